From an optimization exercise on the open Yosys and OpenROAD flow, aimed at small area and a short achievable clock period; shortcuts taken in it are not production practice.
Where RTL was checked, it was by simulation tests only, not by an equivalence proof against the original.
Order is by start time. A run may have started before the one above it ended, and the first run may already hold edits.
The series may have gaps, and a smaller design here may also do less where the tests do not look.
Function not checked in runs 14, 16, 20, 27, 33, 36, 45 and 46: the RTL went through the layout flow alone.
Power figures rest on the tool's default switching activity, not on a simulated workload.

===== flow/config.mk =====
export PLATFORM = sky130hd
export DESIGN_NAME = mem_responder
export DESIGN_NICKNAME = mem_responder
export VERILOG_FILES = /design/flow/design.v
export SDC_FILE = /design/flow/constraint.sdc
export NUM_CORES = 4
export LEC_CHECK = 0
export CAP_MARGIN = 20
export CELL_PAD_IN_SITES_DETAIL_PLACEMENT = 1
export CELL_PAD_IN_SITES_GLOBAL_PLACEMENT = 2
export CORE_MARGIN = 2
export CORE_UTILIZATION = 30
export SLEW_MARGIN = 20

===== flow/constraint.sdc =====
create_clock -name core_clock -period 5.0 [get_ports {clock}]
set_input_delay 1.0000 -clock core_clock [delete_from_list [all_inputs] [get_ports {clock}]]
set_output_delay 1.0000 -clock core_clock [all_outputs]
set_load 0.01 [all_outputs]

===== flow/design.v =====
module mem_responder #(
  parameter int ADDR_BITS  = 6,
  parameter int RD_LATENCY = 1
) (
  input  logic                 clock,
  input  logic                 reset,
  input  logic [31:0]          Address,
  input  logic                 Wr,
  input  logic [31:0]          Datain,
  output logic [31:0]          Dataout,
  output logic                 rd_valid,
  output logic                 addr_err,
  input  logic                 ld_en,
  input  logic [ADDR_BITS-1:0] ld_addr,
  input  logic [31:0]          ld_data,
  output logic                 ld_clash
);
  localparam int DEPTH = 1 << ADDR_BITS;
  typedef logic [ADDR_BITS-1:0] idx_t;
  typedef struct packed {
    logic [31:0] data;
    logic        err;
    logic        valid;
  } rd_stage_t;
  if (RD_LATENCY < 1 || RD_LATENCY > 3) begin : g_bad_latency
    $error("mem_responder: RD_LATENCY must be in 1..3");
  end
  logic [7:0] mem [DEPTH];
  idx_t rd_idx0, rd_idx1, rd_idx2, rd_idx3;
  idx_t wr_idx0, wr_idx1, wr_idx2, wr_idx3;
  idx_t wr_base;
  logic [31:0] wr_word;
  logic [31:0] rd_word;
  logic        wr_en;
  logic        rd_err;
  always_comb begin
    rd_idx0 = Address[ADDR_BITS-1:0];
    rd_idx1 = rd_idx0 + idx_t'(1);
    rd_idx2 = rd_idx0 + idx_t'(2);
    rd_idx3 = rd_idx0 + idx_t'(3);
    rd_word = {mem[rd_idx0], mem[rd_idx1], mem[rd_idx2], mem[rd_idx3]};
    rd_err  = (Address[31:ADDR_BITS] != '0);
  end
  always_comb begin
    wr_en   = ld_en | Wr;
    wr_base = ld_en ? ld_addr : Address[ADDR_BITS-1:0];
    wr_word = ld_en ? ld_data : Datain;
    wr_idx0 = wr_base;
    wr_idx1 = wr_base + idx_t'(1);
    wr_idx2 = wr_base + idx_t'(2);
    wr_idx3 = wr_base + idx_t'(3);
  end
  always_ff @(posedge clock) begin
    if (reset && wr_en) begin
      mem[wr_idx0] <= wr_word[31:24];
      mem[wr_idx1] <= wr_word[23:16];
      mem[wr_idx2] <= wr_word[15:8];
      mem[wr_idx3] <= wr_word[7:0];
    end
  end
  logic [RD_LATENCY-1:0][33:0] pipe;
  always_ff @(posedge clock or negedge reset) begin
    if (!reset) begin
      pipe <= '0;
    end else begin
      pipe[0] <= {rd_word, rd_err, 1'b1};
      for (int i = 1; i < RD_LATENCY; i++) begin
        pipe[i] <= pipe[i-1];
      end
    end
  end
  always_ff @(posedge clock or negedge reset) begin
    if (!reset) begin
      ld_clash <= 1'b0;
    end else begin
      ld_clash <= ld_en & Wr;
    end
  end
  assign {Dataout, addr_err, rd_valid} = pipe[RD_LATENCY-1];
endmodule

===== flow/run.sh =====
#!/bin/bash
# synth_recipe.tcl (not shown) runs the flow's synth.tcl, then flattens the netlist and writes it again
# the make line also repeats each setting of config.mk as NAME=value (left out here)
make -C /OpenROAD-flow-scripts/flow DESIGN_CONFIG=/design/flow/config.mk WORK_HOME=/design/flow/orfs CLKGATE_MAP_FILE= SYNTH_SCRIPT=/design/flow/synth_recipe.tcl finish

==> results.py, run 1 <==
metrics = {
    "logic_synthesis": {
        "syn-instance-count": 4687,
        "syn_area_per_cell_um2": 10.9,
        "synth_compound_area_frac": 0.237,
        "synth-adder-area-share": 0.00147,
        "synthTopCellsByArea": "edfxtp_1 30%, mux4_2 26%, nand2_1 3.7%, o21ai_0 2.7%, a21oi_1 2.6%",
        "synth_top_cell_area_share": 0.301,
        "synth_xor_area_frac": 0.00426,
        "yosys.area_share.simple": 0.0960,
        "ys_async_sr_fraction": 0.0640,
        "synth.largest_area_cell": "edfxtp_1",
        "synth_edf_count": 512,
        "yosys_warnings": 1,
        "muxShareOfSynthArea": 0.293,
        "syn_nets": 4799,
        "synthFlopType": "edfxtp_1",
        "netlist_area_um2": 51100,
        "synth_comb_area_leader": "multiplexers",
        "synth_cell_type_count": 99,
        "ys_seq_elements": 547,
        "yosysSeqAreaShare": 0.318,
    },
    "timing": {
        "fin_skew_ns": 0.0230,
        "max-slew-margin-rel": 0.135,
        "tightest_slew_ns": 1.29,
        "hold_viol": 0,
        "slew_violations": 0,
        "fin_hold_ws_ns": 0.284,
        "post-route-period-util": 0.880,
        "fmax_ghz": 0.227,
        "final.setup.tns_ns": 0,
        "grt_setup_unrepaired": "false",
        "period_needed_ns": 4.40,
        "final-setup-viol-count": 0,
    },
    "power_and_ir_drop": {
        "power_density_nw_per_um2": 278,
        "total_power_uw": 17000,
        "vdd_drop_max_v": 0.000208,
        "power.leakage_uw": 0.0200,
    },
    "worst_setup_path": {
        "start_kind": "input pin",
        "critical_path_class": "in2reg",
        "end_kind": "flip-flop",
        "cp_max_fo": 16,
        "worstPathArrival_ns": 4.84,
        "cp.required_ns": 5.44,
    },
    "clock_network": {
        "clock_latency_ns": 0.72,
        "cts_tree": "done",
        "postCtsHoldBufs": 0,
        "htree_levels": 3,
        "cts_setup_buffers": 0,
        "cts_sinks": 547,
        "cts_inserted_buffers": 75,
        "clk_path_buf_depth": 3,
        "cts-root-buf": "clkbuf_16",
        "clk_pin_slew_ns": 0.06,
        "cts_resized": 0,
    },
    "final_layout": {
        "fillCellCount": 18300,
        "drive_above_1_share": 0.301,
        "seqCellArea_um2": 16300,
        "syn2layout_area_growth_pct": 19.6,
        "multi_input_area_um2": 33000,
        "nets": 5059,
    },
    "grt": {
        "grt_pass1_vias": 50800,
        "antenna_found_initial": 50,
        "grt.total_usage": 0.431,
        "grt.overflow.total": 0,
        "grt_start_max_net_pins": 123,
        "grt_pass1_wl_mm": 499,
    },
    "place": {
        "io_buffers": 140,
        "finalWeightedCongestion": 1.09,
        "hpwl_mm": 289,
    },
    "die": {
        "num_rows": 151,
        "floorplan.initialDensity": 0.302,
        "die_w_um": 417,
        "core_area_um2": 169000,
        "die_h_um": 417,
        "die_area_um2": 174000,
        "io_pins": 141,
    },
    "routing": {
        "wire_per_inst_um": 53.1,
        "dr.first_iter.drc_count": 11500,
        "ant_nets": 0,
        "first_pass_iters": 13,
        "via_per_inst": 7.65,
        "wl_mm": 385,
        "vias": 55400,
        "route.detailed.drc": 0,
    },
    "hold_path": {
        "hp-class": "in2async",
    },
    "run_status": {
        "status": "complete, no violations",
    },
    "flow_run": {
        "max-cap-violations": 0,
    },
}
==> through the flow <==
stage               cell area, um2  setup WS [ns]  utilization  instances
finish                       61100          0.598        0.361       7243
CTS                          61000          0.927        0.360       7224
floorplan                    51100         -0.110            -       4687
detailed placement           58700          0.195        0.347       7088
global placement             58700         0.0747        0.347       7086
global route                 61000          0.494        0.361       7224
==> sequential cells by signal, indices dropped and copies added, names as in the netlist <==
| signal | flops |
|---|---|
| pipe | 34 |
| ld_clash | 1 |
| mem | 512 |
==> placed cells by master, fill, tap and decap left out, types with 105 or more instances in the layout <==
cell / synthesis / final
a222oi_1: 105 / 105
a22oi_1: 173 / 173
mux4_2: 597 / 597
o21ai_0: 271 / 271
edfxtp_1: 512 / 512
o221ai_1: 115 / 115
a21oi_1: 262 / 261
o211ai_1: 126 / 126
clkdlybuf4s50_1: 0 / 133
nor2_1: 320 / 315
buf_4: 26 / 547
nand2_1: 500 / 500
==> report_power, final <==
group | internal, uW | total (uW) | switching, uW
clock | 3070 | 5440 | 2370
combinational | 2050 | 6010 | 3960
sequential | 5270 | 5530 | 255
==> logic make-up after synthesis <==
logic type,count (synthesis)
XOR/XNOR,24
AO/OA/AOI/OAI,1685
AND/OR/NAND/NOR,1117
buffers and inverters,570
adder cells (fa/ha/maj),6
multiplexers,737
other,1
flip-flops,547
==> cell type report <==
type,instances,area share
timing repair buffer,743,0.109
tap,2218,0.0454
antenna,19,0.000778
clock inverter,39,0.00442
multi-input combinational,3570,0.540
inverter,10,0.000737
sequential,547,0.266
clock buffer,97,0.0340
==> worst max-delay path, cell delays in order <==
cell and delay (ns):
buf_8 0.10, inv_1 0.55, o21a_1 0.21, inv_1 0.05
ha_1 0.26, xnor2_1 0.22, a22o_1 0.24, mux2i_2 0.12
buf_4 0.27, nor2_1 1.01, a222oi_1 0.29, mux2i_1 0.49
==> synthesized netlist by cell type (10+ instances only) <==
library cell / instances
a211oi_1: 91
a21oi_1: 262
a21oi_2: 11
a221o_1: 19
a221oi_1: 86
a222oi_1: 105
a22o_1: 10
a22oi_1: 173
a31oi_1: 98
a32oi_1: 19
and2_1: 45
and3_1: 17
buf_1: 27
buf_2: 170
buf_4: 26
clkbuf_1: 328
dfrtp_1: 35
edfxtp_1: 512
mux2_2: 38
mux2i_1: 89
mux4_2: 597
nand2_1: 500
nand2b_1: 10
nand3_1: 57
nand3b_1: 11
nand4_1: 21
nor2_1: 320
nor2_2: 16
nor2b_1: 10
nor3_1: 50
o211ai_1: 126
o21ai_0: 271
o21ai_1: 10
o221ai_1: 115
o22a_1: 95
o22ai_1: 86
o31ai_1: 12
or3_1: 11
xnor2_1: 15
==> final timing paths <==
path                                 startpoint                    to  slack (ns)  depth (start not counted)
max                                  Address[1]  mem[34][2]$_DFFE_PP_        0.60                         12
min                                       reset    ld_clash$_DFF_PN0_        0.28                          1
max reg2reg                mem[44][4]$_DFFE_PP_    pipe[22]$_DFF_PN0_        2.07                          7
min reg2reg                 mem[3][0]$_DFFE_PP_    pipe[18]$_DFF_PN0_        0.92                          3
max in group asynchronous                 reset     pipe[0]$_DFF_PN0_        3.89                          2
min in group core_clock             Address[17]     pipe[1]$_DFF_PN0_        0.91                          3
==> layer usage <==
| metal | wire [um] | share of wire | track usage | vias to the layer above |
|---|---|---|---|---|
| met4 | 30600 | 0.080 | 0.276 | 31 |
| li1 | - | - | - | 20200 |
| met3 | 59600 | 0.15 | 0.189 | 1126 |
| met1 | 144000 | 0.37 | 0.558 | 28800 |
| met2 | 150000 | 0.39 | 0.580 | 5254 |
| met5 | 595 | 0.0015 | 0.00806 | - |
==> run 2, diff against run 1 <==
==> flow/design.v (replaced) <==
module mem_responder #(
  parameter int ADDR_BITS  = 6,
  parameter int RD_LATENCY = 1
) (
  input  logic                 clock,
  input  logic                 reset,
  input  logic [31:0]          Address,
  input  logic                 Wr,
  input  logic [31:0]          Datain,
  output logic [31:0]          Dataout,
  output logic                 rd_valid,
  output logic                 addr_err,
  input  logic                 ld_en,
  input  logic [ADDR_BITS-1:0] ld_addr,
  input  logic [31:0]          ld_data,
  output logic                 ld_clash
);
  localparam int ROWS = 1 << (ADDR_BITS - 2);
  logic [7:0] bank [4][ROWS];
  logic [ADDR_BITS-3:0] rd_row;
  logic [1:0]           rd_off;
  logic [ROWS-1:0]      rd_dec;
  logic [7:0]           bank_rd [4];
  logic [31:0]          rd_word;
  assign rd_row = Address[ADDR_BITS-1:2];
  assign rd_off = Address[1:0];
  always_comb begin
    rd_dec = '0;
    rd_dec[rd_row] = 1'b1;
  end
  always_comb begin
    for (int b = 0; b < 4; b++) begin
      logic            nxt;
      logic [ROWS-1:0] sel;
      nxt = (2'(b) < rd_off);
      sel = nxt ? {rd_dec[ROWS-2:0], rd_dec[ROWS-1]} : rd_dec;
      bank_rd[b] = '0;
      for (int r = 0; r < ROWS; r++)
        bank_rd[b] = bank_rd[b] | (bank[b][r] & {8{sel[r]}});
    end
  end
  always_comb begin
    for (int k = 0; k < 4; k++)
      rd_word[31-8*k -: 8] = bank_rd[2'(rd_off + 2'(k))];
  end
  logic                 wr_en;
  logic [ADDR_BITS-1:0] wr_base;
  logic [31:0]          wr_word;
  logic [ADDR_BITS-3:0] wr_row;
  logic [1:0]           wr_off;
  logic [ROWS-1:0]      wr_dec;
  logic [ROWS-1:0]      wr_sel [4];
  logic [7:0]           wr_byte [4];
  assign wr_en   = reset & (ld_en | Wr);
  assign wr_base = ld_en ? ld_addr : Address[ADDR_BITS-1:0];
  assign wr_word = ld_en ? ld_data : Datain;
  assign wr_row  = wr_base[ADDR_BITS-1:2];
  assign wr_off  = wr_base[1:0];
  always_comb begin
    wr_dec = '0;
    wr_dec[wr_row] = wr_en;
  end
  always_comb begin
    for (int b = 0; b < 4; b++) begin
      wr_sel[b]  = (2'(b) < wr_off) ? {wr_dec[ROWS-2:0], wr_dec[ROWS-1]} : wr_dec;
      wr_byte[b] = wr_word[31-8*(2'(2'(b) - wr_off)) -: 8];
    end
  end
  always_ff @(posedge clock) begin
    for (int b = 0; b < 4; b++)
      for (int r = 0; r < ROWS; r++)
        if (wr_sel[b][r]) bank[b][r] <= wr_byte[b];
  end
  always_ff @(posedge clock or negedge reset) begin
    if (!reset) begin
      Dataout  <= '0;
      addr_err <= 1'b0;
      rd_valid <= 1'b0;
      ld_clash <= 1'b0;
    end else begin
      Dataout  <= rd_word;
      addr_err <= (Address[31:ADDR_BITS] != '0);
      rd_valid <= 1'b1;
      ld_clash <= ld_en & Wr;
    end
  end
endmodule
==> run 2 against run 1 <==
Via count fell by 62%. Largest cell class is now sequential cells. Worst setup slack lost 0.28 ns. Largest power group is now registers. Fmax shrank 5.9%.
==> results.py, run 2 <==
metrics = {
    "run_status": {
        "status": "complete, no violations",
    },
    "place": {
        "dp.cells": 3431,
        "hpwl_mm": 85.9,
        "pre_cts_ws_ns": -0.108,
        "io_buffers": 140,
        "finalWeightedCongestion": 0.914,
    },
    "logic_synthesis": {
        "netlist_area_um2": 25700,
        "synthTopCellsByCount": "512 x edfxtp_1, 200 x nand2_1, 99 x nor2_1",
        "synthFlopType": "edfxtp_1",
        "syn-instance-count": 2030,
        "synth.largest_area_cell": "edfxtp_1",
        "synth_cell_type_count": 89,
        "ys_async_sr_fraction": 0.0640,
        "syn_nets": 2146,
        "ys_seq_elements": 547,
        "yosysSeqAreaShare": 0.632,
        "synthTopCellsByArea": "edfxtp_1 60%, dfrtp_1 3.4%, mux2i_1 3.4%, nand2_1 2.9%, a22oi_1 2.5%",
        "synth_most_common_cell": "edfxtp_1",
        "synth_top_cell_area_share": 0.598,
        "syn_area_per_cell_um2": 12.7,
        "yosys_warnings": 5,
        "synth_edf_count": 512,
    },
    "power_and_ir_drop": {
        "power_leader": "registers",
        "vdd_drop_max_v": 0.000265,
        "switching_share": 0.281,
        "total_power_uw": 11900,
        "power_frac_clock": 0.361,
        "power_density_nw_per_um2": 373,
        "power.leakage_uw": 0.0105,
        "p_seq_frac": 0.461,
        "p_switching_uw": 3340,
        "comb_power_share": 0.179,
        "internal_power_uw": 8540,
        "seq-power_uw": 5470,
        "p_comb_uw": 2120,
        "pg_clk_uw": 4290,
    },
    "final_layout": {
        "seqCellArea_um2": 16300,
        "fillCellCount": 9000,
        "fin_cells": 3537,
        "nets": 2463,
        "largest_reg_flops": 512,
        "drive_above_1_share": 0.181,
        "multi_input_area_um2": 8750,
        "mostFrequentLayoutCells": "512 x edfxtp_1, 260 x buf_4, 200 x nand2_1",
        "syn2layout_area_growth_pct": 23.9,
        "final_common_cell": "edfxtp_1",
        "diodes": 0,
        "reg.largest.list": "bank (512), Dataout (32)",
        "registers.top_by_ff_count": "bank",
    },
    "clock_network": {
        "cts_inserted_buffers": 58,
        "clk_pin_slew_ns": 0.06,
        "clock_latency_ns": 0.63,
        "cts_tree": "done",
        "cts-root-buf": "clkbuf_16",
        "cts_sinks": 547,
        "postCtsHoldBufs": 0,
        "clk_path_buf_depth": 3,
        "htree_levels": 2,
        "cts_resized": 0,
        "cts_setup_buffers": 0,
    },
    "timing": {
        "max-slew-margin-rel": 0.250,
        "tightest_slew_ns": 1.12,
        "fin_skew_ns": 0.0134,
        "fin_hold_ws_ns": 0.256,
        "grt_setup_unrepaired": "false",
        "fmax_ghz": 0.214,
        "hold_viol": 0,
        "slew_violations": 0,
        "setup_ws_ns": 0.322,
        "final-setup-viol-count": 0,
        "period_needed_ns": 4.68,
        "post-route-period-util": 0.936,
    },
    "grt": {
        "antenna_found_initial": 2,
        "grt.overflow.total": 0,
        "grt.total_usage": 0.258,
        "grt_pass1_vias": 21200,
        "grt_start_max_net_pins": 46,
        "grt_pass1_wl_mm": 164,
    },
    "routing": {
        "via_per_inst": 5.89,
        "vias": 20800,
        "ant_nets": 0,
        "dr.first_iter.drc_count": 2527,
        "first_pass_iters": 6,
        "wl_mm": 117,
        "route.detailed.drc": 0,
        "wire_per_inst_um": 33.1,
    },
    "worst_setup_path": {
        "worstPathArrival_ns": 5.17,
        "end_kind": "flip-flop",
        "start_kind": "input pin",
        "cp.required_ns": 5.49,
        "critical_path_class": "in2reg",
        "cp_max_fo": 11,
    },
    "hold_path": {
        "hp-class": "in2async",
    },
    "die": {
        "floorplan.initialDensity": 0.302,
        "num_rows": 107,
        "die_w_um": 297,
        "core_area_um2": 85000,
        "die_h_um": 297,
        "die_area_um2": 88100,
        "io_pins": 141,
    },
    "flow_run": {
        "max-cap-violations": 0,
    },
}
run 2: cell types whose count changed after synthesis, sizes merged, moves of 162 or more:
| cell | before | now |
|---|---|---|
| nor2 | 336 | 102 |
| a21oi | 273 | 68 |
| mux4 | 597 | 0 |
| nand2 | 503 | 200 |
| o21ai | 283 | 97 |
| clkbuf | 329 | 81 |
| buf | 231 | 69 |
run 2: area by class of cell:
| type | instances | area share |
|---|---|---|
| well taps | 1144 | 0.0449 |
| multi-input cells | 1308 | 0.275 |
| clock inverters | 27 | 0.00636 |
| inverters | 25 | 0.00294 |
| clock buffers | 79 | 0.0513 |
| flip-flops and latches | 547 | 0.510 |
| repair buffers | 407 | 0.110 |
run 2: critical path, stage by stage:
cell	delay, ns
clkdlybuf4s50_1	0.62
inv_1	0.11
ha_1	0.37
buf_4	0.21
a21oi_1	0.16
o21ai_1	0.21
buf_4	0.26
and3_1	0.31
buf_4	0.23
a2111oi_1	1.00
buf_4	0.25
nand2_1	0.05
nor2_1	0.15
a31o_2	0.14
mux2i_1	0.08
run 2: path summary, 6_finish.rpt:
check / startpoint / to / slack [ns] / cells past startpoint
min in group core_clock: ld_en / ld_clash$_DFF_PN0_ / 0.78 / 2
worst min register to register: bank[0][6]$_DFFE_PP_ / Dataout[30]$_DFF_PN0_ / 0.80 / 4
worst max register to register: bank[34][2]$_DFFE_PP_ / Dataout[18]$_DFF_PN0_ / 2.24 / 8
worst max-delay path: Address[2] / Dataout[18]$_DFF_PN0_ / 0.32 / 15
max in group asynchronous: reset / Dataout[16]$_DFF_PN0_ / 4.04 / 2
worst min-delay path: reset / ld_clash$_DFF_PN0_ / 0.26 / 1
run 2: per-stage QoR:
| stage | area (um2) | TNS, ns | utilization |
|---|---|---|---|
| 2_1_floorplan | 25700 | 0 | - |
| 3_3_place_gp | 30000 | -3.13 | 0.353 |
| 3_5_place_dp | 30000 | -0.379 | 0.353 |
| 4_1_cts | 31900 | 0 | 0.375 |
| 5_1_grt | 31900 | 0 | 0.375 |
| 6_report | 31900 | 0 | 0.375 |
run 2: logic make-up after synthesis:
| logic type | synth area share |
|---|---|
| fa+ha+maj | 0.00487 |
| buf+inv | 0.0290 |
| compound gates | 0.173 |
| xor+xnor | 0.00238 |
| flops | 0.632 |
| mux | 0.0545 |
| other cells | 0.000146 |
| simple gates | 0.104 |
run 2: metal layers:
layer | up-vias | wire [um] | GRT usage
li1 | 8787 | - | -
met2 | 993 | 54900 | 0.425
met4 | 0 | 3540 | 0.0760
met3 | 189 | 8580 | 0.0424
met1 | 10900 | 50200 | 0.350
met5 | - | 0 | 0
==> run 3, diff against run 2 <==
--- a/flow/config.mk
+++ b/flow/config.mk
@@ -11,3 +11,4 @@
 export CORE_MARGIN = 2
 export CORE_UTILIZATION = 30
+export SETUP_SLACK_MARGIN = 2.0
 export SLEW_MARGIN = 20
==> run 3 against run 2 <==
Clock power up 5.6%. Non-clock buffer count grew 111. First-iteration DRC count shrank 1.4%. Wire length grew 1.6%. Global-route usage increased by 0.34 points. Design area rose by 14%. Power up 7.2%. Register-to-register slack better by 0.18 ns. Utilization grew 5.1 points. Worst hold slack better by 0.43 ns. Worst setup slack improved by 1.2 ns. Fmax rose by 36%. Critical path type unchanged. Largest cell class unchanged. Highest routed layer unchanged.
==> results.py, run 3 <==
metrics = {
    "logic_synthesis": {
        "netlist_area_um2": 25700,
        "synth.largest_area_cell": "edfxtp_1",
        "syn_area_per_cell_um2": 12.7,
        "synth_most_common_cell": "edfxtp_1",
        "synth_compound_area_frac": 0.173,
        "yosysSeqAreaShare": 0.632,
        "syn-instance-count": 2030,
        "synth_xor_area_frac": 0.00238,
        "syn_nets": 2146,
        "muxShareOfSynthArea": 0.0544,
        "synth_comb_area_leader": "compound AO/OA/AOI/OAI gates",
        "synth_edf_count": 512,
        "synth-adder-area-share": 0.00487,
        "synthFlopType": "edfxtp_1",
        "yosys_warnings": 5,
        "ys_seq_elements": 547,
        "synth_cell_type_count": 89,
        "ys_async_sr_fraction": 0.0640,
        "synthTopCellsByArea": "edfxtp_1 60%, dfrtp_1 3.4%, mux2i_1 3.4%, nand2_1 2.9%, a22oi_1 2.5%",
        "synth_top_cell_area_share": 0.598,
        "synthTopCellsByCount": "512 x edfxtp_1, 200 x nand2_1, 99 x nor2_1",
        "yosys.area_share.simple": 0.104,
    },
    "grt": {
        "grt_pass1_vias": 22100,
        "antenna_found_initial": 2,
        "grt.total_usage": 0.262,
        "grt_pass1_wl_mm": 167,
        "grt.overflow.total": 0,
        "grt_start_max_net_pins": 47,
    },
    "flow_run": {
        "max-cap-violations": 0,
    },
    "die": {
        "io_pins": 141,
        "die_w_um": 297,
        "die_h_um": 297,
        "die_area_um2": 88100,
        "num_rows": 107,
        "core_area_um2": 85000,
        "floorplan.initialDensity": 0.302,
    },
    "power_and_ir_drop": {
        "power_frac_clock": 0.355,
        "internal_power_uw": 9080,
        "vdd_drop_max_v": 0.000252,
        "power_density_nw_per_um2": 352,
        "total_power_uw": 12700,
        "comb_power_share": 0.214,
        "p_switching_uw": 3660,
        "p_seq_frac": 0.430,
        "power.leakage_uw": 0.0120,
        "switching_share": 0.287,
    },
    "timing": {
        "fmax_ghz": 0.291,
        "max-slew-margin-rel": 0.390,
        "hold_viol": 0,
        "final-setup-viol-count": 0,
        "fin_skew_ns": 0.0228,
        "period_needed_ns": 3.43,
        "tightest_slew_ns": 0.889,
        "final.setup.tns_ns": 0,
        "slew_violations": 0,
        "post-route-period-util": 0.687,
        "setup_ws_ns": 1.57,
        "grt_setup_unrepaired": "true",
    },
    "place": {
        "io_buffers": 140,
        "finalWeightedCongestion": 0.891,
        "hpwl_mm": 82.9,
        "place_area_um2": 30600,
        "pre_cts_ws_ns": -0.128,
        "dp.cells": 3371,
    },
    "clock_network": {
        "clk_pin_slew_ns": 0.06,
        "htree_levels": 2,
        "clock_latency_ns": 0.64,
        "cts-root-buf": "clkbuf_16",
        "postCtsHoldBufs": 0,
        "cts_tree": "done",
        "cts_sinks": 547,
        "cts_inserted_buffers": 60,
        "clk_path_buf_depth": 3,
    },
    "final_layout": {
        "nets": 2577,
        "seqCellArea_um2": 16300,
        "design_area_um2": 36200,
        "fin_cells": 3657,
        "multi_input_area_um2": 10900,
        "diodes": 0,
        "fillCellCount": 8609,
        "drive_above_1_share": 0.333,
        "mostFrequentLayoutCells": "512 x edfxtp_1, 242 x buf_4, 180 x nand2_1",
        "largest_reg_flops": 512,
        "final_common_cell": "edfxtp_1",
        "syn2layout_area_growth_pct": 40.9,
        "reg.largest.list": "bank (512), Dataout (32)",
        "registers.top_by_ff_count": "bank",
    },
    "worst_setup_path": {
        "end_kind": "flip-flop",
        "regToRegSetupSlack_ns": 2.42,
        "r2r_start": "bank[6][3]$_DFFE_PP_",
        "start_kind": "input pin",
        "worst_r2r_endpoint": "Dataout[19]$_DFF_PN0_",
        "critical_path.slowest_cell": "a2111o_1",
        "cp_max_fo": 10,
        "startpoint": "Address[3]",
        "crit_path_max_incr_delay_ns": 0.55,
        "cp_cell_sequence": "buf_6 > buf_8 > buf_12 > or2_4 > buf_6 > buf_6 > a211oi_4 > nor2_4 > buf_12 > a32oi_1 > nand3_1 > a2111o_1 > mux2_4 > mux2_4",
        "crit_path_end": "Dataout[22]$_DFF_PN0_",
        "cp.required_ns": 5.52,
        "r2r_cells": 8,
        "critical_path_class": "in2reg",
        "worstPathArrival_ns": 3.95,
        "cpMostUsedCell": "buf_6",
    },
    "run_status": {
        "status": "complete, no violations",
    },
    "hold_path": {
        "hp-class": "in2async",
    },
    "routing": {
        "route.detailed.drc": 0,
        "first_pass_iters": 6,
        "ant_nets": 0,
        "wl_mm": 119,
        "vias": 21600,
        "via_per_inst": 5.90,
        "wire_per_inst_um": 32.5,
        "dr.first_iter.drc_count": 2491,
    },
}
## run 3: cells by family (layout without fill, tap and decap cells)
| group | Yosys count | after routing |
|---|---|---|
| AND/OR/NAND/NOR | 555 | 555 |
| multiplexers | 134 | 134 |
| other | 1 | 1 |
| XOR/XNOR | 7 | 7 |
| flip-flops | 547 | 547 |
| buffers and inverters | 175 | 658 |
| adder cells (fa/ha/maj) | 10 | 10 |
| AO/OA/AOI/OAI | 601 | 601 |
## run 3: worst max-delay path: cells and delay by family
kind                   cells  cell delay, ns
buffers and inverters      6            0.76
AND/OR/NAND/NOR            3            0.47
multiplexers               2            0.58
AO/OA/AOI/OAI              3            1.10
## run 3: metrics by stage
| stage | hold slack [ns] | utilization |
|---|---|---|
| after floorplan | 0.656 | - |
| final | 0.683 | 0.426 |
| after detailed placement | 0.775 | 0.359 |
| after global routing | 0.683 | 0.426 |
| after CTS | 0.646 | 0.417 |
| after global placement | 0.737 | 0.359 |
## run 3: repair_timing
item	4_1_cts	5_1_grt
pin swaps	101	41
setup buffers	142	27
endpoints found under the setup margin	1056	701
gates cloned	2	1
gates resized for setup	277	96
## run 3: area by class of cell
type	instances	share of cell area
Inverter	25	0.00449
Clock buffer	69	0.0435
Clock inverter	45	0.0117
Timing Repair Buffer	518	0.151
Tap cell	1144	0.0395
Sequential cell	547	0.449
Timing Repair inverter	1	0.000242
Multi-Input combinational cell	1308	0.301
## run 3: per-layer routing
layer | wire [um] | vias up | track usage
li1 | - | 9049 | -
met1 | 49400 | 11300 | 0.351
met2 | 56000 | 1015 | 0.431
met3 | 9180 | 219 | 0.0426
met4 | 4470 | 0 | 0.0871
met5 | 0 | - | 0
## run 3: power groups by stage
| stage | clock (uW) | combinational, uW | sequential (uW) |
|---|---|---|---|
| final | 4530 | 2730 | 5480 |
| after global routing | 4730 | 2840 | 5500 |
| after CTS | 4590 | 2620 | 5480 |
| after detailed placement | 0 | 2160 | 5580 |
| after global placement | 0 | 2130 | 5570 |
| after floorplan | 0 | 1070 | 5560 |
## run 3: worst min path at each step
stage	startpoint	to	slack, ns	depth (start not counted)
floorplan	bank[17][1]$_DFFE_PP_	Dataout[25]$_DFF_PN0_	0.66	4
global placement	bank[16][2]$_DFFE_PP_	Dataout[18]$_DFF_PN0_	0.74	4
detailed placement	bank[16][0]$_DFFE_PP_	Dataout[24]$_DFF_PN0_	0.78	4
CTS	reset	Dataout[13]$_DFF_PN0_	0.65	2
global route	reset	rd_valid$_DFF_PN0_	0.68	2
finish	reset	rd_valid$_DFF_PN0_	0.68	2
==> run 4, diff against run 3 <==
--- a/flow/config.mk
+++ b/flow/config.mk
@@ -11,4 +11,4 @@
 export CORE_MARGIN = 2
 export CORE_UTILIZATION = 30
-export SETUP_SLACK_MARGIN = 2.0
+export SETUP_SLACK_MARGIN = 2.8
 export SLEW_MARGIN = 20
==> run 4 against run 3 <==
Flip-flop and latch count unchanged. Non-clock buffer count is 124 higher. Clock power increased by 2%. Sequential power hardly changed. Critical path type unchanged.
==> results.py, run 4 <==
metrics = {
    "routing": {
        "route.detailed.drc": 0,
        "top_layer_used": "met5",
        "wl_mm": 126,
        "ant_nets": 0,
        "drt-met1-wl_mm": 51.5,
        "wire_per_inst_um": 33.4,
        "dr.first_iter.drc_count": 2152,
        "vias": 22400,
        "first_pass_iters": 5,
        "via_per_inst": 5.92,
        "wl_met3_mm": 9.82,
        "wl_met2_mm": 59.6,
    },
    "timing": {
        "fin_hold_ws_ns": 0.271,
        "final-setup-viol-count": 0,
        "setup_ws_ns": 1.55,
        "tightest_slew_ns": 0.784,
        "final.setup.tns_ns": 0,
        "max-slew-margin-rel": 0.477,
        "slew_violations": 0,
        "period_needed_ns": 3.45,
        "hold_viol": 0,
        "fmax_ghz": 0.290,
        "grt_setup_unrepaired": "true",
        "fin_skew_ns": 0.0147,
        "post-route-period-util": 0.690,
    },
    "clock_network": {
        "cts_sinks": 547,
        "clk_pin_slew_ns": 0.07,
        "clk_path_buf_depth": 3,
        "cts_tree": "done",
        "htree_levels": 2,
        "cts_inserted_buffers": 61,
        "clock_latency_ns": 0.63,
        "cts-root-buf": "clkbuf_16",
    },
    "die": {
        "core_area_um2": 85000,
        "io_pins": 141,
        "die_h_um": 297,
        "floorplan.initialDensity": 0.302,
        "die_area_um2": 88100,
        "die_w_um": 297,
        "num_rows": 107,
    },
    "final_layout": {
        "fin_cells": 3780,
        "reg.largest.list": "bank (512), Dataout (32)",
        "final_common_cell": "edfxtp_1",
        "nets": 2701,
        "fillCellCount": 8483,
        "syn2layout_area_growth_pct": 52.7,
        "drive_above_1_share": 0.419,
        "design_area_um2": 39300,
        "registers.top_by_ff_count": "bank",
        "largest_reg_flops": 512,
        "utilization": 0.462,
        "mostFrequentLayoutCells": "512 x edfxtp_1, 242 x buf_4, 146 x buf_12",
    },
    "logic_synthesis": {
        "synthFlopType": "edfxtp_1",
        "synth_cell_type_count": 89,
        "yosys_warnings": 5,
        "synth_edf_count": 512,
        "ys_async_sr_fraction": 0.0640,
        "synthTopCellsByCount": "512 x edfxtp_1, 200 x nand2_1, 99 x nor2_1",
        "syn-instance-count": 2030,
        "syn_nets": 2146,
        "synth_most_common_cell": "edfxtp_1",
        "synth.largest_area_cell": "edfxtp_1",
        "synthTopCellsByArea": "edfxtp_1 60%, dfrtp_1 3.4%, mux2i_1 3.4%, nand2_1 2.9%, a22oi_1 2.5%",
        "netlist_area_um2": 25700,
        "syn_area_per_cell_um2": 12.7,
        "ys_seq_elements": 547,
        "synth_top_cell_area_share": 0.598,
        "yosysSeqAreaShare": 0.632,
    },
    "power_and_ir_drop": {
        "power.leakage_uw": 0.0134,
        "total_power_uw": 13200,
        "power_density_nw_per_um2": 337,
        "vdd_drop_max_v": 0.000327,
    },
    "place": {
        "place_area_um2": 30600,
        "finalWeightedCongestion": 0.914,
        "io_buffers": 140,
        "dp.cells": 3346,
        "pre_cts_ws_ns": -0.0571,
        "hpwl_mm": 82.2,
    },
    "grt": {
        "grt_pass1_wl_mm": 173,
        "grt.total_usage": 0.271,
        "grt_pass1_vias": 22700,
        "antenna_found_initial": 5,
        "grt_start_max_net_pins": 39,
        "grt.overflow.total": 0,
    },
    "worst_setup_path": {
        "startpoint": "Address[3]",
        "crit_path_max_incr_delay_ns": 0.57,
        "r2r_cells": 7,
        "worst_r2r_endpoint": "Dataout[19]$_DFF_PN0_",
        "regToRegSetupSlack_ns": 2.50,
        "worstPathArrival_ns": 3.93,
        "cp_max_fo": 7,
        "end_kind": "flip-flop",
        "r2r_start": "bank[6][3]$_DFFE_PP_",
        "critical_path_class": "in2reg",
        "cp.required_ns": 5.48,
        "cpMostUsedCell": "buf_6",
        "cp_cell_sequence": "buf_6 > buf_8 > inv_4 > ha_4 > buf_8 > nor2b_4 > buf_6 > a211oi_4 > buf_4 > nor2_4 > buf_12 > a22o_1 > a222oi_1 > o2111ai_2 > buf_6 > mux2i_2 > mux2i_1",
        "start_kind": "input pin",
        "critical_path.slowest_cell": "a222oi_1",
        "crit_path_end": "Dataout[1]$_DFF_PN0_",
    },
    "run_status": {
        "status": "complete, no violations",
    },
    "flow_run": {
        "max-cap-violations": 0,
    },
    "hold_path": {
        "hp-class": "in2async",
    },
}
[run 4: cell types whose count changed in the layout (fill, tap and decap cells not counted), moves of 16 or more]
cell | previous run | this run
a21oi_1 | 52 | 34
a21oi_2 | 13 | 29
a22oi_1 | 81 | 64
a22oi_2 | 6 | 23
buf_12 | 76 | 146
buf_2 | 1 | 37
buf_6 | 55 | 87
clkdlybuf4s50_1 | 131 | 94
nand2_1 | 180 | 144
nand2_4 | 12 | 31
o21ai_2 | 30 | 8
o21ai_4 | 32 | 55
[run 4: area by class of cell]
cell class / instances / area (um2) / area share
clock buffers: 74 / 1620 / 0.0412
well taps: 1144 / 1430 / 0.0365
flip-flops and latches: 547 / 16300 / 0.414
clock inverters: 38 / 392 / 0.00998
repair buffers: 642 / 7520 / 0.192
diodes: 2 / 5.00 / 0.000128
multi-input cells: 1308 / 11800 / 0.300
inverters: 25 / 258 / 0.00657
[run 4: critical path: cells and delay by family]
family	cells	cell delay (ns)
AOI/OAI and AO/OA	4	1.24
muxes	2	0.27
buffers and inverters	8	1.08
adders and majority gates	1	0.19
and+or+nand+nor	2	0.11
[run 4: cells by family after synthesis]
group | count (synthesis) | synth area share
XOR/XNOR | 7 | 0.00238
flip-flops | 547 | 0.632
buffers and inverters | 175 | 0.0290
AND/OR/NAND/NOR | 555 | 0.104
AO/OA/AOI/OAI | 601 | 0.173
multiplexers | 134 | 0.0545
other | 1 | 0.000146
adder cells (fa/ha/maj) | 10 | 0.00487
[run 4: timing repair]
item	4_1_cts	5_1_grt
setup buffers	226	84
pin swaps	145	79
gates cloned	5	5
resized for setup	661	186
hold buffers	0	0
setup endpoints to repair	1091	1056
[run 4: worst min-delay path by stage]
stage / from / to / slack (ns) / cells after the start
global placement: bank[16][2]$_DFFE_PP_ / Dataout[2]$_DFF_PN0_ / 0.73 / 4
finish: reset / ld_clash$_DFF_PN0_ / 0.27 / 1
global route: reset / ld_clash$_DFF_PN0_ / 0.23 / 1
detailed placement: bank[17][2]$_DFFE_PP_ / Dataout[2]$_DFF_PN0_ / 0.76 / 4
CTS: reset / ld_clash$_DFF_PN0_ / 0.23 / 1
floorplan: bank[17][1]$_DFFE_PP_ / Dataout[25]$_DFF_PN0_ / 0.66 / 4
[run 4: power breakdown]
part,internal (uW),switching [uW]
Combinational,1320,1810
Clock,2690,1930
Sequential,5380,79.1
[run 4: metal layers]
metal / vias to the layer above / track usage
li1: 9296 / -
met1: 11700 / 0.363
met2: 1081 / 0.440
met3: 276 / 0.0462
met4: 2 / 0.103
met5: - / 0
==> run 5, diff against run 4 <==
==> flow/design.v (replaced) <==
module mem_responder #(
  parameter int ADDR_BITS  = 6,
  parameter int RD_LATENCY = 1
) (
  input  logic                 clock,
  input  logic                 reset,
  input  logic [31:0]          Address,
  input  logic                 Wr,
  input  logic [31:0]          Datain,
  output logic [31:0]          Dataout,
  output logic                 rd_valid,
  output logic                 addr_err,
  input  logic                 ld_en,
  input  logic [ADDR_BITS-1:0] ld_addr,
  input  logic [31:0]          ld_data,
  output logic                 ld_clash
);
  localparam int ROWS = 1 << (ADDR_BITS - 2);
  localparam int RB   = ADDR_BITS - 2;
  logic [7:0] bank [4][ROWS];
  function automatic logic [4*ROWS-1:0] row_selects(input logic [RB-1:0] row, input logic [1:0] off);
    logic [ROWS-1:0] dec;
    logic [ROWS-1:0] dec_nx;
    for (int r = 0; r < ROWS; r++) begin
      dec[r]    = (row == RB'(r));
      dec_nx[r] = (row == RB'(r - 1));
    end
    for (int b = 0; b < 4; b++)
      row_selects[b*ROWS +: ROWS] = (2'(b) < off) ? dec_nx : dec;
  endfunction
  logic [3:0][ROWS-1:0] rd_sel;
  logic [3:0][7:0]      bank_rd;
  logic [31:0]          rd_word;
  assign rd_sel = row_selects(Address[ADDR_BITS-1:2], Address[1:0]);
  always_comb begin
    for (int b = 0; b < 4; b++) begin
      bank_rd[b] = '0;
      for (int r = 0; r < ROWS; r++)
        bank_rd[b] = bank_rd[b] | (bank[b][r] & {8{rd_sel[b][r]}});
    end
  end
  always_comb begin
    for (int k = 0; k < 4; k++) begin
      rd_word[31-8*k -: 8] = '0;
      for (int b = 0; b < 4; b++)
        rd_word[31-8*k -: 8] = rd_word[31-8*k -: 8] | (bank_rd[b] & {8{Address[1:0] == 2'(b - k)}});
    end
  end
  logic                 wr_en;
  logic [ADDR_BITS-1:0] wr_base;
  logic [31:0]          wr_word;
  logic [3:0][ROWS-1:0] wr_sel;
  logic [3:0][7:0]      wr_byte;
  assign wr_en   = reset & (ld_en | Wr);
  assign wr_base = ld_en ? ld_addr : Address[ADDR_BITS-1:0];
  assign wr_word = ld_en ? ld_data : Datain;
  assign wr_sel  = row_selects(wr_base[ADDR_BITS-1:2], wr_base[1:0]);
  always_comb begin
    for (int b = 0; b < 4; b++) begin
      wr_byte[b] = '0;
      for (int k = 0; k < 4; k++)
        wr_byte[b] = wr_byte[b] | (wr_word[31-8*k -: 8] & {8{wr_base[1:0] == 2'(b - k)}});
    end
  end
  always_ff @(posedge clock) begin
    for (int b = 0; b < 4; b++)
      for (int r = 0; r < ROWS; r++)
        if (wr_en && wr_sel[b][r]) bank[b][r] <= wr_byte[b];
  end
  always_ff @(posedge clock or negedge reset) begin
    if (!reset) begin
      Dataout  <= '0;
      addr_err <= 1'b0;
      rd_valid <= 1'b0;
      ld_clash <= 1'b0;
    end else begin
      Dataout  <= rd_word;
      addr_err <= (Address[31:ADDR_BITS] != '0);
      rd_valid <= 1'b1;
      ld_clash <= ld_en & Wr;
    end
  end
endmodule
==> run 5 against run 4 <==
Still clean. Register-to-register slack improved by 0.38 ns. Sequential share of layout area fell by 0.80 points. Combinational power fell by 19%. Global-route usage rose by 0.56 points. Wire length rose by 0.77%. Worst setup slack improved by 0.86 ns. First-iteration DRC count rose by 9.0%. Flip-flop and latch count did not move. Worst hold slack improved by 0.0030 ns. Final cell count fell by 4.5%.
==> results.py, run 5 <==
metrics = {
    "power_and_ir_drop": {
        "power.leakage_uw": 0.0136,
        "power_density_nw_per_um2": 310,
        "vdd_drop_max_v": 0.000258,
    },
    "routing": {
        "vias": 21600,
        "ant_nets": 0,
        "via_per_inst": 5.98,
        "route.detailed.drc": 0,
        "dr.first_iter.drc_count": 2346,
        "first_pass_iters": 6,
        "wire_per_inst_um": 35.2,
        "wl_mm": 127,
    },
    "clock_network": {
        "clock_latency_ns": 0.63,
        "htree_levels": 2,
        "cts-root-buf": "clkbuf_16",
        "cts_setup_buffers": 274,
        "cts_tree": "done",
        "postCtsHoldBufs": 0,
        "clk_pin_slew_ns": 0.06,
        "cts_inserted_buffers": 58,
        "clk_path_buf_depth": 3,
        "cts_sinks": 547,
        "cts_resized": 588,
    },
    "timing": {
        "final.setup.tns_ns": 0,
        "fmax_ghz": 0.386,
        "max-slew-margin-rel": 0.520,
        "fin_skew_ns": 0.0245,
        "hold_viol": 0,
        "period_needed_ns": 2.59,
        "slew_violations": 0,
        "setup_ws_ns": 2.41,
        "final-setup-viol-count": 0,
        "post-route-period-util": 0.519,
        "tightest_slew_ns": 0.715,
        "grt_setup_unrepaired": "true",
    },
    "final_layout": {
        "diodes": 0,
        "nets": 2512,
        "drive_above_1_share": 0.463,
        "largest_reg_flops": 512,
        "registers.top_by_ff_count": "bank",
        "utilization": 0.463,
        "reg.largest.list": "bank (512), Dataout (32)",
        "final_common_cell": "edfxtp_1",
        "syn2layout_area_growth_pct": 53.4,
        "mostFrequentLayoutCells": "512 x edfxtp_1, 183 x buf_4, 152 x buf_12",
        "fillCellCount": 8391,
    },
    "logic_synthesis": {
        "yosys_warnings": 2,
        "syn_nets": 2037,
        "ys_async_sr_fraction": 0.0640,
        "yosysSeqAreaShare": 0.622,
        "syn_area_per_cell_um2": 13.5,
        "synth_cell_type_count": 100,
        "ys_seq_elements": 547,
        "synthTopCellsByArea": "edfxtp_1 59%, mux2i_1 4.0%, dfrtp_1 3.4%, mux2_2 2.7%, a22oi_1 2.6%",
        "syn-instance-count": 1931,
        "synthTopCellsByCount": "512 x edfxtp_1, 144 x nand2_1, 116 x a21oi_1",
        "synth_most_common_cell": "edfxtp_1",
        "synth.largest_area_cell": "edfxtp_1",
        "synth_edf_count": 512,
        "synthFlopType": "edfxtp_1",
        "netlist_area_um2": 26100,
        "synth_top_cell_area_share": 0.589,
    },
    "place": {
        "io_buffers": 140,
        "finalWeightedCongestion": 0.889,
        "pre_cts_ws_ns": 0.615,
        "hpwl_mm": 78.9,
    },
    "grt": {
        "grt_pass1_wl_mm": 176,
        "antenna_found_initial": 6,
        "grt.overflow.total": 0,
        "grt_pass1_vias": 22200,
        "grt.total_usage": 0.277,
        "grt_start_max_net_pins": 65,
    },
    "worst_setup_path": {
        "cpMostUsedCell": "buf_16",
        "critPathBufInv": 3,
        "crit_path_max_incr_delay_ns": 0.57,
        "worstPathArrival_ns": 3.12,
        "critical_path_class": "in2reg",
        "path_depth": 9,
        "critical_path.slowest_cell": "nor4b_4",
        "cpLargestDelayFamily": "simple AND/OR/NAND/NOR gates",
        "r2r_cells": 5,
        "start_kind": "input pin",
        "cp_max_fo": 6,
        "cp_cell_sequence": "buf_16 > buf_16 > nor4b_4 > buf_12 > a221o_1 > a32oi_2 > nand4_1 > nor2_2 > o31ai_1",
        "end_kind": "flip-flop",
        "cp.required_ns": 5.52,
    },
    "die": {
        "num_rows": 108,
        "io_pins": 141,
        "die_area_um2": 89400,
        "floorplan.initialDensity": 0.302,
        "die_w_um": 299,
        "die_h_um": 299,
        "core_area_um2": 86500,
    },
    "run_status": {
        "status": "complete, no violations",
    },
    "flow_run": {
        "max-cap-violations": 0,
    },
    "hold_path": {
        "hp-class": "in2async",
    },
}
-- run 5: changes by cell type in the layout (fill, tap and decap cells not counted), moves of 22 or more --
cell	previous run	this run
nor2_1	75	32
buf_16	5	32
buf_6	87	56
mux2_2	28	58
o211ai_1	7	32
a21oi_4	5	71
mux2i_4	8	36
nand2_2	15	37
buf_4	242	183
o22ai_4	25	1
a32oi_1	37	10
o21ai_4	55	3
nand2_1	144	54
nand3_1	85	41
-- run 5: cell families after synthesis --
logic type,Yosys count,synth area share
xor+xnor,1,0.000336
compound gates,532,0.156
mux,179,0.0757
flops,547,0.622
buf+inv,167,0.0362
simple gates,504,0.110
other cells,1,0.000144
-- run 5: cell type report --
cell class | count | area, um2 | area share
inverters | 12 | 87.6 | 0.00219
well taps | 1155 | 1450 | 0.0361
multi-input cells | 1219 | 12600 | 0.316
repair inverters | 1 | 8.76 | 0.000219
repair buffers | 567 | 7620 | 0.190
clock inverters | 37 | 405 | 0.0101
clock buffers | 73 | 1570 | 0.0392
flip-flops and latches | 547 | 16300 | 0.406
-- run 5: final timing paths --
check                      slack (ns)                     to             startpoint
max reg2reg                      2.88  Dataout[19]$_DFF_PN0_  bank[20][3]$_DFFE_PP_
min                              0.27     rd_valid$_DFF_PN0_                  reset
min in group core_clock          0.74   Dataout[0]$_DFF_PN0_  bank[28][0]$_DFFE_PP_
max                              2.41  Dataout[31]$_DFF_PN0_             Address[3]
min reg2reg                      0.74   Dataout[0]$_DFF_PN0_  bank[28][0]$_DFFE_PP_
max in group asynchronous        3.86  Dataout[14]$_DFF_PN0_                  reset
-- run 5: per-layer routing --
layer / wire length, um / global-route usage / up-vias
met5: 70 / 0 / -
met4: 6100 / 0.107 / 8
met3: 11100 / 0.0544 / 322
met2: 57900 / 0.441 / 1241
met1: 51900 / 0.373 / 11200
li1: - / - / 8855
-- run 5: metrics by stage --
step | instances | cell area, um2 | total power, uW | hold WS, ns
floorplan | 1931 | 28500 | 6400 | 0.611
global placement | 3143 | 30600 | 7110 | 0.713
detailed placement | 3143 | 30600 | 7140 | 0.725
CTS | 3564 | 39200 | 12300 | 0.234
global route | 3611 | 40000 | 12700 | 0.256
finish | 3611 | 40000 | 12400 | 0.274
-- run 5: power by group --
group / switching [uW] / leakage [uW] / internal [uW] / total, uW
logic: 1450 / 0.00779 / 1070 / 2520
clock network: 1860 / 0.000969 / 2680 / 4540
registers: 70.3 / 0.00487 / 5260 / 5330
total: 3390 / 0.0136 / 9010 / 12400
==> run 6, diff against run 5 <==
--- a/flow/config.mk
+++ b/flow/config.mk
@@ -11,4 +11,4 @@
 export CORE_MARGIN = 2
 export CORE_UTILIZATION = 30
-export SETUP_SLACK_MARGIN = 2.8
+export SETUP_SLACK_MARGIN = 2.2
 export SLEW_MARGIN = 20
==> run 6 against run 5 <==
Still clean on timing, DRC and antenna. Sequential power is essentially flat. Critical path depth shrank 3. Register-to-register slack lost 0.03 ns. Worst setup slack lost 0.20 ns. Synthesized cell count is the same. Wire length shrank 13%. Clock skew shrank 0.0035 ns. Final cell count shrank 6.8%. Flip-flop and latch count is the same. Combinational power shrank 27%. Sequential share of layout area grew 7.1 points. Non-clock buffer count shrank 243. Critical path type unchanged. Largest power group unchanged. Highest routed layer is now met4.
==> results.py, run 6 <==
metrics = {
    "logic_synthesis": {
        "syn-instance-count": 1931,
        "synth.largest_area_cell": "edfxtp_1",
        "yosys_warnings": 2,
        "synthTopCellsByCount": "512 x edfxtp_1, 144 x nand2_1, 116 x a21oi_1",
        "synthFlopType": "edfxtp_1",
        "synth_cell_type_count": 100,
        "synth_edf_count": 512,
        "syn_area_per_cell_um2": 13.5,
        "syn_nets": 2037,
        "synth_top_cell_area_share": 0.589,
        "synthTopCellsByArea": "edfxtp_1 59%, mux2i_1 4.0%, dfrtp_1 3.4%, mux2_2 2.7%, a22oi_1 2.6%",
        "yosysSeqAreaShare": 0.622,
        "ys_async_sr_fraction": 0.0640,
        "netlist_area_um2": 26100,
        "synth_most_common_cell": "edfxtp_1",
        "ys_seq_elements": 547,
    },
    "final_layout": {
        "multi_input_area_share": 0.313,
        "clk_share": 0.0601,
        "nets": 2268,
        "multi_input_area_um2": 10700,
        "seq_area_frac": 0.477,
        "mostFrequentLayoutCells": "512 x edfxtp_1, 131 x clkdlybuf4s50_1, 120 x nand2_1",
        "buf_share": 0.106,
        "drive_above_1_share": 0.285,
        "reg.largest.list": "bank (512), Dataout (32)",
        "final_common_cell": "edfxtp_1",
        "dominant_cells": "sequential cells",
        "nNonClkBuffers": 324,
        "seq_cells": 547,
        "registers.top_by_ff_count": "bank",
        "fillCellCount": 8827,
        "n_clock_buffer": 67,
        "nMultiInputCombCells": 1217,
        "fin_cells": 3367,
        "n_all_inverters": 12,
        "diodes": 0,
        "seqCellArea_um2": 16300,
        "syn2layout_area_growth_pct": 30.5,
        "largest_reg_flops": 512,
    },
    "routing": {
        "wire_per_inst_um": 33.0,
        "wl_met3_mm": 7.39,
        "first_pass_iters": 7,
        "top_layer_used": "met4",
        "route.detailed.drc": 0,
        "vias": 19500,
        "via_per_inst": 5.78,
        "ant_nets": 0,
        "dr.first_iter.drc_count": 1853,
        "drt-met1-wl_mm": 47.5,
        "wl_mm": 111,
        "wl_met2_mm": 51.5,
    },
    "place": {
        "io_buffers": 140,
        "hpwl_mm": 79.2,
        "finalWeightedCongestion": 0.914,
        "dp.cells": 3168,
    },
    "die": {
        "floorplan.initialDensity": 0.302,
        "die_area_um2": 89400,
        "io_pins": 141,
        "die_w_um": 299,
        "core_area_um2": 86500,
        "nWellTaps": 1155,
        "die_h_um": 299,
        "num_rows": 108,
    },
    "grt": {
        "grt_pass1_vias": 20300,
        "grt.total_usage": 0.243,
        "grt_pass1_wl_mm": 155,
        "grt_start_max_net_pins": 66,
        "antenna_found_initial": 5,
        "grt.overflow.total": 0,
    },
    "worst_setup_path": {
        "end_kind": "flip-flop",
        "cp.required_ns": 5.29,
        "start_kind": "input pin",
        "cp_max_fo": 8,
        "critical_path_class": "in2reg",
        "regToRegSetupSlack_ns": 2.85,
        "worstPathArrival_ns": 3.08,
    },
    "timing": {
        "fin_skew_ns": 0.0210,
        "fmax_ghz": 0.358,
        "grt_setup_unrepaired": "true",
        "hold_viol": 0,
        "period_needed_ns": 2.79,
        "post-route-period-util": 0.559,
        "slew_violations": 0,
        "tightest_slew_ns": 1.12,
        "final-setup-viol-count": 0,
        "max-slew-margin-rel": 0.257,
        "final.setup.tns_ns": 0,
    },
    "flow_run": {
        "max-cap-violations": 0,
    },
    "run_status": {
        "status": "complete, no violations",
    },
    "clock_network": {
        "cts-root-buf": "clkbuf_16",
        "clk_pin_slew_ns": 0.06,
        "cts_inserted_buffers": 60,
        "clk_path_buf_depth": 3,
        "clock_latency_ns": 0.64,
        "htree_levels": 2,
        "cts_tree": "done",
        "cts_sinks": 547,
    },
    "hold_path": {
        "hp-class": "in2async",
    },
    "power_and_ir_drop": {
        "power.leakage_uw": 0.0107,
        "vdd_drop_max_v": 0.000294,
        "power_density_nw_per_um2": 349,
    },
}
[run 6: cell types whose count changed in the layout (fill, tap and decap cells not counted), sizes merged, moves of 2 or more]
cell           before  now
bufinv              9   11
clkdlybuf4s15       2    0
clkinvlp            2    5
clkdlybuf4s50      91  131
clkinv             27   29
buf               453  188
clkbuf             76   70
dlygate4sd2         3    0
bufbuf             15    1
[run 6: report_power, final]
part	switching, uW	internal [uW]
Sequential	74.5	5270
Clock	1910	2780
Combinational	1170	683
Total	3160	8730
[run 6: path summary, 6_finish.rpt]
check,from,end,cells past startpoint
worst min register to register,bank[21][3]$_DFFE_PP_,Dataout[27]$_DFF_PN0_,4
worst max register to register,bank[2][1]$_DFFE_PP_,Dataout[9]$_DFF_PN0_,7
min in group core_clock,bank[21][3]$_DFFE_PP_,Dataout[27]$_DFF_PN0_,4
worst max-delay path,ld_addr[2],bank[28][2]$_DFFE_PP_,6
worst min-delay path,reset,Dataout[8]$_DFF_PN0_,2
max in group asynchronous,reset,ld_clash$_DFF_PN0_,2
[run 6: worst max-delay path, stage by stage]
cell and delay [ns]:
clkdlybuf4s50_1 0.57, nand2b_1 0.26, o22a_4 0.33, nor2_4 0.32, nand2_1 0.15, a21oi_4 0.44
[run 6: through the flow]
stage / total power (uW) / hold WS, ns / setup WS, ns / cell area, um2 / utilization
after floorplan: 6280 / 0.597 / 2.03 / 27400 / -
after global placement: 7040 / 0.671 / 0.599 / 30000 / 0.347
after detailed placement: 7070 / 0.668 / 0.528 / 30000 / 0.347
after CTS: 11800 / 0.638 / 2.13 / 33200 / 0.383
after global routing: 12200 / 0.666 / 2.17 / 34100 / 0.394
final: 11900 / 0.630 / 2.21 / 34100 / 0.394
[run 6: timing repair]
action | in CTS | in global routing
gates resized for setup | 104 | 51
cloned | 1 | 2
pin swaps | 27 | 29
setup endpoints to repair | 944 | 685
setup buffers | 43 | 41
hold buffers | 0 | 0
[run 6: cells by family (layout without fill, tap and decap cells)]
kind of cell / Yosys count / count (layout) / synth area share
flops: 547 / 547 / 0.622
buf+inv: 167 / 448 / 0.0362
other cells: 1 / 1 / 0.000144
xor+xnor: 1 / 1 / 0.000336
compound gates: 532 / 532 / 0.156
simple gates: 504 / 504 / 0.110
mux: 179 / 179 / 0.0757
[run 6: metal layers]
metal	vias to the layer above	GRT usage
li1	8324	-
met1	10200	0.332
met2	799	0.395
met3	190	0.0354
met4	0	0.0864
met5	-	0
==> run 7, diff against run 6 <==
--- a/flow/config.mk
+++ b/flow/config.mk
@@ -10,5 +10,5 @@
 export CELL_PAD_IN_SITES_GLOBAL_PLACEMENT = 2
 export CORE_MARGIN = 2
-export CORE_UTILIZATION = 30
-export SETUP_SLACK_MARGIN = 2.2
+export CORE_UTILIZATION = 50
+export SETUP_SLACK_MARGIN = 2.5
 export SLEW_MARGIN = 20
==> run 7 against run 6 <==
First-iteration DRC count rose to 2.6 times the previous value. Critical path type unchanged. Highest routed layer is now met5. Largest cell class unchanged. Sequential share of layout area decreased by 4.2 points. Worst hold slack improved by 0.013 ns. Synthesized cell count unchanged.
==> results.py, run 7 <==
metrics = {
    "run_status": {
        "status": "complete, no violations",
    },
    "routing": {
        "wl_mm": 140,
        "dr.first_iter.drc_count": 4813,
        "wire_per_inst_um": 45.5,
        "via_per_inst": 7.97,
        "first_pass_iters": 8,
        "vias": 24500,
        "route.detailed.drc": 0,
        "ant_nets": 0,
    },
    "power_and_ir_drop": {
        "comb_power_share": 0.201,
        "power_frac_clock": 0.363,
        "power.leakage_uw": 0.0125,
        "power_density_nw_per_um2": 327,
        "vdd_drop_max_v": 0.000420,
        "p_switching_uw": 3620,
        "switching_share": 0.296,
        "p_seq_frac": 0.436,
        "internal_power_uw": 8620,
        "total_power_uw": 12200,
    },
    "final_layout": {
        "final_common_cell": "edfxtp_1",
        "registers.top_by_ff_count": "bank",
        "largest_reg_flops": 512,
        "reg.largest.list": "bank (512), Dataout (32)",
        "design_area_um2": 37400,
        "mostFrequentLayoutCells": "512 x edfxtp_1, 191 x buf_4, 114 x buf_12",
        "nets": 2448,
        "drive_above_1_share": 0.402,
        "utilization": 0.726,
        "fillCellCount": 4383,
        "syn2layout_area_growth_pct": 43.2,
    },
    "grt": {
        "grt.overflow.total": 0,
        "grt.total_usage": 0.435,
        "grt_pass1_wl_mm": 165,
        "grt_pass1_vias": 22500,
        "grt_start_max_net_pins": 66,
        "antenna_found_initial": 18,
    },
    "die": {
        "die_area_um2": 54100,
        "io_pins": 141,
        "core_area_um2": 51500,
        "floorplan.initialDensity": 0.507,
        "die_h_um": 233,
        "die_w_um": 233,
        "num_rows": 83,
    },
    "worst_setup_path": {
        "critical_path_class": "in2reg",
        "r2r_start": "bank[56][4]$_DFFE_PP_",
        "worstPathArrival_ns": 4.03,
        "critical_path.slowest_cell": "nor3_1",
        "cpMostUsedCell": "buf_4",
        "cp_max_fo": 11,
        "worst_r2r_endpoint": "Dataout[20]$_DFF_PN0_",
        "start_kind": "input pin",
        "cpLargestDelayFamily": "simple AND/OR/NAND/NOR gates",
        "end_kind": "flip-flop",
        "cp.required_ns": 5.58,
        "r2r_cells": 6,
        "crit_path_max_incr_delay_ns": 1.15,
        "regToRegSetupSlack_ns": 2.33,
        "cp_cell_sequence": "buf_16 > buf_4 > buf_12 > or3b_4 > nor3_1 > a311oi_2 > nand4_1 > buf_4 > nor4_1 > buf_4 > a211oi_1",
        "critPathBufInv": 5,
    },
    "logic_synthesis": {
        "syn-instance-count": 1931,
        "yosys_warnings": 2,
        "ys_async_sr_fraction": 0.0640,
        "synthTopCellsByArea": "edfxtp_1 59%, mux2i_1 4.0%, dfrtp_1 3.4%, mux2_2 2.7%, a22oi_1 2.6%",
        "synthTopCellsByCount": "512 x edfxtp_1, 144 x nand2_1, 116 x a21oi_1",
        "yosysSeqAreaShare": 0.622,
        "syn_nets": 2037,
        "synth_most_common_cell": "edfxtp_1",
        "synth_edf_count": 512,
        "ys_seq_elements": 547,
        "synthFlopType": "edfxtp_1",
        "synth_top_cell_area_share": 0.589,
        "synth_cell_type_count": 100,
        "netlist_area_um2": 26100,
        "synth.largest_area_cell": "edfxtp_1",
        "syn_area_per_cell_um2": 13.5,
    },
    "clock_network": {
        "clk_path_buf_depth": 3,
        "clock_latency_ns": 0.68,
        "postCtsHoldBufs": 0,
        "clk_pin_slew_ns": 0.06,
        "cts_inserted_buffers": 58,
        "cts_tree": "done",
        "cts-root-buf": "clkbuf_16",
        "htree_levels": 2,
        "cts_sinks": 547,
    },
    "hold_path": {
        "holdPathEnd": "Dataout[28]$_DFF_PN0_",
        "hold_depth": 2,
        "hp-start": "Address[0]",
        "hp-class": "in2reg",
    },
    "flow_run": {
        "max-cap-violations": 0,
    },
    "timing": {
        "hold_viol": 0,
        "slew_violations": 0,
        "final-setup-viol-count": 0,
        "post-route-period-util": 0.690,
        "final.setup.tns_ns": 0,
        "grt_setup_unrepaired": "true",
        "fmax_ghz": 0.290,
        "period_needed_ns": 3.45,
        "tightest_slew_ns": 1.44,
        "fin_skew_ns": 0.0483,
        "max-slew-margin-rel": 0.0313,
    },
    "place": {
        "hpwl_mm": 70.5,
        "place_area_um2": 29800,
        "io_buffers": 140,
        "finalWeightedCongestion": 0.932,
    },
}
## run 7: metrics by stage
stage,hold slack [ns],setup slack (ns),std cells
6_report,0.643,1.55,3077
4_1_cts,0.645,2.36,2930
3_5_place_dp,0.669,0.674,2651
5_1_grt,0.658,1.68,3068
2_1_floorplan,0.604,2.05,1931
3_3_place_gp,0.658,0.716,2651
## run 7: layout make-up
cell class / instances / area, um2 / share of cell area
Antenna cell: 9 / 22.5 / 0.000602
Sequential cell: 547 / 16300 / 0.435
Tap cell: 680 / 851 / 0.0228
Clock inverter: 31 / 297 / 0.00793
Timing Repair Buffer: 503 / 6370 / 0.170
Clock buffer: 75 / 1560 / 0.0416
Inverter: 12 / 57.6 / 0.00154
Multi-Input combinational cell: 1220 / 12000 / 0.321
## run 7: cell families (layout without fill, tap and decap cells)
family / count (synthesis) / after routing / share of synthesized area
AOI/OAI and AO/OA: 532 / 532 / 0.156
muxes: 179 / 179 / 0.0757
buffers and inverters: 167 / 621 / 0.0362
other: 1 / 10 / 0.000144
xor gates and xnor gates: 1 / 1 / 0.000336
and+or+nand+nor: 504 / 507 / 0.110
DFF: 547 / 547 / 0.622
## run 7: worst max path at each step
stage	from	endpoint	cells past startpoint
5_1_grt	Address[4]	Dataout[28]$_DFF_PN0_	11
6_report	Address[4]	Dataout[28]$_DFF_PN0_	11
2_1_floorplan	Address[4]	bank[1][0]$_DFFE_PP_	9
4_1_cts	Address[2]	Dataout[29]$_DFF_PN0_	11
3_3_place_gp	Address[2]	Dataout[7]$_DFF_PN0_	8
3_5_place_dp	Address[2]	Dataout[5]$_DFF_PN0_	8
## run 7: what timing repair did
item,4_1_cts,5_1_grt
setup buffers,155,128
gates cloned,18,10
pin swaps,103,84
resized for setup,245,133
endpoints found under the setup margin,1090,605
## run 7: power by group through the flow
stage | combinational, uW | clock, uW | sequential (uW)
2_1_floorplan | 954 | 0 | 5410
3_3_place_gp | 1580 | 0 | 5420
3_5_place_dp | 1610 | 0 | 5420
4_1_cts | 1970 | 4250 | 5330
5_1_grt | 2440 | 4510 | 5340
6_report | 2460 | 4440 | 5340
## run 7: metal layers
metal  part of all wire  up-vias  track usage
li1                   -     8749            -
met1               0.32    12000        0.528
met2               0.42     2739        0.657
met3               0.16      978        0.156
met4              0.094       14        0.276
met5            0.00093        -       0.0110
==> run 8, diff against run 7 <==
--- a/flow/config.mk
+++ b/flow/config.mk
@@ -6,9 +6,10 @@
 export NUM_CORES = 4
 export LEC_CHECK = 0
+export ABC_AREA = 1
 export CAP_MARGIN = 20
 export CELL_PAD_IN_SITES_DETAIL_PLACEMENT = 1
 export CELL_PAD_IN_SITES_GLOBAL_PLACEMENT = 2
 export CORE_MARGIN = 2
-export CORE_UTILIZATION = 50
-export SETUP_SLACK_MARGIN = 2.5
+export CORE_UTILIZATION = 30
+export SETUP_SLACK_MARGIN = 2.2
 export SLEW_MARGIN = 20
==> run 8 against run 7 <==
Still clean. Worst setup slack better by 0.68 ns. Register-to-register slack better by 0.91 ns. Synthesized cell count up 24%. Area after synthesis decreased by 8.2%. Wire length fell by 36%. Via count shrank 24%. Power shrank 3.8%. Count of clock-buffer cells in the layout down 4.
==> results.py, run 8 <==
metrics = {
    "final_layout": {
        "registers.top_by_ff_count": "bank",
        "nets": 2796,
        "drive_above_1_share": 0.175,
        "fillCellCount": 8681,
        "multi_input_area_um2": 8320,
        "mostFrequentLayoutCells": "878 x nand2_1, 512 x edfxtp_1, 312 x nor2_1",
        "reg.largest.list": "bank (512), Dataout (32)",
        "final_common_cell": "nand2_1",
        "fin_cells": 3787,
        "utilization": 0.397,
        "largest_reg_flops": 512,
        "seqCellArea_um2": 16300,
        "syn2layout_area_growth_pct": 30.7,
    },
    "power_and_ir_drop": {
        "power.leakage_uw": 0.0115,
        "vdd_drop_max_v": 0.000286,
        "total_power_uw": 11800,
        "power_density_nw_per_um2": 376,
    },
    "logic_synthesis": {
        "synth_edf_count": 512,
        "ys_seq_elements": 547,
        "netlist_area_um2": 24000,
        "synth.largest_area_cell": "edfxtp_1",
        "yosysSeqAreaShare": 0.678,
        "yosys_warnings": 2,
        "syn_nets": 2499,
        "synthTopCellsByCount": "944 x nand2_1, 512 x edfxtp_1, 358 x nor2_1",
        "synth_top_cell_area_share": 0.641,
        "synthFlopType": "edfxtp_1",
        "syn-instance-count": 2393,
        "synthTopCellsByArea": "edfxtp_1 64%, nand2_1 15%, nor2_1 5.6%, nand3_1 4.6%, dfrtp_1 3.7%",
        "syn_area_per_cell_um2": 10.0,
        "ys_async_sr_fraction": 0.0640,
        "synth_most_common_cell": "nand2_1",
        "synth_cell_type_count": 26,
    },
    "grt": {
        "grt_pass1_vias": 19300,
        "grt.total_usage": 0.218,
        "grt_start_max_net_pins": 35,
        "antenna_found_initial": 4,
        "grt.overflow.total": 0,
        "grt_pass1_wl_mm": 131,
    },
    "die": {
        "die_area_um2": 82200,
        "num_rows": 103,
        "floorplan.initialDensity": 0.303,
        "core_area_um2": 79000,
        "die_w_um": 287,
        "io_pins": 141,
        "die_h_um": 287,
    },
    "routing": {
        "first_pass_iters": 5,
        "vias": 18600,
        "wire_per_inst_um": 23.7,
        "ant_nets": 0,
        "wl_mm": 89.7,
        "dr.first_iter.drc_count": 1239,
        "route.detailed.drc": 0,
        "via_per_inst": 4.90,
    },
    "place": {
        "finalWeightedCongestion": 0.817,
        "dp.cells": 3588,
        "pre_cts_ws_ns": 0.447,
        "io_buffers": 140,
        "hpwl_mm": 63.0,
    },
    "worst_setup_path": {
        "start_kind": "input pin",
        "cp.required_ns": 5.29,
        "worstPathArrival_ns": 3.06,
        "regToRegSetupSlack_ns": 3.24,
        "worst_r2r_endpoint": "Dataout[13]$_DFF_PN0_",
        "r2r_start": "bank[56][5]$_DFFE_PP_",
        "r2r_cells": 7,
        "cp_max_fo": 8,
        "critical_path_class": "in2reg",
        "end_kind": "flip-flop",
    },
    "timing": {
        "final-setup-viol-count": 0,
        "fin_skew_ns": 0.0418,
        "period_needed_ns": 2.77,
        "setup_ws_ns": 2.23,
        "fmax_ghz": 0.361,
        "final.setup.tns_ns": 0,
        "post-route-period-util": 0.554,
        "grt_setup_unrepaired": "true",
        "max-slew-margin-rel": 0.599,
        "slew_violations": 0,
        "hold_viol": 0,
        "tightest_slew_ns": 0.601,
    },
    "clock_network": {
        "clk_pin_slew_ns": 0.06,
        "cts_inserted_buffers": 61,
        "cts_sinks": 547,
        "cts_tree": "done",
        "clock_latency_ns": 0.66,
        "cts-root-buf": "clkbuf_16",
        "clk_path_buf_depth": 3,
        "htree_levels": 2,
    },
    "flow_run": {
        "max-cap-violations": 0,
    },
    "run_status": {
        "status": "complete, no violations",
    },
    "hold_path": {
        "hp-class": "in2async",
    },
}
==> run 8: how the worst max path moves through the flow <==
stage,start,to,slack (ns)
floorplan,ld_en,bank[11][0]$_DFFE_PP_,2.08
global placement,ld_en,bank[9][4]$_DFFE_PP_,0.61
detailed placement,ld_en,bank[9][4]$_DFFE_PP_,0.45
CTS,ld_en,bank[10][1]$_DFFE_PP_,2.11
global route,ld_en,bank[50][5]$_DFFE_PP_,2.11
finish,ld_addr[2],bank[3][1]$_DFFE_PP_,2.23
==> run 8: repair_timing <==
item,4_1_cts,5_1_grt
pin swaps,57,10
endpoints found under the setup margin,1056,549
gates cloned,5,1
hold buffers,0,0
resized for setup,196,87
setup buffers,75,8
==> run 8: final cells by class <==
type	instances	share of cell area
Antenna cell	1	0.0000799
Tap cell	1050	0.0419
Inverter	37	0.00559
Multi-Input combinational cell	1731	0.266
Timing Repair Buffer	312	0.105
Sequential cell	547	0.519
Clock inverter	38	0.0138
Clock buffer	71	0.0499
==> run 8: through the flow <==
step	hold WS, ns	instance area [um2]
6_report	0.602	31300
5_1_grt	0.623	31300
4_1_cts	0.564	31000
3_5_place_dp	0.763	27200
3_3_place_gp	0.762	27200
2_1_floorplan	0.678	24100
==> run 8: logic make-up (layout without fill, tap and decap cells) <==
group,after synthesis,count (layout),share of synthesized area
AO/OA/AOI/OAI,87,87,0.0190
buffers and inverters,120,458,0.0221
flip-flops,547,547,0.678
other,1,2,0.000156
AND/OR/NAND/NOR,1638,1643,0.281
==> run 8: routing by layer <==
layer,up-vias,share of wire,GRT usage
met1,9352,0.47,0.305
met2,399,0.47,0.361
met4,6,0.015,0.0402
met5,-,0.00045,0
met3,88,0.049,0.0333
li1,8725,-,-
==> run 8: power by group <==
part | switching (uW) | total (uW) | internal, uW
Clock | 1920 | 4520 | 2600
Combinational | 1190 | 1760 | 573
Sequential | 68.2 | 5490 | 5420
Total | 3180 | 11800 | 8600
==> run 8: critical path, stage by stage <==
cell and delay, ns:
clkdlybuf4s50_1 0.42, or2_2 0.29, o21ai_1 0.18, inv_1 0.12
nor2_1 0.12, inv_1 0.12, nor2_2 0.19, clkinvlp_4 0.14
buf_12 0.16, a21oi_4 0.30
==> run 9, diff against run 8 <==
--- a/flow/config.mk
+++ b/flow/config.mk
@@ -12,4 +12,4 @@
 export CORE_MARGIN = 2
 export CORE_UTILIZATION = 30
-export SETUP_SLACK_MARGIN = 2.2
+export SETUP_SLACK_MARGIN = 2.5
 export SLEW_MARGIN = 20
==> run 9 against run 8 <==
Wire length rose by 4.8%. Still clean on timing, DRC and antenna. Critical path depth stayed put. Largest power group unchanged. Final cell count increased by 0.82%. Design area rose by 4.5%. Combinational power is 8% higher. Via count is 2.8% higher. Synthesized cell count unchanged.
==> results.py, run 9 <==
metrics = {
    "worst_setup_path": {
        "crit_path_max_incr_delay_ns": 0.40,
        "critical_path.slowest_cell": "clkdlybuf4s50_1",
        "cp.required_ns": 5.30,
        "cpLargestDelayFamily": "buffers and inverters",
        "cp_max_fo": 8,
        "start_kind": "input pin",
        "critPathBufInv": 5,
        "cpMostUsedCell": "buf_12",
        "end_kind": "flip-flop",
        "worstPathArrival_ns": 2.83,
        "regToRegSetupSlack_ns": 3.32,
        "critical_path_class": "in2reg",
        "cp_cell_sequence": "clkdlybuf4s50_1 > or2_4 > o21ai_4 > inv_2 > nor2_4 > buf_12 > buf_12 > o21ai_0 > a21oi_4 > buf_12",
    },
    "timing": {
        "max-slew-margin-rel": 0.429,
        "final-setup-viol-count": 0,
        "slew_violations": 0,
        "fmax_ghz": 0.396,
        "hold_viol": 0,
        "post-route-period-util": 0.505,
        "setup_ws_ns": 2.48,
        "fin_skew_ns": 0.0221,
        "tightest_slew_ns": 0.855,
        "grt_setup_unrepaired": "true",
        "final.setup.tns_ns": 0,
        "period_needed_ns": 2.52,
    },
    "logic_synthesis": {
        "synth_cell_type_count": 26,
        "syn-instance-count": 2393,
        "syn_area_per_cell_um2": 10.0,
        "synth_edf_count": 512,
        "synthFlopType": "edfxtp_1",
        "synth_top_cell_area_share": 0.641,
        "netlist_area_um2": 24000,
        "synth.largest_area_cell": "edfxtp_1",
        "synthTopCellsByArea": "edfxtp_1 64%, nand2_1 15%, nor2_1 5.6%, nand3_1 4.6%, dfrtp_1 3.7%",
        "ys_seq_elements": 547,
        "syn_nets": 2499,
        "yosysSeqAreaShare": 0.678,
        "yosys_warnings": 2,
        "synthTopCellsByCount": "944 x nand2_1, 512 x edfxtp_1, 358 x nor2_1",
        "ys_async_sr_fraction": 0.0640,
        "synth_most_common_cell": "nand2_1",
    },
    "routing": {
        "vias": 19100,
        "wl_mm": 94.0,
        "dr.first_iter.drc_count": 1247,
        "route.detailed.drc": 0,
        "ant_nets": 0,
        "wire_per_inst_um": 24.6,
        "via_per_inst": 5.00,
        "first_pass_iters": 7,
    },
    "power_and_ir_drop": {
        "power_density_nw_per_um2": 371,
        "vdd_drop_max_v": 0.000318,
        "power.leakage_uw": 0.0120,
    },
    "grt": {
        "grt_pass1_vias": 19700,
        "antenna_found_initial": 6,
        "grt.total_usage": 0.227,
        "grt_pass1_wl_mm": 135,
        "grt_start_max_net_pins": 41,
        "grt.overflow.total": 0,
    },
    "clock_network": {
        "clock_latency_ns": 0.61,
        "cts-root-buf": "clkbuf_16",
        "clk_path_buf_depth": 3,
        "postCtsHoldBufs": 0,
        "cts_inserted_buffers": 66,
        "htree_levels": 3,
        "cts_sinks": 547,
        "clk_pin_slew_ns": 0.06,
        "cts_tree": "done",
    },
    "final_layout": {
        "mostFrequentLayoutCells": "874 x nand2_1, 512 x edfxtp_1, 295 x nor2_1",
        "syn2layout_area_growth_pct": 36.6,
        "final_common_cell": "nand2_1",
        "fillCellCount": 8523,
        "drive_above_1_share": 0.203,
        "largest_reg_flops": 512,
        "reg.largest.list": "bank (512), Dataout (32)",
        "diodes": 0,
        "registers.top_by_ff_count": "bank",
        "nets": 2830,
    },
    "die": {
        "floorplan.initialDensity": 0.303,
        "die_h_um": 287,
        "core_area_um2": 79000,
        "die_area_um2": 82200,
        "die_w_um": 287,
        "io_pins": 141,
        "num_rows": 103,
    },
    "place": {
        "io_buffers": 140,
        "finalWeightedCongestion": 0.841,
        "pre_cts_ws_ns": 0.673,
        "hpwl_mm": 62.9,
    },
    "run_status": {
        "status": "complete, no violations",
    },
    "hold_path": {
        "hp-class": "in2async",
    },
    "flow_run": {
        "max-cap-violations": 0,
    },
}
==> run 9: cell counts after synthesis <==
Identical to the previous run, type by type.
==> run 9: worst paths after layout <==
path,from,to,cells after the start
worst max-delay path,ld_addr[0],bank[6][5]$_DFFE_PP_,10
worst min-delay path,reset,Dataout[31]$_DFF_PN0_,2
worst max register to register,bank[48][0]$_DFFE_PP_,Dataout[8]$_DFF_PN0_,7
worst min register to register,bank[26][2]$_DFFE_PP_,Dataout[18]$_DFF_PN0_,8
max in group asynchronous,reset,ld_clash$_DFF_PN0_,2
min in group core_clock,bank[26][2]$_DFFE_PP_,Dataout[18]$_DFF_PN0_,8
==> run 9: timing repair <==
| action | in CTS | in global routing |
|---|---|---|
| pin swaps | 60 | 32 |
| gates cloned | 9 | 2 |
| setup buffers | 121 | 25 |
| endpoints found under the setup margin | 1082 | 740 |
| resized for setup | 211 | 121 |
==> run 9: cell families (layout without fill, tap and decap cells) <==
logic type      after synthesis  count (layout)  synth area share
flops                       547             547             0.678
simple gates               1638            1644             0.281
other cells                   1               1          0.000156
compound gates               87              87            0.0190
buf+inv                     120             489            0.0221
==> run 9: area by class of cell <==
class	instances	area (um2)	area share
repair buffers	340	4120	0.126
multi-input cells	1732	8730	0.267
inverters	37	203	0.00619
clock inverters	24	297	0.00906
well taps	1050	1310	0.0401
flip-flops and latches	547	16300	0.496
clock buffers	88	1830	0.0558
==> run 9: where the power goes <==
part	internal (uW)	total [uW]	switching (uW)
clock	2920	4770	1860
combinational	644	1900	1250
sequential	5420	5490	75.6
==> run 9: per-layer routing <==
layer / global-route usage / part of all wire
met1: 0.296 / 0.44
met2: 0.372 / 0.47
met3: 0.0491 / 0.057
met4: 0.0826 / 0.035
met5: 0 / 0.00032
==> run 9: metrics by stage <==
step                      hold slack [ns]  instance area [um2]  instances  utilization  total power (uW)
after floorplan                     0.678                24900       2393            -              6350
after global placement              0.775                27500       3549        0.349              7130
after detailed placement            0.794                27500       3549        0.349              7160
after CTS                           0.647                32000       3791        0.405             12200
after global routing                0.668                32700       3818        0.414             12600
final                               0.659                32700       3818        0.414             12200
==> run 10, diff against run 9 <==
==> flow/flow/run.sh (new file) <==
#!/bin/bash
# Own layout flow: the standard ORFS flow, with
#  - extra ORFS make variables from flow/make_vars.txt (one NAME=VALUE per line).
# Every tool's output goes to ORFS's own logs (orfs/logs/...) and the make output to flow_make.log.
set -euo pipefail
W=$(pwd)
F=$W/flow
{
  echo "proc abc {args} {"
  echo "  set i [lsearch -exact \$args -script]"
  echo "  if {\$i >= 0} { lset args [expr {\$i + 1}] {$F/abc.script} }"
  echo "  yosys abc {*}\$args"
  echo "}"
  cat "$W/synth_recipe.tcl"
} > "$W/own_synth.tcl"
vars=("SYNTH_SCRIPT=$W/own_synth.tcl")
if [[ -f $F/make_vars.txt ]]; then
  while IFS= read -r line; do
    [[ -z $line || $line == \#* ]] && continue
    vars+=("$line")
  done < "$F/make_vars.txt"
fi
bash "$W/standard.sh" "${vars[@]}" finish > "$W/flow_make.log" 2>&1
==> flow/flow/abc.script (new file) <==
strash
dch
map -B 0.9
topo
stime -c
buffer -c
upsize -c
dnsize -c
==> flow/flow/make_vars.txt (new file) <==
MATCH_CELL_FOOTPRINT=0
BUFFER_PORTS_ARGS=-buffer_cell sky130_fd_sc_hd__buf_2
==> flow/standard.sh (new file) <==
#!/bin/bash
# synth_recipe.tcl (not shown) runs the flow's synth.tcl, then flattens the netlist and writes it again
# the make line also repeats each setting of config.mk as NAME=value (left out here)
make -C /OpenROAD-flow-scripts/flow DESIGN_CONFIG=/design/flow/config.mk WORK_HOME=/design/flow/orfs CLKGATE_MAP_FILE= SYNTH_SCRIPT=/design/flow/synth_recipe.tcl "${@:-finish}"
removed: flow/run.sh
==> run 10 against run 9 <==
Worst setup slack better by 0.022 ns. Clock skew up 0.0083 ns. Fmax up 0.88%. Highest routed layer is now met4.
==> results.py, run 10 <==
metrics = {
    "run_status": {
        "status": "complete, no violations",
    },
    "worst_setup_path": {
        "worstPathArrival_ns": 2.80,
        "crit_path_max_incr_delay_ns": 0.32,
        "end_kind": "flip-flop",
        "start_kind": "input pin",
        "cp_max_fo": 40,
        "cp_cell_sequence": "buf_12 > inv_16 > or2_4 > o21ai_2 > inv_1 > or2_4 > nor2_4 > clkinv_4 > a21oi_4 > buf_12",
        "cp.required_ns": 5.30,
        "critical_path_class": "in2reg",
        "critical_path.slowest_cell": "or2_4",
    },
    "logic_synthesis": {
        "syn_area_per_cell_um2": 10.0,
        "synthTopCellsByArea": "edfxtp_1 64%, nand2_1 15%, nor2_1 5.6%, nand3_1 4.6%, dfrtp_1 3.7%",
        "ys_seq_elements": 547,
        "synth_top_cell_area_share": 0.641,
        "synth_cell_type_count": 26,
        "syn-instance-count": 2393,
        "synth_edf_count": 512,
        "netlist_area_um2": 24000,
        "synth_most_common_cell": "nand2_1",
        "synth.largest_area_cell": "edfxtp_1",
        "synthFlopType": "edfxtp_1",
        "ys_async_sr_fraction": 0.0640,
        "synthTopCellsByCount": "944 x nand2_1, 512 x edfxtp_1, 358 x nor2_1",
        "yosysSeqAreaShare": 0.678,
        "yosys_warnings": 2,
        "syn_nets": 2499,
    },
    "die": {
        "io_pins": 141,
        "die_area_um2": 82200,
        "num_rows": 103,
        "die_h_um": 287,
        "floorplan.initialDensity": 0.303,
        "die_w_um": 287,
        "core_area_um2": 79000,
    },
    "timing": {
        "post-route-period-util": 0.500,
        "fmax_ghz": 0.400,
        "final-setup-viol-count": 0,
        "grt_setup_unrepaired": "true",
        "fin_skew_ns": 0.0304,
        "final.setup.tns_ns": 0,
        "tightest_slew_ns": 0.711,
        "slew_violations": 0,
        "period_needed_ns": 2.50,
        "fin_hold_ws_ns": 0.647,
        "max-slew-margin-rel": 0.524,
        "hold_viol": 0,
    },
    "clock_network": {
        "clk_pin_slew_ns": 0.05,
        "postCtsHoldBufs": 0,
        "cts-root-buf": "clkbuf_16",
        "cts_inserted_buffers": 66,
        "clock_latency_ns": 0.60,
        "cts_tree": "done",
        "clk_path_buf_depth": 3,
        "htree_levels": 3,
        "cts_sinks": 547,
    },
    "final_layout": {
        "nets": 2818,
        "mostFrequentLayoutCells": "875 x nand2_1, 512 x edfxtp_1, 290 x nor2_1",
        "fin_cells": 3812,
        "registers.top_by_ff_count": "bank",
        "final_common_cell": "nand2_1",
        "drive_above_1_share": 0.249,
        "diodes": 0,
        "syn2layout_area_growth_pct": 31.9,
        "largest_reg_flops": 512,
        "reg.largest.list": "bank (512), Dataout (32)",
    },
    "routing": {
        "first_pass_iters": 5,
        "dr.first_iter.drc_count": 1214,
        "wl_mm": 90.9,
        "via_per_inst": 4.96,
        "vias": 18900,
        "ant_nets": 0,
        "wire_per_inst_um": 23.8,
        "route.detailed.drc": 0,
    },
    "power_and_ir_drop": {
        "power.leakage_uw": 0.0118,
        "vdd_drop_max_v": 0.000196,
        "power_density_nw_per_um2": 375,
    },
    "place": {
        "finalWeightedCongestion": 0.819,
        "hpwl_mm": 63.1,
        "io_buffers": 140,
        "dp.cells": 3549,
    },
    "grt": {
        "top_usage_layer": "met2",
        "grt_pass1_wl_mm": 133,
        "grt_start_max_net_pins": 41,
        "antenna_found_initial": 2,
        "grtUsageMet2": 0.358,
        "grt_pass1_vias": 19600,
        "use_met3": 0.0287,
        "grt.total_usage": 0.221,
        "grtUsageMet1": 0.310,
        "grt.overflow.total": 0,
    },
    "hold_path": {
        "hp-class": "in2reg",
    },
    "flow_run": {
        "max-cap-violations": 0,
    },
}
run 10: logic make-up after synthesis:
| kind of cell | after synthesis | synth area share |
|---|---|---|
| AO/OA/AOI/OAI | 87 | 0.0190 |
| buffers and inverters | 120 | 0.0221 |
| flip-flops | 547 | 0.678 |
| other | 1 | 0.000156 |
| AND/OR/NAND/NOR | 1638 | 0.281 |
run 10: power breakdown:
part           switching [uW]  leakage (uW)  internal, uW
clock                    1890      0.000994          2670
combinational            1240       0.00602           567
sequential               63.7       0.00477          5420
run 10: layout make-up:
| cell class | count | area [um2] |
|---|---|---|
| Clock buffer | 83 | 1740 |
| Clock inverter | 35 | 288 |
| Fill cell | 8659 | 47400 |
| Inverter | 37 | 196 |
| Multi-Input combinational cell | 1729 | 8700 |
| Sequential cell | 547 | 16300 |
| Tap cell | 1050 | 1310 |
| Timing Repair Buffer | 331 | 3130 |
run 10: routing by layer:
metal | up-vias | share of wire
met5 | - | 0
met1 | 9495 | 0.46
met2 | 508 | 0.46
met3 | 122 | 0.048
met4 | 0 | 0.025
li1 | 8780 | -
run 10: worst paths after layout:
kind	startpoint	end	slack [ns]	cells past startpoint
worst min-delay path	Address[30]	addr_err$_DFF_PN0_	0.65	3
worst max register to register	bank[48][1]$_DFFE_PP_	Dataout[25]$_DFF_PN0_	3.43	7
worst min register to register	bank[2][0]$_DFFE_PP_	Dataout[16]$_DFF_PN0_	0.77	8
min in group asynchronous	reset	ld_clash$_DFF_PN0_	0.66	2
max in group asynchronous	reset	addr_err$_DFF_PN0_	3.97	2
worst max-delay path	ld_en	bank[44][4]$_DFFE_PP_	2.50	10
run 10: worst max-delay path, delay by kind of cell:
family,cells,cell delay (ns)
AND/OR/NAND/NOR,3,0.81
AO/OA/AOI/OAI,2,0.31
buffers and inverters,5,0.62
run 10: what timing repair did:
item                       in CTS  in global routing
resized for setup             146                110
setup endpoints to repair    1056                654
pin swaps                      48                 28
setup buffers                 106                 33
cloned                          3                  3
run 10: per-stage QoR:
step	util	area [um2]	power (uW)	setup slack [ns]
detailed placement	0.339	26800	7070	0.972
floorplan	-	24800	6340	2.44
CTS	0.390	30800	11900	2.47
global placement	0.339	26800	7050	1.15
global route	0.400	31600	12300	2.47
finish	0.400	31600	11900	2.50
==> run 11, diff against run 10 <==
==> flow/flow/abc.script (replaced) <==
strash
dch
map -a
topo
stime -c
buffer -c
upsize -c
dnsize -c
==> run 11 against run 10 <==
Die area fell by 4.0%. Flip-flop and latch count did not move. Worst hold slack got worse by 0.053 ns. Area after synthesis fell by 4.1%. First-iteration DRC count fell by 2.9%. Clock power barely moved. Worst setup slack got worse by 0.23 ns. Power barely moved. Synthesized cell count fell by 23%. Utilization rose by 1.9 points.
==> results.py, run 11 <==
metrics = {
    "run_status": {
        "status": "complete, no violations",
    },
    "logic_synthesis": {
        "synthTopCellsByArea": "edfxtp_1 67%, a22oi_1 5.7%, nand2_1 5.1%, dfrtp_1 3.8%, inv_1 3.2%",
        "synth_xor_area_frac": 0,
        "synth_edf_count": 512,
        "ys_seq_elements": 547,
        "synth_cell_type_count": 37,
        "synthFlopType": "edfxtp_1",
        "muxShareOfSynthArea": 0,
        "yosys.area_share.simple": 0.0990,
        "synth.largest_area_cell": "edfxtp_1",
        "ys_async_sr_fraction": 0.0640,
        "synthTopCellsByCount": "512 x edfxtp_1, 312 x nand2_1, 198 x inv_1",
        "synth_compound_area_frac": 0.146,
        "yosysSeqAreaShare": 0.706,
        "syn-instance-count": 1852,
        "synth-adder-area-share": 0,
        "syn_area_per_cell_um2": 12.4,
        "synth_top_cell_area_share": 0.668,
        "syn_nets": 1958,
        "netlist_area_um2": 23000,
        "synth_most_common_cell": "edfxtp_1",
        "yosys_warnings": 2,
        "synth_comb_area_leader": "compound AO/OA/AOI/OAI gates",
    },
    "power_and_ir_drop": {
        "power.leakage_uw": 0.0110,
        "vdd_drop_max_v": 0.000350,
        "power_frac_clock": 0.383,
        "power_density_nw_per_um2": 372,
        "switching_share": 0.266,
        "p_seq_frac": 0.464,
        "comb_power_share": 0.153,
        "internal_power_uw": 8700,
        "p_switching_uw": 3150,
    },
    "die": {
        "die_h_um": 281,
        "core_area_um2": 75900,
        "io_pins": 141,
        "num_rows": 101,
        "die_w_um": 281,
        "floorplan.initialDensity": 0.303,
        "die_area_um2": 78900,
    },
    "final_layout": {
        "drive_above_1_share": 0.371,
        "largest_reg_flops": 512,
        "multi_input_area_um2": 8040,
        "registers.top_by_ff_count": "bank",
        "mostFrequentLayoutCells": "512 x edfxtp_1, 282 x nand2_1, 156 x inv_1",
        "fin_cells": 3275,
        "fillCellCount": 7806,
        "seqCellArea_um2": 16300,
        "reg.largest.list": "bank (512), Dataout (32)",
        "nets": 2299,
        "design_area_um2": 31900,
        "utilization": 0.420,
        "final_common_cell": "edfxtp_1",
        "syn2layout_area_growth_pct": 38.6,
        "diodes": 0,
    },
    "worst_setup_path": {
        "cp.required_ns": 5.51,
        "cp_max_fo": 8,
        "worstPathArrival_ns": 3.23,
        "critical_path.slowest_cell": "or4_4",
        "crit_path_max_incr_delay_ns": 0.53,
        "cp_cell_sequence": "buf_12 > clkinv_16 > nor2_4 > inv_4 > nor2_4 > buf_4 > buf_4 > nand2_1 > o21ai_2 > a22oi_1 > nand4_1 > or4_4 > a22oi_2 > nand2_1",
        "critical_path_class": "in2reg",
        "cpLargestDelayFamily": "simple AND/OR/NAND/NOR gates",
        "end_kind": "flip-flop",
        "start_kind": "input pin",
        "critPathBufInv": 5,
        "regToRegSetupSlack_ns": 2.61,
    },
    "place": {
        "finalWeightedCongestion": 0.806,
        "place_area_um2": 26500,
        "dp.cells": 2988,
        "io_buffers": 140,
        "hpwl_mm": 56.5,
    },
    "grt": {
        "grt_start_max_net_pins": 40,
        "grt_pass1_vias": 17100,
        "grt.overflow.total": 0,
        "antenna_found_initial": 1,
        "grt_pass1_wl_mm": 119,
        "grt.total_usage": 0.207,
    },
    "routing": {
        "dr.first_iter.drc_count": 1179,
        "first_pass_iters": 5,
        "ant_nets": 0,
        "vias": 16700,
        "via_per_inst": 5.10,
        "wire_per_inst_um": 25.1,
        "wl_mm": 82.1,
        "route.detailed.drc": 0,
    },
    "timing": {
        "period_needed_ns": 2.73,
        "tightest_slew_ns": 0.826,
        "slew_violations": 0,
        "fin_skew_ns": 0.0264,
        "max-slew-margin-rel": 0.444,
        "final-setup-viol-count": 0,
        "final.setup.tns_ns": 0,
        "hold_viol": 0,
        "post-route-period-util": 0.545,
        "fmax_ghz": 0.367,
        "grt_setup_unrepaired": "true",
    },
    "flow_run": {
        "max-cap-violations": 0,
    },
    "clock_network": {
        "clock_latency_ns": 0.65,
        "cts-root-buf": "clkbuf_16",
        "postCtsHoldBufs": 0,
        "clk_path_buf_depth": 3,
        "cts_tree": "done",
        "cts_sinks": 547,
        "clk_pin_slew_ns": 0.06,
        "cts_inserted_buffers": 61,
        "htree_levels": 2,
    },
    "hold_path": {
        "hp-class": "in2reg",
    },
}
==> run 11: routing by layer <==
layer  wire length [um]  track usage  vias up
met1              36700        0.287     8603
met5                  0            0        -
met3               3680       0.0241      107
met4               1700       0.0477        0
li1                   -            -     7547
met2              40000        0.348      450
==> run 11: timing repair <==
action / in CTS / in global routing
gates resized for setup: 183 / 112
gates cloned: 4 / 2
setup buffers: 116 / 50
endpoints found under the setup margin: 965 / 886
pin swaps: 102 / 89
==> run 11: power groups by stage <==
stage	Clock, uW	Combinational, uW	Sequential, uW
2_1_floorplan	0	812	5580
3_3_place_gp	0	1390	5590
3_5_place_dp	0	1420	5600
4_1_cts	4630	1720	5500
5_1_grt	4800	1940	5520
6_report	4540	1810	5500
==> run 11: worst paths after layout <==
path                                       start                    end  cells after the start
max                                   Address[2]  Dataout[15]$_DFF_PN0_                     14
max in group asynchronous                  reset   Dataout[0]$_DFF_PN0_                      2
min                                   Address[7]     addr_err$_DFF_PN0_                      3
min in group asynchronous                  reset     ld_clash$_DFF_PN0_                      2
max reg2reg                bank[48][4]$_DFFE_PP_  Dataout[28]$_DFF_PN0_                      9
min reg2reg                bank[61][4]$_DFFE_PP_  Dataout[20]$_DFF_PN0_                      4
==> run 11: logic make-up after synthesis <==
family | Yosys count
AO/OA/AOI/OAI | 496
flip-flops | 547
AND/OR/NAND/NOR | 533
buffers and inverters | 275
other | 1
==> run 11: tightest hold or removal path, stage by stage <==
cell and delay (ns):
buf_2 0.07, nor4_1 0.04, nand4_1 0.07
==> run 11: layout make-up <==
| cell class | count | share of cell area |
|---|---|---|
| Tap cell | 1030 | 0.0404 |
| Timing Repair inverter | 1 | 0.000275 |
| Timing Repair Buffer | 338 | 0.103 |
| Clock inverter | 37 | 0.0128 |
| Sequential cell | 547 | 0.510 |
| Inverter | 212 | 0.0309 |
| Clock buffer | 78 | 0.0505 |
| Multi-Input combinational cell | 1032 | 0.252 |
==> run 11: metrics by stage <==
stage / worst slack [ns] / hold WS [ns] / power, uW
4_1_cts: 2.30 / 0.553 / 11900
5_1_grt: 2.15 / 0.560 / 12300
3_5_place_dp: 0.901 / 0.732 / 7020
6_report: 2.27 / 0.594 / 11800
2_1_floorplan: 2.32 / 0.589 / 6400
3_3_place_gp: 0.972 / 0.706 / 6980
==> run 12, diff against run 11 <==
==> flow/flow/abc.script (replaced) <==
strash
dch
map -B 0.9
topo
stime -c
buffer -c
upsize -c
dnsize -c
--- a/flow/config.mk
+++ b/flow/config.mk
@@ -12,4 +12,4 @@
 export CORE_MARGIN = 2
 export CORE_UTILIZATION = 30
-export SETUP_SLACK_MARGIN = 2.5
+export SETUP_SLACK_MARGIN = 2.7
 export SLEW_MARGIN = 20
==> run 12 against run 11 <==
Still clean on timing, DRC and antenna. Wire length rose by 12%. Register-to-register slack improved by 0.75 ns. Design area rose by 4.0%. Die area rose by 4.2%. Sequential power barely moved. Via count rose by 15%. Area after synthesis rose by 4.2%. Sequential share of layout area fell by 2.0 points. Worst setup slack improved by 0.36 ns. Critical endpoint is now bank[35][0]$_DFFE_PP_. Highest routed layer is now met5.
==> results.py, run 12 <==
metrics = {
    "clock_network": {
        "cts-root-buf": "clkbuf_16",
        "clock_latency_ns": 0.62,
        "postCtsHoldBufs": 0,
        "cts_tree": "done",
        "clk_pin_slew_ns": 0.05,
        "cts_inserted_buffers": 68,
        "htree_levels": 3,
        "cts_sinks": 547,
        "clk_path_buf_depth": 3,
    },
    "timing": {
        "tightest_slew_ns": 0.685,
        "fin_hold_ws_ns": 0.620,
        "fin_skew_ns": 0.0267,
        "hold_viol": 0,
        "max-slew-margin-rel": 0.542,
        "final-setup-viol-count": 0,
        "setup_ws_ns": 2.64,
        "period_needed_ns": 2.36,
        "grt_setup_unrepaired": "true",
        "post-route-period-util": 0.473,
        "slew_violations": 0,
        "fmax_ghz": 0.423,
        "final.setup.tns_ns": 0,
    },
    "logic_synthesis": {
        "synth.largest_area_cell": "edfxtp_1",
        "synth_compound_area_frac": 0.0190,
        "netlist_area_um2": 24000,
        "synth_cell_type_count": 26,
        "synthTopCellsByCount": "944 x nand2_1, 512 x edfxtp_1, 358 x nor2_1",
        "yosys.area_share.simple": 0.281,
        "synth_edf_count": 512,
        "ys_seq_elements": 547,
        "ys_async_sr_fraction": 0.0640,
        "yosysSeqAreaShare": 0.678,
        "syn_nets": 2499,
        "synth_top_cell_area_share": 0.641,
        "syn-instance-count": 2393,
        "synth-adder-area-share": 0,
        "syn_area_per_cell_um2": 10.0,
        "synth_xor_area_frac": 0,
        "yosys_warnings": 2,
        "synth_comb_area_leader": "simple AND/OR/NAND/NOR gates",
        "synthTopCellsByArea": "edfxtp_1 64%, nand2_1 15%, nor2_1 5.6%, nand3_1 4.6%, dfrtp_1 3.7%",
        "muxShareOfSynthArea": 0,
        "synth_most_common_cell": "nand2_1",
        "synthFlopType": "edfxtp_1",
    },
    "power_and_ir_drop": {
        "internal_power_uw": 9070,
        "vdd_drop_max_v": 0.000248,
        "p_switching_uw": 3290,
        "p_seq_frac": 0.444,
        "power_frac_clock": 0.400,
        "switching_share": 0.266,
        "power.leakage_uw": 0.0123,
        "comb_power_share": 0.157,
        "power_density_nw_per_um2": 373,
    },
    "die": {
        "die_w_um": 287,
        "io_pins": 141,
        "core_area_um2": 79000,
        "floorplan.initialDensity": 0.303,
        "die_h_um": 287,
        "num_rows": 103,
        "die_area_um2": 82200,
    },
    "worst_setup_path": {
        "start_kind": "input pin",
        "cpLargestDelayFamily": "buffers and inverters",
        "regToRegSetupSlack_ns": 3.36,
        "cp.required_ns": 5.37,
        "cpMostUsedCell": "buf_4",
        "critical_path_class": "in2reg",
        "critPathBufInv": 5,
        "critical_path.slowest_cell": "o21ai_0",
        "end_kind": "flip-flop",
        "cp_cell_sequence": "buf_16 > clkinv_16 > or2_4 > o21ai_4 > buf_4 > nor2_4 > buf_4 > o21ai_0 > a21oi_4 > buf_12",
        "crit_path_max_incr_delay_ns": 0.39,
        "cp_max_fo": 9,
        "r2r_cells": 7,
        "worstPathArrival_ns": 2.73,
        "path_depth": 10,
    },
    "place": {
        "hpwl_mm": 60.8,
        "finalWeightedCongestion": 0.828,
        "io_buffers": 140,
        "pre_cts_ws_ns": 0.895,
        "dp.cells": 3537,
    },
    "grt": {
        "grt.overflow.total": 0,
        "grt_start_max_net_pins": 41,
        "grt_pass1_vias": 19500,
        "antenna_found_initial": 3,
        "grt.total_usage": 0.219,
        "grt_pass1_wl_mm": 131,
    },
    "hold_path": {
        "hp-class": "in2reg",
        "hold_depth": 3,
    },
    "final_layout": {
        "drive_above_1_share": 0.294,
        "nets": 2852,
        "mostFrequentLayoutCells": "839 x nand2_1, 512 x edfxtp_1, 254 x nor2_1",
        "syn2layout_area_growth_pct": 38.3,
        "largest_reg_flops": 512,
        "registers.top_by_ff_count": "bank",
        "reg.largest.list": "bank (512), Dataout (32)",
        "final_common_cell": "nand2_1",
        "fin_cells": 3850,
    },
    "routing": {
        "ant_nets": 0,
        "vias": 19100,
        "wl_mm": 92.2,
        "route.detailed.drc": 0,
        "dr.first_iter.drc_count": 1242,
        "first_pass_iters": 7,
        "via_per_inst": 4.97,
        "wire_per_inst_um": 23.9,
    },
    "flow_run": {
        "max-cap-violations": 0,
    },
    "run_status": {
        "status": "complete, no violations",
    },
}
## run 12: routing by layer
metal  part of all wire  GRT usage
met1               0.45      0.299
met2               0.46      0.349
met3              0.049     0.0399
met4              0.031     0.0788
met5            0.00024          0
## run 12: cell type report
cell class / count / area [um2]
Tap cell: 1050 / 1310
Fill cell: 8546 / 45800
Timing Repair inverter: 2 / 22.5
Multi-Input combinational cell: 1734 / 9400
Timing Repair Buffer: 356 / 3670
Antenna cell: 1 / 2.50
Clock buffer: 87 / 1840
Inverter: 37 / 253
Sequential cell: 547 / 16300
Clock inverter: 36 / 407
## run 12: metrics by stage
stage	util	total power, uW	cell area [um2]
2_1_floorplan	-	6370	25000
3_3_place_gp	0.340	7030	26900
3_5_place_dp	0.340	7060	26900
4_1_cts	0.403	12300	31900
5_1_grt	0.420	12800	33200
6_report	0.420	12400	33200
## run 12: logic make-up after synthesis
family                 after synthesis
other                                1
DFF                                547
AOI/OAI and AO/OA                   87
buffers and inverters              120
and+or+nand+nor                   1638
## run 12: timing repair
action / in CTS / in global routing
cloned: 7 / 8
gates resized for setup: 247 / 181
setup buffers: 125 / 49
pin swaps: 76 / 73
setup endpoints to repair: 1056 / 667
## run 12: power by group through the flow
stage               Clock [uW]  Combinational (uW)  Sequential (uW)
finish                    4940                1940             5480
global route              5230                2080             5500
CTS                       5060                1800             5480
detailed placement           0                1480             5580
global placement             0                1450             5580
floorplan                    0                 774             5590
## run 12: worst paths after layout
path                                         end                   from
max                        bank[35][0]$_DFFE_PP_                  ld_en
min                           addr_err$_DFF_PN0_            Address[30]
max reg2reg                Dataout[17]$_DFF_PN0_  bank[49][1]$_DFFE_PP_
min reg2reg                Dataout[27]$_DFF_PN0_  bank[26][3]$_DFFE_PP_
max in group asynchronous     addr_err$_DFF_PN0_                  reset
min in group asynchronous     ld_clash$_DFF_PN0_                  reset
## run 12: tightest hold or removal path, delay by kind of cell
kind | cells | cell delay [ns]
buf+inv | 1 | 0.08
simple gates | 2 | 0.10
==> run 13, diff against run 12 <==
--- a/flow/config.mk
+++ b/flow/config.mk
@@ -12,4 +12,4 @@
 export CORE_MARGIN = 2
 export CORE_UTILIZATION = 30
-export SETUP_SLACK_MARGIN = 2.7
+export SETUP_SLACK_MARGIN = 2.9
 export SLEW_MARGIN = 20
==> run 13 against run 12 <==
Still clean on timing, DRC and antenna. Sequential power about the same. Area after synthesis unchanged. First-iteration DRC count up 20%. Count of clock-buffer cells in the layout down 4. Non-clock buffer count up 88. Largest cell class unchanged. Largest power group unchanged.
==> results.py, run 13 <==
metrics = {
    "logic_synthesis": {
        "synth_edf_count": 512,
        "yosys_warnings": 2,
        "synthFlopType": "edfxtp_1",
        "ys_async_sr_fraction": 0.0640,
        "yosysSeqAreaShare": 0.678,
        "synthTopCellsByArea": "edfxtp_1 64%, nand2_1 15%, nor2_1 5.6%, nand3_1 4.6%, dfrtp_1 3.7%",
        "synth.largest_area_cell": "edfxtp_1",
        "syn_nets": 2499,
        "synthTopCellsByCount": "944 x nand2_1, 512 x edfxtp_1, 358 x nor2_1",
        "netlist_area_um2": 24000,
        "syn_area_per_cell_um2": 10.0,
        "synth_cell_type_count": 26,
        "syn-instance-count": 2393,
        "synth_top_cell_area_share": 0.641,
        "ys_seq_elements": 547,
        "synth_most_common_cell": "nand2_1",
    },
    "timing": {
        "grt_setup_unrepaired": "true",
        "tightest_slew_ns": 0.773,
        "post-route-period-util": 0.471,
        "final.setup.tns_ns": 0,
        "max-slew-margin-rel": 0.483,
        "setup_ws_ns": 2.65,
        "fin_skew_ns": 0.0351,
        "slew_violations": 0,
        "hold_viol": 0,
        "period_needed_ns": 2.35,
        "fmax_ghz": 0.425,
        "final-setup-viol-count": 0,
    },
    "clock_network": {
        "cts_sinks": 547,
        "cts-root-buf": "clkbuf_16",
        "cts_tree": "done",
        "htree_levels": 2,
        "clk_pin_slew_ns": 0.05,
        "clk_path_buf_depth": 3,
        "cts_inserted_buffers": 60,
        "clock_latency_ns": 0.64,
    },
    "worst_setup_path": {
        "r2r_start": "bank[56][5]$_DFFE_PP_",
        "critical_path_class": "in2reg",
        "cp_cell_sequence": "buf_16 > clkinv_8 > o21ai_2 > nand2_4 > nor2_4 > clkinvlp_4 > buf_6 > o22ai_4 > buf_12",
        "cp_max_fo": 8,
        "worst_r2r_endpoint": "Dataout[21]$_DFF_PN0_",
        "start_kind": "input pin",
        "crit_path_max_incr_delay_ns": 0.38,
        "worstPathArrival_ns": 2.69,
        "r2r_cells": 7,
        "end_kind": "flip-flop",
        "critical_path.slowest_cell": "o21ai_2",
        "regToRegSetupSlack_ns": 3.49,
        "cpLargestDelayFamily": "buffers and inverters",
        "critPathBufInv": 5,
        "cp.required_ns": 5.34,
    },
    "die": {
        "die_area_um2": 82200,
        "core_area_um2": 79000,
        "io_pins": 141,
        "die_w_um": 287,
        "die_h_um": 287,
        "num_rows": 103,
        "floorplan.initialDensity": 0.303,
    },
    "grt": {
        "grt_pass1_wl_mm": 140,
        "grt_start_max_net_pins": 36,
        "grt_pass1_vias": 20100,
        "grt.total_usage": 0.235,
        "grt.overflow.total": 0,
        "antenna_found_initial": 2,
    },
    "place": {
        "finalWeightedCongestion": 0.803,
        "pre_cts_ws_ns": 0.911,
        "io_buffers": 140,
        "place_area_um2": 27000,
        "hpwl_mm": 62.9,
    },
    "routing": {
        "first_pass_iters": 6,
        "vias": 20000,
        "route.detailed.drc": 0,
        "ant_nets": 0,
        "wl_mm": 102,
        "wl_met2_mm": 46.6,
        "via_per_inst": 5.11,
        "top_layer_used": "met4",
        "wl_met3_mm": 5.55,
        "wire_per_inst_um": 25.9,
        "drt-met1-wl_mm": 45.8,
        "dr.first_iter.drc_count": 1485,
    },
    "final_layout": {
        "largest_reg_flops": 512,
        "registers.top_by_ff_count": "bank",
        "final_common_cell": "nand2_1",
        "drive_above_1_share": 0.361,
        "nets": 2927,
        "reg.largest.list": "bank (512), Dataout (32)",
        "diodes": 0,
        "syn2layout_area_growth_pct": 47.0,
        "mostFrequentLayoutCells": "777 x nand2_1, 512 x edfxtp_1, 228 x nor2_1",
        "design_area_um2": 35300,
    },
    "power_and_ir_drop": {
        "power.leakage_uw": 0.0130,
        "power_density_nw_per_um2": 345,
        "vdd_drop_max_v": 0.000204,
    },
    "run_status": {
        "status": "complete, no violations",
    },
    "hold_path": {
        "holdPathEnd": "addr_err$_DFF_PN0_",
        "hp-class": "in2reg",
        "hp-start": "Address[30]",
        "hold_depth": 3,
    },
    "flow_run": {
        "max-cap-violations": 0,
    },
}
run 13: cell counts after synthesis:
No cell type changed its count.
run 13: worst max-delay path by stage:
stage	to	depth (start not counted)	from	slack [ns]
3_3_place_gp	Dataout[15]$_DFF_PN0_	14	Address[1]	0.94
4_1_cts	Dataout[23]$_DFF_PN0_	14	Address[4]	2.71
3_5_place_dp	Dataout[1]$_DFF_PN0_	13	Address[1]	0.91
5_1_grt	Dataout[10]$_DFF_PN0_	15	Address[2]	2.62
6_report	bank[17][1]$_DFFE_PP_	9	ld_en	2.65
2_1_floorplan	bank[34][0]$_DFFE_PP_	10	ld_en	2.44
run 13: area by class of cell:
type	count	area, um2
clock buffer	83	1630
clock inverter	29	259
fill	8332	43700
inverter	37	298
multi-input combinational	1728	10300
sequential	547	16300
tap	1050	1310
timing repair buffer	444	5200
timing repair inverter	3	26.3
run 13: layer usage:
metal | track usage | vias up
met5 | 0 | -
met4 | 0.0869 | 0
met3 | 0.0421 | 185
met2 | 0.370 | 636
met1 | 0.325 | 10200
li1 | - | 9022
run 13: stage by stage:
step	hold WS [ns]	utilization	std cells	total power, uW
after floorplan	0.665	-	2393	6380
after global placement	0.783	0.342	3530	7060
after detailed placement	0.798	0.342	3530	7100
after CTS	0.578	0.420	3848	11900
after global routing	0.610	0.446	3921	12600
final	0.609	0.446	3921	12200
run 13: worst reg2reg max path, stage by stage (launching register included):
cell and delay, ns:
edfxtp_1 0.37, nand3_1 0.09, nand4_1 0.18, or2_4 0.30, nor2_4 0.19, nor2_1 0.07
nor2_1 0.13, nand2_1 0.07
run 13: power breakdown:
group | internal, uW | total (uW) | switching (uW)
combinational | 850 | 2340 | 1490
clock | 2480 | 4340 | 1860
sequential | 5420 | 5500 | 78.8
total | 8740 | 12200 | 3430
run 13: kinds of logic (layout without fill, tap and decap cells):
| logic type | count (synthesis) | count (layout) | share of synthesized area |
|---|---|---|---|
| compound gates | 87 | 87 | 0.0190 |
| buf+inv | 120 | 596 | 0.0221 |
| flops | 547 | 547 | 0.678 |
| other cells | 1 | 1 | 0.000156 |
| simple gates | 1638 | 1640 | 0.281 |
run 13: timing repair:
item,4_1_cts,5_1_grt
cloned,13,15
gates resized for setup,417,338
pin swaps,153,178
setup buffers,193,58
endpoints found under the setup margin,1091,1083
hold buffers,0,0
==> run 14, diff against run 13 <==
--- a/flow/design.v
+++ b/flow/design.v
@@ -47,18 +47,23 @@
     end
   end
-  logic                 wr_en;
-  logic [ADDR_BITS-1:0] wr_base;
-  logic [31:0]          wr_word;
+  logic                 wr_cpu;
+  logic [3:0][ROWS-1:0] ld_sel;
+  logic [3:0][ROWS-1:0] cpu_sel;
   logic [3:0][ROWS-1:0] wr_sel;
   logic [3:0][7:0]      wr_byte;
-  assign wr_en   = reset & (ld_en | Wr);
-  assign wr_base = ld_en ? ld_addr : Address[ADDR_BITS-1:0];
-  assign wr_word = ld_en ? ld_data : Datain;
-  assign wr_sel  = row_selects(wr_base[ADDR_BITS-1:2], wr_base[1:0]);
+  assign wr_cpu  = ~ld_en & Wr;
+  assign ld_sel  = row_selects(ld_addr[ADDR_BITS-1:2], ld_addr[1:0]);
+  assign cpu_sel = row_selects(Address[ADDR_BITS-1:2], Address[1:0]);
+  always_comb begin
+    for (int b = 0; b < 4; b++)
+      wr_sel[b] = {ROWS{reset}} & (({ROWS{ld_en}} & ld_sel[b]) | ({ROWS{wr_cpu}} & cpu_sel[b]));
+  end
   always_comb begin
     for (int b = 0; b < 4; b++) begin
       wr_byte[b] = '0;
       for (int k = 0; k < 4; k++)
-        wr_byte[b] = wr_byte[b] | (wr_word[31-8*k -: 8] & {8{wr_base[1:0] == 2'(b - k)}});
+        wr_byte[b] = wr_byte[b]
+                   | (ld_data[31-8*k -: 8] & {8{ld_en & (ld_addr[1:0] == 2'(b - k))}})
+                   | (Datain[31-8*k -: 8]  & {8{~ld_en & (Address[1:0] == 2'(b - k))}});
     end
   end
@@ -66,5 +71,5 @@
     for (int b = 0; b < 4; b++)
       for (int r = 0; r < ROWS; r++)
-        if (wr_en && wr_sel[b][r]) bank[b][r] <= wr_byte[b];
+        if (wr_sel[b][r]) bank[b][r] <= wr_byte[b];
   end
   always_ff @(posedge clock or negedge reset) begin
--- a/flow/config.mk
+++ b/flow/config.mk
@@ -12,4 +12,4 @@
 export CORE_MARGIN = 2
 export CORE_UTILIZATION = 30
-export SETUP_SLACK_MARGIN = 2.9
+export SETUP_SLACK_MARGIN = 2.6
 export SLEW_MARGIN = 20
==> run 14 against run 13 <==
Still clean on timing, DRC and antenna. Worst hold slack worse by 0.037 ns. First-iteration DRC count grew 6.3%. Final cell count down 0.36%. Worst setup slack worse by 0.096 ns. Die area grew 3.3%. Via count grew 2.7%. Flip-flop and latch count unchanged. Critical endpoint is now bank[17][4]$_DFFE_PP_.
==> results.py, run 14 <==
metrics = {
    "run_status": {
        "status": "complete, no violations",
    },
    "routing": {
        "first_pass_iters": 6,
        "vias": 20600,
        "wire_per_inst_um": 26.5,
        "via_per_inst": 5.27,
        "dr.first_iter.drc_count": 1578,
        "wl_mm": 103,
        "ant_nets": 0,
        "route.detailed.drc": 0,
    },
    "power_and_ir_drop": {
        "power.leakage_uw": 0.0125,
        "power_density_nw_per_um2": 355,
        "p_seq_frac": 0.452,
        "comb_power_share": 0.155,
        "switching_share": 0.275,
        "internal_power_uw": 8720,
        "power_frac_clock": 0.393,
        "p_switching_uw": 3300,
        "vdd_drop_max_v": 0.000212,
    },
    "logic_synthesis": {
        "synth_compound_area_frac": 0.0646,
        "netlist_area_um2": 24800,
        "syn-instance-count": 2473,
        "synth_most_common_cell": "nand2_1",
        "synthTopCellsByCount": "794 x nand2_1, 512 x edfxtp_1, 359 x nor2_1",
        "ys_async_sr_fraction": 0.0640,
        "synthTopCellsByArea": "edfxtp_1 62%, nand2_1 12%, nor2_1 5.4%, nand3_1 4.9%, dfrtp_1 3.5%",
        "synth_cell_type_count": 28,
        "synth_top_cell_area_share": 0.621,
        "synth_comb_area_leader": "simple AND/OR/NAND/NOR gates",
        "synth_xor_area_frac": 0,
        "synth_edf_count": 512,
        "syn_area_per_cell_um2": 10.0,
        "yosys.area_share.simple": 0.247,
        "yosys_warnings": 2,
        "synth-adder-area-share": 0,
        "synth.largest_area_cell": "edfxtp_1",
        "yosysSeqAreaShare": 0.656,
        "synthFlopType": "edfxtp_1",
        "muxShareOfSynthArea": 0,
        "syn_nets": 2579,
        "ys_seq_elements": 547,
    },
    "die": {
        "die_area_um2": 84900,
        "die_w_um": 291,
        "num_rows": 105,
        "floorplan.initialDensity": 0.302,
        "core_area_um2": 82000,
        "die_h_um": 291,
        "io_pins": 141,
    },
    "clock_network": {
        "clock_latency_ns": 0.62,
        "cts_sinks": 547,
        "htree_levels": 3,
        "postCtsHoldBufs": 0,
        "clk_pin_slew_ns": 0.06,
        "clk_path_buf_depth": 3,
        "cts-root-buf": "clkbuf_16",
        "cts_inserted_buffers": 66,
        "cts_tree": "done",
    },
    "final_layout": {
        "nets": 2893,
        "registers.top_by_ff_count": "bank",
        "seqCellArea_um2": 16300,
        "fillCellCount": 8875,
        "drive_above_1_share": 0.284,
        "syn2layout_area_growth_pct": 36.6,
        "largest_reg_flops": 512,
        "reg.largest.list": "bank (512), Dataout (32)",
        "utilization": 0.413,
        "final_common_cell": "nand2_1",
        "mostFrequentLayoutCells": "701 x nand2_1, 512 x edfxtp_1, 282 x nor2_1",
        "multi_input_area_um2": 10500,
    },
    "flow_run": {
        "max-cap-violations": 0,
    },
    "timing": {
        "tightest_slew_ns": 0.900,
        "fmax_ghz": 0.408,
        "grt_setup_unrepaired": "true",
        "period_needed_ns": 2.45,
        "final.setup.tns_ns": 0,
        "hold_viol": 0,
        "fin_skew_ns": 0.0286,
        "slew_violations": 0,
        "post-route-period-util": 0.490,
        "final-setup-viol-count": 0,
        "max-slew-margin-rel": 0.400,
        "fin_hold_ws_ns": 0.572,
    },
    "worst_setup_path": {
        "cp_max_fo": 8,
        "cp.required_ns": 5.27,
        "critical_path_class": "in2reg",
        "end_kind": "flip-flop",
        "start_kind": "input pin",
        "worstPathArrival_ns": 2.72,
    },
    "grt": {
        "grtUsageMet1": 0.333,
        "grt_pass1_vias": 20700,
        "grt.total_usage": 0.235,
        "antenna_found_initial": 4,
        "grt.overflow.total": 0,
        "top_usage_layer": "met2",
        "use_met3": 0.0370,
        "grtUsageMet2": 0.373,
        "grt_pass1_wl_mm": 146,
        "grt_start_max_net_pins": 44,
    },
    "place": {
        "io_buffers": 140,
        "finalWeightedCongestion": 0.890,
        "hpwl_mm": 66.8,
    },
    "hold_path": {
        "hp-class": "in2async",
    },
}
==> run 14: cell types whose count changed after synthesis, moves of 9 or more <==
cell,delta
nand2_1,-150
o22ai_1,+70
inv_1,+57
a21oi_1,+44
a221oi_1,+38
o21ai_0,-33
nand4_1,-32
nand3_1,+23
o2111ai_1,+18
a22oi_1,+16
clkbuf_1,+16
nand2_2,+16
or2_2,+9
==> run 14: cells by family (layout without fill, tap and decap cells) <==
logic type	after synthesis	count (layout)
compound gates	245	245
buf+inv	194	535
simple gates	1486	1508
other cells	1	2
flops	547	547
==> run 14: metrics by stage <==
step	area (um2)	total power (uW)	cells	worst slack, ns
global route	33800	12500	3906	2.55
global placement	27700	6930	3630	0.933
detailed placement	27700	6960	3631	0.821
finish	33800	12000	3907	2.55
CTS	32200	12000	3839	2.48
floorplan	25900	6250	2473	2.49
==> run 14: power by group through the flow <==
stage               Sequential (uW)  Combinational (uW)  Clock, uW
CTS                            5440                1720       4850
global route                   5450                1990       5010
detailed placement             5540                1420          0
finish                         5430                1870       4720
floorplan                      5530                 722          0
global placement               5530                1400          0
==> run 14: cell type report <==
cell class,count,area share
tap,1070,0.0396
clock buffer,78,0.0511
inverter,99,0.0129
timing repair buffer,319,0.0944
clock inverter,39,0.0107
multi-input combinational,1754,0.311
sequential,547,0.480
antenna,1,0.0000740
==> run 14: worst paths after layout <==
| check | from | to | slack (ns) | depth (start not counted) |
|---|---|---|---|---|
| max | ld_addr[5] | bank[17][4]$_DFFE_PP_ | 2.55 | 8 |
| min | reset | Dataout[3]$_DFF_PN0_ | 0.57 | 2 |
| max reg2reg | bank[48][6]$_DFFE_PP_ | Dataout[14]$_DFF_PN0_ | 3.36 | 7 |
| min reg2reg | bank[53][7]$_DFFE_PP_ | Dataout[7]$_DFF_PN0_ | 0.77 | 6 |
| max in group asynchronous | reset | Dataout[28]$_DFF_PN0_ | 4.09 | 2 |
| min in group core_clock | Address[30] | addr_err$_DFF_PN0_ | 0.60 | 3 |
==> run 14: timing repair <==
item	in CTS	in global routing
gates resized for setup	280	167
pin swaps	69	92
setup buffers	79	52
setup endpoints to repair	1056	701
cloned	12	15
hold endpoints to repair	0	0
==> run 14: layer usage <==
layer | up-vias | routed length, um
li1 | 9309 | -
met1 | 10400 | 47300
met2 | 657 | 47000
met3 | 163 | 6460
met4 | 8 | 2600
met5 | - | 53
==> run 14: worst max-delay path, stage by stage <==
cell and delay [ns]:
buf_2 0.14, nor2_1 0.11, inv_1 0.12, nor2_2 0.35
nand2_1 0.18, inv_1 0.25, o22ai_1 0.18, a21oi_4 0.36
==> run 15, diff against run 14 <==
--- a/flow/design.v
+++ b/flow/design.v
@@ -47,23 +47,18 @@
     end
   end
-  logic                 wr_cpu;
-  logic [3:0][ROWS-1:0] ld_sel;
-  logic [3:0][ROWS-1:0] cpu_sel;
+  logic                 wr_en;
+  logic [ADDR_BITS-1:0] wr_base;
+  logic [31:0]          wr_word;
   logic [3:0][ROWS-1:0] wr_sel;
   logic [3:0][7:0]      wr_byte;
-  assign wr_cpu  = ~ld_en & Wr;
-  assign ld_sel  = row_selects(ld_addr[ADDR_BITS-1:2], ld_addr[1:0]);
-  assign cpu_sel = row_selects(Address[ADDR_BITS-1:2], Address[1:0]);
-  always_comb begin
-    for (int b = 0; b < 4; b++)
-      wr_sel[b] = {ROWS{reset}} & (({ROWS{ld_en}} & ld_sel[b]) | ({ROWS{wr_cpu}} & cpu_sel[b]));
-  end
+  assign wr_en   = reset & (ld_en | Wr);
+  assign wr_base = ld_en ? ld_addr : Address[ADDR_BITS-1:0];
+  assign wr_word = ld_en ? ld_data : Datain;
+  assign wr_sel  = row_selects(wr_base[ADDR_BITS-1:2], wr_base[1:0]);
   always_comb begin
     for (int b = 0; b < 4; b++) begin
       wr_byte[b] = '0;
       for (int k = 0; k < 4; k++)
-        wr_byte[b] = wr_byte[b]
-                   | (ld_data[31-8*k -: 8] & {8{ld_en & (ld_addr[1:0] == 2'(b - k))}})
-                   | (Datain[31-8*k -: 8]  & {8{~ld_en & (Address[1:0] == 2'(b - k))}});
+        wr_byte[b] = wr_byte[b] | (wr_word[31-8*k -: 8] & {8{wr_base[1:0] == 2'(b - k)}});
     end
   end
@@ -71,5 +66,5 @@
     for (int b = 0; b < 4; b++)
       for (int r = 0; r < ROWS; r++)
-        if (wr_sel[b][r]) bank[b][r] <= wr_byte[b];
+        if (wr_en && wr_sel[b][r]) bank[b][r] <= wr_byte[b];
   end
   always_ff @(posedge clock or negedge reset) begin
--- a/flow/config.mk
+++ b/flow/config.mk
@@ -12,4 +12,5 @@
 export CORE_MARGIN = 2
 export CORE_UTILIZATION = 30
+export CTS_BUF_LIST = sky130_fd_sc_hd__clkbuf_8
 export SETUP_SLACK_MARGIN = 2.6
 export SLEW_MARGIN = 20
==> run 15 against run 14 <==
Critical endpoint is now bank[60][4]$_DFFE_PP_. Still clean. Global-route usage down 0.94 points. Area after synthesis shrank 3.2%. Count of clock-buffer cells in the layout up 27. Critical path depth did not move.
==> results.py, run 15 <==
metrics = {
    "timing": {
        "hold_viol": 0,
        "final-setup-viol-count": 0,
        "setup_ws_ns": 2.61,
        "fin_skew_ns": 0.0307,
        "grt_setup_unrepaired": "true",
        "post-route-period-util": 0.478,
        "tightest_slew_ns": 0.766,
        "slew_violations": 0,
        "final.setup.tns_ns": 0,
        "max-slew-margin-rel": 0.488,
        "period_needed_ns": 2.39,
        "fmax_ghz": 0.418,
    },
    "clock_network": {
        "clk_pin_slew_ns": 0.06,
        "htree_levels": 3,
        "cts_tree": "done",
        "postCtsHoldBufs": 0,
        "cts-root-buf": "clkbuf_8",
        "clock_latency_ns": 0.70,
        "cts_inserted_buffers": 96,
        "clk_path_buf_depth": 3,
        "cts_sinks": 547,
    },
    "routing": {
        "wl_mm": 93.3,
        "top_layer_used": "met5",
        "first_pass_iters": 5,
        "dr.first_iter.drc_count": 1106,
        "drt-met1-wl_mm": 42.3,
        "ant_nets": 0,
        "route.detailed.drc": 0,
        "vias": 19000,
        "wl_met3_mm": 5.06,
        "wire_per_inst_um": 24.2,
        "via_per_inst": 4.92,
        "wl_met2_mm": 43.1,
    },
    "die": {
        "core_area_um2": 79000,
        "die_w_um": 287,
        "die_area_um2": 82200,
        "num_rows": 103,
        "floorplan.initialDensity": 0.303,
        "io_pins": 141,
        "die_h_um": 287,
    },
    "worst_setup_path": {
        "worst_r2r_endpoint": "Dataout[5]$_DFF_PN0_",
        "crit_path_max_incr_delay_ns": 0.44,
        "r2r_cells": 7,
        "cp_max_fo": 9,
        "critPathBufInv": 3,
        "cpMostUsedCell": "nor2_4",
        "critical_path_class": "in2reg",
        "path_depth": 8,
        "crit_path_end": "bank[60][4]$_DFFE_PP_",
        "critical_path.slowest_cell": "nor2_4",
        "r2r_start": "bank[60][5]$_DFFE_PP_",
        "end_kind": "flip-flop",
        "cpLargestDelayFamily": "simple AND/OR/NAND/NOR gates",
        "regToRegSetupSlack_ns": 3.41,
        "startpoint": "ld_en",
        "cp.required_ns": 5.31,
        "worstPathArrival_ns": 2.70,
        "start_kind": "input pin",
        "cp_cell_sequence": "buf_12 > clkinv_8 > or2_4 > o21ai_4 > nand2_2 > nor2_4 > inv_2 > nor2_4",
    },
    "logic_synthesis": {
        "ys_seq_elements": 547,
        "synth_edf_count": 512,
        "synth_cell_type_count": 26,
        "syn-instance-count": 2393,
        "synth_top_cell_area_share": 0.641,
        "netlist_area_um2": 24000,
        "synth.largest_area_cell": "edfxtp_1",
        "synthFlopType": "edfxtp_1",
        "syn_nets": 2499,
        "synthTopCellsByArea": "edfxtp_1 64%, nand2_1 15%, nor2_1 5.6%, nand3_1 4.6%, dfrtp_1 3.7%",
        "yosysSeqAreaShare": 0.678,
        "synth_most_common_cell": "nand2_1",
        "yosys_warnings": 2,
        "ys_async_sr_fraction": 0.0640,
        "syn_area_per_cell_um2": 10.0,
        "synthTopCellsByCount": "944 x nand2_1, 512 x edfxtp_1, 358 x nor2_1",
    },
    "grt": {
        "grt_pass1_vias": 19400,
        "antenna_found_initial": 3,
        "grt_start_max_net_pins": 50,
        "grt.overflow.total": 0,
        "grt.total_usage": 0.226,
        "grt_pass1_wl_mm": 134,
    },
    "place": {
        "hpwl_mm": 63.9,
        "io_buffers": 140,
        "place_area_um2": 26900,
        "pre_cts_ws_ns": 1.01,
        "finalWeightedCongestion": 0.820,
    },
    "power_and_ir_drop": {
        "power.leakage_uw": 0.0118,
        "power_density_nw_per_um2": 358,
        "total_power_uw": 11300,
        "vdd_drop_max_v": 0.000181,
    },
    "hold_path": {
        "hp-class": "in2reg",
        "hp-start": "Address[30]",
        "hold_depth": 3,
    },
    "final_layout": {
        "nets": 2833,
        "reg.largest.list": "bank (512), Dataout (32)",
        "mostFrequentLayoutCells": "846 x nand2_1, 512 x edfxtp_1, 272 x nor2_1",
        "largest_reg_flops": 512,
        "fillCellCount": 8771,
        "design_area_um2": 31600,
        "drive_above_1_share": 0.271,
        "syn2layout_area_growth_pct": 31.6,
        "final_common_cell": "nand2_1",
        "seqCellArea_um2": 16300,
        "registers.top_by_ff_count": "bank",
        "multi_input_area_um2": 9030,
    },
    "run_status": {
        "status": "complete, no violations",
    },
    "flow_run": {
        "max-cap-violations": 0,
    },
}
-- run 15: how the worst min path moves through the flow --
stage,to,slack (ns)
global route,addr_err$_DFF_PN0_,0.50
floorplan,Dataout[0]$_DFF_PN0_,0.68
global placement,Dataout[13]$_DFF_PN0_,0.77
CTS,addr_err$_DFF_PN0_,0.46
detailed placement,Dataout[5]$_DFF_PN0_,0.79
finish,addr_err$_DFF_PN0_,0.53
-- run 15: cells by family after synthesis --
logic type	synth area share
compound gates	0.0190
buf+inv	0.0221
other cells	0.000156
simple gates	0.281
flops	0.678
-- run 15: stage by stage --
step           std cells  hold slack, ns   util
4_1_cts             3837           0.461  0.390
2_1_floorplan       2393           0.678      -
3_3_place_gp        3549           0.772  0.340
6_report            3860           0.528  0.400
5_1_grt             3859           0.499  0.399
3_5_place_dp        3549           0.792  0.341
-- run 15: layout make-up --
class	count	area share
antenna	2	0.000159
tap	1050	0.0416
sequential	547	0.515
inverter	37	0.00682
clock inverter	74	0.0128
timing repair inverter	2	0.000555
timing repair buffer	314	0.0913
clock buffer	105	0.0458
multi-input combinational	1729	0.286
-- run 15: timing repair --
action,4_1_cts,5_1_grt
setup endpoints to repair,1052,489
cloned,5,2
gates resized for setup,209,122
pin swaps,73,50
setup buffers,104,19
-- run 15: worst reg2reg max path: cells and delay by family, from the launching register on --
family	cells	cell delay, ns
and+or+nand+nor	7	1.06
DFF	1	0.38
-- run 15: report_power, final --
group | switching (uW) | internal [uW]
logic | 1260 | 539
registers | 70.1 | 5420
clock network | 1900 | 2090
total | 3240 | 8050
-- run 15: per-layer routing --
metal | GRT usage | vias up
li1 | - | 8836
met2 | 0.359 | 548
met5 | 0.00756 | -
met1 | 0.311 | 9457
met4 | 0.0781 | 2
met3 | 0.0371 | 143
==> run 16, diff against run 15 <==
==> flow/design.v (replaced) <==
module mr_aoi22 (input logic a, b, c, d, output logic y);
  assign y = ~((a & b) | (c & d));
endmodule
module mr_nand4 (input logic a, b, c, d, output logic y);
  assign y = ~(a & b & c & d);
endmodule
module mr_oai21 (input logic a, b, c, output logic y);
  assign y = ~((a | b) & c);
endmodule
module mr_nor2 (input logic a, b, output logic y);
  assign y = ~(a | b);
endmodule
module mr_sel8 (input logic [7:0] d, input logic [7:0] s, output logic y);
  logic [3:0] n;
  for (genvar j = 0; j < 4; j++) begin : g_a
    mr_aoi22 u_a (.a(d[2*j]), .b(s[2*j]), .c(d[2*j+1]), .d(s[2*j+1]), .y(n[j]));
  end
  mr_nand4 u_o (.a(n[0]), .b(n[1]), .c(n[2]), .d(n[3]), .y(y));
endmodule
module mem_responder #(
  parameter int ADDR_BITS  = 6,
  parameter int RD_LATENCY = 1
) (
  input  logic                 clock,
  input  logic                 reset,
  input  logic [31:0]          Address,
  input  logic                 Wr,
  input  logic [31:0]          Datain,
  output logic [31:0]          Dataout,
  output logic                 rd_valid,
  output logic                 addr_err,
  input  logic                 ld_en,
  input  logic [ADDR_BITS-1:0] ld_addr,
  input  logic [31:0]          ld_data,
  output logic                 ld_clash
);
  localparam int ROWS = 1 << (ADDR_BITS - 2);
  localparam int RB   = ADDR_BITS - 2;
  localparam int NH   = ROWS / 8;    
  logic [7:0] bank [4][ROWS];
  function automatic logic [4*ROWS-1:0] row_selects(input logic [RB-1:0] row, input logic [1:0] off);
    logic [ROWS-1:0] dec;
    logic [ROWS-1:0] dec_nx;
    for (int r = 0; r < ROWS; r++) begin
      dec[r]    = (row == RB'(r));
      dec_nx[r] = (row == RB'(r - 1));
    end
    for (int b = 0; b < 4; b++)
      row_selects[b*ROWS +: ROWS] = (2'(b) < off) ? dec_nx : dec;
  endfunction
  logic [3:0][ROWS-1:0] rd_sel;
  logic [3:0][3:0]      rot_sel;    
  logic [31:0]          rd_word;
  assign rd_sel = row_selects(Address[ADDR_BITS-1:2], Address[1:0]);
  always_comb begin
    for (int k = 0; k < 4; k++)
      for (int b = 0; b < 4; b++)
        rot_sel[k][b] = (Address[1:0] == 2'(b - k));
  end
  logic [7:0] part [4][NH];
  for (genvar b = 0; b < 4; b++) begin : g_bank
    for (genvar h = 0; h < NH; h++) begin : g_half
      for (genvar i = 0; i < 8; i++) begin : g_bit
        logic [7:0] d;
        for (genvar r = 0; r < 8; r++) begin : g_row
          assign d[r] = bank[b][8*h+r][i];
        end
        mr_sel8 u_sel (.d(d), .s(rd_sel[b][8*h +: 8]), .y(part[b][h][i]));
      end
    end
  end
  for (genvar k = 0; k < 4; k++) begin : g_lane
    for (genvar i = 0; i < 8; i++) begin : g_bit
      logic [3:0] t;
      for (genvar b = 0; b < 4; b++) begin : g_b
        if (NH == 2) begin : g_two
          mr_oai21 u_t (.a(part[b][0][i]), .b(part[b][1][i]), .c(rot_sel[k][b]), .y(t[b]));
        end else begin : g_any
          logic any;
          always_comb begin
            any = 1'b0;
            for (int h = 0; h < NH; h++) any = any | part[b][h][i];
          end
          assign t[b] = ~(any & rot_sel[k][b]);
        end
      end
      mr_nand4 u_o (.a(t[0]), .b(t[1]), .c(t[2]), .d(t[3]), .y(rd_word[31-8*k-7+i]));
    end
  end
  logic                 wr_cpu;
  logic                 n_reset;
  logic [3:0][ROWS-1:0] ld_sel;
  logic [3:0][ROWS-1:0] wr_sel;
  logic [3:0][7:0]      wr_byte;
  logic [3:0][7:0]      wd_sel;     
  assign wr_cpu  = ~ld_en & Wr;
  assign n_reset = ~reset;
  assign ld_sel  = row_selects(ld_addr[ADDR_BITS-1:2], ld_addr[1:0]);
  for (genvar b = 0; b < 4; b++) begin : g_wen
    for (genvar r = 0; r < ROWS; r++) begin : g_row
      logic n;
      mr_aoi22 u_a (.a(ld_en), .b(ld_sel[b][r]), .c(wr_cpu), .d(rd_sel[b][r]), .y(n));
      mr_nor2  u_e (.a(n), .b(n_reset), .y(wr_sel[b][r]));
    end
  end
  always_comb begin
    for (int b = 0; b < 4; b++)
      for (int k = 0; k < 4; k++) begin
        wd_sel[b][2*k]   = ld_en & (ld_addr[1:0] == 2'(b - k));
        wd_sel[b][2*k+1] = ~ld_en & (Address[1:0] == 2'(b - k));
      end
  end
  for (genvar b = 0; b < 4; b++) begin : g_wd
    for (genvar i = 0; i < 8; i++) begin : g_bit
      logic [7:0] d;
      for (genvar k = 0; k < 4; k++) begin : g_lane
        assign d[2*k]   = ld_data[31-8*k-7+i];
        assign d[2*k+1] = Datain[31-8*k-7+i];
      end
      mr_sel8 u_sel (.d(d), .s(wd_sel[b]), .y(wr_byte[b][i]));
    end
  end
  always_ff @(posedge clock) begin
    for (int b = 0; b < 4; b++)
      for (int r = 0; r < ROWS; r++)
        if (wr_sel[b][r]) bank[b][r] <= wr_byte[b];
  end
  always_ff @(posedge clock or negedge reset) begin
    if (!reset) begin
      Dataout  <= '0;
      addr_err <= 1'b0;
      rd_valid <= 1'b0;
      ld_clash <= 1'b0;
    end else begin
      Dataout  <= rd_word;
      addr_err <= (Address[31:ADDR_BITS] != '0);
      rd_valid <= 1'b1;
      ld_clash <= ld_en & Wr;
    end
  end
endmodule
==> flow/flow/abc.script (replaced) <==
strash
dch
map
topo
stime -c
--- a/flow/config.mk
+++ b/flow/config.mk
@@ -12,5 +12,6 @@
 export CORE_MARGIN = 2
 export CORE_UTILIZATION = 30
-export CTS_BUF_LIST = sky130_fd_sc_hd__clkbuf_8
 export SETUP_SLACK_MARGIN = 2.6
 export SLEW_MARGIN = 20
+export SYNTH_HIERARCHICAL = 1
+export SYNTH_MINIMUM_KEEP_SIZE = 0
==> run 16 against run 15 <==
Still clean. Non-clock buffer count up 85. Worst hold slack improved by 0.073 ns. Fmax fell by 10%. First-iteration DRC count increased by 63%. Critical endpoint is now bank[13][6]$_DFFE_PP_.
==> results.py, run 16 <==
metrics = {
    "final_layout": {
        "largest_reg_flops": 512,
        "syn2layout_area_growth_pct": 34.9,
        "final_common_cell": "edfxtp_1",
        "fillCellCount": 7680,
        "fin_cells": 3117,
        "reg.largest.list": "bank (512), Dataout (32)",
        "nets": 2201,
        "drive_above_1_share": 0.331,
        "design_area_um2": 30700,
        "seqCellArea_um2": 16300,
        "registers.top_by_ff_count": "bank",
        "mostFrequentLayoutCells": "512 x edfxtp_1, 403 x a22oi_1, 187 x buf_4",
        "multi_input_area_um2": 7540,
    },
    "clock_network": {
        "cts_tree": "done",
        "cts-root-buf": "clkbuf_16",
        "htree_levels": 2,
        "clk_path_buf_depth": 3,
        "cts_sinks": 547,
        "clk_pin_slew_ns": 0.06,
        "cts_inserted_buffers": 59,
        "clock_latency_ns": 0.65,
    },
    "logic_synthesis": {
        "synth_edf_count": 512,
        "syn-instance-count": 1620,
        "yosysSeqAreaShare": 0.715,
        "synth_cell_type_count": 12,
        "ys_async_sr_fraction": 0.0640,
        "synthTopCellsByCount": "512 x edfxtp_1, 448 x a22oi_1, 202 x o21ai_0",
        "synthFlopType": "edfxtp_1",
        "netlist_area_um2": 22700,
        "synthTopCellsByArea": "edfxtp_1 68%, a22oi_1 15%, o21ai_0 4.4%, dfrtp_1 3.9%, nand4_1 3.6%",
        "synth_most_common_cell": "edfxtp_1",
        "ys_seq_elements": 547,
        "synth_top_cell_area_share": 0.676,
        "yosys_warnings": 10,
        "synth.largest_area_cell": "edfxtp_1",
        "syn_area_per_cell_um2": 14.0,
        "syn_nets": 1726,
    },
    "timing": {
        "post-route-period-util": 0.532,
        "period_needed_ns": 2.66,
        "slew_violations": 0,
        "final-setup-viol-count": 0,
        "grt_setup_unrepaired": "true",
        "fmax_ghz": 0.376,
        "setup_ws_ns": 2.34,
        "final.setup.tns_ns": 0,
        "fin_skew_ns": 0.0318,
        "max-slew-margin-rel": 0.360,
        "tightest_slew_ns": 0.959,
        "hold_viol": 0,
    },
    "grt": {
        "grtUsageMet2": 0.382,
        "antenna_found_initial": 5,
        "grt.total_usage": 0.234,
        "grt_start_max_net_pins": 52,
        "grt.overflow.total": 0,
        "grt_pass1_vias": 18300,
        "use_met3": 0.0294,
        "grtUsageMet1": 0.332,
        "top_usage_layer": "met2",
        "grt_pass1_wl_mm": 133,
    },
    "worst_setup_path": {
        "r2r_start": "bank[10][1]$_DFFE_PP_",
        "regToRegSetupSlack_ns": 3.45,
        "startpoint": "reset",
        "start_kind": "input pin",
        "critical_path_class": "in2reg",
        "critical_path.slowest_cell": "clkinvlp_4",
        "crit_path_max_incr_delay_ns": 0.69,
        "cp_cell_sequence": "buf_2 > clkinvlp_4 > buf_12 > nor2_2",
        "r2r_cells": 4,
        "cp_max_fo": 25,
        "end_kind": "flip-flop",
        "worstPathArrival_ns": 2.94,
        "cp.required_ns": 5.28,
        "worst_r2r_endpoint": "Dataout[1]$_DFF_PN0_",
    },
    "power_and_ir_drop": {
        "comb_power_share": 0.127,
        "power_density_nw_per_um2": 368,
        "switching_share": 0.256,
        "vdd_drop_max_v": 0.000323,
        "power.leakage_uw": 0.00975,
        "p_seq_frac": 0.471,
        "p_switching_uw": 2890,
        "power_frac_clock": 0.402,
        "internal_power_uw": 8390,
    },
    "routing": {
        "ant_nets": 0,
        "wire_per_inst_um": 30.4,
        "first_pass_iters": 6,
        "drt-met1-wl_mm": 41.4,
        "vias": 18300,
        "top_layer_used": "met5",
        "via_per_inst": 5.88,
        "wl_met2_mm": 44.6,
        "wl_mm": 94.7,
        "wl_met3_mm": 6.38,
        "route.detailed.drc": 0,
        "dr.first_iter.drc_count": 1798,
    },
    "die": {
        "die_area_um2": 78000,
        "num_rows": 100,
        "floorplan.initialDensity": 0.304,
        "die_w_um": 279,
        "core_area_um2": 74700,
        "io_pins": 141,
        "die_h_um": 279,
    },
    "flow_run": {
        "max-cap-violations": 0,
    },
    "place": {
        "pre_cts_ws_ns": 1.01,
        "hpwl_mm": 63.3,
        "dp.cells": 2812,
        "io_buffers": 140,
        "place_area_um2": 25600,
        "finalWeightedCongestion": 0.865,
    },
    "run_status": {
        "status": "complete, no violations",
    },
    "hold_path": {
        "hp-class": "in2async",
    },
}
==> run 16: critical path, delay by kind of cell <==
| family | cells | cell delay (ns) |
|---|---|---|
| buffers and inverters | 3 | 1.36 |
| AND/OR/NAND/NOR | 1 | 0.53 |
==> run 16: modules after synthesis (local to each module, per instance), a selection <==
module | cells | area [um2]
mem_responder | 852 | 17700
mr_aoi22 | 1 | 7.51
mr_nand4 | 1 | 6.26
mr_oai21 | 1 | 5.00
mr_nor2 | 1 | 3.75
==> run 16: timing repair <==
action | 4_1_cts | 5_1_grt
endpoints found under the setup margin | 1056 | 878
gates cloned | 9 | 13
pin swaps | 83 | 64
resized for setup | 178 | 181
hold buffers | 0 | 0
setup buffers | 127 | 42
==> run 16: cell type report <==
class / instances / area share
Multi-Input combinational cell: 1033 / 0.246
Antenna cell: 3 / 0.000245
Clock inverter: 38 / 0.0149
Clock buffer: 73 / 0.0505
Timing Repair Buffer: 399 / 0.109
Timing Repair inverter: 9 / 0.00196
Sequential cell: 547 / 0.530
Inverter: 46 / 0.00857
Tap cell: 969 / 0.0395
==> run 16: how the worst max path moves through the flow <==
stage,end,slack (ns),cells after the start
global route,bank[60][6]$_DFFE_PP_,2.30,4
finish,bank[13][6]$_DFFE_PP_,2.34,4
global placement,Dataout[21]$_DFF_PN0_,1.08,9
CTS,bank[60][6]$_DFFE_PP_,2.40,4
floorplan,bank[5][0]$_DFFE_PP_,1.89,5
detailed placement,bank[8][5]$_DFFE_PP_,1.01,6
==> run 16: logic make-up after synthesis <==
logic type             Yosys count  synth area share
AOI/OAI and AO/OA              650             0.192
buffers and inverters           46           0.00759
DFF                            547             0.715
muxes                           22           0.00968
other                            1          0.000165
and+or+nand+nor                354            0.0755
==> run 16: through the flow <==
| step | util | hold slack [ns] | total power [uW] |
|---|---|---|---|
| 6_report | 0.411 | 0.601 | 11300 |
| 5_1_grt | 0.411 | 0.631 | 11600 |
| 4_1_cts | 0.396 | 0.587 | 11300 |
| 3_5_place_dp | 0.342 | 0.709 | 6530 |
| 3_3_place_gp | 0.342 | 0.695 | 6500 |
| 2_1_floorplan | - | 0.621 | 5850 |
==> run 16: power by group through the flow <==
stage	Clock (uW)	Sequential, uW	Combinational [uW]
4_1_cts	4630	5320	1320
3_5_place_dp	0	5420	1100
3_3_place_gp	0	5420	1080
6_report	4540	5320	1430
2_1_floorplan	0	5420	438
5_1_grt	4790	5330	1510
==> run 17, diff against run 16 <==
--- a/flow/design.v
+++ b/flow/design.v
@@ -7,7 +7,4 @@
 module mr_oai21 (input logic a, b, c, output logic y);
   assign y = ~((a | b) & c);
-endmodule
-module mr_nor2 (input logic a, b, output logic y);
-  assign y = ~(a | b);
 endmodule
 module mr_sel8 (input logic [7:0] d, input logic [7:0] s, output logic y);
@@ -39,10 +36,11 @@
   localparam int NH   = ROWS / 8;    
   logic [7:0] bank [4][ROWS];
-  function automatic logic [4*ROWS-1:0] row_selects(input logic [RB-1:0] row, input logic [1:0] off);
+  function automatic logic [4*ROWS-1:0] row_selects(input logic [RB-1:0] row, input logic [1:0] off,
+                                                     input logic en);
     logic [ROWS-1:0] dec;
     logic [ROWS-1:0] dec_nx;
     for (int r = 0; r < ROWS; r++) begin
-      dec[r]    = (row == RB'(r));
-      dec_nx[r] = (row == RB'(r - 1));
+      dec[r]    = en & (row == RB'(r));
+      dec_nx[r] = en & (row == RB'(r - 1));
     end
     for (int b = 0; b < 4; b++)
@@ -52,5 +50,5 @@
   logic [3:0][3:0]      rot_sel;    
   logic [31:0]          rd_word;
-  assign rd_sel = row_selects(Address[ADDR_BITS-1:2], Address[1:0]);
+  assign rd_sel = row_selects(Address[ADDR_BITS-1:2], Address[1:0], 1'b1);
   always_comb begin
     for (int k = 0; k < 4; k++)
@@ -88,20 +86,16 @@
     end
   end
-  logic                 wr_cpu;
-  logic                 n_reset;
+  logic                 ld_go;
+  logic                 cpu_go;
   logic [3:0][ROWS-1:0] ld_sel;
+  logic [3:0][ROWS-1:0] cpu_sel;
   logic [3:0][ROWS-1:0] wr_sel;
   logic [3:0][7:0]      wr_byte;
   logic [3:0][7:0]      wd_sel;     
-  assign wr_cpu  = ~ld_en & Wr;
-  assign n_reset = ~reset;
-  assign ld_sel  = row_selects(ld_addr[ADDR_BITS-1:2], ld_addr[1:0]);
-  for (genvar b = 0; b < 4; b++) begin : g_wen
-    for (genvar r = 0; r < ROWS; r++) begin : g_row
-      logic n;
-      mr_aoi22 u_a (.a(ld_en), .b(ld_sel[b][r]), .c(wr_cpu), .d(rd_sel[b][r]), .y(n));
-      mr_nor2  u_e (.a(n), .b(n_reset), .y(wr_sel[b][r]));
-    end
-  end
+  assign ld_go   = reset & ld_en;
+  assign cpu_go  = reset & ~ld_en & Wr;
+  assign ld_sel  = row_selects(ld_addr[ADDR_BITS-1:2], ld_addr[1:0], ld_go);
+  assign cpu_sel = row_selects(Address[ADDR_BITS-1:2], Address[1:0], cpu_go);
+  assign wr_sel  = ld_sel | cpu_sel;
   always_comb begin
     for (int b = 0; b < 4; b++)
--- a/flow/config.mk
+++ b/flow/config.mk
@@ -12,4 +12,5 @@
 export CORE_MARGIN = 2
 export CORE_UTILIZATION = 30
+export CTS_BUF_LIST = sky130_fd_sc_hd__clkbuf_8
 export SETUP_SLACK_MARGIN = 2.6
 export SLEW_MARGIN = 20
==> run 17 against run 16 <==
Still clean. Combinational power shrank 5%. Register-to-register slack gained 0.07 ns. Area after synthesis rose by 1.6%. Design area shrank 2.8%. Worst hold slack worse by 0.37 ns. Final cell count up 2.1%. First-iteration DRC count increased by 1.6%. Critical path type unchanged. Critical endpoint is now bank[54][6]$_DFFE_PP_. Largest cell class unchanged. Highest routed layer unchanged.
==> results.py, run 17 <==
metrics = {
    "grt": {
        "grt_pass1_wl_mm": 135,
        "grt.total_usage": 0.234,
        "grt.overflow.total": 0,
        "grt_start_max_net_pins": 67,
        "antenna_found_initial": 9,
        "grt_pass1_vias": 18900,
    },
    "routing": {
        "first_pass_iters": 6,
        "via_per_inst": 5.96,
        "wl_mm": 94.4,
        "vias": 19000,
        "ant_nets": 0,
        "dr.first_iter.drc_count": 1826,
        "wire_per_inst_um": 29.7,
        "route.detailed.drc": 0,
    },
    "power_and_ir_drop": {
        "p_comb_uw": 1360,
        "switching_share": 0.270,
        "power_leader": "registers",
        "pg_clk_uw": 3780,
        "p_switching_uw": 2830,
        "internal_power_uw": 7630,
        "comb_power_share": 0.130,
        "power_density_nw_per_um2": 351,
        "vdd_drop_max_v": 0.000156,
        "power.leakage_uw": 0.00952,
        "seq-power_uw": 5320,
        "p_seq_frac": 0.509,
        "power_frac_clock": 0.362,
    },
    "timing": {
        "period_needed_ns": 2.44,
        "final.setup.tns_ns": 0,
        "fmax_ghz": 0.410,
        "post-route-period-util": 0.488,
        "fin_hold_ws_ns": 0.234,
        "final-setup-viol-count": 0,
        "fin_skew_ns": 0.0262,
        "slew_violations": 0,
        "hold_viol": 0,
        "max-slew-margin-rel": 0.435,
        "tightest_slew_ns": 0.847,
        "grt_setup_unrepaired": "true",
    },
    "worst_setup_path": {
        "regToRegSetupSlack_ns": 3.52,
        "crit_path_max_incr_delay_ns": 0.72,
        "worst_r2r_endpoint": "Dataout[8]$_DFF_PN0_",
        "critical_path_class": "in2reg",
        "worstPathArrival_ns": 2.77,
        "r2r_cells": 5,
        "end_kind": "flip-flop",
        "cpLargestDelayFamily": "simple AND/OR/NAND/NOR gates",
        "cp_cell_sequence": "buf_2 > and2b_2 > nand2_1 > o22ai_2",
        "r2r_start": "bank[60][0]$_DFFE_PP_",
        "cp.required_ns": 5.33,
        "critical_path.slowest_cell": "and2b_2",
        "critPathBufInv": 1,
        "cp_max_fo": 26,
        "start_kind": "input pin",
    },
    "hold_path": {
        "hp-class": "in2async",
    },
    "logic_synthesis": {
        "yosys.area_share.simple": 0.119,
        "synthFlopType": "edfxtp_1",
        "synth_cell_type_count": 17,
        "synthTopCellsByArea": "edfxtp_1 67%, a22oi_1 12%, nand4_1 9.0%, dfrtp_1 3.8%, o21ai_0 3.3%",
        "synth_edf_count": 512,
        "ys_async_sr_fraction": 0.0640,
        "syn_nets": 1729,
        "synth_compound_area_frac": 0.161,
        "syn_area_per_cell_um2": 14.2,
        "synth_xor_area_frac": 0,
        "netlist_area_um2": 23100,
        "ys_seq_elements": 547,
        "synth_top_cell_area_share": 0.666,
        "yosysSeqAreaShare": 0.703,
        "synth.largest_area_cell": "edfxtp_1",
        "synthTopCellsByCount": "512 x edfxtp_1, 384 x a22oi_1, 332 x nand4_1",
        "yosys_warnings": 10,
        "synth_most_common_cell": "edfxtp_1",
        "synth_comb_area_leader": "compound AO/OA/AOI/OAI gates",
        "synth-adder-area-share": 0,
        "syn-instance-count": 1623,
        "muxShareOfSynthArea": 0.0130,
    },
    "clock_network": {
        "htree_levels": 3,
        "clk_path_buf_depth": 3,
        "cts_inserted_buffers": 92,
        "cts-root-buf": "clkbuf_8",
        "cts_tree": "done",
        "clk_pin_slew_ns": 0.06,
        "clock_latency_ns": 0.69,
        "cts_sinks": 547,
        "postCtsHoldBufs": 0,
    },
    "final_layout": {
        "utilization": 0.392,
        "final_common_cell": "edfxtp_1",
        "mostFrequentLayoutCells": "512 x edfxtp_1, 353 x a22oi_1, 332 x nand4_1",
        "registers.top_by_ff_count": "bank",
        "largest_reg_flops": 512,
        "syn2layout_area_growth_pct": 29.1,
        "nets": 2182,
        "reg.largest.list": "bank (512), Dataout (32)",
        "drive_above_1_share": 0.280,
    },
    "place": {
        "io_buffers": 140,
        "finalWeightedCongestion": 0.842,
        "hpwl_mm": 62.2,
    },
    "flow_run": {
        "max-cap-violations": 0,
    },
    "die": {
        "floorplan.initialDensity": 0.304,
        "die_h_um": 281,
        "num_rows": 101,
        "die_area_um2": 79200,
        "core_area_um2": 76100,
        "die_w_um": 281,
        "io_pins": 141,
    },
    "run_status": {
        "status": "complete, no violations",
    },
}
==> run 17: changes by cell type in the layout (fill, tap and decap cells not counted), moves of 14 or more <==
cell	change
inv_1	+31
nor2_2	-27
a22oi_2	-14
nor2_1	-20
o21ai_1	-36
clkbuf_16	-62
nor2_4	-25
a22oi_1	-50
nand4_1	+200
clkbuf_8	+94
o21ai_4	-16
clkinvlp_4	-16
buf_6	-23
buf_4	-19
==> run 17: cell type report <==
| class | count | area (um2) |
|---|---|---|
| clock inverters | 73 | 434 |
| repair buffers | 350 | 2760 |
| flip-flops and latches | 547 | 16300 |
| well taps | 1030 | 1290 |
| fillers | 7946 | 46300 |
| inverters | 22 | 135 |
| diodes | 2 | 5.00 |
| multi-input cells | 1063 | 7650 |
| clock buffers | 94 | 1290 |
==> run 17: repair_timing <==
action                                  in CTS  in global routing
setup buffers                              100                 21
resized for setup                           99                 82
gates cloned                                 8                  2
endpoints found under the setup margin     896                658
pin swaps                                   76                 19
==> run 17: stage by stage <==
stage	setup slack, ns	std cells	total power (uW)	area [um2]
floorplan	2.08	1623	5870	23400
global placement	0.637	2880	6530	26000
detailed placement	0.649	2881	6560	26100
CTS	2.57	3156	10500	29200
global route	2.53	3180	10900	29800
finish	2.56	3181	10500	29800
==> run 17: how the worst max path moves through the flow <==
| stage | start | to | slack, ns | cells past startpoint |
|---|---|---|---|---|
| after global routing | ld_addr[2] | bank[54][2]$_DFFE_PP_ | 2.53 | 4 |
| after CTS | ld_en | bank[58][2]$_DFFE_PP_ | 2.57 | 4 |
| after detailed placement | Address[3] | Dataout[27]$_DFF_PN0_ | 0.65 | 9 |
| final | ld_addr[2] | bank[54][6]$_DFFE_PP_ | 2.56 | 4 |
| after floorplan | Wr | bank[11][0]$_DFFE_PP_ | 2.08 | 4 |
| after global placement | Address[3] | Dataout[11]$_DFF_PN0_ | 0.64 | 9 |
==> run 17: Yosys stat by module, one instance, submodules excluded, a selection <==
module	flip-flops and latches	times used	area, um2
mem_responder	547	1	18800
mr_aoi22	0	384	7.51
mr_nand4	0	128	6.26
mr_oai21	0	128	5.00
==> run 17: metal layers <==
| metal | vias up | part of all wire | routed length, um | global-route usage |
|---|---|---|---|---|
| met3 | 175 | 0.081 | 7680 | 0.0547 |
| met1 | 9821 | 0.43 | 40100 | 0.316 |
| met4 | 10 | 0.029 | 2760 | 0.0742 |
| li1 | 8066 | - | - | - |
| met5 | - | 0.00062 | 59 | 0 |
| met2 | 901 | 0.46 | 43800 | 0.374 |
==> run 18, diff against run 17 <==
==> flow/design.v: back to that of run 5 <==
==> flow/flow/abc.script (replaced) <==
strash
dch
map -B 0.9
topo
stime -c
buffer -c
upsize -c
dnsize -c
--- a/flow/config.mk
+++ b/flow/config.mk
@@ -13,6 +13,6 @@
 export CORE_UTILIZATION = 30
 export CTS_BUF_LIST = sky130_fd_sc_hd__clkbuf_8
+export CTS_CLUSTER_DIAMETER = 80
+export CTS_CLUSTER_SIZE = 16
 export SETUP_SLACK_MARGIN = 2.6
 export SLEW_MARGIN = 20
-export SYNTH_HIERARCHICAL = 1
-export SYNTH_MINIMUM_KEEP_SIZE = 0
==> run 18 against run 17 <==
Final cell count is 18% higher. Still clean on timing, DRC and antenna. Area after synthesis is 3.8% higher. Die area is 3.7% higher. Largest power group unchanged. Worst setup slack better by 0.0089 ns. Design area is 2.2% higher. Largest cell class unchanged. Critical path type unchanged.
==> results.py, run 18 <==
metrics = {
    "run_status": {
        "status": "complete, no violations",
    },
    "logic_synthesis": {
        "synthTopCellsByCount": "944 x nand2_1, 512 x edfxtp_1, 358 x nor2_1",
        "synth_comb_area_leader": "simple AND/OR/NAND/NOR gates",
        "yosysSeqAreaShare": 0.678,
        "netlist_area_um2": 24000,
        "ys_seq_elements": 547,
        "ys_async_sr_fraction": 0.0640,
        "synth.largest_area_cell": "edfxtp_1",
        "synth_top_cell_area_share": 0.641,
        "muxShareOfSynthArea": 0,
        "synth_compound_area_frac": 0.0190,
        "synth_xor_area_frac": 0,
        "synth_most_common_cell": "nand2_1",
        "syn_area_per_cell_um2": 10.0,
        "syn-instance-count": 2393,
        "synth-adder-area-share": 0,
        "synth_cell_type_count": 26,
        "synth_edf_count": 512,
        "yosys.area_share.simple": 0.281,
        "yosys_warnings": 2,
        "synthTopCellsByArea": "edfxtp_1 64%, nand2_1 15%, nor2_1 5.6%, nand3_1 4.6%, dfrtp_1 3.7%",
        "synthFlopType": "edfxtp_1",
        "syn_nets": 2499,
    },
    "clock_network": {
        "cts-root-buf": "clkbuf_8",
        "cts_tree": "done",
        "htree_levels": 2,
        "cts_inserted_buffers": 44,
        "postCtsHoldBufs": 0,
        "clk_pin_slew_ns": 0.10,
        "cts_sinks": 547,
        "clk_path_buf_depth": 3,
        "clock_latency_ns": 0.68,
    },
    "die": {
        "die_w_um": 287,
        "core_area_um2": 79000,
        "io_pins": 141,
        "die_area_um2": 82200,
        "die_h_um": 287,
        "floorplan.initialDensity": 0.303,
        "num_rows": 103,
    },
    "routing": {
        "vias": 18600,
        "route.detailed.drc": 0,
        "wire_per_inst_um": 24.6,
        "via_per_inst": 4.95,
        "dr.first_iter.drc_count": 1273,
        "first_pass_iters": 5,
        "ant_nets": 0,
        "wl_mm": 92.3,
    },
    "timing": {
        "post-route-period-util": 0.486,
        "fmax_ghz": 0.411,
        "hold_viol": 0,
        "fin_skew_ns": 0.0409,
        "final.setup.tns_ns": 0,
        "final-setup-viol-count": 0,
        "grt_setup_unrepaired": "true",
        "max-slew-margin-rel": 0.494,
        "tightest_slew_ns": 0.757,
        "period_needed_ns": 2.43,
        "slew_violations": 0,
    },
    "final_layout": {
        "nets": 2784,
        "registers.top_by_ff_count": "bank",
        "reg.largest.list": "bank (512), Dataout (32)",
        "mostFrequentLayoutCells": "851 x nand2_1, 512 x edfxtp_1, 280 x nor2_1",
        "design_area_um2": 30500,
        "drive_above_1_share": 0.253,
        "largest_reg_flops": 512,
        "final_common_cell": "nand2_1",
        "syn2layout_area_growth_pct": 27.1,
    },
    "worst_setup_path": {
        "cp.required_ns": 5.45,
        "regToRegSetupSlack_ns": 3.43,
        "worst_r2r_endpoint": "Dataout[17]$_DFF_PN0_",
        "start_kind": "input pin",
        "worstPathArrival_ns": 2.88,
        "end_kind": "flip-flop",
        "cp_max_fo": 18,
        "r2r_start": "bank[56][1]$_DFFE_PP_",
        "r2r_cells": 7,
        "critical_path_class": "in2reg",
    },
    "grt": {
        "grt.overflow.total": 0,
        "grt_start_max_net_pins": 50,
        "grt_pass1_vias": 18900,
        "grt.total_usage": 0.223,
        "antenna_found_initial": 4,
        "grt_pass1_wl_mm": 133,
    },
    "power_and_ir_drop": {
        "comb_power_share": 0.185,
        "vdd_drop_max_v": 0.000196,
        "p_seq_frac": 0.565,
        "power.leakage_uw": 0.0112,
        "internal_power_uw": 6800,
        "power_density_nw_per_um2": 319,
        "p_switching_uw": 2910,
        "power_frac_clock": 0.250,
        "switching_share": 0.300,
    },
    "place": {
        "place_area_um2": 26900,
        "finalWeightedCongestion": 0.820,
        "io_buffers": 140,
        "hpwl_mm": 63.9,
    },
    "hold_path": {
        "hp-class": "in2async",
    },
    "flow_run": {
        "max-cap-violations": 0,
    },
}
run 18: area by class of cell:
type	count	area (um2)
Fill cell	8743	48500
Sequential cell	547	16300
Timing Repair inverter	2	17.5
Antenna cell	2	5.00
Multi-Input combinational cell	1729	8930
Timing Repair Buffer	317	3000
Tap cell	1050	1310
Inverter	37	209
Clock buffer	44	606
Clock inverter	23	136
run 18: through the flow:
step	worst slack [ns]	hold WS [ns]	total power (uW)	std cells	util
2_1_floorplan	2.44	0.678	6350	2393	-
5_1_grt	2.51	0.518	10100	3750	0.386
6_report	2.57	0.516	9700	3751	0.386
3_3_place_gp	0.960	0.772	7070	3549	0.340
4_1_cts	2.60	0.476	9770	3727	0.377
3_5_place_dp	1.01	0.792	7090	3549	0.341
run 18: critical path: stages:
cell	delay [ns]
buf_12	0.14
clkinv_8	0.12
or2_1	0.27
o21ai_4	0.16
inv_6	0.13
nor2_4	0.19
buf_12	0.19
inv_6	0.13
o21ai_1	0.28
a21oi_4	0.06
buf_12	0.16
run 18: power by group through the flow:
stage / logic [uW] / clock network, uW / registers (uW)
final: 1800 / 2430 / 5480
after global routing: 1940 / 2650 / 5500
after CTS: 1760 / 2530 / 5480
after detailed placement: 1490 / 0 / 5600
after global placement: 1470 / 0 / 5590
after floorplan: 761 / 0 / 5590
run 18: timing repair:
item                       4_1_cts  5_1_grt
gates resized for setup        191      109
gates cloned                     6        1
setup endpoints to repair     1056      419
pin swaps                       62       41
setup buffers                  105       21
run 18: kinds of logic (layout without fill, tap and decap cells):
group           after synthesis  count (layout)
flops                       547             547
buf+inv                     120             423
other cells                   1               3
simple gates               1638            1641
compound gates               87              87
run 18: worst max path at each step:
stage | startpoint | to | slack, ns | cells after the start
finish | ld_en | bank[3][6]$_DFFE_PP_ | 2.57 | 11
floorplan | ld_en | bank[34][0]$_DFFE_PP_ | 2.44 | 10
global placement | Address[4] | Dataout[28]$_DFF_PN0_ | 0.96 | 13
CTS | ld_en | bank[57][3]$_DFFE_PP_ | 2.60 | 9
global route | Address[0] | Dataout[1]$_DFF_PN0_ | 2.51 | 13
detailed placement | Address[4] | Dataout[28]$_DFF_PN0_ | 1.01 | 13
run 18: per-layer routing:
| layer | routed length (um) | vias up | global-route usage | part of all wire |
|---|---|---|---|---|
| li1 | - | 8668 | - | - |
| met1 | 42300 | 9338 | 0.313 | 0.46 |
| met2 | 42800 | 449 | 0.359 | 0.46 |
| met3 | 4500 | 117 | 0.0319 | 0.049 |
| met4 | 2720 | 0 | 0.0675 | 0.030 |
| met5 | 0 | - | 0 | 0 |
==> run 19, diff against run 18 <==
==> flow/design.v: back to that of run 17 <==
==> flow/flow/abc.script (replaced) <==
strash
dch
map
topo
stime -c
--- a/flow/config.mk
+++ b/flow/config.mk
@@ -17,2 +17,4 @@
 export SETUP_SLACK_MARGIN = 2.6
 export SLEW_MARGIN = 20
+export SYNTH_HIERARCHICAL = 1
+export SYNTH_MINIMUM_KEEP_SIZE = 0
==> run 19 against run 18 <==
Flip-flop and latch count did not move. Largest cell class unchanged. Wire length up 1.5%. Critical path depth stayed put. Worst setup slack gained 0.0065 ns. Still clean.
==> results.py, run 19 <==
metrics = {
    "place": {
        "dp.cells": 2881,
        "io_buffers": 140,
        "finalWeightedCongestion": 0.842,
        "hpwl_mm": 62.2,
    },
    "final_layout": {
        "syn2layout_area_growth_pct": 25.8,
        "drive_above_1_share": 0.271,
        "fin_cells": 3100,
        "reg.largest.list": "bank (512), Dataout (32)",
        "fillCellCount": 7971,
        "mostFrequentLayoutCells": "512 x edfxtp_1, 358 x a22oi_1, 332 x nand4_1",
        "final_common_cell": "edfxtp_1",
        "utilization": 0.382,
        "nets": 2153,
        "registers.top_by_ff_count": "bank",
        "largest_reg_flops": 512,
    },
    "logic_synthesis": {
        "syn_area_per_cell_um2": 14.2,
        "ys_async_sr_fraction": 0.0640,
        "yosys_warnings": 10,
        "synth_cell_type_count": 17,
        "synth_most_common_cell": "edfxtp_1",
        "netlist_area_um2": 23100,
        "synthTopCellsByArea": "edfxtp_1 67%, a22oi_1 12%, nand4_1 9.0%, dfrtp_1 3.8%, o21ai_0 3.3%",
        "syn-instance-count": 1623,
        "synth.largest_area_cell": "edfxtp_1",
        "synthFlopType": "edfxtp_1",
        "syn_nets": 1729,
        "synth_edf_count": 512,
        "ys_seq_elements": 547,
        "synthTopCellsByCount": "512 x edfxtp_1, 384 x a22oi_1, 332 x nand4_1",
        "synth_top_cell_area_share": 0.666,
        "yosysSeqAreaShare": 0.703,
    },
    "clock_network": {
        "postCtsHoldBufs": 0,
        "cts-root-buf": "clkbuf_8",
        "clk_path_buf_depth": 3,
        "htree_levels": 2,
        "clk_pin_slew_ns": 0.10,
        "clock_latency_ns": 0.66,
        "cts_sinks": 547,
        "cts_inserted_buffers": 43,
        "cts_tree": "done",
    },
    "grt": {
        "grt.total_usage": 0.232,
        "grt_pass1_vias": 18500,
        "grt.overflow.total": 0,
        "grt_start_max_net_pins": 67,
        "antenna_found_initial": 7,
        "grt_pass1_wl_mm": 134,
    },
    "worst_setup_path": {
        "end_kind": "flip-flop",
        "regToRegSetupSlack_ns": 3.50,
        "worst_r2r_endpoint": "Dataout[0]$_DFF_PN0_",
        "cp_max_fo": 8,
        "critical_path_class": "in2reg",
        "r2r_start": "bank[60][0]$_DFFE_PP_",
        "worstPathArrival_ns": 2.95,
        "cp.required_ns": 5.53,
        "r2r_cells": 5,
        "start_kind": "input pin",
    },
    "routing": {
        "vias": 18600,
        "wire_per_inst_um": 30.2,
        "drt-met1-wl_mm": 40.4,
        "wl_mm": 93.7,
        "dr.first_iter.drc_count": 1819,
        "via_per_inst": 5.99,
        "ant_nets": 0,
        "wl_met2_mm": 43.4,
        "first_pass_iters": 5,
        "wl_met3_mm": 6.82,
        "top_layer_used": "met5",
        "route.detailed.drc": 0,
    },
    "timing": {
        "hold_viol": 0,
        "post-route-period-util": 0.485,
        "final.setup.tns_ns": 0,
        "tightest_slew_ns": 0.883,
        "period_needed_ns": 2.42,
        "max-slew-margin-rel": 0.411,
        "fin_hold_ws_ns": 0.272,
        "fin_skew_ns": 0.0386,
        "slew_violations": 0,
        "final-setup-viol-count": 0,
        "fmax_ghz": 0.412,
        "grt_setup_unrepaired": "true",
    },
    "run_status": {
        "status": "complete, no violations",
    },
    "die": {
        "floorplan.initialDensity": 0.304,
        "io_pins": 141,
        "die_area_um2": 79200,
        "core_area_um2": 76100,
        "die_h_um": 281,
        "num_rows": 101,
        "die_w_um": 281,
    },
    "power_and_ir_drop": {
        "vdd_drop_max_v": 0.000126,
        "power.leakage_uw": 0.00905,
        "power_density_nw_per_um2": 311,
    },
    "hold_path": {
        "hp-class": "in2async",
    },
    "flow_run": {
        "max-cap-violations": 0,
    },
}
run 19: power breakdown:
part	total [uW]	switching [uW]	internal, uW
registers	5310	57.5	5250
clock network	2350	1510	844
logic	1370	955	413
run 19: what timing repair did:
action	CTS	global route
setup buffers	115	26
gates cloned	8	2
endpoints found under the setup margin	960	772
pin swaps	84	31
gates resized for setup	111	89
run 19: layout make-up:
cell class | count | area (um2) | area share
multi-input combinational | 1063 | 7640 | 0.263
tap | 1030 | 1290 | 0.0444
clock inverter | 22 | 136 | 0.00469
inverter | 22 | 139 | 0.00478
clock buffer | 44 | 606 | 0.0208
antenna | 2 | 5.00 | 0.000172
sequential | 547 | 16300 | 0.559
timing repair buffer | 370 | 2980 | 0.103
run 19: layer usage:
metal	up-vias	GRT usage
met1	9647	0.322
met5	-	0
met4	8	0.0649
met3	150	0.0397
met2	816	0.374
li1	7963	-
run 19: worst max path at each step:
stage                from                    end  slack (ns)  cells past startpoint
4_1_cts             ld_en  bank[58][5]$_DFFE_PP_        2.52                      4
3_5_place_dp   Address[3]  Dataout[27]$_DFF_PN0_        0.65                      9
2_1_floorplan          Wr  bank[11][0]$_DFFE_PP_        2.08                      4
3_3_place_gp   Address[3]  Dataout[11]$_DFF_PN0_        0.64                      9
5_1_grt        Address[5]   Dataout[4]$_DFF_PN0_        2.54                     11
6_report       Address[5]   Dataout[3]$_DFF_PN0_        2.58                     11
run 19: worst max-delay path, stage by stage:
cell and delay [ns]:
buf_4 0.16, and2b_4 0.24, buf_4 0.17, nand2_8 0.12
mux2i_1 0.09, buf_4 0.18, a22oi_2 0.33, nand4_1 0.13
buf_4 0.18, o21ai_0 0.21, nand4_1 0.11
run 19: modules after synthesis, one instance, submodules excluded, excerpt:
module | cell area (um2) | cells inside
mem_responder | 18800 | 983
mr_aoi22 | 7.51 | 1
mr_nand4 | 6.26 | 1
mr_oai21 | 5.00 | 1
run 19: cells by family (layout without fill, tap and decap cells):
group	after synthesis	after routing	share of synthesized area
other	1	3	0.000162
DFF	547	547	0.703
muxes	30	30	0.0130
AOI/OAI and AO/OA	546	546	0.161
and+or+nand+nor	477	486	0.119
buffers and inverters	22	458	0.00357
run 19: metrics by stage:
| step | power [uW] | cell area [um2] | setup slack [ns] |
|---|---|---|---|
| after CTS | 9060 | 28400 | 2.52 |
| after global placement | 6530 | 26000 | 0.637 |
| after global routing | 9350 | 29000 | 2.54 |
| after floorplan | 5870 | 23400 | 2.08 |
| after detailed placement | 6560 | 26100 | 0.649 |
| final | 9030 | 29100 | 2.58 |
==> run 20, diff against run 19 <==
--- a/flow/design.v
+++ b/flow/design.v
@@ -1,4 +1,7 @@
 module mr_aoi22 (input logic a, b, c, d, output logic y);
   assign y = ~((a & b) | (c & d));
+endmodule
+module mr_ao22 (input logic a, b, c, d, output logic y);
+  assign y = (a & b) | (c & d);
 endmodule
 module mr_nand4 (input logic a, b, c, d, output logic y);
@@ -89,5 +92,4 @@
   logic                 cpu_go;
   logic [3:0][ROWS-1:0] ld_sel;
-  logic [3:0][ROWS-1:0] cpu_sel;
   logic [3:0][ROWS-1:0] wr_sel;
   logic [3:0][7:0]      wr_byte;
@@ -95,7 +97,10 @@
   assign ld_go   = reset & ld_en;
   assign cpu_go  = reset & ~ld_en & Wr;
-  assign ld_sel  = row_selects(ld_addr[ADDR_BITS-1:2], ld_addr[1:0], ld_go);
-  assign cpu_sel = row_selects(Address[ADDR_BITS-1:2], Address[1:0], cpu_go);
-  assign wr_sel  = ld_sel | cpu_sel;
+  assign ld_sel  = row_selects(ld_addr[ADDR_BITS-1:2], ld_addr[1:0], 1'b1);
+  for (genvar b = 0; b < 4; b++) begin : g_wen
+    for (genvar r = 0; r < ROWS; r++) begin : g_row
+      mr_ao22 u_e (.a(ld_go), .b(ld_sel[b][r]), .c(cpu_go), .d(rd_sel[b][r]), .y(wr_sel[b][r]));
+    end
+  end
   always_comb begin
     for (int b = 0; b < 4; b++)
==> run 20 against run 19 <==
Sequential share of layout area up 0.23 points. Power down 1.1%. Combinational power about the same. Worst hold slack better by 0.075 ns. Area after synthesis down 1.5%. Clock skew down 0.016 ns. Flip-flop and latch count unchanged. Global-route usage down 0.47 points. Via count down 5.3%. Register-to-register slack better by 0.03 ns. Design area down 0.40%. Highest routed layer is now met4.
==> results.py, run 20 <==
metrics = {
    "routing": {
        "vias": 17600,
        "via_per_inst": 5.71,
        "wire_per_inst_um": 29.6,
        "wl_mm": 91.1,
        "ant_nets": 0,
        "route.detailed.drc": 0,
        "dr.first_iter.drc_count": 1548,
        "first_pass_iters": 5,
    },
    "place": {
        "hpwl_mm": 63.3,
        "io_buffers": 140,
        "pre_cts_ws_ns": 0.832,
        "finalWeightedCongestion": 0.883,
    },
    "logic_synthesis": {
        "yosys_warnings": 10,
        "netlist_area_um2": 22700,
        "ys_seq_elements": 547,
        "synth_top_cell_area_share": 0.676,
        "synth.largest_area_cell": "edfxtp_1",
        "syn_nets": 1791,
        "synthTopCellsByCount": "512 x edfxtp_1, 384 x a22oi_1, 262 x nand2_1",
        "synthTopCellsByArea": "edfxtp_1 68%, a22oi_1 13%, o21ai_0 4.4%, nand2_1 4.3%, dfrtp_1 3.9%",
        "synth_edf_count": 512,
        "synthFlopType": "edfxtp_1",
        "synth_cell_type_count": 12,
        "syn_area_per_cell_um2": 13.5,
        "ys_async_sr_fraction": 0.0640,
        "syn-instance-count": 1685,
        "yosysSeqAreaShare": 0.714,
        "synth_most_common_cell": "edfxtp_1",
    },
    "final_layout": {
        "registers.top_by_ff_count": "bank",
        "largest_reg_flops": 512,
        "reg.largest.list": "bank (512), Dataout (32)",
        "syn2layout_area_growth_pct": 27.2,
        "drive_above_1_share": 0.301,
        "mostFrequentLayoutCells": "512 x edfxtp_1, 332 x a22oi_1, 176 x nand2_1",
        "final_common_cell": "edfxtp_1",
        "nets": 2198,
        "fillCellCount": 7819,
    },
    "die": {
        "core_area_um2": 74700,
        "floorplan.initialDensity": 0.304,
        "die_h_um": 279,
        "die_w_um": 279,
        "io_pins": 141,
        "die_area_um2": 78000,
        "num_rows": 100,
    },
    "flow_run": {
        "max-cap-violations": 0,
    },
    "worst_setup_path": {
        "start_kind": "input pin",
        "end_kind": "flip-flop",
        "r2r_start": "bank[12][1]$_DFFE_PP_",
        "crit_path_max_incr_delay_ns": 0.26,
        "critical_path.slowest_cell": "clkdlybuf4s15_2",
        "cpMostUsedCell": "buf_12",
        "cpLargestDelayFamily": "buffers and inverters",
        "worstPathArrival_ns": 3.04,
        "regToRegSetupSlack_ns": 3.53,
        "worst_r2r_endpoint": "Dataout[17]$_DFF_PN0_",
        "cp_max_fo": 26,
        "cp_cell_sequence": "buf_12 > nor2_4 > buf_12 > buf_12 > nand3_1 > o21ai_4 > clkdlybuf4s15_2 > a22oi_1 > nand4_1 > buf_4 > o21ai_0 > nand4_1",
        "cp.required_ns": 5.53,
        "critical_path_class": "in2reg",
        "r2r_cells": 5,
        "critPathBufInv": 5,
    },
    "clock_network": {
        "cts_sinks": 547,
        "clk_path_buf_depth": 3,
        "cts-root-buf": "clkbuf_8",
        "clock_latency_ns": 0.65,
        "cts_inserted_buffers": 40,
        "htree_levels": 2,
        "cts_tree": "done",
        "clk_pin_slew_ns": 0.11,
    },
    "timing": {
        "post-route-period-util": 0.501,
        "final.setup.tns_ns": 0,
        "hold_viol": 0,
        "tightest_slew_ns": 0.758,
        "setup_ws_ns": 2.49,
        "final-setup-viol-count": 0,
        "fin_skew_ns": 0.0225,
        "fmax_ghz": 0.399,
        "slew_violations": 0,
        "grt_setup_unrepaired": "true",
        "max-slew-margin-rel": 0.493,
        "period_needed_ns": 2.51,
    },
    "hold_path": {
        "hp-class": "in2async",
    },
    "grt": {
        "antenna_found_initial": 4,
        "grt.overflow.total": 0,
        "grt_start_max_net_pins": 37,
        "grt.total_usage": 0.227,
        "grt_pass1_vias": 17800,
        "grt_pass1_wl_mm": 129,
    },
    "power_and_ir_drop": {
        "power.leakage_uw": 0.00927,
        "vdd_drop_max_v": 0.000140,
        "power_density_nw_per_um2": 309,
    },
    "run_status": {
        "status": "complete, no violations",
    },
}
[run 20: metal layers]
metal | track usage | part of all wire | vias up | wire [um]
met5 | 0 | 0 | - | 0
met4 | 0.0525 | 0.023 | 0 | 2140
met3 | 0.0308 | 0.056 | 91 | 5110
met2 | 0.375 | 0.48 | 627 | 43300
met1 | 0.318 | 0.45 | 9179 | 40600
li1 | - | - | 7696 | -
[run 20: how the worst max path moves through the flow]
| stage | startpoint | end | cells past startpoint |
|---|---|---|---|
| 2_1_floorplan | Address[1] | bank[5][0]$_DFFE_PP_ | 5 |
| 3_3_place_gp | Address[3] | Dataout[15]$_DFF_PN0_ | 9 |
| 4_1_cts | ld_addr[2] | bank[4][3]$_DFFE_PP_ | 7 |
| 3_5_place_dp | Address[3] | Dataout[31]$_DFF_PN0_ | 9 |
| 6_report | Address[1] | Dataout[17]$_DFF_PN0_ | 12 |
| 5_1_grt | Address[1] | Dataout[17]$_DFF_PN0_ | 12 |
[run 20: report_power, final]
| part | switching [uW] | leakage (uW) | internal, uW |
|---|---|---|---|
| clock | 1460 | 0.000390 | 780 |
| combinational | 920 | 0.00406 | 447 |
| sequential | 72.8 | 0.00481 | 5250 |
[run 20: timing repair]
action	4_1_cts	5_1_grt
setup buffers	101	25
endpoints found under the setup margin	1057	665
cloned	5	11
pin swaps	71	24
hold buffers	0	0
resized for setup	143	171
[run 20: cell families after synthesis]
family / Yosys count / share of synthesized area
AOI/OAI and AO/OA: 586 / 0.171
buffers and inverters: 46 / 0.00759
DFF: 547 / 0.714
muxes: 22 / 0.00968
other: 1 / 0.000165
and+or+nand+nor: 483 / 0.0969
[run 20: stage by stage]
step	util	instance area [um2]	hold slack [ns]	total power [uW]	cells
global route	0.387	28900	0.327	9230	3079
global placement	0.346	25800	0.731	6500	2877
floorplan	-	23300	0.621	5840	1685
finish	0.387	28900	0.347	8930	3079
CTS	0.376	28100	0.315	8920	3042
detailed placement	0.346	25800	0.750	6520	2877
[run 20: area by class of cell]
cell class | instances | area, um2 | share of cell area
Antenna cell | 1 | 2.50 | 0.0000865
Clock buffer | 42 | 578 | 0.0200
Clock inverter | 17 | 76.3 | 0.00264
Timing Repair Buffer | 356 | 2810 | 0.0972
Inverter | 46 | 251 | 0.00869
Multi-Input combinational cell | 1096 | 7720 | 0.267
Tap cell | 969 | 1210 | 0.0419
Timing Repair inverter | 5 | 30.0 | 0.00104
Sequential cell | 547 | 16300 | 0.562
==> run 21, diff against run 20 <==
--- a/flow/design.v
+++ b/flow/design.v
@@ -1,7 +1,4 @@
 module mr_aoi22 (input logic a, b, c, d, output logic y);
   assign y = ~((a & b) | (c & d));
-endmodule
-module mr_ao22 (input logic a, b, c, d, output logic y);
-  assign y = (a & b) | (c & d);
 endmodule
 module mr_nand4 (input logic a, b, c, d, output logic y);
@@ -92,4 +89,5 @@
   logic                 cpu_go;
   logic [3:0][ROWS-1:0] ld_sel;
+  logic [3:0][ROWS-1:0] cpu_sel;
   logic [3:0][ROWS-1:0] wr_sel;
   logic [3:0][7:0]      wr_byte;
@@ -97,10 +95,7 @@
   assign ld_go   = reset & ld_en;
   assign cpu_go  = reset & ~ld_en & Wr;
-  assign ld_sel  = row_selects(ld_addr[ADDR_BITS-1:2], ld_addr[1:0], 1'b1);
-  for (genvar b = 0; b < 4; b++) begin : g_wen
-    for (genvar r = 0; r < ROWS; r++) begin : g_row
-      mr_ao22 u_e (.a(ld_go), .b(ld_sel[b][r]), .c(cpu_go), .d(rd_sel[b][r]), .y(wr_sel[b][r]));
-    end
-  end
+  assign ld_sel  = row_selects(ld_addr[ADDR_BITS-1:2], ld_addr[1:0], ld_go);
+  assign cpu_sel = row_selects(Address[ADDR_BITS-1:2], Address[1:0], cpu_go);
+  assign wr_sel  = ld_sel | cpu_sel;
   always_comb begin
     for (int b = 0; b < 4; b++)
--- a/flow/config.mk
+++ b/flow/config.mk
@@ -8,11 +8,12 @@
 export ABC_AREA = 1
 export CAP_MARGIN = 20
-export CELL_PAD_IN_SITES_DETAIL_PLACEMENT = 1
-export CELL_PAD_IN_SITES_GLOBAL_PLACEMENT = 2
+export CELL_PAD_IN_SITES_DETAIL_PLACEMENT = 0
+export CELL_PAD_IN_SITES_GLOBAL_PLACEMENT = 1
 export CORE_MARGIN = 2
-export CORE_UTILIZATION = 30
+export CORE_UTILIZATION = 45
 export CTS_BUF_LIST = sky130_fd_sc_hd__clkbuf_8
 export CTS_CLUSTER_DIAMETER = 80
 export CTS_CLUSTER_SIZE = 16
+export PLACE_DENSITY = 0.75
 export SETUP_SLACK_MARGIN = 2.6
 export SLEW_MARGIN = 20
==> run 21 against run 20 <==
Die area shrank 32%. Combinational power grew 4%. Count of clock-buffer cells in the layout shrank 1. Clock skew grew 0.021 ns. Synthesized cell count shrank 3.7%. Sequential power is essentially flat. Fmax grew 2.6%. First-iteration DRC count grew 94%. Critical path type unchanged. Largest cell class unchanged.
==> results.py, run 21 <==
metrics = {
    "run_status": {
        "status": "complete, no violations",
    },
    "final_layout": {
        "largest_reg_flops": 512,
        "final_common_cell": "edfxtp_1",
        "mostFrequentLayoutCells": "512 x edfxtp_1, 361 x a22oi_1, 332 x nand4_1",
        "multi_input_area_um2": 8050,
        "syn2layout_area_growth_pct": 28.0,
        "reg.largest.list": "bank (512), Dataout (32)",
        "seqCellArea_um2": 16300,
        "registers.top_by_ff_count": "bank",
        "drive_above_1_share": 0.276,
        "nets": 2153,
        "design_area_um2": 29600,
        "utilization": 0.580,
        "fillCellCount": 4000,
    },
    "routing": {
        "via_per_inst": 6.91,
        "wl_met2_mm": 36.9,
        "ant_nets": 0,
        "first_pass_iters": 8,
        "top_layer_used": "met5",
        "route.detailed.drc": 0,
        "vias": 19000,
        "drt-met1-wl_mm": 30.3,
        "wire_per_inst_um": 29.7,
        "dr.first_iter.drc_count": 3002,
        "wl_mm": 81.8,
        "wl_met3_mm": 9.98,
    },
    "logic_synthesis": {
        "synth_most_common_cell": "edfxtp_1",
        "ys_seq_elements": 547,
        "syn-instance-count": 1623,
        "synth_top_cell_area_share": 0.666,
        "syn_area_per_cell_um2": 14.2,
        "synthTopCellsByCount": "512 x edfxtp_1, 384 x a22oi_1, 332 x nand4_1",
        "synth.largest_area_cell": "edfxtp_1",
        "synthFlopType": "edfxtp_1",
        "yosysSeqAreaShare": 0.703,
        "syn_nets": 1729,
        "synth_edf_count": 512,
        "netlist_area_um2": 23100,
        "synth_cell_type_count": 17,
        "yosys_warnings": 10,
        "ys_async_sr_fraction": 0.0640,
        "synthTopCellsByArea": "edfxtp_1 67%, a22oi_1 12%, nand4_1 9.0%, dfrtp_1 3.8%, o21ai_0 3.3%",
    },
    "power_and_ir_drop": {
        "power.leakage_uw": 0.00923,
        "total_power_uw": 8950,
        "vdd_drop_max_v": 0.000172,
        "p_switching_uw": 2390,
        "internal_power_uw": 6570,
        "power_frac_clock": 0.248,
        "switching_share": 0.267,
        "p_seq_frac": 0.593,
        "comb_power_share": 0.159,
        "power_density_nw_per_um2": 303,
    },
    "timing": {
        "fin_skew_ns": 0.0438,
        "fmax_ghz": 0.410,
        "post-route-period-util": 0.488,
        "final.setup.tns_ns": 0,
        "setup_ws_ns": 2.56,
        "final-setup-viol-count": 0,
        "grt_setup_unrepaired": "true",
        "max-slew-margin-rel": 0.491,
        "slew_violations": 0,
        "hold_viol": 0,
        "period_needed_ns": 2.44,
        "tightest_slew_ns": 0.762,
    },
    "clock_network": {
        "cts_inserted_buffers": 40,
        "clk_path_buf_depth": 3,
        "htree_levels": 2,
        "cts-root-buf": "clkbuf_8",
        "cts_sinks": 547,
        "cts_tree": "done",
        "clk_pin_slew_ns": 0.12,
        "postCtsHoldBufs": 0,
        "clock_latency_ns": 0.66,
    },
    "place": {
        "place_area_um2": 25400,
        "io_buffers": 140,
        "hpwl_mm": 51.7,
        "pre_cts_ws_ns": 0.903,
        "finalWeightedCongestion": 0.943,
    },
    "die": {
        "io_pins": 141,
        "die_w_um": 231,
        "floorplan.initialDensity": 0.453,
        "num_rows": 83,
        "die_h_um": 231,
        "core_area_um2": 51000,
        "die_area_um2": 53200,
    },
    "worst_setup_path": {
        "worstPathArrival_ns": 2.98,
        "worst_r2r_endpoint": "Dataout[0]$_DFF_PN0_",
        "crit_path_max_incr_delay_ns": 0.30,
        "cpLargestDelayFamily": "simple AND/OR/NAND/NOR gates",
        "critical_path.slowest_cell": "and2b_4",
        "cp_max_fo": 8,
        "critical_path_class": "in2reg",
        "critPathBufInv": 3,
        "r2r_start": "bank[42][0]$_DFFE_PP_",
        "regToRegSetupSlack_ns": 3.50,
        "path_depth": 10,
        "r2r_cells": 4,
        "cp_cell_sequence": "buf_4 > and2b_4 > nand2_8 > buf_4 > mux2i_4 > buf_12 > a22oi_1 > nand4_1 > o21ai_0 > nand4_1",
        "end_kind": "flip-flop",
        "start_kind": "input pin",
        "cp.required_ns": 5.54,
    },
    "hold_path": {
        "hp-class": "in2async",
    },
    "grt": {
        "grt.total_usage": 0.298,
        "antenna_found_initial": 5,
        "grt_start_max_net_pins": 41,
        "grt.overflow.total": 0,
        "grt_pass1_vias": 17600,
        "grt_pass1_wl_mm": 116,
    },
    "flow_run": {
        "max-cap-violations": 0,
    },
}
==> run 21: layout make-up <==
type | instances | area share
flip-flops and latches | 547 | 0.550
clock inverters | 26 | 0.00461
inverters | 22 | 0.00495
diodes | 3 | 0.000254
clock buffers | 41 | 0.0191
repair buffers | 370 | 0.120
multi-input cells | 1066 | 0.272
well taps | 680 | 0.0288
==> run 21: worst max-delay path by stage <==
stage                    start                     to  slack [ns]
finish              Address[5]  Dataout[25]$_DFF_PN0_        2.56
CTS                      ld_en  bank[61][0]$_DFFE_PP_        2.42
floorplan                   Wr  bank[11][0]$_DFFE_PP_        2.08
global placement    Address[3]   Dataout[7]$_DFF_PN0_        1.03
global route        Address[4]  Dataout[30]$_DFF_PN0_        2.57
detailed placement  Address[4]  Dataout[19]$_DFF_PN0_        0.90
==> run 21: cells by family after synthesis <==
kind of cell / Yosys count / synth area share
multiplexers: 30 / 0.0130
other: 1 / 0.000162
AO/OA/AOI/OAI: 546 / 0.161
buffers and inverters: 22 / 0.00357
AND/OR/NAND/NOR: 477 / 0.119
flip-flops: 547 / 0.703
==> run 21: worst register-to-register path: stages, from the launching register on <==
cell and delay (ns):
edfxtp_1 0.39, a22oi_2 0.34, nand4_1 0.28, o21ai_0 0.29, nand4_1 0.12
==> run 21: modules after synthesis (local to each module, per instance), a selection <==
module	cells	flops+latches	copies in the design
mr_nand4	1	0	128
mem_responder	983	547	1
mr_oai21	1	0	128
mr_aoi22	1	0	384
==> run 21: per-layer routing <==
layer  vias to the layer above  GRT usage
li1                       7978          -
met1                      9368      0.400
met2                      1417      0.461
met3                       261     0.0704
met4                         6      0.141
met5                         -          0
==> run 21: per-stage QoR <==
step                      std cells  hold WS (ns)
after floorplan                1623         0.621
after global placement         2500         0.689
after detailed placement       2500         0.708
after CTS                      2691         0.256
after global routing           2754         0.225
final                          2755         0.249
==> run 21: power groups by stage <==
stage / Clock, uW / Sequential, uW / Combinational (uW)
floorplan: 0 / 5420 / 457
global placement: 0 / 5420 / 1000
detailed placement: 0 / 5420 / 1020
CTS: 2260 / 5310 / 1300
global route: 2420 / 5320 / 1480
finish: 2220 / 5310 / 1420
==> run 21: what timing repair did <==
action | CTS | global route
gates cloned | 9 | 3
setup buffers | 115 | 58
setup endpoints to repair | 1048 | 970
resized for setup | 157 | 111
pin swaps | 90 | 48
==> run 22, diff against run 21 <==
--- a/flow/config.mk
+++ b/flow/config.mk
@@ -8,13 +8,12 @@
 export ABC_AREA = 1
 export CAP_MARGIN = 20
-export CELL_PAD_IN_SITES_DETAIL_PLACEMENT = 0
-export CELL_PAD_IN_SITES_GLOBAL_PLACEMENT = 1
+export CELL_PAD_IN_SITES_DETAIL_PLACEMENT = 1
+export CELL_PAD_IN_SITES_GLOBAL_PLACEMENT = 2
 export CORE_MARGIN = 2
-export CORE_UTILIZATION = 45
+export CORE_UTILIZATION = 30
 export CTS_BUF_LIST = sky130_fd_sc_hd__clkbuf_8
 export CTS_CLUSTER_DIAMETER = 80
 export CTS_CLUSTER_SIZE = 16
-export PLACE_DENSITY = 0.75
-export SETUP_SLACK_MARGIN = 2.6
+export SETUP_SLACK_MARGIN = 2.8
 export SLEW_MARGIN = 20
 export SYNTH_HIERARCHICAL = 1
==> run 22 against run 21 <==
Sequential power barely moved. Highest routed layer is now met4. Still clean. Final cell count rose by 16%. Via count rose by 0.98%. Global-route usage fell by 6.2 points.
==> results.py, run 22 <==
metrics = {
    "run_status": {
        "status": "complete, no violations",
    },
    "logic_synthesis": {
        "synthTopCellsByArea": "edfxtp_1 67%, a22oi_1 12%, nand4_1 9.0%, dfrtp_1 3.8%, o21ai_0 3.3%",
        "syn_nets": 1729,
        "yosysSeqAreaShare": 0.703,
        "yosys_warnings": 10,
        "synth_edf_count": 512,
        "synthTopCellsByCount": "512 x edfxtp_1, 384 x a22oi_1, 332 x nand4_1",
        "ys_seq_elements": 547,
        "synthFlopType": "edfxtp_1",
        "synth_most_common_cell": "edfxtp_1",
        "netlist_area_um2": 23100,
        "syn-instance-count": 1623,
        "synth_cell_type_count": 17,
        "syn_area_per_cell_um2": 14.2,
        "synth.largest_area_cell": "edfxtp_1",
        "ys_async_sr_fraction": 0.0640,
        "synth_top_cell_area_share": 0.666,
    },
    "final_layout": {
        "final_common_cell": "edfxtp_1",
        "nets": 2240,
        "fillCellCount": 7819,
        "largest_reg_flops": 512,
        "utilization": 0.414,
        "drive_above_1_share": 0.348,
        "design_area_um2": 31500,
        "reg.largest.list": "bank (512), Dataout (32)",
        "registers.top_by_ff_count": "bank",
        "mostFrequentLayoutCells": "512 x edfxtp_1, 332 x nand4_1, 295 x a22oi_1",
        "syn2layout_area_growth_pct": 36.4,
    },
    "routing": {
        "via_per_inst": 6.03,
        "first_pass_iters": 6,
        "wire_per_inst_um": 29.9,
        "vias": 19200,
        "ant_nets": 0,
        "dr.first_iter.drc_count": 1876,
        "wl_mm": 95.4,
        "route.detailed.drc": 0,
    },
    "timing": {
        "final-setup-viol-count": 0,
        "fin_skew_ns": 0.0377,
        "post-route-period-util": 0.460,
        "hold_viol": 0,
        "period_needed_ns": 2.30,
        "setup_ws_ns": 2.70,
        "fmax_ghz": 0.435,
        "fin_hold_ws_ns": 0.262,
        "tightest_slew_ns": 0.918,
        "final.setup.tns_ns": 0,
        "grt_setup_unrepaired": "true",
        "slew_violations": 0,
        "max-slew-margin-rel": 0.387,
    },
    "hold_path": {
        "hp-class": "in2async",
    },
    "clock_network": {
        "cts-root-buf": "clkbuf_8",
        "htree_levels": 2,
        "postCtsHoldBufs": 0,
        "cts_inserted_buffers": 41,
        "clk_path_buf_depth": 3,
        "clk_pin_slew_ns": 0.10,
        "clock_latency_ns": 0.67,
        "cts_tree": "done",
        "cts_sinks": 547,
    },
    "place": {
        "pre_cts_ws_ns": 0.838,
        "io_buffers": 140,
        "hpwl_mm": 62.1,
        "finalWeightedCongestion": 0.827,
        "place_area_um2": 26200,
    },
    "grt": {
        "grt.overflow.total": 0,
        "grt_pass1_vias": 19500,
        "grt_pass1_wl_mm": 137,
        "antenna_found_initial": 4,
        "grt.total_usage": 0.236,
        "grt_start_max_net_pins": 100,
    },
    "die": {
        "floorplan.initialDensity": 0.304,
        "num_rows": 101,
        "io_pins": 141,
        "die_w_um": 281,
        "core_area_um2": 76100,
        "die_area_um2": 79200,
        "die_h_um": 281,
    },
    "worst_setup_path": {
        "crit_path_max_incr_delay_ns": 0.46,
        "cp_cell_sequence": "buf_2",
        "end_kind": "output port",
        "path_depth": 1,
        "worstPathArrival_ns": 1.30,
        "critical_path_class": "reg2out",
        "cp_max_fo": 1,
        "cp.required_ns": 4.00,
        "r2r_cells": 4,
        "cpLargestDelayFamily": "flip-flops",
        "start_kind": "flip-flop",
        "critPathBufInv": 1,
        "critical_path.slowest_cell": "dfrtp_1",
    },
    "flow_run": {
        "max-cap-violations": 0,
    },
    "power_and_ir_drop": {
        "vdd_drop_max_v": 0.000169,
        "power_density_nw_per_um2": 293,
        "power.leakage_uw": 0.00983,
    },
}
## run 22: cell counts after synthesis
Identical to the previous run, type by type.
## run 22: cell type report
cell class / count / area (um2) / area share
Timing Repair Buffer: 456 / 4700 / 0.149
Tap cell: 1030 / 1290 / 0.0409
Antenna cell: 1 / 2.50 / 0.0000794
Sequential cell: 547 / 16300 / 0.516
Clock inverter: 21 / 120 / 0.00381
Inverter: 22 / 146 / 0.00465
Timing Repair inverter: 1 / 7.51 / 0.000238
Clock buffer: 44 / 606 / 0.0192
Multi-Input combinational cell: 1065 / 8370 / 0.266
## run 22: logic make-up (layout without fill, tap and decap cells)
kind of cell	after synthesis	count (layout)	synth area share
multiplexers	30	30	0.0130
AO/OA/AOI/OAI	546	546	0.161
flip-flops	547	547	0.703
other	1	2	0.000162
buffers and inverters	22	544	0.00357
AND/OR/NAND/NOR	477	488	0.119
## run 22: worst paths after layout
check	startpoint	to	slack [ns]
min in group core_clock	Wr	ld_clash$_DFF_PN0_	0.64
min	reset	ld_clash$_DFF_PN0_	0.26
max reg2reg	bank[8][0]$_DFFE_PP_	Dataout[16]$_DFF_PN0_	3.57
max	Dataout[3]$_DFF_PN0_	Dataout[3]	2.70
max in group asynchronous	reset	Dataout[8]$_DFF_PN0_	3.95
min reg2reg	bank[3][1]$_DFFE_PP_	Dataout[1]$_DFF_PN0_	0.75
## run 22: Yosys stat by module (local to each module, per instance), excerpt
| module | flops+latches | area (um2) |
|---|---|---|
| mr_aoi22 | 0 | 7.51 |
| mem_responder | 547 | 18800 |
| mr_nand4 | 0 | 6.26 |
| mr_oai21 | 0 | 5.00 |
## run 22: power breakdown
| part | leakage (uW) | internal (uW) | switching, uW | total [uW] |
|---|---|---|---|---|
| Combinational | 0.00461 | 554 | 1000 | 1550 |
| Clock | 0.000416 | 869 | 1460 | 2330 |
| Sequential | 0.00481 | 5260 | 78.7 | 5340 |
| Total | 0.00983 | 6680 | 2540 | 9220 |
## run 22: routing by layer
metal	GRT usage	up-vias	part of all wire	wire (um)
li1	-	8152	-	-
met1	0.312	10100	0.42	39900
met2	0.393	829	0.48	45800
met3	0.0392	175	0.068	6460
met4	0.0779	0	0.033	3190
met5	0	-	0	0
## run 22: per-stage QoR
stage               total power (uW)  cells
finish                          9220   3187
global route                    9530   3187
CTS                             9170   3147
detailed placement              6570   2871
global placement                6540   2870
floorplan                       5890   1623
## run 22: timing repair
item	in CTS	in global routing
gates resized for setup	220	220
gates cloned	11	2
setup buffers	200	37
pin swaps	166	78
setup endpoints to repair	1091	706
hold endpoints to repair	0	0
==> run 23, diff against run 22 <==
--- a/flow/config.mk
+++ b/flow/config.mk
@@ -15,5 +15,5 @@
 export CTS_CLUSTER_DIAMETER = 80
 export CTS_CLUSTER_SIZE = 16
-export SETUP_SLACK_MARGIN = 2.8
+export SETUP_SLACK_MARGIN = 2.4
 export SLEW_MARGIN = 20
 export SYNTH_HIERARCHICAL = 1
==> run 23 against run 22 <==
Flip-flop and latch count is the same. Utilization down 3.9 points. Worst setup slack worse by 0.31 ns. Die area unchanged. Critical endpoint is now Dataout[9]$_DFF_PN0_. Wire length decreased by 4.4%. Critical path type is now in2reg.
==> results.py, run 23 <==
metrics = {
    "routing": {
        "wire_per_inst_um": 29.8,
        "first_pass_iters": 5,
        "wl_mm": 91.1,
        "via_per_inst": 6.01,
        "vias": 18400,
        "dr.first_iter.drc_count": 1899,
        "route.detailed.drc": 0,
        "ant_nets": 0,
    },
    "grt": {
        "use_met3": 0.0278,
        "grt_pass1_vias": 18200,
        "antenna_found_initial": 4,
        "grt.overflow.total": 0,
        "top_usage_layer": "met2",
        "grt.total_usage": 0.225,
        "grtUsageMet1": 0.321,
        "grt_start_max_net_pins": 65,
        "grtUsageMet2": 0.362,
        "grt_pass1_wl_mm": 131,
    },
    "clock_network": {
        "clk_path_buf_depth": 3,
        "cts_inserted_buffers": 41,
        "clock_latency_ns": 0.66,
        "cts-root-buf": "clkbuf_8",
        "htree_levels": 2,
        "cts_tree": "done",
        "clk_pin_slew_ns": 0.10,
        "cts_sinks": 547,
    },
    "logic_synthesis": {
        "synthFlopType": "edfxtp_1",
        "synth_cell_type_count": 17,
        "ys_seq_elements": 547,
        "synth_edf_count": 512,
        "synthTopCellsByCount": "512 x edfxtp_1, 384 x a22oi_1, 332 x nand4_1",
        "syn_area_per_cell_um2": 14.2,
        "netlist_area_um2": 23100,
        "syn-instance-count": 1623,
        "syn_nets": 1729,
        "synth_top_cell_area_share": 0.666,
        "synthTopCellsByArea": "edfxtp_1 67%, a22oi_1 12%, nand4_1 9.0%, dfrtp_1 3.8%, o21ai_0 3.3%",
        "synth_most_common_cell": "edfxtp_1",
        "ys_async_sr_fraction": 0.0640,
        "synth.largest_area_cell": "edfxtp_1",
        "yosysSeqAreaShare": 0.703,
        "yosys_warnings": 10,
    },
    "final_layout": {
        "fillCellCount": 8057,
        "utilization": 0.375,
        "mostFrequentLayoutCells": "512 x edfxtp_1, 364 x a22oi_1, 332 x nand4_1",
        "reg.largest.list": "bank (512), Dataout (32)",
        "drive_above_1_share": 0.254,
        "largest_reg_flops": 512,
        "final_common_cell": "edfxtp_1",
        "syn2layout_area_growth_pct": 23.5,
        "nets": 2112,
        "multi_input_area_um2": 7610,
        "registers.top_by_ff_count": "bank",
        "seqCellArea_um2": 16300,
    },
    "power_and_ir_drop": {
        "power_density_nw_per_um2": 312,
        "p_comb_uw": 1310,
        "p_seq_frac": 0.597,
        "p_switching_uw": 2450,
        "internal_power_uw": 6450,
        "power.leakage_uw": 0.00884,
        "seq-power_uw": 5320,
        "vdd_drop_max_v": 0.000151,
        "comb_power_share": 0.148,
        "power_leader": "registers",
        "switching_share": 0.275,
        "pg_clk_uw": 2270,
        "power_frac_clock": 0.255,
    },
    "place": {
        "io_buffers": 140,
        "finalWeightedCongestion": 0.850,
        "hpwl_mm": 62.4,
    },
    "die": {
        "die_w_um": 281,
        "floorplan.initialDensity": 0.304,
        "core_area_um2": 76100,
        "io_pins": 141,
        "num_rows": 101,
        "die_h_um": 281,
        "die_area_um2": 79200,
    },
    "timing": {
        "max-slew-margin-rel": 0.368,
        "post-route-period-util": 0.521,
        "tightest_slew_ns": 0.946,
        "fmax_ghz": 0.384,
        "hold_viol": 0,
        "grt_setup_unrepaired": "true",
        "final-setup-viol-count": 0,
        "final.setup.tns_ns": 0,
        "period_needed_ns": 2.61,
        "fin_skew_ns": 0.0379,
        "slew_violations": 0,
    },
    "worst_setup_path": {
        "cp.required_ns": 5.53,
        "end_kind": "flip-flop",
        "worstPathArrival_ns": 3.14,
        "start_kind": "input pin",
        "critical_path_class": "in2reg",
        "cp_max_fo": 13,
        "regToRegSetupSlack_ns": 3.46,
    },
    "flow_run": {
        "max-cap-violations": 0,
    },
    "hold_path": {
        "hp-class": "in2async",
    },
    "run_status": {
        "status": "complete, no violations",
    },
}
run 23: cell counts after synthesis:
No cell type changed its count.
run 23: logic make-up (layout without fill, tap and decap cells):
kind of cell	after synthesis	count (layout)	synth area share
and+or+nand+nor	477	484	0.119
muxes	30	30	0.0130
DFF	547	547	0.703
buffers and inverters	22	421	0.00357
AOI/OAI and AO/OA	546	546	0.161
other	1	2	0.000162
run 23: what timing repair did:
item,4_1_cts,5_1_grt
hold buffers,0,0
cloned,6,2
pin swaps,57,38
gates resized for setup,101,62
setup buffers,70,43
endpoints found under the setup margin,918,456
run 23: layout make-up:
class / instances / share of cell area
well taps: 1030 / 0.0452
repair buffers: 333 / 0.0887
inverters: 22 / 0.00487
diodes: 1 / 0.0000877
flip-flops and latches: 547 / 0.570
clock buffers: 43 / 0.0207
clock inverters: 23 / 0.00373
multi-input cells: 1061 / 0.267
run 23: path summary, 6_finish.rpt:
kind / from / to / cells after the start
setup / recovery: Address[3] / Dataout[9]$_DFF_PN0_ / 10
hold / removal: reset / ld_clash$_DFF_PN0_ / 2
setup reg to reg: bank[32][5]$_DFFE_PP_ / Dataout[13]$_DFF_PN0_ / 4
hold reg to reg: bank[45][2]$_DFFE_PP_ / Dataout[18]$_DFF_PN0_ / 4
max in group asynchronous: reset / Dataout[21]$_DFF_PN0_ / 2
min in group core_clock: Address[26] / addr_err$_DFF_PN0_ / 5
run 23: per-layer routing:
metal,part of all wire,vias to the layer above
met1,0.44,9615
li1,-,7875
met4,0.028,2
met3,0.061,114
met5,0.00012,-
met2,0.47,778
run 23: stage by stage:
| stage | hold slack (ns) | setup slack, ns | cells | power (uW) | area (um2) |
|---|---|---|---|---|---|
| after global routing | 0.635 | 2.37 | 3060 | 9210 | 28500 |
| after CTS | 0.595 | 2.36 | 3014 | 8920 | 27700 |
| final | 0.623 | 2.39 | 3060 | 8910 | 28500 |
| after global placement | 0.743 | 0.725 | 2872 | 6530 | 25900 |
| after detailed placement | 0.749 | 0.665 | 2872 | 6560 | 25900 |
| after floorplan | 0.621 | 2.08 | 1623 | 5870 | 23300 |
run 23: worst max-delay path: stages:
cell     delay [ns]
buf_2          0.20
and2b_4        0.29
buf_4          0.22
nand2_8        0.18
mux2i_1        0.10
buf_4          0.21
a22oi_1        0.22
nand4_1        0.29
o21ai_0        0.27
nand4_1        0.12
run 23: Yosys stat by module, one instance, submodules excluded, a selection:
module         area (um2)  flops+latches  copies in the design  cells
mr_aoi22             7.51              0                   384      1
mr_nand4             6.26              0                   128      1
mr_oai21             5.00              0                   128      1
mem_responder       18800            547                     1    983
==> run 24, diff against run 23 <==
--- a/flow/config.mk
+++ b/flow/config.mk
@@ -15,5 +15,5 @@
 export CTS_CLUSTER_DIAMETER = 80
 export CTS_CLUSTER_SIZE = 16
-export SETUP_SLACK_MARGIN = 2.4
+export SETUP_SLACK_MARGIN = 2.5
 export SLEW_MARGIN = 20
 export SYNTH_HIERARCHICAL = 1
==> run 24 against run 23 <==
Still clean on timing, DRC and antenna. Combinational power increased by 7%. Worst setup slack improved by 0.10 ns. Register-to-register slack better by 0.07 ns. Wire length rose by 6.1%. Largest power group unchanged. Clock power about the same.
==> results.py, run 24 <==
metrics = {
    "final_layout": {
        "mostFrequentLayoutCells": "512 x edfxtp_1, 342 x a22oi_1, 332 x nand4_1",
        "syn2layout_area_growth_pct": 25.8,
        "largest_reg_flops": 512,
        "registers.top_by_ff_count": "bank",
        "nets": 2140,
        "design_area_um2": 29100,
        "drive_above_1_share": 0.282,
        "final_common_cell": "edfxtp_1",
        "reg.largest.list": "bank (512), Dataout (32)",
        "fillCellCount": 7963,
    },
    "timing": {
        "fin_hold_ws_ns": 0.629,
        "post-route-period-util": 0.501,
        "fmax_ghz": 0.400,
        "fin_skew_ns": 0.0354,
        "slew_violations": 0,
        "max-slew-margin-rel": 0.344,
        "final.setup.tns_ns": 0,
        "tightest_slew_ns": 0.979,
        "final-setup-viol-count": 0,
        "period_needed_ns": 2.50,
        "grt_setup_unrepaired": "true",
        "hold_viol": 0,
    },
    "logic_synthesis": {
        "synth_xor_area_frac": 0,
        "synth.largest_area_cell": "edfxtp_1",
        "ys_seq_elements": 547,
        "syn-instance-count": 1623,
        "yosysSeqAreaShare": 0.703,
        "syn_area_per_cell_um2": 14.2,
        "synth_cell_type_count": 17,
        "synth_top_cell_area_share": 0.666,
        "muxShareOfSynthArea": 0.0130,
        "yosys_warnings": 10,
        "synth_most_common_cell": "edfxtp_1",
        "synth_comb_area_leader": "compound AO/OA/AOI/OAI gates",
        "synth_edf_count": 512,
        "ys_async_sr_fraction": 0.0640,
        "synthTopCellsByArea": "edfxtp_1 67%, a22oi_1 12%, nand4_1 9.0%, dfrtp_1 3.8%, o21ai_0 3.3%",
        "netlist_area_um2": 23100,
        "syn_nets": 1729,
        "synthTopCellsByCount": "512 x edfxtp_1, 384 x a22oi_1, 332 x nand4_1",
        "synthFlopType": "edfxtp_1",
        "yosys.area_share.simple": 0.119,
        "synth-adder-area-share": 0,
        "synth_compound_area_frac": 0.161,
    },
    "clock_network": {
        "clk_pin_slew_ns": 0.11,
        "cts_tree": "done",
        "postCtsHoldBufs": 0,
        "cts_sinks": 547,
        "htree_levels": 2,
        "clock_latency_ns": 0.65,
        "cts-root-buf": "clkbuf_8",
        "clk_path_buf_depth": 3,
        "cts_inserted_buffers": 41,
    },
    "die": {
        "die_w_um": 281,
        "die_h_um": 281,
        "core_area_um2": 76100,
        "io_pins": 141,
        "floorplan.initialDensity": 0.304,
        "die_area_um2": 79200,
        "num_rows": 101,
    },
    "worst_setup_path": {
        "start_kind": "input pin",
        "startpoint": "Address[1]",
        "cp_max_fo": 14,
        "end_kind": "flip-flop",
        "worst_r2r_endpoint": "Dataout[19]$_DFF_PN0_",
        "r2r_start": "bank[26][3]$_DFFE_PP_",
        "worstPathArrival_ns": 3.01,
        "cp.required_ns": 5.51,
        "r2r_cells": 5,
        "regToRegSetupSlack_ns": 3.53,
        "critical_path_class": "in2reg",
    },
    "place": {
        "place_area_um2": 26100,
        "io_buffers": 140,
        "finalWeightedCongestion": 0.865,
        "hpwl_mm": 65.2,
    },
    "routing": {
        "route.detailed.drc": 0,
        "wl_mm": 96.7,
        "ant_nets": 0,
        "vias": 18700,
        "dr.first_iter.drc_count": 2101,
        "wire_per_inst_um": 31.3,
        "via_per_inst": 6.07,
        "first_pass_iters": 5,
    },
    "run_status": {
        "status": "complete, no violations",
    },
    "grt": {
        "grt.overflow.total": 0,
        "antenna_found_initial": 9,
        "grt_pass1_vias": 18500,
        "grt_start_max_net_pins": 100,
        "grt_pass1_wl_mm": 138,
        "grt.total_usage": 0.240,
    },
    "power_and_ir_drop": {
        "power.leakage_uw": 0.00899,
        "power_density_nw_per_um2": 310,
        "vdd_drop_max_v": 0.000182,
    },
    "hold_path": {
        "hp-class": "in2async",
    },
    "flow_run": {
        "max-cap-violations": 0,
    },
}
-- run 24: cell counts after synthesis --
Identical to the previous run, type by type.
-- run 24: cells by family (layout without fill, tap and decap cells) --
logic type,after synthesis,count (layout)
AOI/OAI and AO/OA,546,546
muxes,30,30
and+or+nand+nor,477,486
buffers and inverters,22,445
DFF,547,547
other,1,4
-- run 24: per-stage QoR --
| step | total power [uW] | utilization | worst slack, ns | instances |
|---|---|---|---|---|
| 2_1_floorplan | 5870 | - | 2.08 | 1623 |
| 3_3_place_gp | 6570 | 0.343 | 0.893 | 2887 |
| 3_5_place_dp | 6600 | 0.343 | 0.859 | 2887 |
| 4_1_cts | 9010 | 0.371 | 2.31 | 3046 |
| 5_1_grt | 9320 | 0.382 | 2.47 | 3086 |
| 6_report | 9010 | 0.382 | 2.50 | 3088 |
-- run 24: critical path, cell delays in order --
cell        delay, ns
buf_6            0.22
clkinvlp_4       0.14
buf_4            0.18
buf_4            0.23
mux2i_4          0.27
a22oi_1          0.30
nand4_1          0.15
buf_4            0.18
o21ai_0          0.19
nand4_1          0.13
-- run 24: final cells by class --
cell class                 count  area, um2  share of cell area
tap                         1030       1290              0.0444
clock buffer                  43        592              0.0204
inverter                      22        135             0.00465
timing repair buffer         359       2860              0.0985
clock inverter                21        104             0.00357
multi-input combinational   1063       7810               0.269
antenna                        3       7.51            0.000258
sequential                   547      16300               0.559
-- run 24: report_power, final --
| part | internal (uW) | switching (uW) | leakage (uW) |
|---|---|---|---|
| Clock | 808 | 1470 | 0.000416 |
| Combinational | 423 | 976 | 0.00376 |
| Sequential | 5260 | 77.6 | 0.00481 |
| Total | 6490 | 2520 | 0.00899 |
-- run 24: worst max-delay path by stage --
stage                     depth (start not counted)  slack [ns]               endpoint
after global placement                            8        0.89  Dataout[14]$_DFF_PN0_
after detailed placement                          8        0.86  Dataout[29]$_DFF_PN0_
after floorplan                                   4        2.08  bank[11][0]$_DFFE_PP_
after global routing                              5        2.47  bank[24][2]$_DFFE_PP_
final                                            10        2.50  Dataout[19]$_DFF_PN0_
after CTS                                         9        2.31  bank[13][5]$_DFFE_PP_
-- run 24: repair_timing --
action                                  CTS  global route
setup buffers                            88            36
pin swaps                                64            38
resized for setup                       145           117
endpoints found under the setup margin  897           725
cloned                                    7             3
-- run 24: layer usage --
metal	GRT usage	part of all wire	routed length (um)	vias up
li1	-	-	-	7946
met1	0.331	0.43	41500	9832
met2	0.400	0.48	46500	821
met3	0.0340	0.064	6170	129
met4	0.0544	0.025	2420	8
met5	0	0.00050	48	-
==> run 25, diff against run 24 <==
--- a/flow/config.mk
+++ b/flow/config.mk
@@ -15,6 +15,7 @@
 export CTS_CLUSTER_DIAMETER = 80
 export CTS_CLUSTER_SIZE = 16
-export SETUP_SLACK_MARGIN = 2.5
+export SETUP_SLACK_MARGIN = 2.6
 export SLEW_MARGIN = 20
 export SYNTH_HIERARCHICAL = 1
 export SYNTH_MINIMUM_KEEP_SIZE = 0
+export TNS_END_PERCENT = 10
==> run 25 against run 24 <==
Clock power up 5%. Clock skew is 0.028 ns higher. Power up 0.89%. Still clean on timing, DRC and antenna. Global-route usage down 0.59 points. Utilization shrank 0.24 points. Via count shrank 1.0%. Sequential power barely moved. Worst setup slack worse by 0.15 ns. Critical path depth shrank 4. Largest cell class unchanged. Sequential share of layout area up 0.35 points.
==> results.py, run 25 <==
metrics = {
    "final_layout": {
        "registers.top_by_ff_count": "bank",
        "reg.largest.list": "bank (512), Dataout (32)",
        "final_common_cell": "edfxtp_1",
        "multi_input_area_um2": 7680,
        "design_area_um2": 28900,
        "fin_cells": 3091,
        "fillCellCount": 7984,
        "syn2layout_area_growth_pct": 25.0,
        "mostFrequentLayoutCells": "512 x edfxtp_1, 354 x a22oi_1, 332 x nand4_1",
        "seqCellArea_um2": 16300,
        "drive_above_1_share": 0.266,
        "largest_reg_flops": 512,
        "utilization": 0.379,
        "nets": 2145,
    },
    "logic_synthesis": {
        "ys_seq_elements": 547,
        "netlist_area_um2": 23100,
        "synthFlopType": "edfxtp_1",
        "syn_nets": 1729,
        "yosys_warnings": 10,
        "syn_area_per_cell_um2": 14.2,
        "synthTopCellsByArea": "edfxtp_1 67%, a22oi_1 12%, nand4_1 9.0%, dfrtp_1 3.8%, o21ai_0 3.3%",
        "synth_edf_count": 512,
        "synth_cell_type_count": 17,
        "synthTopCellsByCount": "512 x edfxtp_1, 384 x a22oi_1, 332 x nand4_1",
        "synth_top_cell_area_share": 0.666,
        "syn-instance-count": 1623,
        "ys_async_sr_fraction": 0.0640,
        "yosysSeqAreaShare": 0.703,
        "synth.largest_area_cell": "edfxtp_1",
        "synth_most_common_cell": "edfxtp_1",
    },
    "die": {
        "io_pins": 141,
        "die_area_um2": 79200,
        "floorplan.initialDensity": 0.304,
        "core_area_um2": 76100,
        "die_w_um": 281,
        "num_rows": 101,
        "die_h_um": 281,
    },
    "flow_run": {
        "max-cap-violations": 0,
    },
    "grt": {
        "grt_pass1_wl_mm": 135,
        "grt.total_usage": 0.234,
        "grt_start_max_net_pins": 67,
        "grt_pass1_vias": 18800,
        "grt.overflow.total": 0,
        "antenna_found_initial": 8,
    },
    "routing": {
        "dr.first_iter.drc_count": 1903,
        "vias": 18500,
        "via_per_inst": 6.00,
        "wire_per_inst_um": 30.4,
        "wl_mm": 93.9,
        "route.detailed.drc": 0,
        "ant_nets": 0,
        "first_pass_iters": 8,
    },
    "clock_network": {
        "cts_sinks": 547,
        "postCtsHoldBufs": 0,
        "htree_levels": 2,
        "cts_tree": "done",
        "cts-root-buf": "clkbuf_8",
        "cts_inserted_buffers": 42,
        "clock_latency_ns": 0.66,
        "clk_pin_slew_ns": 0.11,
        "clk_path_buf_depth": 3,
    },
    "worst_setup_path": {
        "cp_max_fo": 20,
        "critical_path_class": "in2reg",
        "critical_path.slowest_cell": "nand4_1",
        "cp_cell_sequence": "buf_2 > nand2_1 > nor2_2 > buf_4 > nand3_1 > nand4_1",
        "end_kind": "flip-flop",
        "cp.required_ns": 5.30,
        "worstPathArrival_ns": 2.96,
        "crit_path_max_incr_delay_ns": 0.54,
        "start_kind": "input pin",
    },
    "power_and_ir_drop": {
        "total_power_uw": 9090,
        "vdd_drop_max_v": 0.000134,
        "power_density_nw_per_um2": 315,
        "power.leakage_uw": 0.00895,
    },
    "timing": {
        "fin_hold_ws_ns": 0.619,
        "grt_setup_unrepaired": "true",
        "final-setup-viol-count": 0,
        "tightest_slew_ns": 0.939,
        "setup_ws_ns": 2.34,
        "period_needed_ns": 2.66,
        "hold_viol": 0,
        "max-slew-margin-rel": 0.373,
        "final.setup.tns_ns": 0,
        "fin_skew_ns": 0.0635,
        "post-route-period-util": 0.531,
        "slew_violations": 0,
        "fmax_ghz": 0.376,
    },
    "place": {
        "finalWeightedCongestion": 0.872,
        "io_buffers": 140,
        "dp.cells": 2905,
        "pre_cts_ws_ns": 0.693,
        "hpwl_mm": 64.7,
        "place_area_um2": 26100,
    },
    "hold_path": {
        "hp-class": "in2reg",
    },
    "run_status": {
        "status": "complete, no violations",
    },
}
==> run 25: path summary, 6_finish.rpt <==
path,to,depth (start not counted),start,slack [ns]
worst max register to register,Dataout[14]$_DFF_PN0_,4,bank[32][6]$_DFFE_PP_,3.48
worst max-delay path,bank[11][2]$_DFFE_PP_,6,reset,2.34
worst min-delay path,addr_err$_DFF_PN0_,5,Address[18],0.62
worst min register to register,Dataout[0]$_DFF_PN0_,4,bank[37][0]$_DFFE_PP_,0.72
max in group asynchronous,Dataout[25]$_DFF_PN0_,2,reset,3.96
min in group asynchronous,ld_clash$_DFF_PN0_,2,reset,0.68
==> run 25: timing repair <==
item | 4_1_cts | 5_1_grt
cloned | 6 | 2
setup buffers | 94 | 18
pin swaps | 71 | 14
hold endpoints to repair | 0 | 0
resized for setup | 201 | 25
setup endpoints to repair | 1013 | 1042
==> run 25: layer usage <==
metal | vias to the layer above | part of all wire | track usage
met1 | 9698 | 0.43 | 0.315
li1 | 7956 | - | -
met4 | 8 | 0.037 | 0.0739
met2 | 746 | 0.47 | 0.389
met5 | - | 0.00054 | 0
met3 | 133 | 0.062 | 0.0341
==> run 25: critical path, delay by kind of cell <==
| family | cells | cell delay [ns] |
|---|---|---|
| and+or+nand+nor | 4 | 1.21 |
| buffers and inverters | 2 | 0.71 |
==> run 25: area by class of cell <==
type / instances / share of cell area
clock buffer: 42 / 0.0200
sequential: 547 / 0.563
multi-input combinational: 1061 / 0.266
antenna: 1 / 0.0000867
clock inverter: 23 / 0.00594
tap: 1030 / 0.0446
inverter: 22 / 0.00442
timing repair buffer: 365 / 0.0958
==> run 25: modules after synthesis (local to each module, per instance), a selection <==
module | copies in the design | flip-flops and latches
mr_nand4 | 128 | 0
mr_oai21 | 128 | 0
mr_aoi22 | 384 | 0
mem_responder | 1 | 547
==> run 25: cells by family after synthesis <==
group,after synthesis,share of synthesized area
DFF,547,0.703
AOI/OAI and AO/OA,546,0.161
and+or+nand+nor,477,0.119
muxes,30,0.0130
buffers and inverters,22,0.00357
other,1,0.000162
==> run 25: power breakdown <==
part / internal [uW] / switching, uW / total, uW
clock: 903 / 1480 / 2380
sequential: 5260 / 80.7 / 5340
combinational: 413 / 958 / 1370
total: 6570 / 2510 / 9090
==> run 26, diff against run 25 <==
--- a/flow/config.mk
+++ b/flow/config.mk
@@ -7,5 +7,5 @@
 export LEC_CHECK = 0
 export ABC_AREA = 1
-export CAP_MARGIN = 20
+export CAP_MARGIN = 5
 export CELL_PAD_IN_SITES_DETAIL_PLACEMENT = 1
 export CELL_PAD_IN_SITES_GLOBAL_PLACEMENT = 2
@@ -16,6 +16,5 @@
 export CTS_CLUSTER_SIZE = 16
 export SETUP_SLACK_MARGIN = 2.6
-export SLEW_MARGIN = 20
+export SLEW_MARGIN = 5
 export SYNTH_HIERARCHICAL = 1
 export SYNTH_MINIMUM_KEEP_SIZE = 0
-export TNS_END_PERCENT = 10
==> run 26 against run 25 <==
Non-clock buffer count grew 6. Power shrank 1.2%. Area after synthesis is the same.
==> results.py, run 26 <==
metrics = {
    "clock_network": {
        "postCtsHoldBufs": 0,
        "cts_inserted_buffers": 42,
        "cts-root-buf": "clkbuf_8",
        "clk_pin_slew_ns": 0.10,
        "htree_levels": 2,
        "cts_tree": "done",
        "clk_path_buf_depth": 3,
        "cts_sinks": 547,
        "clock_latency_ns": 0.66,
    },
    "timing": {
        "final.setup.tns_ns": 0,
        "fin_skew_ns": 0.0455,
        "hold_viol": 0,
        "grt_setup_unrepaired": "true",
        "post-route-period-util": 0.482,
        "max-slew-margin-rel": 0.423,
        "tightest_slew_ns": 0.865,
        "final-setup-viol-count": 0,
        "slew_violations": 0,
        "period_needed_ns": 2.41,
        "fmax_ghz": 0.415,
    },
    "logic_synthesis": {
        "ys_async_sr_fraction": 0.0640,
        "syn_nets": 1729,
        "synth-adder-area-share": 0,
        "syn-instance-count": 1623,
        "synth_edf_count": 512,
        "netlist_area_um2": 23100,
        "synthFlopType": "edfxtp_1",
        "muxShareOfSynthArea": 0.0130,
        "ys_seq_elements": 547,
        "yosys_warnings": 10,
        "synth.largest_area_cell": "edfxtp_1",
        "synth_compound_area_frac": 0.161,
        "synth_cell_type_count": 17,
        "synth_xor_area_frac": 0,
        "synthTopCellsByCount": "512 x edfxtp_1, 384 x a22oi_1, 332 x nand4_1",
        "yosys.area_share.simple": 0.119,
        "synth_comb_area_leader": "compound AO/OA/AOI/OAI gates",
        "synth_most_common_cell": "edfxtp_1",
        "syn_area_per_cell_um2": 14.2,
        "synthTopCellsByArea": "edfxtp_1 67%, a22oi_1 12%, nand4_1 9.0%, dfrtp_1 3.8%, o21ai_0 3.3%",
        "synth_top_cell_area_share": 0.666,
        "yosysSeqAreaShare": 0.703,
    },
    "grt": {
        "antenna_found_initial": 7,
        "grt.total_usage": 0.231,
        "grt.overflow.total": 0,
        "grt_pass1_vias": 18500,
        "grt_start_max_net_pins": 67,
        "grt_pass1_wl_mm": 133,
    },
    "run_status": {
        "status": "complete, no violations",
    },
    "routing": {
        "via_per_inst": 6.01,
        "wl_mm": 93.1,
        "dr.first_iter.drc_count": 1873,
        "wire_per_inst_um": 30.0,
        "first_pass_iters": 6,
        "ant_nets": 0,
        "vias": 18600,
        "route.detailed.drc": 0,
    },
    "final_layout": {
        "syn2layout_area_growth_pct": 26.0,
        "seqCellArea_um2": 16300,
        "reg.largest.list": "bank (512), Dataout (32)",
        "registers.top_by_ff_count": "bank",
        "nets": 2153,
        "drive_above_1_share": 0.268,
        "design_area_um2": 29100,
        "final_common_cell": "edfxtp_1",
        "fillCellCount": 7931,
        "multi_input_area_um2": 7700,
        "mostFrequentLayoutCells": "512 x edfxtp_1, 359 x a22oi_1, 332 x nand4_1",
        "largest_reg_flops": 512,
    },
    "die": {
        "core_area_um2": 76100,
        "io_pins": 141,
        "num_rows": 101,
        "floorplan.initialDensity": 0.304,
        "die_h_um": 281,
        "die_w_um": 281,
        "die_area_um2": 79200,
    },
    "worst_setup_path": {
        "worstPathArrival_ns": 2.93,
        "critPathBufInv": 4,
        "cp_cell_sequence": "buf_4 > and2b_4 > buf_4 > nand2_8 > mux2i_1 > buf_4 > a22oi_1 > nand4_1 > buf_4 > o21ai_0 > nand4_1",
        "cp_max_fo": 8,
        "cpLargestDelayFamily": "buffers and inverters",
        "critical_path.slowest_cell": "and2b_4",
        "end_kind": "flip-flop",
        "critical_path_class": "in2reg",
        "cp.required_ns": 5.52,
        "crit_path_max_incr_delay_ns": 0.26,
        "start_kind": "input pin",
        "cpMostUsedCell": "buf_4",
    },
    "flow_run": {
        "max-cap-violations": 0,
    },
    "power_and_ir_drop": {
        "power_density_nw_per_um2": 308,
        "vdd_drop_max_v": 0.000115,
        "power.leakage_uw": 0.00905,
    },
    "place": {
        "io_buffers": 140,
        "place_area_um2": 26000,
        "hpwl_mm": 62.3,
        "finalWeightedCongestion": 0.842,
    },
    "hold_path": {
        "hp-class": "in2async",
    },
}
[run 26: cell types whose count changed in the layout (fill, tap and decap cells not counted), moves of 8 or more]
cell / change
o21ai_1: +12
buf_4: -10
buf_12: +15
mux2i_4: -9
o21ai_4: +8
o21ai_0: -16
[run 26: final timing paths]
check,from,to,slack [ns],cells after the start
setup / recovery,Address[3],Dataout[27]$_DFF_PN0_,2.59,11
max in group asynchronous,reset,Dataout[26]$_DFF_PN0_,3.94,2
min in group core_clock,Address[30],addr_err$_DFF_PN0_,0.63,5
hold / removal,reset,ld_clash$_DFF_PN0_,0.28,1
hold reg to reg,bank[45][4]$_DFFE_PP_,Dataout[28]$_DFF_PN0_,0.75,4
setup reg to reg,bank[60][5]$_DFFE_PP_,Dataout[5]$_DFF_PN0_,3.52,5
[run 26: worst register-to-register path: cells and delay by family (launching register included)]
| kind | cells | cell delay [ns] |
|---|---|---|
| buf+inv | 1 | 0.18 |
| compound gates | 2 | 0.53 |
| simple gates | 2 | 0.26 |
| flops | 1 | 0.37 |
[run 26: per-layer routing]
layer  vias to the layer above  track usage  wire length (um)
li1                       7966            -                 -
met3                       160       0.0350              6290
met5                         -            0                44
met4                         6       0.0616              2750
met2                       779        0.376             43700
met1                      9729        0.321             40300
[run 26: cells by family after synthesis]
kind of cell,Yosys count
AOI/OAI and AO/OA,546
DFF,547
and+or+nand+nor,477
other,1
buffers and inverters,22
muxes,30
[run 26: cell type report]
cell class | count | share of cell area
sequential | 547 | 0.558
multi-input combinational | 1063 | 0.265
timing repair buffer | 371 | 0.103
tap | 1030 | 0.0443
clock buffer | 43 | 0.0203
inverter | 22 | 0.00490
clock inverter | 22 | 0.00421
antenna | 6 | 0.000516
[run 26: what timing repair did]
action / in CTS / in global routing
cloned: 8 / 1
endpoints found under the hold margin: 0 / 0
gates resized for setup: 108 / 95
pin swaps: 87 / 22
setup endpoints to repair: 976 / 728
setup buffers: 117 / 27
[run 26: modules after synthesis (local to each module, per instance), a selection]
module / copies in the design / area (um2)
mr_oai21: 128 / 5.00
mr_aoi22: 384 / 7.51
mr_nand4: 128 / 6.26
mem_responder: 1 / 18800
[run 26: power by group]
group	internal, uW	switching, uW	total [uW]
registers	5250	56.4	5310
logic	421	956	1380
clock network	815	1480	2290
total	6490	2490	8980
[run 26: stage by stage]
step	instances	util	hold slack (ns)	power [uW]	setup slack, ns
detailed placement	2880	0.342	0.730	6560	0.645
global route	3099	0.383	0.265	9300	2.54
finish	3104	0.383	0.280	8980	2.59
floorplan	1623	-	0.621	5870	2.08
CTS	3070	0.373	0.230	9000	2.48
global placement	2880	0.342	0.724	6530	0.637
==> run 27, diff against run 26 <==
--- a/flow/design.v
+++ b/flow/design.v
@@ -38,12 +38,10 @@
   function automatic logic [4*ROWS-1:0] row_selects(input logic [RB-1:0] row, input logic [1:0] off,
                                                      input logic en);
-    logic [ROWS-1:0] dec;
-    logic [ROWS-1:0] dec_nx;
-    for (int r = 0; r < ROWS; r++) begin
-      dec[r]    = en & (row == RB'(r));
-      dec_nx[r] = en & (row == RB'(r - 1));
+    for (int b = 0; b < 4; b++) begin
+      logic [RB-1:0] rb;
+      rb = row + RB'(2'(b) < off);
+      for (int r = 0; r < ROWS; r++)
+        row_selects[b*ROWS + r] = en & (rb == RB'(r));
     end
-    for (int b = 0; b < 4; b++)
-      row_selects[b*ROWS +: ROWS] = (2'(b) < off) ? dec_nx : dec;
   endfunction
   logic [3:0][ROWS-1:0] rd_sel;
--- a/flow/config.mk
+++ b/flow/config.mk
@@ -7,5 +7,5 @@
 export LEC_CHECK = 0
 export ABC_AREA = 1
-export CAP_MARGIN = 5
+export CAP_MARGIN = 20
 export CELL_PAD_IN_SITES_DETAIL_PLACEMENT = 1
 export CELL_PAD_IN_SITES_GLOBAL_PLACEMENT = 2
@@ -16,5 +16,5 @@
 export CTS_CLUSTER_SIZE = 16
 export SETUP_SLACK_MARGIN = 2.6
-export SLEW_MARGIN = 5
+export SLEW_MARGIN = 20
 export SYNTH_HIERARCHICAL = 1
 export SYNTH_MINIMUM_KEEP_SIZE = 0
==> run 27 against run 26 <==
Via count shrank 6.4%. Sequential share of layout area shrank 3.1 points. Count of clock-buffer cells in the layout grew 2. Worst setup slack lost 0.19 ns. Area after synthesis shrank 1.9%. Die area shrank 1.9%. Sequential power grew 0.8%. Design area grew 5.9%. First-iteration DRC count shrank 21%. Clock skew shrank 0.024 ns. Combinational power grew 29%. Fmax shrank 7.2%. Largest cell class unchanged. Largest power group unchanged.
==> results.py, run 27 <==
metrics = {
    "run_status": {
        "status": "complete, no violations",
    },
    "final_layout": {
        "fillCellCount": 7614,
        "reg.largest.list": "bank (512), Dataout (32)",
        "fin_cells": 3053,
        "final_common_cell": "edfxtp_1",
        "nets": 2176,
        "utilization": 0.414,
        "largest_reg_flops": 512,
        "syn2layout_area_growth_pct": 36.2,
        "registers.top_by_ff_count": "bank",
        "design_area_um2": 30800,
        "drive_above_1_share": 0.393,
        "mostFrequentLayoutCells": "512 x edfxtp_1, 311 x a22oi_1, 190 x nand4_1",
    },
    "place": {
        "dp.cells": 2754,
        "hpwl_mm": 58.1,
        "pre_cts_ws_ns": 0.682,
        "finalWeightedCongestion": 0.786,
        "place_area_um2": 25600,
        "io_buffers": 140,
    },
    "routing": {
        "ant_nets": 0,
        "route.detailed.drc": 0,
        "first_pass_iters": 5,
        "wl_mm": 86.1,
        "via_per_inst": 5.71,
        "wire_per_inst_um": 28.2,
        "dr.first_iter.drc_count": 1478,
        "vias": 17400,
    },
    "logic_synthesis": {
        "syn_nets": 1733,
        "synth-adder-area-share": 0.00773,
        "synthTopCellsByCount": "512 x edfxtp_1, 384 x a22oi_1, 190 x nand4_1",
        "synthFlopType": "edfxtp_1",
        "ys_seq_elements": 547,
        "synthTopCellsByArea": "edfxtp_1 68%, a22oi_1 13%, nand4_1 5.2%, o21ai_0 4.1%, dfrtp_1 3.9%",
        "synth_xor_area_frac": 0.00387,
        "synth.largest_area_cell": "edfxtp_1",
        "synth_cell_type_count": 19,
        "yosys.area_share.simple": 0.0946,
        "syn-instance-count": 1613,
        "synth_compound_area_frac": 0.170,
        "syn_area_per_cell_um2": 14.0,
        "yosys_warnings": 10,
        "muxShareOfSynthArea": 0,
        "synth_comb_area_leader": "compound AO/OA/AOI/OAI gates",
        "synth_top_cell_area_share": 0.679,
        "yosysSeqAreaShare": 0.717,
        "ys_async_sr_fraction": 0.0640,
        "synth_most_common_cell": "edfxtp_1",
        "netlist_area_um2": 22700,
        "synth_edf_count": 512,
    },
    "die": {
        "io_pins": 141,
        "die_area_um2": 77700,
        "die_w_um": 279,
        "core_area_um2": 74600,
        "num_rows": 100,
        "floorplan.initialDensity": 0.304,
        "die_h_um": 279,
    },
    "grt": {
        "antenna_found_initial": 6,
        "grt_pass1_vias": 17800,
        "grt.overflow.total": 0,
        "grt.total_usage": 0.217,
        "grt_start_max_net_pins": 33,
        "grt_pass1_wl_mm": 124,
    },
    "timing": {
        "post-route-period-util": 0.520,
        "max-slew-margin-rel": 0.494,
        "final.setup.tns_ns": 0,
        "setup_ws_ns": 2.40,
        "grt_setup_unrepaired": "true",
        "tightest_slew_ns": 0.756,
        "slew_violations": 0,
        "hold_viol": 0,
        "fin_hold_ws_ns": 0.195,
        "fmax_ghz": 0.385,
        "final-setup-viol-count": 0,
        "period_needed_ns": 2.60,
        "fin_skew_ns": 0.0214,
    },
    "worst_setup_path": {
        "r2r_start": "bank[52][6]$_DFFE_PP_",
        "critical_path_class": "in2reg",
        "worst_r2r_endpoint": "Dataout[14]$_DFF_PN0_",
        "crit_path_max_incr_delay_ns": 0.29,
        "regToRegSetupSlack_ns": 3.52,
        "cp.required_ns": 5.59,
        "critical_path.slowest_cell": "ha_4",
        "r2r_cells": 4,
        "cp_cell_sequence": "buf_12 > buf_6 > buf_6 > ha_4 > ha_4 > clkinvlp_4 > nor2_4 > clkinv_4 > nor2_4 > buf_12 > a22oi_2 > nand4_1 > buf_12 > o21ai_1 > nand4_1",
        "cpMostUsedCell": "buf_12",
        "end_kind": "flip-flop",
        "start_kind": "input pin",
        "cp_max_fo": 5,
        "worstPathArrival_ns": 3.19,
    },
    "power_and_ir_drop": {
        "total_power_uw": 9720,
        "power.leakage_uw": 0.00959,
        "power_density_nw_per_um2": 315,
        "vdd_drop_max_v": 0.000134,
    },
    "flow_run": {
        "max-cap-violations": 0,
    },
    "clock_network": {
        "clk_path_buf_depth": 3,
        "clock_latency_ns": 0.66,
        "cts-root-buf": "clkbuf_8",
        "clk_pin_slew_ns": 0.11,
        "postCtsHoldBufs": 0,
        "htree_levels": 2,
        "cts_tree": "done",
        "cts_sinks": 547,
        "cts_inserted_buffers": 42,
    },
    "hold_path": {
        "hp-class": "in2async",
    },
}
run 27: cell types whose count changed after synthesis, moves of 6 or more:
cell	change
ha_1	+14
nand2_1	+53
and2_2	-6
and2b_2	-8
clkinv_1	+16
nor2_1	+63
nand3_1	-14
mux2i_1	-30
nand4_1	-142
o22ai_1	-6
o21ai_0	+31
run 27: area by class of cell:
| class | count | area [um2] | share of cell area |
|---|---|---|---|
| tap | 969 | 1210 | 0.0393 |
| clock inverter | 24 | 235 | 0.00763 |
| timing repair inverter | 3 | 22.5 | 0.000730 |
| sequential | 547 | 16300 | 0.527 |
| antenna | 3 | 7.51 | 0.000243 |
| multi-input combinational | 1028 | 8600 | 0.279 |
| clock buffer | 45 | 619 | 0.0201 |
| inverter | 38 | 220 | 0.00714 |
| timing repair buffer | 396 | 3680 | 0.119 |
run 27: cell families after synthesis:
group / after synthesis
DFF: 547
AOI/OAI and AO/OA: 575
other: 1
adders and majority gates: 14
xor gates and xnor gates: 10
and+or+nand+nor: 428
buffers and inverters: 38
run 27: worst max path at each step:
| stage | cells past startpoint | startpoint | slack (ns) | to |
|---|---|---|---|---|
| detailed placement | 13 | Address[1] | 0.68 | Dataout[20]$_DFF_PN0_ |
| finish | 15 | Address[1] | 2.40 | Dataout[21]$_DFF_PN0_ |
| floorplan | 11 | Address[0] | 1.96 | Dataout[0]$_DFF_PN0_ |
| CTS | 6 | ld_en | 2.40 | bank[18][5]$_DFFE_PP_ |
| global route | 12 | Address[0] | 2.38 | Dataout[8]$_DFF_PN0_ |
| global placement | 13 | Address[1] | 0.80 | Dataout[4]$_DFF_PN0_ |
run 27: power by group:
part / leakage [uW] / switching (uW) / total (uW) / internal [uW]
clock network: 0.000490 / 1500 / 2590 / 1100
logic: 0.00429 / 1170 / 1780 / 613
registers: 0.00481 / 68.9 / 5350 / 5280
total: 0.00959 / 2730 / 9720 / 6990
run 27: critical path: cells and delay by family:
| kind | cells | cell delay [ns] |
|---|---|---|
| buffers and inverters | 7 | 0.88 |
| and+or+nand+nor | 4 | 0.66 |
| adders and majority gates | 2 | 0.46 |
| AOI/OAI and AO/OA | 2 | 0.18 |
run 27: timing repair:
action                                 in CTS  in global routing
endpoints found under the hold margin       0                  0
setup buffers                             178                 46
setup endpoints to repair                1056                505
gates resized for setup                   433                 89
cloned                                      3                  0
pin swaps                                 206                 79
run 27: metal layers:
| metal | track usage | routed length, um |
|---|---|---|
| met1 | 0.303 | 38100 |
| met2 | 0.358 | 41200 |
| met3 | 0.0296 | 4840 |
| met4 | 0.0513 | 1930 |
| met5 | 0 | 34 |
==> run 28, diff against run 27 <==
--- a/flow/design.v
+++ b/flow/design.v
@@ -38,10 +38,12 @@
   function automatic logic [4*ROWS-1:0] row_selects(input logic [RB-1:0] row, input logic [1:0] off,
                                                      input logic en);
-    for (int b = 0; b < 4; b++) begin
-      logic [RB-1:0] rb;
-      rb = row + RB'(2'(b) < off);
-      for (int r = 0; r < ROWS; r++)
-        row_selects[b*ROWS + r] = en & (rb == RB'(r));
+    logic [ROWS-1:0] dec;
+    logic [ROWS-1:0] dec_nx;
+    for (int r = 0; r < ROWS; r++) begin
+      dec[r]    = en & (row == RB'(r));
+      dec_nx[r] = en & (row == RB'(r - 1));
     end
+    for (int b = 0; b < 4; b++)
+      row_selects[b*ROWS +: ROWS] = (2'(b) < off) ? dec_nx : dec;
   endfunction
   logic [3:0][ROWS-1:0] rd_sel;
--- a/flow/config.mk
+++ b/flow/config.mk
@@ -12,7 +12,7 @@
 export CORE_MARGIN = 2
 export CORE_UTILIZATION = 30
-export CTS_BUF_LIST = sky130_fd_sc_hd__clkbuf_8
-export CTS_CLUSTER_DIAMETER = 80
-export CTS_CLUSTER_SIZE = 16
+export CTS_BUF_LIST = sky130_fd_sc_hd__clkbuf_16
+export CTS_CLUSTER_DIAMETER = 100
+export CTS_CLUSTER_SIZE = 30
 export SETUP_SLACK_MARGIN = 2.6
 export SLEW_MARGIN = 20
==> run 28 against run 27 <==
Still clean. Area after synthesis up 2.0%. Count of clock-buffer cells in the layout down 20. Sequential power down 0.7%. Fmax up 4.6%. Register-to-register slack about the same. Flip-flop and latch count unchanged. Combinational power down 21%. Non-clock buffer count down 10. Final cell count up 1.3%. Sequential share of layout area up 2.3 points. Die area up 1.9%. Worst hold slack better by 0.12 ns. Largest power group unchanged.
==> results.py, run 28 <==
metrics = {
    "worst_setup_path": {
        "crit_path_max_incr_delay_ns": 0.78,
        "cp_cell_sequence": "buf_2 > nand3_2 > o22ai_2",
        "r2r_cells": 5,
        "worstPathArrival_ns": 2.72,
        "end_kind": "flip-flop",
        "critical_path.slowest_cell": "o22ai_2",
        "r2r_start": "bank[60][0]$_DFFE_PP_",
        "critical_path_class": "in2reg",
        "startpoint": "reset",
        "start_kind": "input pin",
        "cp_max_fo": 13,
        "cp.required_ns": 5.24,
    },
    "routing": {
        "dr.first_iter.drc_count": 1832,
        "wl_mm": 93.7,
        "vias": 18700,
        "ant_nets": 0,
        "via_per_inst": 6.05,
        "wire_per_inst_um": 30.3,
        "route.detailed.drc": 0,
        "first_pass_iters": 6,
    },
    "final_layout": {
        "syn2layout_area_growth_pct": 28.0,
        "registers.top_by_ff_count": "bank",
        "reg.largest.list": "bank (512), Dataout (32)",
        "nets": 2150,
        "utilization": 0.389,
        "largest_reg_flops": 512,
        "fin_cells": 3093,
        "mostFrequentLayoutCells": "512 x edfxtp_1, 332 x nand4_1, 323 x a22oi_1",
        "drive_above_1_share": 0.288,
        "final_common_cell": "edfxtp_1",
        "fillCellCount": 7915,
    },
    "timing": {
        "max-slew-margin-rel": 0.447,
        "period_needed_ns": 2.48,
        "fmax_ghz": 0.403,
        "grt_setup_unrepaired": "true",
        "post-route-period-util": 0.497,
        "tightest_slew_ns": 0.828,
        "setup_ws_ns": 2.52,
        "final.setup.tns_ns": 0,
        "hold_viol": 0,
        "fin_hold_ws_ns": 0.314,
        "slew_violations": 0,
        "final-setup-viol-count": 0,
        "fin_skew_ns": 0.0295,
    },
    "die": {
        "floorplan.initialDensity": 0.304,
        "die_area_um2": 79200,
        "die_w_um": 281,
        "num_rows": 101,
        "core_area_um2": 76100,
        "io_pins": 141,
        "die_h_um": 281,
    },
    "clock_network": {
        "cts_tree": "done",
        "clk_path_buf_depth": 3,
        "clock_latency_ns": 0.61,
        "clk_pin_slew_ns": 0.11,
        "cts_inserted_buffers": 24,
        "cts_sinks": 547,
        "cts-root-buf": "clkbuf_16",
        "postCtsHoldBufs": 0,
        "htree_levels": 1,
    },
    "place": {
        "hpwl_mm": 62.2,
        "dp.cells": 2881,
        "finalWeightedCongestion": 0.842,
        "pre_cts_ws_ns": 0.649,
        "io_buffers": 140,
    },
    "grt": {
        "grt_start_max_net_pins": 67,
        "grt.total_usage": 0.230,
        "grt.overflow.total": 0,
        "grt_pass1_wl_mm": 134,
        "antenna_found_initial": 7,
        "grt_pass1_vias": 18500,
    },
    "logic_synthesis": {
        "synth_top_cell_area_share": 0.666,
        "netlist_area_um2": 23100,
        "syn_nets": 1729,
        "synthTopCellsByCount": "512 x edfxtp_1, 384 x a22oi_1, 332 x nand4_1",
        "ys_async_sr_fraction": 0.0640,
        "yosys_warnings": 10,
        "synthFlopType": "edfxtp_1",
        "syn_area_per_cell_um2": 14.2,
        "synth_edf_count": 512,
        "ys_seq_elements": 547,
        "synth_cell_type_count": 17,
        "synthTopCellsByArea": "edfxtp_1 67%, a22oi_1 12%, nand4_1 9.0%, dfrtp_1 3.8%, o21ai_0 3.3%",
        "synth_most_common_cell": "edfxtp_1",
        "syn-instance-count": 1623,
        "synth.largest_area_cell": "edfxtp_1",
        "yosysSeqAreaShare": 0.703,
    },
    "power_and_ir_drop": {
        "vdd_drop_max_v": 0.000266,
        "power_density_nw_per_um2": 310,
        "power.leakage_uw": 0.00916,
    },
    "flow_run": {
        "max-cap-violations": 0,
    },
    "run_status": {
        "status": "complete, no violations",
    },
    "hold_path": {
        "hp-class": "in2async",
    },
}
run 28: cell count changes after synthesis, sizes merged, moves of 14 or more:
| cell | delta |
|---|---|
| clkinv | -16 |
| ha | -14 |
| mux2i | +30 |
| nand2 | -53 |
| nand3 | +14 |
| nand4 | +142 |
| nor2 | -63 |
| o21ai | -31 |
run 28: kinds of logic (layout without fill, tap and decap cells):
logic type,after synthesis,in the layout,synth area share
compound gates,546,546,0.161
buf+inv,22,452,0.00357
flops,547,547,0.703
mux,30,30,0.0130
other cells,1,2,0.000162
simple gates,477,486,0.119
run 28: final cells by class:
type / count / area [um2] / area share
clock buffer: 25 / 626 / 0.0212
timing repair buffer: 386 / 3260 / 0.110
sequential: 547 / 16300 / 0.550
inverter: 22 / 143 / 0.00482
clock inverter: 19 / 150 / 0.00508
antenna: 1 / 2.50 / 0.0000846
tap: 1030 / 1290 / 0.0436
multi-input combinational: 1063 / 7860 / 0.266
run 28: timing repair:
action	in CTS	in global routing
resized for setup	136	148
setup buffers	126	32
hold endpoints to repair	0	0
gates cloned	8	1
endpoints found under the setup margin	1010	651
pin swaps	92	36
run 28: path summary, 6_finish.rpt:
check / end / slack [ns]
max: bank[62][5]$_DFFE_PP_ / 2.52
min reg2reg: Dataout[7]$_DFF_PN0_ / 0.76
max reg2reg: Dataout[0]$_DFF_PN0_ / 3.52
max in group asynchronous: Dataout[27]$_DFF_PN0_ / 3.86
min in group core_clock: ld_clash$_DFF_PN0_ / 0.66
min: ld_clash$_DFF_PN0_ / 0.31
run 28: stage by stage:
stage	cell area, um2	total power (uW)
after floorplan	23400	5870
after global placement	26000	6530
after detailed placement	26100	6560
after CTS	28700	9150
after global routing	29600	9460
final	29600	9160
run 28: where the power goes:
group	switching [uW]	total (uW)	internal, uW
sequential	58.4	5310	5260
combinational	970	1410	441
clock	1480	2430	956
total	2500	9160	6650
run 28: per-module statistics from Yosys, one instance, submodules excluded, a selection:
module	flops+latches	copies in the design
mem_responder	547	1
mr_aoi22	0	384
mr_oai21	0	128
mr_nand4	0	128
run 28: per-layer routing:
metal	track usage	part of all wire	vias to the layer above
li1	-	-	7954
met1	0.322	0.43	9750
met2	0.375	0.47	853
met3	0.0334	0.076	143
met4	0.0615	0.031	6
met5	0	0.00041	-
run 28: critical path, delay by kind of cell:
family	cells	cell delay, ns
AOI/OAI and AO/OA	1	0.78
buffers and inverters	1	0.34
and+or+nand+nor	1	0.56
==> run 29, diff against run 28 <==
==> flow/flow/make_vars.txt (replaced) <==
MATCH_CELL_FOOTPRINT=0
BUFFER_PORTS_ARGS=-buffer_cell sky130_fd_sc_hd__buf_1
--- a/flow/config.mk
+++ b/flow/config.mk
@@ -12,7 +12,7 @@
 export CORE_MARGIN = 2
 export CORE_UTILIZATION = 30
-export CTS_BUF_LIST = sky130_fd_sc_hd__clkbuf_16
-export CTS_CLUSTER_DIAMETER = 100
-export CTS_CLUSTER_SIZE = 30
+export CTS_BUF_LIST = sky130_fd_sc_hd__clkbuf_8
+export CTS_CLUSTER_DIAMETER = 80
+export CTS_CLUSTER_SIZE = 16
 export SETUP_SLACK_MARGIN = 2.6
 export SLEW_MARGIN = 20
==> run 29 against run 28 <==
Combinational power hardly changed. Power is 1.7% lower. First-iteration DRC count is 1.5% higher. Wire length is 0.72% lower. Sequential share of layout area is 0.18 points lower. Sequential power hardly changed. Critical path depth stayed put. Count of clock-buffer cells in the layout is 18 higher. Utilization is 0.13 points higher. Register-to-register slack worse by 0.07 ns. Largest cell class unchanged.
==> results.py, run 29 <==
metrics = {
    "run_status": {
        "status": "complete, no violations",
    },
    "logic_synthesis": {
        "yosys_warnings": 10,
        "synth.largest_area_cell": "edfxtp_1",
        "syn-instance-count": 1623,
        "synth_cell_type_count": 17,
        "synthFlopType": "edfxtp_1",
        "yosysSeqAreaShare": 0.703,
        "synth_most_common_cell": "edfxtp_1",
        "netlist_area_um2": 23100,
        "synth_top_cell_area_share": 0.666,
        "synthTopCellsByCount": "512 x edfxtp_1, 384 x a22oi_1, 332 x nand4_1",
        "ys_seq_elements": 547,
        "ys_async_sr_fraction": 0.0640,
        "syn_nets": 1729,
        "synthTopCellsByArea": "edfxtp_1 67%, a22oi_1 12%, nand4_1 9.0%, dfrtp_1 3.8%, o21ai_0 3.3%",
        "syn_area_per_cell_um2": 14.2,
        "synth_edf_count": 512,
    },
    "routing": {
        "dr.first_iter.drc_count": 1860,
        "route.detailed.drc": 0,
        "wl_mm": 93.0,
        "vias": 18700,
        "wire_per_inst_um": 29.8,
        "ant_nets": 0,
        "first_pass_iters": 8,
        "via_per_inst": 5.99,
    },
    "worst_setup_path": {
        "regToRegSetupSlack_ns": 3.45,
        "critical_path_class": "in2reg",
        "start_kind": "input pin",
        "cp_max_fo": 13,
        "end_kind": "flip-flop",
        "cp.required_ns": 5.28,
        "worstPathArrival_ns": 2.75,
    },
    "final_layout": {
        "largest_reg_flops": 512,
        "reg.largest.list": "bank (512), Dataout (32)",
        "registers.top_by_ff_count": "bank",
        "final_common_cell": "edfxtp_1",
        "nets": 2170,
        "syn2layout_area_growth_pct": 28.4,
        "fin_cells": 3123,
        "fillCellCount": 7929,
        "drive_above_1_share": 0.227,
        "utilization": 0.390,
        "mostFrequentLayoutCells": "512 x edfxtp_1, 340 x a22oi_1, 332 x nand4_1",
    },
    "place": {
        "hpwl_mm": 63.9,
        "finalWeightedCongestion": 0.889,
        "dp.cells": 2878,
        "io_buffers": 140,
    },
    "grt": {
        "grtUsageMet2": 0.366,
        "grtUsageMet1": 0.325,
        "use_met3": 0.0396,
        "grt_pass1_wl_mm": 133,
        "antenna_found_initial": 6,
        "grt_pass1_vias": 18700,
        "grt.total_usage": 0.229,
        "grt_start_max_net_pins": 48,
        "grt.overflow.total": 0,
        "top_usage_layer": "met2",
    },
    "flow_run": {
        "max-cap-violations": 0,
    },
    "timing": {
        "post-route-period-util": 0.495,
        "period_needed_ns": 2.48,
        "slew_violations": 0,
        "grt_setup_unrepaired": "true",
        "max-slew-margin-rel": 0.437,
        "final-setup-viol-count": 0,
        "hold_viol": 0,
        "fin_hold_ws_ns": 0.323,
        "tightest_slew_ns": 0.841,
        "fmax_ghz": 0.404,
        "final.setup.tns_ns": 0,
        "fin_skew_ns": 0.0689,
    },
    "die": {
        "io_pins": 141,
        "core_area_um2": 76100,
        "num_rows": 101,
        "die_area_um2": 79200,
        "floorplan.initialDensity": 0.304,
        "die_w_um": 281,
        "die_h_um": 281,
    },
    "clock_network": {
        "cts_inserted_buffers": 42,
        "cts_tree": "done",
        "clk_pin_slew_ns": 0.10,
        "cts-root-buf": "clkbuf_8",
        "htree_levels": 2,
        "clk_path_buf_depth": 3,
        "clock_latency_ns": 0.66,
        "cts_sinks": 547,
    },
    "hold_path": {
        "hp-class": "in2async",
    },
    "power_and_ir_drop": {
        "power_density_nw_per_um2": 303,
        "power.leakage_uw": 0.00888,
        "vdd_drop_max_v": 0.000148,
        "total_power_uw": 9000,
    },
}
[run 29: final cells by class]
type	count	area, um2	area share
Multi-Input combinational cell	1060	7880	0.266
Antenna cell	2	5.00	0.000169
Timing Repair Buffer	391	3370	0.114
Tap cell	1030	1290	0.0434
Sequential cell	547	16300	0.548
Inverter	22	139	0.00468
Clock inverter	28	144	0.00485
Clock buffer	43	592	0.0199
[run 29: per-module statistics from Yosys, one instance, submodules excluded, a selection]
module         copies in the design  cell area (um2)  flops+latches  cells inside
mem_responder                     1            18800            547           983
mr_aoi22                        384             7.51              0             1
mr_nand4                        128             6.26              0             1
mr_oai21                        128             5.00              0             1
[run 29: critical path, stage by stage]
cell and delay [ns]:
clkbuf_2 0.37, nand3_2 0.59, o21ai_2 0.74
[run 29: metrics by stage]
step                instance area, um2  setup WS, ns
finish                           29700          2.52
global route                     29700          2.51
CTS                              28900          2.58
detailed placement               25800         0.719
global placement                 25800         0.706
floorplan                        23400          2.08
[run 29: path summary, 6_finish.rpt]
path | cells past startpoint | endpoint | start
max | 3 | bank[59][0]$_DFFE_PP_ | reset
min reg2reg | 4 | Dataout[22]$_DFF_PN0_ | bank[43][6]$_DFFE_PP_
min in group core_clock | 5 | addr_err$_DFF_PN0_ | Address[25]
min | 1 | ld_clash$_DFF_PN0_ | reset
max in group asynchronous | 2 | Dataout[17]$_DFF_PN0_ | reset
max reg2reg | 5 | Dataout[3]$_DFF_PN0_ | bank[24][3]$_DFFE_PP_
[run 29: cell families (layout without fill, tap and decap cells)]
logic type      Yosys count  after routing  share of synthesized area
compound gates          546            546                      0.161
buf+inv                  22            484                    0.00357
flops                   547            547                      0.703
other cells               1              3                   0.000162
mux                      30             30                     0.0130
simple gates            477            483                      0.119
[run 29: what timing repair did]
action	4_1_cts	5_1_grt
endpoints found under the setup margin	1040	314
endpoints found under the hold margin	0	0
cloned	6	0
pin swaps	92	31
setup buffers	133	33
gates resized for setup	163	123
hold buffers	0	0
[run 29: power breakdown]
part	total (uW)	leakage, uW	switching [uW]	internal [uW]
sequential	5310	0.00481	58.5	5260
clock	2310	0.000453	1480	823
combinational	1380	0.00362	961	419
[run 29: per-layer routing]
metal,vias to the layer above,share of wire
met5,-,0.00059
met1,9796,0.44
met2,755,0.46
met3,141,0.068
li1,8014,-
met4,8,0.024
==> run 30, diff against run 29 <==
==> flow/flow/make_vars.txt (replaced) <==
MATCH_CELL_FOOTPRINT=0
BUFFER_PORTS_ARGS=-buffer_cell sky130_fd_sc_hd__buf_2
--- a/flow/config.mk
+++ b/flow/config.mk
@@ -8,6 +8,6 @@
 export ABC_AREA = 1
 export CAP_MARGIN = 20
-export CELL_PAD_IN_SITES_DETAIL_PLACEMENT = 1
-export CELL_PAD_IN_SITES_GLOBAL_PLACEMENT = 2
+export CELL_PAD_IN_SITES_DETAIL_PLACEMENT = 0
+export CELL_PAD_IN_SITES_GLOBAL_PLACEMENT = 0
 export CORE_MARGIN = 2
 export CORE_UTILIZATION = 30
==> run 30 against run 29 <==
Sequential share of layout area shrank 0.45 points. Non-clock buffer count is 2 lower. Worst hold slack improved by 0.30 ns. Final cell count about the same. Register-to-register slack gained 0.05 ns. Design area up 0.82%. Flip-flop and latch count stayed put. Combinational power about the same. Utilization up 0.32 points. Critical path type unchanged.
==> results.py, run 30 <==
metrics = {
    "worst_setup_path": {
        "cp.required_ns": 5.59,
        "startpoint": "Address[5]",
        "critPathBufInv": 4,
        "critical_path_class": "in2reg",
        "cpLargestDelayFamily": "buffers and inverters",
        "worstPathArrival_ns": 3.36,
        "cp_max_fo": 9,
        "crit_path_end": "Dataout[16]$_DFF_PN0_",
        "r2r_cells": 5,
        "path_depth": 11,
        "regToRegSetupSlack_ns": 3.50,
        "cp_cell_sequence": "buf_6 > and2b_4 > nand2_1 > buf_6 > mux2i_1 > buf_4 > a22oi_1 > nand4_1 > buf_4 > o21ai_0 > nand4_1",
        "worst_r2r_endpoint": "Dataout[18]$_DFF_PN0_",
        "end_kind": "flip-flop",
        "critical_path.slowest_cell": "mux2i_1",
        "start_kind": "input pin",
        "r2r_start": "bank[62][2]$_DFFE_PP_",
        "crit_path_max_incr_delay_ns": 0.63,
    },
    "power_and_ir_drop": {
        "vdd_drop_max_v": 0.000163,
        "power.leakage_uw": 0.00929,
        "internal_power_uw": 6520,
        "p_seq_frac": 0.595,
        "p_switching_uw": 2440,
        "power_density_nw_per_um2": 300,
        "power_frac_clock": 0.251,
        "comb_power_share": 0.154,
        "switching_share": 0.272,
    },
    "timing": {
        "post-route-period-util": 0.555,
        "setup_ws_ns": 2.22,
        "final-setup-viol-count": 0,
        "tightest_slew_ns": 0.873,
        "max-slew-margin-rel": 0.417,
        "fin_hold_ws_ns": 0.625,
        "slew_violations": 0,
        "hold_viol": 0,
        "final.setup.tns_ns": 0,
        "period_needed_ns": 2.78,
        "grt_setup_unrepaired": "true",
        "fin_skew_ns": 0.0220,
        "fmax_ghz": 0.360,
    },
    "final_layout": {
        "multi_input_area_um2": 7960,
        "drive_above_1_share": 0.284,
        "seqCellArea_um2": 16300,
        "registers.top_by_ff_count": "bank",
        "fillCellCount": 7057,
        "final_common_cell": "edfxtp_1",
        "mostFrequentLayoutCells": "512 x edfxtp_1, 346 x a22oi_1, 332 x nand4_1",
        "nets": 2174,
        "largest_reg_flops": 512,
        "reg.largest.list": "bank (512), Dataout (32)",
        "fin_cells": 3126,
        "syn2layout_area_growth_pct": 29.5,
    },
    "logic_synthesis": {
        "synth_top_cell_area_share": 0.666,
        "synthFlopType": "edfxtp_1",
        "syn_nets": 1729,
        "synth_cell_type_count": 17,
        "netlist_area_um2": 23100,
        "synth.largest_area_cell": "edfxtp_1",
        "synth_most_common_cell": "edfxtp_1",
        "ys_async_sr_fraction": 0.0640,
        "syn_area_per_cell_um2": 14.2,
        "synthTopCellsByCount": "512 x edfxtp_1, 384 x a22oi_1, 332 x nand4_1",
        "synthTopCellsByArea": "edfxtp_1 67%, a22oi_1 12%, nand4_1 9.0%, dfrtp_1 3.8%, o21ai_0 3.3%",
        "ys_seq_elements": 547,
        "yosys_warnings": 10,
        "syn-instance-count": 1623,
        "yosysSeqAreaShare": 0.703,
        "synth_edf_count": 512,
    },
    "routing": {
        "vias": 19400,
        "first_pass_iters": 11,
        "ant_nets": 0,
        "via_per_inst": 6.19,
        "route.detailed.drc": 0,
        "dr.first_iter.drc_count": 3193,
        "wl_mm": 86.2,
        "wire_per_inst_um": 27.6,
    },
    "grt": {
        "grt_start_max_net_pins": 41,
        "grt_pass1_wl_mm": 120,
        "grt.total_usage": 0.207,
        "antenna_found_initial": 7,
        "grt.overflow.total": 0,
        "grt_pass1_vias": 17400,
    },
    "flow_run": {
        "max-cap-violations": 0,
    },
    "die": {
        "floorplan.initialDensity": 0.304,
        "die_w_um": 281,
        "io_pins": 141,
        "core_area_um2": 76100,
        "die_area_um2": 79200,
        "die_h_um": 281,
        "num_rows": 101,
    },
    "place": {
        "finalWeightedCongestion": 0.948,
        "pre_cts_ws_ns": 0.911,
        "dp.cells": 2849,
        "hpwl_mm": 55.4,
        "io_buffers": 140,
    },
    "hold_path": {
        "hp-class": "in2reg",
    },
    "clock_network": {
        "clock_latency_ns": 0.65,
        "cts_sinks": 547,
        "cts_inserted_buffers": 41,
        "cts-root-buf": "clkbuf_8",
        "clk_path_buf_depth": 3,
        "clk_pin_slew_ns": 0.10,
        "postCtsHoldBufs": 0,
        "cts_tree": "done",
        "htree_levels": 2,
    },
    "run_status": {
        "status": "complete, no violations",
    },
}
-- run 30: cell counts after synthesis --
No cell type changed its count.
-- run 30: how the worst min path moves through the flow --
| stage | start | endpoint | slack [ns] | cells past startpoint |
|---|---|---|---|---|
| floorplan | bank[19][0]$_DFFE_PP_ | Dataout[0]$_DFF_PN0_ | 0.62 | 4 |
| global placement | bank[19][6]$_DFFE_PP_ | Dataout[22]$_DFF_PN0_ | 0.70 | 4 |
| detailed placement | bank[19][5]$_DFFE_PP_ | Dataout[5]$_DFF_PN0_ | 0.70 | 4 |
| CTS | reset | addr_err$_DFF_PN0_ | 0.57 | 2 |
| global route | Address[26] | addr_err$_DFF_PN0_ | 0.65 | 5 |
| finish | Address[26] | addr_err$_DFF_PN0_ | 0.62 | 5 |
-- run 30: stage by stage --
step	total power, uW	utilization	cell area, um2
after detailed placement	6480	0.340	25800
final	8960	0.393	29900
after CTS	8860	0.371	28200
after global routing	9240	0.393	29900
after global placement	6450	0.340	25800
after floorplan	5870	-	23400
-- run 30: layout make-up --
type | instances | area share
Antenna cell | 3 | 0.000251
Clock buffer | 43 | 0.0198
Clock inverter | 25 | 0.00397
Inverter | 22 | 0.00439
Multi-Input combinational cell | 1067 | 0.266
Sequential cell | 547 | 0.543
Tap cell | 1030 | 0.0431
Timing Repair Buffer | 389 | 0.119
-- run 30: Yosys stat by module (local to each module, per instance), excerpt --
module,flops+latches,area [um2]
mem_responder,547,18800
mr_nand4,0,6.26
mr_oai21,0,5.00
mr_aoi22,0,7.51
-- run 30: power by group through the flow --
stage               Sequential [uW]  Combinational [uW]  Clock [uW]
floorplan                      5420                 457           0
global placement               5450                 997           0
detailed placement             5450                1030           0
CTS                            5340                1230        2290
global route                   5350                1450        2450
finish                         5340                1380        2250
-- run 30: per-layer routing --
metal	vias to the layer above	part of all wire	global-route usage
met3	328	0.12	0.0510
met5	-	0.00051	0
met1	9553	0.39	0.285
li1	8036	-	-
met4	8	0.057	0.0896
met2	1426	0.43	0.311
-- run 30: kinds of logic after synthesis --
| family | after synthesis | share of synthesized area |
|---|---|---|
| AO/OA/AOI/OAI | 546 | 0.161 |
| buffers and inverters | 22 | 0.00357 |
| flip-flops | 547 | 0.703 |
| multiplexers | 30 | 0.0130 |
| other | 1 | 0.000162 |
| AND/OR/NAND/NOR | 477 | 0.119 |
-- run 30: what timing repair did --
action | CTS | global route
setup endpoints to repair | 1024 | 969
gates resized for setup | 132 | 112
setup buffers | 94 | 98
cloned | 11 | 3
pin swaps | 81 | 69
==> run 31, diff against run 30 <==
==> flow/flow/make_vars.txt (replaced) <==
MATCH_CELL_FOOTPRINT=0
BUFFER_PORTS_ARGS=-buffer_cell sky130_fd_sc_hd__buf_2
REMOVE_ABC_BUFFERS=1
--- a/flow/config.mk
+++ b/flow/config.mk
@@ -8,6 +8,6 @@
 export ABC_AREA = 1
 export CAP_MARGIN = 20
-export CELL_PAD_IN_SITES_DETAIL_PLACEMENT = 0
-export CELL_PAD_IN_SITES_GLOBAL_PLACEMENT = 0
+export CELL_PAD_IN_SITES_DETAIL_PLACEMENT = 1
+export CELL_PAD_IN_SITES_GLOBAL_PLACEMENT = 2
 export CORE_MARGIN = 2
 export CORE_UTILIZATION = 30
==> run 31 against run 30 <==
Register-to-register slack better by 0.02 ns. Fmax up 12%. Combinational power up 4%. Global-route usage up 2.8 points. Worst hold slack worse by 0.36 ns. Critical path depth unchanged. Area after synthesis unchanged. Die area unchanged. Clock power up 2%. Clock skew up 0.0030 ns. Power up 1.1%. Via count down 2.0%. Largest cell class unchanged.
==> results.py, run 31 <==
metrics = {
    "clock_network": {
        "postCtsHoldBufs": 0,
        "clk_path_buf_depth": 3,
        "cts_inserted_buffers": 42,
        "clk_pin_slew_ns": 0.10,
        "htree_levels": 2,
        "cts-root-buf": "clkbuf_8",
        "clock_latency_ns": 0.67,
        "cts_tree": "done",
        "cts_sinks": 547,
    },
    "grt": {
        "grt_pass1_wl_mm": 136,
        "antenna_found_initial": 6,
        "grt_pass1_vias": 19000,
        "grt.overflow.total": 0,
        "grt.total_usage": 0.236,
        "grt_start_max_net_pins": 61,
    },
    "final_layout": {
        "design_area_um2": 30200,
        "utilization": 0.397,
        "registers.top_by_ff_count": "bank",
        "final_common_cell": "edfxtp_1",
        "fin_cells": 3167,
        "largest_reg_flops": 512,
        "drive_above_1_share": 0.316,
        "syn2layout_area_growth_pct": 30.7,
        "nets": 2220,
        "seqCellArea_um2": 16300,
        "fillCellCount": 7938,
        "multi_input_area_um2": 7850,
        "mostFrequentLayoutCells": "512 x edfxtp_1, 332 x nand4_1, 308 x a22oi_1",
        "reg.largest.list": "bank (512), Dataout (32)",
    },
    "logic_synthesis": {
        "syn_area_per_cell_um2": 14.2,
        "muxShareOfSynthArea": 0.0130,
        "synth_compound_area_frac": 0.161,
        "synth_cell_type_count": 17,
        "synth.largest_area_cell": "edfxtp_1",
        "synth_top_cell_area_share": 0.666,
        "yosys.area_share.simple": 0.119,
        "yosysSeqAreaShare": 0.703,
        "synthFlopType": "edfxtp_1",
        "synthTopCellsByArea": "edfxtp_1 67%, a22oi_1 12%, nand4_1 9.0%, dfrtp_1 3.8%, o21ai_0 3.3%",
        "yosys_warnings": 10,
        "ys_seq_elements": 547,
        "synth-adder-area-share": 0,
        "syn-instance-count": 1623,
        "ys_async_sr_fraction": 0.0640,
        "synth_xor_area_frac": 0,
        "synthTopCellsByCount": "512 x edfxtp_1, 384 x a22oi_1, 332 x nand4_1",
        "synth_edf_count": 512,
        "synth_comb_area_leader": "compound AO/OA/AOI/OAI gates",
        "netlist_area_um2": 23100,
        "synth_most_common_cell": "edfxtp_1",
    },
    "timing": {
        "grt_setup_unrepaired": "true",
        "max-slew-margin-rel": 0.334,
        "slew_violations": 0,
        "hold_viol": 0,
        "final.setup.tns_ns": 0,
        "final-setup-viol-count": 0,
        "fin_skew_ns": 0.0250,
        "fmax_ghz": 0.402,
        "post-route-period-util": 0.498,
        "tightest_slew_ns": 0.998,
        "period_needed_ns": 2.49,
    },
    "worst_setup_path": {
        "worstPathArrival_ns": 3.03,
        "crit_path_max_incr_delay_ns": 0.28,
        "end_kind": "flip-flop",
        "r2r_start": "bank[46][3]$_DFFE_PP_",
        "start_kind": "input pin",
        "cpLargestDelayFamily": "simple AND/OR/NAND/NOR gates",
        "cp.required_ns": 5.54,
        "cp_cell_sequence": "buf_4 > and2b_4 > buf_6 > nand2_8 > buf_4 > mux2i_4 > buf_12 > a22oi_2 > nand4_1 > o21ai_0 > nand4_1",
        "startpoint": "Address[3]",
        "critPathBufInv": 4,
        "critical_path.slowest_cell": "nand4_1",
        "cp_max_fo": 10,
        "critical_path_class": "in2reg",
    },
    "power_and_ir_drop": {
        "total_power_uw": 9060,
        "vdd_drop_max_v": 0.000177,
        "power.leakage_uw": 0.00948,
        "power_density_nw_per_um2": 300,
    },
    "die": {
        "num_rows": 101,
        "io_pins": 141,
        "floorplan.initialDensity": 0.304,
        "die_h_um": 281,
        "die_w_um": 281,
        "core_area_um2": 76100,
        "die_area_um2": 79200,
    },
    "routing": {
        "dr.first_iter.drc_count": 1913,
        "route.detailed.drc": 0,
        "wl_mm": 95.7,
        "wire_per_inst_um": 30.2,
        "vias": 19000,
        "ant_nets": 0,
        "via_per_inst": 5.99,
        "first_pass_iters": 6,
    },
    "place": {
        "dp.cells": 2901,
        "place_area_um2": 26000,
        "hpwl_mm": 63.9,
        "finalWeightedCongestion": 0.859,
        "io_buffers": 140,
    },
    "hold_path": {
        "hp-class": "in2async",
    },
    "run_status": {
        "status": "complete, no violations",
    },
    "flow_run": {
        "max-cap-violations": 0,
    },
}
## run 31: cell counts after synthesis
Identical to the previous run, type by type.
## run 31: through the flow
step	hold WS [ns]	worst slack, ns
2_1_floorplan	0.621	0.0326
3_3_place_gp	0.744	0.684
3_5_place_dp	0.754	0.632
4_1_cts	0.219	2.49
5_1_grt	0.237	2.52
6_report	0.267	2.51
## run 31: cell type report
class	instances	share of cell area
antenna	2	0.000166
clock buffer	42	0.0191
clock inverter	23	0.00439
inverter	22	0.00448
multi-input combinational	1060	0.260
sequential	547	0.538
tap	1030	0.0427
timing repair buffer	441	0.131
## run 31: logic make-up after synthesis
group / Yosys count
flip-flops: 547
AO/OA/AOI/OAI: 546
AND/OR/NAND/NOR: 477
multiplexers: 30
buffers and inverters: 22
other: 1
## run 31: report_power, final
group / switching, uW / internal (uW) / total, uW
logic: 978 / 464 / 1440
clock network: 1480 / 803 / 2290
registers: 75.5 / 5260 / 5330
## run 31: per-module statistics from Yosys (local to each module, per instance), a selection
module         area [um2]  flip-flops and latches
mem_responder       18800                     547
mr_oai21             5.00                       0
mr_aoi22             7.51                       0
mr_nand4             6.26                       0
## run 31: path summary, 6_finish.rpt
check,endpoint,cells after the start,slack (ns)
worst max-delay path,Dataout[19]$_DFF_PN0_,11,2.51
worst min-delay path,Dataout[8]$_DFF_PN0_,1,0.27
worst max register to register,Dataout[19]$_DFF_PN0_,4,3.52
worst min register to register,Dataout[24]$_DFF_PN0_,4,0.77
max in group asynchronous,ld_clash$_DFF_PN0_,2,4.07
min in group core_clock,ld_clash$_DFF_PN0_,3,0.62
## run 31: metal layers
| layer | GRT usage | up-vias | part of all wire |
|---|---|---|---|
| met4 | 0.0788 | 6 | 0.036 |
| met1 | 0.319 | 9901 | 0.43 |
| li1 | - | 8099 | - |
| met5 | 0 | - | 0.00036 |
| met2 | 0.387 | 802 | 0.47 |
| met3 | 0.0344 | 148 | 0.061 |
## run 31: repair_timing
item	in CTS	in global routing
resized for setup	190	135
gates cloned	8	2
endpoints found under the setup margin	1048	450
setup buffers	138	51
pin swaps	102	37
==> run 32, diff against run 31 <==
==> flow/flow/abc.script (replaced) <==
strash
dch
map -B 0.9
topo
stime -c
buffer -c
upsize -c
dnsize -c
==> flow/flow/make_vars.txt (replaced) <==
MATCH_CELL_FOOTPRINT=0
BUFFER_PORTS_ARGS=-buffer_cell sky130_fd_sc_hd__buf_2
==> run 32 against run 31 <==
Still clean on timing, DRC and antenna. Global-route usage down 0.47 points. Sequential power is 6.2% higher. Design area up 7.5%. Flip-flop and latch count stayed put. Combinational power rose by 33%. Sequential share of layout area shrank 3.7 points. Fmax increased by 2.4%. Critical path type unchanged.
==> results.py, run 32 <==
metrics = {
    "run_status": {
        "status": "complete, no violations",
    },
    "final_layout": {
        "reg.largest.list": "bank (512), Dataout (32)",
        "final_common_cell": "nand2_1",
        "fillCellCount": 10800,
        "largest_reg_flops": 512,
        "multi_input_area_um2": 9770,
        "drive_above_1_share": 0.153,
        "syn2layout_area_growth_pct": 18.2,
        "nets": 3777,
        "seqCellArea_um2": 16300,
        "design_area_um2": 32400,
        "mostFrequentLayoutCells": "1756 x nand2_1, 623 x inv_1, 512 x edfxtp_1",
        "fin_cells": 4872,
        "registers.top_by_ff_count": "bank",
    },
    "grt": {
        "grt_pass1_vias": 22700,
        "antenna_found_initial": 15,
        "grt_start_max_net_pins": 37,
        "grt.total_usage": 0.231,
        "grt.overflow.total": 0,
        "grt_pass1_wl_mm": 158,
    },
    "logic_synthesis": {
        "yosys_warnings": 10,
        "synthTopCellsByCount": "1908 x nand2_1, 669 x inv_1, 512 x edfxtp_1",
        "ys_seq_elements": 547,
        "syn-instance-count": 3425,
        "syn_nets": 3531,
        "netlist_area_um2": 27400,
        "synth.largest_area_cell": "edfxtp_1",
        "synth_cell_type_count": 21,
        "yosysSeqAreaShare": 0.592,
        "synth_edf_count": 512,
        "synth_most_common_cell": "nand2_1",
        "syn_area_per_cell_um2": 8.01,
        "synth_top_cell_area_share": 0.560,
        "synthTopCellsByArea": "edfxtp_1 56%, nand2_1 26%, inv_1 9.2%, dfrtp_1 3.2%, o21ai_1 2.3%",
        "ys_async_sr_fraction": 0.0640,
        "synthFlopType": "edfxtp_1",
    },
    "hold_path": {
        "hp-class": "in2async",
    },
    "place": {
        "place_area_um2": 30100,
        "dp.cells": 4745,
        "io_buffers": 140,
        "hpwl_mm": 77.7,
        "pre_cts_ws_ns": 1.13,
        "finalWeightedCongestion": 0.846,
    },
    "power_and_ir_drop": {
        "internal_power_uw": 6850,
        "p_seq_frac": 0.566,
        "comb_power_share": 0.191,
        "vdd_drop_max_v": 0.000218,
        "total_power_uw": 10000,
        "p_comb_uw": 1910,
        "p_switching_uw": 3150,
        "pg_clk_uw": 2430,
        "power_leader": "registers",
        "power.leakage_uw": 0.0150,
        "seq-power_uw": 5660,
        "switching_share": 0.315,
        "power_frac_clock": 0.243,
        "power_density_nw_per_um2": 308,
    },
    "routing": {
        "wire_per_inst_um": 22.3,
        "ant_nets": 0,
        "first_pass_iters": 5,
        "vias": 22400,
        "dr.first_iter.drc_count": 1500,
        "via_per_inst": 4.59,
        "route.detailed.drc": 0,
        "wl_mm": 109,
    },
    "die": {
        "die_area_um2": 93900,
        "die_h_um": 306,
        "core_area_um2": 90300,
        "floorplan.initialDensity": 0.304,
        "die_w_um": 306,
        "io_pins": 141,
        "num_rows": 110,
    },
    "worst_setup_path": {
        "critPathBufInv": 3,
        "cp_max_fo": 8,
        "end_kind": "flip-flop",
        "critical_path.slowest_cell": "nand2_1",
        "cpMostUsedCell": "nand2_1",
        "cp_cell_sequence": "clkbuf_4 > nand2_1 > clkinvlp_4 > buf_4 > nand3_4 > nand2_1 > nand2_1 > nand2_1",
        "crit_path_max_incr_delay_ns": 0.35,
        "cpLargestDelayFamily": "simple AND/OR/NAND/NOR gates",
        "worstPathArrival_ns": 2.73,
        "critical_path_class": "in2reg",
        "start_kind": "input pin",
        "cp.required_ns": 5.30,
    },
    "clock_network": {
        "cts_tree": "done",
        "htree_levels": 2,
        "clk_pin_slew_ns": 0.12,
        "cts_sinks": 547,
        "clk_path_buf_depth": 3,
        "cts_inserted_buffers": 43,
        "cts-root-buf": "clkbuf_8",
        "clock_latency_ns": 0.69,
    },
    "timing": {
        "fin_skew_ns": 0.0736,
        "slew_violations": 0,
        "final-setup-viol-count": 0,
        "grt_setup_unrepaired": "true",
        "tightest_slew_ns": 0.710,
        "period_needed_ns": 2.43,
        "fmax_ghz": 0.411,
        "hold_viol": 0,
        "setup_ws_ns": 2.57,
        "post-route-period-util": 0.486,
        "max-slew-margin-rel": 0.525,
        "final.setup.tns_ns": 0,
    },
    "flow_run": {
        "max-cap-violations": 0,
    },
}
## run 32: cell count changes after synthesis, sizes merged, moves of 21 or more
cell | previous run | this run
a22oi | 384 | 0
buf | 0 | 21
nand4 | 332 | 0
and2 | 6 | 31
nand2 | 49 | 1911
mux2i | 30 | 0
o21ai | 153 | 128
inv | 0 | 671
## run 32: routing by layer
| metal | GRT usage | vias to the layer above | routed length (um) |
|---|---|---|---|
| met3 | 0.0303 | 95 | 4140 |
| met1 | 0.328 | 11000 | 52200 |
| li1 | - | 10800 | - |
| met2 | 0.378 | 411 | 50000 |
| met4 | 0.0434 | 10 | 2140 |
| met5 | 0 | - | 70 |
## run 32: path summary, 6_finish.rpt
| kind | slack (ns) | depth (start not counted) | endpoint | from |
|---|---|---|---|---|
| setup reg to reg | 3.61 | 10 | Dataout[20]$_DFF_PN0_ | bank[57][4]$_DFFE_PP_ |
| max in group asynchronous | 4.02 | 2 | Dataout[6]$_DFF_PN0_ | reset |
| min in group core_clock | 0.63 | 5 | addr_err$_DFF_PN0_ | Address[26] |
| setup / recovery | 2.57 | 8 | bank[43][7]$_DFFE_PP_ | ld_en |
| hold reg to reg | 0.88 | 10 | Dataout[22]$_DFF_PN0_ | bank[36][6]$_DFFE_PP_ |
| hold / removal | 0.55 | 2 | Dataout[25]$_DFF_PN0_ | reset |
## run 32: logic make-up after synthesis
| logic type | count (synthesis) | synth area share |
|---|---|---|
| AND/OR/NAND/NOR | 2050 | 0.287 |
| buffers and inverters | 696 | 0.0962 |
| flip-flops | 547 | 0.592 |
| AO/OA/AOI/OAI | 131 | 0.0242 |
| other | 1 | 0.000137 |
## run 32: repair_timing
action / CTS / global route
cloned: 4 / 5
endpoints found under the setup margin: 1016 / 875
hold buffers: 0 / 0
gates resized for setup: 165 / 133
setup buffers: 29 / 19
pin swaps: 8 / 6
## run 32: metrics by stage
stage,utilization,hold slack [ns]
3_5_place_dp,0.334,0.909
2_1_floorplan,-,0.704
5_1_grt,0.359,0.546
6_report,0.359,0.552
4_1_cts,0.351,0.497
3_3_place_gp,0.334,0.874
## run 32: final cells by class
| cell class | instances | area share |
|---|---|---|
| well taps | 1176 | 0.0454 |
| clock buffers | 44 | 0.0187 |
| diodes | 5 | 0.000386 |
| repair inverters | 8 | 0.00150 |
| repair buffers | 215 | 0.0477 |
| clock inverters | 21 | 0.00405 |
| inverters | 673 | 0.0801 |
| multi-input cells | 2183 | 0.301 |
| flip-flops and latches | 547 | 0.501 |
==> run 33, diff against run 32 <==
--- a/flow/design.v
+++ b/flow/design.v
@@ -7,4 +7,10 @@
 module mr_oai21 (input logic a, b, c, output logic y);
   assign y = ~((a | b) & c);
+endmodule
+module mr_oai22 (input logic a, b, c, d, output logic y);
+  assign y = ~((a | b) & (c | d));
+endmodule
+module mr_nand2 (input logic a, b, output logic y);
+  assign y = ~(a & b);
 endmodule
 module mr_sel8 (input logic [7:0] d, input logic [7:0] s, output logic y);
@@ -36,19 +42,26 @@
   localparam int NH   = ROWS / 8;    
   logic [7:0] bank [4][ROWS];
-  function automatic logic [4*ROWS-1:0] row_selects(input logic [RB-1:0] row, input logic [1:0] off,
-                                                     input logic en);
-    logic [ROWS-1:0] dec;
-    logic [ROWS-1:0] dec_nx;
-    for (int r = 0; r < ROWS; r++) begin
-      dec[r]    = en & (row == RB'(r));
-      dec_nx[r] = en & (row == RB'(r - 1));
-    end
+  function automatic logic [3:0] shifts(input logic [1:0] off);
     for (int b = 0; b < 4; b++)
-      row_selects[b*ROWS +: ROWS] = (2'(b) < off) ? dec_nx : dec;
+      shifts[b] = (2'(b) < off);
+  endfunction
+  function automatic logic [ROWS-1:0] decode(input logic [RB-1:0] row, input logic en);
+    for (int r = 0; r < ROWS; r++)
+      decode[r] = en & (row == RB'(r));
   endfunction
   logic [3:0][ROWS-1:0] rd_sel;
   logic [3:0][3:0]      rot_sel;    
   logic [31:0]          rd_word;
-  assign rd_sel = row_selects(Address[ADDR_BITS-1:2], Address[1:0], 1'b1);
+  logic [ROWS-1:0] rd_ndec;    
+  logic [3:0]      rd_sh;
+  assign rd_ndec = ~decode(Address[ADDR_BITS-1:2], 1'b1);
+  assign rd_sh   = shifts(Address[1:0]);
+  for (genvar b = 0; b < 3; b++) begin : g_rsel
+    for (genvar r = 0; r < ROWS; r++) begin : g_row
+      mr_oai22 u_s (.a(rd_ndec[r]), .b(rd_sh[b]), .c(rd_ndec[(r+ROWS-1)%ROWS]), .d(~rd_sh[b]),
+                    .y(rd_sel[b][r]));
+    end
+  end
+  assign rd_sel[3] = ~rd_ndec;
   always_comb begin
     for (int k = 0; k < 4; k++)
@@ -88,6 +101,7 @@
   logic                 ld_go;
   logic                 cpu_go;
-  logic [3:0][ROWS-1:0] ld_sel;
-  logic [3:0][ROWS-1:0] cpu_sel;
+  logic [ROWS-1:0]      ld_dec;
+  logic [ROWS-1:0]      cpu_dec;
+  logic [3:0]           ld_sh;
   logic [3:0][ROWS-1:0] wr_sel;
   logic [3:0][7:0]      wr_byte;
@@ -95,7 +109,16 @@
   assign ld_go   = reset & ld_en;
   assign cpu_go  = reset & ~ld_en & Wr;
-  assign ld_sel  = row_selects(ld_addr[ADDR_BITS-1:2], ld_addr[1:0], ld_go);
-  assign cpu_sel = row_selects(Address[ADDR_BITS-1:2], Address[1:0], cpu_go);
-  assign wr_sel  = ld_sel | cpu_sel;
+  assign ld_dec  = decode(ld_addr[ADDR_BITS-1:2], ld_go);
+  assign cpu_dec = decode(Address[ADDR_BITS-1:2], cpu_go);
+  assign ld_sh   = shifts(ld_addr[1:0]);
+  for (genvar b = 0; b < 3; b++) begin : g_wen
+    for (genvar r = 0; r < ROWS; r++) begin : g_row
+      logic n_ld, n_cpu;
+      mr_aoi22 u_l (.a(ld_dec[r]), .b(~ld_sh[b]), .c(ld_dec[(r+ROWS-1)%ROWS]), .d(ld_sh[b]), .y(n_ld));
+      mr_aoi22 u_c (.a(cpu_dec[r]), .b(~rd_sh[b]), .c(cpu_dec[(r+ROWS-1)%ROWS]), .d(rd_sh[b]), .y(n_cpu));
+      mr_nand2 u_e (.a(n_ld), .b(n_cpu), .y(wr_sel[b][r]));
+    end
+  end
+  assign wr_sel[3] = ld_dec | cpu_dec;
   always_comb begin
     for (int b = 0; b < 4; b++)
==> flow/flow/abc.script (replaced) <==
strash
dch
map
topo
stime -c
==> run 33 against run 32 <==
Synthesized cell count decreased by 55%. Die area decreased by 18%. Non-clock buffer count increased by 173. Worst hold slack got worse by 0.28 ns. Combinational power decreased by 27%. Global-route usage decreased by 0.93 points. Worst setup slack got worse by 0.093 ns. Area after synthesis decreased by 18%. Critical endpoint is now Dataout[7]$_DFF_PN0_.
==> results.py, run 33 <==
metrics = {
    "run_status": {
        "status": "complete, no violations",
    },
    "routing": {
        "wl_met3_mm": 5.89,
        "drt-met1-wl_mm": 38.1,
        "route.detailed.drc": 0,
        "top_layer_used": "met4",
        "first_pass_iters": 6,
        "via_per_inst": 5.92,
        "vias": 17600,
        "ant_nets": 0,
        "dr.first_iter.drc_count": 1762,
        "wl_mm": 88.1,
        "wl_met2_mm": 41.1,
        "wire_per_inst_um": 29.7,
    },
    "timing": {
        "period_needed_ns": 2.52,
        "tightest_slew_ns": 0.642,
        "setup_ws_ns": 2.48,
        "post-route-period-util": 0.505,
        "max-slew-margin-rel": 0.572,
        "final-setup-viol-count": 0,
        "grt_setup_unrepaired": "true",
        "fmax_ghz": 0.396,
        "hold_viol": 0,
        "final.setup.tns_ns": 0,
        "fin_skew_ns": 0.0474,
        "slew_violations": 0,
    },
    "logic_synthesis": {
        "synthTopCellsByArea": "edfxtp_1 69%, a22oi_1 16%, dfrtp_1 3.9%, nand4_1 3.8%, o21ai_0 2.9%",
        "synthTopCellsByCount": "512 x edfxtp_1, 480 x a22oi_1, 135 x nand4_1",
        "syn-instance-count": 1535,
        "syn_area_per_cell_um2": 14.6,
        "ys_async_sr_fraction": 0.0640,
        "synth_most_common_cell": "edfxtp_1",
        "yosysSeqAreaShare": 0.724,
        "synth.largest_area_cell": "edfxtp_1",
        "netlist_area_um2": 22400,
        "ys_seq_elements": 547,
        "synthFlopType": "edfxtp_1",
        "synth_cell_type_count": 12,
        "synth_top_cell_area_share": 0.685,
        "syn_nets": 1641,
        "synth_edf_count": 512,
        "yosys_warnings": 10,
    },
    "place": {
        "finalWeightedCongestion": 0.859,
        "io_buffers": 140,
        "hpwl_mm": 60.1,
        "pre_cts_ws_ns": 0.664,
    },
    "worst_setup_path": {
        "crit_path_max_incr_delay_ns": 0.28,
        "cp.required_ns": 5.53,
        "critical_path_class": "in2reg",
        "startpoint": "Address[0]",
        "r2r_start": "bank[44][7]$_DFFE_PP_",
        "cpMostUsedCell": "buf_4",
        "cp_cell_sequence": "buf_8 > clkinvlp_4 > nor2_4 > buf_4 > clkbuf_16 > buf_4 > o22ai_4 > a22oi_1 > nand4_1 > buf_4 > o21ai_0 > nand4_1",
        "cp_max_fo": 8,
        "start_kind": "input pin",
        "cpLargestDelayFamily": "buffers and inverters",
        "end_kind": "flip-flop",
        "worstPathArrival_ns": 3.05,
        "critical_path.slowest_cell": "o21ai_0",
        "critPathBufInv": 6,
    },
    "power_and_ir_drop": {
        "p_switching_uw": 2480,
        "seq-power_uw": 5310,
        "vdd_drop_max_v": 0.000132,
        "power_frac_clock": 0.264,
        "internal_power_uw": 6640,
        "power_leader": "registers",
        "comb_power_share": 0.154,
        "switching_share": 0.272,
        "pg_clk_uw": 2410,
        "power.leakage_uw": 0.00910,
        "p_comb_uw": 1400,
        "p_seq_frac": 0.582,
        "power_density_nw_per_um2": 310,
    },
    "clock_network": {
        "cts_tree": "done",
        "cts-root-buf": "clkbuf_8",
        "clk_pin_slew_ns": 0.11,
        "cts_sinks": 547,
        "clock_latency_ns": 0.67,
        "cts_setup_buffers": 136,
        "cts_inserted_buffers": 42,
        "cts_resized": 302,
        "clk_path_buf_depth": 3,
        "htree_levels": 2,
        "postCtsHoldBufs": 0,
    },
    "grt": {
        "antenna_found_initial": 2,
        "grt.overflow.total": 0,
        "grt_start_max_net_pins": 35,
        "grt_pass1_wl_mm": 125,
        "grt_pass1_vias": 17400,
        "grt.total_usage": 0.222,
    },
    "final_layout": {
        "largest_reg_flops": 512,
        "syn2layout_area_growth_pct": 31.1,
        "final_common_cell": "edfxtp_1",
        "nets": 2075,
        "drive_above_1_share": 0.335,
        "mostFrequentLayoutCells": "512 x edfxtp_1, 448 x a22oi_1, 167 x buf_4",
        "reg.largest.list": "bank (512), Dataout (32)",
        "registers.top_by_ff_count": "bank",
    },
    "die": {
        "die_w_um": 277,
        "io_pins": 141,
        "floorplan.initialDensity": 0.302,
        "num_rows": 100,
        "core_area_um2": 74200,
        "die_h_um": 277,
        "die_area_um2": 77000,
    },
    "hold_path": {
        "hp-class": "in2async",
    },
    "flow_run": {
        "max-cap-violations": 0,
    },
}
## run 33: cell count changes after synthesis, moves of 26 or more
cell	before	now
a22oi_1	0	480
and2_1	31	0
clkinv_1	1	34
inv_1	669	0
nand2_1	1908	68
nand3_1	60	9
nand4_1	0	135
nor2_1	39	65
o21ai_0	0	128
o21ai_1	128	0
o22ai_1	0	64
## run 33: per-layer routing
| layer | vias up | global-route usage |
|---|---|---|
| li1 | 7536 | - |
| met1 | 9149 | 0.303 |
| met2 | 748 | 0.352 |
| met3 | 126 | 0.0437 |
| met4 | 0 | 0.0753 |
| met5 | - | 0 |
## run 33: cell type report
type,instances,area (um2)
Tap cell,969,1210
Multi-Input combinational cell,955,7540
Timing Repair inverter,1,7.51
Clock inverter,26,161
Inverter,34,195
Antenna cell,2,5.00
Fill cell,7579,44800
Sequential cell,547,16300
Clock buffer,45,619
Timing Repair Buffer,388,3430
## run 33: logic make-up (layout without fill, tap and decap cells)
group	Yosys count	count (layout)	synth area share
other	1	3	0.000167
flip-flops	547	547	0.724
AO/OA/AOI/OAI	672	672	0.207
AND/OR/NAND/NOR	281	282	0.0628
buffers and inverters	34	494	0.00569
## run 33: per-stage QoR
stage	instance area, um2	hold slack (ns)	util	total power, uW	instances
5_1_grt	29400	0.255	0.397	9430	2966
4_1_cts	28300	0.239	0.382	9090	2895
2_1_floorplan	22500	0.621	-	5820	1535
3_3_place_gp	24700	0.709	0.333	6420	2682
3_5_place_dp	24700	0.715	0.333	6450	2682
6_report	29400	0.273	0.397	9120	2967
## run 33: worst paths after layout
check | end | slack, ns | depth (start not counted)
max in group asynchronous | Dataout[22]$_DFF_PN0_ | 3.78 | 2
setup reg to reg | Dataout[7]$_DFF_PN0_ | 3.48 | 5
min in group core_clock | ld_clash$_DFF_PN0_ | 0.61 | 3
setup / recovery | Dataout[7]$_DFF_PN0_ | 2.48 | 12
hold / removal | Dataout[6]$_DFF_PN0_ | 0.27 | 1
hold reg to reg | Dataout[30]$_DFF_PN0_ | 0.75 | 4
## run 33: modules after synthesis (local to each module, per instance), a selection
| module | area, um2 | cells inside |
|---|---|---|
| mr_oai21 | 5.00 | 1 |
| mr_oai22 | 6.26 | 1 |
| mem_responder | 16900 | 703 |
| mr_aoi22 | 7.51 | 1 |
| mr_nand4 | 6.26 | 1 |
| mr_nand2 | 3.75 | 1 |
## run 33: worst register-to-register path: stages (launching register included)
cell and delay (ns):
edfxtp_1 0.40, a22oi_1 0.26, nand4_1 0.15, buf_4 0.19, o21ai_0 0.28, nand4_1 0.13
==> run 34, diff against run 33 <==
==> flow/design.v: back to that of run 17 <==
--- a/flow/config.mk
+++ b/flow/config.mk
@@ -15,4 +15,5 @@
 export CTS_CLUSTER_DIAMETER = 80
 export CTS_CLUSTER_SIZE = 16
+export PLACE_DENSITY = 0.7
 export SETUP_SLACK_MARGIN = 2.6
 export SLEW_MARGIN = 20
==> run 34 against run 33 <==
Still clean on timing, DRC and antenna. Critical path depth fell by 6. Combinational power about the same. Worst setup slack improved by 0.064 ns. Critical path type unchanged. Critical endpoint is now bank[27][7]$_DFFE_PP_.
==> results.py, run 34 <==
metrics = {
    "worst_setup_path": {
        "cpLargestDelayFamily": "simple AND/OR/NAND/NOR gates",
        "cp.required_ns": 5.27,
        "critPathBufInv": 3,
        "start_kind": "input pin",
        "cp_cell_sequence": "clkbuf_4 > and2b_4 > buf_4 > buf_4 > nand4_1 > nand4_1",
        "worstPathArrival_ns": 2.73,
        "critical_path.slowest_cell": "nand4_1",
        "cp_max_fo": 17,
        "critical_path_class": "in2reg",
        "crit_path_max_incr_delay_ns": 0.48,
        "end_kind": "flip-flop",
    },
    "power_and_ir_drop": {
        "power_density_nw_per_um2": 306,
        "vdd_drop_max_v": 0.000159,
        "power.leakage_uw": 0.00916,
    },
    "logic_synthesis": {
        "syn-instance-count": 1623,
        "synth_edf_count": 512,
        "synth_cell_type_count": 17,
        "synthTopCellsByArea": "edfxtp_1 67%, a22oi_1 12%, nand4_1 9.0%, dfrtp_1 3.8%, o21ai_0 3.3%",
        "netlist_area_um2": 23100,
        "synth.largest_area_cell": "edfxtp_1",
        "syn_nets": 1729,
        "synth_top_cell_area_share": 0.666,
        "yosysSeqAreaShare": 0.703,
        "ys_seq_elements": 547,
        "syn_area_per_cell_um2": 14.2,
        "ys_async_sr_fraction": 0.0640,
        "synth_most_common_cell": "edfxtp_1",
        "synthFlopType": "edfxtp_1",
        "synthTopCellsByCount": "512 x edfxtp_1, 384 x a22oi_1, 332 x nand4_1",
        "yosys_warnings": 10,
    },
    "clock_network": {
        "clock_latency_ns": 0.64,
        "clk_pin_slew_ns": 0.11,
        "htree_levels": 2,
        "clk_path_buf_depth": 3,
        "cts_tree": "done",
        "cts-root-buf": "clkbuf_8",
        "cts_sinks": 547,
        "cts_inserted_buffers": 41,
    },
    "routing": {
        "drt-met1-wl_mm": 37.8,
        "wl_mm": 89.6,
        "wl_met3_mm": 7.15,
        "vias": 18800,
        "first_pass_iters": 6,
        "top_layer_used": "met5",
        "ant_nets": 0,
        "route.detailed.drc": 0,
        "via_per_inst": 6.07,
        "wire_per_inst_um": 28.9,
        "dr.first_iter.drc_count": 2115,
        "wl_met2_mm": 42.0,
    },
    "final_layout": {
        "seqCellArea_um2": 16300,
        "multi_input_area_share": 0.264,
        "buf_share": 0.109,
        "mostFrequentLayoutCells": "512 x edfxtp_1, 357 x a22oi_1, 332 x nand4_1",
        "utilization": 0.386,
        "nNonClkBuffers": 376,
        "nMultiInputCombCells": 1065,
        "n_all_inverters": 22,
        "registers.top_by_ff_count": "bank",
        "drive_above_1_share": 0.274,
        "fillCellCount": 8041,
        "multi_input_area_um2": 7760,
        "n_clock_buffer": 41,
        "seq_area_frac": 0.554,
        "diodes": 1,
        "syn2layout_area_growth_pct": 27.0,
        "dominant_cells": "sequential cells",
        "final_common_cell": "edfxtp_1",
        "reg.largest.list": "bank (512), Dataout (32)",
        "largest_reg_flops": 512,
        "nets": 2159,
        "fin_cells": 3102,
        "seq_cells": 547,
        "clk_share": 0.0234,
    },
    "hold_path": {
        "hp-class": "in2async",
    },
    "grt": {
        "grt.overflow.total": 0,
        "grt_pass1_vias": 18800,
        "antenna_found_initial": 4,
        "grt_pass1_wl_mm": 130,
        "grt.total_usage": 0.221,
        "grt_start_max_net_pins": 41,
    },
    "run_status": {
        "status": "complete, no violations",
    },
    "timing": {
        "fin_hold_ws_ns": 0.302,
        "final-setup-viol-count": 0,
        "tightest_slew_ns": 0.855,
        "fmax_ghz": 0.407,
        "fin_skew_ns": 0.0358,
        "hold_viol": 0,
        "final.setup.tns_ns": 0,
        "post-route-period-util": 0.492,
        "period_needed_ns": 2.46,
        "max-slew-margin-rel": 0.429,
        "slew_violations": 0,
        "grt_setup_unrepaired": "true",
    },
    "die": {
        "die_area_um2": 79200,
        "io_pins": 141,
        "core_area_um2": 76100,
        "num_rows": 101,
        "nWellTaps": 1030,
        "die_w_um": 281,
        "floorplan.initialDensity": 0.304,
        "die_h_um": 281,
    },
    "place": {
        "finalWeightedCongestion": 0.873,
        "io_buffers": 140,
        "hpwl_mm": 60.6,
        "dp.cells": 2873,
    },
    "flow_run": {
        "max-cap-violations": 0,
    },
}
run 34: cell count changes after synthesis, moves of 6 or more:
cell / change
nand4_1: +197
and2b_2: +8
nand3_1: +35
and2_2: +6
mux2i_1: +30
a22oi_1: -96
nand2_1: -19
nor2_1: -33
o21ai_0: +25
clkinv_1: -12
o22ai_1: -58
run 34: routing by layer:
layer / track usage / vias up
li1: - / 7974
met1: 0.304 / 9755
met2: 0.361 / 929
met3: 0.0377 / 169
met4: 0.0589 / 2
met5: 0 / -
run 34: modules after synthesis (local to each module, per instance), excerpt:
| module | copies in the design | cell area, um2 | flip-flops and latches |
|---|---|---|---|
| mr_aoi22 | 384 | 7.51 | 0 |
| mr_nand4 | 128 | 6.26 | 0 |
| mr_oai21 | 128 | 5.00 | 0 |
| mem_responder | 1 | 18800 | 547 |
run 34: path summary, 6_finish.rpt:
path | slack (ns) | depth (start not counted) | start | end
min | 0.30 | 1 | reset | ld_clash$_DFF_PN0_
min reg2reg | 0.73 | 4 | bank[51][5]$_DFFE_PP_ | Dataout[29]$_DFF_PN0_
min in group core_clock | 0.64 | 3 | Wr | ld_clash$_DFF_PN0_
max in group asynchronous | 3.86 | 2 | reset | Dataout[13]$_DFF_PN0_
max | 2.54 | 6 | Address[2] | bank[27][7]$_DFFE_PP_
max reg2reg | 3.47 | 4 | bank[48][3]$_DFFE_PP_ | Dataout[19]$_DFF_PN0_
run 34: repair_timing:
item	4_1_cts	5_1_grt
gates resized for setup	105	115
hold buffers	0	0
setup buffers	124	30
setup endpoints to repair	1041	692
pin swaps	87	27
gates cloned	10	3
run 34: per-stage QoR:
stage          worst slack (ns)  total power, uW  area (um2)
2_1_floorplan              2.08             5870       23400
3_3_place_gp               1.07             6490       26000
3_5_place_dp               1.08             6540       26000
4_1_cts                    2.44             8950       28600
5_1_grt                    2.55             9260       29300
6_report                   2.54             8970       29300
run 34: power breakdown:
| part | internal, uW | switching [uW] |
|---|---|---|
| logic | 442 | 950 |
| registers | 5260 | 69.3 |
| clock network | 822 | 1430 |
| total | 6520 | 2450 |
run 34: logic make-up (layout without fill, tap and decap cells):
group	count (synthesis)	count (layout)	share of synthesized area
flip-flops	547	547	0.703
AO/OA/AOI/OAI	546	546	0.161
AND/OR/NAND/NOR	477	488	0.119
multiplexers	30	30	0.0130
buffers and inverters	22	459	0.00357
other	1	2	0.000162
run 34: worst register-to-register path: stages (launching register included):
cell	delay [ns]
edfxtp_1	0.38
a22oi_1	0.27
nand4_1	0.30
o21ai_0	0.31
nand4_1	0.16
==> run 35, diff against run 34 <==
--- a/flow/config.mk
+++ b/flow/config.mk
@@ -15,5 +15,5 @@
 export CTS_CLUSTER_DIAMETER = 80
 export CTS_CLUSTER_SIZE = 16
-export PLACE_DENSITY = 0.7
+export GPL_ROUTABILITY_DRIVEN = 0
 export SETUP_SLACK_MARGIN = 2.6
 export SLEW_MARGIN = 20
==> run 35 against run 34 <==
Flip-flop and latch count did not move. Worst hold slack got worse by 0.030 ns. Non-clock buffer count fell by 6. Combinational power barely moved. Sequential power barely moved. Design area fell by 0.97%. Clock skew rose by 0.0028 ns. Synthesized cell count did not move. Via count fell by 1.3%. Utilization fell by 0.38 points. Largest power group unchanged. Highest routed layer unchanged.
==> results.py, run 35 <==
metrics = {
    "run_status": {
        "status": "complete, no violations",
    },
    "timing": {
        "period_needed_ns": 2.42,
        "tightest_slew_ns": 0.883,
        "slew_violations": 0,
        "max-slew-margin-rel": 0.411,
        "hold_viol": 0,
        "fin_skew_ns": 0.0386,
        "final.setup.tns_ns": 0,
        "post-route-period-util": 0.485,
        "grt_setup_unrepaired": "true",
        "fmax_ghz": 0.412,
        "final-setup-viol-count": 0,
    },
    "worst_setup_path": {
        "cp_max_fo": 8,
        "worstPathArrival_ns": 2.95,
        "r2r_cells": 5,
        "worst_r2r_endpoint": "Dataout[0]$_DFF_PN0_",
        "r2r_start": "bank[60][0]$_DFFE_PP_",
        "startpoint": "Address[5]",
        "crit_path_end": "Dataout[3]$_DFF_PN0_",
        "start_kind": "input pin",
        "end_kind": "flip-flop",
        "critical_path_class": "in2reg",
        "regToRegSetupSlack_ns": 3.50,
        "cp.required_ns": 5.53,
    },
    "logic_synthesis": {
        "synth.largest_area_cell": "edfxtp_1",
        "netlist_area_um2": 23100,
        "synth_edf_count": 512,
        "syn-instance-count": 1623,
        "synthTopCellsByArea": "edfxtp_1 67%, a22oi_1 12%, nand4_1 9.0%, dfrtp_1 3.8%, o21ai_0 3.3%",
        "synth_cell_type_count": 17,
        "yosys_warnings": 10,
        "synthFlopType": "edfxtp_1",
        "synthTopCellsByCount": "512 x edfxtp_1, 384 x a22oi_1, 332 x nand4_1",
        "ys_async_sr_fraction": 0.0640,
        "ys_seq_elements": 547,
        "yosysSeqAreaShare": 0.703,
        "syn_area_per_cell_um2": 14.2,
        "synth_top_cell_area_share": 0.666,
        "syn_nets": 1729,
        "synth_most_common_cell": "edfxtp_1",
    },
    "clock_network": {
        "htree_levels": 2,
        "cts_sinks": 547,
        "cts-root-buf": "clkbuf_8",
        "postCtsHoldBufs": 0,
        "cts_tree": "done",
        "clk_path_buf_depth": 3,
        "clk_pin_slew_ns": 0.10,
        "cts_inserted_buffers": 43,
        "clock_latency_ns": 0.66,
    },
    "grt": {
        "grt.overflow.total": 0,
        "grt_start_max_net_pins": 67,
        "grt.total_usage": 0.232,
        "antenna_found_initial": 7,
        "grt_pass1_vias": 18500,
        "grt_pass1_wl_mm": 134,
    },
    "power_and_ir_drop": {
        "total_power_uw": 9030,
        "power_density_nw_per_um2": 311,
        "vdd_drop_max_v": 0.000126,
        "power.leakage_uw": 0.00905,
    },
    "place": {
        "place_area_um2": 26100,
        "dp.cells": 2881,
        "hpwl_mm": 62.2,
        "io_buffers": 140,
    },
    "final_layout": {
        "syn2layout_area_growth_pct": 25.8,
        "largest_reg_flops": 512,
        "mostFrequentLayoutCells": "512 x edfxtp_1, 358 x a22oi_1, 332 x nand4_1",
        "drive_above_1_share": 0.271,
        "fin_cells": 3100,
        "final_common_cell": "edfxtp_1",
        "utilization": 0.382,
        "nets": 2153,
        "reg.largest.list": "bank (512), Dataout (32)",
        "design_area_um2": 29100,
        "registers.top_by_ff_count": "bank",
    },
    "routing": {
        "wire_per_inst_um": 30.2,
        "ant_nets": 0,
        "route.detailed.drc": 0,
        "first_pass_iters": 5,
        "dr.first_iter.drc_count": 1819,
        "wl_mm": 93.7,
        "via_per_inst": 5.99,
        "vias": 18600,
    },
    "die": {
        "io_pins": 141,
        "die_w_um": 281,
        "core_area_um2": 76100,
        "die_h_um": 281,
        "floorplan.initialDensity": 0.304,
        "num_rows": 101,
        "die_area_um2": 79200,
    },
    "flow_run": {
        "max-cap-violations": 0,
    },
    "hold_path": {
        "hp-class": "in2async",
    },
}
## run 35: logic make-up after synthesis
group / count (synthesis) / share of synthesized area
DFF: 547 / 0.703
buffers and inverters: 22 / 0.00357
muxes: 30 / 0.0130
and+or+nand+nor: 477 / 0.119
AOI/OAI and AO/OA: 546 / 0.161
other: 1 / 0.000162
## run 35: how the worst min path moves through the flow
stage | startpoint | to | cells past startpoint
finish | reset | ld_clash$_DFF_PN0_ | 1
global route | reset | ld_clash$_DFF_PN0_ | 1
CTS | reset | ld_clash$_DFF_PN0_ | 1
detailed placement | bank[43][4]$_DFFE_PP_ | Dataout[4]$_DFF_PN0_ | 4
global placement | bank[49][7]$_DFFE_PP_ | Dataout[7]$_DFF_PN0_ | 4
floorplan | bank[19][0]$_DFFE_PP_ | Dataout[0]$_DFF_PN0_ | 4
## run 35: critical path, cell delays in order
cell and delay (ns):
buf_4 0.16, and2b_4 0.24, buf_4 0.17, nand2_8 0.12, mux2i_1 0.09, buf_4 0.18, a22oi_2 0.33, nand4_1 0.13
buf_4 0.18, o21ai_0 0.21, nand4_1 0.11
## run 35: power breakdown
part	internal, uW	total (uW)	switching [uW]
clock	844	2350	1510
combinational	413	1370	955
sequential	5250	5310	57.5
## run 35: Yosys stat by module, one instance, submodules excluded, excerpt
module         flip-flops and latches  area, um2  copies in the design  cells inside
mr_aoi22                            0       7.51                   384             1
mem_responder                     547      18800                     1           983
mr_oai21                            0       5.00                   128             1
mr_nand4                            0       6.26                   128             1
## run 35: cell type report
type	instances	area, um2
diodes	2	5.00
clock buffers	44	606
clock inverters	22	136
fillers	7971	47000
inverters	22	139
multi-input cells	1063	7640
flip-flops and latches	547	16300
well taps	1030	1290
repair buffers	370	2980
## run 35: per-layer routing
metal	vias to the layer above	track usage	wire, um
met3	150	0.0397	6820
met2	816	0.374	43400
li1	7963	-	-
met1	9647	0.322	40400
met5	-	0	46
met4	8	0.0649	2960
## run 35: stage by stage
stage | hold slack (ns) | worst slack [ns]
2_1_floorplan | 0.621 | 2.08
3_3_place_gp | 0.724 | 0.637
3_5_place_dp | 0.730 | 0.649
4_1_cts | 0.231 | 2.52
5_1_grt | 0.259 | 2.54
6_report | 0.272 | 2.58
## run 35: repair_timing
| item | 4_1_cts | 5_1_grt |
|---|---|---|
| gates resized for setup | 111 | 89 |
| gates cloned | 8 | 2 |
| pin swaps | 84 | 31 |
| endpoints found under the setup margin | 960 | 772 |
| setup buffers | 115 | 26 |
==> run 36, diff against run 35 <==
--- a/flow/design.v
+++ b/flow/design.v
@@ -5,6 +5,6 @@
   assign y = ~(a & b & c & d);
 endmodule
-module mr_oai21 (input logic a, b, c, output logic y);
-  assign y = ~((a | b) & c);
+module mr_nand2 (input logic a, b, output logic y);
+  assign y = ~(a & b);
 endmodule
 module mr_sel8 (input logic [7:0] d, input logic [7:0] s, output logic y);
@@ -49,5 +49,4 @@
   logic [3:0][ROWS-1:0] rd_sel;
   logic [3:0][3:0]      rot_sel;    
-  logic [31:0]          rd_word;
   assign rd_sel = row_selects(Address[ADDR_BITS-1:2], Address[1:0], 1'b1);
   always_comb begin
@@ -68,20 +67,9 @@
     end
   end
-  for (genvar k = 0; k < 4; k++) begin : g_lane
-    for (genvar i = 0; i < 8; i++) begin : g_bit
-      logic [3:0] t;
-      for (genvar b = 0; b < 4; b++) begin : g_b
-        if (NH == 2) begin : g_two
-          mr_oai21 u_t (.a(part[b][0][i]), .b(part[b][1][i]), .c(rot_sel[k][b]), .y(t[b]));
-        end else begin : g_any
-          logic any;
-          always_comb begin
-            any = 1'b0;
-            for (int h = 0; h < NH; h++) any = any | part[b][h][i];
-          end
-          assign t[b] = ~(any & rot_sel[k][b]);
-        end
-      end
-      mr_nand4 u_o (.a(t[0]), .b(t[1]), .c(t[2]), .d(t[3]), .y(rd_word[31-8*k-7+i]));
+  logic [3:0][7:0] bank_rd;
+  for (genvar b = 0; b < 4; b++) begin : g_merge
+    always_comb begin
+      bank_rd[b] = '0;
+      for (int h = 0; h < NH; h++) bank_rd[b] = bank_rd[b] | part[b][h];
     end
   end
@@ -120,12 +108,14 @@
         if (wr_sel[b][r]) bank[b][r] <= wr_byte[b];
   end
+  logic [3:0][7:0] bank_q;     
+  logic [3:0][3:0] rot_q;      
   always_ff @(posedge clock or negedge reset) begin
     if (!reset) begin
-      Dataout  <= '0;
+      bank_q   <= '0;
       addr_err <= 1'b0;
       rd_valid <= 1'b0;
       ld_clash <= 1'b0;
     end else begin
-      Dataout  <= rd_word;
+      bank_q   <= bank_rd;
       addr_err <= (Address[31:ADDR_BITS] != '0);
       rd_valid <= 1'b1;
@@ -133,3 +123,14 @@
     end
   end
+  always_ff @(posedge clock) begin
+    rot_q <= rot_sel;
+  end
+  for (genvar k = 0; k < 4; k++) begin : g_lane
+    for (genvar i = 0; i < 8; i++) begin : g_bit
+      logic [1:0] t;
+      mr_aoi22 u_a0 (.a(bank_q[0][i]), .b(rot_q[k][0]), .c(bank_q[1][i]), .d(rot_q[k][1]), .y(t[0]));
+      mr_aoi22 u_a1 (.a(bank_q[2][i]), .b(rot_q[k][2]), .c(bank_q[3][i]), .d(rot_q[k][3]), .y(t[1]));
+      mr_nand2 u_o (.a(t[0]), .b(t[1]), .y(Dataout[31-8*k-7+i]));
+    end
+  end
 endmodule
--- a/flow/config.mk
+++ b/flow/config.mk
@@ -15,5 +15,4 @@
 export CTS_CLUSTER_DIAMETER = 80
 export CTS_CLUSTER_SIZE = 16
-export GPL_ROUTABILITY_DRIVEN = 0
 export SETUP_SLACK_MARGIN = 2.6
 export SLEW_MARGIN = 20
==> run 36 against run 35 <==
Still clean on timing, DRC and antenna. Area after synthesis shrank 0.81%. First-iteration DRC count shrank 7.6%. Global-route usage shrank 0.91 points. Wire length shrank 5.1%. Non-clock buffer count grew 15. Sequential share of layout area shrank 0.33 points. Flip-flop and latch count grew 4. Register-to-register slack gained 0.10 ns. Critical path type is now reg2out.
==> results.py, run 36 <==
metrics = {
    "final_layout": {
        "multi_input_area_um2": 7490,
        "fillCellCount": 7903,
        "fin_cells": 3069,
        "largest_reg_flops": 512,
        "reg.largest.list": "bank (512), bank_q (32), rot_q (4)",
        "drive_above_1_share": 0.316,
        "registers.top_by_ff_count": "bank",
        "seqCellArea_um2": 16400,
        "syn2layout_area_growth_pct": 28.5,
        "nets": 2172,
        "mostFrequentLayoutCells": "512 x edfxtp_1, 373 x a22oi_1, 179 x nand4_1",
        "design_area_um2": 29400,
        "final_common_cell": "edfxtp_1",
    },
    "hold_path": {
        "hp-class": "reg2reg",
        "hp-start": "bank[45][7]$_DFFE_PP_",
        "hold_depth": 3,
        "holdPathEnd": "bank_q[23]$_DFF_PN0_",
    },
    "logic_synthesis": {
        "synth_top_cell_area_share": 0.671,
        "ys_seq_elements": 551,
        "synth_edf_count": 512,
        "synth.largest_area_cell": "edfxtp_1",
        "ys_async_sr_fraction": 0.0635,
        "netlist_area_um2": 22900,
        "synthTopCellsByCount": "512 x edfxtp_1, 448 x a22oi_1, 179 x nand4_1",
        "yosysSeqAreaShare": 0.713,
        "syn_area_per_cell_um2": 14.0,
        "synthFlopType": "edfxtp_1",
        "synth_most_common_cell": "edfxtp_1",
        "syn-instance-count": 1633,
        "syn_nets": 1739,
        "synthTopCellsByArea": "edfxtp_1 67%, a22oi_1 15%, nand4_1 4.9%, dfrtp_1 3.8%, nand3_1 3.0%",
        "yosys_warnings": 10,
        "synth_cell_type_count": 19,
    },
    "clock_network": {
        "cts_inserted_buffers": 41,
        "clk_pin_slew_ns": 0.10,
        "cts_tree": "done",
        "clk_path_buf_depth": 3,
        "clock_latency_ns": 0.63,
        "cts_sinks": 551,
        "cts-root-buf": "clkbuf_8",
        "htree_levels": 2,
    },
    "worst_setup_path": {
        "worst_r2r_endpoint": "bank_q[28]$_DFF_PN0_",
        "end_kind": "output port",
        "worstPathArrival_ns": 1.64,
        "r2r_start": "bank[50][4]$_DFFE_PP_",
        "startpoint": "rot_q[14]$_DFF_P_",
        "critical_path_class": "reg2out",
        "cp.required_ns": 4.00,
        "critical_path.slowest_cell": "dfxtp_4",
        "start_kind": "flip-flop",
        "cp_cell_sequence": "buf_12 > a22oi_1 > nand2_1 > buf_2",
        "r2r_cells": 3,
        "regToRegSetupSlack_ns": 3.60,
        "crit_path_max_incr_delay_ns": 0.41,
        "cp_max_fo": 7,
    },
    "routing": {
        "wire_per_inst_um": 29.0,
        "wl_mm": 88.9,
        "vias": 18000,
        "dr.first_iter.drc_count": 1680,
        "route.detailed.drc": 0,
        "via_per_inst": 5.87,
        "first_pass_iters": 7,
        "ant_nets": 0,
    },
    "power_and_ir_drop": {
        "switching_share": 0.270,
        "power_density_nw_per_um2": 305,
        "vdd_drop_max_v": 0.000157,
        "power_frac_clock": 0.246,
        "comb_power_share": 0.147,
        "p_switching_uw": 2420,
        "p_seq_frac": 0.607,
        "internal_power_uw": 6550,
        "power.leakage_uw": 0.00942,
    },
    "place": {
        "dp.cells": 2856,
        "finalWeightedCongestion": 0.861,
        "hpwl_mm": 59.5,
        "place_area_um2": 25900,
        "io_buffers": 140,
    },
    "timing": {
        "max-slew-margin-rel": 0.540,
        "period_needed_ns": 2.64,
        "final-setup-viol-count": 0,
        "grt_setup_unrepaired": "true",
        "final.setup.tns_ns": 0,
        "post-route-period-util": 0.527,
        "fin_skew_ns": 0.0207,
        "hold_viol": 0,
        "tightest_slew_ns": 0.684,
        "fmax_ghz": 0.379,
        "slew_violations": 0,
    },
    "flow_run": {
        "max-cap-violations": 0,
    },
    "die": {
        "num_rows": 101,
        "io_pins": 141,
        "die_h_um": 280,
        "core_area_um2": 75800,
        "die_area_um2": 78600,
        "floorplan.initialDensity": 0.302,
        "die_w_um": 280,
    },
    "grt": {
        "grt.total_usage": 0.223,
        "grt.overflow.total": 0,
        "grt_start_max_net_pins": 42,
        "antenna_found_initial": 9,
        "grt_pass1_vias": 18000,
        "grt_pass1_wl_mm": 129,
    },
    "run_status": {
        "status": "complete, no violations",
    },
}
## run 36: cell families (layout without fill, tap and decap cells)
| kind of cell | Yosys count | count (layout) | synth area share |
|---|---|---|---|
| AOI/OAI and AO/OA | 513 | 513 | 0.162 |
| DFF | 551 | 551 | 0.713 |
| buffers and inverters | 19 | 470 | 0.00311 |
| and+or+nand+nor | 549 | 553 | 0.122 |
| other | 1 | 4 | 0.000164 |
## run 36: worst max-delay path by stage
stage,to,slack (ns),cells past startpoint
after global routing,Dataout[11],2.29,4
after detailed placement,bank_q[18]$_DFF_PN0_,1.15,8
after global placement,bank_q[16]$_DFF_PN0_,1.08,8
after floorplan,bank[0][0]$_DFFE_PP_,1.89,5
final,Dataout[13],2.36,4
after CTS,Dataout[2],2.33,4
## run 36: power groups by stage
stage,Combinational [uW],Sequential [uW],Clock [uW]
2_1_floorplan,463,5460,0
5_1_grt,1400,5460,2440
3_5_place_dp,1030,5540,0
4_1_cts,1250,5440,2290
6_report,1310,5440,2210
3_3_place_gp,1010,5530,0
## run 36: per-stage QoR
stage | total power [uW] | hold WS, ns | setup slack [ns] | utilization
floorplan | 5920 | 0.531 | 1.89 | -
global placement | 6540 | 0.550 | 1.08 | 0.342
detailed placement | 6570 | 0.567 | 1.15 | 0.342
CTS | 8980 | 0.565 | 2.33 | 0.380
global route | 9300 | 0.593 | 2.29 | 0.388
finish | 8970 | 0.577 | 2.36 | 0.388
## run 36: critical path: cells and delay by family (launching register included)
kind                   cells  cell delay (ns)
AND/OR/NAND/NOR            1             0.13
buffers and inverters      2             0.32
AO/OA/AOI/OAI              1             0.16
flip-flops                 1             0.41
## run 36: timing repair
action                                  4_1_cts  5_1_grt
endpoints found under the setup margin     1016      392
gates cloned                                  8        4
resized for setup                           172       88
hold buffers                                  0        0
pin swaps                                    96       31
setup buffers                               116       17
## run 36: area by class of cell
type,count,area share
clock buffer,41,0.0192
inverter,19,0.00395
timing repair inverter,1,0.000255
multi-input combinational,1067,0.254
clock inverter,24,0.00370
tap,978,0.0416
timing repair buffer,385,0.121
antenna,3,0.000255
sequential,551,0.556
## run 36: Yosys stat by module (local to each module, per instance), excerpt
module	cells inside	times used
mr_nand2	1	32
mr_nand4	1	96
mr_aoi22	1	448
mem_responder	1057	1
## run 36: layer usage
layer	part of all wire	global-route usage	up-vias
met1	0.44	0.317	9363
met4	0.025	0.0557	6
met2	0.47	0.363	723
met3	0.067	0.0266	129
li1	-	-	7807
met5	0.00043	0	-
==> run 37, diff against run 36 <==
--- a/flow/design.v
+++ b/flow/design.v
@@ -5,6 +5,6 @@
   assign y = ~(a & b & c & d);
 endmodule
-module mr_nand2 (input logic a, b, output logic y);
-  assign y = ~(a & b);
+module mr_oai21 (input logic a, b, c, output logic y);
+  assign y = ~((a | b) & c);
 endmodule
 module mr_sel8 (input logic [7:0] d, input logic [7:0] s, output logic y);
@@ -49,4 +49,5 @@
   logic [3:0][ROWS-1:0] rd_sel;
   logic [3:0][3:0]      rot_sel;    
+  logic [31:0]          rd_word;
   assign rd_sel = row_selects(Address[ADDR_BITS-1:2], Address[1:0], 1'b1);
   always_comb begin
@@ -67,9 +68,20 @@
     end
   end
-  logic [3:0][7:0] bank_rd;
-  for (genvar b = 0; b < 4; b++) begin : g_merge
-    always_comb begin
-      bank_rd[b] = '0;
-      for (int h = 0; h < NH; h++) bank_rd[b] = bank_rd[b] | part[b][h];
+  for (genvar k = 0; k < 4; k++) begin : g_lane
+    for (genvar i = 0; i < 8; i++) begin : g_bit
+      logic [3:0] t;
+      for (genvar b = 0; b < 4; b++) begin : g_b
+        if (NH == 2) begin : g_two
+          mr_oai21 u_t (.a(part[b][0][i]), .b(part[b][1][i]), .c(rot_sel[k][b]), .y(t[b]));
+        end else begin : g_any
+          logic any;
+          always_comb begin
+            any = 1'b0;
+            for (int h = 0; h < NH; h++) any = any | part[b][h][i];
+          end
+          assign t[b] = ~(any & rot_sel[k][b]);
+        end
+      end
+      mr_nand4 u_o (.a(t[0]), .b(t[1]), .c(t[2]), .d(t[3]), .y(rd_word[31-8*k-7+i]));
     end
   end
@@ -108,14 +120,12 @@
         if (wr_sel[b][r]) bank[b][r] <= wr_byte[b];
   end
-  logic [3:0][7:0] bank_q;     
-  logic [3:0][3:0] rot_q;      
   always_ff @(posedge clock or negedge reset) begin
     if (!reset) begin
-      bank_q   <= '0;
+      Dataout  <= '0;
       addr_err <= 1'b0;
       rd_valid <= 1'b0;
       ld_clash <= 1'b0;
     end else begin
-      bank_q   <= bank_rd;
+      Dataout  <= rd_word;
       addr_err <= (Address[31:ADDR_BITS] != '0);
       rd_valid <= 1'b1;
@@ -123,14 +133,3 @@
     end
   end
-  always_ff @(posedge clock) begin
-    rot_q <= rot_sel;
-  end
-  for (genvar k = 0; k < 4; k++) begin : g_lane
-    for (genvar i = 0; i < 8; i++) begin : g_bit
-      logic [1:0] t;
-      mr_aoi22 u_a0 (.a(bank_q[0][i]), .b(rot_q[k][0]), .c(bank_q[1][i]), .d(rot_q[k][1]), .y(t[0]));
-      mr_aoi22 u_a1 (.a(bank_q[2][i]), .b(rot_q[k][2]), .c(bank_q[3][i]), .d(rot_q[k][3]), .y(t[1]));
-      mr_nand2 u_o (.a(t[0]), .b(t[1]), .y(Dataout[31-8*k-7+i]));
-    end
-  end
 endmodule
--- a/flow/flow/run.sh
+++ b/flow/flow/run.sh
@@ -1,6 +1,9 @@
 #!/bin/bash
 # Own layout flow: the standard ORFS flow, with
-#  - extra ORFS make variables from flow/make_vars.txt (one NAME=VALUE per line).
-# Every tool's output goes to ORFS's own logs (orfs/logs/...) and the make output to flow_make.log.
+#  - extra ORFS make variables from flow/make_vars.txt (one NAME=VALUE per line),
+#  - optionally, the ORFS make targets run one after another as flow/stages.txt lists them
+#    (one per line: a target, then NAME=VALUE words that apply to that target only).
+# Every tool's output goes to ORFS's own logs (orfs/logs/...); each make's output goes to
+# flow_make_N.log in the folder this runs in.
 set -euo pipefail
 W=$(pwd)
@@ -21,3 +24,12 @@
   done < "$F/make_vars.txt"
 fi
-bash "$W/standard.sh" "${vars[@]}" finish > "$W/flow_make.log" 2>&1
+n=0
+if [[ -f $F/stages.txt ]]; then
+  while read -r -a words; do
+    [[ ${#words[@]} -eq 0 || ${words[0]} == \#* ]] && continue
+    n=$((n + 1))
+    bash "$W/standard.sh" "${vars[@]}" "${words[@]:1}" "${words[0]}" > "$W/flow_make_$n.log" 2>&1
+  done < "$F/stages.txt"
+else
+  bash "$W/standard.sh" "${vars[@]}" finish > "$W/flow_make_1.log" 2>&1
+fi
==> flow/flow/stages.txt (new file) <==
floorplan SETUP_SLACK_MARGIN=0
finish
==> run 37 against run 36 <==
Register-to-register slack got worse by 0.08 ns. Design area increased by 2.6%. Utilization increased by 0.87 points. Final cell count increased by 3.2%. Clock power increased by 4%. Sequential share of layout area decreased by 1.8 points. First-iteration DRC count increased by 14%.
==> results.py, run 37 <==
metrics = {
    "logic_synthesis": {
        "yosysSeqAreaShare": 0.703,
        "ys_seq_elements": 547,
        "synth_edf_count": 512,
        "syn_area_per_cell_um2": 14.2,
        "synthTopCellsByArea": "edfxtp_1 67%, a22oi_1 12%, nand4_1 9.0%, dfrtp_1 3.8%, o21ai_0 3.3%",
        "synth_top_cell_area_share": 0.666,
        "netlist_area_um2": 23100,
        "synth_most_common_cell": "edfxtp_1",
        "synthFlopType": "edfxtp_1",
        "syn-instance-count": 1623,
        "ys_async_sr_fraction": 0.0640,
        "synth.largest_area_cell": "edfxtp_1",
        "synthTopCellsByCount": "512 x edfxtp_1, 384 x a22oi_1, 332 x nand4_1",
        "syn_nets": 1729,
        "yosys_warnings": 10,
        "synth_cell_type_count": 17,
    },
    "power_and_ir_drop": {
        "power_density_nw_per_um2": 300,
        "switching_share": 0.280,
        "total_power_uw": 9060,
        "pg_clk_uw": 2290,
        "p_seq_frac": 0.588,
        "p_comb_uw": 1440,
        "p_switching_uw": 2540,
        "internal_power_uw": 6520,
        "comb_power_share": 0.159,
        "power_leader": "registers",
        "power.leakage_uw": 0.00948,
        "power_frac_clock": 0.252,
        "vdd_drop_max_v": 0.000177,
        "seq-power_uw": 5330,
    },
    "worst_setup_path": {
        "crit_path_end": "Dataout[19]$_DFF_PN0_",
        "cp.required_ns": 5.54,
        "startpoint": "Address[3]",
        "worstPathArrival_ns": 3.03,
        "critical_path_class": "in2reg",
        "worst_r2r_endpoint": "Dataout[19]$_DFF_PN0_",
        "start_kind": "input pin",
        "r2r_cells": 4,
        "regToRegSetupSlack_ns": 3.52,
        "cp_max_fo": 10,
        "end_kind": "flip-flop",
        "r2r_start": "bank[46][3]$_DFFE_PP_",
    },
    "die": {
        "num_rows": 101,
        "core_area_um2": 76100,
        "die_h_um": 281,
        "io_pins": 141,
        "floorplan.initialDensity": 0.304,
        "die_area_um2": 79200,
        "die_w_um": 281,
    },
    "final_layout": {
        "syn2layout_area_growth_pct": 30.7,
        "utilization": 0.397,
        "reg.largest.list": "bank (512), Dataout (32)",
        "final_common_cell": "edfxtp_1",
        "mostFrequentLayoutCells": "512 x edfxtp_1, 332 x nand4_1, 308 x a22oi_1",
        "drive_above_1_share": 0.316,
        "largest_reg_flops": 512,
        "fillCellCount": 7938,
        "design_area_um2": 30200,
        "nets": 2220,
        "registers.top_by_ff_count": "bank",
        "fin_cells": 3167,
    },
    "timing": {
        "final.setup.tns_ns": 0,
        "period_needed_ns": 2.49,
        "fmax_ghz": 0.402,
        "post-route-period-util": 0.498,
        "hold_viol": 0,
        "max-slew-margin-rel": 0.334,
        "setup_ws_ns": 2.51,
        "grt_setup_unrepaired": "true",
        "fin_hold_ws_ns": 0.267,
        "final-setup-viol-count": 0,
        "tightest_slew_ns": 0.998,
        "fin_skew_ns": 0.0250,
        "slew_violations": 0,
    },
    "clock_network": {
        "clk_path_buf_depth": 3,
        "cts-root-buf": "clkbuf_8",
        "htree_levels": 2,
        "clk_pin_slew_ns": 0.10,
        "cts_inserted_buffers": 42,
        "cts_tree": "done",
        "clock_latency_ns": 0.67,
        "cts_sinks": 547,
        "postCtsHoldBufs": 0,
    },
    "place": {
        "pre_cts_ws_ns": 0.632,
        "dp.cells": 2901,
        "hpwl_mm": 63.9,
        "io_buffers": 140,
        "finalWeightedCongestion": 0.859,
        "place_area_um2": 26000,
    },
    "grt": {
        "grtUsageMet2": 0.387,
        "use_met3": 0.0344,
        "top_usage_layer": "met2",
        "grt_start_max_net_pins": 61,
        "grtUsageMet1": 0.319,
        "antenna_found_initial": 6,
        "grt.overflow.total": 0,
        "grt_pass1_vias": 19000,
        "grt_pass1_wl_mm": 136,
        "grt.total_usage": 0.236,
    },
    "routing": {
        "ant_nets": 0,
        "vias": 19000,
        "dr.first_iter.drc_count": 1913,
        "via_per_inst": 5.99,
        "first_pass_iters": 6,
        "wl_mm": 95.7,
        "route.detailed.drc": 0,
        "wire_per_inst_um": 30.2,
    },
    "run_status": {
        "status": "complete, no violations",
    },
    "flow_run": {
        "max-cap-violations": 0,
    },
    "hold_path": {
        "hp-class": "in2async",
    },
}
==> run 37: changes by cell type after synthesis, sizes merged, moves of 4 or more <==
cell | before | now
nand4 | 179 | 332
nand3 | 139 | 44
o21ai | 59 | 153
nand2 | 138 | 49
a22oi | 448 | 384
or2 | 33 | 0
mux2i | 0 | 30
nor2 | 46 | 32
and2b | 0 | 8
o22ai | 0 | 6
and2 | 1 | 6
dfxtp | 4 | 0
==> run 37: cell type report <==
type	count	area, um2	share of cell area
inverter	22	135	0.00448
multi-input combinational	1060	7850	0.260
tap	1030	1290	0.0427
timing repair buffer	441	3950	0.131
antenna	2	5.00	0.000166
clock inverter	23	133	0.00439
sequential	547	16300	0.538
clock buffer	42	578	0.0191
==> run 37: kinds of logic (layout without fill, tap and decap cells) <==
| logic type | after synthesis | after routing | share of synthesized area |
|---|---|---|---|
| flip-flops | 547 | 547 | 0.703 |
| AO/OA/AOI/OAI | 546 | 546 | 0.161 |
| AND/OR/NAND/NOR | 477 | 483 | 0.119 |
| multiplexers | 30 | 30 | 0.0130 |
| buffers and inverters | 22 | 528 | 0.00357 |
| other | 1 | 3 | 0.000162 |
==> run 37: critical path, cell delays in order <==
cell and delay (ns):
buf_4 0.16, and2b_4 0.23, buf_6 0.18, nand2_8 0.15, buf_4 0.15, mux2i_4 0.07
buf_12 0.15, a22oi_2 0.24, nand4_1 0.28, o21ai_0 0.27, nand4_1 0.12
==> run 37: what timing repair did <==
| action | CTS | global route |
|---|---|---|
| pin swaps | 102 | 37 |
| gates resized for setup | 190 | 135 |
| setup buffers | 138 | 51 |
| endpoints found under the setup margin | 1048 | 450 |
| gates cloned | 8 | 2 |
==> run 37: metal layers <==
layer | vias to the layer above | wire [um]
met5 | - | 34
met4 | 6 | 3400
met1 | 9901 | 41200
met2 | 802 | 45300
li1 | 8099 | -
met3 | 148 | 5860
==> run 37: how the worst min path moves through the flow <==
stage,start,end,slack (ns),cells past startpoint
floorplan,bank[19][0]$_DFFE_PP_,Dataout[0]$_DFF_PN0_,0.62,4
global placement,bank[3][6]$_DFFE_PP_,Dataout[14]$_DFF_PN0_,0.74,4
detailed placement,bank[49][4]$_DFFE_PP_,Dataout[28]$_DFF_PN0_,0.75,4
CTS,reset,Dataout[2]$_DFF_PN0_,0.22,1
global route,reset,Dataout[0]$_DFF_PN0_,0.24,1
finish,reset,Dataout[8]$_DFF_PN0_,0.27,1
==> run 38, diff against run 37 <==
==> flow/flow/stages.txt (replaced) <==
floorplan SETUP_SLACK_MARGIN=0
cts SETUP_SLACK_MARGIN=2.2
finish
==> run 38 against run 37 <==
Still clean on timing, DRC and antenna. Count of clock-buffer cells in the layout stayed put. Wire length is 1.9% lower. Register-to-register slack worse by 0.11 ns. Synthesized cell count stayed put. Sequential power hardly changed. Non-clock buffer count is 30 lower. Worst hold slack better by 0.0026 ns. Clock skew is 0.0035 ns higher. Critical path type unchanged. Critical endpoint is now Dataout[11]$_DFF_PN0_. Largest power group unchanged.
==> results.py, run 38 <==
metrics = {
    "run_status": {
        "status": "complete, no violations",
    },
    "worst_setup_path": {
        "end_kind": "flip-flop",
        "start_kind": "input pin",
        "cp.required_ns": 5.52,
        "worstPathArrival_ns": 2.96,
        "crit_path_max_incr_delay_ns": 0.37,
        "cp_cell_sequence": "buf_6 > and2b_4 > buf_6 > nand2_8 > mux2i_4 > a22oi_1 > nand4_1 > o21ai_0 > nand4_1",
        "cp_max_fo": 8,
        "critical_path.slowest_cell": "a22oi_1",
        "r2r_cells": 4,
        "critical_path_class": "in2reg",
    },
    "clock_network": {
        "clock_latency_ns": 0.67,
        "htree_levels": 2,
        "clk_path_buf_depth": 3,
        "cts_sinks": 547,
        "cts_tree": "done",
        "clk_pin_slew_ns": 0.10,
        "cts_inserted_buffers": 42,
        "cts-root-buf": "clkbuf_8",
        "postCtsHoldBufs": 0,
    },
    "final_layout": {
        "largest_reg_flops": 512,
        "multi_input_area_um2": 7690,
        "fillCellCount": 7948,
        "final_common_cell": "edfxtp_1",
        "reg.largest.list": "bank (512), Dataout (32)",
        "seqCellArea_um2": 16300,
        "nets": 2189,
        "drive_above_1_share": 0.293,
        "mostFrequentLayoutCells": "512 x edfxtp_1, 339 x a22oi_1, 332 x nand4_1",
        "syn2layout_area_growth_pct": 28.9,
        "registers.top_by_ff_count": "bank",
    },
    "logic_synthesis": {
        "synth_edf_count": 512,
        "syn-instance-count": 1623,
        "synth.largest_area_cell": "edfxtp_1",
        "synth_most_common_cell": "edfxtp_1",
        "synthTopCellsByArea": "edfxtp_1 67%, a22oi_1 12%, nand4_1 9.0%, dfrtp_1 3.8%, o21ai_0 3.3%",
        "synthFlopType": "edfxtp_1",
        "ys_async_sr_fraction": 0.0640,
        "ys_seq_elements": 547,
        "synth_top_cell_area_share": 0.666,
        "syn_nets": 1729,
        "netlist_area_um2": 23100,
        "syn_area_per_cell_um2": 14.2,
        "yosysSeqAreaShare": 0.703,
        "synth_cell_type_count": 17,
        "synthTopCellsByCount": "512 x edfxtp_1, 384 x a22oi_1, 332 x nand4_1",
        "yosys_warnings": 10,
    },
    "timing": {
        "grt_setup_unrepaired": "true",
        "tightest_slew_ns": 0.972,
        "fmax_ghz": 0.410,
        "final.setup.tns_ns": 0,
        "final-setup-viol-count": 0,
        "period_needed_ns": 2.44,
        "slew_violations": 0,
        "hold_viol": 0,
        "max-slew-margin-rel": 0.351,
        "fin_skew_ns": 0.0285,
        "post-route-period-util": 0.488,
    },
    "die": {
        "num_rows": 101,
        "die_area_um2": 79200,
        "die_w_um": 281,
        "core_area_um2": 76100,
        "io_pins": 141,
        "floorplan.initialDensity": 0.304,
        "die_h_um": 281,
    },
    "routing": {
        "via_per_inst": 5.97,
        "vias": 18700,
        "ant_nets": 0,
        "wl_mm": 93.9,
        "wire_per_inst_um": 30.0,
        "route.detailed.drc": 0,
        "first_pass_iters": 6,
        "dr.first_iter.drc_count": 1856,
    },
    "grt": {
        "grt.total_usage": 0.228,
        "grt.overflow.total": 0,
        "grt_pass1_wl_mm": 131,
        "grt_start_max_net_pins": 61,
        "top_usage_layer": "met2",
        "grt_pass1_vias": 18200,
        "antenna_found_initial": 6,
        "use_met3": 0.0311,
        "grtUsageMet2": 0.372,
        "grtUsageMet1": 0.315,
    },
    "power_and_ir_drop": {
        "power_density_nw_per_um2": 303,
        "total_power_uw": 9030,
        "vdd_drop_max_v": 0.000183,
        "power.leakage_uw": 0.00932,
    },
    "place": {
        "hpwl_mm": 63.9,
        "io_buffers": 140,
        "finalWeightedCongestion": 0.859,
    },
    "hold_path": {
        "hp-class": "in2async",
    },
    "flow_run": {
        "max-cap-violations": 0,
    },
}
## run 38: cell counts after synthesis
Identical to the previous run, type by type.
## run 38: power breakdown
group | switching, uW | internal (uW)
sequential | 72.0 | 5250
clock | 1480 | 803
combinational | 966 | 451
total | 2520 | 6510
## run 38: logic make-up (layout without fill, tap and decap cells)
logic type             after synthesis  count (layout)  share of synthesized area
multiplexers                        30              30                     0.0130
AND/OR/NAND/NOR                    477             482                      0.119
buffers and inverters               22             498                    0.00357
other                                1               2                   0.000162
AO/OA/AOI/OAI                      546             546                      0.161
flip-flops                         547             547                      0.703
## run 38: metal layers
layer,part of all wire,vias up
met2,0.47,785
met1,0.43,9752
met4,0.039,6
met5,0.00036,-
li1,-,8022
met3,0.060,152
## run 38: worst max-delay path: cells and delay by family
kind                   cells  cell delay, ns
AOI/OAI and AO/OA          2            0.66
buffers and inverters      2            0.27
muxes                      1            0.16
and+or+nand+nor            4            0.84
## run 38: cell type report
class | instances | share of cell area
timing repair buffer | 411 | 0.124
antenna | 1 | 0.0000840
clock buffer | 42 | 0.0194
sequential | 547 | 0.546
inverter | 22 | 0.00441
clock inverter | 23 | 0.00445
tap | 1030 | 0.0433
multi-input combinational | 1059 | 0.258
## run 38: modules after synthesis (local to each module, per instance), excerpt
module         flops+latches  area (um2)  times used  cells
mr_nand4                   0        6.26         128      1
mr_aoi22                   0        7.51         384      1
mr_oai21                   0        5.00         128      1
mem_responder            547       18800           1    983
## run 38: worst paths after layout
kind	startpoint	to	slack, ns
setup / recovery	Address[2]	Dataout[11]$_DFF_PN0_	2.56
hold / removal	reset	Dataout[2]$_DFF_PN0_	0.27
setup reg to reg	bank[42][3]$_DFFE_PP_	Dataout[11]$_DFF_PN0_	3.41
hold reg to reg	bank[45][0]$_DFFE_PP_	Dataout[8]$_DFF_PN0_	0.78
max in group asynchronous	reset	ld_clash$_DFF_PN0_	4.07
min in group core_clock	Wr	ld_clash$_DFF_PN0_	0.62
## run 38: what timing repair did
item | 4_1_cts | 5_1_grt
pin swaps | 39 | 100
endpoints found under the hold margin | 0 | 0
resized for setup | 80 | 208
setup buffers | 41 | 118
gates cloned | 3 | 6
setup endpoints to repair | 781 | 1056
## run 38: through the flow
step	hold slack, ns	area (um2)	std cells	setup WS (ns)	utilization
global route	0.237	29800	3135	2.52	0.391
CTS	0.279	27500	3010	2.20	0.362
detailed placement	0.754	26000	2901	0.632	0.342
floorplan	0.621	23100	1623	0.0326	-
finish	0.269	29800	3135	2.56	0.391
global placement	0.744	26000	2901	0.684	0.342
==> run 39, diff against run 38 <==
==> flow/flow/stages.txt (replaced) <==
floorplan SETUP_SLACK_MARGIN=3.0
finish
==> run 39 against run 38 <==
Global-route usage is 1.1 points higher. Via count up 1.6%. Fmax rose by 0.80%. Utilization down 0.12 points. Still clean. Largest cell class unchanged. Critical path type unchanged. Sequential share of layout area is 0.16 points higher. Worst setup slack improved by 0.019 ns. Power increased by 1.6%. Final cell count is 1.0% lower. Count of clock-buffer cells in the layout is 1 higher. Sequential power barely moved. Register-to-register slack improved by 0.15 ns.
==> results.py, run 39 <==
metrics = {
    "grt": {
        "antenna_found_initial": 2,
        "grt.total_usage": 0.238,
        "grt.overflow.total": 0,
        "grt_pass1_wl_mm": 137,
        "grt_start_max_net_pins": 43,
        "grt_pass1_vias": 18700,
    },
    "final_layout": {
        "mostFrequentLayoutCells": "512 x edfxtp_1, 344 x a22oi_1, 332 x nand4_1",
        "syn2layout_area_growth_pct": 28.5,
        "final_common_cell": "edfxtp_1",
        "nets": 2157,
        "largest_reg_flops": 512,
        "reg.largest.list": "bank (512), Dataout (32)",
        "registers.top_by_ff_count": "bank",
        "drive_above_1_share": 0.280,
    },
    "logic_synthesis": {
        "synthTopCellsByArea": "edfxtp_1 67%, a22oi_1 12%, nand4_1 9.0%, dfrtp_1 3.8%, o21ai_0 3.3%",
        "ys_async_sr_fraction": 0.0640,
        "synth_top_cell_area_share": 0.666,
        "yosys_warnings": 10,
        "synthFlopType": "edfxtp_1",
        "synthTopCellsByCount": "512 x edfxtp_1, 384 x a22oi_1, 332 x nand4_1",
        "synth_edf_count": 512,
        "synth_cell_type_count": 17,
        "netlist_area_um2": 23100,
        "ys_seq_elements": 547,
        "synth_most_common_cell": "edfxtp_1",
        "syn-instance-count": 1623,
        "syn_area_per_cell_um2": 14.2,
        "syn_nets": 1729,
        "synth.largest_area_cell": "edfxtp_1",
        "yosysSeqAreaShare": 0.703,
    },
    "clock_network": {
        "htree_levels": 2,
        "clk_pin_slew_ns": 0.11,
        "cts_tree": "done",
        "clock_latency_ns": 0.68,
        "cts_setup_buffers": 119,
        "cts_resized": 101,
        "cts_inserted_buffers": 41,
        "postCtsHoldBufs": 0,
        "cts-root-buf": "clkbuf_8",
        "clk_path_buf_depth": 3,
        "cts_sinks": 547,
    },
    "routing": {
        "wl_mm": 96.4,
        "route.detailed.drc": 0,
        "first_pass_iters": 6,
        "via_per_inst": 6.13,
        "dr.first_iter.drc_count": 1865,
        "wire_per_inst_um": 31.1,
        "vias": 19000,
        "ant_nets": 0,
    },
    "die": {
        "num_rows": 101,
        "io_pins": 141,
        "die_w_um": 281,
        "die_h_um": 281,
        "floorplan.initialDensity": 0.304,
        "die_area_um2": 79200,
        "core_area_um2": 76100,
    },
    "worst_setup_path": {
        "critPathBufInv": 5,
        "worst_r2r_endpoint": "Dataout[26]$_DFF_PN0_",
        "r2r_cells": 5,
        "regToRegSetupSlack_ns": 3.56,
        "start_kind": "input pin",
        "crit_path_end": "Dataout[1]$_DFF_PN0_",
        "cpLargestDelayFamily": "buffers and inverters",
        "critical_path.slowest_cell": "and2b_4",
        "cp.required_ns": 5.54,
        "end_kind": "flip-flop",
        "cp_cell_sequence": "buf_4 > and2b_4 > buf_12 > nand2_8 > clkinvlp_4 > buf_4 > a22oi_1 > nand4_1 > buf_4 > o21ai_0 > nand4_1",
        "crit_path_max_incr_delay_ns": 0.27,
        "worstPathArrival_ns": 2.97,
        "path_depth": 11,
        "r2r_start": "bank[14][2]$_DFFE_PP_",
        "startpoint": "Address[4]",
        "cpMostUsedCell": "buf_4",
        "cp_max_fo": 8,
        "critical_path_class": "in2reg",
    },
    "timing": {
        "final-setup-viol-count": 0,
        "period_needed_ns": 2.42,
        "max-slew-margin-rel": 0.314,
        "fmax_ghz": 0.413,
        "fin_skew_ns": 0.0297,
        "grt_setup_unrepaired": "true",
        "post-route-period-util": 0.484,
        "hold_viol": 0,
        "slew_violations": 0,
        "final.setup.tns_ns": 0,
        "tightest_slew_ns": 1.03,
    },
    "place": {
        "io_buffers": 140,
        "finalWeightedCongestion": 0.856,
        "hpwl_mm": 62.3,
    },
    "power_and_ir_drop": {
        "vdd_drop_max_v": 0.000133,
        "total_power_uw": 9170,
        "power.leakage_uw": 0.00918,
        "power_density_nw_per_um2": 309,
    },
    "run_status": {
        "status": "complete, no violations",
    },
    "hold_path": {
        "hp-class": "in2async",
    },
    "flow_run": {
        "max-cap-violations": 0,
    },
}
[run 39: cell families after synthesis]
family | count (synthesis) | share of synthesized area
buf+inv | 22 | 0.00357
simple gates | 477 | 0.119
compound gates | 546 | 0.161
other cells | 1 | 0.000162
flops | 547 | 0.703
mux | 30 | 0.0130
[run 39: worst register-to-register path, delay by kind of cell (launching register included)]
kind | cells | cell delay [ns]
AO/OA/AOI/OAI | 2 | 0.52
flip-flops | 1 | 0.37
buffers and inverters | 1 | 0.18
AND/OR/NAND/NOR | 2 | 0.25
[run 39: how the worst min path moves through the flow]
stage,to,depth (start not counted),from
6_report,addr_err$_DFF_PN0_,2,reset
5_1_grt,addr_err$_DFF_PN0_,2,reset
4_1_cts,addr_err$_DFF_PN0_,2,reset
3_5_place_dp,Dataout[18]$_DFF_PN0_,4,bank[3][2]$_DFFE_PP_
3_3_place_gp,Dataout[10]$_DFF_PN0_,4,bank[3][2]$_DFFE_PP_
2_1_floorplan,Dataout[0]$_DFF_PN0_,4,bank[19][0]$_DFFE_PP_
[run 39: layout make-up]
class / instances / area, um2
Timing Repair Buffer: 370 / 3300
Antenna cell: 1 / 2.50
Inverter: 22 / 143
Clock inverter: 21 / 174
Sequential cell: 547 / 16300
Fill cell: 7948 / 46400
Timing Repair inverter: 1 / 7.51
Multi-Input combinational cell: 1068 / 7930
Tap cell: 1030 / 1290
Clock buffer: 43 / 592
[run 39: per-stage QoR]
step                hold WS [ns]  setup WS (ns)  std cells   util  cell area (um2)
detailed placement         0.733          0.798       2863  0.343            26100
finish                     0.577           2.58       3103  0.390            29700
CTS                        0.547           2.54       3059  0.378            28800
floorplan                  0.621           2.08       1623      -            23600
global placement           0.702          0.912       2863  0.343            26100
global route               0.563           2.54       3103  0.390            29700
[run 39: where the power goes]
part	internal, uW	switching, uW
clock network	958	1480
logic	430	981
registers	5250	64.4
[run 39: metal layers]
layer / up-vias / GRT usage / wire length, um
met1: 9871 / 0.337 / 41500
met4: 2 / 0.0767 / 3620
met5: - / 0 / 13
li1: 7979 / - / -
met2: 981 / 0.379 / 44200
met3: 186 / 0.0324 / 7020
[run 39: modules after synthesis, one instance, submodules excluded, a selection]
module | cell area (um2) | cells | times used | flops+latches
mem_responder | 18800 | 983 | 1 | 547
mr_aoi22 | 7.51 | 1 | 384 | 0
mr_nand4 | 6.26 | 1 | 128 | 0
mr_oai21 | 5.00 | 1 | 128 | 0
==> run 40, diff against run 39 <==
==> flow/flow/stages.txt (replaced) <==
floorplan SETUP_SLACK_MARGIN=3.3
finish
==> run 40 against run 39 <==
Still clean. Clock power barely moved. Final cell count did not move. Worst setup slack did not move. Clock skew did not move. First-iteration DRC count did not move. Via count did not move. Critical endpoint unchanged. Largest power group unchanged.
==> results.py, run 40 <==
metrics = {
    "logic_synthesis": {
        "syn_area_per_cell_um2": 14.2,
        "netlist_area_um2": 23100,
        "syn_nets": 1729,
        "synthTopCellsByArea": "edfxtp_1 67%, a22oi_1 12%, nand4_1 9.0%, dfrtp_1 3.8%, o21ai_0 3.3%",
        "yosysSeqAreaShare": 0.703,
        "synthTopCellsByCount": "512 x edfxtp_1, 384 x a22oi_1, 332 x nand4_1",
        "ys_seq_elements": 547,
        "synth_edf_count": 512,
        "synth_xor_area_frac": 0,
        "synth_compound_area_frac": 0.161,
        "yosys.area_share.simple": 0.119,
        "synth-adder-area-share": 0,
        "synth.largest_area_cell": "edfxtp_1",
        "syn-instance-count": 1623,
        "synth_comb_area_leader": "compound AO/OA/AOI/OAI gates",
        "muxShareOfSynthArea": 0.0130,
        "yosys_warnings": 10,
        "ys_async_sr_fraction": 0.0640,
        "synth_most_common_cell": "edfxtp_1",
        "synthFlopType": "edfxtp_1",
        "synth_cell_type_count": 17,
        "synth_top_cell_area_share": 0.666,
    },
    "timing": {
        "period_needed_ns": 2.42,
        "setup_ws_ns": 2.58,
        "slew_violations": 0,
        "fmax_ghz": 0.413,
        "post-route-period-util": 0.484,
        "grt_setup_unrepaired": "true",
        "tightest_slew_ns": 1.03,
        "hold_viol": 0,
        "final.setup.tns_ns": 0,
        "final-setup-viol-count": 0,
        "max-slew-margin-rel": 0.314,
        "fin_hold_ws_ns": 0.577,
        "fin_skew_ns": 0.0297,
    },
    "final_layout": {
        "nets": 2157,
        "syn2layout_area_growth_pct": 28.5,
        "final_common_cell": "edfxtp_1",
        "drive_above_1_share": 0.280,
        "registers.top_by_ff_count": "bank",
        "fillCellCount": 7948,
        "utilization": 0.390,
        "multi_input_area_um2": 7930,
        "reg.largest.list": "bank (512), Dataout (32)",
        "mostFrequentLayoutCells": "512 x edfxtp_1, 344 x a22oi_1, 332 x nand4_1",
        "largest_reg_flops": 512,
        "seqCellArea_um2": 16300,
    },
    "worst_setup_path": {
        "critical_path_class": "in2reg",
        "cp.required_ns": 5.54,
        "worstPathArrival_ns": 2.97,
        "end_kind": "flip-flop",
        "cp_max_fo": 8,
        "r2r_cells": 5,
        "start_kind": "input pin",
    },
    "power_and_ir_drop": {
        "total_power_uw": 9170,
        "comb_power_share": 0.154,
        "power.leakage_uw": 0.00918,
        "p_switching_uw": 2530,
        "vdd_drop_max_v": 0.000133,
        "p_seq_frac": 0.580,
        "internal_power_uw": 6640,
        "switching_share": 0.276,
        "power_density_nw_per_um2": 309,
        "power_frac_clock": 0.266,
    },
    "routing": {
        "first_pass_iters": 6,
        "dr.first_iter.drc_count": 1865,
        "vias": 19000,
        "wl_mm": 96.4,
        "via_per_inst": 6.13,
        "route.detailed.drc": 0,
        "wire_per_inst_um": 31.1,
        "ant_nets": 0,
    },
    "place": {
        "hpwl_mm": 62.3,
        "io_buffers": 140,
        "finalWeightedCongestion": 0.856,
        "pre_cts_ws_ns": 0.798,
    },
    "hold_path": {
        "hp-class": "in2async",
    },
    "flow_run": {
        "max-cap-violations": 0,
    },
    "clock_network": {
        "cts-root-buf": "clkbuf_8",
        "cts_sinks": 547,
        "clk_pin_slew_ns": 0.11,
        "clock_latency_ns": 0.68,
        "cts_inserted_buffers": 41,
        "clk_path_buf_depth": 3,
        "cts_tree": "done",
        "htree_levels": 2,
    },
    "grt": {
        "grt.overflow.total": 0,
        "antenna_found_initial": 2,
        "grt.total_usage": 0.238,
        "grt_pass1_wl_mm": 137,
        "grt_start_max_net_pins": 43,
        "grt_pass1_vias": 18700,
    },
    "die": {
        "die_h_um": 281,
        "floorplan.initialDensity": 0.304,
        "die_area_um2": 79200,
        "core_area_um2": 76100,
        "num_rows": 101,
        "io_pins": 141,
        "die_w_um": 281,
    },
    "run_status": {
        "status": "complete, no violations",
    },
}
[run 40: critical path, stage by stage]
cell and delay (ns):
buf_4 0.18, and2b_4 0.27, buf_12 0.15, nand2_8 0.12
clkinvlp_4 0.27, buf_4 0.23, a22oi_1 0.13, nand4_1 0.12
buf_4 0.19, o21ai_0 0.17, nand4_1 0.13
[run 40: timing repair]
| action | 4_1_cts | 5_1_grt |
|---|---|---|
| endpoints found under the setup margin | 1044 | 468 |
| pin swaps | 94 | 33 |
| cloned | 13 | 3 |
| hold buffers | 0 | 0 |
| resized for setup | 101 | 113 |
| setup buffers | 119 | 40 |
[run 40: area by class of cell]
type / count / area share
Multi-Input combinational cell: 1068 / 0.267
Clock buffer: 43 / 0.0199
Antenna cell: 1 / 0.0000843
Inverter: 22 / 0.00480
Tap cell: 1030 / 0.0434
Timing Repair inverter: 1 / 0.000253
Clock inverter: 21 / 0.00586
Sequential cell: 547 / 0.547
Timing Repair Buffer: 370 / 0.111
[run 40: worst paths after layout]
path	slack [ns]	end	startpoint
max	2.58	Dataout[1]$_DFF_PN0_	Address[4]
min	0.58	addr_err$_DFF_PN0_	reset
max reg2reg	3.56	Dataout[26]$_DFF_PN0_	bank[14][2]$_DFFE_PP_
min reg2reg	0.73	Dataout[10]$_DFF_PN0_	bank[3][2]$_DFFE_PP_
max in group asynchronous	4.12	Dataout[14]$_DFF_PN0_	reset
min in group core_clock	0.60	addr_err$_DFF_PN0_	Address[6]
[run 40: power groups by stage]
stage                     logic [uW]  registers [uW]  clock network [uW]
final                           1410            5320                2440
after global routing            1490            5330                2650
after CTS                       1330            5320                2500
after detailed placement        1140            5430                   0
after global placement          1120            5430                   0
after floorplan                  470            5420                   0
[run 40: per-layer routing]
layer / GRT usage / wire length (um) / up-vias
met3: 0.0324 / 7020 / 186
met1: 0.337 / 41500 / 9871
met5: 0 / 13 / -
li1: - / - / 7979
met2: 0.379 / 44200 / 981
met4: 0.0767 / 3620 / 2
[run 40: per-stage QoR]
stage / cells / area [um2]
3_5_place_dp: 2863 / 26100
6_report: 3103 / 29700
2_1_floorplan: 1623 / 23600
3_3_place_gp: 2863 / 26100
4_1_cts: 3059 / 28800
5_1_grt: 3103 / 29700
[run 40: modules after synthesis (local to each module, per instance), a selection]
module	cells	area (um2)	flip-flops and latches
mr_oai21	1	5.00	0
mr_nand4	1	6.26	0
mem_responder	983	18800	547
mr_aoi22	1	7.51	0
==> run 41, diff against run 40 <==
==> flow/flow/make_vars.txt (replaced) <==
MATCH_CELL_FOOTPRINT=0
BUFFER_PORTS_ARGS=-buffer_cell sky130_fd_sc_hd__buf_2
SKIP_GATE_CLONING=1
removed: flow/flow/stages.txt
==> run 41 against run 40 <==
Flip-flop and latch count is the same. Clock skew increased by 0.0076 ns. Wire length down 4.0%. Still clean on timing, DRC and antenna. Register-to-register slack lost 0.03 ns. Area after synthesis unchanged. Power down 1.6%. Critical path type unchanged.
==> results.py, run 41 <==
metrics = {
    "logic_synthesis": {
        "netlist_area_um2": 23100,
        "syn-instance-count": 1623,
        "synthFlopType": "edfxtp_1",
        "synth_most_common_cell": "edfxtp_1",
        "synthTopCellsByArea": "edfxtp_1 67%, a22oi_1 12%, nand4_1 9.0%, dfrtp_1 3.8%, o21ai_0 3.3%",
        "syn_nets": 1729,
        "yosysSeqAreaShare": 0.703,
        "synthTopCellsByCount": "512 x edfxtp_1, 384 x a22oi_1, 332 x nand4_1",
        "ys_async_sr_fraction": 0.0640,
        "syn_area_per_cell_um2": 14.2,
        "synth.largest_area_cell": "edfxtp_1",
        "ys_seq_elements": 547,
        "synth_top_cell_area_share": 0.666,
        "synth_cell_type_count": 17,
        "yosys_warnings": 10,
        "synth_edf_count": 512,
    },
    "die": {
        "die_w_um": 281,
        "io_pins": 141,
        "num_rows": 101,
        "core_area_um2": 76100,
        "floorplan.initialDensity": 0.304,
        "die_h_um": 281,
        "die_area_um2": 79200,
    },
    "place": {
        "io_buffers": 140,
        "dp.cells": 2881,
        "pre_cts_ws_ns": 0.649,
        "hpwl_mm": 62.2,
        "finalWeightedCongestion": 0.842,
    },
    "clock_network": {
        "cts-root-buf": "clkbuf_8",
        "clock_latency_ns": 0.65,
        "cts_inserted_buffers": 43,
        "clk_pin_slew_ns": 0.10,
        "htree_levels": 2,
        "clk_path_buf_depth": 3,
        "cts_tree": "done",
        "cts_sinks": 547,
        "postCtsHoldBufs": 0,
    },
    "final_layout": {
        "largest_reg_flops": 512,
        "syn2layout_area_growth_pct": 26.0,
        "utilization": 0.383,
        "final_common_cell": "edfxtp_1",
        "registers.top_by_ff_count": "bank",
        "mostFrequentLayoutCells": "512 x edfxtp_1, 355 x a22oi_1, 332 x nand4_1",
        "nets": 2149,
        "fin_cells": 3097,
        "drive_above_1_share": 0.272,
        "reg.largest.list": "bank (512), Dataout (32)",
    },
    "worst_setup_path": {
        "end_kind": "flip-flop",
        "r2r_cells": 5,
        "cp.required_ns": 5.29,
        "start_kind": "input pin",
        "worstPathArrival_ns": 2.75,
        "critical_path_class": "in2reg",
        "cp_max_fo": 13,
    },
    "power_and_ir_drop": {
        "vdd_drop_max_v": 0.000126,
        "power.leakage_uw": 0.00906,
        "power_density_nw_per_um2": 310,
    },
    "routing": {
        "via_per_inst": 5.99,
        "first_pass_iters": 6,
        "wire_per_inst_um": 29.9,
        "wl_mm": 92.5,
        "route.detailed.drc": 0,
        "dr.first_iter.drc_count": 1833,
        "ant_nets": 0,
        "vias": 18600,
    },
    "timing": {
        "fin_skew_ns": 0.0372,
        "setup_ws_ns": 2.53,
        "tightest_slew_ns": 0.781,
        "final.setup.tns_ns": 0,
        "hold_viol": 0,
        "period_needed_ns": 2.47,
        "max-slew-margin-rel": 0.478,
        "grt_setup_unrepaired": "true",
        "slew_violations": 0,
        "final-setup-viol-count": 0,
        "fmax_ghz": 0.405,
        "post-route-period-util": 0.494,
    },
    "hold_path": {
        "hp-class": "in2async",
    },
    "grt": {
        "grt_pass1_vias": 18300,
        "grt_start_max_net_pins": 67,
        "grt.total_usage": 0.229,
        "grt_pass1_wl_mm": 132,
        "grt.overflow.total": 0,
        "antenna_found_initial": 10,
    },
    "run_status": {
        "status": "complete, no violations",
    },
    "flow_run": {
        "max-cap-violations": 0,
    },
}
[run 41: Yosys stat by module, one instance, submodules excluded, excerpt]
module	cells inside	times used	area, um2
mem_responder	983	1	18800
mr_aoi22	1	384	7.51
mr_nand4	1	128	6.26
mr_oai21	1	128	5.00
[run 41: cells by family after synthesis]
kind of cell	after synthesis	share of synthesized area
mux	30	0.0130
simple gates	477	0.119
other cells	1	0.000162
buf+inv	22	0.00357
flops	547	0.703
compound gates	546	0.161
[run 41: layout make-up]
class / instances / area (um2)
Fill cell: 7963 / 47000
Inverter: 22 / 135
Sequential cell: 547 / 16300
Multi-Input combinational cell: 1054 / 7570
Timing Repair Buffer: 375 / 3100
Clock buffer: 44 / 606
Antenna cell: 3 / 7.51
Tap cell: 1030 / 1290
Clock inverter: 22 / 136
[run 41: where the power goes]
| part | leakage [uW] | switching, uW | total, uW | internal (uW) |
|---|---|---|---|---|
| combinational | 0.00382 | 949 | 1370 | 422 |
| sequential | 0.00481 | 55.6 | 5310 | 5260 |
| clock | 0.000422 | 1500 | 2350 | 844 |
| total | 0.00906 | 2510 | 9030 | 6520 |
[run 41: timing repair]
item,4_1_cts,5_1_grt
endpoints found under the setup margin,960,500
pin swaps,78,30
setup buffers,109,38
gates resized for setup,94,91
[run 41: path summary, 6_finish.rpt]
path                                  startpoint                    end  slack, ns
hold reg to reg            bank[43][4]$_DFFE_PP_   Dataout[4]$_DFF_PN0_       0.76
hold / removal                             reset     ld_clash$_DFF_PN0_       0.27
setup reg to reg           bank[60][0]$_DFFE_PP_   Dataout[8]$_DFF_PN0_       3.53
min in group core_clock              Address[27]     addr_err$_DFF_PN0_       0.63
setup / recovery                           ld_en  bank[59][5]$_DFFE_PP_       2.53
max in group asynchronous                  reset   Dataout[9]$_DFF_PN0_       3.98
[run 41: layer usage]
metal  track usage  vias to the layer above  routed length (um)
li1              -                     7949                   -
met2         0.372                      770               43400
met4        0.0554                       10                2200
met3        0.0339                      123                6190
met5             0                        -                  62
met1         0.323                     9706               40600
[run 41: worst max-delay path, cell delays in order]
cell	delay [ns]
buf_2	0.22
clkinvlp_4	0.20
nand3_2	0.48
o21ai_2	0.82
[run 41: per-stage QoR]
stage	total power [uW]	hold WS [ns]	instance area [um2]
6_report	9030	0.268	29100
5_1_grt	9350	0.239	29100
4_1_cts	9050	0.221	28200
3_5_place_dp	6560	0.730	26100
3_3_place_gp	6530	0.724	26000
2_1_floorplan	5870	0.621	23400
==> run 42, diff against run 41 <==
==> flow/flow/make_vars.txt (replaced) <==
MATCH_CELL_FOOTPRINT=0
BUFFER_PORTS_ARGS=-buffer_cell sky130_fd_sc_hd__buf_2
SETUP_MOVE_SEQUENCE=unbuffer,sizeup,swap,buffer
==> run 42 against run 41 <==
Worst hold slack gained 0.022 ns. Still clean. Flip-flop and latch count is the same. Critical path depth grew 7. Register-to-register slack is essentially flat. Count of clock-buffer cells in the layout is the same. Final cell count grew 0.77%.
==> results.py, run 42 <==
metrics = {
    "run_status": {
        "status": "complete, no violations",
    },
    "logic_synthesis": {
        "synthTopCellsByCount": "512 x edfxtp_1, 384 x a22oi_1, 332 x nand4_1",
        "synth_most_common_cell": "edfxtp_1",
        "synth.largest_area_cell": "edfxtp_1",
        "synthFlopType": "edfxtp_1",
        "syn_nets": 1729,
        "yosys_warnings": 10,
        "synth_cell_type_count": 17,
        "netlist_area_um2": 23100,
        "synth_top_cell_area_share": 0.666,
        "syn_area_per_cell_um2": 14.2,
        "synth_edf_count": 512,
        "yosysSeqAreaShare": 0.703,
        "synthTopCellsByArea": "edfxtp_1 67%, a22oi_1 12%, nand4_1 9.0%, dfrtp_1 3.8%, o21ai_0 3.3%",
        "ys_async_sr_fraction": 0.0640,
        "syn-instance-count": 1623,
        "ys_seq_elements": 547,
    },
    "final_layout": {
        "final_common_cell": "edfxtp_1",
        "nets": 2173,
        "fin_cells": 3121,
        "drive_above_1_share": 0.322,
        "mostFrequentLayoutCells": "512 x edfxtp_1, 332 x nand4_1, 293 x a22oi_1",
        "largest_reg_flops": 512,
        "design_area_um2": 30400,
        "registers.top_by_ff_count": "bank",
        "reg.largest.list": "bank (512), Dataout (32)",
        "utilization": 0.399,
        "syn2layout_area_growth_pct": 31.5,
    },
    "worst_setup_path": {
        "crit_path_max_incr_delay_ns": 0.66,
        "r2r_cells": 5,
        "regToRegSetupSlack_ns": 3.53,
        "cp.required_ns": 5.59,
        "cpLargestDelayFamily": "simple AND/OR/NAND/NOR gates",
        "cpMostUsedCell": "buf_12",
        "end_kind": "flip-flop",
        "worst_r2r_endpoint": "Dataout[8]$_DFF_PN0_",
        "critPathBufInv": 4,
        "cp_cell_sequence": "buf_12 > and2b_4 > nand2_8 > buf_12 > mux2i_4 > buf_12 > a22oi_1 > nand4_1 > buf_6 > o21ai_1 > nand4_1",
        "startpoint": "Address[3]",
        "r2r_start": "bank[60][0]$_DFFE_PP_",
        "worstPathArrival_ns": 3.09,
        "critical_path.slowest_cell": "and2b_4",
        "start_kind": "input pin",
        "critical_path_class": "in2reg",
        "cp_max_fo": 28,
    },
    "power_and_ir_drop": {
        "power_frac_clock": 0.257,
        "p_seq_frac": 0.580,
        "power.leakage_uw": 0.00938,
        "total_power_uw": 9160,
        "vdd_drop_max_v": 0.000129,
        "comb_power_share": 0.164,
        "internal_power_uw": 6610,
        "p_switching_uw": 2550,
        "switching_share": 0.278,
        "power_density_nw_per_um2": 301,
    },
    "grt": {
        "grt_pass1_wl_mm": 132,
        "grt_start_max_net_pins": 67,
        "top_usage_layer": "met2",
        "grt_pass1_vias": 18600,
        "antenna_found_initial": 8,
        "grt.total_usage": 0.227,
        "grtUsageMet2": 0.369,
        "grt.overflow.total": 0,
        "use_met3": 0.0363,
        "grtUsageMet1": 0.318,
    },
    "clock_network": {
        "cts_tree": "done",
        "htree_levels": 2,
        "cts-root-buf": "clkbuf_8",
        "clock_latency_ns": 0.66,
        "clk_pin_slew_ns": 0.10,
        "cts_sinks": 547,
        "clk_path_buf_depth": 3,
        "cts_inserted_buffers": 43,
    },
    "timing": {
        "slew_violations": 0,
        "setup_ws_ns": 2.50,
        "fin_hold_ws_ns": 0.290,
        "final.setup.tns_ns": 0,
        "max-slew-margin-rel": 0.272,
        "grt_setup_unrepaired": "true",
        "post-route-period-util": 0.500,
        "hold_viol": 0,
        "period_needed_ns": 2.50,
        "fmax_ghz": 0.400,
        "fin_skew_ns": 0.0349,
        "tightest_slew_ns": 1.09,
        "final-setup-viol-count": 0,
    },
    "place": {
        "place_area_um2": 26100,
        "io_buffers": 140,
        "pre_cts_ws_ns": 0.649,
        "dp.cells": 2881,
        "finalWeightedCongestion": 0.842,
        "hpwl_mm": 62.2,
    },
    "die": {
        "die_area_um2": 79200,
        "core_area_um2": 76100,
        "io_pins": 141,
        "num_rows": 101,
        "die_w_um": 281,
        "floorplan.initialDensity": 0.304,
        "die_h_um": 281,
    },
    "routing": {
        "wl_mm": 91.5,
        "first_pass_iters": 5,
        "ant_nets": 0,
        "vias": 18700,
        "wire_per_inst_um": 29.3,
        "via_per_inst": 5.99,
        "route.detailed.drc": 0,
        "dr.first_iter.drc_count": 1730,
    },
    "flow_run": {
        "max-cap-violations": 0,
    },
    "hold_path": {
        "hp-class": "in2async",
    },
}
run 42: changes by cell type in the layout (fill, tap and decap cells not counted), sizes merged:
| cell | change |
|---|---|
| clkinvlp | +3 |
| clkbuf | -3 |
| buf | +27 |
| clkinv | -3 |
run 42: metal layers:
| layer | vias up | part of all wire |
|---|---|---|
| met3 | 117 | 0.071 |
| met2 | 763 | 0.47 |
| met5 | - | 0.00040 |
| li1 | 8005 | - |
| met1 | 9789 | 0.44 |
| met4 | 6 | 0.022 |
run 42: what timing repair did:
| action | CTS | global route |
|---|---|---|
| setup buffers | 141 | 30 |
| pin swaps | 138 | 123 |
| setup endpoints to repair | 960 | 782 |
| gates resized for setup | 208 | 204 |
| hold buffers | 0 | 0 |
| gates cloned | 0 | 0 |
run 42: cell type report:
| type | count | area, um2 |
|---|---|---|
| antenna | 3 | 7.51 |
| clock buffer | 44 | 606 |
| clock inverter | 22 | 136 |
| fill | 7860 | 45700 |
| inverter | 22 | 146 |
| multi-input combinational | 1054 | 8090 |
| sequential | 547 | 16300 |
| tap | 1030 | 1290 |
| timing repair buffer | 399 | 3860 |
run 42: cell families after synthesis:
family | Yosys count | synth area share
buf+inv | 22 | 0.00357
simple gates | 477 | 0.119
other cells | 1 | 0.000162
mux | 30 | 0.0130
flops | 547 | 0.703
compound gates | 546 | 0.161
run 42: power groups by stage:
stage	Sequential, uW	Combinational [uW]	Clock (uW)
after global routing	5320	1580	2580
after global placement	5420	1110	0
final	5310	1500	2350
after floorplan	5420	457	0
after CTS	5310	1400	2430
after detailed placement	5420	1140	0
run 42: worst reg2reg max path, cell delays in order (launching register included):
cell and delay, ns:
edfxtp_1 0.38, a22oi_1 0.32, nand4_1 0.14, buf_4 0.17
o21ai_0 0.20, nand4_1 0.13
run 42: how the worst max path moves through the flow:
| stage | depth (start not counted) | slack [ns] | endpoint |
|---|---|---|---|
| 2_1_floorplan | 4 | 2.08 | bank[11][0]$_DFFE_PP_ |
| 3_3_place_gp | 9 | 0.64 | Dataout[11]$_DFF_PN0_ |
| 3_5_place_dp | 9 | 0.65 | Dataout[27]$_DFF_PN0_ |
| 4_1_cts | 11 | 2.54 | Dataout[27]$_DFF_PN0_ |
| 5_1_grt | 11 | 2.46 | Dataout[22]$_DFF_PN0_ |
| 6_report | 11 | 2.50 | Dataout[0]$_DFF_PN0_ |
run 42: modules after synthesis, one instance, submodules excluded, excerpt:
module	area, um2	times used
mem_responder	18800	1
mr_aoi22	7.51	384
mr_nand4	6.26	128
mr_oai21	5.00	128
==> run 43, diff against run 42 <==
==> flow/flow/make_vars.txt (replaced) <==
MATCH_CELL_FOOTPRINT=0
BUFFER_PORTS_ARGS=-buffer_cell sky130_fd_sc_hd__buf_2
--- a/flow/config.mk
+++ b/flow/config.mk
@@ -11,5 +11,5 @@
 export CELL_PAD_IN_SITES_GLOBAL_PLACEMENT = 2
 export CORE_MARGIN = 2
-export CORE_UTILIZATION = 30
+export CORE_UTILIZATION = 35
 export CTS_BUF_LIST = sky130_fd_sc_hd__clkbuf_8
 export CTS_CLUSTER_DIAMETER = 80
==> run 43 against run 42 <==
Wire length increased by 5.2%. Design area decreased by 4.5%. Global-route usage increased by 5.0 points. Combinational power decreased by 7%. Fmax increased by 3.5%. Register-to-register slack got worse by 0.02 ns. Final cell count decreased by 5.4%. Synthesized cell count unchanged. Count of clock-buffer cells in the layout unchanged. Clock power increased by 4%. Die area decreased by 14%.
==> results.py, run 43 <==
metrics = {
    "clock_network": {
        "cts-root-buf": "clkbuf_8",
        "htree_levels": 2,
        "clk_pin_slew_ns": 0.11,
        "clock_latency_ns": 0.67,
        "postCtsHoldBufs": 0,
        "cts_inserted_buffers": 42,
        "cts_sinks": 547,
        "cts_tree": "done",
        "clk_path_buf_depth": 3,
    },
    "worst_setup_path": {
        "crit_path_max_incr_delay_ns": 0.62,
        "cp_max_fo": 18,
        "r2r_cells": 4,
        "cp_cell_sequence": "buf_2 > and2b_2 > nand2_1 > o22ai_2",
        "end_kind": "flip-flop",
        "worstPathArrival_ns": 2.72,
        "worst_r2r_endpoint": "Dataout[23]$_DFF_PN0_",
        "critical_path_class": "in2reg",
        "start_kind": "input pin",
        "cp.required_ns": 5.30,
        "critical_path.slowest_cell": "and2b_2",
        "r2r_start": "bank[14][7]$_DFFE_PP_",
        "regToRegSetupSlack_ns": 3.51,
    },
    "logic_synthesis": {
        "syn_nets": 1729,
        "synth_edf_count": 512,
        "synthTopCellsByCount": "512 x edfxtp_1, 384 x a22oi_1, 332 x nand4_1",
        "ys_seq_elements": 547,
        "syn-instance-count": 1623,
        "ys_async_sr_fraction": 0.0640,
        "synth_top_cell_area_share": 0.666,
        "syn_area_per_cell_um2": 14.2,
        "yosysSeqAreaShare": 0.703,
        "netlist_area_um2": 23100,
        "synth_most_common_cell": "edfxtp_1",
        "synthFlopType": "edfxtp_1",
        "synth_cell_type_count": 17,
        "synthTopCellsByArea": "edfxtp_1 67%, a22oi_1 12%, nand4_1 9.0%, dfrtp_1 3.8%, o21ai_0 3.3%",
        "synth.largest_area_cell": "edfxtp_1",
        "yosys_warnings": 10,
    },
    "timing": {
        "hold_viol": 0,
        "max-slew-margin-rel": 0.250,
        "post-route-period-util": 0.483,
        "fmax_ghz": 0.414,
        "fin_skew_ns": 0.0305,
        "period_needed_ns": 2.42,
        "tightest_slew_ns": 1.12,
        "grt_setup_unrepaired": "true",
        "slew_violations": 0,
        "final-setup-viol-count": 0,
        "final.setup.tns_ns": 0,
    },
    "routing": {
        "wire_per_inst_um": 32.6,
        "vias": 18900,
        "route.detailed.drc": 0,
        "via_per_inst": 6.39,
        "wl_mm": 96.3,
        "first_pass_iters": 7,
        "dr.first_iter.drc_count": 1977,
        "ant_nets": 0,
    },
    "place": {
        "place_area_um2": 25900,
        "dp.cells": 2730,
        "io_buffers": 140,
        "finalWeightedCongestion": 0.847,
        "hpwl_mm": 63.8,
    },
    "grt": {
        "grt.total_usage": 0.277,
        "grt_pass1_wl_mm": 136,
        "grt_start_max_net_pins": 66,
        "grt.overflow.total": 0,
        "grt_pass1_vias": 18500,
        "antenna_found_initial": 4,
    },
    "final_layout": {
        "registers.top_by_ff_count": "bank",
        "drive_above_1_share": 0.283,
        "design_area_um2": 29000,
        "fillCellCount": 6655,
        "nets": 2171,
        "reg.largest.list": "bank (512), Dataout (32)",
        "mostFrequentLayoutCells": "512 x edfxtp_1, 349 x a22oi_1, 332 x nand4_1",
        "fin_cells": 2954,
        "seqCellArea_um2": 16300,
        "multi_input_area_um2": 7690,
        "utilization": 0.443,
        "syn2layout_area_growth_pct": 25.6,
        "final_common_cell": "edfxtp_1",
        "largest_reg_flops": 512,
    },
    "die": {
        "die_w_um": 261,
        "io_pins": 141,
        "die_h_um": 261,
        "floorplan.initialDensity": 0.353,
        "core_area_um2": 65500,
        "num_rows": 94,
        "die_area_um2": 68100,
    },
    "run_status": {
        "status": "complete, no violations",
    },
    "power_and_ir_drop": {
        "power_density_nw_per_um2": 316,
        "total_power_uw": 9170,
        "vdd_drop_max_v": 0.000191,
        "power.leakage_uw": 0.00914,
    },
    "hold_path": {
        "hp-class": "in2async",
    },
    "flow_run": {
        "max-cap-violations": 0,
    },
}
==> run 43: timing repair <==
action,in CTS,in global routing
cloned,7,4
setup endpoints to repair,1026,686
pin swaps,69,26
setup buffers,95,49
resized for setup,124,88
==> run 43: cells by family after synthesis <==
kind of cell / Yosys count / synth area share
DFF: 547 / 0.703
and+or+nand+nor: 477 / 0.119
other: 1 / 0.000162
buffers and inverters: 22 / 0.00357
AOI/OAI and AO/OA: 546 / 0.161
muxes: 30 / 0.0130
==> run 43: how the worst max path moves through the flow <==
stage                     depth (start not counted)       start  slack [ns]                     to
after floorplan                                   4          Wr        2.08  bank[11][0]$_DFFE_PP_
after global placement                           10  Address[2]        0.96  Dataout[31]$_DFF_PN0_
after detailed placement                          5       ld_en        0.92  bank[33][4]$_DFFE_PP_
after CTS                                         7  Address[0]        2.54  bank[51][1]$_DFFE_PP_
after global routing                              9  Address[4]        2.54   Dataout[3]$_DFF_PN0_
final                                             4  ld_addr[2]        2.58  bank[54][3]$_DFFE_PP_
==> run 43: stage by stage <==
stage / hold WS, ns / setup slack, ns
global route: 0.202 / 2.54
floorplan: 0.621 / 2.08
global placement: 0.711 / 0.957
finish: 0.236 / 2.58
detailed placement: 0.720 / 0.918
CTS: 0.205 / 2.54
==> run 43: area by class of cell <==
type / instances / area share
diodes: 1 / 0.0000863
clock buffers: 44 / 0.0209
clock inverters: 24 / 0.00613
inverters: 22 / 0.00492
multi-input cells: 1064 / 0.265
flip-flops and latches: 547 / 0.560
well taps: 864 / 0.0373
repair buffers: 388 / 0.105
==> run 43: metal layers <==
layer	share of wire	vias up	global-route usage
li1	-	8012	-
met1	0.44	9882	0.392
met2	0.47	844	0.452
met3	0.064	133	0.0331
met4	0.029	2	0.0716
met5	0.00012	-	0
==> run 43: worst max-delay path: cells and delay by family <==
family	cells	cell delay [ns]
compound gates	1	0.56
buf+inv	1	0.14
simple gates	2	0.99
==> run 43: modules after synthesis, one instance, submodules excluded, excerpt <==
| module | flip-flops and latches | cells |
|---|---|---|
| mr_aoi22 | 0 | 1 |
| mr_oai21 | 0 | 1 |
| mem_responder | 547 | 983 |
| mr_nand4 | 0 | 1 |
==> run 43: where the power goes <==
part	switching [uW]	total (uW)	internal [uW]
sequential	59.7	5320	5260
clock	1520	2450	936
combinational	977	1400	427
==> run 44, diff against run 43 <==
--- a/flow/config.mk
+++ b/flow/config.mk
@@ -11,9 +11,9 @@
 export CELL_PAD_IN_SITES_GLOBAL_PLACEMENT = 2
 export CORE_MARGIN = 2
-export CORE_UTILIZATION = 35
+export CORE_UTILIZATION = 30
 export CTS_BUF_LIST = sky130_fd_sc_hd__clkbuf_8
 export CTS_CLUSTER_DIAMETER = 80
 export CTS_CLUSTER_SIZE = 16
-export SETUP_SLACK_MARGIN = 2.6
+export SETUP_SLACK_MARGIN = 2.7
 export SLEW_MARGIN = 20
 export SYNTH_HIERARCHICAL = 1
==> run 44 against run 43 <==
Still clean. Design area up 4.7%. Utilization down 4.4 points. Via count grew 1.5%. Largest cell class unchanged.
==> results.py, run 44 <==
metrics = {
    "run_status": {
        "status": "complete, no violations",
    },
    "logic_synthesis": {
        "synth_most_common_cell": "edfxtp_1",
        "synth_top_cell_area_share": 0.666,
        "syn-instance-count": 1623,
        "synth-adder-area-share": 0,
        "syn_nets": 1729,
        "synth_comb_area_leader": "compound AO/OA/AOI/OAI gates",
        "synth_edf_count": 512,
        "synthTopCellsByCount": "512 x edfxtp_1, 384 x a22oi_1, 332 x nand4_1",
        "synth_cell_type_count": 17,
        "muxShareOfSynthArea": 0.0130,
        "synth_compound_area_frac": 0.161,
        "synthTopCellsByArea": "edfxtp_1 67%, a22oi_1 12%, nand4_1 9.0%, dfrtp_1 3.8%, o21ai_0 3.3%",
        "yosys_warnings": 10,
        "syn_area_per_cell_um2": 14.2,
        "ys_async_sr_fraction": 0.0640,
        "yosysSeqAreaShare": 0.703,
        "synth_xor_area_frac": 0,
        "synth.largest_area_cell": "edfxtp_1",
        "ys_seq_elements": 547,
        "yosys.area_share.simple": 0.119,
        "netlist_area_um2": 23100,
        "synthFlopType": "edfxtp_1",
    },
    "clock_network": {
        "clock_latency_ns": 0.68,
        "cts-root-buf": "clkbuf_8",
        "cts_tree": "done",
        "cts_sinks": 547,
        "cts_inserted_buffers": 43,
        "htree_levels": 2,
        "clk_pin_slew_ns": 0.11,
        "clk_path_buf_depth": 3,
    },
    "final_layout": {
        "fillCellCount": 7928,
        "mostFrequentLayoutCells": "512 x edfxtp_1, 332 x nand4_1, 320 x a22oi_1",
        "largest_reg_flops": 512,
        "registers.top_by_ff_count": "bank",
        "drive_above_1_share": 0.315,
        "multi_input_area_um2": 8090,
        "syn2layout_area_growth_pct": 31.4,
        "reg.largest.list": "bank (512), Dataout (32)",
        "final_common_cell": "edfxtp_1",
        "seqCellArea_um2": 16300,
        "nets": 2214,
    },
    "grt": {
        "grt.overflow.total": 0,
        "antenna_found_initial": 4,
        "grt_pass1_vias": 19200,
        "grt_pass1_wl_mm": 139,
        "grt_start_max_net_pins": 65,
        "grt.total_usage": 0.242,
    },
    "timing": {
        "grt_setup_unrepaired": "true",
        "fmax_ghz": 0.435,
        "final-setup-viol-count": 0,
        "tightest_slew_ns": 0.768,
        "post-route-period-util": 0.459,
        "fin_skew_ns": 0.0475,
        "max-slew-margin-rel": 0.488,
        "hold_viol": 0,
        "slew_violations": 0,
        "fin_hold_ws_ns": 0.273,
        "final.setup.tns_ns": 0,
        "period_needed_ns": 2.30,
    },
    "worst_setup_path": {
        "r2r_cells": 5,
        "cp_max_fo": 8,
        "regToRegSetupSlack_ns": 3.52,
        "r2r_start": "bank[60][2]$_DFFE_PP_",
        "worstPathArrival_ns": 2.91,
        "worst_r2r_endpoint": "Dataout[10]$_DFF_PN0_",
        "end_kind": "flip-flop",
        "start_kind": "input pin",
        "critical_path_class": "in2reg",
        "cp.required_ns": 5.61,
    },
    "place": {
        "finalWeightedCongestion": 0.808,
        "io_buffers": 140,
        "hpwl_mm": 62.3,
    },
    "die": {
        "io_pins": 141,
        "core_area_um2": 76100,
        "floorplan.initialDensity": 0.304,
        "die_w_um": 281,
        "die_h_um": 281,
        "num_rows": 101,
        "die_area_um2": 79200,
    },
    "flow_run": {
        "max-cap-violations": 0,
    },
    "hold_path": {
        "hp-class": "in2async",
    },
    "power_and_ir_drop": {
        "vdd_drop_max_v": 0.000161,
        "total_power_uw": 9160,
        "power.leakage_uw": 0.00948,
        "power_density_nw_per_um2": 302,
    },
    "routing": {
        "wl_mm": 97.4,
        "first_pass_iters": 7,
        "via_per_inst": 6.06,
        "route.detailed.drc": 0,
        "vias": 19200,
        "ant_nets": 0,
        "dr.first_iter.drc_count": 2147,
        "wire_per_inst_um": 30.8,
    },
}
run 44: through the flow:
stage	utilization	area (um2)	setup slack [ns]	instances
2_1_floorplan	-	23500	2.08	1623
3_3_place_gp	0.343	26100	0.999	2872
3_5_place_dp	0.343	26100	0.918	2872
4_1_cts	0.386	29400	2.66	3115
5_1_grt	0.399	30400	2.67	3161
6_report	0.399	30400	2.70	3161
run 44: critical path, cell delays in order:
cell     delay (ns)
buf_12         0.12
and2b_4        0.40
nand2_8        0.11
buf_6          0.17
mux2i_1        0.16
buf_4          0.28
a22oi_2        0.12
nand4_1        0.09
buf_4          0.18
o21ai_0        0.14
nand4_1        0.10
run 44: kinds of logic after synthesis:
| family | count (synthesis) |
|---|---|
| compound gates | 546 |
| buf+inv | 22 |
| flops | 547 |
| mux | 30 |
| other cells | 1 |
| simple gates | 477 |
run 44: worst max-delay path by stage:
stage | start | cells after the start | slack [ns] | to
6_report | Address[2] | 11 | 2.70 | Dataout[29]$_DFF_PN0_
4_1_cts | Address[5] | 9 | 2.66 | Dataout[30]$_DFF_PN0_
3_3_place_gp | Address[1] | 6 | 1.0 | bank[21][7]$_DFFE_PP_
5_1_grt | Address[2] | 11 | 2.67 | Dataout[26]$_DFF_PN0_
2_1_floorplan | Wr | 4 | 2.08 | bank[11][0]$_DFFE_PP_
3_5_place_dp | Address[1] | 6 | 0.92 | bank[21][7]$_DFFE_PP_
run 44: final cells by class:
| cell class | count | area share |
|---|---|---|
| flip-flops and latches | 547 | 0.535 |
| well taps | 1030 | 0.0425 |
| diodes | 1 | 0.0000824 |
| inverters | 22 | 0.00482 |
| repair buffers | 423 | 0.126 |
| multi-input cells | 1070 | 0.266 |
| repair inverters | 1 | 0.000247 |
| clock buffers | 45 | 0.0204 |
| clock inverters | 22 | 0.00437 |
run 44: layer usage:
layer / up-vias / part of all wire / GRT usage
met4: 2 / 0.036 / 0.0820
met2: 837 / 0.47 / 0.391
met3: 180 / 0.072 / 0.0370
met1: 10000 / 0.42 / 0.333
met5: - / 0.00011 / 0
li1: 8114 / - / -
run 44: timing repair:
action / 4_1_cts / 5_1_grt
cloned: 16 / 4
setup buffers: 160 / 41
endpoints found under the setup margin: 1055 / 623
gates resized for setup: 149 / 144
pin swaps: 123 / 42
hold buffers: 0 / 0
run 44: report_power, final:
group	total, uW	internal [uW]	switching (uW)
clock	2360	857	1500
combinational	1470	473	995
sequential	5330	5260	70.7
==> run 45, diff against run 44 <==
--- a/flow/design.v
+++ b/flow/design.v
@@ -7,4 +7,10 @@
 module mr_oai21 (input logic a, b, c, output logic y);
   assign y = ~((a | b) & c);
+endmodule
+module mr_ao22 (input logic a, b, c, d, output logic y);
+  assign y = (a & b) | (c & d);
+endmodule
+module mr_nand2 (input logic a, b, output logic y);
+  assign y = ~(a & b);
 endmodule
 module mr_sel8 (input logic [7:0] d, input logic [7:0] s, output logic y);
@@ -36,19 +42,32 @@
   localparam int NH   = ROWS / 8;    
   logic [7:0] bank [4][ROWS];
-  function automatic logic [4*ROWS-1:0] row_selects(input logic [RB-1:0] row, input logic [1:0] off,
-                                                     input logic en);
-    logic [ROWS-1:0] dec;
-    logic [ROWS-1:0] dec_nx;
-    for (int r = 0; r < ROWS; r++) begin
-      dec[r]    = en & (row == RB'(r));
-      dec_nx[r] = en & (row == RB'(r - 1));
-    end
+  localparam int NHI = ROWS / 4;
+  function automatic logic [NHI-1:0] hi_dec(input logic [RB-1:0] row, input logic en);
+    for (int j = 0; j < NHI; j++)
+      hi_dec[j] = en & (row[RB-1:2] == (RB-2)'(j));
+  endfunction
+  function automatic logic [15:0] lo_dec(input logic [1:0] lo, input logic [1:0] off, input logic shifted);
     for (int b = 0; b < 4; b++)
-      row_selects[b*ROWS +: ROWS] = (2'(b) < off) ? dec_nx : dec;
+      for (int j = 0; j < 4; j++)
+        lo_dec[4*b + j] = (lo == 2'(j)) & ((2'(b) < off) == shifted);
   endfunction
   logic [3:0][ROWS-1:0] rd_sel;
   logic [3:0][3:0]      rot_sel;    
   logic [31:0]          rd_word;
-  assign rd_sel = row_selects(Address[ADDR_BITS-1:2], Address[1:0], 1'b1);
+  logic [NHI-1:0] rd_hi;
+  logic [15:0]    rd_lo_n, rd_lo_s;
+  assign rd_hi   = hi_dec(Address[ADDR_BITS-1:2], 1'b1);
+  assign rd_lo_n = lo_dec(Address[3:2], Address[1:0], 1'b0);
+  assign rd_lo_s = lo_dec(Address[3:2], Address[1:0], 1'b1);
+  for (genvar b = 0; b < 3; b++) begin : g_rsel
+    for (genvar r = 0; r < ROWS; r++) begin : g_row
+      localparam int RP = (r + ROWS - 1) % ROWS;
+      mr_ao22 u_s (.a(rd_hi[r/4]), .b(rd_lo_n[4*b + r%4]), .c(rd_hi[RP/4]), .d(rd_lo_s[4*b + RP%4]),
+                   .y(rd_sel[b][r]));
+    end
+  end
+  for (genvar r = 0; r < ROWS; r++) begin : g_rsel3
+    assign rd_sel[3][r] = rd_hi[r/4] & rd_lo_n[12 + r%4];
+  end
   always_comb begin
     for (int k = 0; k < 4; k++)
@@ -88,6 +107,6 @@
   logic                 ld_go;
   logic                 cpu_go;
-  logic [3:0][ROWS-1:0] ld_sel;
-  logic [3:0][ROWS-1:0] cpu_sel;
+  logic [NHI-1:0]       cpu_hi, ld_hi;
+  logic [15:0]          ld_lo_n, ld_lo_s;
   logic [3:0][ROWS-1:0] wr_sel;
   logic [3:0][7:0]      wr_byte;
@@ -95,7 +114,23 @@
   assign ld_go   = reset & ld_en;
   assign cpu_go  = reset & ~ld_en & Wr;
-  assign ld_sel  = row_selects(ld_addr[ADDR_BITS-1:2], ld_addr[1:0], ld_go);
-  assign cpu_sel = row_selects(Address[ADDR_BITS-1:2], Address[1:0], cpu_go);
-  assign wr_sel  = ld_sel | cpu_sel;
+  assign cpu_hi  = hi_dec(Address[ADDR_BITS-1:2], cpu_go);
+  assign ld_hi   = hi_dec(ld_addr[ADDR_BITS-1:2], ld_go);
+  assign ld_lo_n = lo_dec(ld_addr[3:2], ld_addr[1:0], 1'b0);
+  assign ld_lo_s = lo_dec(ld_addr[3:2], ld_addr[1:0], 1'b1);
+  for (genvar b = 0; b < 3; b++) begin : g_wen
+    for (genvar r = 0; r < ROWS; r++) begin : g_row
+      localparam int RP = (r + ROWS - 1) % ROWS;
+      logic n_ld, n_cpu;
+      mr_aoi22 u_l (.a(ld_hi[r/4]), .b(ld_lo_n[4*b + r%4]), .c(ld_hi[RP/4]), .d(ld_lo_s[4*b + RP%4]),
+                    .y(n_ld));
+      mr_aoi22 u_c (.a(cpu_hi[r/4]), .b(rd_lo_n[4*b + r%4]), .c(cpu_hi[RP/4]), .d(rd_lo_s[4*b + RP%4]),
+                    .y(n_cpu));
+      mr_nand2 u_e (.a(n_ld), .b(n_cpu), .y(wr_sel[b][r]));
+    end
+  end
+  for (genvar r = 0; r < ROWS; r++) begin : g_wen3
+    mr_ao22 u_e (.a(ld_hi[r/4]), .b(ld_lo_n[12 + r%4]), .c(cpu_hi[r/4]), .d(rd_lo_n[12 + r%4]),
+                 .y(wr_sel[3][r]));
+  end
   always_comb begin
     for (int b = 0; b < 4; b++)
--- a/flow/config.mk
+++ b/flow/config.mk
@@ -15,5 +15,5 @@
 export CTS_CLUSTER_DIAMETER = 80
 export CTS_CLUSTER_SIZE = 16
-export SETUP_SLACK_MARGIN = 2.7
+export SETUP_SLACK_MARGIN = 2.6
 export SLEW_MARGIN = 20
 export SYNTH_HIERARCHICAL = 1
==> run 45 against run 44 <==
Still clean. Clock power hardly changed. Sequential power hardly changed. Fmax is 4.6% lower. Power is 0.82% lower. Non-clock buffer count is 49 lower. Register-to-register slack worse by 0.15 ns. Clock skew is 0.0091 ns lower. Worst hold slack better by 0.25 ns. Count of clock-buffer cells in the layout is 2 lower. Sequential share of layout area is 1.5 points higher. Synthesized cell count is 3.4% higher. Via count is 8.0% lower. Critical endpoint is now Dataout[4]$_DFF_PN0_. Largest power group unchanged.
==> results.py, run 45 <==
metrics = {
    "run_status": {
        "status": "complete, no violations",
    },
    "logic_synthesis": {
        "yosysSeqAreaShare": 0.713,
        "synth_edf_count": 512,
        "syn-instance-count": 1678,
        "syn_area_per_cell_um2": 13.6,
        "synthFlopType": "edfxtp_1",
        "ys_async_sr_fraction": 0.0640,
        "synthTopCellsByCount": "512 x edfxtp_1, 480 x a22oi_1, 246 x nand2_1",
        "syn_nets": 1784,
        "ys_seq_elements": 547,
        "yosys_warnings": 10,
        "netlist_area_um2": 22800,
        "synth_cell_type_count": 11,
        "synth_top_cell_area_share": 0.675,
        "synth_most_common_cell": "edfxtp_1",
        "synth.largest_area_cell": "edfxtp_1",
        "synthTopCellsByArea": "edfxtp_1 67%, a22oi_1 16%, nand2_1 4.1%, dfrtp_1 3.8%, nand4_1 3.5%",
    },
    "worst_setup_path": {
        "worst_r2r_endpoint": "Dataout[6]$_DFF_PN0_",
        "end_kind": "flip-flop",
        "r2r_start": "bank[56][6]$_DFFE_PP_",
        "critPathBufInv": 7,
        "cp.required_ns": 5.52,
        "cpLargestDelayFamily": "buffers and inverters",
        "cp_cell_sequence": "buf_12 > clkinvlp_4 > nor2_4 > buf_12 > clkinvlp_4 > buf_12 > nor2_4 > buf_12 > nand2_8 > nand2_8 > a22oi_2 > nand4_1 > buf_4 > o21ai_0 > nand4_1",
        "critical_path_class": "in2reg",
        "start_kind": "input pin",
        "cp_max_fo": 8,
        "regToRegSetupSlack_ns": 3.37,
        "startpoint": "Address[0]",
        "crit_path_end": "Dataout[4]$_DFF_PN0_",
        "crit_path_max_incr_delay_ns": 0.33,
        "critical_path.slowest_cell": "a22oi_2",
        "path_depth": 15,
        "r2r_cells": 4,
        "cpMostUsedCell": "buf_12",
        "worstPathArrival_ns": 2.93,
    },
    "clock_network": {
        "cts_tree": "done",
        "clk_pin_slew_ns": 0.11,
        "clock_latency_ns": 0.66,
        "clk_path_buf_depth": 3,
        "htree_levels": 2,
        "cts_inserted_buffers": 42,
        "cts_sinks": 547,
        "cts-root-buf": "clkbuf_8",
    },
    "die": {
        "floorplan.initialDensity": 0.302,
        "num_rows": 101,
        "die_area_um2": 78200,
        "core_area_um2": 75600,
        "io_pins": 141,
        "die_w_um": 280,
        "die_h_um": 280,
    },
    "routing": {
        "first_pass_iters": 7,
        "dr.first_iter.drc_count": 1642,
        "ant_nets": 0,
        "route.detailed.drc": 0,
        "wl_mm": 88.8,
        "vias": 17600,
        "via_per_inst": 5.69,
        "wire_per_inst_um": 28.7,
    },
    "timing": {
        "final.setup.tns_ns": 0,
        "max-slew-margin-rel": 0.451,
        "grt_setup_unrepaired": "true",
        "final-setup-viol-count": 0,
        "fin_skew_ns": 0.0384,
        "post-route-period-util": 0.482,
        "slew_violations": 0,
        "tightest_slew_ns": 0.821,
        "fmax_ghz": 0.415,
        "period_needed_ns": 2.41,
        "hold_viol": 0,
    },
    "grt": {
        "grt_pass1_wl_mm": 126,
        "grt.overflow.total": 0,
        "antenna_found_initial": 3,
        "grt_start_max_net_pins": 36,
        "grt.total_usage": 0.222,
        "grt_pass1_vias": 17700,
    },
    "power_and_ir_drop": {
        "vdd_drop_max_v": 0.000138,
        "total_power_uw": 9080,
        "power.leakage_uw": 0.00948,
        "power_density_nw_per_um2": 308,
    },
    "final_layout": {
        "drive_above_1_share": 0.358,
        "syn2layout_area_growth_pct": 29.5,
        "mostFrequentLayoutCells": "512 x edfxtp_1, 381 x a22oi_1, 172 x buf_4",
        "reg.largest.list": "bank (512), Dataout (32)",
        "largest_reg_flops": 512,
        "nets": 2206,
        "final_common_cell": "edfxtp_1",
        "registers.top_by_ff_count": "bank",
        "design_area_um2": 29500,
        "fillCellCount": 7860,
    },
    "place": {
        "finalWeightedCongestion": 0.822,
        "hpwl_mm": 60.7,
        "place_area_um2": 25800,
        "io_buffers": 140,
    },
    "flow_run": {
        "max-cap-violations": 0,
    },
    "hold_path": {
        "hp-class": "in2async",
    },
}
-- run 45: repair_timing --
action | in CTS | in global routing
hold buffers | 0 | 0
hold endpoints to repair | 0 | 0
pin swaps | 87 | 90
setup buffers | 112 | 57
endpoints found under the setup margin | 1056 | 594
gates cloned | 4 | 1
resized for setup | 214 | 178
-- run 45: layer usage --
metal,share of wire,vias to the layer above,GRT usage
li1,-,7770,-
met5,0,-,0
met1,0.44,9135,0.302
met4,0.033,0,0.0723
met3,0.057,115,0.0349
met2,0.47,614,0.364
-- run 45: how the worst min path moves through the flow --
stage / start / end / slack (ns) / cells past startpoint
4_1_cts: reset / Dataout[2]$_DFF_PN0_ / 0.48 / 2
5_1_grt: reset / Dataout[2]$_DFF_PN0_ / 0.54 / 2
3_5_place_dp: bank[19][0]$_DFFE_PP_ / Dataout[24]$_DFF_PN0_ / 0.72 / 4
6_report: reset / Dataout[2]$_DFF_PN0_ / 0.52 / 2
2_1_floorplan: bank[19][0]$_DFFE_PP_ / Dataout[0]$_DFF_PN0_ / 0.62 / 4
3_3_place_gp: bank[19][0]$_DFFE_PP_ / Dataout[16]$_DFF_PN0_ / 0.70 / 4
-- run 45: worst reg2reg max path: cells and delay by family (launching register included) --
kind	cells	cell delay (ns)
AO/OA/AOI/OAI	2	0.63
AND/OR/NAND/NOR	2	0.49
flip-flops	1	0.37
-- run 45: where the power goes --
group | internal, uW | switching (uW)
logic | 465 | 931
registers | 5250 | 70.4
clock network | 862 | 1500
total | 6580 | 2500
-- run 45: through the flow --
step,setup WS [ns],cells,hold WS (ns),utilization
finish,2.59,3097,0.522,0.391
global route,2.55,3097,0.538,0.391
CTS,2.59,3038,0.482,0.376
detailed placement,0.876,2860,0.722,0.342
global placement,0.965,2860,0.695,0.342
floorplan,2.12,1678,0.621,-
-- run 45: area by class of cell --
class | count | area (um2) | share of cell area
well taps | 978 | 1220 | 0.0415
clock buffers | 43 | 592 | 0.0201
clock inverters | 19 | 136 | 0.00462
diodes | 1 | 2.50 | 0.0000848
multi-input cells | 1105 | 8110 | 0.275
flip-flops and latches | 547 | 16300 | 0.551
repair buffers | 374 | 3030 | 0.103
inverters | 30 | 168 | 0.00568
-- run 45: cells by family after synthesis --
logic type / synth area share
compound gates: 0.186
buf+inv: 0.00494
flops: 0.713
other cells: 0.000165
simple gates: 0.0957
-- run 45: Yosys stat by module (local to each module, per instance), excerpt --
module         cell area (um2)  copies in the design
mr_oai21                  5.00                   128
mem_responder            16800                     1
mr_aoi22                  7.51                   480
mr_ao22                   11.3                    64
mr_nand4                  6.26                   128
mr_nand2                  3.75                    48
==> run 46, diff against run 45 <==
--- a/flow/config.mk
+++ b/flow/config.mk
@@ -15,5 +15,5 @@
 export CTS_CLUSTER_DIAMETER = 80
 export CTS_CLUSTER_SIZE = 16
-export SETUP_SLACK_MARGIN = 2.6
+export SETUP_SLACK_MARGIN = 2.7
 export SLEW_MARGIN = 20
 export SYNTH_HIERARCHICAL = 1
==> run 46 against run 45 <==
Final cell count is 0.32% higher. Area after synthesis unchanged. Flip-flop and latch count unchanged. Register-to-register slack gained 0.06 ns.
==> results.py, run 46 <==
metrics = {
    "grt": {
        "antenna_found_initial": 2,
        "grt.overflow.total": 0,
        "grt_pass1_wl_mm": 127,
        "grt.total_usage": 0.224,
        "grt_pass1_vias": 17900,
        "grt_start_max_net_pins": 36,
    },
    "routing": {
        "first_pass_iters": 7,
        "dr.first_iter.drc_count": 1744,
        "wire_per_inst_um": 28.8,
        "wl_mm": 89.6,
        "ant_nets": 0,
        "route.detailed.drc": 0,
        "vias": 17800,
        "via_per_inst": 5.71,
    },
    "final_layout": {
        "mostFrequentLayoutCells": "512 x edfxtp_1, 366 x a22oi_1, 163 x buf_4",
        "final_common_cell": "edfxtp_1",
        "largest_reg_flops": 512,
        "drive_above_1_share": 0.385,
        "syn2layout_area_growth_pct": 31.4,
        "reg.largest.list": "bank (512), Dataout (32)",
        "registers.top_by_ff_count": "bank",
        "nets": 2216,
        "fin_cells": 3107,
    },
    "power_and_ir_drop": {
        "internal_power_uw": 6620,
        "power_density_nw_per_um2": 305,
        "p_seq_frac": 0.583,
        "p_switching_uw": 2530,
        "vdd_drop_max_v": 0.000141,
        "power_frac_clock": 0.258,
        "power.leakage_uw": 0.00959,
        "total_power_uw": 9140,
        "switching_share": 0.276,
        "comb_power_share": 0.159,
    },
    "die": {
        "floorplan.initialDensity": 0.302,
        "core_area_um2": 75600,
        "die_area_um2": 78200,
        "num_rows": 101,
        "die_w_um": 280,
        "die_h_um": 280,
        "io_pins": 141,
    },
    "logic_synthesis": {
        "synth_edf_count": 512,
        "ys_seq_elements": 547,
        "synthFlopType": "edfxtp_1",
        "synth_top_cell_area_share": 0.675,
        "syn_area_per_cell_um2": 13.6,
        "synth_most_common_cell": "edfxtp_1",
        "yosys_warnings": 10,
        "ys_async_sr_fraction": 0.0640,
        "synthTopCellsByArea": "edfxtp_1 67%, a22oi_1 16%, nand2_1 4.1%, dfrtp_1 3.8%, nand4_1 3.5%",
        "syn-instance-count": 1678,
        "netlist_area_um2": 22800,
        "yosysSeqAreaShare": 0.713,
        "synthTopCellsByCount": "512 x edfxtp_1, 480 x a22oi_1, 246 x nand2_1",
        "synth.largest_area_cell": "edfxtp_1",
        "syn_nets": 1784,
        "synth_cell_type_count": 11,
    },
    "timing": {
        "setup_ws_ns": 2.63,
        "fin_skew_ns": 0.0337,
        "fmax_ghz": 0.422,
        "grt_setup_unrepaired": "true",
        "hold_viol": 0,
        "tightest_slew_ns": 0.816,
        "period_needed_ns": 2.37,
        "slew_violations": 0,
        "final.setup.tns_ns": 0,
        "fin_hold_ws_ns": 0.563,
        "final-setup-viol-count": 0,
        "max-slew-margin-rel": 0.455,
        "post-route-period-util": 0.473,
    },
    "clock_network": {
        "clk_path_buf_depth": 3,
        "cts_sinks": 547,
        "cts_tree": "done",
        "htree_levels": 2,
        "postCtsHoldBufs": 0,
        "clock_latency_ns": 0.67,
        "cts-root-buf": "clkbuf_8",
        "cts_inserted_buffers": 42,
        "clk_pin_slew_ns": 0.11,
    },
    "worst_setup_path": {
        "r2r_cells": 4,
        "worst_r2r_endpoint": "Dataout[23]$_DFF_PN0_",
        "worstPathArrival_ns": 2.90,
        "cp_max_fo": 8,
        "end_kind": "flip-flop",
        "startpoint": "Address[1]",
        "r2r_start": "bank[56][7]$_DFFE_PP_",
        "crit_path_end": "Dataout[1]$_DFF_PN0_",
        "critical_path_class": "in2reg",
        "regToRegSetupSlack_ns": 3.43,
        "cp.required_ns": 5.53,
        "start_kind": "input pin",
    },
    "place": {
        "hpwl_mm": 60.7,
        "finalWeightedCongestion": 0.822,
        "pre_cts_ws_ns": 0.876,
        "io_buffers": 140,
        "dp.cells": 2860,
    },
    "flow_run": {
        "max-cap-violations": 0,
    },
    "run_status": {
        "status": "complete, no violations",
    },
    "hold_path": {
        "hp-class": "in2async",
    },
}
-- run 46: area by class of cell --
| type | count | area (um2) |
|---|---|---|
| fillers | 7846 | 45600 |
| multi-input cells | 1105 | 8300 |
| repair buffers | 384 | 3260 |
| clock inverters | 19 | 136 |
| well taps | 978 | 1220 |
| flip-flops and latches | 547 | 16300 |
| diodes | 1 | 2.50 |
| clock buffers | 43 | 592 |
| inverters | 30 | 170 |
-- run 46: logic make-up (layout without fill, tap and decap cells) --
group / count (synthesis) / after routing / share of synthesized area
AND/OR/NAND/NOR: 492 / 496 / 0.0957
flip-flops: 547 / 547 / 0.713
buffers and inverters: 30 / 476 / 0.00494
other: 1 / 2 / 0.000165
AO/OA/AOI/OAI: 608 / 608 / 0.186
-- run 46: routing by layer --
layer,vias up,global-route usage,routed length [um]
li1,7780,-,-
met4,0,0.0609,2500
met5,-,0,0
met3,105,0.0260,4350
met1,9291,0.311,39500
met2,580,0.373,43200
-- run 46: power groups by stage --
stage	combinational (uW)	clock (uW)	sequential, uW
floorplan	441	0	5420
global placement	1060	0	5430
detailed placement	1090	0	5430
CTS	1350	2440	5330
global route	1530	2580	5340
finish	1450	2360	5330
-- run 46: through the flow --
step,area (um2),utilization
finish,29900,0.396
global placement,25800,0.342
global route,29900,0.396
detailed placement,25800,0.342
floorplan,23400,-
CTS,29000,0.383
-- run 46: worst max-delay path: stages --
cell and delay (ns):
buf_12 0.12, clkinvlp_4 0.08, nor2_4 0.04, buf_12 0.13
clkinvlp_4 0.08, buf_12 0.15, nor2_4 0.05, buf_12 0.14
nand2_8 0.07, nand2_8 0.08, a22oi_2 0.31, nand4_1 0.25
o21ai_0 0.24, nand4_1 0.13
-- run 46: modules after synthesis, one instance, submodules excluded, excerpt --
module | flops+latches | times used | cells | area [um2]
mr_aoi22 | 0 | 480 | 1 | 7.51
mr_ao22 | 0 | 64 | 3 | 11.3
mr_nand4 | 0 | 128 | 1 | 6.26
mem_responder | 547 | 1 | 702 | 16800
mr_nand2 | 0 | 48 | 1 | 3.75
mr_oai21 | 0 | 128 | 1 | 5.00
-- run 46: what timing repair did --
action / in CTS / in global routing
setup endpoints to repair: 1070 / 391
setup buffers: 131 / 47
gates resized for setup: 316 / 174
cloned: 5 / 1
pin swaps: 125 / 107
hold endpoints to repair: 0 / 0
==> run 47, diff against run 46 <==
==> flow/design.v: back to that of run 17 <==
--- a/flow/config.mk
+++ b/flow/config.mk
@@ -14,6 +14,6 @@
 export CTS_BUF_LIST = sky130_fd_sc_hd__clkbuf_8
 export CTS_CLUSTER_DIAMETER = 80
-export CTS_CLUSTER_SIZE = 16
-export SETUP_SLACK_MARGIN = 2.7
+export CTS_CLUSTER_SIZE = 12
+export SETUP_SLACK_MARGIN = 2.6
 export SLEW_MARGIN = 20
 export SYNTH_HIERARCHICAL = 1
==> run 47 against run 46 <==
Clock power is 11% higher. Critical path type unchanged. Wire length grew 4.5%. Via count grew 5.5%. Largest cell class unchanged. Largest power group unchanged. First-iteration DRC count rose by 3.6%. Still clean on timing, DRC and antenna. Flip-flop and latch count stayed put. Fmax decreased by 2.7%.
==> results.py, run 47 <==
metrics = {
    "clock_network": {
        "htree_levels": 2,
        "cts_sinks": 547,
        "clk_pin_slew_ns": 0.09,
        "cts-root-buf": "clkbuf_8",
        "clk_path_buf_depth": 3,
        "cts_tree": "done",
        "postCtsHoldBufs": 0,
        "clock_latency_ns": 0.69,
        "cts_inserted_buffers": 53,
    },
    "logic_synthesis": {
        "synth_edf_count": 512,
        "yosys.area_share.simple": 0.119,
        "synthTopCellsByArea": "edfxtp_1 67%, a22oi_1 12%, nand4_1 9.0%, dfrtp_1 3.8%, o21ai_0 3.3%",
        "muxShareOfSynthArea": 0.0130,
        "syn_nets": 1729,
        "synth_xor_area_frac": 0,
        "ys_async_sr_fraction": 0.0640,
        "synth_compound_area_frac": 0.161,
        "synth.largest_area_cell": "edfxtp_1",
        "yosysSeqAreaShare": 0.703,
        "synth_most_common_cell": "edfxtp_1",
        "synthFlopType": "edfxtp_1",
        "syn-instance-count": 1623,
        "synth_top_cell_area_share": 0.666,
        "syn_area_per_cell_um2": 14.2,
        "synthTopCellsByCount": "512 x edfxtp_1, 384 x a22oi_1, 332 x nand4_1",
        "synth-adder-area-share": 0,
        "synth_comb_area_leader": "compound AO/OA/AOI/OAI gates",
        "yosys_warnings": 10,
        "synth_cell_type_count": 17,
        "ys_seq_elements": 547,
        "netlist_area_um2": 23100,
    },
    "worst_setup_path": {
        "critPathBufInv": 2,
        "cp_cell_sequence": "buf_4 > clkinvlp_4 > nand3_2 > o21ai_2",
        "critical_path.slowest_cell": "o21ai_2",
        "end_kind": "flip-flop",
        "cpLargestDelayFamily": "compound AO/OA/AOI/OAI gates",
        "cp_max_fo": 13,
        "critical_path_class": "in2reg",
        "start_kind": "input pin",
        "crit_path_max_incr_delay_ns": 0.76,
        "worstPathArrival_ns": 2.75,
        "cp.required_ns": 5.32,
    },
    "die": {
        "die_area_um2": 79200,
        "core_area_um2": 76100,
        "die_h_um": 281,
        "io_pins": 141,
        "die_w_um": 281,
        "floorplan.initialDensity": 0.304,
        "num_rows": 101,
    },
    "final_layout": {
        "nets": 2163,
        "registers.top_by_ff_count": "bank",
        "mostFrequentLayoutCells": "512 x edfxtp_1, 353 x a22oi_1, 332 x nand4_1",
        "syn2layout_area_growth_pct": 26.7,
        "utilization": 0.385,
        "drive_above_1_share": 0.274,
        "reg.largest.list": "bank (512), Dataout (32)",
        "design_area_um2": 29300,
        "largest_reg_flops": 512,
        "final_common_cell": "edfxtp_1",
    },
    "grt": {
        "grt_pass1_vias": 18500,
        "grt_pass1_wl_mm": 134,
        "grt.total_usage": 0.232,
        "grt.overflow.total": 0,
        "antenna_found_initial": 8,
        "grt_start_max_net_pins": 67,
    },
    "place": {
        "hpwl_mm": 62.2,
        "io_buffers": 140,
        "finalWeightedCongestion": 0.842,
        "place_area_um2": 26100,
    },
    "timing": {
        "max-slew-margin-rel": 0.455,
        "fin_skew_ns": 0.0400,
        "final-setup-viol-count": 0,
        "final.setup.tns_ns": 0,
        "tightest_slew_ns": 0.815,
        "grt_setup_unrepaired": "true",
        "slew_violations": 0,
        "post-route-period-util": 0.487,
        "period_needed_ns": 2.43,
        "hold_viol": 0,
        "fmax_ghz": 0.411,
    },
    "power_and_ir_drop": {
        "p_switching_uw": 2550,
        "comb_power_share": 0.148,
        "p_seq_frac": 0.570,
        "power_frac_clock": 0.282,
        "switching_share": 0.273,
        "power.leakage_uw": 0.00916,
        "internal_power_uw": 6770,
        "power_density_nw_per_um2": 318,
        "vdd_drop_max_v": 0.000141,
    },
    "routing": {
        "via_per_inst": 6.01,
        "route.detailed.drc": 0,
        "wl_mm": 93.6,
        "vias": 18700,
        "first_pass_iters": 5,
        "dr.first_iter.drc_count": 1806,
        "ant_nets": 0,
        "wire_per_inst_um": 30.0,
    },
    "flow_run": {
        "max-cap-violations": 0,
    },
    "hold_path": {
        "hp-class": "in2async",
    },
    "run_status": {
        "status": "complete, no violations",
    },
}
[run 47: final cells by class]
class | instances | area [um2]
clock buffers | 54 | 743
inverters | 22 | 135
clock inverters | 28 | 174
well taps | 1030 | 1290
repair buffers | 370 | 2970
fillers | 7961 | 46800
flip-flops and latches | 547 | 16300
multi-input cells | 1063 | 7700
diodes | 2 | 5.00
[run 47: cell families after synthesis]
group                  count (synthesis)
and+or+nand+nor                      477
other                                  1
DFF                                  547
AOI/OAI and AO/OA                    546
muxes                                 30
buffers and inverters                 22
[run 47: worst paths after layout]
check	start	cells past startpoint	slack (ns)	endpoint
max	ld_en	4	2.57	bank[49][5]$_DFFE_PP_
min	reset	1	0.26	ld_clash$_DFF_PN0_
max reg2reg	bank[60][0]$_DFFE_PP_	5	3.52	Dataout[8]$_DFF_PN0_
min reg2reg	bank[43][6]$_DFFE_PP_	4	0.74	Dataout[14]$_DFF_PN0_
max in group asynchronous	reset	2	3.95	Dataout[27]$_DFF_PN0_
min in group core_clock	Address[27]	5	0.61	addr_err$_DFF_PN0_
[run 47: metal layers]
| metal | share of wire | vias to the layer above | track usage | routed length, um |
|---|---|---|---|---|
| li1 | - | 7980 | - | - |
| met1 | 0.43 | 9730 | 0.320 | 40300 |
| met2 | 0.47 | 858 | 0.375 | 43600 |
| met3 | 0.072 | 161 | 0.0406 | 6700 |
| met4 | 0.031 | 8 | 0.0655 | 2860 |
| met5 | 0.00059 | - | 0 | 55 |
[run 47: per-stage QoR]
stage | std cells | hold slack [ns] | total power (uW) | worst slack [ns]
after detailed placement | 2881 | 0.730 | 6560 | 0.649
after floorplan | 1623 | 0.621 | 5870 | 2.08
after global placement | 2880 | 0.724 | 6530 | 0.637
final | 3116 | 0.256 | 9320 | 2.57
after CTS | 3081 | 0.210 | 9350 | 2.58
after global routing | 3115 | 0.232 | 9660 | 2.51
[run 47: modules after synthesis (local to each module, per instance), a selection]
module,flops+latches,cell area (um2)
mr_aoi22,0,7.51
mr_oai21,0,5.00
mem_responder,547,18800
mr_nand4,0,6.26
[run 47: power by group through the flow]
stage | logic, uW | registers (uW) | clock network, uW
after floorplan | 457 | 5420 | 0
after global placement | 1110 | 5420 | 0
after detailed placement | 1140 | 5420 | 0
after CTS | 1310 | 5310 | 2730
after global routing | 1460 | 5320 | 2880
final | 1380 | 5310 | 2630
[run 47: timing repair]
action | in CTS | in global routing
setup buffers | 111 | 31
pin swaps | 82 | 21
endpoints found under the setup margin | 925 | 743
gates resized for setup | 100 | 100
cloned | 7 | 2
==> run 48, diff against run 47 <==
==> flow/flow/abc.script (replaced) <==
&get -n
&st
&dch
&nf
&st
&syn2
&if -g -K 6
&synch2
&nf
&st
&syn2
&if -g -K 6
&synch2
&nf
&st
&syn2
&if -g -K 6
&synch2
&nf
&st
&syn2
&if -g -K 6
&synch2
&nf
&st
&syn2
&if -g -K 6
&synch2
&nf
&put
buffer -c
topo
stime -c
upsize -c
dnsize -c
--- a/flow/config.mk
+++ b/flow/config.mk
@@ -14,5 +14,5 @@
 export CTS_BUF_LIST = sky130_fd_sc_hd__clkbuf_8
 export CTS_CLUSTER_DIAMETER = 80
-export CTS_CLUSTER_SIZE = 12
+export CTS_CLUSTER_SIZE = 16
 export SETUP_SLACK_MARGIN = 2.6
 export SLEW_MARGIN = 20
==> run 48 against run 47 <==
Worst setup slack improved by 0.031 ns. Sequential power rose by 1%. Clock skew fell by 0.0088 ns. Power fell by 1.1%. Count of clock-buffer cells in the layout fell by 8. Design area rose by 4.6%. Largest cell class unchanged. Largest power group unchanged. Highest routed layer unchanged.
==> results.py, run 48 <==
metrics = {
    "run_status": {
        "status": "complete, no violations",
    },
    "place": {
        "io_buffers": 140,
        "hpwl_mm": 62.3,
        "finalWeightedCongestion": 0.879,
        "pre_cts_ws_ns": 1.04,
        "dp.cells": 2738,
    },
    "worst_setup_path": {
        "critPathBufInv": 3,
        "cp_max_fo": 8,
        "cp_cell_sequence": "buf_2 > nor4bb_4 > buf_4 > nand2_1 > o221ai_1 > buf_4",
        "cpLargestDelayFamily": "buffers and inverters",
        "critical_path_class": "in2reg",
        "start_kind": "input pin",
        "cp.required_ns": 5.35,
        "critical_path.slowest_cell": "o221ai_1",
        "crit_path_max_incr_delay_ns": 0.38,
        "end_kind": "flip-flop",
        "cpMostUsedCell": "buf_4",
        "worstPathArrival_ns": 2.75,
    },
    "die": {
        "core_area_um2": 80400,
        "die_w_um": 289,
        "io_pins": 141,
        "die_h_um": 289,
        "die_area_um2": 83400,
        "num_rows": 104,
        "floorplan.initialDensity": 0.302,
    },
    "final_layout": {
        "utilization": 0.381,
        "drive_above_1_share": 0.507,
        "reg.largest.list": "bank (512), Dataout (32)",
        "nets": 1984,
        "registers.top_by_ff_count": "bank",
        "seqCellArea_um2": 16300,
        "multi_input_area_um2": 9250,
        "mostFrequentLayoutCells": "512 x edfxtp_1, 384 x a22oi_2, 174 x buf_4",
        "largest_reg_flops": 512,
        "fillCellCount": 8235,
        "syn2layout_area_growth_pct": 25.9,
        "final_common_cell": "edfxtp_1",
        "fin_cells": 2969,
    },
    "logic_synthesis": {
        "synthFlopType": "edfxtp_1",
        "syn-instance-count": 1512,
        "yosysSeqAreaShare": 0.668,
        "ys_seq_elements": 547,
        "synthTopCellsByCount": "512 x edfxtp_1, 384 x a22oi_2, 130 x nand4_1",
        "netlist_area_um2": 24300,
        "yosys_warnings": 10,
        "synth_top_cell_area_share": 0.632,
        "synth_cell_type_count": 45,
        "synth.largest_area_cell": "edfxtp_1",
        "syn_nets": 1618,
        "synth_most_common_cell": "edfxtp_1",
        "synthTopCellsByArea": "edfxtp_1 63%, a22oi_2 20%, dfrtp_1 3.6%, nand4_1 3.3%, o21ai_1 2.7%",
        "ys_async_sr_fraction": 0.0640,
        "synth_edf_count": 512,
        "syn_area_per_cell_um2": 16.1,
    },
    "timing": {
        "setup_ws_ns": 2.60,
        "final-setup-viol-count": 0,
        "slew_violations": 0,
        "final.setup.tns_ns": 0,
        "max-slew-margin-rel": 0.468,
        "fin_skew_ns": 0.0312,
        "tightest_slew_ns": 0.797,
        "hold_viol": 0,
        "period_needed_ns": 2.40,
        "fmax_ghz": 0.416,
        "post-route-period-util": 0.480,
        "grt_setup_unrepaired": "true",
    },
    "clock_network": {
        "cts_sinks": 547,
        "clk_pin_slew_ns": 0.10,
        "clk_path_buf_depth": 3,
        "cts-root-buf": "clkbuf_8",
        "postCtsHoldBufs": 0,
        "cts_inserted_buffers": 42,
        "cts_tree": "done",
        "htree_levels": 2,
        "clock_latency_ns": 0.64,
    },
    "routing": {
        "wl_mm": 86.3,
        "route.detailed.drc": 0,
        "ant_nets": 0,
        "dr.first_iter.drc_count": 1309,
        "first_pass_iters": 5,
        "vias": 16500,
        "wire_per_inst_um": 29.1,
        "via_per_inst": 5.55,
    },
    "power_and_ir_drop": {
        "power_density_nw_per_um2": 301,
        "vdd_drop_max_v": 0.000149,
        "power.leakage_uw": 0.00908,
        "total_power_uw": 9220,
    },
    "grt": {
        "grt.overflow.total": 0,
        "grt_pass1_vias": 17000,
        "antenna_found_initial": 6,
        "grt_start_max_net_pins": 39,
        "grt_pass1_wl_mm": 125,
        "grt.total_usage": 0.206,
    },
    "flow_run": {
        "max-cap-violations": 0,
    },
    "hold_path": {
        "hp-class": "in2async",
    },
}
[run 48: cell count changes in the layout (fill, tap and decap cells not counted), moves of 15 or more]
cell and change:
nand4_1 -202, nor2_1 -16, o221ai_1 +23, mux2i_1 -15, o21ai_0 -96, o221ai_4 +15
a22oi_1 -353, a22oi_2 +353, nor2_4 +34, o21ai_1 +87, nand2_1 -21
[run 48: path summary, 6_finish.rpt]
path                                        from               endpoint  slack (ns)  cells past startpoint
setup / recovery                           reset  bank[20][3]$_DFFE_PP_        2.60                      6
hold / removal                             reset     ld_clash$_DFF_PN0_        0.22                      1
setup reg to reg           bank[60][6]$_DFFE_PP_   Dataout[6]$_DFF_PN0_        3.41                      4
hold reg to reg            bank[13][6]$_DFFE_PP_  Dataout[22]$_DFF_PN0_        0.76                      4
max in group asynchronous                  reset   Dataout[6]$_DFF_PN0_        3.92                      3
min in group core_clock              Address[12]     addr_err$_DFF_PN0_        0.59                      3
[run 48: area by class of cell]
cell class                      count  area share
Clock buffer                       46      0.0207
Timing Repair Buffer              363      0.0975
Multi-Input combinational cell    920       0.302
Sequential cell                   547       0.531
Inverter                            3    0.000735
Timing Repair inverter              1    0.000163
Clock inverter                     26     0.00502
Tap cell                         1060      0.0433
Antenna cell                        3    0.000245
[run 48: layer usage]
layer / routed length, um / GRT usage
met3: 4210 / 0.0279
met5: 44 / 0
met2: 40000 / 0.331
met1: 39800 / 0.293
met4: 2270 / 0.0541
[run 48: through the flow]
step / cell area (um2) / hold WS [ns]
final: 30600 / 0.222
after floorplan: 25200 / 0.638
after CTS: 30100 / 0.155
after global placement: 27600 / 0.721
after detailed placement: 27600 / 0.743
after global routing: 30600 / 0.170
[run 48: logic make-up after synthesis]
logic type | count (synthesis) | synth area share
AOI/OAI and AO/OA | 601 | 0.252
DFF | 547 | 0.668
and+or+nand+nor | 312 | 0.0703
buffers and inverters | 47 | 0.00787
muxes | 3 | 0.00139
xor gates and xnor gates | 1 | 0.000360
other | 1 | 0.000154
[run 48: per-module statistics from Yosys, one instance, submodules excluded, a selection]
module,flip-flops and latches,times used,cells,cell area (um2)
mr_aoi22,0,384,1,12.5
mr_nand4,0,128,1,6.26
mr_oai21,0,128,1,5.00
mem_responder,547,1,872,18100
[run 48: repair_timing]
item                        CTS  global route
cloned                        3             0
setup endpoints to repair  1016           324
setup buffers               119            34
pin swaps                    86            21
gates resized for setup     114            36
[run 48: report_power, final]
group          internal (uW)  leakage, uW  switching (uW)
logic                    486      0.00376             967
registers               5290      0.00484            84.0
clock network            919     0.000479            1470
==> run 49, diff against run 48 <==
==> flow/flow/abc.script (replaced) <==
strash
dch
map
topo
stime -c
buffer -c
upsize -c
dnsize -c
==> run 49 against run 48 <==
Worst setup slack got worse by 0.0077 ns. Register-to-register slack improved by 0.15 ns. Still clean. Global-route usage increased by 0.86 points. Sequential share of layout area decreased by 1.6 points.
==> results.py, run 49 <==
metrics = {
    "hold_path": {
        "hp-class": "in2async",
    },
    "timing": {
        "final-setup-viol-count": 0,
        "fmax_ghz": 0.415,
        "max-slew-margin-rel": 0.447,
        "hold_viol": 0,
        "tightest_slew_ns": 0.828,
        "grt_setup_unrepaired": "true",
        "fin_skew_ns": 0.0395,
        "final.setup.tns_ns": 0,
        "post-route-period-util": 0.482,
        "period_needed_ns": 2.41,
        "slew_violations": 0,
    },
    "final_layout": {
        "utilization": 0.376,
        "drive_above_1_share": 0.445,
        "registers.top_by_ff_count": "bank",
        "final_common_cell": "edfxtp_1",
        "fillCellCount": 8638,
        "reg.largest.list": "bank (512), Dataout (32)",
        "largest_reg_flops": 512,
        "mostFrequentLayoutCells": "512 x edfxtp_1, 384 x a22oi_2, 332 x nand4_1",
        "nets": 2198,
        "syn2layout_area_growth_pct": 23.8,
    },
    "worst_setup_path": {
        "r2r_start": "bank[62][4]$_DFFE_PP_",
        "cp_max_fo": 17,
        "crit_path_end": "Dataout[13]$_DFF_PN0_",
        "start_kind": "input pin",
        "startpoint": "Address[5]",
        "end_kind": "flip-flop",
        "worst_r2r_endpoint": "Dataout[4]$_DFF_PN0_",
        "worstPathArrival_ns": 2.95,
        "regToRegSetupSlack_ns": 3.56,
        "cp.required_ns": 5.54,
        "r2r_cells": 5,
        "critical_path_class": "in2reg",
    },
    "grt": {
        "grt_pass1_vias": 18900,
        "antenna_found_initial": 8,
        "grt_pass1_wl_mm": 137,
        "grt_start_max_net_pins": 74,
        "grt.total_usage": 0.215,
        "grt.overflow.total": 0,
    },
    "logic_synthesis": {
        "synthTopCellsByCount": "512 x edfxtp_1, 384 x a22oi_2, 332 x nand4_1",
        "synth_cell_type_count": 26,
        "synth_edf_count": 512,
        "ys_async_sr_fraction": 0.0640,
        "synthTopCellsByArea": "edfxtp_1 60%, a22oi_2 19%, nand4_1 8.1%, dfrtp_1 3.4%, o21ai_1 2.5%",
        "synth_top_cell_area_share": 0.603,
        "ys_seq_elements": 547,
        "synthFlopType": "edfxtp_1",
        "syn_area_per_cell_um2": 14.9,
        "syn-instance-count": 1714,
        "synth_most_common_cell": "edfxtp_1",
        "synth.largest_area_cell": "edfxtp_1",
        "yosys_warnings": 10,
        "syn_nets": 1820,
        "yosysSeqAreaShare": 0.637,
        "netlist_area_um2": 25500,
    },
    "die": {
        "die_area_um2": 87400,
        "floorplan.initialDensity": 0.304,
        "die_w_um": 296,
        "die_h_um": 296,
        "core_area_um2": 84000,
        "io_pins": 141,
        "num_rows": 106,
    },
    "routing": {
        "ant_nets": 0,
        "first_pass_iters": 8,
        "top_layer_used": "met5",
        "vias": 18700,
        "via_per_inst": 5.74,
        "wl_met3_mm": 5.67,
        "route.detailed.drc": 0,
        "dr.first_iter.drc_count": 1685,
        "wl_mm": 95.0,
        "wire_per_inst_um": 29.2,
        "drt-met1-wl_mm": 43.1,
        "wl_met2_mm": 43.9,
    },
    "clock_network": {
        "clk_path_buf_depth": 3,
        "htree_levels": 2,
        "cts_inserted_buffers": 41,
        "cts_tree": "done",
        "cts_sinks": 547,
        "cts-root-buf": "clkbuf_8",
        "clock_latency_ns": 0.67,
        "clk_pin_slew_ns": 0.10,
    },
    "place": {
        "hpwl_mm": 65.4,
        "finalWeightedCongestion": 0.846,
        "io_buffers": 140,
    },
    "power_and_ir_drop": {
        "power.leakage_uw": 0.00973,
        "power_density_nw_per_um2": 291,
        "vdd_drop_max_v": 0.000213,
    },
    "run_status": {
        "status": "complete, no violations",
    },
    "flow_run": {
        "max-cap-violations": 0,
    },
}
## run 49: cell types whose count changed in the layout (fill, tap and decap cells not counted), moves of 12 or more
cell / delta
o221ai_4: -15
inv_1: +14
nand2_1: +20
nor2_4: -35
nor2_1: +16
buf_4: +24
o221ai_1: -23
nand4_1: +202
mux2i_1: +17
mux2i_4: +12
o21ai_0: +14
buf_12: +15
## run 49: power breakdown
group	switching (uW)	total (uW)	internal, uW
registers	73.1	5330	5260
clock network	1490	2360	864
logic	1010	1490	484
total	2570	9180	6600
## run 49: cell families after synthesis
kind of cell / count (synthesis) / share of synthesized area
flip-flops: 547 / 0.637
AO/OA/AOI/OAI: 546 / 0.221
AND/OR/NAND/NOR: 477 / 0.108
buffers and inverters: 113 / 0.0223
multiplexers: 30 / 0.0118
other: 1 / 0.000147
## run 49: layout make-up
type	instances	area (um2)	area share
Tap cell	1134	1420	0.0449
Antenna cell	3	7.51	0.000238
Clock buffer	43	592	0.0187
Sequential cell	547	16300	0.515
Clock inverter	29	158	0.00499
Timing Repair Buffer	422	3750	0.119
Inverter	22	113	0.00357
Multi-Input combinational cell	1058	9290	0.294
## run 49: critical path: stages
cell,delay (ns)
buf_2,0.15
and2_4,0.18
buf_12,0.16
nand2_4,0.10
buf_12,0.15
clkinvlp_4,0.12
buf_4,0.16
buf_6,0.10
a22oi_2,0.22
nand4_1,0.15
buf_6,0.18
o21ai_1,0.15
nand4_1,0.11
## run 49: timing repair
action / CTS / global route
resized for setup: 95 / 64
gates cloned: 5 / 2
pin swaps: 76 / 40
setup endpoints to repair: 1016 / 746
hold buffers: 0 / 0
setup buffers: 116 / 34
## run 49: modules after synthesis, one instance, submodules excluded, excerpt
module         cells  flip-flops and latches  area (um2)
mr_nand4           1                       0        6.26
mr_oai21           1                       0        5.00
mem_responder   1074                     547       19300
mr_aoi22           1                       0        12.5
## run 49: per-stage QoR
step	std cells	hold slack, ns	area [um2]	setup slack, ns	power, uW
after floorplan	1714	0.639	25700	1.81	6020
after global placement	3024	0.712	28300	0.979	6700
after detailed placement	3026	0.717	28300	0.840	6730
after CTS	3219	0.139	30800	2.42	9210
after global routing	3256	0.165	31600	2.58	9510
final	3258	0.187	31600	2.59	9180
## run 49: per-layer routing
layer	vias to the layer above	track usage
met3	129	0.0305
met4	8	0.0532
met1	9850	0.309
met2	642	0.340
met5	-	0
li1	8057	-
==> run 50, diff against run 49 <==
==> flow/flow/abc.script (replaced) <==
strash
dch
map
topo
stime -c
==> flow/flow/stages.txt (new file) <==
cts SETUP_SLACK_MARGIN=2.4
finish SETUP_SLACK_MARGIN=2.7
==> run 50 against run 49 <==
Via count is 1.1% higher. Combinational power is essentially flat. Utilization increased by 2.4 points. Count of clock-buffer cells in the layout unchanged. Design area is 3.6% lower. First-iteration DRC count is 24% higher. Clock skew up 0.00056 ns. Final cell count fell by 3.2%. Sequential power hardly changed. Critical path depth shrank 4. Clock power is 3% lower. Highest routed layer unchanged.
==> results.py, run 50 <==
metrics = {
    "timing": {
        "max-slew-margin-rel": 0.360,
        "fmax_ghz": 0.425,
        "slew_violations": 0,
        "grt_setup_unrepaired": "true",
        "setup_ws_ns": 2.65,
        "fin_skew_ns": 0.0401,
        "final.setup.tns_ns": 0,
        "tightest_slew_ns": 0.957,
        "post-route-period-util": 0.470,
        "final-setup-viol-count": 0,
        "period_needed_ns": 2.35,
        "hold_viol": 0,
        "fin_hold_ws_ns": 0.597,
    },
    "place": {
        "finalWeightedCongestion": 0.850,
        "pre_cts_ws_ns": 0.665,
        "hpwl_mm": 62.4,
        "io_buffers": 140,
    },
    "logic_synthesis": {
        "yosys_warnings": 10,
        "ys_async_sr_fraction": 0.0640,
        "synth_top_cell_area_share": 0.666,
        "syn-instance-count": 1623,
        "synth_comb_area_leader": "compound AO/OA/AOI/OAI gates",
        "synth_xor_area_frac": 0,
        "ys_seq_elements": 547,
        "synth.largest_area_cell": "edfxtp_1",
        "netlist_area_um2": 23100,
        "synthTopCellsByCount": "512 x edfxtp_1, 384 x a22oi_1, 332 x nand4_1",
        "synth-adder-area-share": 0,
        "syn_nets": 1729,
        "muxShareOfSynthArea": 0.0130,
        "synth_edf_count": 512,
        "syn_area_per_cell_um2": 14.2,
        "synthFlopType": "edfxtp_1",
        "synthTopCellsByArea": "edfxtp_1 67%, a22oi_1 12%, nand4_1 9.0%, dfrtp_1 3.8%, o21ai_0 3.3%",
        "yosysSeqAreaShare": 0.703,
        "synth_cell_type_count": 17,
        "synth_most_common_cell": "edfxtp_1",
        "synth_compound_area_frac": 0.161,
        "yosys.area_share.simple": 0.119,
    },
    "routing": {
        "vias": 18900,
        "dr.first_iter.drc_count": 2091,
        "ant_nets": 0,
        "wire_per_inst_um": 29.6,
        "first_pass_iters": 6,
        "route.detailed.drc": 0,
        "wl_mm": 93.5,
        "via_per_inst": 5.99,
    },
    "final_layout": {
        "syn2layout_area_growth_pct": 31.8,
        "largest_reg_flops": 512,
        "registers.top_by_ff_count": "bank",
        "fillCellCount": 7957,
        "drive_above_1_share": 0.311,
        "reg.largest.list": "bank (512), Dataout (32)",
        "final_common_cell": "edfxtp_1",
        "nets": 2205,
        "mostFrequentLayoutCells": "512 x edfxtp_1, 334 x a22oi_1, 332 x nand4_1",
    },
    "clock_network": {
        "cts_tree": "done",
        "cts_inserted_buffers": 41,
        "postCtsHoldBufs": 0,
        "clock_latency_ns": 0.66,
        "htree_levels": 2,
        "cts_sinks": 547,
        "clk_pin_slew_ns": 0.11,
        "cts-root-buf": "clkbuf_8",
        "clk_path_buf_depth": 3,
    },
    "die": {
        "num_rows": 101,
        "die_w_um": 281,
        "io_pins": 141,
        "floorplan.initialDensity": 0.304,
        "core_area_um2": 76100,
        "die_h_um": 281,
        "die_area_um2": 79200,
    },
    "grt": {
        "grt.overflow.total": 0,
        "grt_start_max_net_pins": 65,
        "grt.total_usage": 0.225,
        "antenna_found_initial": 4,
        "grt_pass1_vias": 18200,
        "grt_pass1_wl_mm": 131,
    },
    "power_and_ir_drop": {
        "p_seq_frac": 0.587,
        "power_density_nw_per_um2": 298,
        "vdd_drop_max_v": 0.000141,
        "comb_power_share": 0.162,
        "switching_share": 0.277,
        "internal_power_uw": 6550,
        "power_frac_clock": 0.251,
        "power.leakage_uw": 0.00948,
        "p_switching_uw": 2510,
    },
    "worst_setup_path": {
        "end_kind": "flip-flop",
        "cp.required_ns": 5.52,
        "cp_max_fo": 8,
        "critical_path_class": "in2reg",
        "cp_cell_sequence": "buf_12 > and2b_4 > buf_12 > nand2_8 > clkinvlp_4 > a22oi_1 > nand4_1 > o21ai_1 > nand4_1",
        "worstPathArrival_ns": 2.87,
        "start_kind": "input pin",
        "crit_path_max_incr_delay_ns": 0.29,
        "cpLargestDelayFamily": "simple AND/OR/NAND/NOR gates",
        "critical_path.slowest_cell": "clkinvlp_4",
        "regToRegSetupSlack_ns": 3.56,
        "critPathBufInv": 3,
    },
    "flow_run": {
        "max-cap-violations": 0,
    },
    "run_status": {
        "status": "complete, no violations",
    },
    "hold_path": {
        "hp-class": "in2async",
    },
}
-- run 50: changes by cell type after synthesis, moves of 6 or more --
cell	before	now
and2_1	6	0
and2_2	0	6
buf_2	74	0
inv_1	21	0
and2b_2	0	8
nor2b_1	8	0
buf_4	10	0
a22oi_1	0	384
nor2_1	26	32
clkinv_1	1	22
a22oi_2	384	0
o21ai_1	128	0
o21ai_0	25	153
-- run 50: metal layers --
| layer | up-vias | track usage | wire length (um) |
|---|---|---|---|
| met4 | 2 | 0.0651 | 2860 |
| met1 | 9867 | 0.321 | 41100 |
| li1 | 8085 | - | - |
| met2 | 805 | 0.362 | 43800 |
| met3 | 131 | 0.0278 | 5630 |
| met5 | - | 0 | 11 |
-- run 50: path summary, 6_finish.rpt --
check | startpoint | to | cells past startpoint
max in group asynchronous | reset | Dataout[21]$_DFF_PN0_ | 2
min reg2reg | bank[11][3]$_DFFE_PP_ | Dataout[11]$_DFF_PN0_ | 4
min | reset | ld_clash$_DFF_PN0_ | 2
max reg2reg | bank[37][5]$_DFFE_PP_ | Dataout[13]$_DFF_PN0_ | 5
max | Address[2] | Dataout[2]$_DFF_PN0_ | 9
min in group core_clock | Address[26] | addr_err$_DFF_PN0_ | 5
-- run 50: cells by family (layout without fill, tap and decap cells) --
family	count (synthesis)	count (layout)
other cells	1	4
buf+inv	22	511
compound gates	546	546
simple gates	477	487
mux	30	30
flops	547	547
-- run 50: area by class of cell --
cell class              count  area (um2)  area share
diodes                      3        7.51    0.000247
inverters                  22         143     0.00469
clock buffers              43         592      0.0194
repair buffers            423        3990       0.131
clock inverters            23         106     0.00349
well taps                1030        1290      0.0423
flip-flops and latches    547       16300       0.534
multi-input cells        1064        8070       0.265
-- run 50: timing repair --
item / in CTS / in global routing
pin swaps: 57 / 113
setup buffers: 70 / 132
endpoints found under the setup margin: 918 / 1040
resized for setup: 101 / 269
cloned: 6 / 6
-- run 50: power by group through the flow --
stage | logic [uW] | clock network (uW) | registers [uW]
detailed placement | 1130 | 0 | 5430
global route | 1550 | 2480 | 5340
CTS | 1260 | 2340 | 5320
finish | 1470 | 2280 | 5320
floorplan | 454 | 0 | 5420
global placement | 1100 | 0 | 5430
-- run 50: through the flow --
stage          total power, uW  cell area (um2)  std cells   util
3_3_place_gp              6530            25900       2872  0.341
3_5_place_dp              6560            25900       2872  0.341
6_report                  9070            30400       3155  0.400
2_1_floorplan             5870            23300       1623      -
5_1_grt                   9370            30400       3153  0.400
4_1_cts                   8920            27700       3014  0.364
==> run 51, diff against run 50 <==
==> flow/flow/stages.txt (replaced) <==
cts SETUP_SLACK_MARGIN=2.6
finish SETUP_SLACK_MARGIN=2.8
==> run 51 against run 50 <==
Worst setup slack got worse by 0.053 ns. Power grew 2.0%. Critical endpoint is now Dataout[28]$_DFF_PN0_. Area after synthesis unchanged.
==> results.py, run 51 <==
metrics = {
    "run_status": {
        "status": "complete, no violations",
    },
    "logic_synthesis": {
        "synth_cell_type_count": 17,
        "ys_seq_elements": 547,
        "synth_most_common_cell": "edfxtp_1",
        "syn_nets": 1729,
        "synth_edf_count": 512,
        "syn_area_per_cell_um2": 14.2,
        "syn-instance-count": 1623,
        "yosys_warnings": 10,
        "synth_top_cell_area_share": 0.666,
        "synthTopCellsByArea": "edfxtp_1 67%, a22oi_1 12%, nand4_1 9.0%, dfrtp_1 3.8%, o21ai_0 3.3%",
        "ys_async_sr_fraction": 0.0640,
        "yosysSeqAreaShare": 0.703,
        "synthTopCellsByCount": "512 x edfxtp_1, 384 x a22oi_1, 332 x nand4_1",
        "synthFlopType": "edfxtp_1",
        "synth.largest_area_cell": "edfxtp_1",
        "netlist_area_um2": 23100,
    },
    "power_and_ir_drop": {
        "p_switching_uw": 2600,
        "pg_clk_uw": 2350,
        "p_comb_uw": 1580,
        "total_power_uw": 9250,
        "vdd_drop_max_v": 0.000129,
        "seq-power_uw": 5320,
        "comb_power_share": 0.170,
        "power_frac_clock": 0.254,
        "p_seq_frac": 0.575,
        "internal_power_uw": 6650,
        "power_density_nw_per_um2": 296,
        "power.leakage_uw": 0.00980,
        "power_leader": "registers",
        "switching_share": 0.281,
    },
    "clock_network": {
        "cts_tree": "done",
        "cts_sinks": 547,
        "postCtsHoldBufs": 0,
        "htree_levels": 2,
        "clock_latency_ns": 0.66,
        "clk_pin_slew_ns": 0.10,
        "cts-root-buf": "clkbuf_8",
        "cts_inserted_buffers": 43,
        "clk_path_buf_depth": 3,
    },
    "worst_setup_path": {
        "cp_cell_sequence": "buf_12 > and2b_4 > buf_6 > nand2_8 > buf_12 > clkinvlp_4 > buf_6 > a22oi_2 > nand4_1 > buf_6 > o21ai_0 > nand4_1",
        "cpLargestDelayFamily": "buffers and inverters",
        "cpMostUsedCell": "buf_6",
        "end_kind": "flip-flop",
        "cp.required_ns": 5.53,
        "critPathBufInv": 6,
        "critical_path_class": "in2reg",
        "crit_path_max_incr_delay_ns": 0.25,
        "start_kind": "input pin",
        "worstPathArrival_ns": 2.94,
        "critical_path.slowest_cell": "and2b_4",
        "cp_max_fo": 8,
    },
    "die": {
        "core_area_um2": 76100,
        "die_area_um2": 79200,
        "num_rows": 101,
        "die_w_um": 281,
        "floorplan.initialDensity": 0.304,
        "io_pins": 141,
        "die_h_um": 281,
    },
    "routing": {
        "vias": 19100,
        "wire_per_inst_um": 30.3,
        "via_per_inst": 5.99,
        "wl_mm": 96.7,
        "route.detailed.drc": 0,
        "ant_nets": 0,
        "dr.first_iter.drc_count": 1906,
        "first_pass_iters": 6,
    },
    "timing": {
        "max-slew-margin-rel": 0.412,
        "final.setup.tns_ns": 0,
        "hold_viol": 0,
        "post-route-period-util": 0.481,
        "tightest_slew_ns": 0.879,
        "final-setup-viol-count": 0,
        "slew_violations": 0,
        "period_needed_ns": 2.41,
        "fin_skew_ns": 0.0384,
        "fmax_ghz": 0.416,
        "grt_setup_unrepaired": "true",
    },
    "place": {
        "finalWeightedCongestion": 0.842,
        "io_buffers": 140,
        "hpwl_mm": 62.2,
    },
    "final_layout": {
        "syn2layout_area_growth_pct": 35.2,
        "final_common_cell": "edfxtp_1",
        "drive_above_1_share": 0.345,
        "nets": 2244,
        "registers.top_by_ff_count": "bank",
        "mostFrequentLayoutCells": "512 x edfxtp_1, 332 x nand4_1, 299 x a22oi_1",
        "largest_reg_flops": 512,
        "reg.largest.list": "bank (512), Dataout (32)",
    },
    "grt": {
        "grt_pass1_wl_mm": 134,
        "grt.overflow.total": 0,
        "grt_start_max_net_pins": 67,
        "grt_pass1_vias": 18500,
        "antenna_found_initial": 10,
        "grt.total_usage": 0.232,
    },
    "flow_run": {
        "max-cap-violations": 0,
    },
    "hold_path": {
        "hp-class": "in2async",
    },
}
## run 51: cell counts after synthesis
No cell type changed its count.
## run 51: path summary, 6_finish.rpt
check	depth (start not counted)	end	slack [ns]	from
max in group asynchronous	2	Dataout[17]$_DFF_PN0_	3.90	reset
min in group core_clock	5	addr_err$_DFF_PN0_	0.62	Address[27]
min	1	ld_clash$_DFF_PN0_	0.28	reset
max	12	Dataout[28]$_DFF_PN0_	2.59	Address[3]
min reg2reg	4	Dataout[2]$_DFF_PN0_	0.75	bank[43][2]$_DFFE_PP_
max reg2reg	4	Dataout[13]$_DFF_PN0_	3.56	bank[40][5]$_DFFE_PP_
## run 51: timing repair
action / CTS / global route
pin swaps: 84 / 128
setup endpoints to repair: 960 / 1026
gates cloned: 8 / 11
setup buffers: 115 / 108
hold endpoints to repair: 0 / 0
resized for setup: 111 / 359
## run 51: worst reg2reg max path: stages (launching register included)
cell and delay [ns]:
edfxtp_1 0.39, a22oi_1 0.26, nand4_1 0.30, o21ai_1 0.22
nand4_1 0.13
## run 51: Yosys stat by module, one instance, submodules excluded, excerpt
module / cells inside / times used / cell area [um2] / flip-flops and latches
mr_nand4: 1 / 128 / 6.26 / 0
mr_oai21: 1 / 128 / 5.00 / 0
mem_responder: 983 / 1 / 18800 / 547
mr_aoi22: 1 / 384 / 7.51 / 0
## run 51: final cells by class
class,count,area [um2]
diodes,2,5.00
clock buffers,44,606
clock inverters,22,136
fillers,7864,44800
inverters,22,146
multi-input cells,1065,8230
flip-flops and latches,547,16300
well taps,1030,1290
repair buffers,459,4560
## run 51: metal layers
metal,wire length (um),share of wire,vias to the layer above,GRT usage
met3,6950,0.072,155,0.0397
met1,41200,0.43,9953,0.322
met5,46,0.00048,-,0
met4,3500,0.036,8,0.0649
li1,-,-,8166,-
met2,45000,0.47,840,0.374
## run 51: cell families after synthesis
| logic type | after synthesis | share of synthesized area |
|---|---|---|
| DFF | 547 | 0.703 |
| AOI/OAI and AO/OA | 546 | 0.161 |
| and+or+nand+nor | 477 | 0.119 |
| muxes | 30 | 0.0130 |
| buffers and inverters | 22 | 0.00357 |
| other | 1 | 0.000162 |
## run 51: metrics by stage
stage          utilization  hold slack [ns]  setup slack, ns  std cells  area [um2]
6_report             0.410            0.283             2.59       3191       31200
5_1_grt              0.410            0.270             2.55       3190       31200
4_1_cts              0.373            0.231             2.52       3070       28400
3_5_place_dp         0.342            0.730            0.649       2881       26100
3_3_place_gp         0.342            0.724            0.637       2880       26000
2_1_floorplan            -            0.621             2.08       1623       23400

## static timing again, ports no longer ideal
Ports are ideal in the flow. The routed layouts listed here were re-timed in OpenROAD.
Step 1 (the two cells are an assumption about what drives the block):
set clk [get_ports {clock}]
set_driving_cell -lib_cell sky130_fd_sc_hd__clkbuf_16 $clk
set_driving_cell -lib_cell sky130_fd_sc_hd__buf_2 [delete_from_list [all_inputs] $clk]
Step 2 times the ports against the registers' clock, not the clock port: input delays grow and output delays shrink by t, the midpoint of the rising clock arrivals with the driver on.
a / b / c = ideal ports / drivers / drivers and shift; a / b = the first two.
run	shift t [ns]	slack for setup (ns)	worst hold slack (ns)	worst register clock-pin slew, ns	worst data-port slew with drivers (ns)
run 1	0.803	0.598 / 0.648 / -0.155	0.284 / 0.214 / 0.919	0.07 / 0.07	0.06
run 2	0.684	0.322 / 0.359 / -0.325	0.256 / 0.222 / 0.798	0.07 / 0.07	0.07
run 3	0.696	1.567 / 1.599 / 0.903	0.683 / 0.647 / 0.734	0.07 / 0.07	0.07
run 4	0.688	1.551 / 1.583 / 0.896	0.271 / 0.230 / 0.737	0.07 / 0.07	0.17
run 5	0.691	2.406 / 2.070 / 1.379	0.274 / 0.232 / 0.737	0.07 / 0.07	0.47
run 6	0.697	2.207 / 2.137 / 1.441	0.630 / 0.593 / 0.686	0.07 / 0.07	0.18
run 7	0.714	1.549 / 1.305 / 0.591	0.643 / 0.671 / 0.715	0.08 / 0.08	0.44
run 8	0.699	2.232 / 2.153 / 1.454	0.602 / 0.571 / 0.783	0.07 / 0.07	0.20
run 9	0.666	2.477 / 2.469 / 1.828	0.659 / 0.618 / 0.787	0.06 / 0.06	0.13
run 10	0.649	2.499 / 2.502 / 1.853	0.647 / 0.607 / 0.766	0.06 / 0.06	0.15
run 11	0.703	2.273 / 2.204 / 1.501	0.594 / 0.554 / 0.720	0.06 / 0.06	0.15
run 12	0.669	2.635 / 2.559 / 1.890	0.620 / 0.582 / 0.787	0.06 / 0.06	0.18
run 13	0.692	2.646 / 2.550 / 1.858	0.609 / 0.565 / 0.796	0.07 / 0.07	0.21
run 14	0.673	2.551 / 2.438 / 1.765	0.572 / 0.537 / 0.770	0.06 / 0.06	0.27
run 15	0.748	2.609 / 2.610 / 1.862	0.528 / 0.492 / 0.815	0.08 / 0.08	0.06
run 16	0.694	2.340 / 2.370 / 1.676	0.601 / 0.571 / 0.732	0.07 / 0.07	0.24
run 17	0.748	2.560 / 2.539 / 1.790	0.234 / 0.198 / 0.737	0.06 / 0.06	0.15
run 18	0.728	2.569 / 2.569 / 1.841	0.516 / 0.495 / 0.812	0.11 / 0.11	0.06
run 19	0.699	2.575 / 2.564 / 1.865	0.272 / 0.237 / 0.761	0.11 / 0.11	0.14
run 20	0.703	2.494 / 2.460 / 1.758	0.347 / 0.312 / 0.778	0.11 / 0.11	0.09
run 21	0.692	2.559 / 2.538 / 1.846	0.249 / 0.222 / 0.724	0.12 / 0.12	0.13
run 22	0.713	2.701 / 2.640 / 2.017	0.262 / 0.229 / 0.755	0.11 / 0.11	0.13
run 23	0.710	2.394 / 2.435 / 1.724	0.623 / 0.587 / 0.764	0.12 / 0.12	0.08
run 24	0.695	2.497 / 2.440 / 1.746	0.629 / 0.597 / 0.765	0.11 / 0.11	0.13
run 25	0.690	2.343 / 2.374 / 1.684	0.619 / 0.586 / 0.723	0.11 / 0.11	0.15
run 26	0.703	2.589 / 2.546 / 1.843	0.280 / 0.251 / 0.751	0.11 / 0.11	0.15
run 27	0.712	2.402 / 2.398 / 1.687	0.195 / 0.160 / 0.728	0.11 / 0.11	0.22
run 28	0.659	2.516 / 2.556 / 1.897	0.314 / 0.274 / 0.760	0.12 / 0.12	0.16
run 29	0.691	2.523 / 2.550 / 1.859	0.323 / 0.289 / 0.751	0.11 / 0.11	0.13
run 30	0.705	2.223 / 2.218 / 1.513	0.625 / 0.593 / 0.740	0.11 / 0.11	0.14
run 31	0.715	2.511 / 2.540 / 1.825	0.267 / 0.238 / 0.767	0.11 / 0.11	0.21
run 32	0.724	2.570 / 2.545 / 1.821	0.552 / 0.513 / 0.882	0.12 / 0.12	0.14
run 33	0.700	2.476 / 2.480 / 1.780	0.273 / 0.245 / 0.748	0.11 / 0.11	0.09
run 34	0.686	2.540 / 2.554 / 1.868	0.302 / 0.266 / 0.725	0.11 / 0.11	0.12
run 35	0.699	2.575 / 2.564 / 1.865	0.272 / 0.237 / 0.761	0.11 / 0.11	0.14
run 36	0.670	2.364 / 2.301 / 1.864	0.577 / 0.571 / 0.577	0.11 / 0.11	0.12
run 37	0.715	2.511 / 2.540 / 1.825	0.267 / 0.238 / 0.767	0.11 / 0.11	0.21
run 38	0.705	2.558 / 2.464 / 1.760	0.269 / 0.245 / 0.785	0.11 / 0.11	0.25
run 39	0.726	2.578 / 2.532 / 1.806	0.577 / 0.544 / 0.725	0.11 / 0.11	0.16
run 40	0.726	2.578 / 2.532 / 1.806	0.577 / 0.544 / 0.725	0.11 / 0.11	0.16
run 41	0.699	2.532 / 2.530 / 1.832	0.268 / 0.231 / 0.764	0.11 / 0.11	0.16
run 42	0.702	2.501 / 2.415 / 1.713	0.290 / 0.295 / 0.766	0.11 / 0.11	0.18
run 43	0.718	2.585 / 2.555 / 1.837	0.236 / 0.205 / 0.735	0.11 / 0.11	0.17
run 44	0.710	2.703 / 2.658 / 1.958	0.273 / 0.247 / 0.729	0.11 / 0.11	0.11
run 45	0.704	2.591 / 2.606 / 1.902	0.522 / 0.489 / 0.740	0.12 / 0.12	0.07
run 46	0.710	2.633 / 2.650 / 1.940	0.563 / 0.530 / 0.763	0.12 / 0.12	0.07
run 47	0.728	2.567 / 2.567 / 1.839	0.256 / 0.218 / 0.744	0.09 / 0.09	0.15
run 48	0.697	2.598 / 2.562 / 1.865	0.222 / 0.202 / 0.764	0.11 / 0.11	0.14
run 49	0.714	2.591 / 2.569 / 1.855	0.187 / 0.153 / 0.714	0.11 / 0.11	0.13
run 50	0.700	2.648 / 2.645 / 1.945	0.597 / 0.567 / 0.769	0.12 / 0.12	0.08
run 51	0.704	2.594 / 2.593 / 1.890	0.283 / 0.245 / 0.748	0.11 / 0.11	0.19
With both steps, setup timing fails in run 1 and run 2, where it was met with ideal ports. The setup slack of run 5, which loses most, moves by -0.336 ns with the drivers and by -1.027 ns with both steps.
